Source: an optimization exercise on an open RTL-to-GDS flow (aim: small area, a short achievable clock period and few clock cycles). Production flows keep margins and buffers that such runs may drop.
At most, simulation tests tie the RTL to the original design; equivalence was not proved.
The runs stand in the order in which they began. Some may have run side by side, so a run need not build on the results above it, and the first need not be the original design.
Some runs may be left out. An edit can pass the tests and still lose a function that they never use.
For runs 1 to 9, 13, 14, 20 to 22, 27 and 33 to 35, only the layout was checked, not whether the RTL still works.
No activity file was given, so power comes from the tool's default toggle rates.

==> run.sh <==
#!/bin/bash
# synth_recipe.tcl (not shown) runs the flow's synth.tcl, then flattens the netlist and writes it again
# the make line also repeats each setting of config.mk as NAME=value (left out here)
make -C /OpenROAD-flow-scripts/flow DESIGN_CONFIG=/design/flow/config.mk WORK_HOME=/design/flow/orfs CLKGATE_MAP_FILE= SYNTH_SCRIPT=/design/flow/synth_recipe.tcl finish
==> config.mk <==
export PLATFORM = sky130hd
export DESIGN_NAME = cic_decim
export DESIGN_NICKNAME = cic_decim
export VERILOG_FILES = /design/flow/design.v
export SDC_FILE = /design/flow/constraint.sdc
export NUM_CORES = 4
export LEC_CHECK = 0
export CAP_MARGIN = 20
export CORE_MARGIN = 2
export CORE_UTILIZATION = 40
export SLEW_MARGIN = 20
==> constraint.sdc <==
create_clock -name core_clock -period 18.0 [get_ports {clk}]
set_input_delay 3.6000 -clock core_clock [delete_from_list [all_inputs] [get_ports {clk}]]
set_output_delay 3.6000 -clock core_clock [all_outputs]
set_load 0.01 [all_outputs]
==> design.v <==
package cic_decim_pkg;
  typedef enum logic [0:0] {
    ErrUpstream = 1'b0,
    ErrSequence = 1'b1
  } cic_err_bit_e;
  function automatic integer cic_growth(input integer rate, input integer m, input integer n);
    reg [127:0] prod;
    integer     i, b;
    begin
      prod = 128'd1;
      for (i = 0; i < n; i = i + 1) prod = prod * rate * m;
      cic_growth = 0;
      for (b = 0; b < 128; b = b + 1) if ((128'd1 << b) < prod) cic_growth = b + 1;
    end
  endfunction
  function automatic integer cic_ch_w(input integer channels);
    cic_ch_w = (channels > 1) ? $clog2(channels) : 1;
  endfunction
  localparam int unsigned DefW    = 16 + cic_growth(125, 1, 4);
  localparam int unsigned DefChW  = cic_ch_w(2);
endpackage
module cic_comb_chain #(
  parameter int unsigned W          = 44,
  parameter int unsigned STAGES     = 4,
  parameter int unsigned DIFF_DELAY = 1
) (
  input  logic [W-1:0]                           x,
  input  logic [STAGES*DIFF_DELAY-1:0][W-1:0]    dly,
  output logic [W-1:0]                           y,
  output logic [STAGES*DIFF_DELAY-1:0][W-1:0]    dly_next
);
  always_comb begin
    logic [W-1:0] stage_in;
    stage_in = x;
    for (int s = 0; s < STAGES; s++) begin
      dly_next[s*DIFF_DELAY] = stage_in;
      for (int j = 1; j < DIFF_DELAY; j++) dly_next[s*DIFF_DELAY+j] = dly[s*DIFF_DELAY+j-1];
      stage_in = stage_in - dly[s*DIFF_DELAY+DIFF_DELAY-1];
    end
    y = stage_in;
  end
endmodule
module cic_decim #(
  parameter int unsigned IN_W       = 16,
  parameter int unsigned OUT_W      = 16,
  parameter int unsigned STAGES     = 4,
  parameter int unsigned RATE       = 125,
  parameter int unsigned DIFF_DELAY = 1,
  parameter int unsigned CHANNELS   = 2,
  parameter int unsigned CH_W       = cic_decim_pkg::cic_ch_w(CHANNELS)
) (
  input  logic             clk,
  input  logic             reset_n,
  input  logic [IN_W-1:0]  in_data,
  input  logic [CH_W-1:0]  in_channel,
  input  logic             in_valid,
  output logic             in_ready,
  input  logic [1:0]       in_error,
  input  logic             in_startofpacket,
  input  logic             in_endofpacket,
  output logic [OUT_W-1:0] out_data,
  output logic [CH_W-1:0]  out_channel,
  output logic             out_valid,
  input  logic             out_ready,
  output logic [1:0]       out_error,
  output logic             out_startofpacket,
  output logic             out_endofpacket
);
  localparam int unsigned W    = IN_W + cic_decim_pkg::cic_growth(RATE, DIFF_DELAY, STAGES);
  localparam int unsigned PH_W = $clog2(RATE);
  logic unused_eop;
  assign unused_eop = in_endofpacket;
  logic [2:0]      clr_cnt;      
  logic [2:0]      rpos;         
  logic            in_ready_q;
  logic            iv;           
  logic            exp_ch;
  logic [1:0][PH_W-1:0] ph;
  logic [1:0][1:0] err;
  logic [1:0]      pend;         
  logic            older;        
  logic            st1, st2;     
  logic            p2, dmp;      
  logic            out_valid_q;
  logic [IN_W-1:0] id;
  logic            ich, isop;
  logic [1:0]      ierr;
  logic [W-1:0]    s0_a, s0_b, s0_c, s0_d, s0_w;
  logic [W-1:0]    s1_a, s1_b, s1_c, s1_d, s1_w;
  logic [5:0][W-1:0] dr;         
  logic [W-1:0]    acc;
  logic [1:0][1:0] res_err;
  logic [OUT_W-1:0] out_data_q;
  logic            out_ch_q;
  logic [1:0]      out_err_q;
  logic clr_int, clr_dly, hd;
  assign clr_int = (clr_cnt < 3'd2);
  assign clr_dly = (clr_cnt != 3'd6);
  assign hd      = rpos[0];
  logic ch, seq_ok, isdump, cons, go;
  assign ch     = isop ? 1'b0 : ich;
  assign seq_ok = isop || (ich == exp_ch);
  assign isdump = (ph[ch] == PH_W'(RATE - 1));
  assign cons   = iv && (!seq_ok || ((ch == hd) && !(isdump && pend[ch])));
  assign go     = cons && seq_ok;
  logic iv_n, ch_n, block_n, hd_n;
  logic [1:0] pend_n;
  logic [1:0][PH_W-1:0] ph_n;
  assign iv_n  = in_ready_q ? in_valid : iv;
  assign ch_n  = in_ready_q ? (in_startofpacket ? 1'b0 : in_channel) : ch;
  assign hd_n  = ~hd;
  assign block_n = (pend_n[0] && ph_n[0] == PH_W'(RATE - 1)) ||
                   (pend_n[1] && ph_n[1] == PH_W'(RATE - 1));
  logic [W-1:0] xg, am, bm, ag, cm, dm, bg, cg, c_new, d_new;
  assign xg = go ? {{(W-IN_W){id[IN_W-1]}}, id} : '0;
  assign am = clr_int ? '0 : s0_a;
  assign bm = clr_int ? '0 : s0_b;
  assign ag = go ? am : '0;
  assign cm = clr_int ? '0 : s1_c;
  assign dm = clr_int ? '0 : s1_d;
  assign bg = p2 ? s1_b : '0;
  assign cg = p2 ? cm : '0;
  assign c_new = cm + bg;
  assign d_new = dm + cg + bg;
  logic start, proc_c, order_ok, proc;
  logic [W-1:0] m, diff;
  assign proc_c   = (rpos >= 3'd3);
  assign order_ok = !pend[~proc_c] || (older == proc_c);
  assign start    = (rpos == 3'd0 || rpos == 3'd3) && pend[proc_c] && order_ok && !out_valid_q;
  assign proc     = start || st1 || st2;
  assign m        = (st1 || st2) ? acc : s0_w;
  assign diff     = m - dr[0];
  logic dump_wr;      
  assign dump_wr = p2 && dmp;
  always_comb begin
    pend_n = pend;
    if (start) pend_n[proc_c] = 1'b0;
    if (dump_wr) pend_n[~hd] = 1'b1;
    ph_n = ph;
    if (go) ph_n[ch] = isdump ? '0 : ph[ch] + PH_W'(1);
  end
  always_ff @(posedge clk or negedge reset_n) begin
    if (!reset_n) begin
      clr_cnt     <= '0;
      rpos        <= '0;
      in_ready_q  <= 1'b1;
      iv          <= 1'b0;
      exp_ch      <= 1'b0;
      ph          <= '0;
      err         <= '0;
      pend        <= '0;
      older       <= 1'b0;
      st1         <= 1'b0;
      st2         <= 1'b0;
      p2          <= 1'b0;
      dmp         <= 1'b0;
      out_valid_q <= 1'b0;
    end else begin
      if (clr_cnt != 3'd6) clr_cnt <= clr_cnt + 3'd1;
      rpos       <= (rpos == 3'd5) ? 3'd0 : rpos + 3'd1;
      iv         <= iv_n;
      in_ready_q <= !iv_n || ((ch_n == hd_n) && !block_n);
      ph         <= ph_n;
      pend       <= pend_n;
      if (dump_wr) older <= (pend[hd] && !(start && proc_c == hd)) ? hd : ~hd;
      if (go) begin
        exp_ch  <= ~ch;
        err[ch] <= isdump ? 2'b00 : (err[ch] | ierr);
      end else if (cons) begin
        err[exp_ch][1] <= 1'b1;
      end
      p2  <= go;
      dmp <= go && isdump;
      st1 <= start;
      st2 <= st1;
      if (st2) out_valid_q <= 1'b1;
      else if (out_ready) out_valid_q <= 1'b0;
    end
  end
  always_ff @(posedge clk) begin
    if (in_ready_q) begin
      id   <= in_data;
      ich  <= in_channel;
      isop <= in_startofpacket;
      ierr <= in_error;
    end
    if (go && isdump) res_err[ch] <= err[ch] | ierr;
    s1_a <= am + xg;
    s1_b <= bm + ag + xg;
    s1_c <= s0_c;
    s1_d <= s0_d;
    s1_w <= s0_w;
    s0_a <= s1_a;
    s0_b <= s1_b;
    s0_c <= c_new;
    s0_d <= dump_wr ? '0 : d_new;
    s0_w <= dump_wr ? d_new : s1_w;
    for (int i = 0; i < 5; i++) dr[i] <= dr[i+1];
    dr[5] <= proc ? m : (clr_dly ? '0 : dr[0]);
    acc   <= diff;
    if (st2) begin
      out_data_q <= diff[W-1 -: OUT_W];
      out_ch_q   <= proc_c;
      out_err_q  <= res_err[proc_c];
    end
  end
  assign in_ready          = in_ready_q;
  assign out_valid         = out_valid_q;
  assign out_data          = out_data_q;
  assign out_channel       = out_ch_q;
  assign out_error         = out_err_q;
  assign out_startofpacket = ~out_ch_q;
  assign out_endofpacket   = out_ch_q;
endmodule
==> impl_results.md, run 1 <==
* Status: complete, no violations
* Starting Density at 40.3%
* Critical path class: flip-flop to flip-flop
* Synth Flop Type: dfxtp_1
* Critical path capture point type: flip-flop
* DRT antenna net count at 0
* # H-tree levels at 3
* Initial antenna violation count at 0
* Max cap viols at 0
* Startpoint types: flip-flop
* Worst-path fanout max at 57
* Comb pwr share at 38.2%
* NetSw at 2.47 mW
* Detailed Place HPWL at 49.6 mm
* CP required at 18.50 ns
* Hold Path Depth at 0
* Syn nets at 3964
* Vias per cell at 4.82
* Routability cong. at 0.874
* Detailed Routing Iterations Pass 1 at 5
* Placed cell area at 37100 um2
* Fin crit period at 7.55 ns
* Vias in the first global route at 23200
* Drt wl/cell at 14.2 um
* Yosys cell types at 88
* DRC violations left at 0
* Worst-path clk slew at 0.06 ns
* Vias post-DR at 23600
* Grt ovf at 0
* Fin crit share at 41.9%
* CTS sink cnt at 826
* Warnings, synthesis at 1
* Final Hold Viols at 0
* RSZ-0062 raised after global routing: false
* Routed wire length at 69.3 mm
* Worst-margin pin slew at 0.999 ns
* Core area at 88200 um2
* Pre-CTS setup slack at 10.39 ns
* Post-Synthesis Cell Area at 35500 um2
* Synth Register Bits at 826
* Syn Area/Cell at 9.79 um2
* Total negative slack at 0 ns
* Hold bufs inserted after CTS at 0
* Hold EP: dr[12]
* DIE WIDTH at 302 um
* Setup Fix Bufs, Post-CTS at 0
* Global Route Usage Sum at 15.4%
* Port buffer count at 46
* Design area at 40100 um2
* Share of layout cells above drive strength 1 at 6.55%
* Reg2reg start: ich
* Hold path startpoint: dr[56]
* Worst slew margin at 33.3%
* Bufs on Longest Clock Path at 3
* Num rows at 109
* Initial DRC count at 1261
* Worst skew pair latency at 0.64 ns
* Final setup violation count at 0
* Largest net degree at the start of global routing at 87
* Ports at 48
* Layout Nets at 3987
* Fmax at 0.132 GHz
* Asr flop ratio synth at 4.24%
* Power density cells at 173 nW/um2
* Worst r2r path cells at 25
* Leak at 18.3 nW
* Sw Share at 35.6%
* Hold Crit Class: flip-flop to flip-flop
* Num CTS Buffers at 83
* First-pass GRT wire length at 116 mm
* Clock power frac at 26.3%
* Final clock skew at 0.0238 ns
* Post-synth EDFFs at 43
* Antenna diode count at 0
* PnR worst setup slack at 10.45 ns
* Die Height at 302 um
* Full die area at 91300 um2
* Post_cts resized at 0
* Worst IR drop on VDD at 0.0906 mV
* R2r setup slk at 10.45 ns
* End of the worst register-to-register path: s1_b[43]
* Arrival time at the worst endpoint at 8.05 ns
* CTS tree: built
* Slew Limit Fails at 0
* Sequential Power Share at 35.6%
* Clock root buffer master: clkbuf_16
* Register area share after synthesis at 48.2%
* Syn Inst Count at 3632
* Synthesis-to-layout area growth at 12.7%
* Power Internal at 4.47 mW
==> power by group through the flow <==
stage	Sequential (mW)	Clock [mW]	Combinational, mW
final	2.46	1.82	2.65
after global routing	2.51	1.94	3.02
after CTS	2.47	1.88	2.65
after detailed placement	2.50	0	2.62
after global placement	2.48	0	2.60
after floorplan	2.44	0	2.08
==> per-stage QoR <==
stage	util, %	cells	hold slack, ns	power [mW]
floorplan	-	3632	0.310	4.52
global route	45.4	4889	0.309	7.48
global placement	42.1	4735	0.309	5.09
detailed placement	42.1	4735	0.312	5.12
CTS	45.4	4889	0.297	6.99
finish	45.4	4889	0.306	6.93
==> worst max-delay path by stage <==
stage / start / end / cells past startpoint
2_1_floorplan: ich / s1_a[42] / 26
3_3_place_gp: ich / s1_b[43] / 25
3_5_place_dp: ich / s1_b[43] / 25
4_1_cts: ich / s1_b[43] / 25
5_1_grt: ich / s1_b[43] / 25
6_report: ich / s1_b[43] / 25
==> registers in the layout, indices dropped and copies added (netlist names), 3 cells and up, named ones only <==
register and cells:
acc 44, clr_cnt 3, dr 264, id 16, out_data_q 16, ph 14, rpos 3, s0_a 44
s0_b 44, s0_c 44, s0_d 44, s0_w 44, s1_a 44, s1_b 44, s1_c 44, s1_d 44
s1_w 44
==> kinds of logic (layout without fill, tap and decap cells) <==
logic type / count (synthesis) / count (layout) / synth area share, %
mux: 56 / 56 / 1.75
xor+xnor: 212 / 212 / 5.22
buf+inv: 419 / 511 / 4.45
simple gates: 1016 / 1016 / 13.3
compound gates: 796 / 796 / 14.5
flops: 826 / 826 / 48.2
fa+ha+maj: 307 / 307 / 12.5
==> cells in the final DEF, fill, tap and decap left out, types with 9 or more instances in the layout <==
cell type and instances:
a21o_1 123, nor2b_1 35, clkdlybuf4s50_1 45, nand3_1 37, xnor2_1 148, dfrtp_1 33
dfxtp_1 748, a211oi_1 16, nor2_1 166, o21ai_0 205, a41oi_1 9, nand4_1 33
edfxtp_1 43, a31o_2 12, ha_1 227, nand2b_1 36, clkbuf_8 13, clkinv_2 13
and2_1 125, clkbuf_1 13, o211ai_1 11, o31ai_1 17, clkbuf_16 89, and3_1 27
a221oi_1 14, nor3_1 29, inv_1 297, a21oi_1 204, fa_1 80, mux2i_1 10
o21a_1 28, xor2_1 64, mux2_2 45, o21bai_1 42, and4_1 12, or3_1 11
a31oi_1 20, buf_4 12, nand2_1 467
==> synth_stat cells (12+ instances only) <==
library cell / n / area, um2
a211oi_1: 16 / 120
a21o_1: 123 / 923
a21oi_1: 204 / 1020
a221oi_1: 14 / 123
a31o_2: 12 / 105
a31oi_1: 20 / 125
and2_1: 126 / 788
and3_1: 27 / 169
and4_1: 12 / 105
clkbuf_1: 111 / 417
dfrtp_1: 34 / 851
dfxtp_1: 748 / 15000
edfxtp_1: 43 / 1290
fa_1: 80 / 1600
ha_1: 227 / 2840
inv_1: 297 / 1110
mux2_2: 45 / 507
nand2_1: 468 / 1760
nand2b_1: 36 / 225
nand3_1: 37 / 185
nand4_1: 33 / 206
nor2_1: 167 / 627
nor2b_1: 35 / 219
nor3_1: 29 / 145
o21a_1: 28 / 210
o21ai_0: 206 / 1030
o21bai_1: 42 / 315
o31ai_1: 17 / 128
xnor2_1: 148 / 1300
xor2_1: 64 / 561
==> area by class of cell <==
cell class,count,area [um2]
well taps,1165,1460
clock buffers,115,2450
multi-input cells,2387,16800
flip-flops and latches,826,17100
inverters,299,1120
repair buffers,58,546
clock inverters,39,499
fillers,8215,48200
==> metal layers <==
layer / share of wire [%] / routed length [um] / track usage [%]
met1: 51 / 35400 / 22.0
met2: 42 / 29300 / 23.7
met3: 4.0 / 2790 / 2.38
met4: 2.7 / 1860 / 5.62
met5: 0 / 0 / 0
==> critical path, cell delays in order, from the launching register on <==
cell       delay [ns]
edfxtp_1         0.50
nand2b_1         0.57
mux2i_1          0.31
ha_1             0.25
and4b_1          0.22
a31oi_2          0.07
a2111oi_4        0.51
nor2_1           0.16
nand2_2          0.32
inv_2            0.08
buf_4            0.31
and2_1           0.25
fa_1             0.42
ha_1             0.24
fa_1             0.47
a21o_1           0.17
a21oi_1          0.29
o21ai_1          0.15
a31oi_1          0.32
o21ai_1          0.20
a21oi_1          0.38
o31ai_1          0.27
a21oi_1          0.38
o31ai_1          0.16
nor4b_1          0.27
a311oi_1         0.08
==> run 2: changes to the inputs <==
--- a/config.mk
+++ b/config.mk
@@ -6,4 +6,5 @@
 export NUM_CORES = 4
 export LEC_CHECK = 0
+export ABC_CLOCK_PERIOD_IN_PS = 4000
 export CAP_MARGIN = 20
 export CORE_MARGIN = 2
==> run 2 against run 1 <==
  * Largest power group unchanged
  * Non-clock buffer count stayed put
  * Sequential share of layout area stayed put
  * Design area stayed put
  * Critical path depth stayed put
  * Combinational power hardly changed
  * First-iteration DRC count stayed put
  * Count of clock-buffer cells in the layout stayed put
  * Synthesized cell count stayed put
  * Worst hold slack stayed put
==> impl_results.md, run 2 <==
* Status: complete, no violations
* R2r setup slk at 10.45 ns
* Worst r2r path cells at 25
* Hold Crit Class: flip-flop to flip-flop
* Post-Synthesis Cell Area at 35500 um2
* Post_cts resized at 0
* Yosys cell types at 88
* CTS tree: built
* Leak at 18.3 nW
* End of the worst register-to-register path: s1_b[43]
* Largest area contributor in the netlist: dfxtp_1
* Ports at 48
* RSZ-0062 raised after global routing: false
* CP required at 18.50 ns
* Most common library cells after synthesis: dfxtp_1, nand2_1, inv_1, ha_1, o21ai_0
* Max reg flops at 264
* Vias per cell at 4.82
* Asr flop ratio synth at 4.24%
* NetSw at 2.47 mW
* Worst-margin pin slew at 0.999 ns
* Antenna diode count at 0
* Final clock skew at 0.0238 ns
* Num CTS Buffers at 83
* Vias post-DR at 23600
* Hold Path Depth at 0
* Most frequent cells in the layout: dfxtp_1, nand2_1, inv_1, ha_1, o21ai_0
* Detailed Routing Iterations Pass 1 at 5
* PnR worst setup slack at 10.45 ns
* Grt ovf at 0
* First-pass GRT wire length at 116 mm
* DIE WIDTH at 302 um
* Fmax at 0.132 GHz
* Final core occ at 45.4%
* Dominant cell by count in the synthesized netlist: dfxtp_1
* Syn Inst Count at 3632
* # H-tree levels at 3
* Share of layout cells above drive strength 1 at 6.55%
* Synth top area share at 42.1%
* Initial antenna violation count at 0
* Global Route Usage Sum at 15.4%
* CTS sink cnt at 826
* Worst-path fanout max at 57
* Routed wire length at 69.3 mm
* Hold EP: dr[12]
* Final Hold Viols at 0
* Full die area at 91300 um2
* Arrival time at the worst endpoint at 8.05 ns
* Placed cell area at 37100 um2
* Post-synth EDFFs at 43
* DRT antenna net count at 0
* Initial DRC count at 1261
* Commonest non-fill, non-tap cell in the layout: dfxtp_1
* Sequential Power Share at 35.6%
* Worst IR drop on VDD at 0.0906 mV
* Clock power frac at 26.3%
* Top cells by area, synth: dfxtp_1, ha_1, nand2_1
* Syn nets at 3964
* Critical path class: flip-flop to flip-flop
* Fin crit share at 41.9%
* Clock root buffer master: clkbuf_16
* Hold path startpoint: dr[56]
* Final setup violation count at 0
* Synth Register Bits at 826
* Hold bufs inserted after CTS at 0
* Slew Limit Fails at 0
* Starting Density at 40.3%
* Layout Nets at 3987
* Die Height at 302 um
* Power Internal at 4.47 mW
* Reg2reg start: ich
* Startpoint types: flip-flop
* Register area share after synthesis at 48.2%
* Largest register by flop count: dr
* Total negative slack at 0 ns
* Synthesis-to-layout area growth at 12.7%
* Syn Area/Cell at 9.79 um2
* Power density cells at 173 nW/um2
* Num rows at 109
* Detailed Place HPWL at 49.6 mm
* Critical path capture point type: flip-flop
* Warnings, synthesis at 1
* DRC violations left at 0
* Bufs on Longest Clock Path at 3
* Pre-CTS setup slack at 10.39 ns
* Fin crit period at 7.55 ns
* Worst-path clk slew at 0.06 ns
* Vias in the first global route at 23200
* Port buffer count at 46
* Max cap viols at 0
* Synth Flop Type: dfxtp_1
* Core area at 88200 um2
* Design area at 40100 um2
* Worst skew pair latency at 0.64 ns
* Drt wl/cell at 14.2 um
* Comb pwr share at 38.2%
* Sw Share at 35.6%
* Final Power at 6.93 mW
* Setup Fix Bufs, Post-CTS at 0
* Largest net degree at the start of global routing at 87
* Worst slew margin at 33.3%
* Routability cong. at 0.874
-- run 2: metal layers --
layer	up-vias	share of wire, %	global-route usage, %
met4	0	2.7	5.62
met3	126	4.0	2.38
met2	387	42	23.7
met5	-	0	0
met1	10700	51	22.0
li1	12300	-	-
-- run 2: logic make-up (layout without fill, tap and decap cells) --
kind of cell    count (synthesis)  in the layout  share of synthesized area (%)
mux                            56             56                           1.75
flops                         826            826                           48.2
buf+inv                       419            511                           4.45
fa+ha+maj                     307            307                           12.5
simple gates                 1016           1016                           13.3
xor+xnor                      212            212                           5.22
compound gates                796            796                           14.5
-- run 2: cell type report --
type                            count  area (um2)
Fill cell                        8215       48200
Sequential cell                   826       17100
Multi-Input combinational cell   2387       16800
Clock buffer                      115        2450
Tap cell                         1165        1460
Inverter                          299        1120
Timing Repair Buffer               58         546
Clock inverter                     39         499
-- run 2: worst max-delay path by stage --
stage / endpoint / from
3_3_place_gp: s1_b[43] / ich
6_report: s1_b[43] / ich
4_1_cts: s1_b[43] / ich
3_5_place_dp: s1_b[43] / ich
2_1_floorplan: s1_a[42] / ich
5_1_grt: s1_b[43] / ich
-- run 2: metrics by stage --
stage	instances	hold WS, ns
after floorplan	3632	0.310
after global placement	4735	0.309
after detailed placement	4735	0.312
after CTS	4889	0.297
after global routing	4889	0.309
final	4889	0.306
-- run 2: power groups by stage --
| stage | Combinational (mW) | Sequential [mW] | Clock (mW) |
|---|---|---|---|
| floorplan | 2.08 | 2.44 | 0 |
| global placement | 2.60 | 2.48 | 0 |
| detailed placement | 2.62 | 2.50 | 0 |
| CTS | 2.65 | 2.47 | 1.88 |
| global route | 3.02 | 2.51 | 1.94 |
| finish | 2.65 | 2.46 | 1.82 |
-- run 2: critical path: stages (launching register included) --
cell	delay, ns
edfxtp_1	0.50
nand2b_1	0.57
mux2i_1	0.31
ha_1	0.25
and4b_1	0.22
a31oi_2	0.07
a2111oi_4	0.51
nor2_1	0.16
nand2_2	0.32
inv_2	0.08
buf_4	0.31
and2_1	0.25
fa_1	0.42
ha_1	0.24
fa_1	0.47
a21o_1	0.17
a21oi_1	0.29
o21ai_1	0.15
a31oi_1	0.32
o21ai_1	0.20
a21oi_1	0.38
o31ai_1	0.27
a21oi_1	0.38
o31ai_1	0.16
nor4b_1	0.27
a311oi_1	0.08
==> run 3: changes to the inputs <==
--- a/design.v
+++ b/design.v
@@ -71,8 +71,12 @@
   logic unused_eop;
   assign unused_eop = in_endofpacket;
+  logic [1:0]      rst_sh;       
   logic [2:0]      clr_cnt;      
   logic [2:0]      rpos;         
   logic            in_ready_q;
   logic            iv;           
+  logic            go_q;         
+  logic            cons_q;       
+  logic            isd_q;        
   logic            exp_ch;
   logic [1:0][PH_W-1:0] ph;
@@ -81,8 +85,9 @@
   logic            older;        
   logic            st1, st2;     
-  logic            p2, dmp;      
+  logic            msel;         
+  logic            p2, p2c, dmp;  
   logic            out_valid_q;
   logic [IN_W-1:0] id;
-  logic            ich, isop;
+  logic            che, sok, algn;
   logic [1:0]      ierr;
   logic [W-1:0]    s0_a, s0_b, s0_c, s0_d, s0_w;
@@ -92,58 +97,62 @@
   logic [1:0][1:0] res_err;
   logic [OUT_W-1:0] out_data_q;
-  logic            out_ch_q;
+  logic            out_ch_q, out_sop_q;
   logic [1:0]      out_err_q;
   logic clr_int, clr_dly, hd;
-  assign clr_int = (clr_cnt < 3'd2);
+  assign clr_int = rst_sh[1];
   assign clr_dly = (clr_cnt != 3'd6);
   assign hd      = rpos[0];
-  logic ch, seq_ok, isdump, cons, go;
-  assign ch     = isop ? 1'b0 : ich;
-  assign seq_ok = isop || (ich == exp_ch);
-  assign isdump = (ph[ch] == PH_W'(RATE - 1));
-  assign cons   = iv && (!seq_ok || ((ch == hd) && !(isdump && pend[ch])));
-  assign go     = cons && seq_ok;
-  logic iv_n, ch_n, block_n, hd_n;
-  logic [1:0] pend_n;
+  logic start, proc_c, order_ok;
+  assign proc_c   = (rpos >= 3'd3);
+  assign order_ok = !pend[~proc_c] || (older == proc_c);
+  assign start    = (rpos == 3'd0 || rpos == 3'd3) && pend[proc_c] && order_ok && !out_valid_q;
+  logic exp_ch_n, ld, iv_n, che_in, che_n, sok_n, algn_n, blkc_n, go_n, cons_n;
+  logic [1:0] pend_n, ph124_n, blk_n;
   logic [1:0][PH_W-1:0] ph_n;
-  assign iv_n  = in_ready_q ? in_valid : iv;
-  assign ch_n  = in_ready_q ? (in_startofpacket ? 1'b0 : in_channel) : ch;
-  assign hd_n  = ~hd;
-  assign block_n = (pend_n[0] && ph_n[0] == PH_W'(RATE - 1)) ||
-                   (pend_n[1] && ph_n[1] == PH_W'(RATE - 1));
+  always_comb begin
+    exp_ch_n = go_q ? ~che : exp_ch;
+    ph_n = ph;
+    if (go_q) ph_n[che] = isd_q ? '0 : ph[che] + PH_W'(1);
+    pend_n = pend;
+    if (start) pend_n[proc_c] = 1'b0;
+    if (dmp) pend_n[~hd] = 1'b1;
+    for (int c = 0; c < 2; c++) begin
+      ph124_n[c] = (ph_n[c] == PH_W'(RATE - 1));
+      blk_n[c]   = pend_n[c] && ph124_n[c];
+    end
+  end
+  assign ld     = !iv || cons_q;           
+  assign iv_n   = ld ? in_valid : iv;
+  assign che_in = in_startofpacket ? 1'b0 : in_channel;
+  assign che_n  = ld ? che_in : che;
+  assign sok_n  = ld ? (in_startofpacket || (in_channel == exp_ch_n)) : sok;
+  assign algn_n = ld ? (che_in != hd) : !algn;
+  assign blkc_n = blk_n[che_n];
+  assign go_n   = iv_n && sok_n && algn_n && !blkc_n;
+  assign cons_n = iv_n && (!sok_n || (algn_n && !blkc_n));
   logic [W-1:0] xg, am, bm, ag, cm, dm, bg, cg, c_new, d_new;
-  assign xg = go ? {{(W-IN_W){id[IN_W-1]}}, id} : '0;
+  assign xg = go_q ? {{(W-IN_W){id[IN_W-1]}}, id} : '0;
   assign am = clr_int ? '0 : s0_a;
   assign bm = clr_int ? '0 : s0_b;
-  assign ag = go ? am : '0;
+  assign ag = go_q ? am : '0;
   assign cm = clr_int ? '0 : s1_c;
   assign dm = clr_int ? '0 : s1_d;
   assign bg = p2 ? s1_b : '0;
-  assign cg = p2 ? cm : '0;
+  assign cg = p2c ? s1_c : '0;
   assign c_new = cm + bg;
   assign d_new = dm + cg + bg;
-  logic start, proc_c, order_ok, proc;
   logic [W-1:0] m, diff;
-  assign proc_c   = (rpos >= 3'd3);
-  assign order_ok = !pend[~proc_c] || (older == proc_c);
-  assign start    = (rpos == 3'd0 || rpos == 3'd3) && pend[proc_c] && order_ok && !out_valid_q;
-  assign proc     = start || st1 || st2;
-  assign m        = (st1 || st2) ? acc : s0_w;
-  assign diff     = m - dr[0];
-  logic dump_wr;      
-  assign dump_wr = p2 && dmp;
-  always_comb begin
-    pend_n = pend;
-    if (start) pend_n[proc_c] = 1'b0;
-    if (dump_wr) pend_n[~hd] = 1'b1;
-    ph_n = ph;
-    if (go) ph_n[ch] = isdump ? '0 : ph[ch] + PH_W'(1);
-  end
+  assign m    = msel ? acc : s0_w;
+  assign diff = m - dr[0];
   always_ff @(posedge clk or negedge reset_n) begin
     if (!reset_n) begin
+      rst_sh      <= 2'b11;
       clr_cnt     <= '0;
       rpos        <= '0;
       in_ready_q  <= 1'b1;
       iv          <= 1'b0;
+      go_q        <= 1'b0;
+      cons_q      <= 1'b0;
+      isd_q       <= 1'b0;
       exp_ch      <= 1'b0;
       ph          <= '0;
@@ -153,25 +162,33 @@
       st1         <= 1'b0;
       st2         <= 1'b0;
+      msel        <= 1'b0;
       p2          <= 1'b0;
+      p2c         <= 1'b0;
       dmp         <= 1'b0;
       out_valid_q <= 1'b0;
     end else begin
+      rst_sh     <= {rst_sh[0], 1'b0};
       if (clr_cnt != 3'd6) clr_cnt <= clr_cnt + 3'd1;
       rpos       <= (rpos == 3'd5) ? 3'd0 : rpos + 3'd1;
       iv         <= iv_n;
-      in_ready_q <= !iv_n || ((ch_n == hd_n) && !block_n);
+      in_ready_q <= !iv_n || cons_n;
+      go_q       <= go_n;
+      cons_q     <= cons_n;
+      isd_q      <= go_n && ph124_n[che_n];
+      exp_ch     <= exp_ch_n;
       ph         <= ph_n;
       pend       <= pend_n;
-      if (dump_wr) older <= (pend[hd] && !(start && proc_c == hd)) ? hd : ~hd;
-      if (go) begin
-        exp_ch  <= ~ch;
-        err[ch] <= isdump ? 2'b00 : (err[ch] | ierr);
-      end else if (cons) begin
+      if (dmp) older <= (pend[hd] && !(start && proc_c == hd)) ? hd : ~hd;
+      if (go_q) begin
+        err[che] <= isd_q ? 2'b00 : (err[che] | ierr);
+      end else if (cons_q) begin
         err[exp_ch][1] <= 1'b1;
       end
-      p2  <= go;
-      dmp <= go && isdump;
-      st1 <= start;
-      st2 <= st1;
+      p2   <= go_q;
+      p2c  <= go_q && !rst_sh[0];
+      dmp  <= isd_q;
+      st1  <= start;
+      st2  <= st1;
+      msel <= start || st1;
       if (st2) out_valid_q <= 1'b1;
       else if (out_ready) out_valid_q <= 1'b0;
@@ -179,11 +196,12 @@
   end
   always_ff @(posedge clk) begin
-    if (in_ready_q) begin
+    if (ld) begin
       id   <= in_data;
-      ich  <= in_channel;
-      isop <= in_startofpacket;
       ierr <= in_error;
     end
-    if (go && isdump) res_err[ch] <= err[ch] | ierr;
+    che  <= che_n;
+    sok  <= sok_n;
+    algn <= algn_n;
+    if (isd_q) res_err[che] <= err[che] | ierr;
     s1_a <= am + xg;
     s1_b <= bm + ag + xg;
@@ -194,12 +212,13 @@
     s0_b <= s1_b;
     s0_c <= c_new;
-    s0_d <= dump_wr ? '0 : d_new;
-    s0_w <= dump_wr ? d_new : s1_w;
+    s0_d <= dmp ? '0 : d_new;
+    s0_w <= dmp ? d_new : s1_w;
     for (int i = 0; i < 5; i++) dr[i] <= dr[i+1];
-    dr[5] <= proc ? m : (clr_dly ? '0 : dr[0]);
+    dr[5] <= (start || msel) ? m : (clr_dly ? '0 : dr[0]);
     acc   <= diff;
     if (st2) begin
       out_data_q <= diff[W-1 -: OUT_W];
       out_ch_q   <= proc_c;
+      out_sop_q  <= !proc_c;
       out_err_q  <= res_err[proc_c];
     end
@@ -210,5 +229,5 @@
   assign out_channel       = out_ch_q;
   assign out_error         = out_err_q;
-  assign out_startofpacket = ~out_ch_q;
+  assign out_startofpacket = out_sop_q;
   assign out_endofpacket   = out_ch_q;
 endmodule
--- a/config.mk
+++ b/config.mk
@@ -6,5 +6,5 @@
 export NUM_CORES = 4
 export LEC_CHECK = 0
-export ABC_CLOCK_PERIOD_IN_PS = 4000
+export ABC_AREA = 1
 export CAP_MARGIN = 20
 export CORE_MARGIN = 2
==> run 3 against run 2 <==
  * Total power decreased by 23%
  * Flip-flop and latch count rose by 9
  * Register-to-register slack improved by 2.9 ns
  * Cell count is 29% higher
  * Sequential power down 6%
  * Fmax increased by 43%
  * First-iteration DRC count is 70% higher
==> impl_results.md, run 3 <==
* Crit path buffers/inverters at 1
* Yosys cell types at 66
* Max reg flops at 264
* Num rows at 114
* RSZ-0062 raised after global routing: false
* Register area share after synthesis at 44.3%
* CTS tree: built
* Total negative slack at 0 ns
* Post_cts resized at 0
* Synthesis-to-layout area growth at 12.4%
* First-pass GRT wire length at 170 mm
* Critical path's top delay family: buffers and inverters
* Syn Inst Count at 4869
* Max cap viols at 0
* Vias per cell at 4.89
* Clock power frac at 35.5%
* Detailed Routing Iterations Pass 1 at 5
* Vias in the first global route at 30200
* Layout Nets at 5274
* Asr flop ratio synth at 5.03%
* Hold WS at 0.309 ns
* Leak at 20.9 nW
* Initial DRC count at 2143
* Sw Share at 31.7%
* Routability cong. at 0.959
* Bufs on Longest Clock Path at 3
* Ports at 48
* Dominant cell by count in the synthesized netlist: nand2_1
* Largest area contributor in the netlist: dfxtp_1
* Commonest non-fill, non-tap cell in the layout: nand2_1
* Worst IR drop on VDD at 0.0825 mV
* Share of layout cells above drive strength 1 at 5.29%
* CTS sink cnt at 835
* Final clock skew at 0.0310 ns
* Post-Synthesis Cell Area at 39100 um2
* Clock root buffer master: clkbuf_16
* Fmax at 0.189 GHz
* Post-synth EDFFs at 42
* Starting Density at 40.4%
* Core area at 96900 um2
* Arrival time at the worst endpoint at 1.69 ns
* Power density cells at 121 nW/um2
* Syn Area/Cell at 8.04 um2
* CP required at 14.40 ns
* Power Internal at 3.64 mW
* Synth top area share at 38.4%
* Num CTS Buffers at 87
* Antenna diode count at 0
* Setup Fix Bufs, Post-CTS at 0
* Initial antenna violation count at 2
* Largest register by flop count: dr
* Warnings, synthesis at 1
* NetSw at 1.69 mW
* DIE WIDTH at 317 um
* FF/Latch Area at 17400 um2
* Final Power at 5.32 mW
* Critical-path cell with the highest stage delay: clkdlybuf4s50_1
* Most frequent cells in the layout: nand2_1, inv_1, dfxtp_1, nor2_1, o21ai_0
* Startpoint types: flip-flop
* Drt wl/cell at 17.3 um
* Global Route Usage Sum at 21.9%
* Vias post-DR at 30800
* CP cell instances: clkdlybuf4s50_1
* Status: complete, no violations
* Synth Flop Type: dfxtp_1
* Worst-margin pin slew at 1.04 ns
* Critical path capture point type: primary output
* Worst-path fanout max at 1
* Port buffer count at 46
* Critical path class: flip-flop to primary output
* Final setup violation count at 0
* Worst skew pair latency at 0.67 ns
* DRC violations left at 0
* Fin crit share at 29.4%
* Full die area at 100000 um2
* Final core occ at 45.4%
* Sequential Power Share at 43.3%
* Routed wire length at 109 mm
* Largest net degree at the start of global routing at 85
* Detailed Place HPWL at 86.0 mm
* Die Height at 317 um
* Synth Register Bits at 835
* Most common library cells after synthesis: nand2_1, inv_1, dfxtp_1, nor2_1, o21ai_0
* # fillers at 9616
* Worst slew margin at 30.1%
* Syn nets at 5202
* Cells after DPL at 6127
* Fin crit period at 5.29 ns
* Worst-path clk slew at 0.06 ns
* Slew Limit Fails at 0
* Hold Crit Class: flip-flop to flip-flop
* Top cells by area, synth: dfxtp_1, nand2_1, inv_1
* Slowest cell delay on critical path at 0.62 ns
* Final Hold Viols at 0
* Area of the multi-input gates at 18400 um2
* Hold bufs inserted after CTS at 0
* # H-tree levels at 3
* DRT antenna net count at 0
* Non-filler cells in the finished layout at 6290
* Comb pwr share at 21.1%
* Grt ovf at 0
run 3: cell types whose count changed after synthesis, moves of 45 or more:
cell,previous run,this run
inv_1,297,792
nor2_1,167,510
xnor2_1,148,46
and2_1,126,1
nand2_1,468,1113
nand3_1,37,149
xor2_1,64,133
mux2_2,45,0
clkbuf_1,111,55
a21o_1,123,30
run 3: cell type report:
cell class,instances,area share [%]
Clock inverter,46,1.30
Clock buffer,116,5.61
Sequential cell,835,39.4
Timing Repair Buffer,63,1.38
Inverter,801,6.84
Tap cell,1276,3.63
Multi-Input combinational cell,3153,41.8
run 3: power groups by stage:
stage	Clock, mW	Combinational, mW	Sequential (mW)
after floorplan	0	0.798	2.28
after global placement	0	1.10	2.34
after detailed placement	0	1.11	2.34
after CTS	1.94	1.12	2.31
after global routing	2.01	1.27	2.34
final	1.89	1.12	2.31
run 3: logic make-up after synthesis:
family,Yosys count,synth area share [%]
xor+xnor,179,4.01
buf+inv,881,8.69
other cells,1,0.00958
flops,835,44.3
fa+ha+maj,308,11.6
compound gates,746,11.5
simple gates,1918,19.8
mux,1,0.0256
run 3: through the flow:
step	worst slack [ns]	cell area (um2)
2_1_floorplan	13.27	39100
3_3_place_gp	12.27	40900
3_5_place_dp	12.26	40900
6_report	12.71	44000
5_1_grt	12.65	44000
4_1_cts	12.66	44000
run 3: worst paths after layout:
path / start / endpoint / depth (start not counted) / slack, ns
worst max-delay path: out_data_q[15] / out_data[15] / 1 / 12.71
worst min-delay path: dr[194] / dr[150] / 0 / 0.31
worst max register to register: rst_sh[1] / s1_b[41] / 16 / 13.31
worst min register to register: dr[194] / dr[150] / 0 / 0.31
max in group asynchronous: reset_n / p2c / 1 / 14.65
min in group asynchronous: reset_n / out_valid_q / 1 / 2.93
run 3: metal layers:
metal / share of wire, % / vias up / GRT usage [%]
met5: 0 / - / 0
met1: 47 / 14300 / 30.1
met4: 3.5 / 0 / 8.00
li1: - / 15600 / -
met3: 5.7 / 190 / 3.85
met2: 43 / 714 / 34.4
==> run 4: changes to the inputs <==
--- a/config.mk
+++ b/config.mk
@@ -6,5 +6,4 @@
 export NUM_CORES = 4
 export LEC_CHECK = 0
-export ABC_AREA = 1
 export CAP_MARGIN = 20
 export CORE_MARGIN = 2
==> run 4 against run 3 <==
  * Clock skew fell by 0.012 ns
  * Worst hold slack improved by 0.0066 ns
  * Cell count fell by 24%
  * Flip-flop and latch count did not move
  * Global-route usage fell by 7.2 points
  * Design area fell by 8.7%
  * Synthesized cell count fell by 28%
  * Critical path depth rose by 16
  * Sequential power barely moved
  * Combinational power rose by 13%
==> impl_results.md, run 4 <==
* Final clock skew at 0.0187 ns
* Synth top area share at 42.1%
* Most frequent cells in the layout: dfxtp_1, inv_1, nand2_1, ha_1, a21oi_1
* Syn Inst Count at 3523
* Compound-Gate Fraction of Synth Area at 13.2%
* Num CTS Buffers at 82
* Slew Limit Fails at 0
* Syn nets at 3856
* Worst skew pair latency at 0.62 ns
* Die Height at 303 um
* Area of the multi-input gates at 16700 um2
* Clock root buffer master: clkbuf_16
* Non-filler cells in the finished layout at 4787
* Power density cells at 133 nW/um2
* Worst-path fanout max at 103
* Drt wl/cell at 13.7 um
* Largest register by flop count: dr
* Layout Nets at 3892
* Mux contribution to synthesized area at 2.97%
* Fmax at 0.178 GHz
* Global Route Usage Sum at 14.6%
* Vias in the first global route at 22800
* Worst-margin pin slew at 0.963 ns
* Hold Crit Class: flip-flop to flip-flop
* CP cell instances: buf_4 -> nor2b_1 -> fa_1 -> ha_1 -> inv_1 -> fa_1 -> nor2b_1 -> o31a_1 -> o221ai_1 -> nor3_1 -> o31ai_2 -> a31oi_1 -> o21ai_1 -> a21o_1 -> o31a_1 -> mux2_1 -> a311o_1
* Status: complete, no violations
* Commonest non-fill, non-tap cell in the layout: dfxtp_1
* Most common library cells after synthesis: dfxtp_1, inv_1, nand2_1, ha_1, a21oi_1
* Initial antenna violation count at 0
* Grt ovf at 0
* Post-Synthesis Cell Area at 35700 um2
* Ports at 48
* DRC violations left at 0
* Critical path class: flip-flop to flip-flop
* Setup Fix Bufs, Post-CTS at 0
* # fillers at 8279
* Final Power at 5.35 mW
* Detailed Place HPWL at 47.0 mm
* Hold EP: s1_c[28]
* Initial DRC count at 1155
* Cells after DPL at 4640
* Worst r2r path cells at 17
* FF/Latch Area at 17400 um2
* # H-tree levels at 3
* Warnings, synthesis at 1
* CTS sink cnt at 835
* Max reg flops at 264
* Core area at 88500 um2
* Post-synthesis adder-cell area fraction at 12.7%
* CTS tree: built
* Xor/xnor share of the synthesized area at 4.93%
* Synth Register Bits at 835
* Critical path capture point type: flip-flop
* Synthesis-to-layout area growth at 12.4%
* Largest area contributor in the netlist: dfxtp_1
* RSZ-0062 raised after global routing: false
* Full die area at 91700 um2
* CP required at 18.50 ns
* Yosys cell types at 89
* Leak at 18.8 nW
* Worst slew margin at 35.8%
* R2r setup slk at 12.38 ns
* End of the worst register-to-register path: s0_d[41]
* DIE WIDTH at 303 um
* Largest net degree at the start of global routing at 104
* Worst IR drop on VDD at 0.0720 mV
* Routability cong. at 0.873
* Share of layout cells above drive strength 1 at 7.79%
* Slowest cell delay on critical path at 1.20 ns
* DRT antenna net count at 0
* Reg2reg start: rst_sh[1]
* Critical-path cell with the highest stage delay: dfstp_4
* Num rows at 109
* Hold path startpoint: s0_c[28]
* Worst-path clk slew at 0.06 ns
* Vias per cell at 4.72
* Starting Density at 40.4%
* Arrival time at the worst endpoint at 6.12 ns
* Post_cts resized at 0
* Bufs on Longest Clock Path at 3
* Simple-gate share of the synthesized area at 13.0%
* Top cells by area, synth: dfxtp_1, ha_1, fa_1
* Fin crit period at 5.62 ns
* Syn Area/Cell at 10.1 um2
* Startpoint types: flip-flop
* First-pass GRT wire length at 112 mm
* Fin crit share at 31.2%
* Placed cell area at 37400 um2
* Routed wire length at 65.5 mm
* Hold bufs inserted after CTS at 0
* Synth Flop Type: dfxtp_1
* Hold Path Depth at 0
* Total negative slack at 0 ns
* Largest family of logic cells by synthesized area: compound AO/OA/AOI/OAI gates
* Dominant cell by count in the synthesized netlist: dfxtp_1
* Design area at 40200 um2
* Post-synth EDFFs at 42
* Max cap viols at 0
* Asr flop ratio synth at 5.03%
* Register area share after synthesis at 48.6%
* Detailed Routing Iterations Pass 1 at 17
* Port buffer count at 46
* Final setup violation count at 0
* Vias post-DR at 22600
* Final Hold Viols at 0
* Antenna diode count at 0
==> run 4: where the power goes <==
| group | leakage, nW | internal, mW | total [mW] | switching [mW] |
|---|---|---|---|---|
| combinational | 10.4 | 0.508 | 1.26 | 0.753 |
| clock | 1.39 | 1.03 | 1.75 | 0.714 |
| sequential | 7.01 | 2.21 | 2.34 | 0.129 |
| total | 18.8 | 3.75 | 5.35 | 1.60 |
==> run 4: metal layers <==
metal	up-vias	part of all wire [%]	global-route usage, %
li1	11900	-	-
met1	10300	52	20.9
met2	252	42	22.5
met3	121	2.7	1.89
met4	0	3.1	5.61
met5	-	0	0
==> run 4: worst max path at each step <==
stage                        startpoint       end  slack (ns)  depth (start not counted)
after global routing          rst_sh[1]  s0_d[41]       12.01                         17
after detailed placement      rst_sh[1]  s0_d[41]       12.26                         17
after floorplan           in_channel[0]    cons_q       13.22                          8
after global placement        rst_sh[1]  s0_d[41]       12.26                         17
final                         rst_sh[1]  s0_d[41]       12.38                         17
after CTS                     rst_sh[1]  s0_d[41]       12.25                         17
==> run 4: metrics by stage <==
stage          util [%]  setup slack (ns)  hold slack (ns)
2_1_floorplan         -             13.22            0.310
3_3_place_gp       42.2             12.26            0.310
3_5_place_dp       42.2             12.26            0.312
4_1_cts            45.4             12.25            0.314
5_1_grt            45.4             12.01            0.319
6_report           45.4             12.38            0.316
==> run 4: critical path, delay by kind of cell (launching register included) <==
family	cells	cell delay, ns
buffers and inverters	2	0.80
flip-flops	1	1.20
adder cells (fa/ha/maj)	3	0.81
AO/OA/AOI/OAI	8	2.00
multiplexers	1	0.34
AND/OR/NAND/NOR	3	0.31
==> run 4: cells by family (layout without fill, tap and decap cells) <==
group,Yosys count,in the layout
AND/OR/NAND/NOR,912,912
multiplexers,95,95
flip-flops,835,835
XOR/XNOR,201,201
adder cells (fa/ha/maj),308,308
buffers and inverters,436,535
other,1,1
AO/OA/AOI/OAI,735,735
==> run 4: final cells by class <==
type,instances,share of cell area [%]
Timing Repair Buffer,62,1.43
Clock buffer,112,5.93
Tap cell,1165,3.63
Multi-Input combinational cell,2252,41.7
Clock inverter,35,1.05
Sequential cell,835,43.2
Inverter,326,3.05
==> run 5: changes to the inputs <==
--- a/design.v
+++ b/design.v
@@ -86,5 +86,5 @@
   logic            st1, st2;     
   logic            msel;         
-  logic            p2, p2c, dmp;  
+  logic            p2, dmp;      
   logic            out_valid_q;
   logic [IN_W-1:0] id;
@@ -131,15 +131,13 @@
   assign go_n   = iv_n && sok_n && algn_n && !blkc_n;
   assign cons_n = iv_n && (!sok_n || (algn_n && !blkc_n));
-  logic [W-1:0] xg, am, bm, ag, cm, dm, bg, cg, c_new, d_new;
+  logic [W-1:0] xg, ag, bg, cg, a_new, b_new, c_new, d_new;
   assign xg = go_q ? {{(W-IN_W){id[IN_W-1]}}, id} : '0;
-  assign am = clr_int ? '0 : s0_a;
-  assign bm = clr_int ? '0 : s0_b;
-  assign ag = go_q ? am : '0;
-  assign cm = clr_int ? '0 : s1_c;
-  assign dm = clr_int ? '0 : s1_d;
+  assign ag = go_q ? s0_a : '0;
   assign bg = p2 ? s1_b : '0;
-  assign cg = p2c ? s1_c : '0;
-  assign c_new = cm + bg;
-  assign d_new = dm + cg + bg;
+  assign cg = p2 ? s1_c : '0;
+  assign a_new = s0_a + xg;
+  assign b_new = s0_b + ag + xg;
+  assign c_new = s1_c + bg;
+  assign d_new = s1_d + cg + bg;
   logic [W-1:0] m, diff;
   assign m    = msel ? acc : s0_w;
@@ -164,5 +162,4 @@
       msel        <= 1'b0;
       p2          <= 1'b0;
-      p2c         <= 1'b0;
       dmp         <= 1'b0;
       out_valid_q <= 1'b0;
@@ -186,5 +183,4 @@
       end
       p2   <= go_q;
-      p2c  <= go_q && !rst_sh[0];
       dmp  <= isd_q;
       st1  <= start;
@@ -204,11 +200,11 @@
     algn <= algn_n;
     if (isd_q) res_err[che] <= err[che] | ierr;
-    s1_a <= am + xg;
-    s1_b <= bm + ag + xg;
-    s1_c <= s0_c;
-    s1_d <= s0_d;
+    s1_a <= a_new;
+    s1_b <= b_new;
+    s1_c <= clr_int ? '0 : s0_c;
+    s1_d <= clr_int ? '0 : s0_d;
     s1_w <= s0_w;
-    s0_a <= s1_a;
-    s0_b <= s1_b;
+    s0_a <= clr_int ? '0 : s1_a;
+    s0_b <= clr_int ? '0 : s1_b;
     s0_c <= c_new;
     s0_d <= dmp ? '0 : d_new;
==> run 5 against run 4 <==
  * Still clean
  * Clock power about the same
  * Cell count decreased by 1.5%
  * Sequential power decreased by 3%
  * Synthesized cell count decreased by 1.4%
  * Routed wire length increased by 3.1%
  * Highest routed layer unchanged
==> impl_results.md, run 5 <==
* Status: complete, no violations
* Critical path's top delay family: buffers and inverters
* Mux contribution to synthesized area at 2.79%
* Drt wl/cell at 14.3 um
* Fin crit share at 29.2%
* CP required at 14.40 ns
* Startpoint types: flip-flop
* Syn Area/Cell at 10.3 um2
* Warnings, synthesis at 1
* # H-tree levels at 3
* Most frequent cells in the layout: dfxtp_1, a21oi_1, ha_1, nand2_1, nor2b_1
* Largest area contributor in the netlist: dfxtp_1
* Worst slew margin at 29.4%
* Post-synthesis adder-cell area fraction at 12.4%
* Synth top area share at 41.9%
* Detailed Routing Iterations Pass 1 at 5
* Most common library cells after synthesis: dfxtp_1, a21oi_1, ha_1, nand2_1, nor2b_1
* Fin crit period at 5.26 ns
* Worst skew pair latency at 0.63 ns
* Crit path from: in_ready_q
* Global Route Usage Sum at 14.9%
* Hold EP: dr[34]
* Worst IR drop on VDD at 0.0692 mV
* R2r setup slk at 12.94 ns
* Worst-path clk slew at 0.06 ns
* Routed wire length at 67.5 mm
* Synthesis-to-layout area growth at 12.2%
* Dominant cell by count in the synthesized netlist: dfxtp_1
* Register area share after synthesis at 48.3%
* Vias post-DR at 22800
* Hold Crit Class: flip-flop to flip-flop
* Fmax at 0.190 GHz
* Num CTS Buffers at 86
* Share of layout cells above drive strength 1 at 7.35%
* Power density cells at 132 nW/um2
* Reg2reg start: p2
* Arrival time at the worst endpoint at 1.66 ns
* Final Hold Viols at 0
* Hold bufs inserted after CTS at 0
* Ports at 48
* Synth Register Bits at 834
* CTS tree: built
* Post-Synthesis Cell Area at 35900 um2
* Worst r2r path cells at 16
* Antenna diode count at 0
* Asr flop ratio synth at 4.92%
* Layout Nets at 3815
* Top cells by area, synth: dfxtp_1, ha_1, fa_1
* Port buffer count at 46
* Initial DRC count at 1076
* Simple-gate share of the synthesized area at 14.5%
* Max cap viols at 0
* CTS sink cnt at 834
* CP cell instances: clkdlybuf4s50_1
* Die Height at 304 um
* Full die area at 92100 um2
* Final clock skew at 0.0244 ns
* Vias in the first global route at 22400
* Leak at 18.5 nW
* RSZ-0062 raised after global routing: false
* Yosys cell types at 79
* End of the worst register-to-register path: s0_w[40]
* Post-Route M1 WL at 34.7 mm
* Initial antenna violation count at 0
* Compound-Gate Fraction of Synth Area at 14.0%
* Max reg flops at 264
* DRC violations left at 0
* Crit path buffers/inverters at 1
* Xor/xnor share of the synthesized area at 5.39%
* Largest register by flop count: dr
* Routability cong. at 0.862
* Post_cts resized at 0
* Syn nets at 3807
* Critical path class: flip-flop to primary output
* Final setup violation count at 0
* Synth Flop Type: dfxtp_1
* Largest net degree at the start of global routing at 104
* Num rows at 109
* Total negative slack at 0 ns
* Slew Limit Fails at 0
* Bufs on Longest Clock Path at 3
* Critical path capture point type: primary output
* Core area at 88600 um2
* Grt ovf at 0
* Final core occ at 45.4%
* Worst-path fanout max at 1
* Syn Inst Count at 3475
* Largest family of logic cells by synthesized area: simple AND/OR/NAND/NOR gates
* WL met3 at 2.14 mm
* Critical-path cell with the highest stage delay: clkdlybuf4s50_1
* Detailed Place HPWL at 48.1 mm
* Met2 wire length at 28.8 mm
* Vias per cell at 4.84
* First-pass GRT wire length at 113 mm
* Slowest cell delay on critical path at 0.53 ns
* DIE WIDTH at 304 um
* Starting Density at 40.5%
* Commonest non-fill, non-tap cell in the layout: dfxtp_1
* Setup Fix Bufs, Post-CTS at 0
* Hold Path Depth at 0
* DRT antenna net count at 0
* Clock root buffer master: clkbuf_16
* Top Layer Used: met4
* Hold path startpoint: dr[78]
* Worst-margin pin slew at 1.06 ns
* Post-synth EDFFs at 42
run 5: cell count changes after synthesis, moves of 12 or more:
| cell | change |
|---|---|
| a21o_1 | +19 |
| nand2b_1 | -80 |
| xor2_1 | +15 |
| and2_1 | +120 |
| nand2_1 | -61 |
| clkbuf_1 | +29 |
| fa_1 | -12 |
| o211ai_1 | +13 |
| a21oi_1 | +21 |
| inv_1 | -206 |
| nor2b_1 | +76 |
run 5: where the power goes:
part	switching (mW)	internal (mW)	total (mW)	leakage (nW)
registers	0.122	2.14	2.26	7.05
clock network	0.724	1.06	1.78	1.42
logic	0.724	0.537	1.26	10.1
run 5: cell families after synthesis:
kind of cell	Yosys count
muxes	90
xor gates and xnor gates	221
DFF	834
AOI/OAI and AO/OA	789
and+or+nand+nor	976
buffers and inverters	257
other	1
adders and majority gates	307
run 5: area by class of cell:
cell class                 instances  area, um2
sequential                       834      17300
inverter                         121        454
timing repair buffer              56        543
clock buffer                     123       2550
multi-input combinational       2384      17600
tap                             1165       1460
clock inverter                    34        342
fill                            8335      48400
run 5: worst max-delay path by stage:
stage	depth (start not counted)	end	slack [ns]
2_1_floorplan	14	s1_a[41]	12.65
3_3_place_gp	9	cons_q	12.49
3_5_place_dp	9	isd_q	12.48
4_1_cts	1	in_ready	12.69
5_1_grt	1	in_ready	12.68
6_report	1	in_ready	12.74
run 5: through the flow:
stage               setup WS [ns]  hold WS, ns  instances  total power [mW]  cell area, um2
floorplan                   12.65        0.310       3475              3.26           35900
global placement            12.49        0.310       4559              3.54           37400
detailed placement          12.48        0.312       4559              3.55           37400
CTS                         12.69        0.316       4716              5.38           40300
global route                12.68        0.319       4717              5.65           40300
finish                      12.74        0.316       4717              5.31           40300
run 5: routing by layer:
metal | vias to the layer above | global-route usage [%]
li1 | 12000 | -
met1 | 10400 | 21.2
met2 | 296 | 22.9
met3 | 120 | 2.16
met4 | 0 | 5.52
met5 | - | 0
==> run 6: changes to the inputs <==
--- a/config.mk
+++ b/config.mk
@@ -9,3 +9,4 @@
 export CORE_MARGIN = 2
 export CORE_UTILIZATION = 40
+export CTS_BUF_LIST = sky130_fd_sc_hd__clkbuf_4
 export SLEW_MARGIN = 20
==> run 6 against run 5 <==
  * Critical path depth did not move
  * Highest routed layer unchanged
  * Still clean
  * Count of clock-buffer cells in the layout rose by 177
  * Worst setup slack got worse by 0.41 ns
  * Combinational power barely moved
==> impl_results.md, run 6 <==
* Syn Inst Count at 3475
* Hold bufs inserted after CTS at 0
* Most frequent cells in the layout: dfxtp_1, clkbuf_4, a21oi_1, ha_1, nand2_1
* CTS tree: built
* Yosys cell types at 79
* Max reg flops at 264
* Setup Fix Bufs, Post-CTS at 0
* Grt ovf at 0
* Cells after DPL at 4559
* Ports at 48
* DRT antenna net count at 0
* Asr flop ratio synth at 4.92%
* CP cell instances: clkdlybuf4s50_1
* Num CTS Buffers at 207
* Worst IR drop on VDD at 0.0643 mV
* Worst slew margin at 29.9%
* Hold Crit Class: flip-flop to flip-flop
* Commonest non-fill, non-tap cell in the layout: dfxtp_1
* Crit path buffers/inverters at 1
* Worst skew pair latency at 1.05 ns
* First-pass GRT wire length at 115 mm
* Full die area at 92100 um2
* Synthesis-to-layout area growth at 11.8%
* Non-filler cells in the finished layout at 4933
* Largest net degree at the start of global routing at 104
* Critical path class: flip-flop to primary output
* Global Route Usage Sum at 15.3%
* Slowest cell delay on critical path at 0.53 ns
* Clock root buffer master: clkbuf_4
* Warnings, synthesis at 1
* Syn Area/Cell at 10.3 um2
* Hold WS at 0.303 ns
* Most common library cells after synthesis: dfxtp_1, a21oi_1, ha_1, nand2_1, nor2b_1
* Status: complete, no violations
* Initial DRC count at 1071
* # H-tree levels at 4
* Synth Register Bits at 834
* Initial antenna violation count at 1
* PnR worst setup slack at 12.33 ns
* RSZ-0062 raised after global routing: false
* Core area at 88600 um2
* # fillers at 8477
* CTS sink cnt at 834
* Power density cells at 128 nW/um2
* Synth Flop Type: dfxtp_1
* Top cells by area, synth: dfxtp_1, ha_1, fa_1
* Share of layout cells above drive strength 1 at 11.8%
* Detailed Routing Iterations Pass 1 at 5
* Bufs on Longest Clock Path at 3
* Post_cts resized at 0
* Pre-CTS setup slack at 12.48 ns
* Critical path's top delay family: buffers and inverters
* Detailed Place HPWL at 48.1 mm
* Arrival time at the worst endpoint at 2.07 ns
* Drt wl/cell at 13.9 um
* Leak at 18.7 nW
* CP required at 14.40 ns
* Fin crit share at 31.5%
* Die Height at 304 um
* Vias per cell at 4.76
* Post-Synthesis Cell Area at 35900 um2
* Critical-path cell with the highest stage delay: clkdlybuf4s50_1
* Syn nets at 3807
* Num rows at 109
* Layout Nets at 3936
* Slew Limit Fails at 0
* Post-synth EDFFs at 42
* Register area share after synthesis at 48.3%
* Critical path capture point type: primary output
* Worst-margin pin slew at 1.05 ns
* Worst-path clk slew at 0.07 ns
* DRC violations left at 0
* Port buffer count at 46
* Worst-path fanout max at 1
* Vias in the first global route at 23600
* DIE WIDTH at 304 um
* Max cap viols at 0
* Starting Density at 40.5%
* Final clock skew at 0.0638 ns
* Synth top area share at 41.9%
* Fin crit period at 5.67 ns
* Vias post-DR at 23500
* Routed wire length at 68.6 mm
* Total negative slack at 0 ns
* Fmax at 0.176 GHz
* Routability cong. at 0.862
* Dominant cell by count in the synthesized netlist: dfxtp_1
* Final Hold Viols at 0
* Largest area contributor in the netlist: dfxtp_1
* Final setup violation count at 0
* Largest register by flop count: dr
* Startpoint types: flip-flop
run 6: layer usage:
layer | up-vias | GRT usage [%] | wire length, um
met5 | - | 0 | 0
met4 | 0 | 6.90 | 1690
met3 | 114 | 3.19 | 2100
met2 | 306 | 23.2 | 29800
met1 | 10700 | 20.8 | 35000
li1 | 12400 | - | -
run 6: where the power goes:
group | switching, mW | total [mW] | internal [mW]
logic | 0.725 | 1.26 | 0.537
clock network | 0.734 | 1.60 | 0.867
registers | 0.122 | 2.26 | 2.14
total | 1.58 | 5.13 | 3.55
run 6: per-stage QoR:
step | area, um2 | total power [mW] | util, %
floorplan | 35900 | 3.26 | -
global placement | 37400 | 3.54 | 42.2
detailed placement | 37400 | 3.55 | 42.2
CTS | 40100 | 5.21 | 45.3
global route | 40100 | 5.50 | 45.3
finish | 40100 | 5.13 | 45.3
run 6: layout make-up:
cell class                      instances  area, um2  share of cell area (%)
Multi-Input combinational cell       2384      17600                    43.9
Tap cell                             1165       1460                    3.63
Sequential cell                       834      17300                    43.2
Clock buffer                          300       2250                    5.61
Antenna cell                            1       2.50                 0.00623
Timing Repair Buffer                   56        543                    1.35
Clock inverter                         72        490                    1.22
Inverter                              121        454                    1.13
run 6: logic make-up (layout without fill, tap and decap cells):
| logic type | after synthesis | after routing | synth area share [%] |
|---|---|---|---|
| and+or+nand+nor | 976 | 976 | 14.5 |
| DFF | 834 | 834 | 48.3 |
| AOI/OAI and AO/OA | 789 | 789 | 14.0 |
| adders and majority gates | 307 | 307 | 12.4 |
| buffers and inverters | 257 | 549 | 2.70 |
| xor gates and xnor gates | 221 | 221 | 5.39 |
| muxes | 90 | 90 | 2.79 |
| other | 1 | 2 | 0.0104 |
run 6: worst paths after layout:
| path | to | cells after the start | slack [ns] | start |
|---|---|---|---|---|
| worst max-delay path | in_ready | 1 | 12.33 | in_ready_q |
| worst min-delay path | dr[10] | 0 | 0.30 | dr[54] |
| worst max register to register | s0_w[40] | 16 | 12.98 | p2 |
| worst min register to register | dr[10] | 0 | 0.30 | dr[54] |
| max in group asynchronous | p2 | 1 | 14.62 | reset_n |
| min in group asynchronous | ph[5] | 1 | 2.72 | reset_n |
==> run 7: changes to the inputs <==
--- a/config.mk
+++ b/config.mk
@@ -9,4 +9,4 @@
 export CORE_MARGIN = 2
 export CORE_UTILIZATION = 40
-export CTS_BUF_LIST = sky130_fd_sc_hd__clkbuf_4
+export CTS_BUF_LIST = sky130_fd_sc_hd__clkbuf_8
 export SLEW_MARGIN = 20
==> run 7 against run 6 <==
  * Still clean on timing, DRC and antenna
  * Routed wire length down 0.36%
  * Global-route usage shrank 0.067 points
  * Non-clock buffer count stayed put
  * Cell count down 2.5%
  * Total power rose by 0.88%
  * Core utilization is 0.057 points higher
  * Largest power group unchanged
==> impl_results.md, run 7 <==
* Status: complete, no violations
* Pre-CTS setup slack at 12.48 ns
* CTS sink cnt at 834
* Die Height at 304 um
* Most common library cells after synthesis: dfxtp_1, a21oi_1, ha_1, nand2_1, nor2b_1
* Worst-path fanout max at 1
* Num rows at 109
* Largest net degree at the start of global routing at 104
* Final setup violation count at 0
* Sequential Power Share at 43.8%
* Syn Area/Cell at 10.3 um2
* Detailed Place HPWL at 48.1 mm
* Synthesis-to-layout area growth at 12.0%
* Initial DRC count at 1104
* Arrival time at the worst endpoint at 1.82 ns
* Grt ovf at 0
* Slowest cell delay on critical path at 0.53 ns
* Clock power frac at 31.8%
* Leak at 18.8 nW
* Fmax at 0.185 GHz
* Full die area at 92100 um2
* Critical Path Stages at 1
* Starting Density at 40.5%
* Sw Share at 30.8%
* Max cap viols at 0
* Critical path class: flip-flop to primary output
* Worst r2r path cells at 16
* Crit path buffers/inverters at 1
* DRC violations left at 0
* Fin crit period at 5.42 ns
* Vias post-DR at 23100
* DIE WIDTH at 304 um
* Share of layout cells above drive strength 1 at 8.75%
* Power Internal at 3.58 mW
* Design area at 40200 um2
* # H-tree levels at 4
* Core area at 88600 um2
* End of the worst register-to-register path: s0_w[40]
* Critical-path cell with the highest stage delay: clkdlybuf4s50_1
* Yosys cell types at 79
* CTS tree: built
* Final Power at 5.17 mW
* Synth Register Bits at 834
* Synth top area share at 41.9%
* Vias in the first global route at 22900
* First-pass GRT wire length at 114 mm
* NetSw at 1.59 mW
* RSZ-0062 raised after global routing: false
* Worst-path clk slew at 0.06 ns
* Post-Synthesis Cell Area at 35900 um2
* Routed wire length at 68.3 mm
* Vias per cell at 4.80
* Setup Fix Bufs, Post-CTS at 0
* Detailed Routing Iterations Pass 1 at 5
* Crit path from: in_ready_q
* Final core occ at 45.3%
* Port buffer count at 46
* Worst slew margin at 30.4%
* CP cell instances: clkdlybuf4s50_1
* Hold Crit Class: flip-flop to flip-flop
* R2r setup slk at 12.92 ns
* Hold EP: dr[34]
* Reg2reg start: p2
* CP required at 14.40 ns
* Power density cells at 129 nW/um2
* Hold path startpoint: dr[78]
* Synth Flop Type: dfxtp_1
* Max reg flops at 264
* Worst IR drop on VDD at 0.0743 mV
* Worst-margin pin slew at 1.04 ns
* Layout Nets at 3868
* Warnings, synthesis at 1
* Routability cong. at 0.862
* Asr flop ratio synth at 4.92%
* Most frequent cells in the layout: dfxtp_1, a21oi_1, ha_1, nand2_1, nor2b_1
* Drt wl/cell at 14.2 um
* Total negative slack at 0 ns
* Bufs on Longest Clock Path at 3
* Worst skew pair latency at 0.80 ns
* Post_cts resized at 0
* Largest area contributor in the netlist: dfxtp_1
* Clock root buffer master: clkbuf_8
* Startpoint types: flip-flop
* Post-synth EDFFs at 42
* Global Route Usage Sum at 15.2%
* Hold bufs inserted after CTS at 0
* Register area share after synthesis at 48.3%
* Syn nets at 3807
* Commonest non-fill, non-tap cell in the layout: dfxtp_1
* Ports at 48
* Hold Path Depth at 0
* Final clock skew at 0.0404 ns
* Placed cell area at 37400 um2
* Critical path's top delay family: buffers and inverters
* Syn Inst Count at 3475
* Top cells by area, synth: dfxtp_1, ha_1, fa_1
* Largest register by flop count: dr
* Final Hold Viols at 0
* Critical path capture point type: primary output
* PnR worst setup slack at 12.58 ns
* Slew Limit Fails at 0
* Initial antenna violation count at 1
* DRT antenna net count at 0
* Fin crit share at 30.1%
* Num CTS Buffers at 139
* Dominant cell by count in the synthesized netlist: dfxtp_1
* Comb pwr share at 24.4%
[run 7: cell types whose count changed in the layout (fill, tap and decap cells not counted)]
cell	change
clkbuf_4	-300
clkbuf_8	+166
inv_1	+56
clkinv_1	-50
clkinv_2	+5
inv_8	+4
bufinv_16	-3
clkinvlp_4	+3
clkinv_4	-2
inv_2	-2
inv_6	+2
[run 7: power by group through the flow]
| stage | clock network, mW | logic, mW | registers, mW |
|---|---|---|---|
| final | 1.64 | 1.26 | 2.27 |
| after global routing | 1.79 | 1.43 | 2.30 |
| after CTS | 1.71 | 1.27 | 2.27 |
| after detailed placement | 0 | 1.25 | 2.30 |
| after global placement | 0 | 1.25 | 2.30 |
| after floorplan | 0 | 1.00 | 2.26 |
[run 7: kinds of logic (layout without fill, tap and decap cells)]
logic type / count (synthesis) / after routing / share of synthesized area, %
other: 1 / 2 / 0.0104
multiplexers: 90 / 90 / 2.79
adder cells (fa/ha/maj): 307 / 307 / 12.4
flip-flops: 834 / 834 / 48.3
XOR/XNOR: 221 / 221 / 5.39
AO/OA/AOI/OAI: 789 / 789 / 14.0
buffers and inverters: 257 / 428 / 2.70
AND/OR/NAND/NOR: 976 / 976 / 14.5
[run 7: how the worst max path moves through the flow]
stage | slack (ns) | endpoint
2_1_floorplan | 12.65 | s1_a[41]
3_3_place_gp | 12.49 | cons_q
3_5_place_dp | 12.48 | isd_q
4_1_cts | 12.49 | in_ready
5_1_grt | 12.49 | in_ready
6_report | 12.58 | in_ready
[run 7: metal layers]
layer	global-route usage [%]	wire length, um	up-vias
met2	23.1	29200	317
li1	-	-	12100
met4	6.12	1770	0
met1	21.1	35100	10500
met3	3.14	2310	126
met5	0	0	-
[run 7: through the flow]
step / hold slack [ns] / std cells
after global placement: 0.310 / 4559
after detailed placement: 0.312 / 4559
final: 0.301 / 4812
after CTS: 0.305 / 4810
after global routing: 0.302 / 4812
after floorplan: 0.310 / 3475
[run 7: layout make-up]
cell class / count / area (um2)
clock buffer: 166 / 2280
tap: 1165 / 1460
antenna: 1 / 2.50
clock inverter: 85 / 508
inverter: 121 / 454
sequential: 834 / 17300
fill: 8368 / 48500
multi-input combinational: 2384 / 17600
timing repair buffer: 56 / 543
==> run 8: changes to the inputs <==
--- a/config.mk
+++ b/config.mk
@@ -9,4 +9,6 @@
 export CORE_MARGIN = 2
 export CORE_UTILIZATION = 40
-export CTS_BUF_LIST = sky130_fd_sc_hd__clkbuf_8
+export CTS_BUF_LIST = sky130_fd_sc_hd__clkbuf_16
+export CTS_CLUSTER_DIAMETER = 60
+export CTS_CLUSTER_SIZE = 22
 export SLEW_MARGIN = 20
==> run 8 against run 7 <==
  * Still clean on timing, DRC and antenna
  * Cell count fell by 3.1%
  * Sequential power barely moved
  * Via count fell by 2.4%
  * Combinational power about the same
  * Critical path type unchanged
  * Largest cell class unchanged
  * Largest power group unchanged
==> impl_results.md, run 8 <==
* Status: complete, no violations
* Hold Crit Class: flip-flop to flip-flop
* Worst IR drop on VDD at 0.0703 mV
* Largest net degree at the start of global routing at 104
* Clock power frac at 27.8%
* Worst-path clk slew at 0.09 ns
* Critical path's top delay family: buffers and inverters
* CP required at 14.40 ns
* Fin crit share at 29.3%
* Worst-path fanout max at 1
* Post_cts resized at 0
* Port buffer count at 46
* Detailed Routing Iterations Pass 1 at 5
* Vias post-DR at 22500
* Comb pwr share at 25.8%
* Max reg flops at 264
* Worst-margin pin slew at 1.04 ns
* CP cell instances: clkdlybuf4s50_1
* Routability cong. at 0.862
* Syn Inst Count at 3475
* Full die area at 92100 um2
* Fin crit period at 5.28 ns
* Syn Area/Cell at 10.3 um2
* Worst skew pair latency at 0.64 ns
* Commonest non-fill, non-tap cell in the layout: dfxtp_1
* Num rows at 109
* Vias in the first global route at 22000
* Initial antenna violation count at 0
* Syn nets at 3807
* Crit path buffers/inverters at 1
* CTS sink cnt at 834
* Most common library cells after synthesis: dfxtp_1, a21oi_1, ha_1, nand2_1, nor2b_1
* Asr flop ratio synth at 4.92%
* NetSw at 1.55 mW
* Dominant cell by count in the synthesized netlist: dfxtp_1
* DIE WIDTH at 304 um
* Share of layout cells above drive strength 1 at 6.31%
* Drt wl/cell at 14.3 um
* First-pass GRT wire length at 111 mm
* Synthesis-to-layout area growth at 9.61%
* Worst slew margin at 30.6%
* Die Height at 304 um
* Layout Nets at 3787
* Placed cell area at 37400 um2
* Synth top area share at 41.9%
* Initial DRC count at 1084
* Setup Fix Bufs, Post-CTS at 0
* DRC violations left at 0
* Fmax at 0.189 GHz
* # H-tree levels at 2
* Core area at 88600 um2
* Leak at 18.1 nW
* Sequential Power Share at 46.3%
* Largest area contributor in the netlist: dfxtp_1
* CTS tree: built
* Power density cells at 124 nW/um2
* Slew Limit Fails at 0
* Arrival time at the worst endpoint at 1.68 ns
* Vias per cell at 4.83
* Final clock skew at 0.0210 ns
* Most frequent cells in the layout: dfxtp_1, a21oi_1, ha_1, nand2_1, nor2b_1
* Yosys cell types at 79
* Design area at 39300 um2
* Slowest cell delay on critical path at 0.53 ns
* Top cells by area, synth: dfxtp_1, ha_1, fa_1
* Startpoint types: flip-flop
* Largest register by flop count: dr
* Post-synth EDFFs at 42
* Num CTS Buffers at 58
* Antenna diode count at 0
* Critical path class: flip-flop to primary output
* Warnings, synthesis at 1
* Grt ovf at 0
* Routed wire length at 66.7 mm
* Total negative slack at 0 ns
* Detailed Place HPWL at 48.1 mm
* Critical path capture point type: primary output
* RSZ-0062 raised after global routing: false
* Final Hold Viols at 0
* Starting Density at 40.5%
* Final setup violation count at 0
* Critical-path cell with the highest stage delay: clkdlybuf4s50_1
* Max cap viols at 0
* Bufs on Longest Clock Path at 3
* Clock root buffer master: clkbuf_16
* Global Route Usage Sum at 14.6%
* Ports at 48
* Synth Register Bits at 834
* Post-Synthesis Cell Area at 35900 um2
* Register area share after synthesis at 48.3%
* Synth Flop Type: dfxtp_1
* Sw Share at 31.8%
* Hold bufs inserted after CTS at 0
* Power Internal at 3.33 mW
* DRT antenna net count at 0
## run 8: cell type report
type	count	area [um2]
Fill cell	8411	49300
Inverter	121	454
Timing Repair Buffer	56	543
Sequential cell	834	17300
Clock inverter	46	467
Clock buffer	59	1480
Multi-Input combinational cell	2384	17600
Tap cell	1165	1460
## run 8: logic make-up (layout without fill, tap and decap cells)
family | count (synthesis) | after routing | synth area share [%]
AND/OR/NAND/NOR | 976 | 976 | 14.5
buffers and inverters | 257 | 282 | 2.70
flip-flops | 834 | 834 | 48.3
adder cells (fa/ha/maj) | 307 | 307 | 12.4
multiplexers | 90 | 90 | 2.79
other | 1 | 1 | 0.0104
XOR/XNOR | 221 | 221 | 5.39
AO/OA/AOI/OAI | 789 | 789 | 14.0
## run 8: power by group through the flow
| stage | registers [mW] | logic (mW) | clock network (mW) |
|---|---|---|---|
| 3_5_place_dp | 2.30 | 1.25 | 0 |
| 3_3_place_gp | 2.30 | 1.25 | 0 |
| 6_report | 2.26 | 1.26 | 1.36 |
| 5_1_grt | 2.30 | 1.43 | 1.48 |
| 4_1_cts | 2.26 | 1.27 | 1.41 |
| 2_1_floorplan | 2.26 | 1.00 | 0 |
## run 8: stage by stage
stage          util, %  setup WS (ns)  power [mW]  hold WS (ns)  instances
2_1_floorplan        -          12.65        3.26         0.310       3475
3_3_place_gp      42.2          12.49        3.54         0.310       4559
3_5_place_dp      42.2          12.48        3.55         0.312       4559
4_1_cts           44.4          12.68        4.94         0.310       4664
5_1_grt           44.4          12.65        5.21         0.327       4665
6_report          44.4          12.72        4.88         0.308       4665
## run 8: path summary, 6_finish.rpt
kind / startpoint / end / slack, ns / depth (start not counted)
max: in_ready_q / in_ready / 12.72 / 1
min: dr[245] / dr[201] / 0.31 / 0
max reg2reg: p2 / s0_w[40] / 12.94 / 16
min reg2reg: dr[245] / dr[201] / 0.31 / 0
max in group asynchronous: reset_n / msel / 14.21 / 1
min in group asynchronous: reset_n / async pin / 3.10 / 1
## run 8: metal layers
layer / up-vias / GRT usage (%) / wire length, um
met5: - / 0 / 0
met4: 0 / 4.28 / 1730
met3: 103 / 1.86 / 1660
met2: 229 / 22.6 / 28400
met1: 10300 / 21.2 / 34800
li1: 11900 / - / -
==> run 9: changes to the inputs <==
--- a/config.mk
+++ b/config.mk
@@ -9,6 +9,6 @@
 export CORE_MARGIN = 2
 export CORE_UTILIZATION = 40
-export CTS_BUF_LIST = sky130_fd_sc_hd__clkbuf_16
-export CTS_CLUSTER_DIAMETER = 60
-export CTS_CLUSTER_SIZE = 22
+export CTS_BUF_LIST = sky130_fd_sc_hd__clkbuf_8
+export CTS_CLUSTER_DIAMETER = 50
+export CTS_CLUSTER_SIZE = 15
 export SLEW_MARGIN = 20
==> run 9 against run 8 <==
  * Flip-flop and latch count is the same
  * Clock skew grew 0.011 ns
  * Core utilization grew 0.083 points
  * Combinational power is essentially flat
  * Via count grew 0.85%
  * Critical endpoint unchanged
  * Synthesized area is the same
  * Highest routed layer unchanged
  * Critical path depth is the same
  * First-iteration DRC count shrank 1.1%
  * Sequential power is essentially flat
  * Synthesized cell count is the same
  * Count of clock-buffer cells in the layout grew 35
  * Die area is the same
==> impl_results.md, run 9 <==
* Worst-margin pin slew at 1.06 ns
* Layout Nets at 3819
* Clock root buffer master: clkbuf_8
* Worst IR drop on VDD at 0.0497 mV
* Initial DRC count at 1072
* CP cell instances: clkdlybuf4s50_1
* Vias post-DR at 22700
* Drt wl/cell at 14.3 um
* Global Route Usage Sum at 14.9%
* Final setup violation count at 0
* Hold bufs inserted after CTS at 0
* Share of layout cells above drive strength 1 at 7.71%
* Top cells by area, synth: dfxtp_1, ha_1, fa_1
* Synth Register Bits at 834
* Critical path's top delay family: buffers and inverters
* Post-synth EDFFs at 42
* Worst-path clk slew at 0.10 ns
* Port buffer count at 46
* Pre-CTS setup slack at 12.48 ns
* Status: complete, no violations
* Detailed Place HPWL at 48.1 mm
* Final clock skew at 0.0322 ns
* CTS sink cnt at 834
* CTS tree: built
* Max reg flops at 264
* Setup Fix Bufs, Post-CTS at 0
* Vias in the first global route at 22400
* Yosys cell types at 79
* Reg2reg start: p2
* Syn nets at 3807
* Slew Limit Fails at 0
* Num CTS Buffers at 90
* Initial antenna violation count at 1
* Leak at 18.2 nW
* Startpoint types: flip-flop
* Commonest non-fill, non-tap cell in the layout: dfxtp_1
* Vias per cell at 4.81
* Syn Inst Count at 3475
* Slowest cell delay on critical path at 0.53 ns
* Largest area contributor in the netlist: dfxtp_1
* DRT antenna net count at 0
* Hold Crit Class: flip-flop to flip-flop
* CP required at 14.40 ns
* Register area share after synthesis at 48.3%
* Max cap viols at 0
* Crit path from: in_ready_q
* Most common library cells after synthesis: dfxtp_1, a21oi_1, ha_1, nand2_1, nor2b_1
* Full die area at 92100 um2
* Most frequent cells in the layout: dfxtp_1, a21oi_1, ha_1, nand2_1, nor2b_1
* Asr flop ratio synth at 4.92%
* DIE WIDTH at 304 um
* Warnings, synthesis at 1
* Routed wire length at 67.6 mm
* Post-Synthesis Cell Area at 35900 um2
* Starting Density at 40.5%
* Routability cong. at 0.862
* Grt ovf at 0
* Synth Flop Type: dfxtp_1
* Num rows at 109
* Ports at 48
* Hold path startpoint: dr[245]
* # H-tree levels at 3
* Core area at 88600 um2
* Critical path class: flip-flop to primary output
* Final Hold Viols at 0
* DRC violations left at 0
* Fin crit period at 5.34 ns
* PnR worst setup slack at 12.66 ns
* First-pass GRT wire length at 113 mm
* Arrival time at the worst endpoint at 1.74 ns
* Crit path buffers/inverters at 1
* Largest register by flop count: dr
* RSZ-0062 raised after global routing: false
* Synthesis-to-layout area growth at 9.81%
* Detailed Routing Iterations Pass 1 at 5
* Worst slew margin at 29.2%
* Dominant cell by count in the synthesized netlist: dfxtp_1
* Critical-path cell with the highest stage delay: clkdlybuf4s50_1
* Fin crit share at 29.7%
* Largest net degree at the start of global routing at 104
* Synth top area share at 41.9%
* Fmax at 0.187 GHz
* Critical path capture point type: primary output
* Bufs on Longest Clock Path at 3
* Syn Area/Cell at 10.3 um2
* Power density cells at 124 nW/um2
* Worst skew pair latency at 0.72 ns
* Die Height at 304 um
* Worst-path fanout max at 1
* Total negative slack at 0 ns
* Post_cts resized at 0
==> run 9: cell counts after synthesis <==
No cell type changed its count.
==> run 9: path summary, 6_finish.rpt <==
| kind | to | slack [ns] | depth (start not counted) |
|---|---|---|---|
| setup / recovery | in_ready | 12.66 | 1 |
| hold / removal | dr[201] | 0.31 | 0 |
| setup reg to reg | s0_w[40] | 12.96 | 16 |
| hold reg to reg | dr[201] | 0.31 | 0 |
| max in group asynchronous | dmp | 14.29 | 1 |
| min in group asynchronous | err[2] | 3.05 | 1 |
==> run 9: logic make-up (layout without fill, tap and decap cells) <==
group,after synthesis,count (layout),share of synthesized area (%)
AND/OR/NAND/NOR,976,976,14.5
flip-flops,834,834,48.3
AO/OA/AOI/OAI,789,789,14.0
adder cells (fa/ha/maj),307,307,12.4
buffers and inverters,257,336,2.70
XOR/XNOR,221,221,5.39
multiplexers,90,90,2.79
other,1,2,0.0104
==> run 9: per-layer routing <==
| metal | global-route usage [%] | routed length, um |
|---|---|---|
| met4 | 5.58 | 1840 |
| met2 | 22.8 | 28800 |
| met1 | 21.2 | 35000 |
| met5 | 0 | 0 |
| met3 | 2.19 | 2010 |
==> run 9: through the flow <==
step | instance area, um2 | hold slack [ns] | cells | power, mW | util (%)
after global placement | 37400 | 0.310 | 4559 | 3.54 | 42.2
after CTS | 39400 | 0.316 | 4718 | 4.96 | 44.4
after global routing | 39400 | 0.328 | 4720 | 5.23 | 44.5
after detailed placement | 37400 | 0.312 | 4559 | 3.55 | 42.2
after floorplan | 35900 | 0.310 | 3475 | 3.26 | -
final | 39400 | 0.314 | 4720 | 4.89 | 44.5
==> run 9: layout make-up <==
class / instances / area, um2
Clock inverter: 65 / 721
Timing Repair Buffer: 56 / 543
Tap cell: 1165 / 1460
Inverter: 121 / 454
Clock buffer: 94 / 1290
Sequential cell: 834 / 17300
Fill cell: 8419 / 49200
Antenna cell: 1 / 2.50
Multi-Input combinational cell: 2384 / 17600
==> run 9: power by group <==
part           internal, mW  total (mW)  switching (mW)  leakage, nW
Combinational         0.538        1.26           0.725         10.1
Sequential             2.14        2.26           0.122         7.05
Clock                 0.638        1.36           0.725         1.03
==> run 10: changes to the inputs <==
--- a/design.v
+++ b/design.v
@@ -203,10 +203,10 @@
     s1_b <= b_new;
     s1_c <= clr_int ? '0 : s0_c;
-    s1_d <= clr_int ? '0 : s0_d;
+    s1_d <= s0_d;
     s1_w <= s0_w;
     s0_a <= clr_int ? '0 : s1_a;
     s0_b <= clr_int ? '0 : s1_b;
     s0_c <= c_new;
-    s0_d <= dmp ? '0 : d_new;
+    s0_d <= (dmp || clr_int) ? '0 : d_new;
     s0_w <= dmp ? d_new : s1_w;
     for (int i = 0; i < 5; i++) dr[i] <= dr[i+1];
==> flow/run.sh (new file) <==
#!/bin/bash
# Layout flow: the standard layout (standard.sh, ORFS from synthesis to the final layout)
# with one change: the buffers that ORFS puts on every input and output port are buf_2 cells
# (ORFS otherwise picks its own, slow buffer cell for them).
# make's full output (every tool it runs) goes to flow.log in the work folder; ORFS keeps each
# step's own log under orfs/logs/.
set -euo pipefail
export BUFFER_PORTS_ARGS="-buffer_cell sky130_fd_sc_hd__buf_2"
bash standard.sh > flow.log 2>&1
==> standard.sh (new file) <==
#!/bin/bash
# synth_recipe.tcl (not shown) runs the flow's synth.tcl, then flattens the netlist and writes it again
# the make line also repeats each setting of config.mk as NAME=value (left out here)
make -C /OpenROAD-flow-scripts/flow DESIGN_CONFIG=/design/flow/config.mk WORK_HOME=/design/flow/orfs CLKGATE_MAP_FILE= SYNTH_SCRIPT=/design/flow/synth_recipe.tcl "${@:-finish}"
--- a/config.mk
+++ b/config.mk
@@ -9,6 +9,3 @@
 export CORE_MARGIN = 2
 export CORE_UTILIZATION = 40
-export CTS_BUF_LIST = sky130_fd_sc_hd__clkbuf_8
-export CTS_CLUSTER_DIAMETER = 50
-export CTS_CLUSTER_SIZE = 15
 export SLEW_MARGIN = 20
removed: run.sh
==> run 10 against run 9 <==
  * Still clean
  * Flip-flop and latch count stayed put
  * Non-clock buffer count is 3 higher
  * Worst hold slack better by 0.0055 ns
  * Total power is 12% higher
  * Design area is 2.9% higher
  * Count of clock-buffer cells in the layout is 13 higher
  * Sequential share of layout area is 1.3 points lower
  * Clock skew is 0.0022 ns higher
==> impl_results.md, run 10 <==
* Status: complete, no violations
* Ports at 48
* Slew Limit Fails at 0
* Register area share after synthesis at 47.8%
* Synth top area share at 41.4%
* Worst IR drop on VDD at 0.0643 mV
* Vias in the first global route at 23500
* Syn Inst Count at 3520
* Xor/xnor share of the synthesized area at 5.05%
* Startpoint types: flip-flop
* Bufs on Longest Clock Path at 3
* R2r setup slk at 13.13 ns
* CTS sink cnt at 834
* Compound-Gate Fraction of Synth Area at 14.6%
* CTS tree: built
* Core area at 89900 um2
* Num rows at 110
* Worst slew margin at 21.2%
* GR Layer Usage met2 at 24.5%
* Asr flop ratio synth at 4.92%
* Warnings, synthesis at 1
* Syn Area/Cell at 10.3 um2
* RSZ-0062 raised after global routing: false
* Port buffer count at 46
* Starting Density at 40.4%
* Most frequent cells in the layout: dfxtp_1, a21oi_1, ha_1, nand2_1, and2_1
* Worst skew pair latency at 0.64 ns
* End of the worst register-to-register path: s0_d[40]
* Synth Register Bits at 834
* Worst r2r path cells at 14
* Post-synthesis adder-cell area fraction at 12.2%
* Dominant cell by count in the synthesized netlist: dfxtp_1
* GR peak layer: met2
* Routing usage on met1 at 21.8%
* Most common library cells after synthesis: dfxtp_1, a21oi_1, ha_1, nand2_1, and2_1
* Num CTS Buffers at 86
* Detailed Routing Iterations Pass 1 at 7
* CP dominant cell by count: ha_1
* Routability cong. at 0.851
* CP cell instances: buf_4 -> and2_1 -> xor2_1 -> ha_1 -> ha_1 -> a21oi_1 -> nor2_1 -> a211oi_1 -> o31ai_1 -> o311ai_0 -> nand3_1 -> o211ai_1 -> a21boi_0 -> nor3b_1
* Vias per cell at 4.94
* Critical path capture point type: flip-flop
* Largest family of logic cells by synthesized area: simple AND/OR/NAND/NOR gates
* Worst-path fanout max at 91
* Die Height at 305 um
* Critical path class: flip-flop to flip-flop
* Top cells by area, synth: dfxtp_1, ha_1, fa_1
* Routed wire length at 72.0 mm
* Arrival time at the worst endpoint at 5.43 ns
* Clock root buffer master: clkbuf_16
* Synth Flop Type: dfxtp_1
* Grt ovf at 0
* Slowest cell delay on critical path at 0.78 ns
* Yosys cell types at 88
* # H-tree levels at 3
* Final clock skew at 0.0345 ns
* Syn nets at 3852
* CP required at 18.55 ns
* Post-synth EDFFs at 42
* Initial antenna violation count at 0
* Simple-gate share of the synthesized area at 14.8%
* Total negative slack at 0 ns
* Final Power at 5.48 mW
* Worst-path clk slew at 0.06 ns
* Reg2reg start: p2
* Critical-path cell with the highest stage delay: o311ai_0
* Largest net degree at the start of global routing at 92
* Max reg flops at 264
* Antenna diode count at 0
* Hold EP: dr[173]
* Synthesis-to-layout area growth at 11.9%
* Global Route Usage Sum at 15.5%
* First-pass GRT wire length at 120 mm
* Largest area contributor in the netlist: dfxtp_1
* Worst-margin pin slew at 1.17 ns
* Initial DRC count at 1029
* Layout Nets at 3871
* Fin crit period at 4.87 ns
* Drt wl/cell at 15.0 um
* Routing usage on met3 at 1.95%
* Final setup violation count at 0
* Fin crit share at 27.1%
* Hold Crit Class: flip-flop to flip-flop
* Final Hold Viols at 0
* Hold bufs inserted after CTS at 0
* Fmax at 0.205 GHz
* Power density cells at 135 nW/um2
* DIE WIDTH at 305 um
* DRT antenna net count at 0
* Full die area at 93100 um2
* Max cap viols at 0
* Leak at 18.6 nW
* Commonest non-fill, non-tap cell in the layout: dfxtp_1
* Detailed Place HPWL at 52.0 mm
* Largest register by flop count: dr
* Setup Fix Bufs, Post-CTS at 0
* DRC violations left at 0
* Post-Synthesis Cell Area at 36300 um2
* Hold path startpoint: dr[217]
* Hold Path Depth at 0
* Share of layout cells above drive strength 1 at 9.09%
* Vias post-DR at 23700
* Post_cts resized at 0
* Mux contribution to synthesized area at 2.93%
==> run 10: changes by cell type after synthesis, sizes merged, moves of 11 or more <==
| cell | delta |
|---|---|
| o21ai | -17 |
| nor3 | +22 |
| o21bai | +11 |
| clkbuf | -13 |
| nand2b | -11 |
| nor2 | +22 |
| xor2 | -13 |
| nand3 | +21 |
| nor2b | -46 |
| a21boi | +12 |
==> run 10: final cells by class <==
class                   instances  area, um2
fillers                      8439      49300
multi-input cells            2439      18000
flip-flops and latches        834      17300
clock buffers                 107       2390
well taps                    1176       1470
clock inverters                52        586
inverters                     119        447
repair buffers                 59        328
==> run 10: critical path, delay by kind of cell, from the launching register on <==
kind	cells	cell delay [ns]
AOI/OAI and AO/OA	6	2.09
and+or+nand+nor	4	0.94
adders and majority gates	2	0.62
buffers and inverters	1	0.58
DFF	1	0.34
xor gates and xnor gates	1	0.17
==> run 10: logic make-up after synthesis <==
group                      after synthesis
AOI/OAI and AO/OA                      810
xor gates and xnor gates               209
adders and majority gates              307
buffers and inverters                  247
DFF                                    834
muxes                                   96
other                                    1
and+or+nand+nor                       1016
==> run 10: worst max path at each step <==
stage	startpoint	to	slack (ns)	depth (start not counted)
after detailed placement	in_channel[0]	cons_q	12.72	9
after floorplan	go_q	s1_b[38]	12.78	13
final	p2	s0_d[40]	13.13	14
after CTS	out_data_q[3]	out_data[3]	13.09	1
after global routing	go_q	s1_b[41]	12.69	16
after global placement	in_channel[0]	cons_q	12.74	9
==> run 10: power by group <==
part | total, mW | internal, mW | switching [mW]
clock | 1.82 | 1.06 | 0.760
combinational | 1.39 | 0.568 | 0.826
sequential | 2.26 | 2.14 | 0.125
==> run 10: per-stage QoR <==
stage	hold slack [ns]	setup WS [ns]	instances	cell area (um2)	utilization (%)
floorplan	0.310	12.78	3520	36300	-
global placement	0.310	12.74	4627	37600	41.8
detailed placement	0.312	12.72	4627	37600	41.8
CTS	0.317	13.09	4786	40600	45.1
global route	0.322	12.69	4786	40600	45.1
finish	0.320	13.13	4786	40600	45.1
==> run 10: metal layers <==
layer,routed length (um),vias up,share of wire (%)
met4,2060,0,2.9
li1,-,12300,-
met3,2100,116,2.9
met1,36600,10900,51
met2,31200,328,43
met5,0,-,0
Testbench counts for the RTL of run 10, summed over its fixed seeds: cycles 80,112.
==> run 11: changes to the inputs <==
==> run.sh (new file) <==
#!/bin/bash
# synth_recipe.tcl (not shown) runs the flow's synth.tcl, then flattens the netlist and writes it again
# the make line also repeats each setting of config.mk as NAME=value (left out here)
make -C /OpenROAD-flow-scripts/flow DESIGN_CONFIG=/design/flow/config.mk WORK_HOME=/design/flow/orfs CLKGATE_MAP_FILE= SYNTH_SCRIPT=/design/flow/synth_recipe.tcl finish
--- a/config.mk
+++ b/config.mk
@@ -9,3 +9,6 @@
 export CORE_MARGIN = 2
 export CORE_UTILIZATION = 40
+export CTS_BUF_LIST = sky130_fd_sc_hd__clkbuf_16
+export CTS_CLUSTER_DIAMETER = 70
+export CTS_CLUSTER_SIZE = 30
 export SLEW_MARGIN = 20
removed: flow/run.sh
removed: standard.sh
==> run 11 against run 10 <==
  * Design area decreased by 3.2%
  * Register-to-register slack worse by 0.30 ns
  * Synthesized area did not move
  * Flip-flop and latch count is the same
  * Count of clock-buffer cells in the layout down 62
  * Sequential share of layout area increased by 1.4 points
  * Critical path depth decreased by 13
  * Via count down 1.4%
  * Core utilization down 1.4 points
  * Worst setup slack worse by 0.36 ns
  * Routed wire length down 1.5%
  * Largest power group unchanged
==> impl_results.md, run 11 <==
* Worst-margin pin slew at 1.13 ns
* Die Height at 305 um
* CP cell instances: clkdlybuf4s50_1
* Hold path startpoint: dr[93]
* RSZ-0062 raised after global routing: false
* Synth Register Bits at 834
* Drt wl/cell at 15.1 um
* Critical-path cell with the highest stage delay: dfstp_2
* Asr flop ratio synth at 4.92%
* DRC violations left at 0
* Syn Inst Count at 3520
* Register area share after synthesis at 47.8%
* Max cap viols at 0
* FF/Latch Area at 17300 um2
* Num rows at 110
* Top cells by area, synth: dfxtp_1, ha_1, fa_1
* Post-Synthesis Cell Area at 36300 um2
* Vias per cell at 4.96
* # H-tree levels at 2
* Area of the multi-input gates at 18000 um2
* Bufs on Longest Clock Path at 3
* Yosys cell types at 88
* Dominant cell by count in the synthesized netlist: dfxtp_1
* Cells after DPL at 4626
* CP required at 14.40 ns
* Worst-path clk slew at 0.10 ns
* Vias in the first global route at 22900
* Clock root buffer master: clkbuf_16
* Core area at 89900 um2
* Full die area at 93100 um2
* Largest register by flop count: dr
* Worst skew pair latency at 0.61 ns
* Critical path class: flip-flop to primary output
* Arrival time at the worst endpoint at 1.63 ns
* Layout Nets at 3830
* Final Hold Viols at 0
* First-pass GRT wire length at 119 mm
* Total negative slack at 0 ns
* CTS sink cnt at 834
* Post_cts resized at 0
* Worst slew margin at 23.6%
* Hold Crit Class: flip-flop to flip-flop
* Detailed Routing Iterations Pass 1 at 5
* DIE WIDTH at 305 um
* Global Route Usage Sum at 15.2%
* Port buffer count at 46
* Final clock skew at 0.0372 ns
* Status: complete, no violations
* Pre-CTS setup slack at 12.35 ns
* Synth top area share at 41.4%
* Routed wire length at 70.9 mm
* Crit path from: in_ready_q
* # fillers at 8501
* Reg2reg start: go_q
* PnR worst setup slack at 12.77 ns
* Vias post-DR at 23300
* Detailed Place HPWL at 51.9 mm
* Grt ovf at 0
* Hold bufs inserted after CTS at 0
* Initial antenna violation count at 0
* Worst-path fanout max at 1
* Syn nets at 3852
* Synthesis-to-layout area growth at 8.28%
* Fin crit share at 29.1%
* CTS tree: built
* Setup Fix Bufs, Post-CTS at 0
* Syn Area/Cell at 10.3 um2
* Ports at 48
* Max reg flops at 264
* Final setup violation count at 0
* DRT antenna net count at 0
* Synth Flop Type: dfxtp_1
* Initial DRC count at 1200
* Non-filler cells in the finished layout at 4702
* Num CTS Buffers at 45
* Worst IR drop on VDD at 0.0713 mV
* Post-synth EDFFs at 42
* Commonest non-fill, non-tap cell in the layout: dfxtp_1
* Most common library cells after synthesis: dfxtp_1, a21oi_1, ha_1, nand2_1, and2_1
* Warnings, synthesis at 1
* Critical path capture point type: primary output
* Slowest cell delay on critical path at 0.52 ns
* Power density cells at 122 nW/um2
* Fin crit period at 5.23 ns
* Largest net degree at the start of global routing at 92
* Share of layout cells above drive strength 1 at 5.79%
* Critical path's top delay family: flip-flops
* Startpoint types: flip-flop
* Leak at 17.9 nW
* Routability cong. at 0.853
* Slew Limit Fails at 0
* Most frequent cells in the layout: dfxtp_1, a21oi_1, ha_1, nand2_1, and2_1
* Largest area contributor in the netlist: dfxtp_1
* Fmax at 0.191 GHz
* Starting Density at 40.4%
* Antenna diode count at 0
* Crit path buffers/inverters at 1
## run 11: cell types whose count changed in the layout (fill, tap and decap cells not counted), sizes merged, moves of 6 or more
| cell | previous run | this run |
|---|---|---|
| clkdlybuf4s50 | 0 | 45 |
| clkbuf | 107 | 45 |
| bufinv | 7 | 1 |
| buf | 59 | 14 |
| inv | 127 | 138 |
| clkinv | 32 | 10 |
## run 11: stage by stage
step | area, um2 | power [mW] | util (%) | hold slack, ns
after CTS | 39300 | 4.85 | 43.7 | 0.316
after global placement | 37800 | 3.67 | 42.1 | 0.310
final | 39300 | 4.79 | 43.7 | 0.319
after floorplan | 36300 | 3.35 | - | 0.310
after global routing | 39300 | 5.13 | 43.7 | 0.320
after detailed placement | 37800 | 3.68 | 42.1 | 0.312
## run 11: worst paths after layout
check | slack (ns) | end | cells past startpoint
max reg2reg | 12.83 | s1_b[38] | 15
max in group asynchronous | 14.21 | p2 | 1
min | 0.32 | dr[49] | 0
min reg2reg | 0.32 | dr[49] | 0
min in group asynchronous | 3.14 | exp_ch | 1
max | 12.77 | in_ready | 1
## run 11: kinds of logic after synthesis
logic type / synth area share, %
adders and majority gates: 12.2
other: 0.0103
and+or+nand+nor: 14.8
xor gates and xnor gates: 5.05
AOI/OAI and AO/OA: 14.6
muxes: 2.93
buffers and inverters: 2.60
DFF: 47.8
## run 11: cell type report
class                      count  area share (%)
multi-input combinational   2439            45.9
timing repair buffer          59            1.44
clock buffer                  45            2.87
inverter                     119            1.14
clock inverter                30           0.796
sequential                   834            44.1
tap                         1176            3.75
## run 11: per-layer routing
layer	up-vias	GRT usage (%)	routed length (um)
met5	-	0	0
met4	0	4.39	1740
met3	101	1.80	2040
met2	261	24.5	31300
met1	10700	21.6	35800
li1	12200	-	-
## run 11: where the power goes
group          total, mW  internal [mW]  switching, mW
logic               1.39          0.572          0.820
clock network       1.14          0.500          0.643
registers           2.26           2.13          0.126
total               4.79           3.20           1.59
==> run 12: changes to the inputs <==
==> flow/run.sh (new file) <==
#!/bin/bash
# Layout flow: the standard layout (standard.sh, ORFS from synthesis to the final layout)
# with one change: the buffers that ORFS puts on every input and output port are buf_2 cells
# (ORFS otherwise picks its own, slow buffer cell for them).
# make's full output (every tool it runs) goes to flow.log in the work folder; ORFS keeps each
# step's own log under orfs/logs/.
set -euo pipefail
export BUFFER_PORTS_ARGS="-buffer_cell sky130_fd_sc_hd__buf_2"
export SETUP_SLACK_MARGIN=13.4
bash standard.sh > flow.log 2>&1
==> standard.sh (new file) <==
#!/bin/bash
# synth_recipe.tcl (not shown) runs the flow's synth.tcl, then flattens the netlist and writes it again
# the make line also repeats each setting of config.mk as NAME=value (left out here)
make -C /OpenROAD-flow-scripts/flow DESIGN_CONFIG=/design/flow/config.mk WORK_HOME=/design/flow/orfs CLKGATE_MAP_FILE= SYNTH_SCRIPT=/design/flow/synth_recipe.tcl "${@:-finish}"
--- a/config.mk
+++ b/config.mk
@@ -10,5 +10,5 @@
 export CORE_UTILIZATION = 40
 export CTS_BUF_LIST = sky130_fd_sc_hd__clkbuf_16
-export CTS_CLUSTER_DIAMETER = 70
-export CTS_CLUSTER_SIZE = 30
+export CTS_CLUSTER_DIAMETER = 60
+export CTS_CLUSTER_SIZE = 22
 export SLEW_MARGIN = 20
removed: run.sh
==> run 12 against run 11 <==
  * Clock skew shrank 0.014 ns
  * Core utilization grew 0.73 points
  * Routed wire length grew 0.73%
  * Combinational power is essentially flat
  * Global-route usage grew 0.055 points
  * Via count grew 0.25%
  * Register-to-register slack gained 0.86 ns
  * Non-clock buffer count grew 9
  * Worst hold slack is essentially flat
  * Fmax grew 6.7%
  * Die area is the same
  * Cell count grew 0.94%
  * Critical path type unchanged
==> impl_results.md, run 12 <==
* Worst-path clk slew at 0.09 ns
* Worst-path fanout max at 1
* Asr flop ratio synth at 4.92%
* CTS sink cnt at 834
* Max reg flops at 264
* CTS tree: built
* Top cells by area, synth: dfxtp_1, ha_1, fa_1
* Synth Register Bits at 834
* Hold bufs inserted after CTS at 0
* Design area at 39900 um2
* Fin crit share at 27.2%
* Num CTS Buffers at 61
* Reg2reg start: go_q
* Initial DRC count at 1167
* Starting Density at 40.4%
* Detailed Place HPWL at 52.0 mm
* Synth Flop Type: dfxtp_1
* Worst-margin pin slew at 0.983 ns
* Leak at 18.3 nW
* Initial antenna violation count at 0
* Power density cells at 129 nW/um2
* Largest net degree at the start of global routing at 92
* Slowest cell delay on critical path at 0.47 ns
* Share of layout cells above drive strength 1 at 8.54%
* Vias post-DR at 23400
* Max cap viols at 0
* Drt wl/cell at 15.0 um
* Antenna diode count at 0
* # H-tree levels at 2
* Critical-path cell with the highest stage delay: edfxtp_1
* Full die area at 93100 um2
* Xor/xnor share of the synthesized area at 5.05%
* Worst r2r path cells at 14
* Core area at 89900 um2
* Worst skew pair latency at 0.65 ns
* R2r setup slk at 13.69 ns
* Synthesis-to-layout area growth at 10.1%
* Slew Limit Fails at 0
* Worst slew margin at 33.6%
* Global Route Usage Sum at 15.3%
* Clock root buffer master: clkbuf_16
* RSZ-0062 raised after global routing: true
* Status: complete, no violations
* First-pass GRT wire length at 119 mm
* DRC violations left at 0
* Post-synthesis adder-cell area fraction at 12.2%
* Grt ovf at 0
* Fin crit period at 4.90 ns
* Bufs on Longest Clock Path at 3
* Startpoint types: flip-flop
* Final Power at 5.13 mW
* Critical path's top delay family: flip-flops
* Vias per cell at 4.93
* Worst IR drop on VDD at 0.0753 mV
* CP cell instances: buf_2
* Detailed Routing Iterations Pass 1 at 7
* End of the worst register-to-register path: s1_b[41]
* Vias in the first global route at 23300
* Final Hold Viols at 0
* Total negative slack at 0 ns
* Most common library cells after synthesis: dfxtp_1, a21oi_1, ha_1, nand2_1, and2_1
* Critical path capture point type: primary output
* CP required at 14.40 ns
* Syn Area/Cell at 10.3 um2
* Compound-Gate Fraction of Synth Area at 14.6%
* Critical path class: flip-flop to primary output
* Commonest non-fill, non-tap cell in the layout: dfxtp_1
* Hold Crit Class: flip-flop to flip-flop
* Ports at 48
* Num rows at 110
* Final clock skew at 0.0228 ns
* Fmax at 0.204 GHz
* Placed cell area at 37600 um2
* Routability cong. at 0.854
* Post-synth EDFFs at 42
* Layout Nets at 3855
* Yosys cell types at 88
* Port buffer count at 46
* Warnings, synthesis at 1
* Register area share after synthesis at 47.8%
* DIE WIDTH at 305 um
* Hold EP: dr[41]
* Most frequent cells in the layout: dfxtp_1, a21oi_1, ha_1, nand2_1, and2_1
* Final core occ at 44.4%
* Crit path buffers/inverters at 1
* Simple-gate share of the synthesized area at 14.8%
* Post-Synthesis Cell Area at 36300 um2
* Synth top area share at 41.4%
* Mux contribution to synthesized area at 2.93%
* # fillers at 8436
* Hold Path Depth at 0
* Syn nets at 3852
* Syn Inst Count at 3520
* DRT antenna net count at 0
* Largest family of logic cells by synthesized area: simple AND/OR/NAND/NOR gates
* Arrival time at the worst endpoint at 1.30 ns
* Die Height at 305 um
* Largest area contributor in the netlist: dfxtp_1
* Dominant cell by count in the synthesized netlist: dfxtp_1
* Final setup violation count at 0
* Routed wire length at 71.4 mm
* Hold path startpoint: dr[85]
* Largest register by flop count: dr
run 12: cell types whose count changed in the layout (fill, tap and decap cells not counted), moves of 3 or more:
cell and delta:
clkbuf_16 +18, clkinvlp_4 +5, clkdlybuf4s50_1 -45, buf_2 +44, inv_8 +8, bufinv_16 +3
buf_4 +5
run 12: stage by stage:
stage	setup WS, ns	std cells	hold WS [ns]
after floorplan	13.21	3520	0.310
after global placement	12.73	4625	0.310
final	13.10	4746	0.319
after global routing	13.02	4746	0.325
after detailed placement	12.70	4625	0.312
after CTS	13.04	4736	0.315
run 12: layout make-up:
type | instances | area, um2 | share of cell area [%]
multi-input cells | 2439 | 18100 | 45.3
flip-flops and latches | 834 | 17300 | 43.4
clock buffers | 63 | 1580 | 3.95
well taps | 1176 | 1470 | 3.68
clock inverters | 47 | 566 | 1.42
repair buffers | 68 | 450 | 1.13
inverters | 119 | 447 | 1.12
run 12: power by group:
group / leakage (nW) / internal (mW) / switching (mW)
registers: 7.04 / 2.13 / 0.132
clock network: 1.05 / 0.732 / 0.728
logic: 10.2 / 0.582 / 0.825
total: 18.3 / 3.45 / 1.69
run 12: kinds of logic after synthesis:
family                     count (synthesis)
AOI/OAI and AO/OA                        810
xor gates and xnor gates                 209
adders and majority gates                307
buffers and inverters                    247
DFF                                      834
muxes                                     96
other                                      1
and+or+nand+nor                         1016
run 12: metal layers:
layer | part of all wire (%) | GRT usage (%) | up-vias
li1 | - | - | 12300
met1 | 50 | 21.5 | 10700
met2 | 44 | 24.6 | 300
met3 | 3.1 | 1.86 | 117
met4 | 2.8 | 4.75 | 0
met5 | 0 | 0 | -
run 12: what timing repair did:
| action | 4_1_cts | 5_1_grt |
|---|---|---|
| endpoints found under the hold margin | 0 | 0 |
| gates resized for setup | 9 | 15 |
| setup endpoints to repair | 62 | 57 |
| setup buffers | 1 | 9 |
| pin swaps | 1 | 2 |
run 12: how the worst max path moves through the flow:
stage          slack (ns)           to  cells past startpoint           from
3_3_place_gp        12.73     s1_a[43]                     13           go_q
4_1_cts             13.04  out_data[1]                      1  out_data_q[1]
3_5_place_dp        12.70     s1_a[43]                     13           go_q
2_1_floorplan       13.21       cons_q                      8  in_channel[0]
6_report            13.10  out_data[3]                      1  out_data_q[3]
5_1_grt             13.02  out_data[1]                      1  out_data_q[1]
run 12: worst reg2reg max path, stage by stage (launching register included):
cell and delay, ns:
dfrtp_2 0.53, buf_8 0.29, and2_4 0.33, buf_12 0.31, fa_1 0.49, ha_1 0.39, a21o_1 0.20, a21o_1 0.17
a21o_1 0.19, a21o_1 0.18, a21o_1 0.20, a32o_1 0.28, or3_1 0.36, mux2i_1 0.18, nand3_1 0.10
==> run 13: changes to the inputs <==
--- a/design.v
+++ b/design.v
@@ -87,4 +87,5 @@
   logic            msel;         
   logic            p2, dmp;      
+  logic            dz;           
   logic            out_valid_q;
   logic [IN_W-1:0] id;
@@ -116,5 +117,5 @@
     pend_n = pend;
     if (start) pend_n[proc_c] = 1'b0;
-    if (dmp) pend_n[~hd] = 1'b1;
+    if (dz) pend_n[hd] = 1'b1;
     for (int c = 0; c < 2; c++) begin
       ph124_n[c] = (ph_n[c] == PH_W'(RATE - 1));
@@ -163,4 +164,5 @@
       p2          <= 1'b0;
       dmp         <= 1'b0;
+      dz          <= 1'b0;
       out_valid_q <= 1'b0;
     end else begin
@@ -176,5 +178,5 @@
       ph         <= ph_n;
       pend       <= pend_n;
-      if (dmp) older <= (pend[hd] && !(start && proc_c == hd)) ? hd : ~hd;
+      if (dz) older <= (pend[~hd] && !(start && proc_c == ~hd)) ? ~hd : hd;
       if (go_q) begin
         err[che] <= isd_q ? 2'b00 : (err[che] | ierr);
@@ -184,4 +186,5 @@
       p2   <= go_q;
       dmp  <= isd_q;
+      dz   <= dmp;
       st1  <= start;
       st2  <= st1;
@@ -203,11 +206,11 @@
     s1_b <= b_new;
     s1_c <= clr_int ? '0 : s0_c;
-    s1_d <= s0_d;
-    s1_w <= s0_w;
+    s1_d <= (dz || clr_int) ? '0 : s0_d;
+    s1_w <= dz ? s0_d : s0_w;
     s0_a <= clr_int ? '0 : s1_a;
     s0_b <= clr_int ? '0 : s1_b;
     s0_c <= c_new;
-    s0_d <= (dmp || clr_int) ? '0 : d_new;
-    s0_w <= dmp ? d_new : s1_w;
+    s0_d <= d_new;
+    s0_w <= s1_w;
     for (int i = 0; i < 5; i++) dr[i] <= dr[i+1];
     dr[5] <= (start || msel) ? m : (clr_dly ? '0 : dr[0]);
--- a/flow/run.sh
+++ b/flow/run.sh
@@ -7,4 +7,3 @@
 set -euo pipefail
 export BUFFER_PORTS_ARGS="-buffer_cell sky130_fd_sc_hd__buf_2"
-export SETUP_SLACK_MARGIN=13.4
 bash standard.sh > flow.log 2>&1
==> run 13 against run 12 <==
  * Still clean on timing, DRC and antenna
  * Design area up 0.67%
  * Synthesized area rose by 0.82%
  * Worst setup slack got worse by 0.11 ns
  * Register-to-register slack lost 0.70 ns
  * Via count up 2.0%
  * Critical endpoint is now s1_b[41]
  * Largest cell class unchanged
==> impl_results.md, run 13 <==
* Status: complete, no violations
* DRC violations left at 0
* Hold path startpoint: dr[160]
* Starting Density at 40.5%
* CP cell instances: buf_4 -> and2_1 -> xor2_1 -> ha_1 -> ha_1 -> inv_1 -> fa_1 -> nor2b_1 -> o31a_1 -> o31a_1 -> o21ai_0 -> nand3b_1 -> a21o_1 -> a221oi_1 -> o41ai_1 -> a21oi_1 -> xnor2_1
* Layout Nets at 3856
* PnR worst setup slack at 12.99 ns
* # H-tree levels at 3
* Final clock skew at 0.0428 ns
* FF/Latch Area at 17400 um2
* Warnings, synthesis at 1
* End of the worst register-to-register path: s1_b[41]
* Crit path from: go_q
* Fin crit share at 27.8%
* Hold Crit Class: flip-flop to flip-flop
* Max reg flops at 264
* Power Internal at 3.48 mW
* Most common library cells after synthesis: dfxtp_1, ha_1, a21oi_1, nand2_1, o21ai_0
* WL met3 at 2.40 mm
* Register area share after synthesis at 47.4%
* Sequential Power Share at 45.5%
* CP required at 18.55 ns
* Critical path's top delay family: compound AO/OA/AOI/OAI gates
* Critical path class: flip-flop to flip-flop
* Hold EP: dr[116]
* Antenna diode count at 0
* Grt ovf at 0
* CTS sink cnt at 835
* Largest net degree at the start of global routing at 89
* Initial DRC count at 1145
* Syn nets at 3874
* Critical-path cell with the highest stage delay: buf_4
* Final setup violation count at 0
* Fin crit period at 5.01 ns
* Syn Inst Count at 3559
* Clock power frac at 30.3%
* Worst r2r path cells at 17
* Global Route Usage Sum at 15.1%
* Slew Limit Fails at 0
* Worst-path clk slew at 0.08 ns
* Largest area contributor in the netlist: dfxtp_1
* Comb pwr share at 24.2%
* Syn Area/Cell at 10.3 um2
* Fmax at 0.199 GHz
* Worst-margin pin slew at 0.948 ns
* Initial antenna violation count at 0
* Most frequent cells in the layout: dfxtp_1, ha_1, a21oi_1, nand2_1, o21ai_0
* Hold Path Depth at 0
* Post-Synthesis Cell Area at 36600 um2
* Worst slew margin at 36.8%
* Top cells by area, synth: dfxtp_1, ha_1, xnor2_1
* Vias in the first global route at 23300
* Clock root buffer master: clkbuf_16
* Core area at 90300 um2
* Die Height at 306 um
* Asr flop ratio synth at 5.03%
* Power density cells at 128 nW/um2
* Pre-CTS setup slack at 12.65 ns
* Final Hold Viols at 0
* Share of layout cells above drive strength 1 at 8.99%
* Num CTS Buffers at 68
* Num rows at 110
* Post-synth EDFFs at 42
* Bufs on Longest Clock Path at 3
* First-pass GRT wire length at 119 mm
* Synth top area share at 41.1%
* Vias post-DR at 23900
* # fillers at 8578
* Vias per cell at 5.00
* Reg2reg start: go_q
* Max cap viols at 0
* Full die area at 93900 um2
* Crit path buffers/inverters at 2
* Dominant cell by count in the synthesized netlist: dfxtp_1
* DIE WIDTH at 306 um
* Yosys cell types at 95
* Largest register by flop count: dr
* Synth Flop Type: dfxtp_1
* Sw Share at 32.5%
* Total negative slack at 0 ns
* Worst-path fanout max at 88
* Routed wire length at 70.8 mm
* Top Layer Used: met4
* R2r setup slk at 12.99 ns
* NetSw at 1.68 mW
* Critical Path Stages at 17
* Synthesis-to-layout area growth at 9.93%
* Commonest non-fill, non-tap cell in the layout: dfxtp_1
* Post_cts resized at 0
* Setup Fix Bufs, Post-CTS at 0
* Port buffer count at 46
* Slowest cell delay on critical path at 0.64 ns
* Post-Route M1 WL at 36.9 mm
* DRT antenna net count at 0
* Leak at 18.1 nW
* CTS tree: built
* Arrival time at the worst endpoint at 5.56 ns
* Critical path capture point type: flip-flop
* Area of the multi-input gates at 18200 um2
* RSZ-0062 raised after global routing: false
* Detailed Place HPWL at 50.7 mm
* Ports at 48
* Synth Register Bits at 835
* Worst IR drop on VDD at 0.0616 mV
* Startpoint types: flip-flop
* Met2 wire length at 29.9 mm
* Detailed Routing Iterations Pass 1 at 5
* Hold bufs inserted after CTS at 0
* Worst skew pair latency at 0.64 ns
* Final core occ at 44.5%
* Drt wl/cell at 14.8 um
* Routability cong. at 0.890
==> run 13: cell families (layout without fill, tap and decap cells) <==
kind of cell,count (synthesis),in the layout,synth area share [%]
buf+inv,277,312,2.97
xor+xnor,247,247,5.92
other cells,1,1,0.0103
flops,835,835,47.4
mux,95,95,2.90
fa+ha+maj,293,293,11.4
compound gates,858,858,15.4
simple gates,953,953,13.9
==> run 13: power by group through the flow <==
stage / combinational [mW] / clock, mW / sequential [mW]
6_report: 1.25 / 1.56 / 2.34
5_1_grt: 1.41 / 1.69 / 2.38
4_1_cts: 1.25 / 1.62 / 2.34
3_5_place_dp: 1.23 / 0 / 2.38
3_3_place_gp: 1.23 / 0 / 2.38
2_1_floorplan: 1.06 / 0 / 2.26
==> run 13: per-layer routing <==
layer | global-route usage [%] | up-vias
li1 | - | 12400
met1 | 22.2 | 11000
met2 | 23.0 | 337
met3 | 2.11 | 109
met4 | 4.80 | 0
met5 | 0 | -
==> run 13: worst max path at each step <==
| stage | end | slack, ns |
|---|---|---|
| floorplan | s1_b[41] | 12.10 |
| global placement | cons_q | 12.66 |
| detailed placement | cons_q | 12.65 |
| CTS | s0_d[38] | 12.96 |
| global route | s0_d[38] | 12.53 |
| finish | s1_b[41] | 12.99 |
==> run 13: metrics by stage <==
| step | std cells | cell area [um2] | total power [mW] | hold WS (ns) |
|---|---|---|---|---|
| final | 4770 | 40200 | 5.16 | 0.307 |
| after global routing | 4770 | 40200 | 5.48 | 0.315 |
| after CTS | 4768 | 40200 | 5.22 | 0.307 |
| after detailed placement | 4645 | 37800 | 3.62 | 0.312 |
| after global placement | 4645 | 37800 | 3.61 | 0.309 |
| after floorplan | 3559 | 36600 | 3.32 | 0.310 |
==> run 13: cell type report <==
cell class | count | share of cell area (%)
Timing Repair Buffer | 59 | 0.878
Sequential cell | 835 | 43.2
Clock buffer | 70 | 4.36
Inverter | 130 | 1.21
Tap cell | 1176 | 3.66
Clock inverter | 53 | 1.55
Multi-Input combinational cell | 2447 | 45.2
==> run 14: changes to the inputs <==
--- a/design.v
+++ b/design.v
@@ -132,13 +132,10 @@
   assign go_n   = iv_n && sok_n && algn_n && !blkc_n;
   assign cons_n = iv_n && (!sok_n || (algn_n && !blkc_n));
-  logic [W-1:0] xg, ag, bg, cg, a_new, b_new, c_new, d_new;
-  assign xg = go_q ? {{(W-IN_W){id[IN_W-1]}}, id} : '0;
-  assign ag = go_q ? s0_a : '0;
-  assign bg = p2 ? s1_b : '0;
-  assign cg = p2 ? s1_c : '0;
-  assign a_new = s0_a + xg;
-  assign b_new = s0_b + ag + xg;
-  assign c_new = s1_c + bg;
-  assign d_new = s1_d + cg + bg;
+  logic [W-1:0] x, a_new, b_new, c_new, d_new;
+  assign x     = {{(W-IN_W){id[IN_W-1]}}, id};
+  assign a_new = go_q ? s0_a + x : s0_a;
+  assign b_new = go_q ? s0_b + s0_a + x : s0_b;
+  assign c_new = p2 ? s1_c + s1_b : s1_c;
+  assign d_new = p2 ? s1_d + s1_c + s1_b : s1_d;
   logic [W-1:0] m, diff;
   assign m    = msel ? acc : s0_w;
==> run 14 against run 13 <==
  * Flip-flop and latch count unchanged
  * First-iteration DRC count increased by 24%
  * Sequential power increased by 2%
  * Clock power decreased by 9%
  * Design area decreased by 0.63%
  * Critical path depth decreased by 3
  * Global-route usage decreased by 0.071 points
  * Total power increased by 13%
  * Synthesized area decreased by 0.26%
  * Clock skew decreased by 0.017 ns
  * Non-clock buffer count unchanged
  * Critical path type unchanged
  * Largest cell class unchanged
  * Highest routed layer unchanged
==> impl_results.md, run 14 <==
* Most frequent cells in the layout: dfxtp_1, mux2_2, a21oi_1, ha_1, nand2_1
* Register area share after synthesis at 47.6%
* Critical path capture point type: flip-flop
* Initial DRC count at 1416
* Vias post-DR at 23500
* Syn Inst Count at 3429
* Vias per cell at 5.06
* Worst-margin pin slew at 1.01 ns
* Layout Nets at 3762
* Hold Crit Class: flip-flop to flip-flop
* Die Height at 306 um
* Hold bufs inserted after CTS at 0
* DRC violations left at 0
* Full die area at 93600 um2
* Final Power at 5.84 mW
* # H-tree levels at 2
* Final Hold Viols at 0
* Final setup violation count at 0
* Warnings, synthesis at 1
* Power density cells at 146 nW/um2
* Starting Density at 40.5%
* Arrival time at the worst endpoint at 5.36 ns
* Port buffer count at 46
* Core area at 90100 um2
* Total negative slack at 0 ns
* Worst-path clk slew at 0.08 ns
* Synthesis-to-layout area growth at 9.52%
* Post_cts resized at 0
* Worst skew pair latency at 0.64 ns
* Top cells by area, synth: dfxtp_1, ha_1, mux2_2
* Largest net degree at the start of global routing at 73
* Post-Synthesis Cell Area at 36500 um2
* Initial antenna violation count at 0
* Max cap viols at 0
* Synth top area share at 41.2%
* Final clock skew at 0.0253 ns
* Grt ovf at 0
* Routability cong. at 0.882
* Critical path class: flip-flop to flip-flop
* First-pass GRT wire length at 118 mm
* Asr flop ratio synth at 5.03%
* Worst IR drop on VDD at 0.0877 mV
* Fin crit share at 27.7%
* Num CTS Buffers at 60
* CP required at 18.37 ns
* Num rows at 110
* Yosys cell types at 92
* Post-synth EDFFs at 42
* Syn Area/Cell at 10.6 um2
* Fin crit period at 4.99 ns
* Setup Fix Bufs, Post-CTS at 0
* Leak at 17.6 nW
* Hold Path Depth at 0
* Ports at 48
* Drt wl/cell at 15.1 um
* CTS tree: built
* Slew Limit Fails at 0
* Max reg flops at 264
* Worst-path fanout max at 45
* Routed wire length at 70.2 mm
* Worst r2r path cells at 14
* DIE WIDTH at 306 um
* Detailed Routing Iterations Pass 1 at 5
* Synth Register Bits at 835
* Synth Flop Type: dfxtp_1
* Syn nets at 3762
* Commonest non-fill, non-tap cell in the layout: dfxtp_1
* Clock root buffer master: clkbuf_16
* Startpoint types: flip-flop
* Detailed Place HPWL at 50.4 mm
* CTS sink cnt at 835
* Fmax at 0.200 GHz
* Global Route Usage Sum at 15.1%
* Bufs on Longest Clock Path at 3
* DRT antenna net count at 0
* Vias in the first global route at 22900
* RSZ-0062 raised after global routing: false
* Worst slew margin at 32.7%
* Status: complete, no violations
* Most common library cells after synthesis: dfxtp_1, mux2_2, a21oi_1, ha_1, nand2_1
* Largest register by flop count: dr
* Share of layout cells above drive strength 1 at 12.3%
* Dominant cell by count in the synthesized netlist: dfxtp_1
* Antenna diode count at 0
* Largest area contributor in the netlist: dfxtp_1
## run 14: changes by cell type after synthesis, sizes merged, moves of 10 or more
cell,before,now
o21ai,202,183
xor2,75,56
a31o,20,2
fa,69,91
nor2b,167,157
a211o,12,2
nor3,27,38
buf,34,12
xnor2,172,138
nand2b,32,19
nand2,202,215
mux2,88,224
o21bai,34,46
and2,183,56
## run 14: final timing paths
kind                               from             end  slack (ns)
min in group asynchronous       reset_n      clr_cnt[2]        3.03
worst max-delay path               msel  out_data_q[15]       13.01
max in group asynchronous       reset_n            go_q       14.51
worst min-delay path            dr[260]         dr[216]        0.31
worst max register to register     msel  out_data_q[15]       13.01
worst min register to register  dr[260]         dr[216]        0.31
## run 14: kinds of logic after synthesis
| group | count (synthesis) | synth area share (%) |
|---|---|---|
| buffers and inverters | 245 | 2.56 |
| flip-flops | 835 | 47.6 |
| multiplexers | 236 | 7.26 |
| XOR/XNOR | 194 | 4.66 |
| AND/OR/NAND/NOR | 818 | 11.4 |
| adder cells (fa/ha/maj) | 308 | 12.4 |
| other | 1 | 0.0103 |
| AO/OA/AOI/OAI | 792 | 14.1 |
## run 14: critical path, cell delays in order (launching register included)
cell and delay (ns):
dfrtp_2 0.34, buf_4 0.45, buf_4 0.51, mux2_2 0.40, ha_1 0.35, a21o_1 0.20, a31oi_1 0.20, a31oi_1 0.21
a31oi_1 0.51, o2111a_1 0.35, o211ai_1 0.19, a41o_1 0.33, a221o_1 0.30, a21oi_1 0.19, xnor2_1 0.14
## run 14: metrics by stage
step / std cells / worst slack, ns / area [um2] / hold WS, ns / util, %
6_report: 4647 / 13.01 / 39900 / 0.314 / 44.3
5_1_grt: 4647 / 12.67 / 39900 / 0.322 / 44.3
4_1_cts: 4646 / 13.03 / 39900 / 0.317 / 44.3
3_5_place_dp: 4542 / 12.77 / 37800 / 0.312 / 42.0
3_3_place_gp: 4542 / 12.76 / 37800 / 0.310 / 42.0
2_1_floorplan: 3429 / 12.99 / 36500 / 0.310 / -
## run 14: layout make-up
type / count / area [um2]
Timing Repair Buffer: 59 / 348
Inverter: 124 / 465
Clock buffer: 62 / 1550
Tap cell: 1176 / 1470
Fill cell: 8512 / 50200
Multi-Input combinational cell: 2349 / 18200
Clock inverter: 42 / 531
Sequential cell: 835 / 17400
## run 14: layer usage
metal	global-route usage (%)	part of all wire (%)	vias to the layer above
li1	-	-	12000
met1	20.5	48	11200
met2	25.7	47	241
met3	2.08	3.1	71
met4	2.85	1.4	0
met5	0	0	-
## run 14: report_power, final
| group | switching [mW] | internal (mW) |
|---|---|---|
| Combinational | 1.10 | 0.940 |
| Sequential | 0.240 | 2.14 |
| Clock | 0.727 | 0.696 |
==> run 15: changes to the inputs <==
--- a/design.v
+++ b/design.v
@@ -87,5 +87,4 @@
   logic            msel;         
   logic            p2, dmp;      
-  logic            dz;           
   logic            out_valid_q;
   logic [IN_W-1:0] id;
@@ -117,5 +116,5 @@
     pend_n = pend;
     if (start) pend_n[proc_c] = 1'b0;
-    if (dz) pend_n[hd] = 1'b1;
+    if (dmp) pend_n[~hd] = 1'b1;
     for (int c = 0; c < 2; c++) begin
       ph124_n[c] = (ph_n[c] == PH_W'(RATE - 1));
@@ -132,10 +131,13 @@
   assign go_n   = iv_n && sok_n && algn_n && !blkc_n;
   assign cons_n = iv_n && (!sok_n || (algn_n && !blkc_n));
-  logic [W-1:0] x, a_new, b_new, c_new, d_new;
-  assign x     = {{(W-IN_W){id[IN_W-1]}}, id};
-  assign a_new = go_q ? s0_a + x : s0_a;
-  assign b_new = go_q ? s0_b + s0_a + x : s0_b;
-  assign c_new = p2 ? s1_c + s1_b : s1_c;
-  assign d_new = p2 ? s1_d + s1_c + s1_b : s1_d;
+  logic [W-1:0] xg, ag, bg, cg, a_new, b_new, c_new, d_new;
+  assign xg = go_q ? {{(W-IN_W){id[IN_W-1]}}, id} : '0;
+  assign ag = go_q ? s0_a : '0;
+  assign bg = p2 ? s1_b : '0;
+  assign cg = p2 ? s1_c : '0;
+  assign a_new = s0_a + xg;
+  assign b_new = s0_b + ag + xg;
+  assign c_new = s1_c + bg;
+  assign d_new = s1_d + cg + bg;
   logic [W-1:0] m, diff;
   assign m    = msel ? acc : s0_w;
@@ -161,5 +163,4 @@
       p2          <= 1'b0;
       dmp         <= 1'b0;
-      dz          <= 1'b0;
       out_valid_q <= 1'b0;
     end else begin
@@ -175,5 +176,5 @@
       ph         <= ph_n;
       pend       <= pend_n;
-      if (dz) older <= (pend[~hd] && !(start && proc_c == ~hd)) ? ~hd : hd;
+      if (dmp) older <= (pend[hd] && !(start && proc_c == hd)) ? hd : ~hd;
       if (go_q) begin
         err[che] <= isd_q ? 2'b00 : (err[che] | ierr);
@@ -183,5 +184,4 @@
       p2   <= go_q;
       dmp  <= isd_q;
-      dz   <= dmp;
       st1  <= start;
       st2  <= st1;
@@ -203,11 +203,11 @@
     s1_b <= b_new;
     s1_c <= clr_int ? '0 : s0_c;
-    s1_d <= (dz || clr_int) ? '0 : s0_d;
-    s1_w <= dz ? s0_d : s0_w;
+    s1_d <= s0_d;
+    s1_w <= s0_w;
     s0_a <= clr_int ? '0 : s1_a;
     s0_b <= clr_int ? '0 : s1_b;
     s0_c <= c_new;
-    s0_d <= d_new;
-    s0_w <= s1_w;
+    s0_d <= (dmp || clr_int) ? '0 : d_new;
+    s0_w <= dmp ? d_new : s1_w;
     for (int i = 0; i < 5; i++) dr[i] <= dr[i+1];
     dr[5] <= (start || msel) ? m : (clr_dly ? '0 : dr[0]);
--- a/flow/run.sh
+++ b/flow/run.sh
@@ -7,3 +7,4 @@
 set -euo pipefail
 export BUFFER_PORTS_ARGS="-buffer_cell sky130_fd_sc_hd__buf_2"
+export SETUP_SLACK_MARGIN=13.4
 bash standard.sh > flow.log 2>&1
--- a/config.mk
+++ b/config.mk
@@ -8,5 +8,5 @@
 export CAP_MARGIN = 20
 export CORE_MARGIN = 2
-export CORE_UTILIZATION = 40
+export CORE_UTILIZATION = 75
 export CTS_BUF_LIST = sky130_fd_sc_hd__clkbuf_16
 export CTS_CLUSTER_DIAMETER = 60
==> run 15 against run 14 <==
  * Largest power group unchanged
  * Core utilization rose by 37 points
  * Cell count down 10%
  * Routed wire length grew 19%
==> impl_results.md, run 15 <==
* Max cap viols at 0
* Final clock skew at 0.0259 ns
* Most common library cells after synthesis: dfxtp_1, a21oi_1, ha_1, nand2_1, and2_1
* Vias in the first global route at 26400
* Syn Area/Cell at 10.3 um2
* Slew Limit Fails at 0
* Global Route Usage Sum at 33.3%
* Largest area contributor in the netlist: dfxtp_1
* Final setup violation count at 0
* Layout Nets at 3841
* Design area at 38800 um2
* Arrival time at the worst endpoint at 1.24 ns
* Critical path capture point type: primary output
* DRT antenna net count at 0
* Compound-Gate Fraction of Synth Area at 14.6%
* Synth Register Bits at 834
* First-pass GRT wire length at 136 mm
* Die Height at 224 um
* Clock root buffer master: clkbuf_16
* Num rows at 80
* Critical path class: flip-flop to primary output
* Detailed Place HPWL at 56.6 mm
* Num CTS Buffers at 54
* Critical path's top delay family: flip-flops
* Worst slew margin at 31.3%
* Hold Crit Class: flip-flop to flip-flop
* Routed wire length at 83.3 mm
* CTS tree: built
* Non-filler cells in the finished layout at 4160
* Initial antenna violation count at 0
* Worst skew pair latency at 0.63 ns
* Register area share after synthesis at 47.8%
* Warnings, synthesis at 1
* Largest register by flop count: dr
* Drt wl/cell at 20.0 um
* Post-Synthesis Cell Area at 36300 um2
* Ports at 48
* Xor/xnor share of the synthesized area at 5.05%
* Bufs on Longest Clock Path at 3
* Worst-path clk slew at 0.09 ns
* Grt ovf at 0
* Fin crit share at 26.9%
* Status: complete, no violations
* Vias post-DR at 26200
* Syn Inst Count at 3520
* Placed cell area at 36900 um2
* Synthesis-to-layout area growth at 6.86%
* Port buffer count at 46
* PnR worst setup slack at 13.16 ns
* Worst IR drop on VDD at 0.124 mV
* Full die area at 50100 um2
* Final Hold Viols at 0
* RSZ-0062 raised after global routing: true
* Power density cells at 129 nW/um2
* Largest net degree at the start of global routing at 103
* Crit path buffers/inverters at 1
* Share of layout cells above drive strength 1 at 7.62%
* Max reg flops at 264
* Leak at 18.1 nW
* CTS sink cnt at 834
* Top cells by area, synth: dfxtp_1, ha_1, fa_1
* # H-tree levels at 2
* Vias per cell at 6.30
* Initial DRC count at 2494
* Total negative slack at 0 ns
* DIE WIDTH at 224 um
* Cells after DPL at 4065
* Pre-CTS setup slack at 12.92 ns
* Slowest cell delay on critical path at 0.53 ns
* CP required at 14.40 ns
* Routability cong. at 0.965
* Antenna diode count at 0
* Core area at 47700 um2
* CP cell instances: buf_6
* Startpoint types: flip-flop
* Most frequent cells in the layout: dfxtp_1, a21oi_1, ha_1, nand2_1, and2_1
* Starting Density at 76.0%
* Syn nets at 3852
* Commonest non-fill, non-tap cell in the layout: dfxtp_1
* Fin crit period at 4.84 ns
* Largest family of logic cells by synthesized area: simple AND/OR/NAND/NOR gates
* Yosys cell types at 88
* Detailed Routing Iterations Pass 1 at 10
* Hold bufs inserted after CTS at 0
* Asr flop ratio synth at 4.92%
* Dominant cell by count in the synthesized netlist: dfxtp_1
* Post-synthesis adder-cell area fraction at 12.2%
* Worst-margin pin slew at 1.03 ns
* Synth Flop Type: dfxtp_1
* Post-synth EDFFs at 42
* DRC violations left at 0
* Simple-gate share of the synthesized area at 14.8%
* Synth top area share at 41.4%
* Critical-path cell with the highest stage delay: dfstp_2
* Fmax at 0.206 GHz
* Worst-path fanout max at 1
* Mux contribution to synthesized area at 2.93%
-- run 15: cell families (layout without fill, tap and decap cells) --
| family | count (synthesis) | count (layout) |
|---|---|---|
| AND/OR/NAND/NOR | 1016 | 1016 |
| flip-flops | 834 | 834 |
| AO/OA/AOI/OAI | 810 | 810 |
| adder cells (fa/ha/maj) | 307 | 307 |
| buffers and inverters | 247 | 272 |
| XOR/XNOR | 209 | 209 |
| multiplexers | 96 | 96 |
| other | 1 | 1 |
-- run 15: through the flow --
| step | hold WS (ns) | util, % | power, mW |
|---|---|---|---|
| 2_1_floorplan | 0.310 | - | 3.35 |
| 3_3_place_gp | 0.309 | 77.3 | 3.63 |
| 3_5_place_dp | 0.312 | 77.3 | 3.70 |
| 4_1_cts | 0.316 | 81.1 | 4.98 |
| 5_1_grt | 0.318 | 81.2 | 5.25 |
| 6_report | 0.312 | 81.2 | 5.00 |
-- run 15: path summary, 6_finish.rpt --
path                                  from   endpoint  slack [ns]  cells after the start
worst min-delay path                dr[45]      dr[1]        0.31                      0
worst max-delay path            in_ready_q   in_ready       13.16                      1
max in group asynchronous          reset_n       msel       14.19                      1
min in group asynchronous          reset_n  async pin        3.10                      1
worst min register to register      dr[45]      dr[1]        0.31                      0
worst max register to register        go_q   s1_b[29]       13.54                     16
-- run 15: layout make-up --
cell class | instances | area (um2)
Clock buffer | 55 | 1380
Fill cell | 2733 | 8980
Inverter | 119 | 447
Clock inverter | 37 | 374
Timing Repair Buffer | 61 | 394
Tap cell | 615 | 769
Sequential cell | 834 | 17300
Multi-Input combinational cell | 2439 | 18100
-- run 15: per-layer routing --
metal	vias up	wire length [um]	part of all wire, %	track usage [%]
li1	12200	-	-	-
met1	12400	35300	42	44.6
met2	1273	39400	47	55.6
met3	316	5470	6.6	4.22
met4	0	3130	3.8	12.6
met5	-	0	0	0
-- run 15: power by group --
part	leakage, nW	internal, mW	switching (mW)
combinational	10.2	0.580	0.879
sequential	7.04	2.13	0.131
clock	0.883	0.598	0.677
total	18.1	3.31	1.69
-- run 15: what timing repair did --
item | 4_1_cts | 5_1_grt
resized for setup | 8 | 12
pin swaps | 0 | 1
setup buffers | 1 | 2
setup endpoints to repair | 43 | 63
Testbench counts for the RTL of run 15, summed over its fixed seeds: cycles 80,112.
==> run 16: changes to the inputs <==
--- a/config.mk
+++ b/config.mk
@@ -8,5 +8,5 @@
 export CAP_MARGIN = 20
 export CORE_MARGIN = 2
-export CORE_UTILIZATION = 75
+export CORE_UTILIZATION = 60
 export CTS_BUF_LIST = sky130_fd_sc_hd__clkbuf_16
 export CTS_CLUSTER_DIAMETER = 60
==> run 16 against run 15 <==
  * Worst setup slack got worse by 0.0097 ns
  * Synthesized area unchanged
  * Highest routed layer unchanged
  * Largest cell class unchanged
  * Sequential share of layout area down 0.49 points
  * Die area grew 25%
  * Clock skew rose by 0.0054 ns
  * Routed wire length shrank 12%
==> impl_results.md, run 16 <==
* Status: complete, no violations
* Share of layout cells above drive strength 1 at 8.04%
* Sw Share at 33.0%
* Arrival time at the worst endpoint at 1.25 ns
* Synth top area share at 41.4%
* Critical path class: flip-flop to primary output
* Worst-path clk slew at 0.08 ns
* Reg2reg start: go_q
* Crit path from: in_ready_q
* WL met3 at 2.62 mm
* Max cap viols at 0
* Core area at 60000 um2
* Synthesis-to-layout area growth at 8.03%
* Clock root buffer master: clkbuf_16
* Asr flop ratio synth at 4.92%
* CP required at 14.40 ns
* Layout Nets at 3847
* Final clock skew at 0.0313 ns
* Post-Route M1 WL at 36.4 mm
* Hold Crit Class: flip-flop to flip-flop
* Dominant cell by count in the synthesized netlist: dfxtp_1
* Die Height at 250 um
* Final Hold Viols at 0
* Top cells by area, synth: dfxtp_1, ha_1, fa_1
* Global Route Usage Sum at 23.5%
* Worst-path fanout max at 1
* Synth Register Bits at 834
* Crit path buffers/inverters at 1
* Antenna diode count at 0
* Hold bufs inserted after CTS at 0
* First-pass GRT wire length at 122 mm
* Num rows at 90
* Worst skew pair latency at 0.65 ns
* CP cell instances: buf_6
* Grt ovf at 0
* Yosys cell types at 88
* Met2 wire length at 31.8 mm
* Slowest cell delay on critical path at 0.53 ns
* Fmax at 0.206 GHz
* Final setup violation count at 0
* Most common library cells after synthesis: dfxtp_1, a21oi_1, ha_1, nand2_1, and2_1
* Ports at 48
* Syn nets at 3852
* Top Layer Used: met4
* Post-synth EDFFs at 42
* Power Internal at 3.37 mW
* Post-Synthesis Cell Area at 36300 um2
* Critical path's top delay family: flip-flops
* Critical-path cell with the highest stage delay: dfstp_2
* NetSw at 1.65 mW
* Starting Density at 60.4%
* Initial DRC count at 1672
* Worst IR drop on VDD at 0.124 mV
* Startpoint types: flip-flop
* Detailed Place HPWL at 52.6 mm
* Bufs on Longest Clock Path at 3
* Num CTS Buffers at 55
* Worst-margin pin slew at 0.998 ns
* CTS sink cnt at 834
* Largest area contributor in the netlist: dfxtp_1
* # H-tree levels at 2
* Most frequent cells in the layout: dfxtp_1, a21oi_1, ha_1, nand2_1, and2_1
* Initial antenna violation count at 0
* Sequential Power Share at 45.3%
* Clock power frac at 26.5%
* Vias post-DR at 24200
* Synth Flop Type: dfxtp_1
* Total negative slack at 0 ns
* Syn Inst Count at 3520
* Power density cells at 128 nW/um2
* RSZ-0062 raised after global routing: true
* Leak at 18.2 nW
* Slew Limit Fails at 0
* R2r setup slk at 13.68 ns
* DRC violations left at 0
* Comb pwr share at 28.2%
* Critical path capture point type: primary output
* Drt wl/cell at 16.9 um
* Final Power at 5.02 mW
* Vias in the first global route at 24100
* Largest register by flop count: dr
* Largest net degree at the start of global routing at 92
* Port buffer count at 46
* Routed wire length at 73.1 mm
* Routability cong. at 0.928
* Detailed Routing Iterations Pass 1 at 8
* Hold path startpoint: dr[244]
* Vias per cell at 5.58
* DIE WIDTH at 250 um
* Fin crit share at 27.0%
* Full die area at 62400 um2
* DRT antenna net count at 0
* Warnings, synthesis at 1
* Commonest non-fill, non-tap cell in the layout: dfxtp_1
* CTS tree: built
* Max reg flops at 264
* Worst slew margin at 33.5%
* Register area share after synthesis at 47.8%
* Syn Area/Cell at 10.3 um2
* Fin crit period at 4.85 ns
[run 16: cells by family after synthesis]
family / after synthesis / share of synthesized area, %
XOR/XNOR: 209 / 5.05
other: 1 / 0.0103
buffers and inverters: 247 / 2.60
flip-flops: 834 / 47.8
AO/OA/AOI/OAI: 810 / 14.6
AND/OR/NAND/NOR: 1016 / 14.8
multiplexers: 96 / 2.93
adder cells (fa/ha/maj): 307 / 12.2
[run 16: stage by stage]
stage,hold WS (ns),util [%],instance area (um2),setup WS [ns],instances
2_1_floorplan,0.310,-,36300,13.21,3520
3_3_place_gp,0.310,61.9,37100,12.67,4233
3_5_place_dp,0.312,61.9,37200,12.57,4234
4_1_cts,0.325,65.2,39100,13.11,4334
5_1_grt,0.329,65.3,39200,13.10,4338
6_report,0.320,65.3,39200,13.15,4338
[run 16: per-layer routing]
layer	up-vias	track usage, %
met1	11300	33.9
li1	12300	-
met4	0	7.85
met5	-	0
met2	510	36.9
met3	149	2.53
[run 16: timing repair]
item | 4_1_cts | 5_1_grt
gates cloned | 1 | 0
setup buffers | 1 | 4
gates resized for setup | 10 | 11
endpoints found under the setup margin | 52 | 47
pin swaps | 1 | 3
[run 16: path summary, 6_finish.rpt]
check | end | cells past startpoint
worst max-delay path | in_ready | 1
worst max register to register | s1_b[42] | 13
worst min register to register | dr[200] | 0
min in group asynchronous | cons_q | 1
worst min-delay path | dr[200] | 0
max in group asynchronous | dmp | 1
[run 16: cell type report]
class	count	area (um2)
multi-input combinational	2440	18100
timing repair buffer	65	434
clock buffer	58	1450
inverter	119	447
clock inverter	40	455
tap	782	978
sequential	834	17300
fill	4766	20800
[run 16: power groups by stage]
stage	combinational, mW	sequential [mW]	clock, mW
floorplan	1.09	2.25	0
global placement	1.35	2.30	0
detailed placement	1.37	2.31	0
CTS	1.40	2.27	1.37
global route	1.59	2.30	1.44
finish	1.42	2.27	1.33
==> run 17: changes to the inputs <==
--- a/config.mk
+++ b/config.mk
@@ -10,5 +10,5 @@
 export CORE_UTILIZATION = 60
 export CTS_BUF_LIST = sky130_fd_sc_hd__clkbuf_16
-export CTS_CLUSTER_DIAMETER = 60
-export CTS_CLUSTER_SIZE = 22
+export CTS_CLUSTER_DIAMETER = 50
+export CTS_CLUSTER_SIZE = 30
 export SLEW_MARGIN = 20
==> run 17 against run 16 <==
  * Synthesized area unchanged
  * Sequential power about the same
  * Count of clock-buffer cells in the layout increased by 22
  * Clock skew about the same
  * Synthesized cell count unchanged
  * Clock power increased by 32%
  * Largest power group unchanged
==> impl_results.md, run 17 <==
* Status: complete, no violations
* Syn nets at 3852
* Synthesis-to-layout area growth at 10.6%
* Syn Inst Count at 3520
* Slowest cell delay on critical path at 0.52 ns
* Final Hold Viols at 0
* # H-tree levels at 3
* Global Route Usage Sum at 23.7%
* Vias per cell at 5.55
* Fin crit share at 26.8%
* Worst slew margin at 30.4%
* Critical path capture point type: primary output
* Design area at 40100 um2
* DRC violations left at 0
* Fin crit period at 4.82 ns
* Port buffer count at 46
* Total negative slack at 0 ns
* Arrival time at the worst endpoint at 1.22 ns
* R2r setup slk at 13.59 ns
* GR Layer Usage met2 at 37.0%
* Max reg flops at 264
* Num rows at 90
* Routing usage on met3 at 3.05%
* Antenna diode count at 0
* Num CTS Buffers at 77
* Register area share after synthesis at 47.8%
* CP required at 14.40 ns
* Share of layout cells above drive strength 1 at 9.31%
* Crit path buffers/inverters at 1
* Routability cong. at 0.928
* Layout Nets at 3871
* Leak at 18.6 nW
* Final setup violation count at 0
* Largest register by flop count: dr
* Core area at 60000 um2
* Synth Register Bits at 834
* Pre-CTS setup slack at 12.57 ns
* Fmax at 0.208 GHz
* Critical path class: flip-flop to primary output
* Power density cells at 136 nW/um2
* Initial DRC count at 1625
* CP cell instances: buf_6
* Placed cell area at 37200 um2
* Critical-path cell with the highest stage delay: dfstp_2
* Hold EP: dr[69]
* Warnings, synthesis at 1
* Worst IR drop on VDD at 0.120 mV
* Max cap viols at 0
* Detailed Place HPWL at 52.6 mm
* Grt ovf at 0
* Vias post-DR at 24300
* Most frequent cells in the layout: dfxtp_1, a21oi_1, ha_1, nand2_1, and2_1
* Worst-path clk slew at 0.09 ns
* Post-Synthesis Cell Area at 36300 um2
* Reg2reg start: go_q
* Worst-path fanout max at 1
* Vias in the first global route at 24200
* Most common library cells after synthesis: dfxtp_1, a21oi_1, ha_1, nand2_1, and2_1
* Startpoint types: flip-flop
* Ports at 48
* DRT antenna net count at 0
* End of the worst register-to-register path: s1_b[29]
* Drt wl/cell at 16.7 um
* Starting Density at 60.4%
* Worst skew pair latency at 0.63 ns
* Critical path's top delay family: flip-flops
* PnR worst setup slack at 13.18 ns
* Die Height at 250 um
* Full die area at 62400 um2
* GR peak layer: met2
* Clock root buffer master: clkbuf_16
* Dominant cell by count in the synthesized netlist: dfxtp_1
* Hold Path Depth at 0
* Asr flop ratio synth at 4.92%
* CTS tree: built
* First-pass GRT wire length at 123 mm
* Yosys cell types at 88
* CTS sink cnt at 834
* Top cells by area, synth: dfxtp_1, ha_1, fa_1
* Post-synth EDFFs at 42
* Slew Limit Fails at 0
* Synth top area share at 41.4%
* Hold path startpoint: dr[113]
* Synth Flop Type: dfxtp_1
* Routed wire length at 73.3 mm
* Syn Area/Cell at 10.3 um2
* DIE WIDTH at 250 um
* Largest net degree at the start of global routing at 92
* Largest area contributor in the netlist: dfxtp_1
* RSZ-0062 raised after global routing: true
* # fillers at 4693
* Final clock skew at 0.0313 ns
* Initial antenna violation count at 0
* Hold Crit Class: flip-flop to flip-flop
* Worst r2r path cells at 16
* Bufs on Longest Clock Path at 3
* Commonest non-fill, non-tap cell in the layout: dfxtp_1
* Worst-margin pin slew at 1.03 ns
* Routing usage on met1 at 34.2%
* Hold bufs inserted after CTS at 0
* Detailed Routing Iterations Pass 1 at 5
## run 17: per-stage QoR
stage,hold slack [ns],utilization (%),power [mW],instances
6_report,0.322,66.8,5.44,4381
5_1_grt,0.329,66.8,5.76,4381
4_1_cts,0.327,66.7,5.47,4375
3_5_place_dp,0.312,61.9,3.68,4234
3_3_place_gp,0.310,61.9,3.65,4233
2_1_floorplan,0.310,-,3.35,3520
## run 17: area by class of cell
| type | instances | area, um2 | area share [%] |
|---|---|---|---|
| clock buffers | 80 | 2000 | 4.99 |
| clock inverters | 59 | 816 | 2.03 |
| inverters | 119 | 447 | 1.11 |
| multi-input cells | 2440 | 18100 | 45.1 |
| flip-flops and latches | 834 | 17300 | 43.2 |
| well taps | 782 | 978 | 2.44 |
| repair buffers | 67 | 449 | 1.12 |
## run 17: power breakdown
group	switching (mW)	internal, mW
Clock	0.831	0.915
Combinational	0.838	0.582
Sequential	0.139	2.13
Total	1.81	3.63
## run 17: kinds of logic (layout without fill, tap and decap cells)
family	count (synthesis)	count (layout)	share of synthesized area, %
xor+xnor	209	209	5.05
flops	834	834	47.8
buf+inv	247	325	2.60
mux	96	96	2.93
compound gates	810	810	14.6
simple gates	1016	1017	14.8
other cells	1	1	0.0103
fa+ha+maj	307	307	12.2
## run 17: layer usage
metal  share of wire, %  vias up
met5                  0        -
met4                3.0        0
met3                3.4      153
met2                 44      513
met1                 50    11300
li1                   -    12300
## run 17: what timing repair did
action                     in CTS  in global routing
pin swaps                       1                  3
setup buffers                   1                  6
resized for setup               9                 11
setup endpoints to repair      51                 52
gates cloned                    1                  0
## run 17: worst max-delay path by stage
stage | from | end | slack (ns) | cells past startpoint
6_report | in_ready_q | in_ready | 13.18 | 1
5_1_grt | out_data_q[2] | out_data[2] | 13.14 | 1
4_1_cts | out_data_q[1] | out_data[1] | 13.15 | 1
3_5_place_dp | go_q | s1_b[38] | 12.57 | 14
3_3_place_gp | go_q | s1_b[38] | 12.67 | 14
2_1_floorplan | in_channel[0] | cons_q | 13.21 | 8
==> run 18: changes to the inputs <==
--- a/design.v
+++ b/design.v
@@ -72,6 +72,6 @@
   assign unused_eop = in_endofpacket;
   logic [1:0]      rst_sh;       
-  logic [2:0]      clr_cnt;      
-  logic [2:0]      rpos;         
+  logic            clr_dly;      
+  logic [6:0]      pos;          
   logic            in_ready_q;
   logic            iv;           
@@ -84,7 +84,9 @@
   logic [1:0]      pend;         
   logic            older;        
-  logic            st1, st2;     
-  logic            msel;         
+  logic            act;          
+  logic            pch;          
+  logic [3:1]      br;           
   logic            p2, dmp;      
+  logic            dz;           
   logic            out_valid_q;
   logic [IN_W-1:0] id;
@@ -93,18 +95,22 @@
   logic [W-1:0]    s0_a, s0_b, s0_c, s0_d, s0_w;
   logic [W-1:0]    s1_a, s1_b, s1_c, s1_d, s1_w;
-  logic [5:0][W-1:0] dr;         
-  logic [W-1:0]    acc;
+  logic [2:0][91:0] dr;          
   logic [1:0][1:0] res_err;
   logic [OUT_W-1:0] out_data_q;
   logic            out_ch_q, out_sop_q;
   logic [1:0]      out_err_q;
-  logic clr_int, clr_dly, hd;
+  logic clr_int, hd;
+  logic [6:0] kb;                
+  logic       cch;               
   assign clr_int = rst_sh[1];
-  assign clr_dly = (clr_cnt != 3'd6);
-  assign hd      = rpos[0];
-  logic start, proc_c, order_ok;
-  assign proc_c   = (rpos >= 3'd3);
-  assign order_ok = !pend[~proc_c] || (older == proc_c);
-  assign start    = (rpos == 3'd0 || rpos == 3'd3) && pend[proc_c] && order_ok && !out_valid_q;
+  assign hd      = pos[0];
+  assign kb      = cch ? pos - 7'd46 : pos;
+  logic start, sch, order_ok, step, last;
+  assign sch      = (pos == 7'd46);    
+  assign order_ok = !pend[~sch] || (older == sch);
+  assign start    = !act && (pos == 7'd0 || pos == 7'd46) && pend[sch] && order_ok && !out_valid_q;
+  assign step     = start || act;
+  assign cch      = act ? pch : sch;
+  assign last     = act && (kb == 7'(W - 1));
   logic exp_ch_n, ld, iv_n, che_in, che_n, sok_n, algn_n, blkc_n, go_n, cons_n;
   logic [1:0] pend_n, ph124_n, blk_n;
@@ -115,6 +121,6 @@
     if (go_q) ph_n[che] = isd_q ? '0 : ph[che] + PH_W'(1);
     pend_n = pend;
-    if (start) pend_n[proc_c] = 1'b0;
-    if (dmp) pend_n[~hd] = 1'b1;
+    if (last) pend_n[pch] = 1'b0;
+    if (dz) pend_n[hd] = 1'b1;
     for (int c = 0; c < 2; c++) begin
       ph124_n[c] = (ph_n[c] == PH_W'(RATE - 1));
@@ -140,12 +146,18 @@
   assign c_new = s1_c + bg;
   assign d_new = s1_d + cg + bg;
-  logic [W-1:0] m, diff;
-  assign m    = msel ? acc : s0_w;
-  assign diff = m - dr[0];
+  logic [3:0] y;                 
+  logic [3:1] br_n;
+  always_comb begin
+    y[0] = (hd == cch) ? s0_w[kb[5:0]] : s1_w[kb[5:0]];
+    for (int i = 1; i <= 3; i++) begin
+      y[i]    = y[i-1] ^ dr[i-1][0] ^ br[i];
+      br_n[i] = (!y[i-1] && (dr[i-1][0] || br[i])) || (dr[i-1][0] && br[i]);
+    end
+  end
   always_ff @(posedge clk or negedge reset_n) begin
     if (!reset_n) begin
       rst_sh      <= 2'b11;
-      clr_cnt     <= '0;
-      rpos        <= '0;
+      clr_dly     <= 1'b1;
+      pos         <= '0;
       in_ready_q  <= 1'b1;
       iv          <= 1'b0;
@@ -158,14 +170,15 @@
       pend        <= '0;
       older       <= 1'b0;
-      st1         <= 1'b0;
-      st2         <= 1'b0;
-      msel        <= 1'b0;
+      act         <= 1'b0;
+      pch         <= 1'b0;
+      br          <= '0;
       p2          <= 1'b0;
       dmp         <= 1'b0;
+      dz          <= 1'b0;
       out_valid_q <= 1'b0;
     end else begin
       rst_sh     <= {rst_sh[0], 1'b0};
-      if (clr_cnt != 3'd6) clr_cnt <= clr_cnt + 3'd1;
-      rpos       <= (rpos == 3'd5) ? 3'd0 : rpos + 3'd1;
+      if (pos == 7'd91) clr_dly <= 1'b0;
+      pos        <= (pos == 7'd91) ? 7'd0 : pos + 7'd1;
       iv         <= iv_n;
       in_ready_q <= !iv_n || cons_n;
@@ -176,5 +189,5 @@
       ph         <= ph_n;
       pend       <= pend_n;
-      if (dmp) older <= (pend[hd] && !(start && proc_c == hd)) ? hd : ~hd;
+      if (dz) older <= (pend[~hd] && !(last && pch == ~hd)) ? ~hd : hd;
       if (go_q) begin
         err[che] <= isd_q ? 2'b00 : (err[che] | ierr);
@@ -184,8 +197,13 @@
       p2   <= go_q;
       dmp  <= isd_q;
-      st1  <= start;
-      st2  <= st1;
-      msel <= start || st1;
-      if (st2) out_valid_q <= 1'b1;
+      dz   <= dmp;
+      if (start) begin
+        act <= 1'b1;
+        pch <= sch;
+      end else if (last) begin
+        act <= 1'b0;
+      end
+      if (step) br <= last ? '0 : br_n;
+      if (last) out_valid_q <= 1'b1;
       else if (out_ready) out_valid_q <= 1'b0;
     end
@@ -203,19 +221,19 @@
     s1_b <= b_new;
     s1_c <= clr_int ? '0 : s0_c;
-    s1_d <= s0_d;
-    s1_w <= s0_w;
+    s1_d <= (dz || clr_int) ? '0 : s0_d;
+    s1_w <= dz ? s0_d : s0_w;
     s0_a <= clr_int ? '0 : s1_a;
     s0_b <= clr_int ? '0 : s1_b;
     s0_c <= c_new;
-    s0_d <= (dmp || clr_int) ? '0 : d_new;
-    s0_w <= dmp ? d_new : s1_w;
-    for (int i = 0; i < 5; i++) dr[i] <= dr[i+1];
-    dr[5] <= (start || msel) ? m : (clr_dly ? '0 : dr[0]);
-    acc   <= diff;
-    if (st2) begin
-      out_data_q <= diff[W-1 -: OUT_W];
-      out_ch_q   <= proc_c;
-      out_sop_q  <= !proc_c;
-      out_err_q  <= res_err[proc_c];
+    s0_d <= d_new;
+    s0_w <= s1_w;
+    for (int i = 0; i < 3; i++) begin
+      dr[i] <= {(step ? y[i] : (dr[i][0] && !clr_dly)), dr[i][91:1]};
+    end
+    if (step && kb >= 7'(W - OUT_W)) out_data_q <= {y[3], out_data_q[OUT_W-1:1]};
+    if (last) begin
+      out_ch_q   <= pch;
+      out_sop_q  <= !pch;
+      out_err_q  <= res_err[pch];
     end
   end
--- a/flow/run.sh
+++ b/flow/run.sh
@@ -7,4 +7,3 @@
 set -euo pipefail
 export BUFFER_PORTS_ARGS="-buffer_cell sky130_fd_sc_hd__buf_2"
-export SETUP_SLACK_MARGIN=13.4
 bash standard.sh > flow.log 2>&1
--- a/config.mk
+++ b/config.mk
@@ -10,5 +10,5 @@
 export CORE_UTILIZATION = 60
 export CTS_BUF_LIST = sky130_fd_sc_hd__clkbuf_16
-export CTS_CLUSTER_DIAMETER = 50
-export CTS_CLUSTER_SIZE = 30
+export CTS_CLUSTER_DIAMETER = 60
+export CTS_CLUSTER_SIZE = 22
 export SLEW_MARGIN = 20
==> run 18 against run 17 <==
  * First-iteration DRC count decreased by 20%
  * Global-route usage decreased by 3.0 points
  * Design area decreased by 13%
  * Non-clock buffer count decreased by 10
  * Register-to-register slack got worse by 0.74 ns
  * Total power decreased by 11%
  * Count of clock-buffer cells in the layout decreased by 27
  * Worst hold slack improved by 0.0019 ns
  * Synthesized area decreased by 11%
  * Clock skew decreased by 0.0086 ns
  * Critical path type is now flip-flop to flip-flop
  * Largest cell class is now registers
==> impl_results.md, run 18 <==
* Syn Inst Count at 2847
* Max reg flops at 276
* Vias per cell at 5.41
* Synth Flop Type: dfxtp_1
* Grt ovf at 0
* Post_cts resized at 0
* Final Hold Viols at 0
* Vias in the first global route at 19100
* Ports at 48
* Critical path capture point type: flip-flop
* Hold path startpoint: dr[171]
* Worst r2r path cells at 16
* Worst-path clk slew at 0.09 ns
* Reg2reg start: p2
* Num rows at 84
* Fmax at 0.194 GHz
* Post-Synthesis Cell Area at 32200 um2
* DRT antenna net count at 0
* Synthesis-to-layout area growth at 7.96%
* Hold EP: dr[170]
* Slowest cell delay on critical path at 0.60 ns
* Bufs on Longest Clock Path at 3
* CTS tree: built
* DRC violations left at 0
* Most common library cells after synthesis: dfxtp_1, and2_1, ha_1, nor2b_1, a21oi_1
* Setup Fix Bufs, Post-CTS at 0
* Top cells by area, synth: dfxtp_1, ha_1, fa_1
* Fin crit share at 28.6%
* Detailed Place HPWL at 40.3 mm
* Worst-margin pin slew at 0.895 ns
* R2r setup slk at 12.85 ns
* Final clock skew at 0.0227 ns
* Leak at 15.5 nW
* Starting Density at 61.0%
* Warnings, synthesis at 1
* Critical path's top delay family: compound AO/OA/AOI/OAI gates
* Commonest non-fill, non-tap cell in the layout: dfxtp_1
* Synth Register Bits at 807
* Routability cong. at 0.910
* Largest net degree at the start of global routing at 99
* Die Height at 236 um
* Worst skew pair latency at 0.62 ns
* Worst-path fanout max at 88
* Hold bufs inserted after CTS at 0
* Syn Area/Cell at 11.3 um2
* Most frequent cells in the layout: dfxtp_1, and2_1, ha_1, nor2b_1, a21oi_1
* Status: complete, no violations
* Crit path buffers/inverters at 2
* Asr flop ratio synth at 5.70%
* Initial DRC count at 1294
* Hold Crit Class: flip-flop to flip-flop
* # H-tree levels at 2
* CTS sink cnt at 807
* Syn nets at 3139
* Pre-CTS setup slack at 12.63 ns
* Synth top area share at 44.7%
* Clock root buffer master: clkbuf_16
* CP dominant cell by count: fa_1
* RSZ-0062 raised after global routing: false
* Num CTS Buffers at 52
* Largest register by flop count: dr
* Final setup violation count at 0
* First-pass GRT wire length at 95.5 mm
* DIE WIDTH at 236 um
* Worst slew margin at 40.3%
* Share of layout cells above drive strength 1 at 8.36%
* Register area share after synthesis at 52.2%
* Design area at 34800 um2
* Vias post-DR at 19500
* Dominant cell by count in the synthesized netlist: dfxtp_1
* Hold Path Depth at 0
* Startpoint types: flip-flop
* Routed wire length at 56.8 mm
* Full die area at 55600 um2
* Critical-path cell with the highest stage delay: a311oi_1
* CP cell instances: buf_4 -> nand2_1 -> inv_1 -> fa_1 -> ha_1 -> fa_1 -> a211oi_1 -> o21a_1 -> nand4bb_1 -> a31oi_1 -> a311oi_1 -> o211ai_1 -> and4_1 -> nor3_1 -> o21ai_0 -> xnor2_1
* Drt wl/cell at 15.8 um
* Layout Nets at 3171
* Core area at 52900 um2
* Antenna diode count at 0
* Largest area contributor in the netlist: dfxtp_1
* Arrival time at the worst endpoint at 5.65 ns
* PnR worst setup slack at 12.85 ns
* Power density cells at 140 nW/um2
* Placed cell area at 33100 um2
* Detailed Routing Iterations Pass 1 at 5
* Final Power at 4.86 mW
* Yosys cell types at 85
* Critical path class: flip-flop to flip-flop
* Worst IR drop on VDD at 0.0793 mV
* Slew Limit Fails at 0
* Max cap viols at 0
* Port buffer count at 46
* Total negative slack at 0 ns
* Global Route Usage Sum at 20.8%
* Post-synth EDFFs at 42
* Initial antenna violation count at 0
* End of the worst register-to-register path: s0_d[39]
* Fin crit period at 5.15 ns
* CP required at 18.50 ns
## run 18: cell types whose count changed after synthesis, sizes merged, moves of 46 or more
cell,delta
a21o,-71
clkbuf,-46
nand3,-60
ha,-54
a21oi,-87
nand2,-86
## run 18: layout make-up
| cell class | count | area [um2] |
|---|---|---|
| Fill cell | 4137 | 18100 |
| Multi-Input combinational cell | 1877 | 14800 |
| Inverter | 84 | 315 |
| Tap cell | 688 | 861 |
| Clock inverter | 39 | 339 |
| Timing Repair Buffer | 57 | 332 |
| Clock buffer | 53 | 1330 |
| Sequential cell | 807 | 16800 |
## run 18: cells by family after synthesis
| family | synth area share, % |
|---|---|
| muxes | 4.11 |
| DFF | 52.2 |
| AOI/OAI and AO/OA | 11.4 |
| adders and majority gates | 12.5 |
| xor gates and xnor gates | 4.08 |
| buffers and inverters | 1.95 |
| and+or+nand+nor | 13.8 |
| other | 0.0116 |
## run 18: worst max path at each step
| stage | slack, ns | from | cells past startpoint | to |
|---|---|---|---|---|
| global route | 12.42 | go_q | 16 | s1_b[41] |
| floorplan | 12.58 | go_q | 15 | s1_b[43] |
| global placement | 12.63 | in_channel[0] | 8 | isd_q |
| detailed placement | 12.63 | in_channel[0] | 8 | isd_q |
| CTS | 12.82 | go_q | 16 | s1_b[41] |
| finish | 12.85 | p2 | 16 | s0_d[39] |
## run 18: through the flow
step | hold WS [ns] | utilization, % | cells
6_report | 0.324 | 65.8 | 3605
5_1_grt | 0.324 | 65.8 | 3605
4_1_cts | 0.325 | 65.8 | 3604
3_5_place_dp | 0.312 | 62.6 | 3512
3_3_place_gp | 0.312 | 62.6 | 3512
2_1_floorplan | 0.310 | - | 2847
## run 18: layer usage
metal	wire length (um)	GRT usage (%)
met1	29200	30.6
met2	24700	32.4
met3	1670	2.68
met4	1260	5.50
met5	0	0
## run 18: where the power goes
part	internal, mW	total (mW)	switching (mW)
Clock	0.573	1.20	0.627
Sequential	2.09	2.23	0.142
Combinational	0.615	1.43	0.817
Testbench counts for the RTL of run 18, summed over its fixed seeds: cycles 80,944.
==> run 19: changes to the inputs <==
--- a/flow/run.sh
+++ b/flow/run.sh
@@ -7,3 +7,4 @@
 set -euo pipefail
 export BUFFER_PORTS_ARGS="-buffer_cell sky130_fd_sc_hd__buf_2"
+export SETUP_SLACK_MARGIN=13.4
 bash standard.sh > flow.log 2>&1
==> run 19 against run 18 <==
  * Critical path type is now flip-flop to primary output
  * Clock power barely moved
  * Synthesized area did not move
  * Still clean on timing, DRC and antenna
  * Register-to-register slack improved by 0.70 ns
  * Highest routed layer unchanged
  * Critical endpoint is now in_ready
  * Routed wire length rose by 4.9%
  * Worst hold slack improved by 0.0011 ns
  * Flip-flop and latch count did not move
  * First-iteration DRC count fell by 6.3%
==> impl_results.md, run 19 <==
* Status: complete, no violations
* Leak at 15.8 nW
* Detailed Place HPWL at 41.1 mm
* Num CTS Buffers at 52
* DRC violations left at 0
* Vias in the first global route at 19900
* Worst IR drop on VDD at 0.0862 mV
* CP cell instances: buf_6
* Fin crit period at 4.84 ns
* Clock root buffer master: clkbuf_16
* Vias post-DR at 19800
* Num rows at 84
* Worst slew margin at 28.1%
* DRT antenna net count at 0
* Design area at 35400 um2
* Synth Flop Type: dfxtp_1
* Warnings, synthesis at 1
* Routed wire length at 59.6 mm
* DIE WIDTH at 236 um
* Ports at 48
* Critical path's top delay family: flip-flops
* Critical path capture point type: primary output
* Share of layout cells above drive strength 1 at 10.9%
* Yosys cell types at 85
* Final Hold Viols at 0
* Grt ovf at 0
* Synth top area share at 44.7%
* Dominant cell by count in the synthesized netlist: dfxtp_1
* Syn Area/Cell at 11.3 um2
* Largest area contributor in the netlist: dfxtp_1
* Top cells by area, synth: dfxtp_1, ha_1, fa_1
* Asr flop ratio synth at 5.70%
* CTS tree: built
* CP required at 14.40 ns
* Initial DRC count at 1212
* Routability cong. at 0.896
* Placed cell area at 33200 um2
* Post-Synthesis Cell Area at 32200 um2
* CTS sink cnt at 807
* Max reg flops at 276
* Fmax at 0.207 GHz
* Full die area at 55600 um2
* Total negative slack at 0 ns
* Post-synth EDFFs at 42
* Starting Density at 61.0%
* Core area at 52900 um2
* Global Route Usage Sum at 21.7%
* Synth Register Bits at 807
* Most frequent cells in the layout: dfxtp_1, and2_1, ha_1, nor2b_1, a21oi_1
* Largest net degree at the start of global routing at 89
* Initial antenna violation count at 1
* Slowest cell delay on critical path at 0.53 ns
* Drt wl/cell at 16.3 um
* Critical path class: flip-flop to primary output
* Final setup violation count at 0
* First-pass GRT wire length at 99.7 mm
* RSZ-0062 raised after global routing: true
* # H-tree levels at 2
* Detailed Routing Iterations Pass 1 at 5
* Die Height at 236 um
* Max cap viols at 0
* Worst-path clk slew at 0.09 ns
* Register area share after synthesis at 52.2%
* Worst skew pair latency at 0.62 ns
* Hold Crit Class: flip-flop to flip-flop
* Worst-path fanout max at 1
* Synthesis-to-layout area growth at 9.80%
* Arrival time at the worst endpoint at 1.24 ns
* Crit path buffers/inverters at 1
* Syn nets at 3139
* Most common library cells after synthesis: dfxtp_1, and2_1, ha_1, nor2b_1, a21oi_1
* Antenna diode count at 0
* Power density cells at 139 nW/um2
* Syn Inst Count at 2847
* Slew Limit Fails at 0
* Worst-margin pin slew at 1.08 ns
* Final Power at 4.91 mW
* Layout Nets at 3215
* Largest register by flop count: dr
* Hold bufs inserted after CTS at 0
* Startpoint types: flip-flop
* Bufs on Longest Clock Path at 3
* Vias per cell at 5.44
* Commonest non-fill, non-tap cell in the layout: dfxtp_1
* Port buffer count at 46
* Final clock skew at 0.0333 ns
* Fin crit share at 26.9%
* Critical-path cell with the highest stage delay: dfstp_2
run 19: cell types whose count changed in the layout (fill, tap and decap cells not counted), sizes merged:
cell,change
clkinvlp,+1
inv,-1
bufinv,-1
clkbuf,+1
clkinv,+3
buf,+42
run 19: worst paths after layout:
path                       cells after the start  slack (ns)  endpoint       start
min reg2reg                                    0        0.33   dr[179]     dr[180]
max reg2reg                                   15       13.55     br[3]      pos[1]
max in group asynchronous                      1       14.54    pos[0]     reset_n
min                                            0        0.33   dr[179]     dr[180]
max                                            1       13.16  in_ready  in_ready_q
min in group asynchronous                      1        2.98     br[1]     reset_n
run 19: area by class of cell:
type	instances	area (um2)
multi-input combinational	1877	15000
clock inverter	40	312
tap	688	861
timing repair inverter	1	5.00
fill	4094	17500
clock buffer	53	1330
sequential	807	16800
inverter	84	322
timing repair buffer	100	742
run 19: metal layers:
metal / routed length, um / vias up / track usage (%)
li1: - / 10100 / -
met1: 30200 / 9363 / 31.6
met2: 26100 / 317 / 34.2
met3: 1940 / 101 / 2.62
met4: 1410 / 0 / 6.47
met5: 0 / - / 0
run 19: logic make-up (layout without fill, tap and decap cells):
family / Yosys count / after routing / share of synthesized area (%)
DFF: 807 / 807 / 52.2
AOI/OAI and AO/OA: 555 / 555 / 11.4
xor gates and xnor gates: 150 / 150 / 4.08
muxes: 91 / 91 / 4.11
buffers and inverters: 163 / 278 / 1.95
other: 1 / 1 / 0.0116
and+or+nand+nor: 813 / 813 / 13.8
adders and majority gates: 267 / 267 / 12.5
run 19: stage by stage:
stage	hold slack [ns]	utilization, %	setup WS, ns	instances
final	0.325	67.0	13.16	3650
after global routing	0.327	67.0	13.12	3650
after CTS	0.328	66.5	13.13	3637
after detailed placement	0.312	62.8	12.34	3513
after global placement	0.310	62.8	12.33	3513
after floorplan	0.310	-	12.96	2847
run 19: what timing repair did:
| item | 4_1_cts | 5_1_grt |
|---|---|---|
| setup buffers | 30 | 12 |
| gates cloned | 1 | 1 |
| setup endpoints to repair | 66 | 50 |
| resized for setup | 24 | 22 |
| pin swaps | 6 | 8 |
| endpoints found under the hold margin | 0 | 0 |
run 19: report_power, final:
| group | leakage (nW) | switching [mW] | internal (mW) |
|---|---|---|---|
| clock network | 0.856 | 0.628 | 0.558 |
| registers | 6.83 | 0.141 | 2.09 |
| logic | 8.07 | 0.848 | 0.642 |
==> run 20: changes to the inputs <==
--- a/design.v
+++ b/design.v
@@ -160,5 +160,4 @@
       clr_dly     <= 1'b1;
       pos         <= '0;
-      in_ready_q  <= 1'b1;
       iv          <= 1'b0;
       go_q        <= 1'b0;
@@ -182,5 +181,4 @@
       pos        <= (pos == 7'd91) ? 7'd0 : pos + 7'd1;
       iv         <= iv_n;
-      in_ready_q <= !iv_n || cons_n;
       go_q       <= go_n;
       cons_q     <= cons_n;
@@ -210,4 +208,5 @@
   end
   always_ff @(posedge clk) begin
+    in_ready_q <= !iv_n || cons_n;
     if (ld) begin
       id   <= in_data;
--- a/flow/run.sh
+++ b/flow/run.sh
@@ -7,4 +7,4 @@
 set -euo pipefail
 export BUFFER_PORTS_ARGS="-buffer_cell sky130_fd_sc_hd__buf_2"
-export SETUP_SLACK_MARGIN=13.4
+export SETUP_SLACK_MARGIN=13.25
 bash standard.sh > flow.log 2>&1
--- a/config.mk
+++ b/config.mk
@@ -11,4 +11,4 @@
 export CTS_BUF_LIST = sky130_fd_sc_hd__clkbuf_16
 export CTS_CLUSTER_DIAMETER = 60
-export CTS_CLUSTER_SIZE = 22
+export CTS_CLUSTER_SIZE = 30
 export SLEW_MARGIN = 20
==> run 20 against run 19 <==
  * Still clean on timing, DRC and antenna
  * Sequential share of layout area shrank 0.059 points
  * Routed wire length grew 0.17%
  * Die area is essentially flat
  * Count of clock-buffer cells in the layout shrank 2
  * Synthesized cell count is the same
==> impl_results.md, run 20 <==
* Warnings, synthesis at 1
* Bufs on Longest Clock Path at 3
* Worst IR drop on VDD at 0.0852 mV
* Fin crit period at 4.77 ns
* FF/Latch Area at 16800 um2
* Arrival time at the worst endpoint at 1.17 ns
* Worst skew pair latency at 0.62 ns
* PnR worst setup slack at 13.24 ns
* Routability cong. at 0.924
* Worst-margin pin slew at 0.869 ns
* Register area share after synthesis at 52.1%
* DRC violations left at 0
* Largest register by flop count: dr
* Hold Crit Class: flip-flop to flip-flop
* Pre-CTS setup slack at 12.33 ns
* Total negative slack at 0 ns
* CTS tree: built
* Vias post-DR at 19900
* Largest area contributor in the netlist: dfxtp_1
* CP cell instances: buf_2
* Routed wire length at 59.7 mm
* Final setup violation count at 0
* Global Route Usage Sum at 21.7%
* DRT antenna net count at 0
* Worst-path fanout max at 2
* Leak at 15.8 nW
* Hold WS at 0.322 ns
* Worst-path clk slew at 0.10 ns
* Final core occ at 67.0%
* CTS sink cnt at 807
* Fin crit share at 26.5%
* Detailed Routing Iterations Pass 1 at 5
* Slowest cell delay on critical path at 0.41 ns
* # fillers at 4064
* RSZ-0062 raised after global routing: true
* Vias per cell at 5.47
* Detailed Place HPWL at 40.9 mm
* CP required at 14.40 ns
* Core area at 52900 um2
* Max reg flops at 276
* Starting Density at 61.0%
* Port buffer count at 46
* Critical path capture point type: primary output
* Synth top area share at 44.7%
* Syn Inst Count at 2847
* First-pass GRT wire length at 99.4 mm
* Hold bufs inserted after CTS at 0
* Power density cells at 140 nW/um2
* Vias in the first global route at 19800
* Commonest non-fill, non-tap cell in the layout: dfxtp_1
* Ports at 48
* Max cap viols at 0
* Status: complete, no violations
* Grt ovf at 0
* Final clock skew at 0.0362 ns
* Critical path class: flip-flop to primary output
* Worst slew margin at 40.6%
* # H-tree levels at 2
* Startpoint types: flip-flop
* Critical-path cell with the highest stage delay: edfxtp_1
* DIE WIDTH at 236 um
* Num CTS Buffers at 48
* Synthesis-to-layout area growth at 9.93%
* Area of the multi-input gates at 14900 um2
* Synth Register Bits at 807
* Synth Flop Type: dfxtp_1
* Largest net degree at the start of global routing at 89
* Die Height at 236 um
* Asr flop ratio synth at 5.58%
* Full die area at 55600 um2
* Syn Area/Cell at 11.3 um2
* Initial antenna violation count at 0
* Top cells by area, synth: dfxtp_1, ha_1, fa_1
* Share of layout cells above drive strength 1 at 10.8%
* Post-Synthesis Cell Area at 32200 um2
* Num rows at 84
* Initial DRC count at 1232
* Final Hold Viols at 0
* Most frequent cells in the layout: dfxtp_1, and2_1, ha_1, nor2b_1, a21oi_1
* Yosys cell types at 85
* Crit path buffers/inverters at 1
* Most common library cells after synthesis: dfxtp_1, and2_1, ha_1, nor2b_1, a21oi_1
* Drt wl/cell at 16.4 um
* Syn nets at 3139
* Post-synth EDFFs at 42
* Slew Limit Fails at 0
* Clock root buffer master: clkbuf_16
* Layout Nets at 3214
* Dominant cell by count in the synthesized netlist: dfxtp_1
* Critical path's top delay family: flip-flops
* Fmax at 0.210 GHz
[run 20: worst paths after layout]
kind                            slack, ns        endpoint  cells after the start           start
worst max-delay path                13.24    out_data[15]                      1  out_data_q[15]
worst min-delay path                 0.32          dr[32]                      0          dr[33]
worst max register to register      13.41  out_data_q[15]                     12          pos[1]
min in group asynchronous            2.99           br[2]                      1         reset_n
max in group asynchronous           14.56          pos[1]                      1         reset_n
worst min register to register       0.32          dr[32]                      0          dr[33]
[run 20: metal layers]
| metal | wire (um) | track usage [%] | up-vias |
|---|---|---|---|
| met5 | 0 | 0 | - |
| met4 | 1360 | 6.29 | 0 |
| met3 | 1840 | 2.44 | 100 |
| met2 | 26100 | 33.8 | 348 |
| met1 | 30400 | 31.9 | 9441 |
| li1 | - | - | 10100 |
[run 20: cell type report]
cell class                 instances  share of cell area [%]
antenna                            1                 0.00706
timing repair buffer             104                    2.14
tap                              688                    2.43
clock buffer                      51                    3.60
clock inverter                    36                    1.33
multi-input combinational       1877                    42.1
sequential                       807                    47.5
inverter                          84                   0.908
[run 20: report_power, final]
group | total, mW | switching, mW | internal (mW)
Sequential | 2.24 | 0.148 | 2.09
Clock | 1.25 | 0.652 | 0.599
Combinational | 1.48 | 0.843 | 0.636
Total | 4.97 | 1.64 | 3.33
[run 20: logic make-up after synthesis]
family | count (synthesis) | share of synthesized area (%)
AND/OR/NAND/NOR | 813 | 13.8
flip-flops | 807 | 52.1
AO/OA/AOI/OAI | 555 | 11.4
adder cells (fa/ha/maj) | 267 | 12.5
buffers and inverters | 163 | 1.95
XOR/XNOR | 150 | 4.08
multiplexers | 91 | 4.12
other | 1 | 0.0116
[run 20: what timing repair did]
action | 4_1_cts | 5_1_grt
setup endpoints to repair | 56 | 38
setup buffers | 15 | 30
gates resized for setup | 21 | 15
gates cloned | 0 | 2
pin swaps | 0 | 5
[run 20: metrics by stage]
stage	instances	power (mW)	instance area [um2]
floorplan	2847	3.37	32300
global placement	3513	3.65	33100
detailed placement	3513	3.70	33100
CTS	3615	4.98	35100
global route	3647	5.30	35400
finish	3648	4.97	35400
==> run 21: changes to the inputs <==
--- a/config.mk
+++ b/config.mk
@@ -11,4 +11,4 @@
 export CTS_BUF_LIST = sky130_fd_sc_hd__clkbuf_16
 export CTS_CLUSTER_DIAMETER = 60
-export CTS_CLUSTER_SIZE = 30
+export CTS_CLUSTER_SIZE = 22
 export SLEW_MARGIN = 20
==> run 21 against run 20 <==
  * Routed wire length about the same
  * Via count about the same
  * First-iteration DRC count up 0.97%
  * Worst hold slack better by 0.0025 ns
  * Sequential power is essentially flat
  * Worst setup slack got worse by 0.027 ns
  * Largest power group unchanged
==> impl_results.md, run 21 <==
* Status: complete, no violations
* Global Route Usage Sum at 21.8%
* Critical path capture point type: primary output
* Critical path class: flip-flop to primary output
* Hold Crit Class: flip-flop to flip-flop
* # H-tree levels at 2
* Asr flop ratio synth at 5.58%
* Largest net degree at the start of global routing at 89
* Routability cong. at 0.924
* Fin crit share at 26.6%
* Initial antenna violation count at 0
* CP cell instances: buf_2
* Final setup violation count at 0
* Yosys cell types at 85
* Final Hold Viols at 0
* Syn Inst Count at 2847
* Worst-path clk slew at 0.08 ns
* Largest family of logic cells by synthesized area: simple AND/OR/NAND/NOR gates
* Worst-margin pin slew at 0.861 ns
* Max reg flops at 276
* Compound-Gate Fraction of Synth Area at 11.4%
* Warnings, synthesis at 1
* Routed wire length at 59.7 mm
* Fin crit period at 4.79 ns
* DRT antenna net count at 0
* Full die area at 55600 um2
* Drt wl/cell at 16.4 um
* Arrival time at the worst endpoint at 1.19 ns
* Bufs on Longest Clock Path at 3
* Starting Density at 61.0%
* Xor/xnor share of the synthesized area at 4.08%
* Critical-path cell with the highest stage delay: edfxtp_1
* Leak at 15.8 nW
* Pre-CTS setup slack at 12.33 ns
* PnR worst setup slack at 13.21 ns
* Slew Limit Fails at 0
* Critical path's top delay family: flip-flops
* Dominant cell by count in the synthesized netlist: dfxtp_1
* Hold WS at 0.324 ns
* Die Height at 236 um
* DRC violations left at 0
* Worst skew pair latency at 0.63 ns
* Synthesis-to-layout area growth at 9.75%
* Syn nets at 3139
* Post-synth EDFFs at 42
* Slowest cell delay on critical path at 0.41 ns
* CP required at 14.40 ns
* Detailed Routing Iterations Pass 1 at 5
* Vias per cell at 5.47
* Worst IR drop on VDD at 0.0851 mV
* Initial DRC count at 1244
* Most common library cells after synthesis: dfxtp_1, and2_1, ha_1, nor2b_1, a21oi_1
* Final Power at 4.94 mW
* Antenna diode count at 0
* Num rows at 84
* Share of layout cells above drive strength 1 at 10.6%
* R2r setup slk at 13.36 ns
* Vias post-DR at 19900
* Synth Flop Type: dfxtp_1
* Worst slew margin at 41.1%
* First-pass GRT wire length at 99.9 mm
* Mux contribution to synthesized area at 4.12%
* Post-synthesis adder-cell area fraction at 12.5%
* Simple-gate share of the synthesized area at 13.8%
* Crit path buffers/inverters at 1
* Total negative slack at 0 ns
* Worst-path fanout max at 2
* Register area share after synthesis at 52.1%
* Power density cells at 140 nW/um2
* Num CTS Buffers at 52
* Largest register by flop count: dr
* Detailed Place HPWL at 40.9 mm
* Grt ovf at 0
* Clock root buffer master: clkbuf_16
* Post-Synthesis Cell Area at 32200 um2
* CTS tree: built
* Synth top area share at 44.7%
* RSZ-0062 raised after global routing: true
* Synth Register Bits at 807
* CTS sink cnt at 807
* Commonest non-fill, non-tap cell in the layout: dfxtp_1
* Final core occ at 66.9%
* Max cap viols at 0
* Fmax at 0.209 GHz
* Ports at 48
* Most frequent cells in the layout: dfxtp_1, and2_1, ha_1, nor2b_1, a21oi_1
* Port buffer count at 46
* Top cells by area, synth: dfxtp_1, ha_1, fa_1
* Vias in the first global route at 19800
* Syn Area/Cell at 11.3 um2
* Final clock skew at 0.0272 ns
* DIE WIDTH at 236 um
* Startpoint types: flip-flop
* Layout Nets at 3217
* Core area at 52900 um2
* Largest area contributor in the netlist: dfxtp_1
## run 21: cell counts after synthesis
No cell type changed its count.
## run 21: worst reg2reg max path, cell delays in order, from the launching register on
cell      delay (ns)
dfrtp_2         0.50
buf_16          0.19
and2_1          0.27
fa_1            0.52
ha_1            0.34
a211oi_1        0.30
o211ai_1        0.19
a221oi_2        0.37
nor2b_1         0.14
a311o_1         0.44
a221o_1         0.38
a31oi_1         0.26
o21ai_1         0.17
or4_1           0.42
nand4_1         0.09
## run 21: cells by family (layout without fill, tap and decap cells)
logic type / Yosys count / after routing
AOI/OAI and AO/OA: 555 / 555
buffers and inverters: 163 / 277
adders and majority gates: 267 / 267
other: 1 / 1
and+or+nand+nor: 813 / 813
DFF: 807 / 807
xor gates and xnor gates: 150 / 150
muxes: 91 / 91
## run 21: what timing repair did
item / in CTS / in global routing
pin swaps: 0 / 4
resized for setup: 22 / 13
hold buffers: 0 / 0
endpoints found under the setup margin: 57 / 38
gates cloned: 0 / 1
setup buffers: 15 / 30
## run 21: per-stage QoR
step / std cells / instance area, um2
after detailed placement: 3513 / 33100
after floorplan: 2847 / 32300
after global placement: 3513 / 33100
after CTS: 3618 / 35100
final: 3649 / 35400
after global routing: 3649 / 35400
## run 21: cell type report
type                       count  area, um2
tap                          688        861
sequential                   807      16800
fill                        4066      17500
multi-input combinational   1877      14900
inverter                      84        322
clock buffer                  57       1430
timing repair buffer         103        727
clock inverter                33        299
## run 21: final timing paths
check | startpoint | to | cells after the start
worst max register to register | p2 | s0_d[42] | 14
worst min register to register | dr[9] | dr[8] | 0
worst min-delay path | dr[9] | dr[8] | 0
max in group asynchronous | reset_n | go_q | 1
min in group asynchronous | reset_n | br[2] | 1
worst max-delay path | out_data_q[5] | out_data[5] | 1
## run 21: per-layer routing
layer	GRT usage, %	wire [um]	vias up
met4	6.58	1420	0
met1	31.9	30500	9460
met2	34.1	26100	330
li1	-	-	10100
met3	2.43	1730	100
met5	0	0	-
## run 21: power breakdown
group,switching [mW],internal (mW)
clock,0.627,0.604
sequential,0.149,2.09
combinational,0.841,0.633
==> run 22: changes to the inputs <==
--- a/config.mk
+++ b/config.mk
@@ -10,5 +10,5 @@
 export CORE_UTILIZATION = 60
 export CTS_BUF_LIST = sky130_fd_sc_hd__clkbuf_16
-export CTS_CLUSTER_DIAMETER = 60
-export CTS_CLUSTER_SIZE = 22
+export CTS_CLUSTER_DIAMETER = 90
+export CTS_CLUSTER_SIZE = 30
 export SLEW_MARGIN = 20
==> run 22 against run 21 <==
  * Via count decreased by 0.72%
  * Worst hold slack improved by 0.0037 ns
  * Critical path depth unchanged
  * Core utilization shrank 1.2 points
  * Critical path type unchanged
  * Synthesized area is the same
  * Clock skew rose by 0.0049 ns
  * First-iteration DRC count is 1.1% higher
  * Flip-flop and latch count unchanged
  * Still clean on timing, DRC and antenna
  * Fmax is 0.19% higher
  * Global-route usage fell by 0.33 points
  * Clock power down 22%
  * Critical endpoint is now out_data[4]
  * Register-to-register slack improved by 0.07 ns
==> impl_results.md, run 22 <==
* Initial DRC count at 1258
* Fin crit period at 4.78 ns
* Detailed Place HPWL at 40.9 mm
* Total negative slack at 0 ns
* Synth Flop Type: dfxtp_1
* Final Hold Viols at 0
* Worst-path fanout max at 2
* DRT antenna net count at 0
* Crit path buffers/inverters at 1
* Synth top area share at 44.7%
* Largest net degree at the start of global routing at 89
* Largest family of logic cells by synthesized area: simple AND/OR/NAND/NOR gates
* Syn nets at 3139
* Area of the multi-input gates at 14900 um2
* Hold WS at 0.328 ns
* Core area at 52900 um2
* Final core occ at 65.7%
* Warnings, synthesis at 1
* Bufs on Longest Clock Path at 3
* Leak at 15.5 nW
* Post-Synthesis Cell Area at 32200 um2
* Asr flop ratio synth at 5.58%
* Yosys cell types at 85
* Pre-CTS setup slack at 12.33 ns
* # H-tree levels at 2
* Critical path class: flip-flop to primary output
* Max cap viols at 0
* Syn Area/Cell at 11.3 um2
* Commonest non-fill, non-tap cell in the layout: dfxtp_1
* First-pass GRT wire length at 98.5 mm
* Detailed Routing Iterations Pass 1 at 5
* Worst r2r path cells at 12
* Vias per cell at 5.48
* Post-synth EDFFs at 42
* Syn Inst Count at 2847
* Num CTS Buffers at 36
* Num rows at 84
* Initial antenna violation count at 0
* Final setup violation count at 0
* CTS tree: built
* Mux contribution to synthesized area at 4.12%
* Layout Nets at 3198
* CTS sink cnt at 807
* Share of layout cells above drive strength 1 at 9.70%
* Arrival time at the worst endpoint at 1.18 ns
* Status: complete, no violations
* Largest register by flop count: dr
* Critical path's top delay family: flip-flops
* Critical path capture point type: primary output
* DRC violations left at 0
* Synth Register Bits at 807
* DIE WIDTH at 236 um
* Drt wl/cell at 16.3 um
* Vias post-DR at 19800
* Worst slew margin at 38.1%
* Critical-path cell with the highest stage delay: edfxtp_1
* FF/Latch Area at 16800 um2
* Vias in the first global route at 19600
* Port buffer count at 46
* Critical Path Stages at 1
* Xor/xnor share of the synthesized area at 4.08%
* Full die area at 55600 um2
* Hold Path Depth at 0
* Routed wire length at 58.9 mm
* Slowest cell delay on critical path at 0.43 ns
* Max reg flops at 276
* Worst IR drop on VDD at 0.110 mV
* Most common library cells after synthesis: dfxtp_1, and2_1, ha_1, nor2b_1, a21oi_1
* Grt ovf at 0
* Dominant cell by count in the synthesized netlist: dfxtp_1
* Starting Density at 61.0%
* Ports at 48
* Simple-gate share of the synthesized area at 13.8%
* Compound-Gate Fraction of Synth Area at 11.4%
* RSZ-0062 raised after global routing: true
* Worst-path clk slew at 0.12 ns
* Most frequent cells in the layout: dfxtp_1, and2_1, ha_1, nor2b_1, a21oi_1
* Clock root buffer master: clkbuf_16
* Routability cong. at 0.924
* CP required at 14.40 ns
* Fmax at 0.209 GHz
* Register area share after synthesis at 52.1%
* Top cells by area, synth: dfxtp_1, ha_1, fa_1
* Worst skew pair latency at 0.61 ns
* Largest area contributor in the netlist: dfxtp_1
* CP cell instances: buf_2
* Power density cells at 134 nW/um2
* # fillers at 4134
* Post-synthesis adder-cell area fraction at 12.5%
* Fin crit share at 26.6%
* PnR worst setup slack at 13.22 ns
* Final clock skew at 0.0321 ns
* Hold bufs inserted after CTS at 0
* Startpoint types: flip-flop
* Worst-margin pin slew at 0.905 ns
* Die Height at 236 um
* Hold Crit Class: flip-flop to flip-flop
* Antenna diode count at 0
* Global Route Usage Sum at 21.5%
* Slew Limit Fails at 0
* Synthesis-to-layout area growth at 7.84%
## run 22: cell families (layout without fill, tap and decap cells)
group	Yosys count	in the layout
buf+inv	163	245
other cells	1	1
flops	807	807
fa+ha+maj	267	267
xor+xnor	150	150
mux	91	91
compound gates	555	555
simple gates	813	813
## run 22: report_power, final
| part | switching (mW) | internal, mW | total, mW |
|---|---|---|---|
| combinational | 0.841 | 0.633 | 1.47 |
| sequential | 0.147 | 2.09 | 2.24 |
| clock | 0.567 | 0.397 | 0.963 |
| total | 1.55 | 3.12 | 4.67 |
## run 22: final timing paths
kind                          startpoint        endpoint  slack (ns)
setup / recovery           out_data_q[4]     out_data[4]       13.22
hold / removal                     dr[1]           dr[0]        0.33
setup reg to reg                  pos[2]  out_data_q[15]       13.43
min in group asynchronous        reset_n           br[2]        2.99
max in group asynchronous        reset_n          pos[1]       14.55
hold reg to reg                    dr[1]           dr[0]        0.33
## run 22: per-stage QoR
step	cells	cell area [um2]	power, mW
3_3_place_gp	3513	33100	3.65
3_5_place_dp	3513	33100	3.70
2_1_floorplan	2847	32300	3.37
4_1_cts	3588	34400	4.69
5_1_grt	3617	34800	5.00
6_report	3617	34800	4.67
## run 22: timing repair
action,CTS,global route
gates cloned,0,1
setup buffers,14,28
pin swaps,0,5
gates resized for setup,21,16
endpoints found under the setup margin,58,38
## run 22: final cells by class
| type | instances | area share [%] |
|---|---|---|
| Sequential cell | 807 | 48.4 |
| Multi-Input combinational cell | 1877 | 42.9 |
| Clock buffer | 37 | 2.66 |
| Tap cell | 688 | 2.48 |
| Timing Repair Buffer | 100 | 2.03 |
| Inverter | 84 | 0.925 |
| Clock inverter | 24 | 0.565 |
## run 22: metal layers
metal  part of all wire, %  track usage, %  up-vias
met3                   2.8            2.16       91
li1                      -               -     9988
met1                    51            32.0     9414
met4                   2.2            5.89        0
met5                     0               0        -
met2                    44            33.5      312
==> run 23: changes to the inputs <==
--- a/design.v
+++ b/design.v
@@ -81,4 +81,5 @@
   logic            exp_ch;
   logic [1:0][PH_W-1:0] ph;
+  logic [1:0]      ph123, ph124;  
   logic [1:0][1:0] err;
   logic [1:0]      pend;         
@@ -113,6 +114,6 @@
   assign cch      = act ? pch : sch;
   assign last     = act && (kb == 7'(W - 1));
-  logic exp_ch_n, ld, iv_n, che_in, che_n, sok_n, algn_n, blkc_n, go_n, cons_n;
-  logic [1:0] pend_n, ph124_n, blk_n;
+  logic exp_ch_n, ld, iv_n, che_in, che_n, sok_n, algn_n, go_n, cons_n, isd_n;
+  logic [1:0] pend_n, ph123_n, ph124_n, blk_n;
   logic [1:0][PH_W-1:0] ph_n;
   always_comb begin
@@ -124,7 +125,27 @@
     if (dz) pend_n[hd] = 1'b1;
     for (int c = 0; c < 2; c++) begin
-      ph124_n[c] = (ph_n[c] == PH_W'(RATE - 1));
+      ph123_n[c] = (ph_n[c] == PH_W'(RATE - 2));
+      ph124_n[c] = (go_q && che == c) ? (!isd_q && ph123[c]) : ph124[c];
       blk_n[c]   = pend_n[c] && ph124_n[c];
     end
+  end
+  logic [2:0] go_p, cons_p, isd_p;    
+  logic       go_h, cons_h, isd_h, sel_go, sel_cons, sel_isd;
+  always_comb begin
+    go_p[0]   = hd && !blk_n[0];
+    cons_p[0] = go_p[0];
+    isd_p[0]  = go_p[0] && ph124_n[0];
+    go_p[1]   = !exp_ch_n && hd && !blk_n[0];
+    cons_p[1] = exp_ch_n || (hd && !blk_n[0]);
+    isd_p[1]  = go_p[1] && ph124_n[0];
+    go_p[2]   = exp_ch_n && !hd && !blk_n[1];
+    cons_p[2] = !exp_ch_n || (!hd && !blk_n[1]);
+    isd_p[2]  = go_p[2] && ph124_n[1];
+    go_h   = iv && sok && !algn && !blk_n[che];
+    cons_h = iv && (!sok || (!algn && !blk_n[che]));
+    isd_h  = go_h && ph124_n[che];
+    sel_go   = in_startofpacket ? go_p[0]   : (in_channel ? go_p[2]   : go_p[1]);
+    sel_cons = in_startofpacket ? cons_p[0] : (in_channel ? cons_p[2] : cons_p[1]);
+    sel_isd  = in_startofpacket ? isd_p[0]  : (in_channel ? isd_p[2]  : isd_p[1]);
   end
   assign ld     = !iv || cons_q;           
@@ -134,7 +155,7 @@
   assign sok_n  = ld ? (in_startofpacket || (in_channel == exp_ch_n)) : sok;
   assign algn_n = ld ? (che_in != hd) : !algn;
-  assign blkc_n = blk_n[che_n];
-  assign go_n   = iv_n && sok_n && algn_n && !blkc_n;
-  assign cons_n = iv_n && (!sok_n || (algn_n && !blkc_n));
+  assign go_n   = ld ? (in_valid && sel_go) : go_h;
+  assign cons_n = ld ? (in_valid && sel_cons) : cons_h;
+  assign isd_n  = ld ? (in_valid && sel_isd) : isd_h;
   logic [W-1:0] xg, ag, bg, cg, a_new, b_new, c_new, d_new;
   assign xg = go_q ? {{(W-IN_W){id[IN_W-1]}}, id} : '0;
@@ -166,4 +187,6 @@
       exp_ch      <= 1'b0;
       ph          <= '0;
+      ph123       <= '0;
+      ph124       <= '0;
       err         <= '0;
       pend        <= '0;
@@ -183,7 +206,9 @@
       go_q       <= go_n;
       cons_q     <= cons_n;
-      isd_q      <= go_n && ph124_n[che_n];
+      isd_q      <= isd_n;
       exp_ch     <= exp_ch_n;
       ph         <= ph_n;
+      ph123      <= ph123_n;
+      ph124      <= ph124_n;
       pend       <= pend_n;
       if (dz) older <= (pend[~hd] && !(last && pch == ~hd)) ? ~hd : hd;
@@ -208,5 +233,5 @@
   end
   always_ff @(posedge clk) begin
-    in_ready_q <= !iv_n || cons_n;
+    in_ready_q <= ld ? (!in_valid || sel_cons) : (!iv || cons_h);
     if (ld) begin
       id   <= in_data;
==> run 23 against run 22 <==
  * Still clean on timing, DRC and antenna
  * Critical path depth unchanged
  * Sequential power about the same
  * Total power shrank 5.2%
  * Via count rose by 1.5%
  * Clock power grew about 10%
  * Die area about the same
  * Synthesized area about the same
  * First-iteration DRC count down 5.4%
  * Routed wire length up 2.6%
  * Non-clock buffer count decreased by 9
  * Synthesized cell count fell by 0.25%
  * Cell count fell by 0.22%
==> impl_results.md, run 23 <==
* Routed wire length at 60.4 mm
* CP required at 14.40 ns
* CTS sink cnt at 811
* Dominant cell by count in the synthesized netlist: dfxtp_1
* Vias per cell at 5.57
* Final core occ at 66.0%
* Post-Synthesis Cell Area at 32300 um2
* Worst skew pair latency at 0.60 ns
* Share of layout cells above drive strength 1 at 9.11%
* Hold Path Depth at 0
* Final Power at 4.43 mW
* Hold WS at 0.329 ns
* Die Height at 236 um
* Bufs on Longest Clock Path at 3
* Full die area at 55600 um2
* Synthesis-to-layout area growth at 8.14%
* Critical path capture point type: primary output
* Starting Density at 61.0%
* Detailed Routing Iterations Pass 1 at 5
* Num rows at 84
* Synth Flop Type: dfxtp_1
* Pre-CTS setup slack at 12.49 ns
* First-pass GRT wire length at 99.5 mm
* CTS tree: built
* GR peak layer: met2
* PnR worst setup slack at 13.23 ns
* # H-tree levels at 2
* Startpoint types: flip-flop
* # fillers at 4145
* Initial DRC count at 1190
* Clock root buffer master: clkbuf_16
* Final Hold Viols at 0
* Antenna diode count at 0
* Fmax at 0.209 GHz
* Initial antenna violation count at 0
* Final setup violation count at 0
* Detailed Place HPWL at 42.1 mm
* Ports at 48
* Worst slew margin at 31.9%
* Asr flop ratio synth at 6.04%
* Synth Register Bits at 811
* Vias post-DR at 20100
* RSZ-0062 raised after global routing: true
* Leak at 15.7 nW
* Syn Area/Cell at 11.4 um2
* Final clock skew at 0.0300 ns
* Register area share after synthesis at 52.5%
* Slowest cell delay on critical path at 0.41 ns
* Most common library cells after synthesis: dfxtp_1, and2_1, a21oi_1, ha_1, nor2b_1
* DIE WIDTH at 236 um
* Total negative slack at 0 ns
* Hold bufs inserted after CTS at 0
* Fin crit period at 4.77 ns
* DRC violations left at 0
* Area of the multi-input gates at 14900 um2
* Critical path class: flip-flop to primary output
* Grt ovf at 0
* Fin crit share at 26.5%
* Hold Crit Class: flip-flop to flip-flop
* Routability cong. at 0.905
* DRT antenna net count at 0
* Worst-margin pin slew at 1.02 ns
* Hold path startpoint: dr[33]
* Design area at 34900 um2
* Routing usage on met1 at 30.3%
* Most frequent cells in the layout: dfxtp_1, and2_1, a21oi_1, ha_1, nor2b_1
* Critical path's top delay family: flip-flops
* Vias in the first global route at 20000
* R2r setup slk at 13.37 ns
* End of the worst register-to-register path: s1_b[43]
* Max reg flops at 276
* Max cap viols at 0
* Syn nets at 3132
* Core area at 52900 um2
* Warnings, synthesis at 1
* Largest area contributor in the netlist: dfxtp_1
* Yosys cell types at 83
* Non-filler cells in the finished layout at 3609
* Worst r2r path cells at 15
* Syn Inst Count at 2840
* Power density cells at 127 nW/um2
* Crit path buffers/inverters at 1
* Port buffer count at 46
* FF/Latch Area at 16900 um2
* Global Route Usage Sum at 21.6%
* Critical-path cell with the highest stage delay: edfxtp_1
* Arrival time at the worst endpoint at 1.17 ns
* Post-synth EDFFs at 44
* Commonest non-fill, non-tap cell in the layout: dfxtp_1
* Cells after DPL at 3507
* Placed cell area at 33100 um2
* Worst-path clk slew at 0.11 ns
* Largest register by flop count: dr
* Top cells by area, synth: dfxtp_1, ha_1, fa_1
* Reg2reg start: go_q
* Worst-path fanout max at 2
* Synth top area share at 44.6%
* Status: complete, no violations
* Num CTS Buffers at 39
* Largest net degree at the start of global routing at 88
* Hold EP: dr[32]
* Worst IR drop on VDD at 0.110 mV
* GR Layer Usage met2 at 35.9%
* CP cell instances: buf_2
* Drt wl/cell at 16.7 um
* Routing usage on met3 at 2.46%
* Layout Nets at 3187
* Slew Limit Fails at 0
[run 23: changes by cell type after synthesis, sizes merged, moves of 7 or more]
cell / previous run / this run
or2: 9 / 2
a21o: 88 / 96
a21oi: 146 / 180
inv: 83 / 61
a211oi: 28 / 18
nand2b: 24 / 33
xnor2: 101 / 115
nor3: 46 / 36
nand3: 50 / 35
[run 23: what timing repair did]
| action | 4_1_cts | 5_1_grt |
|---|---|---|
| pin swaps | 0 | 4 |
| setup endpoints to repair | 49 | 34 |
| setup buffers | 12 | 20 |
| gates resized for setup | 15 | 19 |
| hold endpoints to repair | 0 | 0 |
| cloned | 0 | 3 |
[run 23: metal layers]
metal / wire, um / share of wire (%)
met5: 0 / 0
met4: 1100 / 1.8
met2: 28300 / 47
met1: 28800 / 48
met3: 2160 / 3.6
[run 23: report_power, final]
group / total [mW] / switching [mW] / internal, mW
clock network: 1.06 / 0.588 / 0.471
registers: 2.22 / 0.143 / 2.08
logic: 1.15 / 0.652 / 0.495
[run 23: logic make-up (layout without fill, tap and decap cells)]
| logic type | after synthesis | after routing | share of synthesized area [%] |
|---|---|---|---|
| AOI/OAI and AO/OA | 598 | 598 | 12.1 |
| buffers and inverters | 140 | 220 | 1.67 |
| adders and majority gates | 267 | 267 | 12.5 |
| other | 1 | 1 | 0.0116 |
| muxes | 81 | 81 | 3.63 |
| xor gates and xnor gates | 168 | 168 | 4.56 |
| DFF | 811 | 811 | 52.5 |
| and+or+nand+nor | 774 | 775 | 13.0 |
[run 23: layout make-up]
type / instances / share of cell area, %
inverters: 62 / 0.667
clock buffers: 40 / 2.87
multi-input cells: 1890 / 42.7
repair buffers: 91 / 1.89
well taps: 688 / 2.47
flip-flops and latches: 811 / 48.6
clock inverters: 27 / 0.843
[run 23: worst max path at each step]
| stage | from | end | slack (ns) | cells past startpoint |
|---|---|---|---|---|
| 2_1_floorplan | go_q | s1_b[43] | 13.44 | 18 |
| 3_3_place_gp | go_q | s1_b[43] | 12.55 | 14 |
| 3_5_place_dp | go_q | s1_b[43] | 12.49 | 14 |
| 4_1_cts | go_q | s1_b[43] | 13.15 | 14 |
| 5_1_grt | go_q | s1_b[43] | 13.16 | 15 |
| 6_report | out_data_q[6] | out_data[6] | 13.23 | 1 |
Testbench counts for the RTL of run 23, summed over its fixed seeds: cycles 80,944.
==> run 24: changes to the inputs <==
==> flow/run.sh (replaced) <==
#!/bin/bash
# Layout flow: the standard layout (standard.sh, ORFS from synthesis to the final layout)
# with two changes:
# * the buffers that ORFS puts on every input and output port are buf_2 cells (ORFS otherwise
#   picks its own, slow buffer cell for them);
# * repair_timing works towards a setup slack of 13.2 ns, so it speeds up the paths that would
#   otherwise stay slower than the port paths.
# make's full output (every tool it runs) goes to flow.log in the work folder; ORFS keeps each
# step's own log under orfs/logs/.
set -euo pipefail
export BUFFER_PORTS_ARGS="-buffer_cell sky130_fd_sc_hd__buf_2"
export SETUP_SLACK_MARGIN=13.2
bash standard.sh > flow.log 2>&1
==> run 24 against run 23 <==
  * Clock skew down 0.0016 ns
  * Critical path depth unchanged
  * Still clean on timing, DRC and antenna
  * Worst hold slack worse by 0.00058 ns
  * Count of clock-buffer cells in the layout unchanged
  * Largest power group unchanged
  * Largest cell class unchanged
==> impl_results.md, run 24 <==
* Core area at 52900 um2
* End of the worst register-to-register path: s1_b[43]
* Warnings, synthesis at 1
* Share of layout cells above drive strength 1 at 8.18%
* Xor/xnor share of the synthesized area at 4.56%
* Status: complete, no violations
* Largest family of logic cells by synthesized area: simple AND/OR/NAND/NOR gates
* Arrival time at the worst endpoint at 1.16 ns
* # H-tree levels at 2
* CTS tree: built
* Worst-margin pin slew at 1.02 ns
* Synth Register Bits at 811
* Die Height at 236 um
* DRT antenna net count at 0
* Most frequent cells in the layout: dfxtp_1, and2_1, a21oi_1, ha_1, nor2b_1
* Crit path buffers/inverters at 1
* Drt wl/cell at 16.7 um
* Synth top area share at 44.6%
* Initial antenna violation count at 0
* Worst r2r path cells at 15
* Hold Crit Class: flip-flop to flip-flop
* Synthesis-to-layout area growth at 7.44%
* Worst-path clk slew at 0.11 ns
* Worst-path fanout max at 2
* CP cell instances: buf_2
* Slowest cell delay on critical path at 0.41 ns
* Post-synth EDFFs at 44
* Dominant cell by count in the synthesized netlist: dfxtp_1
* Hold path startpoint: dr[33]
* FF/Latch Area at 16900 um2
* Final clock skew at 0.0285 ns
* Reg2reg start: go_q
* Num rows at 84
* Final setup violation count at 0
* Synth Flop Type: dfxtp_1
* Compound-Gate Fraction of Synth Area at 12.1%
* Syn Area/Cell at 11.4 um2
* Startpoint types: flip-flop
* Simple-gate share of the synthesized area at 13.0%
* Power density cells at 128 nW/um2
* Detailed Routing Iterations Pass 1 at 5
* Bufs on Longest Clock Path at 3
* Hold bufs inserted after CTS at 0
* Register area share after synthesis at 52.5%
* Full die area at 55600 um2
* CP required at 14.40 ns
* Fmax at 0.210 GHz
* Design area at 34700 um2
* Fin crit share at 26.5%
* Grt ovf at 0
* Critical path's top delay family: flip-flops
* Critical-path cell with the highest stage delay: edfxtp_1
* Asr flop ratio synth at 6.04%
* Mux contribution to synthesized area at 3.63%
* Layout Nets at 3165
* Commonest non-fill, non-tap cell in the layout: dfxtp_1
* Top cells by area, synth: dfxtp_1, ha_1, fa_1
* Syn nets at 3132
* Syn Inst Count at 2840
* Worst slew margin at 31.9%
* Yosys cell types at 83
* CTS sink cnt at 811
* R2r setup slk at 13.36 ns
* Placed cell area at 33100 um2
* Final Hold Viols at 0
* Worst skew pair latency at 0.60 ns
* Antenna diode count at 0
* Vias in the first global route at 19900
* # fillers at 4170
* Port buffer count at 46
* Total negative slack at 0 ns
* Post-Synthesis Cell Area at 32300 um2
* Most common library cells after synthesis: dfxtp_1, and2_1, a21oi_1, ha_1, nor2b_1
* Largest net degree at the start of global routing at 88
* DIE WIDTH at 236 um
* Worst IR drop on VDD at 0.109 mV
* Clock root buffer master: clkbuf_16
* Slew Limit Fails at 0
* Global Route Usage Sum at 21.6%
* Crit path from: out_data_q[11]
* Critical Path Stages at 1
* Non-filler cells in the finished layout at 3587
* DRC violations left at 0
* Num CTS Buffers at 39
* Initial DRC count at 1224
* RSZ-0062 raised after global routing: true
* Critical path class: flip-flop to primary output
* Vias post-DR at 20000
* Max cap viols at 0
* Leak at 15.6 nW
* Vias per cell at 5.58
* Worst setup path end: out_data[11]
* Post-synthesis adder-cell area fraction at 12.5%
* Largest area contributor in the netlist: dfxtp_1
* Max reg flops at 276
* Ports at 48
* Largest register by flop count: dr
* Detailed Place HPWL at 42.1 mm
* First-pass GRT wire length at 99.3 mm
* Routed wire length at 59.9 mm
* Starting Density at 61.0%
* Area of the multi-input gates at 14900 um2
* Cells after DPL at 3507
* Critical path capture point type: primary output
* Fin crit period at 4.76 ns
* Routability cong. at 0.905
-- run 24: cell count changes in the layout (fill, tap and decap cells not counted), sizes merged --
cell,before,now
buf,89,68
clkbuf,42,41
-- run 24: cells by family after synthesis --
family          Yosys count
fa+ha+maj               267
buf+inv                 140
compound gates          598
xor+xnor                168
simple gates            774
mux                      81
flops                   811
other cells               1
-- run 24: per-layer routing --
metal | share of wire [%] | GRT usage, %
met1 | 48 | 30.3
met2 | 47 | 35.8
met3 | 3.3 | 2.46
met4 | 1.9 | 5.23
met5 | 0 | 0
-- run 24: cell type report --
| cell class | count | share of cell area, % |
|---|---|---|
| sequential | 811 | 48.9 |
| multi-input combinational | 1890 | 42.9 |
| clock buffer | 40 | 2.89 |
| tap | 688 | 2.48 |
| timing repair buffer | 69 | 1.35 |
| clock inverter | 27 | 0.848 |
| inverter | 62 | 0.672 |
-- run 24: worst min-delay path by stage --
stage | endpoint | slack (ns) | cells after the start
global placement | dr[185] | 0.31 | 0
detailed placement | dr[248] | 0.31 | 0
global route | dr[260] | 0.34 | 0
finish | dr[32] | 0.33 | 0
CTS | dr[89] | 0.33 | 0
floorplan | dr[0] | 0.31 | 0
-- run 24: repair_timing --
| action | CTS | global route |
|---|---|---|
| gates cloned | 0 | 2 |
| setup endpoints to repair | 29 | 15 |
| setup buffers | 5 | 6 |
| pin swaps | 0 | 3 |
| hold endpoints to repair | 0 | 0 |
| gates resized for setup | 14 | 9 |
-- run 24: through the flow --
| stage | setup slack (ns) | power (mW) | utilization [%] | hold WS [ns] |
|---|---|---|---|---|
| 2_1_floorplan | 13.44 | 3.12 | - | 0.310 |
| 3_3_place_gp | 12.55 | 3.36 | 62.7 | 0.310 |
| 3_5_place_dp | 12.49 | 3.39 | 62.7 | 0.312 |
| 4_1_cts | 13.15 | 4.47 | 65.3 | 0.330 |
| 5_1_grt | 13.16 | 4.71 | 65.6 | 0.336 |
| 6_report | 13.24 | 4.43 | 65.6 | 0.329 |
-- run 24: power by group --
part	total, mW	switching [mW]	internal (mW)	leakage [nW]
sequential	2.22	0.144	2.08	6.89
clock	1.06	0.588	0.471	0.659
combinational	1.15	0.652	0.495	8.06
==> run 25: changes to the inputs <==
--- a/flow/run.sh
+++ b/flow/run.sh
@@ -4,4 +4,5 @@
 # * the buffers that ORFS puts on every input and output port are buf_2 cells (ORFS otherwise
 #   picks its own, slow buffer cell for them);
+# * clock tree synthesis inserts no dummy loads;
 # * repair_timing works towards a setup slack of 13.2 ns, so it speeds up the paths that would
 #   otherwise stay slower than the port paths.
@@ -11,3 +12,4 @@
 export BUFFER_PORTS_ARGS="-buffer_cell sky130_fd_sc_hd__buf_2"
 export SETUP_SLACK_MARGIN=13.2
+export CTS_ARGS="-sink_clustering_enable -repair_clock_nets -buf_list sky130_fd_sc_hd__clkbuf_16 -sink_clustering_size 30 -sink_clustering_max_diameter 90 -dont_use_dummy_load"
 bash standard.sh > flow.log 2>&1
==> run 25 against run 24 <==
  * Die area is the same
  * Global-route usage is essentially flat
  * Flip-flop and latch count is the same
  * Combinational power is essentially flat
  * Synthesized area is the same
  * Critical endpoint is now out_data[1]
  * Largest power group unchanged
==> impl_results.md, run 25 <==
* Status: complete, no violations
* CTS sink cnt at 811
* CP cell instances: buf_2
* Startpoint types: flip-flop
* DRC violations left at 0
* DRT antenna net count at 0
* Largest net degree at the start of global routing at 88
* Layout Nets at 3168
* Max cap viols at 0
* Most frequent cells in the layout: dfxtp_1, and2_1, a21oi_1, ha_1, nor2b_1
* Register area share after synthesis at 52.5%
* Slew Limit Fails at 0
* Most common library cells after synthesis: dfxtp_1, and2_1, a21oi_1, ha_1, nor2b_1
* Num CTS Buffers at 39
* First-pass GRT wire length at 99.1 mm
* Port buffer count at 46
* Crit path buffers/inverters at 1
* Synth Flop Type: dfxtp_1
* Area of the multi-input gates at 14900 um2
* Bufs on Longest Clock Path at 3
* Warnings, synthesis at 1
* Worst-path clk slew at 0.11 ns
* Largest area contributor in the netlist: dfxtp_1
* NetSw at 1.32 mW
* Yosys cell types at 83
* Commonest non-fill, non-tap cell in the layout: dfxtp_1
* Power density cells at 125 nW/um2
* Synthesis-to-layout area growth at 6.67%
* Detailed Place HPWL at 42.1 mm
* Drt wl/cell at 16.9 um
* Final Power at 4.29 mW
* Die Height at 236 um
* # fillers at 4181
* Fmax at 0.210 GHz
* Reg2reg start: go_q
* Worst IR drop on VDD at 0.110 mV
* Power Internal at 2.96 mW
* Leak at 15.5 nW
* Worst-path fanout max at 2
* Worst-margin pin slew at 1.03 ns
* Fin crit period at 4.75 ns
* Critical path's top delay family: flip-flops
* Starting Density at 61.0%
* Critical-path cell with the highest stage delay: edfxtp_1
* FF/Latch Area at 16900 um2
* Critical path capture point type: primary output
* Share of layout cells above drive strength 1 at 7.72%
* Syn nets at 3132
* Critical path class: flip-flop to primary output
* Vias in the first global route at 19900
* Syn Area/Cell at 11.4 um2
* Grt ovf at 0
* Clock root buffer master: clkbuf_16
* Top cells by area, synth: dfxtp_1, ha_1, fa_1
* Syn Inst Count at 2840
* CTS tree: built
* Vias per cell at 5.60
* Num rows at 84
* Antenna diode count at 0
* DIE WIDTH at 236 um
* RSZ-0062 raised after global routing: true
* Fin crit share at 26.4%
* Comb pwr share at 26.8%
* Initial DRC count at 1239
* Largest register by flop count: dr
* Routed wire length at 60.1 mm
* Clock power frac at 21.4%
* Arrival time at the worst endpoint at 1.15 ns
* Worst slew margin at 31.5%
* Synth Register Bits at 811
* Final setup violation count at 0
* CP required at 14.40 ns
* Post-synth EDFFs at 44
* Core area at 52900 um2
* Crit path from: out_data_q[1]
* Max reg flops at 276
* Detailed Routing Iterations Pass 1 at 5
* Sw Share at 30.8%
* Final Hold Viols at 0
* Full die area at 55600 um2
* Hold WS at 0.287 ns
* Initial antenna violation count at 0
* Worst skew pair latency at 0.59 ns
* Hold path startpoint: dr[82]
* Total negative slack at 0 ns
* Vias post-DR at 19900
* Sequential Power Share at 51.9%
* Routability cong. at 0.905
* Hold Crit Class: flip-flop to flip-flop
* # H-tree levels at 2
* Slowest cell delay on critical path at 0.42 ns
* Dominant cell by count in the synthesized netlist: dfxtp_1
* Synth top area share at 44.6%
* Post-Synthesis Cell Area at 32300 um2
* Final clock skew at 0.0488 ns
* Ports at 48
* Global Route Usage Sum at 21.5%
* Asr flop ratio synth at 6.04%
run 25: what timing repair did:
item / in CTS / in global routing
gates cloned: 0 / 3
pin swaps: 0 / 4
endpoints found under the setup margin: 26 / 9
hold buffers: 0 / 0
setup buffers: 3 / 10
gates resized for setup: 14 / 17
run 25: final cells by class:
class                   instances  area share, %
multi-input cells            1890           43.3
flip-flops and latches        811           49.2
clock buffers                  39           2.84
repair buffers                 72           1.49
well taps                     688           2.50
inverters                      62          0.676
run 25: final timing paths:
path | depth (start not counted) | slack [ns] | to
min in group asynchronous | 2 | 3.14 | pos[6]
max in group asynchronous | 2 | 14.35 | pch
worst min-delay path | 0 | 0.29 | dr[81]
worst max register to register | 15 | 13.36 | s1_b[43]
worst max-delay path | 1 | 13.25 | out_data[1]
worst min register to register | 0 | 0.29 | dr[81]
run 25: logic make-up (layout without fill, tap and decap cells):
family                   count (synthesis)  after routing  share of synthesized area, %
flip-flops                             811            811                          52.5
AND/OR/NAND/NOR                        774            775                          13.0
AO/OA/AOI/OAI                          598            598                          12.1
adder cells (fa/ha/maj)                267            267                          12.5
XOR/XNOR                               168            168                          4.56
buffers and inverters                  140            173                          1.67
multiplexers                            81             81                          3.63
other                                    1              1                        0.0116
run 25: through the flow:
step / instances / setup WS (ns) / utilization, % / area, um2
after floorplan: 2840 / 13.44 / - / 32300
after global placement: 3507 / 12.55 / 62.7 / 33100
after detailed placement: 3507 / 12.49 / 62.7 / 33100
after CTS: 3549 / 13.15 / 64.7 / 34200
after global routing: 3562 / 13.16 / 65.1 / 34400
final: 3562 / 13.25 / 65.1 / 34400
run 25: power groups by stage:
stage	clock, mW	combinational [mW]	sequential (mW)
after CTS	0.949	1.14	2.23
final	0.916	1.15	2.22
after detailed placement	0	1.11	2.28
after floorplan	0	0.921	2.19
after global placement	0	1.08	2.28
after global routing	1.01	1.30	2.26
run 25: metal layers:
metal  routed length, um  share of wire, %  global-route usage, %
met1               28900                48                   30.2
met2               28100                47                   35.9
met3                1900               3.2                   2.43
met4                1140               1.9                   5.19
met5                   0                 0                      0
==> run 26: changes to the inputs <==
--- a/flow/run.sh
+++ b/flow/run.sh
@@ -1,5 +1,5 @@
 #!/bin/bash
 # Layout flow: the standard layout (standard.sh, ORFS from synthesis to the final layout)
-# with two changes:
+# with three changes:
 # * the buffers that ORFS puts on every input and output port are buf_2 cells (ORFS otherwise
 #   picks its own, slow buffer cell for them);
==> run 26 against run 25 <==
  * Clock power is essentially flat
  * First-iteration DRC count is the same
  * Design area is the same
  * Combinational power is essentially flat
  * Sequential share of layout area is the same
  * Still clean on timing, DRC and antenna
  * Via count is the same
  * Synthesized area is the same
  * Total power is the same
  * Count of clock-buffer cells in the layout is the same
  * Global-route usage is the same
==> impl_results.md, run 26 <==
* Syn Area/Cell at 11.4 um2
* Grt ovf at 0
* Drt wl/cell at 16.9 um
* Die Height at 236 um
* Design area at 34400 um2
* Detailed Place HPWL at 42.1 mm
* Dominant cell by count in the synthesized netlist: dfxtp_1
* Power Internal at 2.96 mW
* Port buffer count at 46
* Layout Nets at 3168
* Worst skew pair latency at 0.59 ns
* First-pass GRT wire length at 99.1 mm
* Final Hold Viols at 0
* Routability cong. at 0.905
* Yosys cell types at 83
* Crit path buffers/inverters at 1
* Hold path startpoint: dr[82]
* Sequential Power Share at 51.9%
* Largest net degree at the start of global routing at 88
* Crit path from: out_data_q[1]
* NetSw at 1.32 mW
* Most common library cells after synthesis: dfxtp_1, and2_1, a21oi_1, ha_1, nor2b_1
* CTS sink cnt at 811
* Total negative slack at 0 ns
* Comb pwr share at 26.8%
* Synth Register Bits at 811
* Syn Inst Count at 2840
* Max cap viols at 0
* Post-Synthesis Cell Area at 32300 um2
* Global Route Usage Sum at 21.5%
* Largest register by flop count: dr
* Power density cells at 125 nW/um2
* Clock root buffer master: clkbuf_16
* Full die area at 55600 um2
* Synth top area share at 44.6%
* Final setup violation count at 0
* DRT antenna net count at 0
* Num CTS Buffers at 39
* Num rows at 84
* DIE WIDTH at 236 um
* DRC violations left at 0
* Clock power frac at 21.4%
* Largest area contributor in the netlist: dfxtp_1
* Syn nets at 3132
* Hold bufs inserted after CTS at 0
* Synthesis-to-layout area growth at 6.67%
* Fin crit period at 4.75 ns
* Register area share after synthesis at 52.5%
* Critical-path cell with the highest stage delay: edfxtp_1
* Routed wire length at 60.1 mm
* Critical path capture point type: primary output
* Warnings, synthesis at 1
* Worst IR drop on VDD at 0.110 mV
* Leak at 15.5 nW
* Reg2reg start: go_q
* R2r setup slk at 13.36 ns
* Ports at 48
* Worst setup path end: out_data[1]
* # H-tree levels at 2
* Placed cell area at 33100 um2
* RSZ-0062 raised after global routing: true
* Initial antenna violation count at 0
* Max reg flops at 276
* Top cells by area, synth: dfxtp_1, ha_1, fa_1
* Worst slew margin at 31.5%
* Vias post-DR at 19900
* Commonest non-fill, non-tap cell in the layout: dfxtp_1
* Critical path class: flip-flop to primary output
* Detailed Routing Iterations Pass 1 at 5
* Slowest cell delay on critical path at 0.42 ns
* Slew Limit Fails at 0
* Worst r2r path cells at 15
* Starting Density at 61.0%
* Final clock skew at 0.0488 ns
* CP required at 14.40 ns
* Vias per cell at 5.60
* CTS tree: built
* Bufs on Longest Clock Path at 3
* Vias in the first global route at 19900
* Critical path's top delay family: flip-flops
* Post-synth EDFFs at 44
* Fin crit share at 26.4%
* Worst-path clk slew at 0.11 ns
* Initial DRC count at 1239
* Hold Crit Class: flip-flop to flip-flop
* Arrival time at the worst endpoint at 1.15 ns
* Startpoint types: flip-flop
* Fmax at 0.210 GHz
* Critical Path Stages at 1
* End of the worst register-to-register path: s1_b[43]
* Synth Flop Type: dfxtp_1
* CP cell instances: buf_2
* Asr flop ratio synth at 6.04%
* Antenna diode count at 0
* Status: complete, no violations
* Worst-margin pin slew at 1.03 ns
* Share of layout cells above drive strength 1 at 7.72%
* Most frequent cells in the layout: dfxtp_1, and2_1, a21oi_1, ha_1, nor2b_1
* Worst-path fanout max at 2
* Core area at 52900 um2
* Sw Share at 30.8%
-- run 26: cell counts after synthesis --
Identical to the previous run, type by type.
-- run 26: layer usage --
layer,vias up,wire [um],GRT usage [%]
met4,0,1140,5.19
li1,9882,-,-
met3,81,1900,2.43
met2,289,28100,35.9
met1,9689,28900,30.2
met5,-,0,0
-- run 26: worst min-delay path by stage --
| stage | depth (start not counted) | to | slack (ns) |
|---|---|---|---|
| final | 0 | dr[81] | 0.29 |
| after global routing | 0 | dr[81] | 0.30 |
| after CTS | 0 | dr[81] | 0.29 |
| after global placement | 0 | dr[185] | 0.31 |
| after detailed placement | 0 | dr[248] | 0.31 |
| after floorplan | 0 | dr[0] | 0.31 |
-- run 26: final cells by class --
| class | instances | area [um2] |
|---|---|---|
| fillers | 4181 | 18500 |
| flip-flops and latches | 811 | 16900 |
| multi-input cells | 1890 | 14900 |
| clock buffers | 39 | 976 |
| well taps | 688 | 861 |
| repair buffers | 72 | 512 |
| inverters | 62 | 233 |
-- run 26: metrics by stage --
| step | hold slack (ns) | setup slack (ns) | power [mW] | cells | utilization (%) |
|---|---|---|---|---|---|
| floorplan | 0.310 | 13.44 | 3.12 | 2840 | - |
| global placement | 0.310 | 12.55 | 3.36 | 3507 | 62.7 |
| detailed placement | 0.312 | 12.49 | 3.39 | 3507 | 62.7 |
| CTS | 0.292 | 13.15 | 4.33 | 3549 | 64.7 |
| global route | 0.296 | 13.16 | 4.56 | 3562 | 65.1 |
| finish | 0.287 | 13.25 | 4.29 | 3562 | 65.1 |
-- run 26: what timing repair did --
item                                    CTS  global route
hold endpoints to repair                  0             0
pin swaps                                 0             4
setup buffers                             3            10
resized for setup                        14            17
cloned                                    0             3
endpoints found under the setup margin   26             9
-- run 26: kinds of logic (layout without fill, tap and decap cells) --
group,after synthesis,count (layout),share of synthesized area (%)
compound gates,598,598,12.1
xor+xnor,168,168,4.56
fa+ha+maj,267,267,12.5
buf+inv,140,173,1.67
flops,811,811,52.5
mux,81,81,3.63
other cells,1,1,0.0116
simple gates,774,775,13.0
-- run 26: power by group through the flow --
stage	Combinational (mW)	Clock (mW)	Sequential, mW
after floorplan	0.921	0	2.19
after global placement	1.08	0	2.28
after detailed placement	1.11	0	2.28
after CTS	1.14	0.949	2.23
after global routing	1.30	1.01	2.26
final	1.15	0.916	2.22
==> run 27: changes to the inputs <==
--- a/design.v
+++ b/design.v
@@ -159,12 +159,12 @@
   assign isd_n  = ld ? (in_valid && sel_isd) : isd_h;
   logic [W-1:0] xg, ag, bg, cg, a_new, b_new, c_new, d_new;
-  assign xg = go_q ? {{(W-IN_W){id[IN_W-1]}}, id} : '0;
-  assign ag = go_q ? s0_a : '0;
-  assign bg = p2 ? s1_b : '0;
-  assign cg = p2 ? s1_c : '0;
+  assign xg    = go_q ? {{(W-IN_W){id[IN_W-1]}}, id} : '0;
   assign a_new = s0_a + xg;
-  assign b_new = s0_b + ag + xg;
+  assign ag    = go_q ? a_new : '0;
+  assign b_new = s0_b + ag;
+  assign bg    = p2 ? s1_b : '0;
   assign c_new = s1_c + bg;
-  assign d_new = s1_d + cg + bg;
+  assign cg    = p2 ? c_new : '0;
+  assign d_new = s1_d + cg;
   logic [3:0] y;                 
   logic [3:1] br_n;
==> run 27 against run 26 <==
  * Register-to-register slack worse by 0.69 ns
  * Combinational power is 6% lower
  * Global-route usage is 1.4 points higher
  * Count of clock-buffer cells in the layout stayed put
  * Flip-flop and latch count stayed put
  * Critical path type is now flip-flop to flip-flop
  * Highest routed layer unchanged
==> impl_results.md, run 27 <==
* Worst-path clk slew at 0.10 ns
* Critical-path cell with the highest stage delay: dfrtp_4
* Worst slew margin at 30.3%
* Synth Flop Type: dfxtp_1
* Global Route Usage Sum at 23.0%
* Final setup violation count at 0
* Detailed Routing Iterations Pass 1 at 6
* Largest area contributor in the netlist: dfxtp_1
* Starting Density at 60.3%
* Synth top area share at 45.5%
* Port buffer count at 46
* First-pass GRT wire length at 101 mm
* Hold Path Depth at 0
* Top cells by area, synth: dfxtp_1, ha_1, edfxtp_1
* Die Height at 233 um
* Compound-Gate Fraction of Synth Area at 12.2%
* Initial DRC count at 1067
* Post-synth EDFFs at 44
* DRC violations left at 0
* Final core occ at 68.2%
* Worst-margin pin slew at 1.05 ns
* Slowest cell delay on critical path at 0.58 ns
* Commonest non-fill, non-tap cell in the layout: dfxtp_1
* Synthesis-to-layout area growth at 13.0%
* Routability cong. at 0.896
* Drt wl/cell at 17.4 um
* Fmax at 0.188 GHz
* Final Hold Viols at 0
* Startpoint types: flip-flop
* Yosys cell types at 102
* Hold bufs inserted after CTS at 0
* Fin crit share at 29.6%
* Routed wire length at 64.4 mm
* Placed cell area at 32400 um2
* Layout Nets at 3204
* Vias in the first global route at 19900
* CP required at 18.49 ns
* Critical path's top delay family: compound AO/OA/AOI/OAI gates
* Worst r2r path cells at 22
* Initial antenna violation count at 1
* Post-synthesis adder-cell area fraction at 6.39%
* Syn Area/Cell at 10.7 um2
* Vias per cell at 5.56
* Slew Limit Fails at 0
* Bufs on Longest Clock Path at 3
* Critical path capture point type: flip-flop
* Most frequent cells in the layout: dfxtp_1, nor2b_1, and2_1, nand2_1, a21oi_1
* Max cap viols at 0
* Clock root buffer master: clkbuf_16
* Share of layout cells above drive strength 1 at 17.6%
* Design area at 35700 um2
* CTS sink cnt at 811
* Final clock skew at 0.0580 ns
* Largest net degree at the start of global routing at 96
* Crit path buffers/inverters at 2
* # fillers at 3933
* Fin crit period at 5.33 ns
* Xor/xnor share of the synthesized area at 4.92%
* Most common library cells after synthesis: dfxtp_1, and2_1, a21oi_1, nor2b_1, nand2_1
* CTS tree: built
* Arrival time at the worst endpoint at 5.81 ns
* RSZ-0062 raised after global routing: true
* Status: complete, no violations
* Total negative slack at 0 ns
* Num rows at 84
* Syn nets at 3139
* Largest family of logic cells by synthesized area: simple AND/OR/NAND/NOR gates
* Worst skew pair latency at 0.59 ns
* Grt ovf at 0
* DIE WIDTH at 233 um
* Asr flop ratio synth at 6.04%
* Largest register by flop count: dr
* Warnings, synthesis at 1
* Core area at 52300 um2
* Post-Synthesis Cell Area at 31600 um2
* Full die area at 54500 um2
* Worst IR drop on VDD at 0.0991 mV
* Leak at 14.9 nW
* Syn Inst Count at 2957
* CP cell instances: buf_8 -> and2_4 -> ha_4 -> o21a_1 -> o21a_1 -> nor2_4 -> a311oi_4 -> a32oi_2 -> o21ai_2 -> buf_4 -> a21oi_1 -> xnor2_1 -> and2_1 -> ha_1 -> a21o_1 -> or4_4 -> o22a_4 -> a21oi_4 -> o21bai_2 -> a21o_1 -> a21oi_2 -> xnor2_1
* Synth Register Bits at 811
* Simple-gate share of the synthesized area at 15.5%
* Critical path class: flip-flop to flip-flop
* Mux contribution to synthesized area at 4.50%
* Max reg flops at 276
* Antenna diode count at 0
* Num CTS Buffers at 39
* Vias post-DR at 20600
* Hold Crit Class: flip-flop to flip-flop
* Worst-path fanout max at 6
* # H-tree levels at 2
* DRT antenna net count at 0
* Ports at 48
* Power density cells at 117 nW/um2
* Critical Path Stages at 22
* Register area share after synthesis at 53.6%
* Dominant cell by count in the synthesized netlist: dfxtp_1
* Final Power at 4.16 mW
* Detailed Place HPWL at 42.6 mm
run 27: final timing paths:
check / start / end / slack, ns
max in group asynchronous: reset_n / go_q / 14.37
worst max-delay path: go_q / s1_b[37] / 12.67
min in group asynchronous: reset_n / out_valid_q / 3.11
worst max register to register: go_q / s1_b[37] / 12.67
worst min register to register: s1_w[41] / s0_w[41] / 0.32
worst min-delay path: s1_w[41] / s0_w[41] / 0.32
run 27: what timing repair did:
item,4_1_cts,5_1_grt
pin swaps,60,57
cloned,4,1
setup buffers,52,35
endpoints found under the hold margin,0,0
resized for setup,152,142
endpoints found under the setup margin,60,51
run 27: routing by layer:
metal  GRT usage [%]  routed length [um]  share of wire [%]
met3            2.45                2330                3.6
met4            7.44                1770                2.7
met1            33.1               31600                 49
met2            36.3               28800                 45
met5               0                   0                  0
run 27: cell families after synthesis:
kind of cell	after synthesis
AO/OA/AOI/OAI	597
other	1
AND/OR/NAND/NOR	906
flip-flops	811
adder cells (fa/ha/maj)	157
buffers and inverters	210
multiplexers	99
XOR/XNOR	176
run 27: metrics by stage:
step / std cells / setup WS [ns] / hold WS, ns
6_report: 3708 / 12.67 / 0.322
5_1_grt: 3708 / 12.48 / 0.313
4_1_cts: 3672 / 12.79 / 0.322
3_5_place_dp: 3577 / 11.78 / 0.312
3_3_place_gp: 3577 / 11.85 / 0.310
2_1_floorplan: 2957 / 12.73 / 0.310
run 27: final cells by class:
| class | count | area (um2) | area share (%) |
|---|---|---|---|
| inverter | 83 | 312 | 0.873 |
| sequential | 811 | 16900 | 47.4 |
| timing repair buffer | 151 | 1240 | 3.47 |
| multi-input combinational | 1936 | 15400 | 43.1 |
| tap | 688 | 861 | 2.41 |
| clock buffer | 39 | 976 | 2.73 |
run 27: report_power, final:
group / total (mW) / internal (mW) / switching (mW)
clock: 0.918 / 0.389 / 0.529
combinational: 1.08 / 0.486 / 0.594
sequential: 2.16 / 2.02 / 0.137
==> run 28: changes to the inputs <==
--- a/design.v
+++ b/design.v
@@ -73,5 +73,5 @@
   logic [1:0]      rst_sh;       
   logic            clr_dly;      
-  logic [6:0]      pos;          
+  logic [5:0]      pos;          
   logic            in_ready_q;
   logic            iv;           
@@ -96,5 +96,5 @@
   logic [W-1:0]    s0_a, s0_b, s0_c, s0_d, s0_w;
   logic [W-1:0]    s1_a, s1_b, s1_c, s1_d, s1_w;
-  logic [2:0][91:0] dr;          
+  logic [2:0][45:0][1:0] dr;     
   logic [1:0][1:0] res_err;
   logic [OUT_W-1:0] out_data_q;
@@ -102,16 +102,16 @@
   logic [1:0]      out_err_q;
   logic clr_int, hd;
-  logic [6:0] kb;                
+  logic [5:0] kb;                
   logic       cch;               
   assign clr_int = rst_sh[1];
   assign hd      = pos[0];
-  assign kb      = cch ? pos - 7'd46 : pos;
+  assign kb      = cch ? pos - 6'd23 : pos;
   logic start, sch, order_ok, step, last;
-  assign sch      = (pos == 7'd46);    
+  assign sch      = (pos == 6'd23);    
   assign order_ok = !pend[~sch] || (older == sch);
-  assign start    = !act && (pos == 7'd0 || pos == 7'd46) && pend[sch] && order_ok && !out_valid_q;
+  assign start    = !act && (pos == 6'd0 || pos == 6'd23) && pend[sch] && order_ok && !out_valid_q;
   assign step     = start || act;
   assign cch      = act ? pch : sch;
-  assign last     = act && (kb == 7'(W - 1));
+  assign last     = act && (kb == 6'(W / 2 - 1));
   logic exp_ch_n, ld, iv_n, che_in, che_n, sok_n, algn_n, go_n, cons_n, isd_n;
   logic [1:0] pend_n, ph123_n, ph124_n, blk_n;
@@ -159,19 +159,18 @@
   assign isd_n  = ld ? (in_valid && sel_isd) : isd_h;
   logic [W-1:0] xg, ag, bg, cg, a_new, b_new, c_new, d_new;
-  assign xg    = go_q ? {{(W-IN_W){id[IN_W-1]}}, id} : '0;
+  assign xg = go_q ? {{(W-IN_W){id[IN_W-1]}}, id} : '0;
+  assign ag = go_q ? s0_a : '0;
+  assign bg = p2 ? s1_b : '0;
+  assign cg = p2 ? s1_c : '0;
   assign a_new = s0_a + xg;
-  assign ag    = go_q ? a_new : '0;
-  assign b_new = s0_b + ag;
-  assign bg    = p2 ? s1_b : '0;
+  assign b_new = s0_b + ag + xg;
   assign c_new = s1_c + bg;
-  assign cg    = p2 ? c_new : '0;
-  assign d_new = s1_d + cg;
-  logic [3:0] y;                 
+  assign d_new = s1_d + cg + bg;
+  logic [3:0][1:0] y;            
   logic [3:1] br_n;
   always_comb begin
-    y[0] = (hd == cch) ? s0_w[kb[5:0]] : s1_w[kb[5:0]];
+    y[0] = (hd == cch) ? s0_w[2*kb[4:0] +: 2] : s1_w[2*kb[4:0] +: 2];
     for (int i = 1; i <= 3; i++) begin
-      y[i]    = y[i-1] ^ dr[i-1][0] ^ br[i];
-      br_n[i] = (!y[i-1] && (dr[i-1][0] || br[i])) || (dr[i-1][0] && br[i]);
+      {br_n[i], y[i]} = {1'b0, y[i-1]} - {1'b0, dr[i-1][0]} - {2'b00, br[i]};
     end
   end
@@ -201,6 +200,6 @@
     end else begin
       rst_sh     <= {rst_sh[0], 1'b0};
-      if (pos == 7'd91) clr_dly <= 1'b0;
-      pos        <= (pos == 7'd91) ? 7'd0 : pos + 7'd1;
+      if (pos == 6'd45) clr_dly <= 1'b0;
+      pos        <= (pos == 6'd45) ? 6'd0 : pos + 6'd1;
       iv         <= iv_n;
       go_q       <= go_n;
@@ -253,7 +252,7 @@
     s0_w <= s1_w;
     for (int i = 0; i < 3; i++) begin
-      dr[i] <= {(step ? y[i] : (dr[i][0] && !clr_dly)), dr[i][91:1]};
-    end
-    if (step && kb >= 7'(W - OUT_W)) out_data_q <= {y[3], out_data_q[OUT_W-1:1]};
+      dr[i] <= {(step ? y[i] : (dr[i][0] & {2{!clr_dly}})), dr[i][45:1]};
+    end
+    if (step && kb >= 6'((W - OUT_W) / 2)) out_data_q <= {y[3], out_data_q[OUT_W-1:2]};
     if (last) begin
       out_ch_q   <= pch;
==> run 28 against run 27 <==
  * Sequential share of layout area rose by 1.9 points
  * Die area rose by 1.8%
  * Highest routed layer unchanged
  * Count of clock-buffer cells in the layout decreased by 2
  * Critical path depth is 21 lower
  * Routed wire length down 9.0%
  * Still clean
  * Synthesized cell count down 3.0%
  * Design area shrank 3.9%
==> impl_results.md, run 28 <==
* DIE WIDTH at 236 um
* Synth Flop Type: dfxtp_1
* Vias in the first global route at 19400
* Routability cong. at 0.912
* Port buffer count at 46
* Antenna diode count at 0
* Vias post-DR at 19500
* Yosys cell types at 93
* Detailed Routing Iterations Pass 1 at 5
* Asr flop ratio synth at 5.93%
* Total negative slack at 0 ns
* Final core occ at 65.0%
* Die Height at 236 um
* Syn Inst Count at 2869
* Bufs on Longest Clock Path at 3
* Largest net degree at the start of global routing at 89
* Worst IR drop on VDD at 0.0949 mV
* Drt wl/cell at 16.3 um
* Core area at 52800 um2
* Synth Register Bits at 810
* Sw Share at 30.6%
* Final setup violation count at 0
* Comb pwr share at 26.9%
* Synthesis-to-layout area growth at 6.62%
* Critical path class: flip-flop to primary output
* Vias per cell at 5.43
* Global Route Usage Sum at 21.2%
* Grt ovf at 0
* First-pass GRT wire length at 97.7 mm
* CTS tree: built
* Syn Area/Cell at 11.2 um2
* PnR worst setup slack at 13.18 ns
* Status: complete, no violations
* Final clock skew at 0.0784 ns
* Clock power frac at 19.8%
* Detailed Place HPWL at 41.2 mm
* Most frequent cells in the layout: dfxtp_1, and2_1, a21oi_1, ha_1, nor2b_1
* Power Internal at 3.10 mW
* Post-Synthesis Cell Area at 32200 um2
* Critical path capture point type: primary output
* Starting Density at 61.0%
* Most common library cells after synthesis: dfxtp_1, and2_1, a21oi_1, ha_1, nor2b_1
* Max cap viols at 0
* Worst-path clk slew at 0.10 ns
* Worst skew pair latency at 0.59 ns
* Ports at 48
* Worst-margin pin slew at 0.845 ns
* Commonest non-fill, non-tap cell in the layout: dfxtp_1
* Leak at 15.4 nW
* DRC violations left at 0
* CP required at 14.40 ns
* Warnings, synthesis at 1
* Full die area at 55500 um2
* Largest area contributor in the netlist: dfxtp_1
* Num rows at 84
* Num CTS Buffers at 37
* Syn nets at 3164
* Share of layout cells above drive strength 1 at 7.78%
* DRT antenna net count at 0
* Slew Limit Fails at 0
* Pre-CTS setup slack at 12.44 ns
* Synth top area share at 44.7%
* Arrival time at the worst endpoint at 1.22 ns
* Critical path's top delay family: flip-flops
* Layout Nets at 3201
* Hold Crit Class: flip-flop to flip-flop
* Slowest cell delay on critical path at 0.46 ns
* Largest register by flop count: dr
* Dominant cell by count in the synthesized netlist: dfxtp_1
* Fmax at 0.207 GHz
* Post-synth EDFFs at 44
* R2r setup slk at 13.26 ns
* NetSw at 1.37 mW
* RSZ-0062 raised after global routing: true
* Worst-path fanout max at 1
* Max reg flops at 276
* Sequential Power Share at 53.3%
* CP cell instances: buf_2
* Critical-path cell with the highest stage delay: edfxtp_1
* Initial DRC count at 1422
* Final Power at 4.47 mW
* Final Hold Viols at 0
* Top cells by area, synth: dfxtp_1, ha_1, fa_1
* Startpoint types: flip-flop
* Clock root buffer master: clkbuf_16
* # H-tree levels at 2
* Power density cells at 130 nW/um2
* Fin crit share at 26.8%
* Fin crit period at 4.82 ns
* Hold WS at 0.311 ns
* Crit path buffers/inverters at 1
* Initial antenna violation count at 0
* Register area share after synthesis at 52.5%
* Routed wire length at 58.6 mm
* Worst slew margin at 42.2%
* CTS sink cnt at 810
run 28: changes by cell type after synthesis, sizes merged, moves of 19 or more:
cell    change
fa         +89
clkbuf     -33
ha         +24
nand4      -22
nor2       -22
nand3      -21
nand2      -19
nor3       -19
run 28: final timing paths:
path,cells after the start,endpoint,from
min in group asynchronous,2,ph[3],reset_n
max in group asynchronous,2,dz,reset_n
worst min-delay path,0,s0_w[5],s1_w[5]
worst max-delay path,1,out_error[1],out_err_q[1]
worst max register to register,14,out_data_q[15],pos[1]
worst min register to register,0,s0_w[5],s1_w[5]
run 28: layout make-up:
cell class | instances | area [um2]
fill | 4208 | 18500
tap | 688 | 861
timing repair buffer | 75 | 534
clock buffer | 37 | 926
multi-input combinational | 1889 | 14700
inverter | 93 | 353
sequential | 810 | 16900
run 28: power by group through the flow:
stage	clock, mW	sequential (mW)	combinational [mW]
after floorplan	0	2.34	0.945
after global placement	0	2.42	1.13
after detailed placement	0	2.42	1.16
after CTS	0.921	2.39	1.18
after global routing	0.982	2.43	1.35
final	0.884	2.38	1.20
run 28: metal layers:
metal	wire length [um]	track usage, %
met5	0	0
met3	1770	2.23
met1	29700	31.2
met4	1280	5.69
met2	25800	33.7
run 28: cells by family (layout without fill, tap and decap cells):
group | count (synthesis) | count (layout) | synth area share (%)
AO/OA/AOI/OAI | 583 | 583 | 12.0
XOR/XNOR | 170 | 170 | 4.63
adder cells (fa/ha/maj) | 270 | 270 | 12.7
buffers and inverters | 171 | 205 | 2.04
flip-flops | 810 | 810 | 52.5
multiplexers | 69 | 69 | 2.72
other | 1 | 1 | 0.0117
AND/OR/NAND/NOR | 795 | 796 | 13.4
run 28: what timing repair did:
action	4_1_cts	5_1_grt
setup endpoints to repair	24	22
cloned	1	1
setup buffers	9	11
gates resized for setup	15	13
hold buffers	0	0
pin swaps	4	6
run 28: through the flow:
| stage | cell area, um2 | std cells |
|---|---|---|
| floorplan | 32200 | 2869 |
| global placement | 33100 | 3533 |
| detailed placement | 33100 | 3533 |
| CTS | 34100 | 3580 |
| global route | 34300 | 3592 |
| finish | 34300 | 3592 |
Testbench counts for the RTL of run 28, summed over its fixed seeds: cycles 80,584.
==> run 29: changes to the inputs <==
--- a/config.mk
+++ b/config.mk
@@ -8,5 +8,5 @@
 export CAP_MARGIN = 20
 export CORE_MARGIN = 2
-export CORE_UTILIZATION = 60
+export CORE_UTILIZATION = 65
 export CTS_BUF_LIST = sky130_fd_sc_hd__clkbuf_16
 export CTS_CLUSTER_DIAMETER = 90
==> run 29 against run 28 <==
  * Largest cell class unchanged
  * Design area rose by 0.15%
  * Cell count down 0.33%
  * Sequential share of layout area decreased by 0.077 points
  * First-iteration DRC count fell by 21%
  * Routed wire length up 3.7%
  * Sequential power is essentially flat
  * Die area shrank 7.6%
==> impl_results.md, run 29 <==
* Antenna diode count at 0
* Syn Area/Cell at 11.2 um2
* # fillers at 3584
* Worst-margin pin slew at 0.868 ns
* Fin crit share at 26.7%
* Die Height at 226 um
* Vias post-DR at 19800
* Slowest cell delay on critical path at 0.46 ns
* Routed wire length at 60.8 mm
* Full die area at 51300 um2
* CTS tree: built
* Num CTS Buffers at 35
* Slew Limit Fails at 0
* Worst IR drop on VDD at 0.0845 mV
* Top Layer Used: met4
* # H-tree levels at 2
* Critical path class: flip-flop to primary output
* Synth Register Bits at 810
* Synth top area share at 44.7%
* Power density cells at 130 nW/um2
* Max cap viols at 0
* Largest area contributor in the netlist: dfxtp_1
* CTS sink cnt at 810
* Startpoint types: flip-flop
* Final Power at 4.48 mW
* Warnings, synthesis at 1
* Hold Path Depth at 0
* Most common library cells after synthesis: dfxtp_1, and2_1, a21oi_1, ha_1, nor2b_1
* Leak at 15.4 nW
* Largest net degree at the start of global routing at 89
* Critical Path Stages at 1
* Register area share after synthesis at 52.5%
* Syn Inst Count at 2869
* Most frequent cells in the layout: dfxtp_1, and2_1, a21oi_1, ha_1, nor2b_1
* Worst slew margin at 42.0%
* Post-synth EDFFs at 44
* Post-Route M1 WL at 29.3 mm
* Global Route Usage Sum at 23.8%
* DRT antenna net count at 0
* Hold path startpoint: s1_w[12]
* Fin crit period at 4.81 ns
* Status: complete, no violations
* Final setup violation count at 0
* Detailed Routing Iterations Pass 1 at 6
* Ports at 48
* Syn nets at 3164
* Arrival time at the worst endpoint at 1.21 ns
* Initial antenna violation count at 0
* Commonest non-fill, non-tap cell in the layout: dfxtp_1
* Dominant cell by count in the synthesized netlist: dfxtp_1
* Drt wl/cell at 17.0 um
* Grt ovf at 0
* Final clock skew at 0.0579 ns
* Total negative slack at 0 ns
* Non-filler cells in the finished layout at 3580
* Share of layout cells above drive strength 1 at 8.44%
* Hold Crit Class: flip-flop to flip-flop
* Fmax at 0.208 GHz
* Detailed Place HPWL at 42.4 mm
* Top cells by area, synth: dfxtp_1, ha_1, fa_1
* Reg2reg start: pos[0]
* Layout Nets at 3213
* Yosys cell types at 93
* CP cell instances: buf_6
* Synth Flop Type: dfxtp_1
* Core area at 48800 um2
* Port buffer count at 46
* Routability cong. at 0.898
* DRC violations left at 0
* Num rows at 81
* Crit path buffers/inverters at 1
* R2r setup slk at 13.28 ns
* Worst-path clk slew at 0.10 ns
* Final Hold Viols at 0
* Worst r2r path cells at 16
* Worst skew pair latency at 0.59 ns
* Critical path's top delay family: flip-flops
* Starting Density at 65.9%
* Vias per cell at 5.54
* WL met3 at 1.84 mm
* Met2 wire length at 28.3 mm
* RSZ-0062 raised after global routing: true
* Initial DRC count at 1122
* Vias in the first global route at 19600
* Hold WS at 0.303 ns
* Bufs on Longest Clock Path at 3
* Worst-path fanout max at 2
* Post-Synthesis Cell Area at 32200 um2
* Cells after DPL at 3509
* First-pass GRT wire length at 98.6 mm
* Max reg flops at 276
* End of the worst register-to-register path: out_data_q[15]
* Asr flop ratio synth at 5.93%
* DIE WIDTH at 226 um
* Synthesis-to-layout area growth at 6.78%
* Largest register by flop count: dr
* Critical path capture point type: primary output
* CP required at 14.40 ns
* Hold EP: s0_w[12]
* Critical-path cell with the highest stage delay: edfxtp_1
* Clock root buffer master: clkbuf_16
[run 29: per-stage QoR]
step / setup WS, ns / area [um2] / util (%)
finish: 13.19 / 34400 / 70.3
global route: 13.13 / 34400 / 70.3
CTS: 13.12 / 34100 / 69.8
detailed placement: 12.52 / 33000 / 67.6
global placement: 12.59 / 33000 / 67.6
floorplan: 13.16 / 32200 / -
[run 29: worst max path at each step]
stage	slack (ns)	to	start
6_report	13.19	out_data[5]	out_data_q[5]
3_5_place_dp	12.52	out_data_q[15]	pos[0]
2_1_floorplan	13.16	out_data_q[15]	pos[1]
5_1_grt	13.13	out_data_q[15]	pos[0]
3_3_place_gp	12.59	out_data_q[15]	pos[0]
4_1_cts	13.12	out_data_q[15]	pos[1]
[run 29: layer usage]
metal	GRT usage [%]	up-vias
li1	-	9909
met1	33.6	9453
met2	39.5	379
met3	2.48	85
met4	6.26	0
met5	0	-
[run 29: logic make-up after synthesis]
kind of cell	share of synthesized area (%)
compound gates	12.0
xor+xnor	4.63
buf+inv	2.04
flops	52.5
fa+ha+maj	12.7
mux	2.72
other cells	0.0117
simple gates	13.4
[run 29: where the power goes]
part / internal (mW) / switching [mW]
clock network: 0.352 / 0.517
registers: 2.20 / 0.179
logic: 0.533 / 0.692
total: 3.09 / 1.39
[run 29: timing repair]
| item | 4_1_cts | 5_1_grt |
|---|---|---|
| setup buffers | 20 | 14 |
| endpoints found under the setup margin | 28 | 29 |
| cloned | 0 | 1 |
| gates resized for setup | 10 | 31 |
| hold buffers | 0 | 0 |
| pin swaps | 2 | 11 |
[run 29: area by class of cell]
| type | instances | area, um2 | area share, % |
|---|---|---|---|
| multi-input combinational | 1888 | 14700 | 42.8 |
| inverter | 93 | 357 | 1.04 |
| timing repair buffer | 90 | 673 | 1.96 |
| clock buffer | 35 | 876 | 2.55 |
| sequential | 810 | 16900 | 49.2 |
| tap | 664 | 831 | 2.42 |
==> run 30: changes to the inputs <==
--- a/flow/run.sh
+++ b/flow/run.sh
@@ -5,5 +5,5 @@
 #   picks its own, slow buffer cell for them);
 # * clock tree synthesis inserts no dummy loads;
-# * repair_timing works towards a setup slack of 13.2 ns, so it speeds up the paths that would
+# * repair_timing works towards a setup slack of 13.3 ns, so it speeds up the paths that would
 #   otherwise stay slower than the port paths.
 # make's full output (every tool it runs) goes to flow.log in the work folder; ORFS keeps each
@@ -11,5 +11,5 @@
 set -euo pipefail
 export BUFFER_PORTS_ARGS="-buffer_cell sky130_fd_sc_hd__buf_2"
-export SETUP_SLACK_MARGIN=13.2
+export SETUP_SLACK_MARGIN=13.3
 export CTS_ARGS="-sink_clustering_enable -repair_clock_nets -buf_list sky130_fd_sc_hd__clkbuf_16 -sink_clustering_size 30 -sink_clustering_max_diameter 90 -dont_use_dummy_load"
 bash standard.sh > flow.log 2>&1
--- a/config.mk
+++ b/config.mk
@@ -8,5 +8,5 @@
 export CAP_MARGIN = 20
 export CORE_MARGIN = 2
-export CORE_UTILIZATION = 65
+export CORE_UTILIZATION = 60
 export CTS_BUF_LIST = sky130_fd_sc_hd__clkbuf_16
 export CTS_CLUSTER_DIAMETER = 90
==> run 30 against run 29 <==
  * Routed wire length decreased by 3.8%
  * Clock power increased by 2%
  * Largest power group unchanged
  * Worst hold slack better by 0.0083 ns
  * Cell count grew 0.67%
  * Via count down 1.3%
==> impl_results.md, run 30 <==
* Synth Register Bits at 810
* Register area share after synthesis at 52.5%
* Startpoint types: flip-flop
* Largest register by flop count: dr
* Syn nets at 3164
* Synthesis-to-layout area growth at 6.92%
* Layout Nets at 3213
* Power density cells at 130 nW/um2
* R2r setup slk at 13.27 ns
* Post-Synthesis Cell Area at 32200 um2
* Vias per cell at 5.43
* Ports at 48
* Initial antenna violation count at 0
* Drt wl/cell at 16.2 um
* Die Height at 236 um
* Synth Flop Type: dfxtp_1
* Clock root buffer master: clkbuf_16
* Full die area at 55500 um2
* Max reg flops at 276
* Syn Area/Cell at 11.2 um2
* DRT antenna net count at 0
* Worst slew margin at 42.3%
* Leak at 15.5 nW
* # fillers at 4194
* CP required at 14.40 ns
* Largest area contributor in the netlist: dfxtp_1
* Share of layout cells above drive strength 1 at 8.50%
* Worst-margin pin slew at 0.844 ns
* First-pass GRT wire length at 98.1 mm
* Worst-path fanout max at 1
* Top cells by area, synth: dfxtp_1, ha_1, fa_1
* Total negative slack at 0 ns
* Commonest non-fill, non-tap cell in the layout: dfxtp_1
* Routability cong. at 0.912
* Dominant cell by count in the synthesized netlist: dfxtp_1
* Antenna diode count at 0
* Syn Inst Count at 2869
* Yosys cell types at 93
* Fin crit share at 26.8%
* Largest net degree at the start of global routing at 89
* Critical path's top delay family: flip-flops
* Warnings, synthesis at 1
* Critical path class: flip-flop to primary output
* Hold bufs inserted after CTS at 0
* # H-tree levels at 2
* Vias post-DR at 19600
* DIE WIDTH at 236 um
* DRC violations left at 0
* Initial DRC count at 1344
* CTS tree: built
* Asr flop ratio synth at 5.93%
* Crit path buffers/inverters at 1
* Critical-path cell with the highest stage delay: edfxtp_1
* Slowest cell delay on critical path at 0.46 ns
* Worst-path clk slew at 0.10 ns
* Design area at 34400 um2
* Final clock skew at 0.0773 ns
* Arrival time at the worst endpoint at 1.22 ns
* Worst IR drop on VDD at 0.0953 mV
* Max cap viols at 0
* Port buffer count at 46
* Detailed Place HPWL at 41.2 mm
* Grt ovf at 0
* Critical path capture point type: primary output
* Final setup violation count at 0
* Final Hold Viols at 0
* Most common library cells after synthesis: dfxtp_1, and2_1, a21oi_1, ha_1, nor2b_1
* RSZ-0062 raised after global routing: true
* Starting Density at 61.0%
* Global Route Usage Sum at 21.3%
* Status: complete, no violations
* Hold WS at 0.311 ns
* CP cell instances: buf_2
* Post-synth EDFFs at 44
* Worst skew pair latency at 0.58 ns
* Vias in the first global route at 19500
* Placed cell area at 33100 um2
* Core area at 52800 um2
* Slew Limit Fails at 0
* Routed wire length at 58.4 mm
* Most frequent cells in the layout: dfxtp_1, and2_1, ha_1, a21oi_1, nor2b_1
* Fmax at 0.208 GHz
* CTS sink cnt at 810
* Synth top area share at 44.7%
* Detailed Routing Iterations Pass 1 at 5
* Fin crit period at 4.82 ns
* Num CTS Buffers at 37
* Hold Crit Class: flip-flop to flip-flop
* Bufs on Longest Clock Path at 3
* Num rows at 84
==> run 30: cell counts after synthesis <==
No cell type changed its count.
==> run 30: cell families (layout without fill, tap and decap cells) <==
group	Yosys count	in the layout	synth area share [%]
xor+xnor	170	170	4.63
buf+inv	171	217	2.04
mux	69	69	2.72
fa+ha+maj	270	270	12.7
flops	810	810	52.5
compound gates	583	583	12.0
other cells	1	1	0.0117
simple gates	795	796	13.4
==> run 30: per-stage QoR <==
| stage | worst slack (ns) | cells | power [mW] | util [%] |
|---|---|---|---|---|
| final | 13.18 | 3604 | 4.47 | 65.2 |
| after global routing | 13.13 | 3604 | 4.77 | 65.2 |
| after CTS | 13.13 | 3591 | 4.50 | 64.9 |
| after detailed placement | 12.44 | 3533 | 3.58 | 62.6 |
| after global placement | 12.37 | 3533 | 3.55 | 62.6 |
| after floorplan | 13.16 | 2869 | 3.29 | - |
==> run 30: final cells by class <==
class,instances,area (um2),area share [%]
flip-flops and latches,810,16900,49.2
multi-input cells,1889,14700,42.8
clock buffers,37,926,2.69
well taps,688,861,2.50
repair buffers,87,606,1.76
inverters,93,353,1.03
==> run 30: worst paths after layout <==
| check | startpoint | cells past startpoint | to |
|---|---|---|---|
| worst max-delay path | out_err_q[1] | 1 | out_error[1] |
| worst min-delay path | s1_w[5] | 0 | s0_w[5] |
| worst max register to register | go_q | 17 | s1_b[43] |
| worst min register to register | s1_w[5] | 0 | s0_w[5] |
| max in group asynchronous | reset_n | 2 | go_q |
| min in group asynchronous | reset_n | 2 | ph[3] |
==> run 30: repair_timing <==
action | CTS | global route
gates cloned | 1 | 0
gates resized for setup | 25 | 13
setup buffers | 20 | 12
endpoints found under the setup margin | 50 | 34
pin swaps | 6 | 3
==> run 30: routing by layer <==
layer,global-route usage [%],up-vias,wire (um)
met1,31.2,9246,29600
met5,0,-,0
met3,2.25,87,1810
met4,6.04,0,1380
met2,33.8,336,25600
li1,-,9891,-
==> run 30: report_power, final <==
group	leakage (nW)	internal [mW]	switching, mW
registers	6.85	2.20	0.176
logic	8.15	0.531	0.680
clock network	0.456	0.370	0.513
==> run 31: changes to the inputs <==
--- a/flow/run.sh
+++ b/flow/run.sh
@@ -5,5 +5,5 @@
 #   picks its own, slow buffer cell for them);
 # * clock tree synthesis inserts no dummy loads;
-# * repair_timing works towards a setup slack of 13.3 ns, so it speeds up the paths that would
+# * repair_timing works towards a setup slack of 13.2 ns, so it speeds up the paths that would
 #   otherwise stay slower than the port paths.
 # make's full output (every tool it runs) goes to flow.log in the work folder; ORFS keeps each
@@ -11,5 +11,5 @@
 set -euo pipefail
 export BUFFER_PORTS_ARGS="-buffer_cell sky130_fd_sc_hd__buf_2"
-export SETUP_SLACK_MARGIN=13.3
+export SETUP_SLACK_MARGIN=13.2
 export CTS_ARGS="-sink_clustering_enable -repair_clock_nets -buf_list sky130_fd_sc_hd__clkbuf_16 -sink_clustering_size 30 -sink_clustering_max_diameter 90 -dont_use_dummy_load"
 bash standard.sh > flow.log 2>&1
--- a/config.mk
+++ b/config.mk
@@ -8,5 +8,5 @@
 export CAP_MARGIN = 20
 export CORE_MARGIN = 2
-export CORE_UTILIZATION = 60
+export CORE_UTILIZATION = 70
 export CTS_BUF_LIST = sky130_fd_sc_hd__clkbuf_16
 export CTS_CLUSTER_DIAMETER = 90
==> run 31 against run 30 <==
  * Synthesized area unchanged
  * Core utilization up 10 points
  * Critical path depth unchanged
  * Clock skew up 0.012 ns
  * Fmax up 0.34%
  * Non-clock buffer count up 2
==> impl_results.md, run 31 <==
* # H-tree levels at 2
* Clock root buffer master: clkbuf_16
* DIE WIDTH at 218 um
* DRT antenna net count at 0
* Routability cong. at 0.905
* CP required at 14.40 ns
* Antenna diode count at 0
* Fin crit share at 26.7%
* Die Height at 218 um
* Port buffer count at 46
* Power density cells at 133 nW/um2
* Vias per cell at 5.74
* Worst slew margin at 32.1%
* Largest net degree at the start of global routing at 93
* Largest area contributor in the netlist: dfxtp_1
* Global Route Usage Sum at 26.7%
* Asr flop ratio synth at 5.93%
* Syn Area/Cell at 11.2 um2
* Pre-CTS setup slack at 12.57 ns
* Worst skew pair latency at 0.61 ns
* RSZ-0062 raised after global routing: true
* Core area at 45400 um2
* Register area share after synthesis at 52.5%
* Syn nets at 3164
* Final setup violation count at 0
* Routed wire length at 63.6 mm
* Worst-path fanout max at 2
* Vias post-DR at 20200
* Post-Synthesis Cell Area at 32200 um2
* Worst-margin pin slew at 1.02 ns
* Total negative slack at 0 ns
* Hold WS at 0.318 ns
* Critical path class: flip-flop to primary output
* Largest register by flop count: dr
* Num CTS Buffers at 37
* Arrival time at the worst endpoint at 1.20 ns
* Grt ovf at 0
* Hold bufs inserted after CTS at 0
* Bufs on Longest Clock Path at 3
* Worst-path clk slew at 0.11 ns
* Syn Inst Count at 2869
* Worst IR drop on VDD at 0.115 mV
* Max cap viols at 0
* Post-synth EDFFs at 44
* Full die area at 47700 um2
* Detailed Routing Iterations Pass 1 at 5
* Commonest non-fill, non-tap cell in the layout: dfxtp_1
* CP cell instances: buf_6
* Final core occ at 75.6%
* Synth Flop Type: dfxtp_1
* Area of the multi-input gates at 14700 um2
* Most frequent cells in the layout: dfxtp_1, and2_1, ha_1, a21oi_1, nor2b_1
* Status: complete, no violations
* Initial antenna violation count at 0
* Startpoint types: flip-flop
* Critical path capture point type: primary output
* Leak at 15.5 nW
* # fillers at 2912
* Starting Density at 70.9%
* Slowest cell delay on critical path at 0.45 ns
* Synth top area share at 44.7%
* Dominant cell by count in the synthesized netlist: dfxtp_1
* Layout Nets at 3214
* Warnings, synthesis at 1
* Final Hold Viols at 0
* Share of layout cells above drive strength 1 at 8.57%
* Top cells by area, synth: dfxtp_1, ha_1, fa_1
* Num rows at 78
* First-pass GRT wire length at 102 mm
* PnR worst setup slack at 13.20 ns
* Slew Limit Fails at 0
* Yosys cell types at 93
* CTS tree: built
* Critical path's top delay family: flip-flops
* Fmax at 0.208 GHz
* FF/Latch Area at 16900 um2
* Synthesis-to-layout area growth at 6.60%
* Most common library cells after synthesis: dfxtp_1, and2_1, a21oi_1, ha_1, nor2b_1
* Initial DRC count at 1352
* Fin crit period at 4.80 ns
* Ports at 48
* CTS sink cnt at 810
* Synth Register Bits at 810
* Critical-path cell with the highest stage delay: edfxtp_1
* Max reg flops at 276
* Crit path buffers/inverters at 1
* Final Power at 4.55 mW
* Vias in the first global route at 20400
* Hold Crit Class: flip-flop to flip-flop
* Drt wl/cell at 18.1 um
* Detailed Place HPWL at 43.1 mm
* Final clock skew at 0.0891 ns
* DRC violations left at 0
-- run 31: changes by cell type in the layout (fill, tap and decap cells not counted), sizes merged --
cell    change
clkbuf      +2
and2        -1
-- run 31: per-layer routing --
metal / up-vias / routed length [um] / GRT usage, % / share of wire (%)
met1: 9687 / 29100 / 35.9 / 46
met2: 490 / 30400 / 45.5 / 48
li1: 9899 / - / - / -
met3: 108 / 2370 / 2.99 / 3.7
met4: 0 / 1650 / 8.00 / 2.6
met5: - / 0 / 0 / 0
-- run 31: kinds of logic (layout without fill, tap and decap cells) --
| group | count (synthesis) | in the layout | synth area share [%] |
|---|---|---|---|
| simple gates | 795 | 795 | 13.4 |
| compound gates | 583 | 583 | 12.0 |
| buf+inv | 171 | 219 | 2.04 |
| flops | 810 | 810 | 52.5 |
| mux | 69 | 69 | 2.72 |
| other cells | 1 | 1 | 0.0117 |
| xor+xnor | 170 | 170 | 4.63 |
| fa+ha+maj | 270 | 270 | 12.7 |
-- run 31: final timing paths --
kind                           startpoint              to  slack [ns]  depth (start not counted)
min                               s1_w[9]         s0_w[9]        0.32                          0
max reg2reg                        pos[0]  out_data_q[15]       13.25                         16
min reg2reg                       s1_w[9]         s0_w[9]        0.32                          0
min in group asynchronous         reset_n     out_valid_q        3.08                          2
max in group asynchronous         reset_n          pos[0]       14.45                          2
max                        out_data_q[15]    out_data[15]       13.20                          1
-- run 31: repair_timing --
action | 4_1_cts | 5_1_grt
setup buffers | 18 | 15
endpoints found under the setup margin | 27 | 23
cloned | 0 | 1
resized for setup | 14 | 23
pin swaps | 5 | 10
-- run 31: report_power, final --
part / switching (mW) / internal [mW]
Clock: 0.525 / 0.371
Combinational: 0.719 / 0.547
Sequential: 0.185 / 2.20
-- run 31: area by class of cell --
| class | count | area share (%) |
|---|---|---|
| multi-input combinational | 1888 | 43.0 |
| clock buffer | 37 | 2.70 |
| inverter | 93 | 1.03 |
| tap | 600 | 2.19 |
| sequential | 810 | 49.3 |
| timing repair buffer | 89 | 1.80 |
-- run 31: per-stage QoR --
| step | std cells | instance area, um2 |
|---|---|---|
| CTS | 3501 | 34100 |
| floorplan | 2869 | 32200 |
| global placement | 3446 | 32900 |
| finish | 3517 | 34300 |
| global route | 3517 | 34300 |
| detailed placement | 3446 | 32900 |
==> run 32: changes to the inputs <==
--- a/config.mk
+++ b/config.mk
@@ -8,5 +8,5 @@
 export CAP_MARGIN = 20
 export CORE_MARGIN = 2
-export CORE_UTILIZATION = 70
+export CORE_UTILIZATION = 55
 export CTS_BUF_LIST = sky130_fd_sc_hd__clkbuf_16
 export CTS_CLUSTER_DIAMETER = 90
==> run 32 against run 31 <==
  * Still clean
  * Via count shrank 4.0%
  * Cell count up 4.6%
  * Clock power is 2% higher
  * Synthesized area is the same
  * Critical path type unchanged
  * Highest routed layer unchanged
==> impl_results.md, run 32 <==
* Status: complete, no violations
* Critical path's top delay family: flip-flops
* Warnings, synthesis at 1
* Ports at 48
* Antenna diode count at 0
* Drt wl/cell at 16.2 um
* Final Hold Viols at 0
* Detailed Routing Iterations Pass 1 at 5
* Post-Synthesis Cell Area at 32200 um2
* Largest net degree at the start of global routing at 91
* Fin crit period at 4.76 ns
* PnR worst setup slack at 13.24 ns
* Worst-path fanout max at 2
* Synth Flop Type: dfxtp_1
* Vias per cell at 5.27
* Largest register by flop count: dr
* Syn nets at 3164
* Syn Inst Count at 2869
* Arrival time at the worst endpoint at 1.16 ns
* CTS tree: built
* Final setup violation count at 0
* Bufs on Longest Clock Path at 3
* Slew Limit Fails at 0
* Critical path class: flip-flop to primary output
* Total negative slack at 0 ns
* Top cells by area, synth: dfxtp_1, ha_1, fa_1
* Worst skew pair latency at 0.59 ns
* Port buffer count at 46
* Worst IR drop on VDD at 0.113 mV
* Crit path buffers/inverters at 1
* Worst slew margin at 23.4%
* Dominant cell by count in the synthesized netlist: dfxtp_1
* Largest area contributor in the netlist: dfxtp_1
* Die Height at 246 um
* Hold Crit Class: flip-flop to flip-flop
* Leak at 15.5 nW
* Full die area at 60400 um2
* Most common library cells after synthesis: dfxtp_1, and2_1, a21oi_1, ha_1, nor2b_1
* Starting Density at 55.7%
* Max reg flops at 276
* Core area at 57800 um2
* Worst-margin pin slew at 1.12 ns
* Final clock skew at 0.0762 ns
* Detailed Place HPWL at 41.8 mm
* Syn Area/Cell at 11.2 um2
* Cells after DPL at 3609
* Final core occ at 59.7%
* Critical path capture point type: primary output
* Share of layout cells above drive strength 1 at 8.20%
* DRT antenna net count at 0
* Synth Register Bits at 810
* Commonest non-fill, non-tap cell in the layout: dfxtp_1
* Startpoint types: flip-flop
* Initial DRC count at 951
* Power density cells at 130 nW/um2
* Vias in the first global route at 19200
* Pre-CTS setup slack at 12.47 ns
* Grt ovf at 0
* CP cell instances: buf_2
* Slowest cell delay on critical path at 0.42 ns
* CP required at 14.40 ns
* Num rows at 88
* Clock root buffer master: clkbuf_16
* Register area share after synthesis at 52.5%
* Routability cong. at 0.935
* Fin crit share at 26.5%
* Non-filler cells in the finished layout at 3678
* Synthesis-to-layout area growth at 7.28%
* Synth top area share at 44.7%
* Most frequent cells in the layout: dfxtp_1, and2_1, a21oi_1, ha_1, nor2b_1
* Post-synth EDFFs at 44
* Worst-path clk slew at 0.10 ns
* Asr flop ratio synth at 5.93%
* Vias post-DR at 19400
* Routed wire length at 59.7 mm
* Num CTS Buffers at 39
* Placed cell area at 33100 um2
* Critical-path cell with the highest stage delay: edfxtp_1
* DRC violations left at 0
* # H-tree levels at 2
* Global Route Usage Sum at 19.8%
* Layout Nets at 3210
* DIE WIDTH at 246 um
* Initial antenna violation count at 0
* Yosys cell types at 93
* First-pass GRT wire length at 97.4 mm
* RSZ-0062 raised after global routing: true
* Max cap viols at 0
* Fmax at 0.210 GHz
* CTS sink cnt at 810
* Design area at 34500 um2
==> run 32: cell counts after synthesis <==
No cell type changed its count.
==> run 32: path summary, 6_finish.rpt <==
check | slack (ns) | start | endpoint | cells past startpoint
max | 13.24 | out_data_q[15] | out_data[15] | 1
min | 0.31 | s1_w[12] | s0_w[12] | 0
max reg2reg | 13.29 | go_q | s1_b[43] | 17
min reg2reg | 0.31 | s1_w[12] | s0_w[12] | 0
max in group asynchronous | 14.39 | reset_n | dz | 2
min in group asynchronous | 3.11 | reset_n | ph[8] | 2
==> run 32: cells by family after synthesis <==
family	count (synthesis)	synth area share [%]
DFF	810	52.5
and+or+nand+nor	795	13.4
AOI/OAI and AO/OA	583	12.0
adders and majority gates	270	12.7
buffers and inverters	171	2.04
xor gates and xnor gates	170	4.63
muxes	69	2.72
other	1	0.0117
==> run 32: per-layer routing <==
layer	vias to the layer above	share of wire, %	global-route usage, %
met2	248	43	30.6
met5	-	0	0
met1	9119	51	29.0
li1	9911	-	-
met4	0	2.7	6.11
met3	99	2.6	2.47
==> run 32: where the power goes <==
part | switching [mW] | internal, mW | total [mW]
Clock | 0.524 | 0.389 | 0.913
Combinational | 0.677 | 0.527 | 1.20
Sequential | 0.178 | 2.20 | 2.38
Total | 1.38 | 3.12 | 4.50
==> run 32: through the flow <==
step / power (mW) / hold WS, ns
6_report: 4.50 / 0.313
5_1_grt: 4.80 / 0.322
4_1_cts: 4.52 / 0.314
3_5_place_dp: 3.59 / 0.312
3_3_place_gp: 3.55 / 0.310
2_1_floorplan: 3.29 / 0.310
==> run 32: final cells by class <==
class,instances,area (um2)
Fill cell,4789,23300
Sequential cell,810,16900
Multi-Input combinational cell,1888,14700
Clock buffer,39,976
Tap cell,765,957
Timing Repair Buffer,83,588
Inverter,93,353
==> run 32: timing repair <==
action                     in CTS  in global routing
pin swaps                       2                  5
setup endpoints to repair      19                 24
setup buffers                  13                 15
hold buffers                    0                  0
gates resized for setup        13                 17
cloned                          0                  2
==> run 33: changes to the inputs <==
--- a/design.v
+++ b/design.v
@@ -163,7 +163,7 @@
   assign bg = p2 ? s1_b : '0;
   assign cg = p2 ? s1_c : '0;
-  assign a_new = s0_a + xg;
+  cic_bk_add #(.N(W)) u_add_a (.a(s0_a), .b(xg), .s(a_new));
   assign b_new = s0_b + ag + xg;
-  assign c_new = s1_c + bg;
+  cic_bk_add #(.N(W)) u_add_c (.a(s1_c), .b(bg), .s(c_new));
   assign d_new = s1_d + cg + bg;
   logic [3:0][1:0] y;            
@@ -269,2 +269,30 @@
   assign out_endofpacket   = out_ch_q;
 endmodule
+module cic_bk_add #(
+  parameter int N = 44
+) (
+  input  logic [N-1:0] a,
+  input  logic [N-1:0] b,
+  output logic [N-1:0] s
+);
+  logic [N-1:0] g, p, p0;
+  always_comb begin
+    g  = a & b;
+    p  = a ^ b;
+    p0 = p;
+    for (int l = 0; (1 << l) < N; l++) begin
+      for (int i = (2 << l) - 1; i < N; i += (2 << l)) begin
+        g[i] = g[i] | (p[i] & g[i - (1 << l)]);
+        p[i] = p[i] & p[i - (1 << l)];
+      end
+    end
+    for (int l = 4; l >= 0; l--) begin
+      for (int i = 3 * (1 << l) - 1; i < N; i += (2 << l)) begin
+        g[i] = g[i] | (p[i] & g[i - (1 << l)]);
+        p[i] = p[i] & p[i - (1 << l)];
+      end
+    end
+    s[0] = p0[0];
+    for (int i = 1; i < N; i++) s[i] = p0[i] ^ g[i-1];
+  end
+endmodule
==> run 33 against run 32 <==
  * Synthesized area down 3.1%
  * Critical endpoint is now out_endofpacket
  * Synthesized cell count down 9.2%
  * Count of clock-buffer cells in the layout unchanged
  * Non-clock buffer count up 21
  * Combinational power down 13%
  * Critical path depth unchanged
  * Global-route usage down 0.14 points
==> impl_results.md, run 33 <==
* CP required at 14.40 ns
* Final setup violation count at 0
* Clock power frac at 21.9%
* Core area at 56200 um2
* Worst IR drop on VDD at 0.0985 mV
* Synth top area share at 46.1%
* Final clock skew at 0.0555 ns
* Detailed Place HPWL at 39.1 mm
* Sequential Power Share at 53.1%
* Global Route Usage Sum at 19.6%
* Asr flop ratio synth at 5.93%
* Worst-margin pin slew at 0.947 ns
* Num rows at 87
* Reg2reg start: pos[3]
* Max reg flops at 276
* Arrival time at the worst endpoint at 1.19 ns
* Num CTS Buffers at 39
* Grt ovf at 0
* Detailed Routing Iterations Pass 1 at 5
* Initial DRC count at 966
* CP cell instances: buf_2
* # H-tree levels at 2
* Critical path's top delay family: flip-flops
* Startpoint types: flip-flop
* Dominant cell by count in the synthesized netlist: dfxtp_1
* DRC violations left at 0
* Fin crit period at 4.79 ns
* Post-synth EDFFs at 44
* RSZ-0062 raised after global routing: true
* Starting Density at 55.5%
* Worst r2r path cells at 13
* Power Internal at 2.91 mW
* First-pass GRT wire length at 94.2 mm
* Largest register by flop count: dr
* Final Hold Viols at 0
* Yosys cell types at 77
* Fmax at 0.209 GHz
* DIE WIDTH at 242 um
* Vias per cell at 5.18
* Largest area contributor in the netlist: dfxtp_1
* Hold path startpoint: s1_w[37]
* Hold EP: s0_w[37]
* Slowest cell delay on critical path at 0.43 ns
* Hold Crit Class: flip-flop to flip-flop
* Port buffer count at 46
* Design area at 33900 um2
* Routability cong. at 0.891
* Critical path capture point type: primary output
* Sw Share at 30.2%
* Post-Synthesis Cell Area at 31200 um2
* Full die area at 58600 um2
* Bufs on Longest Clock Path at 3
* Placed cell area at 32300 um2
* Synth Register Bits at 810
* Vias post-DR at 17800
* Top cells by area, synth: dfxtp_1, fa_1, ha_1
* Worst skew pair latency at 0.59 ns
* Total negative slack at 0 ns
* Most common library cells after synthesis: dfxtp_1, and2_1, ha_1, nor2b_1, fa_1
* Max cap viols at 0
* Clock root buffer master: clkbuf_16
* Routed wire length at 56.1 mm
* Synthesis-to-layout area growth at 8.80%
* Fin crit share at 26.6%
* Synth Flop Type: dfxtp_1
* Ports at 48
* Initial antenna violation count at 0
* Warnings, synthesis at 2
* Hold bufs inserted after CTS at 0
* Worst-path clk slew at 0.10 ns
* Drt wl/cell at 16.3 um
* Final core occ at 60.4%
* Syn nets at 2939
* Critical-path cell with the highest stage delay: edfxtp_1
* Commonest non-fill, non-tap cell in the layout: dfxtp_1
* Vias in the first global route at 18300
* Comb pwr share at 25.0%
* End of the worst register-to-register path: out_data_q[15]
* Status: complete, no violations
* NetSw at 1.25 mW
* Final Power at 4.16 mW
* Die Height at 242 um
* Most frequent cells in the layout: dfxtp_1, and2_1, ha_1, nor2b_1, fa_1
* Layout Nets at 3021
* Largest net degree at the start of global routing at 89
* Syn Inst Count at 2606
* Worst slew margin at 36.9%
* Register area share after synthesis at 54.2%
* DRT antenna net count at 0
* R2r setup slk at 13.22 ns
* Slew Limit Fails at 0
* Antenna diode count at 0
* Power density cells at 123 nW/um2
* CTS tree: built
* CTS sink cnt at 810
* Leak at 15.8 nW
* Syn Area/Cell at 12.0 um2
* Hold Path Depth at 0
* Critical path class: flip-flop to primary output
* Worst-path fanout max at 2
* Crit path buffers/inverters at 1
* Share of layout cells above drive strength 1 at 10.1%
run 33: cell types whose count changed after synthesis, sizes merged, moves of 13 or more:
| cell | change |
|---|---|
| a21oi | -59 |
| xnor2 | -52 |
| o21ai | -46 |
| nor2 | -44 |
| fa | +42 |
| nand2 | -33 |
| and2 | -20 |
| inv | +19 |
| nand2b | -16 |
| xor2 | +14 |
| a31oi | -13 |
run 33: metal layers:
layer,up-vias,wire length [um],GRT usage [%]
met3,79,1400,2.07
met5,-,0,0
met1,8578,28600,29.1
li1,8951,-,-
met4,0,1470,5.54
met2,237,24600,30.7
run 33: cell families after synthesis:
logic type / after synthesis / share of synthesized area (%)
flip-flops: 810 / 54.2
AO/OA/AOI/OAI: 427 / 9.18
multiplexers: 71 / 2.91
other: 1 / 0.0120
adder cells (fa/ha/maj): 308 / 15.7
AND/OR/NAND/NOR: 682 / 12.2
buffers and inverters: 175 / 2.15
XOR/XNOR: 132 / 3.71
run 33: cell type report:
type / instances / area, um2
sequential: 810 / 16900
clock buffer: 39 / 976
tap: 756 / 946
fill: 4686 / 22200
multi-input combinational: 1621 / 13900
inverter: 112 / 428
timing repair buffer: 104 / 791
run 33: worst max path at each step:
stage | from | cells past startpoint | end
final | out_ch_q | 1 | out_endofpacket
after global routing | pos[3] | 13 | out_data_q[15]
after CTS | out_ch_q | 1 | out_endofpacket
after detailed placement | pos[0] | 13 | out_data_q[15]
after global placement | pos[0] | 13 | out_data_q[15]
after floorplan | go_q | 17 | s1_a[43]
run 33: power by group through the flow:
stage          registers, mW  logic [mW]  clock network, mW
6_report                2.21        1.04              0.910
5_1_grt                 2.25        1.19               1.01
4_1_cts                 2.21        1.03              0.949
3_5_place_dp            2.25        1.02                  0
3_3_place_gp            2.25       0.986                  0
2_1_floorplan           2.19       0.811                  0
run 33: through the flow:
stage | instances | hold slack [ns] | worst slack, ns
after global routing | 3442 | 0.316 | 13.07
after CTS | 3418 | 0.313 | 13.16
after global placement | 3354 | 0.311 | 12.42
after detailed placement | 3354 | 0.312 | 12.35
after floorplan | 2606 | 0.310 | 12.80
final | 3442 | 0.313 | 13.21
run 33: what timing repair did:
item / CTS / global route
endpoints found under the setup margin: 39 / 28
pin swaps: 2 / 7
setup buffers: 25 / 23
resized for setup: 23 / 19
cloned: 0 / 1
hold endpoints to repair: 0 / 0
==> run 34: changes to the inputs <==
--- a/design.v
+++ b/design.v
@@ -163,8 +163,13 @@
   assign bg = p2 ? s1_b : '0;
   assign cg = p2 ? s1_c : '0;
+  logic [W-1:0] bs, bc, ds, dc;
+  assign bs = s0_b ^ ag ^ xg;
+  assign bc = {((s0_b[W-2:0] & ag[W-2:0]) | (s0_b[W-2:0] & xg[W-2:0]) | (ag[W-2:0] & xg[W-2:0])), 1'b0};
+  assign ds = s1_d ^ cg ^ bg;
+  assign dc = {((s1_d[W-2:0] & cg[W-2:0]) | (s1_d[W-2:0] & bg[W-2:0]) | (cg[W-2:0] & bg[W-2:0])), 1'b0};
   cic_bk_add #(.N(W)) u_add_a (.a(s0_a), .b(xg), .s(a_new));
-  assign b_new = s0_b + ag + xg;
+  cic_bk_add #(.N(W)) u_add_b (.a(bs), .b(bc), .s(b_new));
   cic_bk_add #(.N(W)) u_add_c (.a(s1_c), .b(bg), .s(c_new));
-  assign d_new = s1_d + cg + bg;
+  cic_bk_add #(.N(W)) u_add_d (.a(ds), .b(dc), .s(d_new));
   logic [3:0][1:0] y;            
   logic [3:1] br_n;
==> run 34 against run 33 <==
  * Largest power group unchanged
  * Die area decreased by 1.1%
  * Via count decreased by 5.5%
  * Still clean
  * Highest routed layer unchanged
  * Critical endpoint is now out_error[1]
  * Worst hold slack got worse by 0.030 ns
  * Fmax is essentially flat
  * Register-to-register slack better by 0.13 ns
==> impl_results.md, run 34 <==
* Synth Flop Type: dfxtp_1
* Num rows at 86
* Bufs on Longest Clock Path at 3
* R2r setup slk at 13.35 ns
* Startpoint types: flip-flop
* Sequential Power Share at 53.8%
* Core area at 55200 um2
* Post-synthesis adder-cell area fraction at 18.4%
* Starting Density at 55.8%
* Final Hold Viols at 0
* Syn Area/Cell at 12.1 um2
* Reg2reg start: p2
* Worst setup path end: out_error[1]
* Crit path from: out_err_q[1]
* Syn nets at 2921
* Fin crit share at 26.6%
* Synthesis-to-layout area growth at 9.57%
* Critical path capture point type: primary output
* Die Height at 241 um
* Most frequent cells in the layout: dfxtp_1, inv_1, fa_1, ha_1, nor2b_1
* DRC violations left at 0
* Global Route Usage Sum at 19.0%
* Power Internal at 2.89 mW
* Num CTS Buffers at 38
* Final Power at 4.13 mW
* Total negative slack at 0 ns
* Max cap viols at 0
* Synth top area share at 46.6%
* Routing usage on met1 at 27.0%
* Final setup violation count at 0
* CTS tree: built
* GR Layer Usage met2 at 30.6%
* Largest family of logic cells by synthesized area: adder cells
* Critical-path cell with the highest stage delay: edfxtp_1
* Fmax at 0.209 GHz
* Commonest non-fill, non-tap cell in the layout: dfxtp_1
* Worst-margin pin slew at 0.992 ns
* Sw Share at 30.1%
* End of the worst register-to-register path: s0_d[43]
* Routed wire length at 53.5 mm
* Worst-path fanout max at 1
* Worst-path clk slew at 0.10 ns
* Simple-gate share of the synthesized area at 10.5%
* GR peak layer: met2
* Vias in the first global route at 17400
* Clock power frac at 21.9%
* Layout Nets at 3020
* Fin crit period at 4.79 ns
* Worst r2r path cells at 17
* Register area share after synthesis at 54.8%
* Largest area contributor in the netlist: dfxtp_1
* Clock root buffer master: clkbuf_16
* Status: complete, no violations
* Detailed Routing Iterations Pass 1 at 5
* Share of layout cells above drive strength 1 at 11.2%
* Ports at 48
* Compound-Gate Fraction of Synth Area at 6.99%
* NetSw at 1.24 mW
* Port buffer count at 46
* Critical path class: flip-flop to primary output
* Yosys cell types at 75
* Slew Limit Fails at 0
* Largest net degree at the start of global routing at 71
* Warnings, synthesis at 2
* Xor/xnor share of the synthesized area at 2.90%
* Routing usage on met3 at 2.54%
* Critical path's top delay family: flip-flops
* Power density cells at 122 nW/um2
* Worst IR drop on VDD at 0.0835 mV
* DIE WIDTH at 241 um
* Design area at 33800 um2
* Hold Crit Class: flip-flop to flip-flop
* Vias post-DR at 16900
* RSZ-0062 raised after global routing: true
* CTS sink cnt at 810
* # fillers at 4515
* Hold Path Depth at 0
* Worst skew pair latency at 0.59 ns
* Max reg flops at 276
* Crit path buffers/inverters at 1
* Post-Synthesis Cell Area at 30800 um2
* Placed cell area at 31900 um2
* Leak at 16.0 nW
* Final clock skew at 0.0846 ns
* Comb pwr share at 24.3%
* Slowest cell delay on critical path at 0.44 ns
* Synth Register Bits at 810
* Largest register by flop count: dr
* Arrival time at the worst endpoint at 1.19 ns
* Initial antenna violation count at 1
* Antenna diode count at 0
* # H-tree levels at 2
* Asr flop ratio synth at 5.93%
* CP cell instances: buf_2
* Vias per cell at 4.97
* DRT antenna net count at 0
* CP required at 14.40 ns
* Routability cong. at 0.773
* Worst slew margin at 33.9%
* Drt wl/cell at 15.8 um
* First-pass GRT wire length at 87.9 mm
* Full die area at 57900 um2
* Initial DRC count at 758
* Detailed Place HPWL at 36.0 mm
* Top cells by area, synth: dfxtp_1, fa_1, ha_1
* Syn Inst Count at 2550
* Post-synth EDFFs at 44
* Critical Path Stages at 1
* Grt ovf at 0
* Dominant cell by count in the synthesized netlist: dfxtp_1
* Mux contribution to synthesized area at 2.59%
* Most common library cells after synthesis: dfxtp_1, inv_1, fa_1, ha_1, nor2b_1
[run 34: cell types whose count changed after synthesis, sizes merged, moves of 32 or more]
cell,delta
fa,+40
inv,+125
a21oi,-32
and2,-48
nand2,+39
nor2,-37
[run 34: how the worst min path moves through the flow]
stage                        start        to  slack, ns
after floorplan              dr[2]     dr[0]       0.31
after global placement    s1_w[20]  s0_w[20]       0.31
after detailed placement   dr[101]    dr[99]       0.31
after CTS                  s1_w[1]   s0_w[1]       0.28
after global routing       s1_w[1]   s0_w[1]       0.30
final                      s1_w[1]   s0_w[1]       0.28
[run 34: cell type report]
class,instances,area (um2),share of cell area (%)
inverters,237,897,2.66
well taps,748,936,2.77
repair buffers,124,998,2.96
clock buffers,38,951,2.82
multi-input cells,1437,13100,38.7
repair inverters,1,7.51,0.0222
flip-flops and latches,810,16900,50.1
[run 34: repair_timing]
action,CTS,global route
resized for setup,40,38
hold buffers,0,0
endpoints found under the setup margin,75,18
gates cloned,2,3
setup buffers,25,38
pin swaps,6,10
[run 34: layer usage]
metal / routed length, um / vias up
met5: 0 / -
met4: 1270 / 0
met3: 1550 / 64
met2: 24000 / 172
met1: 26700 / 8178
li1: - / 8454
[run 34: stage by stage]
stage	hold WS, ns	util (%)	std cells	worst slack [ns]
after floorplan	0.310	-	2550	13.15
after global placement	0.311	57.8	3289	11.86
after detailed placement	0.312	57.8	3289	11.74
after CTS	0.285	60.2	3354	13.15
after global routing	0.299	61.2	3395	13.16
final	0.283	61.2	3395	13.21
[run 34: cells by family (layout without fill, tap and decap cells)]
group | Yosys count | count (layout)
flops | 810 | 810
simple gates | 597 | 597
fa+ha+maj | 346 | 346
compound gates | 325 | 325
buf+inv | 303 | 400
xor+xnor | 102 | 102
mux | 66 | 66
other cells | 1 | 1
[run 34: power groups by stage]
stage                     combinational, mW  clock, mW  sequential (mW)
after floorplan                       0.752          0             2.19
after global placement                0.880          0             2.26
after detailed placement              0.926          0             2.27
after CTS                             0.976      0.943             2.22
after global routing                   1.17       1.00             2.26
final                                  1.01      0.903             2.22
==> run 35: changes to the inputs <==
--- a/design.v
+++ b/design.v
@@ -127,5 +127,6 @@
       ph123_n[c] = (ph_n[c] == PH_W'(RATE - 2));
       ph124_n[c] = (go_q && che == c) ? (!isd_q && ph123[c]) : ph124[c];
-      blk_n[c]   = pend_n[c] && ph124_n[c];
+      blk_n[c]   = (pend_n[c] || (last && pch == c) || (out_valid_q && out_ch_q == c)) &&
+                   ph124_n[c];
     end
   end
@@ -172,8 +173,17 @@
   cic_bk_add #(.N(W)) u_add_c (.a(s1_c), .b(bg), .s(c_new));
   cic_bk_add #(.N(W)) u_add_d (.a(ds), .b(dc), .s(d_new));
+  logic [W-1:0] s1_w_n;
+  logic [1:0]   w_dig, w_dig_n;
+  logic [5:0]   pos_nx, k_nx;
+  logic         c_nx;
+  assign s1_w_n = dz ? s0_d : s0_w;
+  assign pos_nx = (pos == 6'd45) ? 6'd0 : pos + 6'd1;
+  assign c_nx   = (step && !last) ? cch : (pos_nx == 6'd23);
+  assign k_nx   = (step && !last) ? kb + 6'd1 : 6'd0;
+  assign w_dig_n = (pos_nx[0] == c_nx) ? s1_w[2*k_nx[4:0] +: 2] : s1_w_n[2*k_nx[4:0] +: 2];
   logic [3:0][1:0] y;            
   logic [3:1] br_n;
   always_comb begin
-    y[0] = (hd == cch) ? s0_w[2*kb[4:0] +: 2] : s1_w[2*kb[4:0] +: 2];
+    y[0] = w_dig;
     for (int i = 1; i <= 3; i++) begin
       {br_n[i], y[i]} = {1'b0, y[i-1]} - {1'b0, dr[i-1][0]} - {2'b00, br[i]};
@@ -206,5 +216,5 @@
       rst_sh     <= {rst_sh[0], 1'b0};
       if (pos == 6'd45) clr_dly <= 1'b0;
-      pos        <= (pos == 6'd45) ? 6'd0 : pos + 6'd1;
+      pos        <= pos_nx;
       iv         <= iv_n;
       go_q       <= go_n;
@@ -250,5 +260,6 @@
     s1_c <= clr_int ? '0 : s0_c;
     s1_d <= (dz || clr_int) ? '0 : s0_d;
-    s1_w <= dz ? s0_d : s0_w;
+    s1_w <= s1_w_n;
+    w_dig <= w_dig_n;
     s0_a <= clr_int ? '0 : s1_a;
     s0_b <= clr_int ? '0 : s1_b;
@@ -260,9 +271,7 @@
     end
     if (step && kb >= 6'((W - OUT_W) / 2)) out_data_q <= {y[3], out_data_q[OUT_W-1:2]};
-    if (last) begin
-      out_ch_q   <= pch;
-      out_sop_q  <= !pch;
-      out_err_q  <= res_err[pch];
-    end
+    out_ch_q   <= pch;
+    out_sop_q  <= !pch;
+    out_err_q  <= res_err[pch];
   end
   assign in_ready          = in_ready_q;
==> run 35 against run 34 <==
  * Flip-flop and latch count rose by 2
  * Synthesized area rose by 3.7%
  * Worst hold slack improved by 0.021 ns
  * Count of clock-buffer cells in the layout did not move
  * Design area rose by 4.0%
  * Sequential share of layout area fell by 1.9 points
  * Total power rose by 5.1%
  * Critical endpoint is now out_data[10]
  * Largest cell class unchanged
==> impl_results.md, run 35 <==
* Worst-path clk slew at 0.11 ns
* Initial DRC count at 961
* Vias post-DR at 18700
* Syn nets at 3131
* Warnings, synthesis at 2
* Fin crit period at 4.80 ns
* Num CTS Buffers at 38
* Port buffer count at 46
* Critical-path cell with the highest stage delay: edfxtp_1
* # H-tree levels at 2
* Placed cell area at 32900 um2
* Status: complete, no violations
* Register area share after synthesis at 52.9%
* Hold bufs inserted after CTS at 0
* Routing usage on met1 at 28.4%
* Vias per cell at 5.17
* PnR worst setup slack at 13.20 ns
* Initial antenna violation count at 2
* Worst r2r path cells at 21
* Reg2reg start: go_q
* Post-Synthesis Cell Area at 32000 um2
* # fillers at 4641
* Largest area contributor in the netlist: dfxtp_1
* Critical path capture point type: primary output
* Synthesis-to-layout area growth at 9.84%
* CTS tree: built
* Worst skew pair latency at 0.60 ns
* Num rows at 88
* RSZ-0062 raised after global routing: true
* Routing usage on met3 at 2.32%
* Power density cells at 124 nW/um2
* Worst-path fanout max at 2
* First-pass GRT wire length at 98.4 mm
* Final setup violation count at 0
* Synth Flop Type: dfxtp_1
* Ports at 48
* Layout Nets at 3200
* Fin crit share at 26.6%
* Routability cong. at 0.850
* Final Hold Viols at 0
* Bufs on Longest Clock Path at 3
* Antenna diode count at 0
* Syn Area/Cell at 11.5 um2
* Critical path's top delay family: flip-flops
* Dominant cell by count in the synthesized netlist: dfxtp_1
* Top cells by area, synth: dfxtp_1, ha_1, fa_1
* DRT antenna net count at 0
* Routed wire length at 60.1 mm
* DRC violations left at 0
* Hold Path Depth at 0
* Crit path buffers/inverters at 1
* Core area at 57600 um2
* Design area at 35100 um2
* Global Route Usage Sum at 20.2%
* Leak at 16.2 nW
* Slew Limit Fails at 0
* Max cap viols at 0
* End of the worst register-to-register path: s1_b[43]
* Drt wl/cell at 16.6 um
* Full die area at 60100 um2
* Largest net degree at the start of global routing at 69
* Synth Register Bits at 812
* CP required at 14.40 ns
* Asr flop ratio synth at 5.91%
* Total negative slack at 0 ns
* Die Height at 245 um
* Post-synth EDFFs at 40
* Largest register by flop count: dr
* Startpoint types: flip-flop
* Share of layout cells above drive strength 1 at 11.8%
* Worst-margin pin slew at 1.12 ns
* Worst slew margin at 25.7%
* Synth top area share at 45.3%
* Final Power at 4.34 mW
* Arrival time at the worst endpoint at 1.20 ns
* R2r setup slk at 13.29 ns
* Grt ovf at 0
* Yosys cell types at 93
* Commonest non-fill, non-tap cell in the layout: dfxtp_1
* Worst IR drop on VDD at 0.101 mV
* CP cell instances: buf_2
* Hold path startpoint: s1_w[26]
* Final clock skew at 0.0885 ns
* Starting Density at 55.5%
* Max reg flops at 276
* DIE WIDTH at 245 um
* CTS sink cnt at 812
* Vias in the first global route at 19200
* Most common library cells after synthesis: dfxtp_1, ha_1, inv_1, and2_1, nor2b_1
* Detailed Place HPWL at 38.9 mm
* GR Layer Usage met2 at 33.3%
* Hold Crit Class: flip-flop to flip-flop
* Clock root buffer master: clkbuf_16
* Most frequent cells in the layout: dfxtp_1, ha_1, inv_1, and2_1, nor2b_1
* Syn Inst Count at 2781
* Slowest cell delay on critical path at 0.44 ns
* Hold EP: s0_w[26]
* Pre-CTS setup slack at 11.93 ns
* Fmax at 0.209 GHz
* Critical path class: flip-flop to primary output
* Detailed Routing Iterations Pass 1 at 5
* GR peak layer: met2
## run 35: cell types whose count changed in the layout (fill, tap and decap cells not counted), sizes merged, moves of 10 or more
| cell | delta |
|---|---|
| xnor2 | +62 |
| fa | -56 |
| nand2 | -10 |
| o21bai | +28 |
| ha | +35 |
| buf | -13 |
| o31ai | +11 |
| nor2 | +68 |
| and2 | +28 |
| inv | -46 |
| nor3 | +13 |
| o21ai | +15 |
## run 35: routing by layer
layer  vias to the layer above  share of wire, %
met5                         -                 0
met4                         0               3.1
met3                        69               2.6
met2                       183                45
met1                      9108                49
li1                       9331                 -
## run 35: kinds of logic after synthesis
family / Yosys count / share of synthesized area (%)
mux: 75 / 2.65
simple gates: 709 / 12.0
fa+ha+maj: 330 / 15.8
compound gates: 422 / 9.08
xor+xnor: 156 / 4.27
other cells: 1 / 0.0117
buf+inv: 276 / 3.38
flops: 812 / 52.9
## run 35: layout make-up
type	count	area [um2]	share of cell area, %
Timing Repair Buffer	113	1080	3.08
Sequential cell	812	16900	48.2
Tap cell	765	957	2.73
Multi-Input combinational cell	1695	14500	41.3
Inverter	190	716	2.04
Clock buffer	38	951	2.71
## run 35: timing repair
action / CTS / global route
pin swaps: 15 / 44
gates cloned: 7 / 5
setup buffers: 18 / 31
endpoints found under the setup margin: 60 / 26
gates resized for setup: 60 / 57
## run 35: where the power goes
group / total (mW) / internal, mW / switching (mW)
clock: 0.919 / 0.380 / 0.538
sequential: 2.25 / 2.09 / 0.164
combinational: 1.17 / 0.542 / 0.629
total: 4.34 / 3.01 / 1.33
## run 35: stage by stage
stage	std cells	util (%)	hold WS, ns
floorplan	2781	-	0.310
finish	3613	61.0	0.304
detailed placement	3514	57.1	0.312
global placement	3514	57.1	0.311
global route	3613	61.0	0.297
CTS	3577	59.8	0.309
## run 35: worst max path at each step
stage | end | from | cells past startpoint | slack [ns]
2_1_floorplan | s1_b[43] | go_q | 20 | 13.18
3_3_place_gp | s1_b[43] | go_q | 19 | 11.98
3_5_place_dp | s1_b[43] | go_q | 19 | 11.93
4_1_cts | s1_b[43] | go_q | 20 | 13.14
5_1_grt | s1_b[43] | go_q | 21 | 13.12
6_report | out_data[10] | out_data_q[10] | 1 | 13.20
==> run 36: changes to the inputs <==
--- a/design.v
+++ b/design.v
@@ -173,17 +173,8 @@
   cic_bk_add #(.N(W)) u_add_c (.a(s1_c), .b(bg), .s(c_new));
   cic_bk_add #(.N(W)) u_add_d (.a(ds), .b(dc), .s(d_new));
-  logic [W-1:0] s1_w_n;
-  logic [1:0]   w_dig, w_dig_n;
-  logic [5:0]   pos_nx, k_nx;
-  logic         c_nx;
-  assign s1_w_n = dz ? s0_d : s0_w;
-  assign pos_nx = (pos == 6'd45) ? 6'd0 : pos + 6'd1;
-  assign c_nx   = (step && !last) ? cch : (pos_nx == 6'd23);
-  assign k_nx   = (step && !last) ? kb + 6'd1 : 6'd0;
-  assign w_dig_n = (pos_nx[0] == c_nx) ? s1_w[2*k_nx[4:0] +: 2] : s1_w_n[2*k_nx[4:0] +: 2];
   logic [3:0][1:0] y;            
   logic [3:1] br_n;
   always_comb begin
-    y[0] = w_dig;
+    y[0] = (hd == cch) ? s0_w[2*kb[4:0] +: 2] : s1_w[2*kb[4:0] +: 2];
     for (int i = 1; i <= 3; i++) begin
       {br_n[i], y[i]} = {1'b0, y[i-1]} - {1'b0, dr[i-1][0]} - {2'b00, br[i]};
@@ -216,5 +207,5 @@
       rst_sh     <= {rst_sh[0], 1'b0};
       if (pos == 6'd45) clr_dly <= 1'b0;
-      pos        <= pos_nx;
+      pos        <= (pos == 6'd45) ? 6'd0 : pos + 6'd1;
       iv         <= iv_n;
       go_q       <= go_n;
@@ -260,6 +251,5 @@
     s1_c <= clr_int ? '0 : s0_c;
     s1_d <= (dz || clr_int) ? '0 : s0_d;
-    s1_w <= s1_w_n;
-    w_dig <= w_dig_n;
+    s1_w <= dz ? s0_d : s0_w;
     s0_a <= clr_int ? '0 : s1_a;
     s0_b <= clr_int ? '0 : s1_b;
==> run 36 against run 35 <==
  * Synthesized cell count fell by 7.7%
  * Sequential share of layout area up 2.4 points
  * Die area down 3.7%
  * Routed wire length decreased by 15%
  * Flip-flop and latch count down 2
  * Non-clock buffer count down 13
  * Global-route usage decreased by 1.5 points
  * Total power shrank 7.4%
  * Design area down 4.9%
  * Core utilization down 0.48 points
  * Combinational power down 19%
==> impl_results.md, run 36 <==
* Met2 wire length at 22.7 mm
* Largest area contributor in the netlist: dfxtp_1
* Asr flop ratio synth at 5.93%
* Initial DRC count at 647
* Bufs on Longest Clock Path at 3
* Full die area at 57800 um2
* DRC violations left at 0
* Final setup violation count at 0
* Die Height at 240 um
* Detailed Place HPWL at 35.4 mm
* Layout Nets at 3016
* Worst IR drop on VDD at 0.0757 mV
* Fin crit period at 4.77 ns
* Power density cells at 120 nW/um2
* Largest net degree at the start of global routing at 86
* Drt wl/cell at 15.1 um
* Post-synth EDFFs at 40
* Mux contribution to synthesized area at 2.55%
* Syn Inst Count at 2568
* Share of layout cells above drive strength 1 at 9.23%
* Register area share after synthesis at 54.8%
* Commonest non-fill, non-tap cell in the layout: dfxtp_1
* Synth top area share at 47.0%
* Largest family of logic cells by synthesized area: adder cells
* DIE WIDTH at 240 um
* Yosys cell types at 76
* Ports at 48
* Syn Area/Cell at 12.0 um2
* Clock root buffer master: clkbuf_16
* Fmax at 0.210 GHz
* DRT antenna net count at 0
* Critical path capture point type: flip-flop
* Hold path startpoint: dr[81]
* Most frequent cells in the layout: dfxtp_1, inv_1, fa_1, ha_1, nand2_1
* Post-Synthesis Cell Area at 30800 um2
* Worst skew pair latency at 0.59 ns
* Warnings, synthesis at 2
* Top Layer Used: met4
* Final Hold Viols at 0
* # H-tree levels at 2
* Worst-path clk slew at 0.11 ns
* Hold Crit Class: flip-flop to flip-flop
* Reg2reg start: pos[3]
* CTS tree: built
* Dominant cell by count in the synthesized netlist: dfxtp_1
* CTS sink cnt at 810
* Num CTS Buffers at 36
* Starting Density at 55.7%
* Worst slew margin at 34.9%
* RSZ-0062 raised after global routing: true
* Core area at 55200 um2
* Status: complete, no violations
* Top cells by area, synth: dfxtp_1, fa_1, ha_1
* Worst-path fanout max at 4
* Detailed Routing Iterations Pass 1 at 4
* # fillers at 4445
* Num rows at 86
* Xor/xnor share of the synthesized area at 2.82%
* Arrival time at the worst endpoint at 5.13 ns
* Slew Limit Fails at 0
* CP required at 18.36 ns
* Largest register by flop count: dr
* Fin crit share at 26.5%
* Synth Register Bits at 810
* Simple-gate share of the synthesized area at 10.9%
* First-pass GRT wire length at 86.9 mm
* Grt ovf at 0
* Max cap viols at 0
* Hold bufs inserted after CTS at 0
* Global Route Usage Sum at 18.7%
* Synth Flop Type: dfxtp_1
* Crit path from: pos[3]
* Most common library cells after synthesis: dfxtp_1, inv_1, fa_1, ha_1, nand2_1
* Startpoint types: flip-flop
* Post-synthesis adder-cell area fraction at 18.4%
* Total negative slack at 0 ns
* Compound-Gate Fraction of Synth Area at 6.84%
* Worst-margin pin slew at 0.976 ns
* Vias in the first global route at 17400
* Synthesis-to-layout area growth at 8.58%
* Final clock skew at 0.0635 ns
* Vias post-DR at 16800
* Max reg flops at 276
* Leak at 15.6 nW
* Critical path class: flip-flop to flip-flop
* Initial antenna violation count at 2
* Final Power at 4.02 mW
* WL met3 at 1.34 mm
* Port buffer count at 46
* Syn nets at 2939
* Routed wire length at 51.4 mm
* Vias per cell at 4.95
* Routability cong. at 0.818
* Post-Route M1 WL at 25.9 mm
## run 36: changes by cell type in the layout (fill, tap and decap cells not counted), moves of 20 or more
| cell | previous run | this run |
|---|---|---|
| and2_1 | 155 | 135 |
| fa_1 | 118 | 175 |
| ha_1 | 188 | 165 |
| inv_1 | 184 | 236 |
| nand2_1 | 125 | 158 |
| nor2_1 | 113 | 53 |
| o21bai_1 | 37 | 6 |
| xnor2_1 | 100 | 39 |
## run 36: through the flow
step | utilization [%] | hold WS [ns] | std cells | area (um2) | setup WS [ns]
5_1_grt | 60.5 | 0.338 | 3392 | 33400 | 13.08
2_1_floorplan | - | 0.310 | 2568 | 30800 | 13.20
6_report | 60.5 | 0.327 | 3392 | 33400 | 13.23
3_3_place_gp | 57.7 | 0.310 | 3311 | 31800 | 12.20
3_5_place_dp | 57.7 | 0.312 | 3311 | 31800 | 12.12
4_1_cts | 59.9 | 0.327 | 3368 | 33100 | 13.20
## run 36: cell type report
| cell class | count | area [um2] | share of cell area, % |
|---|---|---|---|
| Antenna cell | 1 | 2.50 | 0.00749 |
| Clock buffer | 36 | 901 | 2.70 |
| Inverter | 238 | 901 | 2.70 |
| Multi-Input combinational cell | 1459 | 13000 | 38.9 |
| Sequential cell | 810 | 16900 | 50.5 |
| Tap cell | 748 | 936 | 2.80 |
| Timing Repair Buffer | 100 | 788 | 2.36 |
## run 36: kinds of logic after synthesis
kind of cell | Yosys count
DFF | 810
and+or+nand+nor | 622
adders and majority gates | 346
AOI/OAI and AO/OA | 320
buffers and inverters | 299
xor gates and xnor gates | 99
muxes | 71
other | 1
## run 36: path summary, 6_finish.rpt
path / endpoint / slack, ns / cells past startpoint
min in group asynchronous: ph[1] / 3.11 / 2
setup reg to reg: out_data_q[15] / 13.23 / 12
hold reg to reg: dr[79] / 0.33 / 0
setup / recovery: out_data_q[15] / 13.23 / 12
max in group asynchronous: go_q / 14.41 / 2
hold / removal: dr[79] / 0.33 / 0
## run 36: power by group
part	switching (mW)	leakage (nW)	internal (mW)	total [mW]
logic	0.545	8.29	0.406	0.951
registers	0.126	6.84	2.06	2.19
clock network	0.518	0.444	0.361	0.880
total	1.19	15.6	2.83	4.02
## run 36: repair_timing
item                                    4_1_cts  5_1_grt
gates resized for setup                      37       19
cloned                                        1        2
pin swaps                                     3       10
setup buffers                                20       21
endpoints found under the setup margin       74       18
## run 36: worst max-delay path: stages (launching register included)
cell and delay [ns]:
dfrtp_2 0.42, or3b_4 0.43, o31ai_4 0.33, mux2i_4 0.36
buf_6 0.15, mux4_2 0.54, a21oi_1 0.17, o32a_1 0.22
fa_1 0.48, fa_1 0.50, fa_2 0.41, fa_1 0.51
inv_1 0.04
## run 36: per-layer routing
metal | up-vias | GRT usage, %
met5 | - | 0
met4 | 0 | 5.80
met3 | 58 | 2.33
met2 | 145 | 29.8
met1 | 8121 | 26.6
li1 | 8468 | -
Testbench counts for the RTL of run 36, summed over its fixed seeds: cycles 80,584.
==> run 37: changes to the inputs <==
--- a/flow/run.sh
+++ b/flow/run.sh
@@ -5,5 +5,5 @@
 #   picks its own, slow buffer cell for them);
 # * clock tree synthesis inserts no dummy loads;
-# * repair_timing works towards a setup slack of 13.2 ns, so it speeds up the paths that would
+# * repair_timing works towards a setup slack of 13.25 ns, so it speeds up the paths that would
 #   otherwise stay slower than the port paths.
 # make's full output (every tool it runs) goes to flow.log in the work folder; ORFS keeps each
@@ -11,5 +11,5 @@
 set -euo pipefail
 export BUFFER_PORTS_ARGS="-buffer_cell sky130_fd_sc_hd__buf_2"
-export SETUP_SLACK_MARGIN=13.2
+export SETUP_SLACK_MARGIN=13.25
 export CTS_ARGS="-sink_clustering_enable -repair_clock_nets -buf_list sky130_fd_sc_hd__clkbuf_16 -sink_clustering_size 30 -sink_clustering_max_diameter 90 -dont_use_dummy_load"
 bash standard.sh > flow.log 2>&1
==> run 37 against run 36 <==
  * Synthesized area unchanged
  * Routed wire length up 2.0%
  * Sequential power about the same
  * Fmax down 0.61%
  * Synthesized cell count unchanged
  * Sequential share of layout area down 0.14 points
  * Worst setup slack worse by 0.029 ns
  * First-iteration DRC count up 1.2%
  * Critical endpoint unchanged
  * Highest routed layer unchanged
==> impl_results.md, run 37 <==
* Clock power frac at 22.2%
* End of the worst register-to-register path: out_data_q[15]
* Fin crit period at 4.80 ns
* Worst skew pair latency at 0.60 ns
* Synth Flop Type: dfxtp_1
* Sequential Power Share at 54.3%
* Layout Nets at 3018
* Global Route Usage Sum at 18.9%
* Power Internal at 2.84 mW
* Non-filler cells in the finished layout at 3396
* Worst-path fanout max at 7
* Final clock skew at 0.0850 ns
* Asr flop ratio synth at 5.93%
* Core area at 55200 um2
* Critical path class: flip-flop to flip-flop
* Port buffer count at 46
* Total negative slack at 0 ns
* DRT antenna net count at 0
* Startpoint types: flip-flop
* Die Height at 240 um
* Post-Synthesis Cell Area at 30800 um2
* Top cells by area, synth: dfxtp_1, fa_1, ha_1
* # H-tree levels at 2
* Arrival time at the worst endpoint at 5.16 ns
* Syn nets at 2939
* Clock root buffer master: clkbuf_16
* Syn Inst Count at 2568
* Warnings, synthesis at 2
* Final Hold Viols at 0
* # fillers at 4490
* Design area at 33500 um2
* CTS tree: built
* Worst r2r path cells at 13
* Worst-margin pin slew at 1.01 ns
* NetSw at 1.20 mW
* R2r setup slk at 13.20 ns
* Critical path capture point type: flip-flop
* Crit path buffers/inverters at 3
* Fin crit share at 26.6%
* Status: complete, no violations
* Worst slew margin at 32.4%
* Comb pwr share at 23.5%
* CP required at 18.36 ns
* Hold Crit Class: flip-flop to flip-flop
* Ports at 48
* Largest register by flop count: dr
* Drt wl/cell at 15.4 um
* Detailed Place HPWL at 35.5 mm
* Most frequent cells in the layout: dfxtp_1, inv_1, fa_1, ha_1, nand2_1
* DIE WIDTH at 240 um
* CTS sink cnt at 810
* Synth Register Bits at 810
* Grt ovf at 0
* Vias post-DR at 16800
* Max cap viols at 0
* Critical path's top delay family: adder cells
* Area of the multi-input gates at 13000 um2
* Leak at 15.6 nW
* Reg2reg start: pos[5]
* Hold Path Depth at 0
* Initial antenna violation count at 2
* Max reg flops at 276
* Largest area contributor in the netlist: dfxtp_1
* Num CTS Buffers at 37
* DRC violations left at 0
* CP cell instances: or3b_4 -> o31ai_4 -> mux2i_4 -> buf_12 -> buf_6 -> mux4_2 -> a21oi_2 -> o32a_1 -> fa_2 -> fa_1 -> fa_2 -> fa_1 -> inv_1
* Synth top area share at 47.0%
* Register area share after synthesis at 54.8%
* Routed wire length at 52.4 mm
* Synthesis-to-layout area growth at 8.90%
* Cells after DPL at 3311
* Yosys cell types at 76
* Full die area at 57800 um2
* Starting Density at 55.7%
* First-pass GRT wire length at 88.0 mm
* Hold EP: s0_w[24]
* Power density cells at 121 nW/um2
* Vias per cell at 4.96
* Detailed Routing Iterations Pass 1 at 5
* Final Power at 4.04 mW
* Largest net degree at the start of global routing at 85
* Routability cong. at 0.845
* Critical-path cell with the highest stage delay: mux4_2
* Dominant cell by count in the synthesized netlist: dfxtp_1
* Sw Share at 29.7%
* Bufs on Longest Clock Path at 3
* Hold path startpoint: s1_w[24]
* Slowest cell delay on critical path at 0.53 ns
* Post-synth EDFFs at 40
* Share of layout cells above drive strength 1 at 9.60%
* Placed cell area at 31900 um2
* Num rows at 86
* Commonest non-fill, non-tap cell in the layout: dfxtp_1
* Initial DRC count at 655
* Slew Limit Fails at 0
* Final setup violation count at 0
* Most common library cells after synthesis: dfxtp_1, inv_1, fa_1, ha_1, nand2_1
* Vias in the first global route at 17700
* Worst IR drop on VDD at 0.0717 mV
* RSZ-0062 raised after global routing: true
* FF/Latch Area at 16900 um2
* Fmax at 0.208 GHz
* Syn Area/Cell at 12.0 um2
* Worst-path clk slew at 0.11 ns
-- run 37: cell count changes in the layout (fill, tap and decap cells not counted), sizes merged --
cell and delta:
diode +2, buf +3, bufbuf -1
-- run 37: how the worst max path moves through the flow --
stage	startpoint	endpoint	slack, ns	depth (start not counted)
global placement	p2	s0_d[43]	12.37	17
finish	pos[5]	out_data_q[15]	13.20	13
detailed placement	p2	s0_d[43]	12.33	17
CTS	go_q	s1_b[43]	13.09	17
global route	pos[5]	out_data_q[15]	13.07	13
floorplan	go_q	s1_b[43]	13.21	16
-- run 37: kinds of logic after synthesis --
logic type,count (synthesis),share of synthesized area (%)
other cells,1,0.0122
mux,71,2.55
fa+ha+maj,346,18.4
compound gates,320,6.84
flops,810,54.8
xor+xnor,99,2.82
simple gates,622,10.9
buf+inv,299,3.67
-- run 37: area by class of cell --
| type | count | area share [%] |
|---|---|---|
| Inverter | 238 | 2.69 |
| Antenna cell | 3 | 0.0224 |
| Timing Repair Buffer | 101 | 2.39 |
| Clock buffer | 37 | 2.76 |
| Tap cell | 748 | 2.79 |
| Sequential cell | 810 | 50.4 |
| Multi-Input combinational cell | 1459 | 38.9 |
-- run 37: power groups by stage --
stage | sequential [mW] | combinational [mW] | clock (mW)
detailed placement | 2.24 | 0.919 | 0
global placement | 2.23 | 0.877 | 0
CTS | 2.20 | 0.942 | 0.935
global route | 2.23 | 1.10 | 0.996
finish | 2.19 | 0.950 | 0.897
floorplan | 2.18 | 0.730 | 0
-- run 37: repair_timing --
action / in CTS / in global routing
endpoints found under the setup margin: 79 / 36
pin swaps: 2 / 11
gates resized for setup: 34 / 24
cloned: 1 / 1
hold buffers: 0 / 0
setup buffers: 32 / 11
-- run 37: per-stage QoR --
stage / setup slack (ns) / util [%] / hold slack (ns)
detailed placement: 12.33 / 57.8 / 0.312
global route: 13.07 / 60.7 / 0.321
global placement: 12.37 / 57.8 / 0.310
finish: 13.20 / 60.7 / 0.317
CTS: 13.09 / 60.2 / 0.315
floorplan: 13.21 / - / 0.310
-- run 37: layer usage --
| metal | up-vias | part of all wire (%) | global-route usage (%) |
|---|---|---|---|
| met1 | 8155 | 51 | 27.0 |
| li1 | 8460 | - | - |
| met2 | 159 | 45 | 30.5 |
| met3 | 66 | 2.5 | 2.25 |
| met5 | - | 0 | 0 |
| met4 | 0 | 2.2 | 5.25 |
==> run 38: changes to the inputs <==
--- a/flow/run.sh
+++ b/flow/run.sh
@@ -5,5 +5,5 @@
 #   picks its own, slow buffer cell for them);
 # * clock tree synthesis inserts no dummy loads;
-# * repair_timing works towards a setup slack of 13.25 ns, so it speeds up the paths that would
+# * repair_timing works towards a setup slack of 13.2 ns, so it speeds up the paths that would
 #   otherwise stay slower than the port paths.
 # make's full output (every tool it runs) goes to flow.log in the work folder; ORFS keeps each
@@ -11,5 +11,5 @@
 set -euo pipefail
 export BUFFER_PORTS_ARGS="-buffer_cell sky130_fd_sc_hd__buf_2"
-export SETUP_SLACK_MARGIN=13.25
+export SETUP_SLACK_MARGIN=13.2
 export CTS_ARGS="-sink_clustering_enable -repair_clock_nets -buf_list sky130_fd_sc_hd__clkbuf_16 -sink_clustering_size 30 -sink_clustering_max_diameter 90 -dont_use_dummy_load"
 bash standard.sh > flow.log 2>&1
--- a/config.mk
+++ b/config.mk
@@ -8,5 +8,5 @@
 export CAP_MARGIN = 20
 export CORE_MARGIN = 2
-export CORE_UTILIZATION = 55
+export CORE_UTILIZATION = 62
 export CTS_BUF_LIST = sky130_fd_sc_hd__clkbuf_16
 export CTS_CLUSTER_DIAMETER = 90
==> run 38 against run 37 <==
  * Critical path depth shrank 12
  * Total power down 1.4%
  * Highest routed layer unchanged
  * Still clean on timing, DRC and antenna
  * Register-to-register slack gained 0.06 ns
  * Design area decreased by 1.1%
  * Die area down 11%
  * Routed wire length shrank 3.2%
  * Global-route usage up 1.8 points
  * Count of clock-buffer cells in the layout fell by 3
  * Flip-flop and latch count did not move
  * First-iteration DRC count rose by 10%
  * Via count down 0.19%
  * Clock skew decreased by 0.011 ns
==> impl_results.md, run 38 <==
* Core area at 49000 um2
* Most common library cells after synthesis: dfxtp_1, inv_1, fa_1, ha_1, nand2_1
* Syn nets at 2939
* Vias post-DR at 16800
* GR Layer Usage met2 at 33.3%
* Share of layout cells above drive strength 1 at 8.84%
* Synth Flop Type: dfxtp_1
* CTS tree: built
* Initial antenna violation count at 0
* Worst IR drop on VDD at 0.0580 mV
* Antenna diode count at 0
* Crit path buffers/inverters at 1
* Syn Inst Count at 2568
* Dominant cell by count in the synthesized netlist: dfxtp_1
* Hold bufs inserted after CTS at 0
* CP cell instances: buf_2
* Placed cell area at 31700 um2
* Critical path capture point type: primary output
* Asr flop ratio synth at 5.93%
* Worst skew pair latency at 0.58 ns
* Fin crit share at 26.4%
* Commonest non-fill, non-tap cell in the layout: dfxtp_1
* R2r setup slk at 13.26 ns
* Final clock skew at 0.0735 ns
* Most frequent cells in the layout: dfxtp_1, inv_1, fa_1, ha_1, nand2_1
* Layout Nets at 3010
* Slew Limit Fails at 0
* Synth Register Bits at 810
* First-pass GRT wire length at 85.5 mm
* Total negative slack at 0 ns
* Fin crit period at 4.75 ns
* Critical path class: flip-flop to primary output
* Routed wire length at 50.7 mm
* Grt ovf at 0
* Post-synth EDFFs at 40
* Max reg flops at 276
* Final setup violation count at 0
* Synth top area share at 47.0%
* Yosys cell types at 76
* Pre-CTS setup slack at 12.14 ns
* CTS sink cnt at 810
* Largest register by flop count: dr
* Final Power at 3.99 mW
* Starting Density at 62.8%
* Initial DRC count at 722
* Warnings, synthesis at 2
* Ports at 48
* Post-Synthesis Cell Area at 30800 um2
* FF/Latch Area at 16900 um2
* # H-tree levels at 2
* Final Hold Viols at 0
* Leak at 15.5 nW
* DRC violations left at 0
* Drt wl/cell at 15.4 um
* DIE WIDTH at 227 um
* Startpoint types: flip-flop
* Worst-path fanout max at 2
* RSZ-0062 raised after global routing: true
* Slowest cell delay on critical path at 0.41 ns
* Vias per cell at 5.09
* Largest net degree at the start of global routing at 81
* Synthesis-to-layout area growth at 7.72%
* Area of the multi-input gates at 12900 um2
* # fillers at 3689
* GR peak layer: met2
* Num CTS Buffers at 34
* Fmax at 0.210 GHz
* Largest area contributor in the netlist: dfxtp_1
* Max cap viols at 0
* Die Height at 227 um
* Register area share after synthesis at 54.8%
* Critical path's top delay family: flip-flops
* Bufs on Longest Clock Path at 3
* Routing usage on met1 at 29.5%
* Worst slew margin at 37.0%
* Routability cong. at 0.820
* Status: complete, no violations
* Critical-path cell with the highest stage delay: edfxtp_1
* Global Route Usage Sum at 20.7%
* Detailed Routing Iterations Pass 1 at 5
* Syn Area/Cell at 12.0 um2
* Num rows at 81
* Clock root buffer master: clkbuf_16
* Design area at 33100 um2
* PnR worst setup slack at 13.25 ns
* Power density cells at 120 nW/um2
* DRT antenna net count at 0
* Port buffer count at 46
* Detailed Place HPWL at 35.1 mm
* Routing usage on met3 at 2.57%
* Non-filler cells in the finished layout at 3301
* Hold Crit Class: flip-flop to flip-flop
* Full die area at 51400 um2
* Worst-margin pin slew at 0.942 ns
* Top cells by area, synth: dfxtp_1, fa_1, ha_1
* Cells after DPL at 3224
* CP required at 14.40 ns
* Arrival time at the worst endpoint at 1.15 ns
* Worst-path clk slew at 0.10 ns
* Vias in the first global route at 17400
## run 38: cell counts after synthesis
Identical to the previous run, type by type.
## run 38: per-stage QoR
step                      hold slack (ns)  utilization, %
after floorplan                     0.310               -
after global placement              0.310            64.8
after detailed placement            0.312            64.8
after CTS                           0.302            67.1
after global routing                0.317            67.7
final                               0.301            67.7
## run 38: logic make-up after synthesis
family                     share of synthesized area [%]
xor gates and xnor gates                            2.82
AOI/OAI and AO/OA                                   6.84
muxes                                               2.55
other                                             0.0122
buffers and inverters                               3.67
DFF                                                 54.8
adders and majority gates                           18.4
and+or+nand+nor                                     10.9
## run 38: timing repair
action / 4_1_cts / 5_1_grt
gates cloned: 0 / 1
pin swaps: 3 / 6
gates resized for setup: 34 / 16
setup buffers: 21 / 21
setup endpoints to repair: 55 / 19
## run 38: layout make-up
cell class              count  share of cell area [%]
repair buffers             96                    2.19
clock buffers              34                    2.57
well taps                 664                    2.51
inverters                 238                    2.72
flip-flops and latches    810                    51.0
multi-input cells        1459                    39.1
## run 38: report_power, final
group / switching [mW] / total, mW / internal (mW)
clock: 0.514 / 0.856 / 0.342
sequential: 0.128 / 2.19 / 2.06
combinational: 0.538 / 0.938 / 0.400
## run 38: worst paths after layout
kind                                        to  depth (start not counted)           from
min in group asynchronous                ph[7]                          1        reset_n
worst max register to register  out_data_q[15]                         14         pos[3]
max in group asynchronous                   dz                          1        reset_n
worst min-delay path                  s0_w[24]                          0       s1_w[24]
worst min register to register        s0_w[24]                          0       s1_w[24]
worst max-delay path               out_data[6]                          1  out_data_q[6]
## run 38: routing by layer
layer / vias to the layer above / wire length [um]
li1: 8445 / -
met1: 8173 / 25200
met2: 130 / 23200
met3: 60 / 1250
met4: 0 / 1120
met5: - / 0
==> run 39: changes to the inputs <==
==> run.sh (new file) <==
#!/bin/bash
# synth_recipe.tcl (not shown) runs the flow's synth.tcl, then flattens the netlist and writes it again
# the make line also repeats each setting of config.mk as NAME=value (left out here)
make -C /OpenROAD-flow-scripts/flow DESIGN_CONFIG=/design/flow/config.mk WORK_HOME=/design/flow/orfs CLKGATE_MAP_FILE= SYNTH_SCRIPT=/design/flow/synth_recipe.tcl finish
--- a/config.mk
+++ b/config.mk
@@ -8,7 +8,8 @@
 export CAP_MARGIN = 20
 export CORE_MARGIN = 2
-export CORE_UTILIZATION = 62
+export CORE_UTILIZATION = 60
 export CTS_BUF_LIST = sky130_fd_sc_hd__clkbuf_16
 export CTS_CLUSTER_DIAMETER = 90
 export CTS_CLUSTER_SIZE = 30
+export SETUP_SLACK_MARGIN = 5
 export SLEW_MARGIN = 20
removed: flow/run.sh
removed: standard.sh
==> run 39 against run 38 <==
  * Sequential share of layout area is essentially flat
  * Cell count shrank 0.12%
  * Register-to-register slack lost 1.1 ns
  * Still clean
  * Core utilization shrank 2.0 points
  * Highest routed layer unchanged
==> impl_results.md, run 39 <==
* Status: complete, no violations
* Dominant cell by count in the synthesized netlist: dfxtp_1
* Setup Fix Bufs, Post-CTS at 0
* Sw Share at 30.1%
* Synth Register Bits at 810
* Warnings, synthesis at 2
* Hold Crit Class: flip-flop to flip-flop
* CP required at 18.52 ns
* Critical path class: flip-flop to flip-flop
* Asr flop ratio synth at 5.93%
* Syn Area/Cell at 12.0 um2
* # H-tree levels at 2
* Final setup violation count at 0
* Syn Inst Count at 2568
* Share of layout cells above drive strength 1 at 5.30%
* Hold bufs inserted after CTS at 0
* Hold Path Depth at 0
* Full die area at 53100 um2
* RSZ-0062 raised after global routing: false
* DIE WIDTH at 230 um
* Starting Density at 61.1%
* Slowest cell delay on critical path at 0.66 ns
* Largest net degree at the start of global routing at 79
* Largest register by flop count: dr
* Worst r2r path cells at 18
* Placed cell area at 31900 um2
* Critical path capture point type: flip-flop
* Ports at 48
* Critical-path cell with the highest stage delay: o311ai_0
* Yosys cell types at 76
* Initial antenna violation count at 0
* Final Power at 4.09 mW
* Worst-path clk slew at 0.11 ns
* Detailed Routing Iterations Pass 1 at 5
* Commonest non-fill, non-tap cell in the layout: dfxtp_1
* Post-Route M1 WL at 25.3 mm
* Final Hold Viols at 0
* Port buffer count at 46
* Num rows at 82
* Vias in the first global route at 17400
* Core area at 50400 um2
* Vias per cell at 5.03
* R2r setup slk at 12.21 ns
* Worst-margin pin slew at 1.03 ns
* # fillers at 3838
* CP cell instances: buf_4 -> nand2_1 -> fa_1 -> inv_1 -> ha_1 -> a21o_1 -> a311o_1 -> o311ai_0 -> o21ai_0 -> a21oi_1 -> o21a_1 -> o31ai_1 -> a21boi_0 -> o21ai_0 -> fa_1 -> xnor2_1 -> xnor2_1 -> xnor2_1
* Bufs on Longest Clock Path at 3
* Detailed Place HPWL at 35.0 mm
* Synth Flop Type: dfxtp_1
* Routability cong. at 0.856
* Grt ovf at 0
* Met2 wire length at 22.0 mm
* Synth top area share at 47.0%
* Sequential Power Share at 53.7%
* Largest area contributor in the netlist: dfxtp_1
* Final clock skew at 0.0248 ns
* Total negative slack at 0 ns
* CP dominant cell by count: xnor2_1
* WL met3 at 1.36 mm
* First-pass GRT wire length at 85.7 mm
* Most frequent cells in the layout: dfxtp_1, inv_1, fa_1, ha_1, nand2_1
* Startpoint types: flip-flop
* Hold EP: dr[172]
* Initial DRC count at 751
* Syn nets at 2939
* Hold WS at 0.329 ns
* Clock root buffer master: clkbuf_16
* CTS tree: built
* Worst IR drop on VDD at 0.0708 mV
* Global Route Usage Sum at 19.8%
* Power density cells at 124 nW/um2
* Max cap viols at 0
* Reg2reg start: go_q
* Drt wl/cell at 15.1 um
* Post_cts resized at 0
* Worst skew pair latency at 0.59 ns
* Post-synth EDFFs at 40
* Max reg flops at 276
* NetSw at 1.23 mW
* Fmax at 0.173 GHz
* Hold path startpoint: dr[174]
* Design area at 33100 um2
* Worst slew margin at 30.7%
* Synthesis-to-layout area growth at 7.63%
* Post-Synthesis Cell Area at 30800 um2
* Critical path's top delay family: compound AO/OA/AOI/OAI gates
* Die Height at 230 um
* Power Internal at 2.86 mW
* DRC violations left at 0
* Top cells by area, synth: dfxtp_1, fa_1, ha_1
* Leak at 15.5 nW
* Routed wire length at 49.8 mm
* Top Layer Used: met4
* Layout Nets at 2973
* End of the worst register-to-register path: s1_b[43]
* Arrival time at the worst endpoint at 6.31 ns
* Register area share after synthesis at 54.8%
* Fin crit period at 5.79 ns
* Fin crit share at 32.2%
* Crit path buffers/inverters at 2
* Vias post-DR at 16600
* DRT antenna net count at 0
* Num CTS Buffers at 37
* Final core occ at 65.7%
* Worst-path fanout max at 29
* Most common library cells after synthesis: dfxtp_1, inv_1, fa_1, ha_1, nand2_1
* Comb pwr share at 21.8%
* Clock power frac at 24.5%
* Slew Limit Fails at 0
* Antenna diode count at 0
* CTS sink cnt at 810
==> run 39: cell counts after synthesis <==
Identical to the previous run, type by type.
==> run 39: metal layers <==
layer  up-vias  track usage [%]
met2       190             31.9
li1       8412                -
met1      7919             28.4
met4         0             5.75
met3        73             2.48
met5         -                0
==> run 39: power groups by stage <==
stage,clock [mW],combinational (mW),sequential (mW)
after floorplan,0,0.718,2.18
after global placement,0,0.857,2.23
after global routing,1.10,1.04,2.23
final,1.00,0.890,2.20
after CTS,1.04,0.906,2.20
after detailed placement,0,0.899,2.24
==> run 39: cells by family after synthesis <==
family,after synthesis,synth area share [%]
flops,810,54.8
simple gates,622,10.9
fa+ha+maj,346,18.4
compound gates,320,6.84
buf+inv,299,3.67
xor+xnor,99,2.82
mux,71,2.55
other cells,1,0.0122
==> run 39: worst max path at each step <==
stage	startpoint	end	slack (ns)	cells after the start
2_1_floorplan	go_q	s1_b[43]	12.02	17
3_3_place_gp	pos[0]	out_data_q[15]	12.38	14
3_5_place_dp	go_q	s1_b[43]	12.30	18
4_1_cts	go_q	s1_b[43]	12.24	18
5_1_grt	go_q	s1_b[43]	11.87	18
6_report	go_q	s1_b[43]	12.21	18
==> run 39: worst register-to-register path, stage by stage (launching register included) <==
cell	delay, ns
dfrtp_2	0.35
buf_4	0.37
nand2_1	0.25
fa_1	0.61
inv_1	0.06
ha_1	0.29
a21o_1	0.19
a311o_1	0.43
o311ai_0	0.66
o21ai_0	0.34
a21oi_1	0.38
o21a_1	0.31
o31ai_1	0.13
a21boi_0	0.29
o21ai_0	0.18
fa_1	0.40
xnor2_1	0.18
xnor2_1	0.16
xnor2_1	0.13
==> run 39: metrics by stage <==
stage | std cells | worst slack (ns)
after floorplan | 2568 | 12.02
after global placement | 3235 | 12.38
after detailed placement | 3235 | 12.30
after CTS | 3297 | 12.24
after global routing | 3297 | 11.87
final | 3297 | 12.21
==> run 39: cell type report <==
cell class	instances	area (um2)	area share, %
timing repair buffer	56	533	1.61
sequential	810	16900	51.0
clock buffer	38	951	2.87
clock inverter	24	238	0.718
multi-input combinational	1459	12800	38.6
tap	672	841	2.54
inverter	238	893	2.70
==> run 40: changes to the inputs <==
==> flow/run.sh (new file) <==
#!/bin/bash
# Layout flow: the standard layout (standard.sh, ORFS from synthesis to the final layout)
# with three changes:
# * the buffers that ORFS puts on every input and output port are buf_2 cells (ORFS otherwise
#   picks its own, slow buffer cell for them);
# * clock tree synthesis inserts no dummy loads;
# * repair_timing works towards a setup slack of 13.2 ns, so it speeds up the paths that would
#   otherwise stay slower than the port paths.
# make's full output (every tool it runs) goes to flow.log in the work folder; ORFS keeps each
# step's own log under orfs/logs/.
set -euo pipefail
export BUFFER_PORTS_ARGS="-buffer_cell sky130_fd_sc_hd__buf_2"
export SETUP_SLACK_MARGIN=13.2
export CTS_ARGS="-sink_clustering_enable -repair_clock_nets -buf_list sky130_fd_sc_hd__clkbuf_16 -sink_clustering_size 30 -sink_clustering_max_diameter 90 -dont_use_dummy_load"
bash standard.sh > flow.log 2>&1
==> standard.sh (new file) <==
#!/bin/bash
# synth_recipe.tcl (not shown) runs the flow's synth.tcl, then flattens the netlist and writes it again
# the make line also repeats each setting of config.mk as NAME=value (left out here)
make -C /OpenROAD-flow-scripts/flow DESIGN_CONFIG=/design/flow/config.mk WORK_HOME=/design/flow/orfs CLKGATE_MAP_FILE= SYNTH_SCRIPT=/design/flow/synth_recipe.tcl "${@:-finish}"
--- a/config.mk
+++ b/config.mk
@@ -8,8 +8,8 @@
 export CAP_MARGIN = 20
 export CORE_MARGIN = 2
-export CORE_UTILIZATION = 60
+export CORE_UTILIZATION = 62
 export CTS_BUF_LIST = sky130_fd_sc_hd__clkbuf_16
 export CTS_CLUSTER_DIAMETER = 90
 export CTS_CLUSTER_SIZE = 30
-export SETUP_SLACK_MARGIN = 5
+export GPL_TIMING_DRIVEN = 0
 export SLEW_MARGIN = 20
removed: run.sh
==> run 40 against run 39 <==
  * Register-to-register slack better by 0.87 ns
  * Fmax is 18% higher
  * Non-clock buffer count is 90 higher
  * Clock skew is 0.052 ns higher
  * Core utilization is 2.6 points higher
  * Synthesized cell count stayed put
  * Via count is 2.9% higher
  * Design area is 0.99% higher
  * Routed wire length is 8.9% higher
  * Global-route usage is 2.3 points higher
  * Clock power is 13% lower
  * Critical endpoint is now out_data_q[15]
==> impl_results.md, run 40 <==
* Synthesis-to-layout area growth at 8.70%
* Final Power at 4.04 mW
* Register area share after synthesis at 54.8%
* Initial antenna violation count at 1
* Most frequent cells in the layout: dfxtp_1, inv_1, fa_1, ha_1
* Num CTS Buffers at 36
* Syn Area/Cell at 12.0 um2
* Layout Nets at 3063
* Drt wl/cell at 16.2 um
* Largest area contributor in the netlist: dfxtp_1
* Clock root buffer master: clkbuf_16
* Hold Path Depth at 0
* Warnings, synthesis at 2
* Slew Limit Fails at 0
* Fin crit period at 4.93 ns
* R2r setup slk at 13.07 ns
* Die Height at 227 um
* Synth top area share at 47.0%
* Grt ovf at 0
* DRC violations left at 0
* Leak at 15.7 nW
* Synth Register Bits at 810
* Fmax at 0.203 GHz
* Full die area at 51400 um2
* Power density cells at 121 nW/um2
* CP cell instances: buf_6 -> or3b_4 -> o31ai_4 -> mux2i_4 -> buf_6 -> nand2_2 -> and3_4 -> o311a_1 -> o32a_1 -> fa_2 -> fa_1 -> clkbuf_2 -> fa_2 -> fa_1 -> inv_1
* Design area at 33400 um2
* Share of layout cells above drive strength 1 at 9.41%
* Top cells by area, synth: dfxtp_1, fa_1, ha_1
* Worst-path clk slew at 0.11 ns
* CTS tree: built
* Critical path class: flip-flop to flip-flop
* Hold EP: dr[173]
* Commonest non-fill, non-tap cell in the layout: dfxtp_1
* Most common library cells after synthesis: dfxtp_1, inv_1, fa_1, ha_1, nand2_1
* DRT antenna net count at 0
* Worst slew margin at 25.0%
* Routability cong. at 0.889
* Ports at 48
* Dominant cell by count in the synthesized netlist: dfxtp_1
* RSZ-0062 raised after global routing: true
* Critical path capture point type: flip-flop
* Startpoint types: flip-flop
* Starting Density at 62.8%
* Max cap viols at 0
* Arrival time at the worst endpoint at 5.28 ns
* Hold Crit Class: flip-flop to flip-flop
* Vias per cell at 5.09
* Hold path startpoint: dr[175]
* Port buffer count at 46
* Core area at 49000 um2
* Final clock skew at 0.0768 ns
* Detailed Routing Iterations Pass 1 at 5
* Detailed Place HPWL at 40.0 mm
* Post-Synthesis Cell Area at 30800 um2
* Crit path buffers/inverters at 4
* Routed wire length at 54.2 mm
* # H-tree levels at 2
* DIE WIDTH at 227 um
* Worst IR drop on VDD at 0.0774 mV
* Final Hold Viols at 0
* Global Route Usage Sum at 22.1%
* Num rows at 81
* End of the worst register-to-register path: out_data_q[15]
* Initial DRC count at 856
* Worst skew pair latency at 0.59 ns
* Yosys cell types at 76
* Synth Flop Type: dfxtp_1
* Max reg flops at 276
* Fin crit share at 27.4%
* Final setup violation count at 0
* # fillers at 3644
* Vias in the first global route at 17600
* Largest net degree at the start of global routing at 49
* Syn nets at 2939
* Reg2reg start: pos[4]
* Critical-path cell with the highest stage delay: fa_2
* Slowest cell delay on critical path at 0.58 ns
* Total negative slack at 0 ns
* Hold bufs inserted after CTS at 0
* Critical path's top delay family: adder cells
* Worst r2r path cells at 15
* Placed cell area at 31900 um2
* Status: complete, no violations
* CP required at 18.36 ns
* Final core occ at 68.3%
* Vias post-DR at 17100
* Worst-path fanout max at 6
* Bufs on Longest Clock Path at 3
* CTS sink cnt at 810
* First-pass GRT wire length at 89.2 mm
* Syn Inst Count at 2568
* Antenna diode count at 0
* Largest register by flop count: dr
* Asr flop ratio synth at 5.93%
* Worst-margin pin slew at 1.13 ns
* Post-synth EDFFs at 40
## run 40: cell counts after synthesis
Identical to the previous run, type by type.
## run 40: cell families (layout without fill, tap and decap cells)
kind of cell,Yosys count,after routing,synth area share (%)
buf+inv,299,421,3.67
fa+ha+maj,346,346,18.4
simple gates,622,622,10.9
other cells,1,1,0.0122
xor+xnor,99,99,2.82
flops,810,810,54.8
mux,71,71,2.55
compound gates,320,320,6.84
## run 40: worst register-to-register path, delay by kind of cell, from the launching register on
kind,cells,cell delay (ns)
AND/OR/NAND/NOR,3,0.60
buffers and inverters,4,0.46
AO/OA/AOI/OAI,3,1.00
flip-flops,1,0.36
multiplexers,1,0.44
adder cells (fa/ha/maj),4,1.84
## run 40: metal layers
layer / wire length [um] / global-route usage, %
met3: 1950 / 3.30
met2: 25200 / 36.5
met1: 25800 / 30.5
met5: 18 / 0
met4: 1210 / 6.37
## run 40: what timing repair did
item	CTS	global route
setup buffers	23	14
setup endpoints to repair	117	22
pin swaps	17	13
resized for setup	71	18
gates cloned	1	0
## run 40: where the power goes
part	leakage (nW)	switching, mW	total, mW	internal, mW
sequential	6.85	0.122	2.19	2.06
combinational	8.42	0.576	0.984	0.407
clock	0.444	0.513	0.874	0.361
total	15.7	1.21	4.04	2.83
## run 40: through the flow
step / hold WS, ns / worst slack (ns) / std cells
floorplan: 0.310 / 13.20 / 2568
CTS: 0.323 / 13.03 / 3340
finish: 0.323 / 13.07 / 3354
global route: 0.323 / 12.94 / 3354
detailed placement: 0.312 / 11.48 / 3280
global placement: 0.311 / 11.66 / 3278
## run 40: worst max-delay path by stage
| stage | cells after the start | from | endpoint |
|---|---|---|---|
| 2_1_floorplan | 16 | go_q | s1_a[43] |
| 3_5_place_dp | 19 | go_q | s1_b[43] |
| 4_1_cts | 19 | go_q | s1_b[43] |
| 5_1_grt | 20 | go_q | s1_b[43] |
| 3_3_place_gp | 19 | go_q | s1_b[43] |
| 6_report | 15 | pos[4] | out_data_q[15] |
## run 40: area by class of cell
type	instances	area [um2]	area share [%]
Clock buffer	36	901	2.69
Inverter	238	897	2.68
Multi-Input combinational cell	1459	13000	38.9
Timing Repair inverter	1	5.00	0.0150
Tap cell	664	831	2.49
Buffer	61	370	1.11
Sequential cell	810	16900	50.4
Timing Repair Buffer	85	564	1.69
==> run 41: changes to the inputs <==
--- a/config.mk
+++ b/config.mk
@@ -8,8 +8,7 @@
 export CAP_MARGIN = 20
 export CORE_MARGIN = 2
-export CORE_UTILIZATION = 62
+export CORE_UTILIZATION = 66
 export CTS_BUF_LIST = sky130_fd_sc_hd__clkbuf_16
 export CTS_CLUSTER_DIAMETER = 90
 export CTS_CLUSTER_SIZE = 30
-export GPL_TIMING_DRIVEN = 0
 export SLEW_MARGIN = 20
==> run 41 against run 40 <==
  * Worst setup slack gained 0.15 ns
  * Critical path depth shrank 14
  * Register-to-register slack gained 0.18 ns
  * Critical endpoint is now out_data[6]
  * Largest cell class unchanged
==> impl_results.md, run 41 <==
* Hold EP: s0_w[13]
* Slew Limit Fails at 0
* Critical path class: flip-flop to primary output
* Vias in the first global route at 17600
* Reg2reg start: pos[5]
* Largest net degree at the start of global routing at 74
* Final clock skew at 0.0731 ns
* Syn Inst Count at 2568
* Register area share after synthesis at 54.8%
* Full die area at 48300 um2
* Clock root buffer master: clkbuf_16
* Worst skew pair latency at 0.60 ns
* Critical path's top delay family: flip-flops
* Routability cong. at 0.829
* R2r setup slk at 13.25 ns
* DRC violations left at 0
* Met2 wire length at 24.0 mm
* Cells after DPL at 3168
* Power density cells at 121 nW/um2
* Post-Route M1 WL at 25.4 mm
* # fillers at 3281
* Post-Synthesis Cell Area at 30800 um2
* Status: complete, no violations
* Top Layer Used: met4
* RSZ-0062 raised after global routing: true
* Largest register by flop count: dr
* Most common library cells after synthesis: dfxtp_1, inv_1, fa_1, ha_1, nand2_1
* Num rows at 79
* CTS tree: built
* Fin crit share at 26.5%
* Final Hold Viols at 0
* Max reg flops at 276
* Yosys cell types at 76
* Die Height at 220 um
* Hold Crit Class: flip-flop to flip-flop
* Bufs on Longest Clock Path at 3
* Drt wl/cell at 15.9 um
* Hold Path Depth at 0
* Syn nets at 2939
* Share of layout cells above drive strength 1 at 9.50%
* Initial antenna violation count at 0
* Worst-path fanout max at 2
* Critical-path cell with the highest stage delay: edfxtp_1
* Layout Nets at 3025
* Startpoint types: flip-flop
* Grt ovf at 0
* Warnings, synthesis at 2
* Synthesis-to-layout area growth at 8.10%
* Worst-path clk slew at 0.10 ns
* WL met3 at 1.17 mm
* End of the worst register-to-register path: out_data_q[15]
* Most frequent cells in the layout: dfxtp_1, inv_1, fa_1, ha_1, nand2_1
* Worst IR drop on VDD at 0.122 mV
* Max cap viols at 0
* Ports at 48
* Synth Flop Type: dfxtp_1
* DRT antenna net count at 0
* Commonest non-fill, non-tap cell in the layout: dfxtp_1
* CP cell instances: buf_2
* Detailed Place HPWL at 34.9 mm
* Synth top area share at 47.0%
* Worst slew margin at 28.9%
* Initial DRC count at 890
* Fin crit period at 4.78 ns
* Worst-margin pin slew at 1.07 ns
* Starting Density at 66.5%
* First-pass GRT wire length at 85.9 mm
* Largest area contributor in the netlist: dfxtp_1
* DIE WIDTH at 220 um
* Syn Area/Cell at 12.0 um2
* Worst r2r path cells at 15
* Total negative slack at 0 ns
* Vias per cell at 5.24
* Hold path startpoint: s1_w[13]
* Non-filler cells in the finished layout at 3259
* Hold WS at 0.314 ns
* Routed wire length at 51.8 mm
* Core area at 46300 um2
* Post-synth EDFFs at 40
* Synth Register Bits at 810
* Port buffer count at 46
* Dominant cell by count in the synthesized netlist: dfxtp_1
* Vias post-DR at 17100
* Arrival time at the worst endpoint at 1.18 ns
* CTS sink cnt at 810
* Asr flop ratio synth at 5.93%
* Crit path buffers/inverters at 1
* # H-tree levels at 2
* Detailed Routing Iterations Pass 1 at 5
* Global Route Usage Sum at 22.1%
* Critical path capture point type: primary output
* CP required at 14.40 ns
* Num CTS Buffers at 35
* Fmax at 0.209 GHz
* Final setup violation count at 0
* Top cells by area, synth: dfxtp_1, fa_1, ha_1
* Final Power at 4.03 mW
* Leak at 15.6 nW
* Slowest cell delay on critical path at 0.42 ns
* Antenna diode count at 0
[run 41: per-layer routing]
metal	vias up	GRT usage, %
li1	8476	-
met2	181	36.3
met5	-	0
met1	8352	31.3
met3	67	2.33
met4	0	6.31
[run 41: where the power goes]
part	switching (mW)	total (mW)	internal [mW]	leakage [nW]
logic	0.546	0.962	0.416	8.34
clock network	0.517	0.869	0.352	0.431
registers	0.131	2.20	2.06	6.83
[run 41: cell type report]
type	instances	area, um2	area share [%]
clock buffers	35	876	2.63
repair buffers	110	880	2.65
well taps	607	759	2.28
multi-input cells	1459	13000	39.0
flip-flops and latches	810	16900	50.8
inverters	238	897	2.70
[run 41: metrics by stage]
step,cell area [um2],worst slack [ns],utilization (%)
finish,33200,13.22,71.9
global placement,31600,12.33,68.4
detailed placement,31600,12.25,68.4
floorplan,30800,13.20,-
CTS,32900,13.19,71.1
global route,33200,13.15,71.9
[run 41: worst max path at each step]
stage,from,endpoint,slack [ns],cells past startpoint
floorplan,go_q,s1_a[43],13.20,16
global placement,go_q,s1_a[43],12.33,15
detailed placement,go_q,s1_a[43],12.25,15
CTS,out_data_q[13],out_data[13],13.19,1
global route,pos[5],out_data_q[15],13.15,17
finish,out_data_q[6],out_data[6],13.22,1
[run 41: cell families (layout without fill, tap and decap cells)]
group / after synthesis / in the layout / share of synthesized area [%]
flip-flops: 810 / 810 / 54.8
AND/OR/NAND/NOR: 622 / 622 / 10.9
adder cells (fa/ha/maj): 346 / 346 / 18.4
AO/OA/AOI/OAI: 320 / 320 / 6.84
buffers and inverters: 299 / 383 / 3.67
XOR/XNOR: 99 / 99 / 2.82
multiplexers: 71 / 71 / 2.55
other: 1 / 1 / 0.0122
[run 41: what timing repair did]
item | in CTS | in global routing
hold buffers | 0 | 0
cloned | 0 | 4
endpoints found under the setup margin | 56 | 16
setup buffers | 29 | 23
pin swaps | 6 | 9
resized for setup | 35 | 18
[run 41: worst register-to-register path, stage by stage, from the launching register on]
cell	delay, ns
dfrtp_2	0.43
or3b_4	0.43
o31ai_4	0.18
buf_6	0.15
mux2i_4	0.32
buf_12	0.16
nand2_1	0.05
and3_1	0.18
a211oi_2	0.16
a211oi_1	0.08
o32a_1	0.41
fa_2	0.57
fa_2	0.46
fa_2	0.36
fa_1	0.51
inv_1	0.04
==> run 42: changes to the inputs <==
--- a/config.mk
+++ b/config.mk
@@ -8,7 +8,7 @@
 export CAP_MARGIN = 20
 export CORE_MARGIN = 2
-export CORE_UTILIZATION = 66
+export CORE_UTILIZATION = 62
 export CTS_BUF_LIST = sky130_fd_sc_hd__clkbuf_16
-export CTS_CLUSTER_DIAMETER = 90
-export CTS_CLUSTER_SIZE = 30
+export CTS_CLUSTER_DIAMETER = 80
+export CTS_CLUSTER_SIZE = 26
 export SLEW_MARGIN = 20
==> run 42 against run 41 <==
  * Clock power is 1% lower
  * Critical path type unchanged
  * Still clean
  * Routed wire length is 2.0% lower
  * Sequential power hardly changed
  * Non-clock buffer count is 14 lower
  * Combinational power is 2.5% lower
  * Critical endpoint unchanged
  * Critical path depth stayed put
  * Worst hold slack worse by 0.013 ns
  * Via count is 1.6% lower
  * Highest routed layer unchanged
  * Global-route usage is 1.4 points lower
  * Count of clock-buffer cells in the layout is 1 lower
==> impl_results.md, run 42 <==
* Num rows at 81
* Most common library cells after synthesis: dfxtp_1, inv_1, fa_1, ha_1, nand2_1
* Critical path class: flip-flop to primary output
* Arrival time at the worst endpoint at 1.15 ns
* Most frequent cells in the layout: dfxtp_1, inv_1, fa_1, ha_1, nand2_1
* Startpoint types: flip-flop
* Full die area at 51400 um2
* Max cap viols at 0
* Crit path buffers/inverters at 1
* Global Route Usage Sum at 20.7%
* End of the worst register-to-register path: out_data_q[15]
* Final setup violation count at 0
* Routability cong. at 0.820
* Sw Share at 29.6%
* Commonest non-fill, non-tap cell in the layout: dfxtp_1
* R2r setup slk at 13.26 ns
* Hold Crit Class: flip-flop to flip-flop
* Sequential Power Share at 55.0%
* Area of the multi-input gates at 12900 um2
* Routed wire length at 50.7 mm
* Synth Flop Type: dfxtp_1
* Port buffer count at 46
* Die Height at 227 um
* Hold path startpoint: s1_w[24]
* Largest area contributor in the netlist: dfxtp_1
* Starting Density at 62.8%
* Synth top area share at 47.0%
* # H-tree levels at 2
* Antenna diode count at 0
* Synth Register Bits at 810
* Cells after DPL at 3224
* CTS tree: built
* FF/Latch Area at 16900 um2
* Initial DRC count at 722
* Critical path capture point type: primary output
* Power Internal at 2.81 mW
* CP cell instances: buf_2
* Vias in the first global route at 17400
* Vias per cell at 5.09
* Post-Synthesis Cell Area at 30800 um2
* Worst IR drop on VDD at 0.0580 mV
* Status: complete, no violations
* Syn Inst Count at 2568
* DIE WIDTH at 227 um
* CTS sink cnt at 810
* Warnings, synthesis at 2
* Slowest cell delay on critical path at 0.41 ns
* Max reg flops at 276
* Synthesis-to-layout area growth at 7.72%
* NetSw at 1.18 mW
* # fillers at 3689
* Share of layout cells above drive strength 1 at 8.84%
* Final Hold Viols at 0
* Num CTS Buffers at 34
* Register area share after synthesis at 54.8%
* Post-synth EDFFs at 40
* Hold EP: s0_w[24]
* Comb pwr share at 23.5%
* Worst r2r path cells at 14
* Worst skew pair latency at 0.58 ns
* Top cells by area, synth: dfxtp_1, fa_1, ha_1
* Final clock skew at 0.0735 ns
* Final core occ at 67.7%
* Syn Area/Cell at 12.0 um2
* Ports at 48
* Leak at 15.5 nW
* Critical-path cell with the highest stage delay: edfxtp_1
* Syn nets at 2939
* Fin crit period at 4.75 ns
* Grt ovf at 0
* Initial antenna violation count at 0
* Yosys cell types at 76
* Bufs on Longest Clock Path at 3
* Worst-margin pin slew at 0.942 ns
* Power density cells at 120 nW/um2
* Critical path's top delay family: flip-flops
* Worst slew margin at 37.0%
* Detailed Place HPWL at 35.1 mm
* Drt wl/cell at 15.4 um
* Clock power frac at 21.5%
* Worst-path clk slew at 0.10 ns
* Dominant cell by count in the synthesized netlist: dfxtp_1
* Largest register by flop count: dr
* Slew Limit Fails at 0
* RSZ-0062 raised after global routing: true
* Fmax at 0.210 GHz
* Total negative slack at 0 ns
* Non-filler cells in the finished layout at 3301
* Reg2reg start: pos[3]
* DRC violations left at 0
* DRT antenna net count at 0
* First-pass GRT wire length at 85.5 mm
* Worst-path fanout max at 2
* Layout Nets at 3010
* Hold Path Depth at 0
* Largest net degree at the start of global routing at 81
* Final Power at 3.99 mW
* Vias post-DR at 16800
* Clock root buffer master: clkbuf_16
* Detailed Routing Iterations Pass 1 at 5
* Fin crit share at 26.4%
* CP required at 14.40 ns
* Asr flop ratio synth at 5.93%
* Core area at 49000 um2
## run 42: cell counts after synthesis
No cell type changed its count.
## run 42: routing by layer
layer  track usage (%)  up-vias  share of wire (%)  routed length [um]
li1                  -     8445                  -                   -
met1              29.5     8173                 50               25200
met2              33.3      130                 46               23200
met3              2.57       60                2.5                1250
met4              5.69        0                2.2                1120
met5                 0        -                  0                   0
## run 42: metrics by stage
stage | hold slack, ns | area [um2] | setup slack, ns
floorplan | 0.310 | 30800 | 13.20
global placement | 0.310 | 31700 | 12.19
detailed placement | 0.312 | 31700 | 12.14
CTS | 0.302 | 32900 | 13.21
global route | 0.317 | 33100 | 13.07
finish | 0.301 | 33100 | 13.25
## run 42: what timing repair did
action                     in CTS  in global routing
hold buffers                    0                  0
pin swaps                       3                  6
gates cloned                    0                  1
setup buffers                  21                 21
setup endpoints to repair      55                 19
gates resized for setup        34                 16
## run 42: worst max-delay path by stage
stage          slack (ns)     startpoint             end  depth (start not counted)
2_1_floorplan       13.20           go_q        s1_a[43]                         16
3_3_place_gp        12.19           go_q        s1_a[43]                         15
3_5_place_dp        12.14           go_q        s1_a[43]                         15
4_1_cts             13.21         pos[0]  out_data_q[15]                         14
5_1_grt             13.07         pos[3]  out_data_q[15]                         16
6_report            13.25  out_data_q[6]     out_data[6]                          1
## run 42: cells by family (layout without fill, tap and decap cells)
group | count (synthesis) | count (layout) | synth area share [%]
flops | 810 | 810 | 54.8
simple gates | 622 | 622 | 10.9
fa+ha+maj | 346 | 346 | 18.4
compound gates | 320 | 320 | 6.84
buf+inv | 299 | 368 | 3.67
xor+xnor | 99 | 99 | 2.82
mux | 71 | 71 | 2.55
other cells | 1 | 1 | 0.0122
## run 42: area by class of cell
type                    instances  share of cell area, %
repair buffers                 96                   2.19
inverters                     238                   2.72
clock buffers                  34                   2.57
multi-input cells            1459                   39.1
flip-flops and latches        810                   51.0
well taps                     664                   2.51
## run 42: power groups by stage
stage	Sequential (mW)	Clock, mW	Combinational [mW]
floorplan	2.18	0	0.724
global placement	2.23	0	0.859
detailed placement	2.24	0	0.906
CTS	2.20	0.888	0.932
global route	2.22	0.950	1.09
finish	2.19	0.856	0.938

[afterwards: timing with drivers on the ports]
In the flow no input, the clock included, has a driving cell. The finished layouts below were timed again as built, in two steps. Step 1 assumes that a clkbuf_16 drives the clock port and a buf_2 every other input. Step 2 times the ports against the registers' clock, not the clock port: input delays grow and output delays shrink by t, the midpoint of the rising clock arrivals with the driver on. a / b / c = no drivers / after step 1 / after step 2; a / b = the first two.
| run | t (ns) | slack for setup (ns) | latest minus earliest clock arrival (ns) | worst slew at a driven data input, ns |
|---|---|---|---|---|
| run 1 | 0.685 | 10.452 / 10.452 / 10.452 | 0.024 / 0.024 | 0.04 |
| run 2 | 0.685 | 10.452 / 10.452 / 10.452 | 0.024 / 0.024 | 0.04 |
| run 3 | 0.720 | 12.710 / 12.644 / 12.243 | 0.031 / 0.031 | 0.04 |
| run 4 | 0.663 | 12.381 / 12.381 / 12.304 | 0.022 / 0.022 | 0.05 |
| run 5 | 0.679 | 12.744 / 12.686 / 12.446 | 0.025 / 0.025 | 0.04 |
| run 6 | 1.067 | 12.333 / 12.278 / 12.492 | 0.069 / 0.069 | 0.04 |
| run 7 | 0.840 | 12.584 / 12.526 / 12.470 | 0.047 / 0.048 | 0.04 |
| run 8 | 0.685 | 12.718 / 12.660 / 12.460 | 0.024 / 0.024 | 0.04 |
| run 9 | 0.755 | 12.657 / 12.601 / 12.457 | 0.034 / 0.034 | 0.04 |
| run 10 | 0.684 | 13.127 / 13.081 / 12.717 | 0.035 / 0.035 | 0.04 |
| run 11 | 0.660 | 12.770 / 12.704 / 12.353 | 0.041 / 0.042 | 0.04 |
| run 12 | 0.705 | 13.099 / 13.032 / 12.841 | 0.030 / 0.030 | 0.03 |
| run 13 | 0.681 | 12.987 / 12.987 / 12.600 | 0.044 / 0.044 | 0.05 |
| run 14 | 0.691 | 13.009 / 13.009 / 12.778 | 0.028 / 0.028 | 0.04 |
| run 15 | 0.682 | 13.157 / 13.094 / 12.898 | 0.026 / 0.027 | 0.04 |
| run 16 | 0.695 | 13.147 / 13.086 / 12.811 | 0.032 / 0.032 | 0.03 |
| run 17 | 0.675 | 13.184 / 13.122 / 12.865 | 0.039 / 0.039 | 0.03 |
| run 18 | 0.669 | 12.846 / 12.846 / 12.620 | 0.024 / 0.024 | 0.06 |
| run 19 | 0.669 | 13.160 / 13.099 / 12.740 | 0.034 / 0.033 | 0.06 |
| run 20 | 0.657 | 13.235 / 13.176 / 12.696 | 0.036 / 0.037 | 0.05 |
| run 21 | 0.671 | 13.208 / 13.150 / 12.682 | 0.028 / 0.028 | 0.06 |
| run 22 | 0.649 | 13.217 / 13.159 / 12.695 | 0.033 / 0.033 | 0.05 |
| run 23 | 0.644 | 13.226 / 13.167 / 13.020 | 0.031 / 0.030 | 0.05 |
| run 24 | 0.645 | 13.238 / 13.180 / 13.030 | 0.030 / 0.029 | 0.05 |
| run 25 | 0.623 | 13.248 / 13.189 / 13.031 | 0.054 / 0.054 | 0.05 |
| run 26 | 0.623 | 13.248 / 13.189 / 13.031 | 0.054 / 0.054 | 0.05 |
| run 27 | 0.630 | 12.674 / 12.674 / 12.674 | 0.066 / 0.066 | 0.06 |
| run 28 | 0.607 | 13.178 / 13.119 / 13.083 | 0.082 / 0.083 | 0.06 |
| run 29 | 0.623 | 13.189 / 13.126 / 13.038 | 0.062 / 0.063 | 0.04 |
| run 30 | 0.607 | 13.181 / 13.123 / 13.074 | 0.084 / 0.083 | 0.06 |
| run 31 | 0.625 | 13.197 / 13.136 / 12.982 | 0.089 / 0.089 | 0.04 |
| run 32 | 0.615 | 13.236 / 13.177 / 13.132 | 0.087 / 0.087 | 0.05 |
| run 33 | 0.625 | 13.213 / 13.152 / 13.223 | 0.065 / 0.064 | 0.05 |
| run 34 | 0.611 | 13.213 / 13.155 / 13.066 | 0.088 / 0.089 | 0.05 |
| run 35 | 0.617 | 13.205 / 13.145 / 13.288 | 0.090 / 0.091 | 0.04 |
| run 36 | 0.624 | 13.232 / 13.193 / 13.168 | 0.064 / 0.064 | 0.06 |
| run 37 | 0.619 | 13.203 / 13.173 / 13.175 | 0.089 / 0.089 | 0.07 |
| run 38 | 0.611 | 13.247 / 13.187 / 13.215 | 0.080 / 0.081 | 0.06 |
| run 39 | 0.643 | 12.206 / 12.206 / 12.206 | 0.026 / 0.027 | 0.04 |
| run 40 | 0.616 | 13.074 / 13.074 / 13.074 | 0.080 / 0.080 | 0.04 |
| run 41 | 0.619 | 13.225 / 13.166 / 13.212 | 0.075 / 0.075 | 0.06 |
| run 42 | 0.611 | 13.247 / 13.187 / 13.215 | 0.080 / 0.081 | 0.06 |
After both steps every run listed still meets setup and hold. The setup slack of run 20, which loses most, moves by -0.059 ns with the drivers and by -0.539 ns with both steps.
